This is an optimization exercise on Yosys and OpenROAD, whose aim is small area, a short achievable clock period and few clock cycles per item, not a production implementation.
At most, simulation tests tie the RTL to the original design; equivalence was not proved.
Order is by start time. A run may have started before the one above it ended, and the first run may already hold edits.
The series may have gaps, and a smaller design here may also do less where the tests do not look.
The RTL of runs 2 to 4 was laid out without a check of its function.
Power figures rest on the tool's default switching activity, not on a simulated workload.

<file path="run.sh">
#!/bin/bash
# synth_recipe.tcl (not shown) runs the flow's synth.tcl, then flattens the netlist and writes it again
# the make line also repeats each setting of config.mk as NAME=value (left out here)
make -C /OpenROAD-flow-scripts/flow DESIGN_CONFIG=/design/flow/config.mk WORK_HOME=/design/flow/orfs CLKGATE_MAP_FILE= SYNTH_SCRIPT=/design/flow/synth_recipe.tcl finish
</file>
<file path="config.mk">
export PLATFORM = sky130hd
export DESIGN_NAME = mesh_xy_hop_and_die_crossing_counter
export DESIGN_NICKNAME = mesh_xy_hop_and_die_crossing_counter
export VERILOG_FILES = /design/flow/design.v
export SDC_FILE = /design/flow/constraint.sdc
export NUM_CORES = 4
export LEC_CHECK = 0
export CAP_MARGIN = 20
export CORE_MARGIN = 2
export CORE_UTILIZATION = 40
export SLEW_MARGIN = 20
</file>
<file path="constraint.sdc">
create_clock -name core_clock -period 8.0 [get_ports {clk}]
set_input_delay 1.6000 -clock core_clock [delete_from_list [all_inputs] [get_ports {clk}]]
set_output_delay 1.6000 -clock core_clock [all_outputs]
set_load 0.01 [all_outputs]
</file>
<file path="design.v">
package mxhd_pkg;
  localparam int COORD_BITS_DEF = 6;
  localparam int TOTAL_BITS_DEF = 48;
  localparam int STEP_BITS      = 6;
  localparam int TREE_BITS      = 14;
  localparam int VOL_BITS       = 32;
  localparam int CFG_IDX_BITS   = 2;
  localparam int UPC_BITS       = 6;
  localparam logic [STEP_BITS-1:0] STEP_X_RST = STEP_BITS'(4);
  localparam logic [STEP_BITS-1:0] STEP_Y_RST = STEP_BITS'(4);
  typedef enum logic [CFG_IDX_BITS-1:0] {
    CFG_STEP_X     = 2'd0,
    CFG_STEP_Y     = 2'd1,
    CFG_SINGLE_DIE = 2'd2
  } cfg_idx_t;
  typedef struct packed {
    logic [STEP_BITS-1:0] step_x;
    logic [STEP_BITS-1:0] step_y;
    logic                 single_die;
  } cfg_t;
  typedef enum logic [3:0] {
    COND_NEXT        = 4'd0,
    COND_ALWAYS      = 4'd1,
    COND_WAIT_IN     = 4'd2,
    COND_MCAST       = 4'd3,
    COND_DIV_BUSY    = 4'd4,
    COND_NO_RUN      = 4'd5,
    COND_SAME_COL    = 4'd6,
    COND_NOT_LAST    = 4'd7,
    COND_OUT_BLOCKED = 4'd8
  } cond_t;
  typedef enum logic [3:0] {
    ACT_NONE     = 4'd0,
    ACT_LATCH    = 4'd1,
    ACT_CLR_UNI  = 4'd2,
    ACT_LOAD     = 4'd3,
    ACT_DIV_HI   = 4'd4,
    ACT_DIV_LO   = 4'd5,
    ACT_ACC      = 4'd6,
    ACT_MUL      = 4'd7,
    ACT_ADD      = 4'd8,
    ACT_NEWCOL   = 4'd9,
    ACT_INIT     = 4'd10,
    ACT_SET_PREV = 4'd11,
    ACT_EMIT     = 4'd12
  } act_t;
  localparam logic [1:0] SPAN_UNI_X    = 2'd0;
  localparam logic [1:0] SPAN_UNI_Y    = 2'd1;
  localparam logic [1:0] SPAN_COL_Y    = 2'd2;
  localparam logic [1:0] SPAN_RUN_X    = 2'd3;
  localparam logic [1:0] ACC_UNI       = 2'd0;
  localparam logic [1:0] ACC_TREE      = 2'd1;
  localparam logic [1:0] MUL_UNI_HOP   = 2'd0;
  localparam logic [1:0] MUL_UNI_CR    = 2'd1;
  localparam logic [1:0] MUL_TREE_HOP  = 2'd2;
  localparam logic [1:0] MUL_TREE_CR   = 2'd3;
  localparam logic [1:0] ADD_ONCHIP    = 2'd0;
  localparam logic [1:0] ADD_CROSS     = 2'd1;
  localparam logic [1:0] ADD_CROSS_END = 2'd2;
  localparam logic [1:0] SEL_NONE      = 2'd0;
  localparam logic [UPC_BITS-1:0] A_IDLE    = UPC_BITS'(0);
  localparam logic [UPC_BITS-1:0] A_MCAST   = UPC_BITS'(18);
  localparam logic [UPC_BITS-1:0] A_INIT    = UPC_BITS'(27);
  localparam logic [UPC_BITS-1:0] A_PREV    = UPC_BITS'(28);
  localparam logic [UPC_BITS-1:0] A_LASTCHK = UPC_BITS'(29);
  localparam logic [UPC_BITS-1:0] A_FINISH  = UPC_BITS'(46);
  typedef struct packed {
    cond_t               cond;
    logic [UPC_BITS-1:0] jmp;
    act_t                act;
    logic [1:0]          sel;
  } uword_t;
  typedef struct packed {
    act_t       act;
    logic [1:0] sel;
    logic       idle;
  } ctrl_t;
  typedef struct packed {
    logic div_busy;
    logic mcast;
    logic in_run;
    logic same_col;
    logic last;
    logic out_blocked;
  } stat_t;
endpackage
module mxhd_divider #(
  parameter int COORD_BITS = mxhd_pkg::COORD_BITS_DEF
) (
  input  logic                           clk,
  input  logic                           rst_n,
  input  logic                           start,
  input  logic [COORD_BITS-1:0]          dividend,
  input  logic [mxhd_pkg::STEP_BITS-1:0] divisor,
  output logic                           busy,
  output logic [COORD_BITS-1:0]          quotient
);
  localparam int SB        = mxhd_pkg::STEP_BITS;
  localparam int CNT_BITS  = $clog2(COORD_BITS + 1);
  logic [CNT_BITS-1:0]   cnt_r;
  logic [SB-1:0]         rem_r;
  logic [SB-1:0]         div_r;
  logic [COORD_BITS-1:0] quo_r;
  logic [SB:0]           trial;
  logic [SB:0]           diff;
  logic                  ge;
  always_comb begin
    trial = {rem_r, quo_r[COORD_BITS-1]};
    diff  = trial - {1'b0, div_r};
    ge    = (trial >= {1'b0, div_r});
  end
  always_ff @(posedge clk) begin
    if (!rst_n) begin
      cnt_r <= '0;
    end else if (start) begin
      cnt_r <= CNT_BITS'(COORD_BITS);
    end else if (cnt_r != '0) begin
      cnt_r <= cnt_r - CNT_BITS'(1);
    end
  end
  always_ff @(posedge clk) begin
    if (start) begin
      rem_r <= '0;
      div_r <= divisor;
      quo_r <= dividend;
    end else if (cnt_r != '0) begin
      rem_r <= ge ? diff[SB-1:0] : trial[SB-1:0];
      quo_r <= {quo_r[COORD_BITS-2:0], ge};
    end
  end
  assign busy     = (cnt_r != '0);
  assign quotient = quo_r;
endmodule
module mxhd_sequencer (
  input  logic            clk,
  input  logic            rst_n,
  input  logic            in_valid,
  input  mxhd_pkg::stat_t stat,
  output mxhd_pkg::ctrl_t ctrl
);
  localparam int UB = mxhd_pkg::UPC_BITS;
  logic [UB-1:0]    upc_r;
  logic [UB-1:0]    upc_nxt;
  mxhd_pkg::uword_t w;
  logic             take;
  always_comb begin
    case (upc_r)
      6'd0: w = {mxhd_pkg::COND_WAIT_IN, mxhd_pkg::A_IDLE, mxhd_pkg::ACT_LATCH, mxhd_pkg::SEL_NONE};
      6'd1: w = {mxhd_pkg::COND_MCAST, mxhd_pkg::A_MCAST, mxhd_pkg::ACT_CLR_UNI, mxhd_pkg::SEL_NONE};
      6'd2: w = {mxhd_pkg::COND_NEXT, mxhd_pkg::A_IDLE, mxhd_pkg::ACT_LOAD, mxhd_pkg::SPAN_UNI_X};
      6'd3: w = {mxhd_pkg::COND_NEXT, mxhd_pkg::A_IDLE, mxhd_pkg::ACT_DIV_HI, mxhd_pkg::SEL_NONE};
      6'd4: w = {mxhd_pkg::COND_DIV_BUSY, 6'd4, mxhd_pkg::ACT_NONE, mxhd_pkg::SEL_NONE};
      6'd5: w = {mxhd_pkg::COND_NEXT, mxhd_pkg::A_IDLE, mxhd_pkg::ACT_DIV_LO, mxhd_pkg::SEL_NONE};
      6'd6: w = {mxhd_pkg::COND_DIV_BUSY, 6'd6, mxhd_pkg::ACT_NONE, mxhd_pkg::SEL_NONE};
      6'd7: w = {mxhd_pkg::COND_NEXT, mxhd_pkg::A_IDLE, mxhd_pkg::ACT_ACC, mxhd_pkg::ACC_UNI};
      6'd8: w = {mxhd_pkg::COND_NEXT, mxhd_pkg::A_IDLE, mxhd_pkg::ACT_LOAD, mxhd_pkg::SPAN_UNI_Y};
      6'd9: w = {mxhd_pkg::COND_NEXT, mxhd_pkg::A_IDLE, mxhd_pkg::ACT_DIV_HI, mxhd_pkg::SEL_NONE};
      6'd10: w = {mxhd_pkg::COND_DIV_BUSY, 6'd10, mxhd_pkg::ACT_NONE, mxhd_pkg::SEL_NONE};
      6'd11: w = {mxhd_pkg::COND_NEXT, mxhd_pkg::A_IDLE, mxhd_pkg::ACT_DIV_LO, mxhd_pkg::SEL_NONE};
      6'd12: w = {mxhd_pkg::COND_DIV_BUSY, 6'd12, mxhd_pkg::ACT_NONE, mxhd_pkg::SEL_NONE};
      6'd13: w = {mxhd_pkg::COND_NEXT, mxhd_pkg::A_IDLE, mxhd_pkg::ACT_ACC, mxhd_pkg::ACC_UNI};
      6'd14: w = {mxhd_pkg::COND_NEXT, mxhd_pkg::A_IDLE, mxhd_pkg::ACT_MUL, mxhd_pkg::MUL_UNI_HOP};
      6'd15: w = {mxhd_pkg::COND_NEXT, mxhd_pkg::A_IDLE, mxhd_pkg::ACT_ADD, mxhd_pkg::ADD_ONCHIP};
      6'd16: w = {mxhd_pkg::COND_NEXT, mxhd_pkg::A_IDLE, mxhd_pkg::ACT_MUL, mxhd_pkg::MUL_UNI_CR};
      6'd17: w = {mxhd_pkg::COND_ALWAYS, mxhd_pkg::A_FINISH, mxhd_pkg::ACT_ADD, mxhd_pkg::ADD_CROSS};
      6'd18: w = {mxhd_pkg::COND_NO_RUN, mxhd_pkg::A_INIT, mxhd_pkg::ACT_NONE, mxhd_pkg::SEL_NONE};
      6'd19: w = {mxhd_pkg::COND_SAME_COL, mxhd_pkg::A_PREV, mxhd_pkg::ACT_NONE, mxhd_pkg::SEL_NONE};
      6'd20: w = {mxhd_pkg::COND_NEXT, mxhd_pkg::A_IDLE, mxhd_pkg::ACT_LOAD, mxhd_pkg::SPAN_COL_Y};
      6'd21: w = {mxhd_pkg::COND_NEXT, mxhd_pkg::A_IDLE, mxhd_pkg::ACT_DIV_HI, mxhd_pkg::SEL_NONE};
      6'd22: w = {mxhd_pkg::COND_DIV_BUSY, 6'd22, mxhd_pkg::ACT_NONE, mxhd_pkg::SEL_NONE};
      6'd23: w = {mxhd_pkg::COND_NEXT, mxhd_pkg::A_IDLE, mxhd_pkg::ACT_DIV_LO, mxhd_pkg::SEL_NONE};
      6'd24: w = {mxhd_pkg::COND_DIV_BUSY, 6'd24, mxhd_pkg::ACT_NONE, mxhd_pkg::SEL_NONE};
      6'd25: w = {mxhd_pkg::COND_NEXT, mxhd_pkg::A_IDLE, mxhd_pkg::ACT_ACC, mxhd_pkg::ACC_TREE};
      6'd26: w = {mxhd_pkg::COND_ALWAYS, mxhd_pkg::A_LASTCHK, mxhd_pkg::ACT_NEWCOL, mxhd_pkg::SEL_NONE};
      6'd27: w = {mxhd_pkg::COND_ALWAYS, mxhd_pkg::A_LASTCHK, mxhd_pkg::ACT_INIT, mxhd_pkg::SEL_NONE};
      6'd28: w = {mxhd_pkg::COND_NEXT, mxhd_pkg::A_IDLE, mxhd_pkg::ACT_SET_PREV, mxhd_pkg::SEL_NONE};
      6'd29: w = {mxhd_pkg::COND_NOT_LAST, mxhd_pkg::A_FINISH, mxhd_pkg::ACT_NONE, mxhd_pkg::SEL_NONE};
      6'd30: w = {mxhd_pkg::COND_NEXT, mxhd_pkg::A_IDLE, mxhd_pkg::ACT_LOAD, mxhd_pkg::SPAN_COL_Y};
      6'd31: w = {mxhd_pkg::COND_NEXT, mxhd_pkg::A_IDLE, mxhd_pkg::ACT_DIV_HI, mxhd_pkg::SEL_NONE};
      6'd32: w = {mxhd_pkg::COND_DIV_BUSY, 6'd32, mxhd_pkg::ACT_NONE, mxhd_pkg::SEL_NONE};
      6'd33: w = {mxhd_pkg::COND_NEXT, mxhd_pkg::A_IDLE, mxhd_pkg::ACT_DIV_LO, mxhd_pkg::SEL_NONE};
      6'd34: w = {mxhd_pkg::COND_DIV_BUSY, 6'd34, mxhd_pkg::ACT_NONE, mxhd_pkg::SEL_NONE};
      6'd35: w = {mxhd_pkg::COND_NEXT, mxhd_pkg::A_IDLE, mxhd_pkg::ACT_ACC, mxhd_pkg::ACC_TREE};
      6'd36: w = {mxhd_pkg::COND_NEXT, mxhd_pkg::A_IDLE, mxhd_pkg::ACT_LOAD, mxhd_pkg::SPAN_RUN_X};
      6'd37: w = {mxhd_pkg::COND_NEXT, mxhd_pkg::A_IDLE, mxhd_pkg::ACT_DIV_HI, mxhd_pkg::SEL_NONE};
      6'd38: w = {mxhd_pkg::COND_DIV_BUSY, 6'd38, mxhd_pkg::ACT_NONE, mxhd_pkg::SEL_NONE};
      6'd39: w = {mxhd_pkg::COND_NEXT, mxhd_pkg::A_IDLE, mxhd_pkg::ACT_DIV_LO, mxhd_pkg::SEL_NONE};
      6'd40: w = {mxhd_pkg::COND_DIV_BUSY, 6'd40, mxhd_pkg::ACT_NONE, mxhd_pkg::SEL_NONE};
      6'd41: w = {mxhd_pkg::COND_NEXT, mxhd_pkg::A_IDLE, mxhd_pkg::ACT_ACC, mxhd_pkg::ACC_TREE};
      6'd42: w = {mxhd_pkg::COND_NEXT, mxhd_pkg::A_IDLE, mxhd_pkg::ACT_MUL, mxhd_pkg::MUL_TREE_HOP};
      6'd43: w = {mxhd_pkg::COND_NEXT, mxhd_pkg::A_IDLE, mxhd_pkg::ACT_ADD, mxhd_pkg::ADD_ONCHIP};
      6'd44: w = {mxhd_pkg::COND_NEXT, mxhd_pkg::A_IDLE, mxhd_pkg::ACT_MUL, mxhd_pkg::MUL_TREE_CR};
      6'd45: w = {mxhd_pkg::COND_NEXT, mxhd_pkg::A_IDLE, mxhd_pkg::ACT_ADD, mxhd_pkg::ADD_CROSS_END};
      6'd46: w = {mxhd_pkg::COND_OUT_BLOCKED, mxhd_pkg::A_FINISH, mxhd_pkg::ACT_EMIT, mxhd_pkg::SEL_NONE};
      6'd47: w = {mxhd_pkg::COND_ALWAYS, mxhd_pkg::A_IDLE, mxhd_pkg::ACT_NONE, mxhd_pkg::SEL_NONE};
      default: w = {mxhd_pkg::COND_ALWAYS, mxhd_pkg::A_IDLE, mxhd_pkg::ACT_NONE, mxhd_pkg::SEL_NONE};
    endcase
  end
  always_comb begin
    case (w.cond)
      mxhd_pkg::COND_NEXT:        take = 1'b0;
      mxhd_pkg::COND_ALWAYS:      take = 1'b1;
      mxhd_pkg::COND_WAIT_IN:     take = !in_valid;
      mxhd_pkg::COND_MCAST:       take = stat.mcast;
      mxhd_pkg::COND_DIV_BUSY:    take = stat.div_busy;
      mxhd_pkg::COND_NO_RUN:      take = !stat.in_run;
      mxhd_pkg::COND_SAME_COL:    take = stat.same_col;
      mxhd_pkg::COND_NOT_LAST:    take = !stat.last;
      mxhd_pkg::COND_OUT_BLOCKED: take = stat.out_blocked;
      default:                    take = 1'b1;
    endcase
    upc_nxt   = take ? w.jmp : upc_r + UB'(1);
    ctrl.act  = w.act;
    ctrl.sel  = w.sel;
    ctrl.idle = (upc_r == mxhd_pkg::A_IDLE);
  end
  always_ff @(posedge clk) begin
    if (!rst_n) begin
      upc_r <= mxhd_pkg::A_IDLE;
    end else begin
      upc_r <= upc_nxt;
    end
  end
endmodule
module mxhd_datapath #(
  parameter int COORD_BITS = mxhd_pkg::COORD_BITS_DEF,
  parameter int TOTAL_BITS = mxhd_pkg::TOTAL_BITS_DEF
) (
  input  logic                          clk,
  input  logic                          rst_n,
  input  mxhd_pkg::ctrl_t               ctrl,
  input  mxhd_pkg::cfg_t                cfg,
  output mxhd_pkg::stat_t               stat,
  input  logic                          in_valid,
  input  logic                          in_operation,
  input  logic [COORD_BITS-1:0]         in_src_x,
  input  logic [COORD_BITS-1:0]         in_src_y,
  input  logic [COORD_BITS-1:0]         in_dest_x,
  input  logic [COORD_BITS-1:0]         in_dest_y,
  input  logic [mxhd_pkg::VOL_BITS-1:0] in_volume,
  input  logic                          in_last_dest,
  output logic                          out_valid,
  input  logic                          out_stall,
  output logic [TOTAL_BITS-1:0]         out_onchip_hops_total,
  output logic [TOTAL_BITS-1:0]         out_crossing_hops_total,
  output logic                          out_saturated
);
  localparam int TB        = mxhd_pkg::TREE_BITS;
  localparam int VB        = mxhd_pkg::VOL_BITS;
  localparam int SB        = mxhd_pkg::STEP_BITS;
  localparam int PROD_BITS = TB + VB;
  localparam int SUM_BITS  = ((TOTAL_BITS > PROD_BITS) ? TOTAL_BITS : PROD_BITS) + 1;
  localparam logic [SUM_BITS-1:0] TOTAL_MAX = SUM_BITS'({TOTAL_BITS{1'b1}});
  logic                  op_r, last_r;
  logic [COORD_BITS-1:0] sx_r, sy_r, dx_r, dy_r;
  logic [VB-1:0]         vol_r;
  logic                  in_run_r, sat_r;
  logic [COORD_BITS-1:0] run_first_x_r, column_x_r, column_min_y_r, previous_y_r;
  logic [TB-1:0]         tree_hop_r, tree_cr_r, uni_hop_r, uni_cr_r;
  logic [COORD_BITS-1:0] lo_r, hi_r, qhi_r;
  logic [SB-1:0]         step_r;
  logic                  cr_en_r;
  logic                  div_start, div_busy;
  logic [COORD_BITS-1:0] div_q;
  logic [PROD_BITS-1:0]  prod_r;
  logic [TOTAL_BITS-1:0] onchip_r, cross_r;
  logic                  out_valid_r, out_sat_r;
  logic [TOTAL_BITS-1:0] out_onchip_r, out_cross_r;
  logic [COORD_BITS-1:0] span_lo, span_hi;
  logic [SB-1:0]         span_step;
  logic                  span_cr_en;
  logic [COORD_BITS-1:0] len, cr, hops;
  logic [TB-1:0]         acc_hop, acc_cr;
  logic [TB:0]           sum_hop, sum_cr;
  logic [TB-1:0]         mul_amt;
  logic [TOTAL_BITS-1:0] add_base;
  logic [SUM_BITS-1:0]   add_sum;
  logic                  add_ovf;
  logic [TOTAL_BITS-1:0] add_res;
  logic                  out_blocked;
  logic                  accept;
  mxhd_divider #(.COORD_BITS(COORD_BITS)) u_div (
    .clk      (clk),
    .rst_n    (rst_n),
    .start    (div_start),
    .dividend ((ctrl.act == mxhd_pkg::ACT_DIV_HI) ? hi_r : lo_r),
    .divisor  (step_r),
    .busy     (div_busy),
    .quotient (div_q)
  );
  assign div_start = (ctrl.act == mxhd_pkg::ACT_DIV_HI) || (ctrl.act == mxhd_pkg::ACT_DIV_LO);
  assign accept    = (ctrl.act == mxhd_pkg::ACT_LATCH) && in_valid;
  always_comb begin
    case (ctrl.sel)
      mxhd_pkg::SPAN_UNI_X: begin
        span_lo    = (sx_r < dx_r) ? sx_r : dx_r;
        span_hi    = (sx_r < dx_r) ? dx_r : sx_r;
        span_step  = cfg.step_x;
        span_cr_en = (cfg.step_x != '0);
      end
      mxhd_pkg::SPAN_UNI_Y: begin
        span_lo    = (sy_r < dy_r) ? sy_r : dy_r;
        span_hi    = (sy_r < dy_r) ? dy_r : sy_r;
        span_step  = cfg.step_y;
        span_cr_en = (cfg.step_y != '0);
      end
      mxhd_pkg::SPAN_COL_Y: begin
        span_lo    = (sy_r < column_min_y_r) ? sy_r : column_min_y_r;
        span_hi    = (sy_r > previous_y_r) ? sy_r : previous_y_r;
        span_step  = cfg.step_y;
        span_cr_en = !cfg.single_die && (cfg.step_y != '0);
      end
      default: begin
        span_lo    = (sx_r < run_first_x_r) ? sx_r : run_first_x_r;
        span_hi    = (sx_r > dx_r) ? sx_r : dx_r;
        span_step  = cfg.step_x;
        span_cr_en = !cfg.single_die && (cfg.step_x != '0);
      end
    endcase
  end
  always_comb begin
    len     = hi_r - lo_r;
    cr      = cr_en_r ? (qhi_r - div_q) : '0;
    hops    = len - cr;
    acc_hop = (ctrl.sel == mxhd_pkg::ACC_TREE) ? tree_hop_r : uni_hop_r;
    acc_cr  = (ctrl.sel == mxhd_pkg::ACC_TREE) ? tree_cr_r : uni_cr_r;
    sum_hop = {1'b0, acc_hop} + (TB + 1)'(hops);
    sum_cr  = {1'b0, acc_cr} + (TB + 1)'(cr);
  end
  always_comb begin
    case (ctrl.sel)
      mxhd_pkg::MUL_UNI_HOP:  mul_amt = uni_hop_r;
      mxhd_pkg::MUL_UNI_CR:   mul_amt = uni_cr_r;
      mxhd_pkg::MUL_TREE_HOP: mul_amt = tree_hop_r;
      default:                mul_amt = tree_cr_r;
    endcase
    add_base = (ctrl.sel == mxhd_pkg::ADD_ONCHIP) ? onchip_r : cross_r;
    add_sum  = SUM_BITS'(add_base) + SUM_BITS'(prod_r);
    add_ovf  = (add_sum > TOTAL_MAX);
    add_res  = add_ovf ? {TOTAL_BITS{1'b1}} : add_sum[TOTAL_BITS-1:0];
  end
  assign out_blocked = out_valid_r && out_stall;
  always_ff @(posedge clk) begin
    if (accept) begin
      op_r   <= in_operation;
      sx_r   <= in_src_x;
      sy_r   <= in_src_y;
      dx_r   <= in_dest_x;
      dy_r   <= in_dest_y;
      vol_r  <= in_volume;
      last_r <= in_last_dest;
    end
    if (ctrl.act == mxhd_pkg::ACT_LOAD) begin
      lo_r    <= span_lo;
      hi_r    <= span_hi;
      step_r  <= span_step;
      cr_en_r <= span_cr_en;
    end
    if (ctrl.act == mxhd_pkg::ACT_DIV_LO) begin
      qhi_r <= div_q;
    end
    if (ctrl.act == mxhd_pkg::ACT_MUL) begin
      prod_r <= PROD_BITS'(mul_amt) * PROD_BITS'(vol_r);
    end
  end
  always_ff @(posedge clk) begin
    if (ctrl.act == mxhd_pkg::ACT_CLR_UNI) begin
      uni_hop_r <= '0;
      uni_cr_r  <= '0;
    end else if (ctrl.act == mxhd_pkg::ACT_ACC && ctrl.sel == mxhd_pkg::ACC_UNI) begin
      uni_hop_r <= sum_hop[TB-1:0];
      uni_cr_r  <= sum_cr[TB-1:0];
    end
  end
  always_ff @(posedge clk) begin
    if (!rst_n) begin
      in_run_r       <= 1'b0;
      sat_r          <= 1'b0;
      run_first_x_r  <= '0;
      column_x_r     <= '0;
      column_min_y_r <= '0;
      previous_y_r   <= '0;
      tree_hop_r     <= '0;
      tree_cr_r      <= '0;
      onchip_r       <= '0;
      cross_r        <= '0;
    end else begin
      case (ctrl.act)
        mxhd_pkg::ACT_INIT: begin
          in_run_r       <= 1'b1;
          run_first_x_r  <= dx_r;
          column_x_r     <= dx_r;
          column_min_y_r <= dy_r;
          previous_y_r   <= dy_r;
          tree_hop_r     <= '0;
          tree_cr_r      <= '0;
        end
        mxhd_pkg::ACT_NEWCOL: begin
          column_x_r     <= dx_r;
          column_min_y_r <= dy_r;
          previous_y_r   <= dy_r;
        end
        mxhd_pkg::ACT_SET_PREV: begin
          previous_y_r <= dy_r;
        end
        mxhd_pkg::ACT_ACC: begin
          if (ctrl.sel == mxhd_pkg::ACC_TREE) begin
            tree_hop_r <= sum_hop[TB] ? {TB{1'b1}} : sum_hop[TB-1:0];
            tree_cr_r  <= sum_cr[TB] ? {TB{1'b1}} : sum_cr[TB-1:0];
            if (sum_hop[TB] || sum_cr[TB]) begin
              sat_r <= 1'b1;
            end
          end
        end
        mxhd_pkg::ACT_ADD: begin
          if (ctrl.sel == mxhd_pkg::ADD_ONCHIP) begin
            onchip_r <= add_res;
          end else begin
            cross_r <= add_res;
          end
          if (add_ovf) begin
            sat_r <= 1'b1;
          end
          if (ctrl.sel == mxhd_pkg::ADD_CROSS_END) begin
            in_run_r <= 1'b0;
          end
        end
        default: begin
        end
      endcase
    end
  end
  always_ff @(posedge clk) begin
    if (!rst_n) begin
      out_valid_r <= 1'b0;
    end else if (ctrl.act == mxhd_pkg::ACT_EMIT && !out_blocked) begin
      out_valid_r <= 1'b1;
    end else if (!out_stall) begin
      out_valid_r <= 1'b0;
    end
  end
  always_ff @(posedge clk) begin
    if (ctrl.act == mxhd_pkg::ACT_EMIT && !out_blocked) begin
      out_onchip_r <= onchip_r;
      out_cross_r  <= cross_r;
      out_sat_r    <= sat_r;
    end
  end
  always_comb begin
    stat.div_busy    = div_busy;
    stat.mcast       = op_r;
    stat.in_run      = in_run_r;
    stat.same_col    = (dx_r == column_x_r);
    stat.last        = last_r;
    stat.out_blocked = out_blocked;
  end
  assign out_valid               = out_valid_r;
  assign out_onchip_hops_total   = out_onchip_r;
  assign out_crossing_hops_total = out_cross_r;
  assign out_saturated           = out_sat_r;
endmodule
module mesh_xy_hop_and_die_crossing_counter #(
  parameter int COORD_BITS = mxhd_pkg::COORD_BITS_DEF,
  parameter int TOTAL_BITS = mxhd_pkg::TOTAL_BITS_DEF
) (
  input  logic                              clk,
  input  logic                              rst_n,
  input  logic                              in_valid,
  output logic                              in_stall,
  input  logic                              in_operation,
  input  logic [COORD_BITS-1:0]             in_src_x,
  input  logic [COORD_BITS-1:0]             in_src_y,
  input  logic [COORD_BITS-1:0]             in_dest_x,
  input  logic [COORD_BITS-1:0]             in_dest_y,
  input  logic [mxhd_pkg::VOL_BITS-1:0]     in_volume,
  input  logic                              in_last_dest,
  output logic                              out_valid,
  input  logic                              out_stall,
  output logic [TOTAL_BITS-1:0]             out_onchip_hops_total,
  output logic [TOTAL_BITS-1:0]             out_crossing_hops_total,
  output logic                              out_saturated,
  input  logic                              cfg_valid,
  output logic                              cfg_ready,
  input  logic [mxhd_pkg::CFG_IDX_BITS-1:0] cfg_index,
  input  logic [mxhd_pkg::STEP_BITS-1:0]    cfg_data
);
  mxhd_pkg::cfg_t  cfg_r;
  mxhd_pkg::ctrl_t ctrl;
  mxhd_pkg::stat_t stat;
  assign cfg_ready = 1'b1;
  always_ff @(posedge clk) begin
    if (!rst_n) begin
      cfg_r.step_x     <= mxhd_pkg::STEP_X_RST;
      cfg_r.step_y     <= mxhd_pkg::STEP_Y_RST;
      cfg_r.single_die <= 1'b0;
    end else if (cfg_valid && cfg_ready) begin
      case (cfg_index)
        mxhd_pkg::CFG_STEP_X:     cfg_r.step_x     <= cfg_data;
        mxhd_pkg::CFG_STEP_Y:     cfg_r.step_y     <= cfg_data;
        mxhd_pkg::CFG_SINGLE_DIE: cfg_r.single_die <= cfg_data[0];
        default: begin
        end
      endcase
    end
  end
  assign in_stall = !ctrl.idle;
  mxhd_sequencer u_seq (
    .clk      (clk),
    .rst_n    (rst_n),
    .in_valid (in_valid),
    .stat     (stat),
    .ctrl     (ctrl)
  );
  mxhd_datapath #(
    .COORD_BITS (COORD_BITS),
    .TOTAL_BITS (TOTAL_BITS)
  ) u_dp (
    .clk                     (clk),
    .rst_n                   (rst_n),
    .ctrl                    (ctrl),
    .cfg                     (cfg_r),
    .stat                    (stat),
    .in_valid                (in_valid),
    .in_operation            (in_operation),
    .in_src_x                (in_src_x),
    .in_src_y                (in_src_y),
    .in_dest_x               (in_dest_x),
    .in_dest_y               (in_dest_y),
    .in_volume               (in_volume),
    .in_last_dest            (in_last_dest),
    .out_valid               (out_valid),
    .out_stall               (out_stall),
    .out_onchip_hops_total   (out_onchip_hops_total),
    .out_crossing_hops_total (out_crossing_hops_total),
    .out_saturated           (out_saturated)
  );
endmodule
</file>
==> summary.txt, run 1 <==
- The dominant register cell in the synthesized netlist is sky130_fd_sc_hd__edfxtp_1.
- The total half-perimeter wirelength after legalization and detailed placement is approximately 76000 µm.
- Clock tree synthesis inserted a total of 52 buffers.
- Setup violations remaining at the end of the flow were counted as 0.
- In this run the worst path has a maximum fanout of 32.
- The top cell type by total area after synthesis is sky130_fd_sc_hd__fa_1.
- The final worst-path cycle share is 0.959.
- Ranked by total cell area, the synthesized netlist is headed by sky130_fd_sc_hd__fa_1, sky130_fd_sc_hd__edfxtp_1, sky130_fd_sc_hd__dfxtp_1.
- The synthesized netlist occupies a cell area of around 38000 µm².
- The final total power is between 10 and 15 mW.
- The netlist uses 94 different library cells.
- The starting utilization of the core area is 0.404.
- The die is approximately 310 µm tall.
- The net switching component of the power is 5.81 mW.
- The clock group share of total power is 0.180.
- Counting every net in the synthesized netlist gives about 4600.
- The final clock skew is between 30 and 40 ps.
- The die extent in x is ~310 µm.
- The end-of-flow core utilization is 0.457.
- The first-iteration detailed-routing DRC count is between 2000 and 2500.
- The slowest stage of the critical path is the sky130_fd_sc_hd__fa_1 cell.
- Of the total power, combinational logic draws 0.566.
- Summed over all failing endpoints, the final setup total negative slack is 0 ps.
- The growth of design area from synthesis to finish is 13.0%.
- The area of the die is about 97000 µm².
- Of the total power, registers draw 0.254.
- Leaving out fill and tap cells, the most frequent cell in the layout is sky130_fd_sc_hd__inv_1.
- For the worst setup path, the data required time is 8440 ps.
- In the synthesized netlist, the number of instances is between 3000 and 4000.
- The final design instance area without fill is around 43000 µm².
- The final wirelength is roughly 99000 µm.
- The maximum number of pins on one net before global-route repair is 75.
- The post-synthesis sequential area ratio is 0.307.
- The H-tree was split into 2 levels.
- The slew at the pin with the worst max-slew slack is approximately 1100 ps.
- The area fraction of the dominant cell type after synthesis is 0.195.
- The routability-driven placement congestion ratio is just under 0.9.
- The CTS tree is done.
- The number of placement rows is 112.
- The number of top-level pins is approximately 170.
- The count of antenna-violating nets left after detailed routing is 0.
- The clock drives between 400 and 500 sinks.
- The data arrival time of the critical path is 8110 ps.
- The clock transition at the registers of the reported paths is approximately 60 ps.
- The cell area after placement is around 40000 µm².
- The initial antenna violation count came to 2.
- The routed design could run at a clock period as short as 7670 ps.
- The finished layout holds between 5000 and 6000 standard cells, fillers aside.
- The category of the worst setup path launch point is a flop.
- The clock tree root buffer cell is sky130_fd_sc_hd__clkbuf_16.
- Clock latency on the worst-skew pair, taken at its later pin, is between 600 and 700 ps.
- The filler cell count in the final layout is roughly 8900.
- The number of instances in the placed design is ~5200.
- The number of buffers and inverters on the critical path is 7.
- The total iterations of the first detailed-routing run is 6.
- The buffer levels on the longest clock path is 3.
- The endpoint kind of the worst setup timing path is a flop.
- The layout cell share with drive strength beyond 1 is 0.0837.
- VDD sags by at most 0.000229 V.
- For this run, the top clock speed supported by timing is between 100 and 150 MHz.
- The number of global-route vias before repair was around 28000.
- The global-route usage over all layers is 0.205.
- The core region is just over 90000 µm².
- The internal cell power is between 7 and 8 mW.
- The average instance in the mapped netlist occupies 9.58 µm².
- The routed wirelength normalized by instance count is ~19 µm.
- In this design, the critical path's most frequently occurring cell is sky130_fd_sc_hd__fa_1.
- The number of warnings reported in the yosys synthesis log is 4.
- In the layout the commonest cells are sky130_fd_sc_hd__inv_1, sky130_fd_sc_hd__nand2_1, sky130_fd_sc_hd__fa_1, sky130_fd_sc_hd__edfxtp_1, sky130_fd_sc_hd__nor2_1.
- In the final design database the tool counted 4685 nets.
- The tightest slew margin relative to the limit is 0.279.
- The number of hold-slack violations in the final timing report was 0.
- The share of synthesized registers carrying an async set or reset is 0.
- The max-slew violation count came to 0.
- The flow ran to the end and the layout has no timing, DRC or antenna violations.
- The residual DRC count is 0.
- The critical path in this run is classified as flop to flop.
- The global-route wire length before repair is approximately 160000 µm.
- The post-synthesis sequential element count is around 460.
- Max-cap violations in this run came to 0.
- The routed layout has ~28000 vias.
- The kind of cell with the highest combined delay on the critical path is adder cells.
- Summed over all layers, the global routing overflow is 0.
- Summed over all cells, the static leakage comes to 18.0 nW.
- The power density over the cells is approximately 310 nW/µm².
- The delay contributed by the slowest stage of the critical path is 550 ps.
- The net switching fraction of the power is 0.445.
- The min-delay analysis places its worst path in the category flop to flop.
- The synthesized design contains approximately 240 enable-type register cells.
- The quantity of I/O buffers inserted on ports is 169.
- The ratio of routed vias to standard cells is roughly 5.3.
## kinds of logic (layout without fill, tap and decap cells)
group | count (synthesis) | count (layout) | share of synthesized area
AO/OA/AOI/OAI | 755 | 755 | 0.135
XOR/XNOR | 127 | 127 | 0.0295
adder cells (fa/ha/maj) | 594 | 594 | 0.270
buffers and inverters | 709 | 830 | 0.0719
flip-flops | 461 | 461 | 0.307
multiplexers | 173 | 173 | 0.0493
other | 1 | 2 | 0.0000993
AND/OR/NAND/NOR | 1122 | 1122 | 0.137
## path summary, 6_finish.rpt
| path | start | depth (start not counted) | slack, ps | endpoint |
|---|---|---|---|---|
| setup / recovery | u_seq.w[1] | 26 | 330 | u_dp.prod_r[44] |
| hold / removal | u_dp.step_r[3] | 0 | 420 | u_dp.u_div.div_r[3] |
| setup reg to reg | u_seq.w[1] | 26 | 330 | u_dp.prod_r[44] |
| hold reg to reg | u_dp.step_r[3] | 0 | 420 | u_dp.u_div.div_r[3] |
## flip-flops by register name, summed over array words and instances, names as in the netlist, 13 cells and up
name               count
u_dp.cross_r          48
cfg_r                 13
u_dp.prod_r           46
u_dp.uni_hop_r        14
u_dp.out_onchip_r     48
u_dp.tree_cr_r        14
u_dp.onchip_r         48
u_seq.w               16
u_dp.uni_cr_r         14
u_dp.vol_r            32
u_dp.tree_hop_r       14
u_dp.out_cross_r      48
## cell usage after synthesis, drive strengths merged (6+ instances only)
cell,n
a211oi,83
a21boi,12
a21o,70
a21oi,232
a221oi,18
a222oi,14
a22oi,15
a311oi,18
a31o,6
a31oi,19
and2,214
and3,11
and4,7
buf,38
clkbuf,165
dfxtp,223
edfxtp,238
fa,367
ha,227
inv,504
mux2,101
mux2i,72
nand2,471
nand2b,19
nand3,50
nand3b,6
nand4,17
nor2,238
nor2b,19
nor3,42
o211ai,16
o21a,18
o21ai,132
o21bai,19
o221a,15
o22ai,6
o31ai,15
or2,10
xnor2,81
xor2,46
## per-stage QoR
stage | setup slack [ps] | hold WS [ps]
after global routing | -23.3 | 427
after global placement | 295 | 401
final | 332 | 418
after detailed placement | 151 | 405
after CTS | 135 | 420
after floorplan | 450 | 400
## power by group through the flow
stage / Clock, mW / Combinational, mW / Sequential (mW)
detailed placement: 0 / 7.27 / 3.36
floorplan: 0 / 5.54 / 3.14
CTS: 2.41 / 7.33 / 3.31
finish: 2.35 / 7.38 / 3.32
global route: 2.50 / 8.47 / 3.36
global placement: 0 / 7.19 / 3.36
## metal layers
metal  track usage  part of all wire  routed length, µm  up-vias
li1              -                 -                  -    13400
met1         0.316              0.49              49000    13700
met2         0.298              0.42              42000      866
met3        0.0345             0.067               6660       97
met4        0.0460             0.018               1820        2
met5             0          0.000070                  7        -
## cell type report
| class | count | area [µm²] | area share |
|---|---|---|---|
| Multi-Input combinational cell | 2772 | 23700 | 0.555 |
| Sequential cell | 461 | 11600 | 0.272 |
| Timing Repair Buffer | 227 | 2210 | 0.0518 |
| Clock buffer | 65 | 1390 | 0.0326 |
| Tap cell | 1254 | 1570 | 0.0368 |
| Antenna cell | 1 | 2.50 | 0.0000586 |
| Clock inverter | 32 | 297 | 0.00695 |
| Inverter | 506 | 1900 | 0.0446 |
## what timing repair did
action	in CTS	in global routing
gates resized for setup	0	19
hold buffers	0	0
endpoints found under the setup margin	0	13
setup buffers	0	4
Testbench counts, summed over its fixed seeds: cycles 117,383, items 4,024.
==> run 2, diff against run 1 <==
==> design.v (replaced) <==
package mxhd_pkg;
  localparam int COORD_BITS_DEF = 6;
  localparam int TOTAL_BITS_DEF = 48;
  localparam int STEP_BITS      = 6;
  localparam int TREE_BITS      = 14;
  localparam int VOL_BITS       = 32;
  localparam int CFG_IDX_BITS   = 2;
  localparam int MUL_BITS       = 7;
  localparam logic [STEP_BITS-1:0] STEP_X_RST = STEP_BITS'(4);
  localparam logic [STEP_BITS-1:0] STEP_Y_RST = STEP_BITS'(4);
  localparam logic [CFG_IDX_BITS-1:0] CFG_STEP_X     = 2'd0;
  localparam logic [CFG_IDX_BITS-1:0] CFG_STEP_Y     = 2'd1;
  localparam logic [CFG_IDX_BITS-1:0] CFG_SINGLE_DIE = 2'd2;
endpackage
module mxhd_divider #(
  parameter int COORD_BITS = mxhd_pkg::COORD_BITS_DEF
) (
  input  logic [COORD_BITS-1:0]          dividend,
  input  logic [mxhd_pkg::STEP_BITS-1:0] divisor,
  output logic [COORD_BITS-1:0]          quotient
);
  assign quotient = (divisor == '0) ? '0 : COORD_BITS'(dividend / divisor);
endmodule
module mxhd_sequencer #(
  parameter int COORD_BITS = mxhd_pkg::COORD_BITS_DEF
) (
  input  logic [COORD_BITS-1:0] a,
  input  logic [COORD_BITS-1:0] qa,
  input  logic [COORD_BITS-1:0] b,
  input  logic [COORD_BITS-1:0] qb,
  input  logic                  cr_en,
  output logic [COORD_BITS-1:0] len,
  output logic [COORD_BITS-1:0] cr
);
  logic lt;
  always_comb begin
    lt  = (a < b);
    len = lt ? (b - a) : (a - b);
    cr  = !cr_en ? '0 : (lt ? (qb - qa) : (qa - qb));
  end
endmodule
module mxhd_datapath #(
  parameter int TOTAL_BITS = mxhd_pkg::TOTAL_BITS_DEF
) (
  input  logic [TOTAL_BITS-1:0]                total,
  input  logic [mxhd_pkg::MUL_BITS-1:0]        amount,
  input  logic [mxhd_pkg::VOL_BITS-1:0]        volume,
  input  logic                                 shift,
  output logic [TOTAL_BITS-1:0]                result,
  output logic                                 ovf
);
  localparam int MB = mxhd_pkg::MUL_BITS;
  localparam int PB = MB + mxhd_pkg::VOL_BITS;
  logic [PB-1:0]         prod;
  logic [TOTAL_BITS-1:0] addend;
  logic [TOTAL_BITS:0]   sum;
  always_comb begin
    prod   = PB'(amount) * PB'(volume);
    addend = shift ? TOTAL_BITS'({prod, {MB{1'b0}}}) : TOTAL_BITS'(prod);
    sum    = {1'b0, total} + {1'b0, addend};
    ovf    = sum[TOTAL_BITS];
    result = ovf ? {TOTAL_BITS{1'b1}} : sum[TOTAL_BITS-1:0];
  end
endmodule
module mesh_xy_hop_and_die_crossing_counter #(
  parameter int COORD_BITS = mxhd_pkg::COORD_BITS_DEF,
  parameter int TOTAL_BITS = mxhd_pkg::TOTAL_BITS_DEF
) (
  input  logic                              clk,
  input  logic                              rst_n,
  input  logic                              in_valid,
  output logic                              in_stall,
  input  logic                              in_operation,
  input  logic [COORD_BITS-1:0]             in_src_x,
  input  logic [COORD_BITS-1:0]             in_src_y,
  input  logic [COORD_BITS-1:0]             in_dest_x,
  input  logic [COORD_BITS-1:0]             in_dest_y,
  input  logic [mxhd_pkg::VOL_BITS-1:0]     in_volume,
  input  logic                              in_last_dest,
  output logic                              out_valid,
  input  logic                              out_stall,
  output logic [TOTAL_BITS-1:0]             out_onchip_hops_total,
  output logic [TOTAL_BITS-1:0]             out_crossing_hops_total,
  output logic                              out_saturated,
  input  logic                              cfg_valid,
  output logic                              cfg_ready,
  input  logic [mxhd_pkg::CFG_IDX_BITS-1:0] cfg_index,
  input  logic [mxhd_pkg::STEP_BITS-1:0]    cfg_data
);
  localparam int CB = COORD_BITS;
  localparam int SB = mxhd_pkg::STEP_BITS;
  localparam int TB = mxhd_pkg::TREE_BITS;
  localparam int VB = mxhd_pkg::VOL_BITS;
  localparam int MB = mxhd_pkg::MUL_BITS;
  logic [SB-1:0] step_x_r, step_y_r;
  logic          single_die_r;
  assign cfg_ready = 1'b1;
  always_ff @(posedge clk) begin
    if (!rst_n) begin
      step_x_r     <= mxhd_pkg::STEP_X_RST;
      step_y_r     <= mxhd_pkg::STEP_Y_RST;
      single_die_r <= 1'b0;
    end else if (cfg_valid) begin
      case (cfg_index)
        mxhd_pkg::CFG_STEP_X:     step_x_r     <= cfg_data;
        mxhd_pkg::CFG_STEP_Y:     step_y_r     <= cfg_data;
        mxhd_pkg::CFG_SINGLE_DIE: single_die_r <= cfg_data[0];
        default: begin
        end
      endcase
    end
  end
  logic hold, adv;
  logic out_valid_r;
  logic r1_v, r1_need2, p2_r;
  assign hold     = out_valid_r && out_stall;
  assign adv      = !hold && !(r1_v && r1_need2 && !p2_r);
  assign in_stall = !adv;
  logic [CB-1:0] qsx_in, qdx_in, qsy_in, qdy_in;
  mxhd_divider #(.COORD_BITS(CB)) u_dsx (.dividend(in_src_x),  .divisor(step_x_r), .quotient(qsx_in));
  mxhd_divider #(.COORD_BITS(CB)) u_ddx (.dividend(in_dest_x), .divisor(step_x_r), .quotient(qdx_in));
  mxhd_divider #(.COORD_BITS(CB)) u_dsy (.dividend(in_src_y),  .divisor(step_y_r), .quotient(qsy_in));
  mxhd_divider #(.COORD_BITS(CB)) u_ddy (.dividend(in_dest_y), .divisor(step_y_r), .quotient(qdy_in));
  logic          a_v, a_op, a_last;
  logic [CB-1:0] a_sx, a_sy, a_dx, a_dy, a_qsx, a_qsy, a_qdx, a_qdy;
  logic [VB-1:0] a_vol;
  always_ff @(posedge clk) begin
    if (!rst_n) begin
      a_v <= 1'b0;
    end else if (adv) begin
      a_v <= in_valid;
    end
  end
  always_ff @(posedge clk) begin
    if (adv) begin
      a_op   <= in_operation;
      a_last <= in_last_dest;
      a_sx   <= in_src_x;
      a_sy   <= in_src_y;
      a_dx   <= in_dest_x;
      a_dy   <= in_dest_y;
      a_qsx  <= qsx_in;
      a_qsy  <= qsy_in;
      a_qdx  <= qdx_in;
      a_qdy  <= qdy_in;
      a_vol  <= in_volume;
    end
  end
  logic cren_xu, cren_yu, cren_xm, cren_ym;
  assign cren_xu = (step_x_r != '0);
  assign cren_yu = (step_y_r != '0);
  assign cren_xm = cren_xu && !single_die_r;
  assign cren_ym = cren_yu && !single_die_r;
  logic [CB-1:0] ux_len, ux_cr, uy_len, uy_cr;
  mxhd_sequencer #(.COORD_BITS(CB)) u_sux (
    .a(a_sx), .qa(a_qsx), .b(a_dx), .qb(a_qdx), .cr_en(cren_xu), .len(ux_len), .cr(ux_cr));
  mxhd_sequencer #(.COORD_BITS(CB)) u_suy (
    .a(a_sy), .qa(a_qsy), .b(a_dy), .qb(a_qdy), .cr_en(cren_yu), .len(uy_len), .cr(uy_cr));
  logic [TB-1:0] u_on, u_cr;
  always_comb begin
    u_cr = TB'(ux_cr) + TB'(uy_cr);
    u_on = TB'(ux_len) + TB'(uy_len) - u_cr;
  end
  logic          in_run_r;
  logic [CB-1:0] first_x_r, qfirst_x_r, col_x_r, cmy_r, qcmy_r, py_r, qpy_r;
  logic [TB-1:0] tree_h_r, tree_c_r;
  logic          newrun, newcol;
  logic [CB-1:0] a_lo, a_qlo, a_hi, a_qhi;
  logic [CB-1:0] cmy_n, qcmy_n, fx_n, qfx_n;
  logic [CB-1:0] b_lo, b_qlo, c_lo, c_qlo, c_hi, c_qhi;
  logic [CB-1:0] a_len, a_cr, b_len, b_cr, c_len, c_cr;
  logic [TB:0]   sum_h, sum_c;
  logic [TB-1:0] tree_h_n, tree_c_n;
  logic          tree_ovf;
  always_comb begin
    newrun = !in_run_r;
    newcol = in_run_r && (a_dx != col_x_r);
    a_lo  = (a_sy < cmy_r) ? a_sy  : cmy_r;
    a_qlo = (a_sy < cmy_r) ? a_qsy : qcmy_r;
    a_hi  = (a_sy > py_r)  ? a_sy  : py_r;
    a_qhi = (a_sy > py_r)  ? a_qsy : qpy_r;
    a_len = a_hi - a_lo;
    a_cr  = cren_ym ? (a_qhi - a_qlo) : '0;
    cmy_n  = (newrun || newcol) ? a_dy  : cmy_r;
    qcmy_n = (newrun || newcol) ? a_qdy : qcmy_r;
    fx_n   = newrun ? a_dx  : first_x_r;
    qfx_n  = newrun ? a_qdx : qfirst_x_r;
    b_lo  = (a_sy < cmy_n) ? a_sy  : cmy_n;
    b_qlo = (a_sy < cmy_n) ? a_qsy : qcmy_n;
    b_len = ((a_sy > a_dy) ? a_sy  : a_dy)  - b_lo;
    b_cr  = cren_ym ? (((a_sy > a_dy) ? a_qsy : a_qdy) - b_qlo) : '0;
    c_lo  = (a_sx < fx_n)  ? a_sx  : fx_n;
    c_qlo = (a_sx < fx_n)  ? a_qsx : qfx_n;
    c_hi  = (a_sx > a_dx)  ? a_sx  : a_dx;
    c_qhi = (a_sx > a_dx)  ? a_qsx : a_qdx;
    c_len = c_hi - c_lo;
    c_cr  = cren_xm ? (c_qhi - c_qlo) : '0;
    sum_h = (newrun ? (TB + 1)'(0) : (TB + 1)'(tree_h_r))
          + (newcol ? (TB + 1)'(a_len - a_cr) : (TB + 1)'(0))
          + (a_last ? (TB + 1)'(b_len - b_cr) + (TB + 1)'(c_len - c_cr) : (TB + 1)'(0));
    sum_c = (newrun ? (TB + 1)'(0) : (TB + 1)'(tree_c_r))
          + (newcol ? (TB + 1)'(a_cr) : (TB + 1)'(0))
          + (a_last ? (TB + 1)'(b_cr) + (TB + 1)'(c_cr) : (TB + 1)'(0));
    tree_h_n = sum_h[TB] ? {TB{1'b1}} : sum_h[TB-1:0];
    tree_c_n = sum_c[TB] ? {TB{1'b1}} : sum_c[TB-1:0];
    tree_ovf = sum_h[TB] || sum_c[TB];
  end
  always_ff @(posedge clk) begin
    if (!rst_n) begin
      in_run_r <= 1'b0;
    end else if (adv && a_v && a_op) begin
      in_run_r <= !a_last;
    end
  end
  always_ff @(posedge clk) begin
    if (adv && a_v && a_op) begin
      first_x_r  <= fx_n;
      qfirst_x_r <= qfx_n;
      col_x_r    <= a_dx;
      cmy_r      <= cmy_n;
      qcmy_r     <= qcmy_n;
      py_r       <= a_dy;
      qpy_r      <= a_qdy;
      tree_h_r   <= tree_h_n;
      tree_c_r   <= tree_c_n;
    end
  end
  logic [VB-1:0] r1_vol;
  logic [TB-1:0] r1_on, r1_cr, amt_on, amt_cr;
  logic          r1_ovf;
  always_comb begin
    if (a_op) begin
      amt_on = a_last ? tree_h_n : '0;
      amt_cr = a_last ? tree_c_n : '0;
    end else begin
      amt_on = u_on;
      amt_cr = u_cr;
    end
  end
  always_ff @(posedge clk) begin
    if (!rst_n) begin
      r1_v <= 1'b0;
    end else if (adv) begin
      r1_v <= a_v;
    end
  end
  always_ff @(posedge clk) begin
    if (adv) begin
      r1_vol   <= a_vol;
      r1_on    <= amt_on;
      r1_cr    <= amt_cr;
      r1_ovf   <= a_op && tree_ovf;
      r1_need2 <= (amt_on[TB-1:MB] != '0) || (amt_cr[TB-1:MB] != '0);
    end
  end
  logic [TOTAL_BITS-1:0] onchip_r, cross_r, onchip_n, cross_n;
  logic                  sat_r, ovf_on, ovf_cr;
  mxhd_datapath #(.TOTAL_BITS(TOTAL_BITS)) u_mac_on (
    .total  (onchip_r),
    .amount (p2_r ? r1_on[TB-1:MB] : r1_on[MB-1:0]),
    .volume (r1_vol),
    .shift  (p2_r),
    .result (onchip_n),
    .ovf    (ovf_on)
  );
  mxhd_datapath #(.TOTAL_BITS(TOTAL_BITS)) u_mac_cr (
    .total  (cross_r),
    .amount (p2_r ? r1_cr[TB-1:MB] : r1_cr[MB-1:0]),
    .volume (r1_vol),
    .shift  (p2_r),
    .result (cross_n),
    .ovf    (ovf_cr)
  );
  always_ff @(posedge clk) begin
    if (!rst_n) begin
      onchip_r    <= '0;
      cross_r     <= '0;
      sat_r       <= 1'b0;
      out_valid_r <= 1'b0;
      p2_r        <= 1'b0;
    end else if (!hold) begin
      if (r1_v) begin
        onchip_r <= onchip_n;
        cross_r  <= cross_n;
        if (ovf_on || ovf_cr || r1_ovf) begin
          sat_r <= 1'b1;
        end
        if (r1_need2 && !p2_r) begin
          p2_r        <= 1'b1;
          out_valid_r <= 1'b0;
        end else begin
          p2_r        <= 1'b0;
          out_valid_r <= 1'b1;
        end
      end else begin
        out_valid_r <= 1'b0;
      end
    end
  end
  assign out_valid               = out_valid_r;
  assign out_onchip_hops_total   = onchip_r;
  assign out_crossing_hops_total = cross_r;
  assign out_saturated           = sat_r;
endmodule
==> run 2 against run 1 <==
- the layout now fails its checks (negative setup slack)
- final cell count up 29%
- clock skew down 14 ps
- first-iteration DRC count down 18%
- fmax down 8.0%
- worst hold slack worse by 0.81 ps
- synthesized cell count up 21%
- area after synthesis up 9.3%
- count of clock-buffer cells in the layout down 13
- critical path type unchanged
- largest cell class unchanged
- highest routed layer unchanged
==> summary.txt, run 2 <==
- The delay contributed by the slowest stage of the critical path is between 500 and 600 ps.
- By instance count, the leading cell after synthesis is sky130_fd_sc_hd__nand2_1.
- The tightest hold path in the finished design has a slack of 417 ps.
- Headroom to the max-slew limit came out at 0.352.
- The largest total area in the synthesized netlist belongs to sky130_fd_sc_hd__fa_1.
- Fill cells in the final layout number approximately 9600.
- The final wirelength is around 130000 µm.
- Ranked by total cell area, the synthesized netlist is headed by sky130_fd_sc_hd__fa_1, sky130_fd_sc_hd__edfxtp_1, sky130_fd_sc_hd__ha_1.
- The run did not pass the layout checks because of negative setup slack.
- The number of hold-slack violations in the final timing report came to 0.
- In this run the worst hold path is classified as flop to flop.
- The final design instance area without fill is a little over 50000 µm².
- The number of global-route vias before repair was between 30000 and 40000.
- The run finished, with violations left.
- Clock latency on the worst-skew pair, taken at its later pin, is around 630 ps.
- For this run, the top clock speed supported by timing is 120 MHz.
- The share of synthesized registers carrying an async set or reset is 0.
- Before antenna repair, the detailed router went through 5 iterations.
- The count of nets left with antenna violations once routing finished came out at 0.
- The number of levels in the clock H-tree is 2.
- STA puts the critical path data arrival time at ~8700 ps.
- The worst endpoint required time is about 8400 ps.
- By count the netlist is led by sky130_fd_sc_hd__nand2_1, sky130_fd_sc_hd__inv_1, sky130_fd_sc_hd__ha_1, sky130_fd_sc_hd__fa_1, sky130_fd_sc_hd__a21oi_1.
- The count of vias placed by the detailed router is about 36000.
- The clock transition at the registers of the reported paths is 60 ps.
- The clock sink count is 329.
- STA classifies the critical path endpoint as a flop.
- The final clock skew is 19.5 ps.
- Relative to the synthesized area, the layout overhead comes to 25.8%.
- For the pin with the worst max-slew slack, the measured transition is a little under 1000 ps.
- The finished layout holds around 6800 standard cells, fillers aside.
- The final net count is ~6300.
- The total standard cell area after synthesis is 41300 µm².
- 171 I/O pins were placed.
- The routed wirelength normalized by instance count is around 18 µm.
- The number of clock buffers added by TritonCTS is 43.
- The congestion estimate from routability-driven global placement came to roughly 0.92.
- Setup repair after global routing could not meet its margin everywhere.
- The max-slew violation count is 0.
- The final worst-path cycle share is 1.04.
- The largest registers in the layout are cross_r: 48 flops, onchip_r: 48 flops.
- After layout, the worst setup slack is -335 ps.
- The cell repeated most along the worst path is sky130_fd_sc_hd__a21o_1.
- Of the cells placed in the final design, the portion with a size suffix greater than 1 is 0.186.
- Yosys mapped the design onto 86 distinct sky130hd cell types.
- The slowest stage of the critical path belongs to the cell sky130_fd_sc_hd__fa_1.
- The most frequent standard cell in the layout excluding fill and tap cells is sky130_fd_sc_hd__nand2_1.
- The total area inside the core boundary comes to around 100000 µm².
- Detailed placement ended at an HPWL of 99700 µm.
- A synthesized cell averages 8.63 µm².
- Counting every instance in the synthesized netlist gives ~4800.
- After detailed placement, the total cell area comes to ~49000 µm².
- The die extent in x is 325 µm.
- Clock tree synthesis selected as its root buffer the cell sky130_fd_sc_hd__clkbuf_16.
- The area of the die is 106000 µm².
- The synthesized net count is roughly 5700.
- Port buffering added between 150 and 200 buffers.
- Entering global routing, the biggest net connects between 80 and 90 pins.
- The die boundary height is between 300 and 400 µm.
- The post-synthesis sequential element count is between 300 and 400.
- Once layout is complete, the utilization of the core stands at 0.509.
- The kind of critical path is flop to flop.
- TritonCTS built the clock tree.
- The worst setup path is launched from a flop.
- The total setup violations reported at the end of the flow is 23.
- In this run, the number of DRC markers left after iteration 0 of detailed routing was ~1900.
- The worst-path maximum fanout is 8.
- The residual DRC count is 0.
- After detailed routing, the number of vias per cell comes to 5.26.
- The top cell types in the final layout, fill and taps aside, are sky130_fd_sc_hd__nand2_1, sky130_fd_sc_hd__buf_4, sky130_fd_sc_hd__inv_1, sky130_fd_sc_hd__ha_1, sky130_fd_sc_hd__fa_1.
- For this run, the total global-route usage over all layers was measured as 0.231.
- Counting flops with a built-in enable in the synthesized netlist gives around 210.
- The post-synthesis sequential area ratio is 0.212.
- Across the run, the number of max-cap violations was 0.
- In this run the core area contains ~120 standard-cell rows.
- The buffer levels on the longest clock path is 3.
- The starting utilization of the core area is 0.404.
- Global routing finished with a remaining overflow of 0.
- The dominant register cell in the synthesized netlist is sky130_fd_sc_hd__edfxtp_1.
- The first global-routing pass estimated about 200000 µm of wire.
- Including well taps, the total number of placed cells is slightly below 7000.
- The initial antenna violation count is 3.
- The area fraction of the dominant cell type after synthesis is 0.169.
- After layout, the minimum clock period comes to between 8000 and 9000 ps.
- Yosys printed 3 warnings.
## run 2: cell families (layout without fill, tap and decap cells)
logic type                 count (synthesis)  after routing  share of synthesized area
AOI/OAI and AO/OA                       1160           1160                      0.175
xor gates and xnor gates                 258            258                     0.0548
adders and majority gates                801            801                      0.306
buffers and inverters                    752           1448                     0.0692
DFF                                      329            329                      0.212
muxes                                    132            133                     0.0341
other                                      1              3                  0.0000909
and+or+nand+nor                         1346           1346                      0.149
## run 2: final cells by class
class | instances | area [µm²] | area share
antenna | 2 | 5.00 | 0.0000964
clock buffer | 52 | 1160 | 0.0224
clock inverter | 26 | 243 | 0.00468
inverter | 541 | 2040 | 0.0392
multi-input combinational | 3699 | 31000 | 0.596
sequential | 329 | 8730 | 0.168
tap | 1368 | 1710 | 0.0330
timing repair buffer | 829 | 7050 | 0.136
## run 2: worst max-delay path: cells and delay by family (launching register included)
family,cells,cell delay [ps]
flip-flops,1,400
adder cells (fa/ha/maj),7,2290
buffers and inverters,9,980
XOR/XNOR,2,320
multiplexers,1,300
AO/OA/AOI/OAI,17,2500
AND/OR/NAND/NOR,7,1250
## run 2: what timing repair did
item / CTS / global route
pin swaps: 18 / 119
setup endpoints to repair: 80 / 133
resized for setup: 45 / 217
hold buffers: 0 / 0
setup buffers: 9 / 29
cloned: 0 / 6
## run 2: through the flow
step                setup slack [ps]  setup TNS, ps
finish                          -335          -3220
global placement                -260          -3250
CTS                             -223          -1280
global route                    -766         -15510
detailed placement              -390          -7510
floorplan                       -139           -823
## run 2: worst paths after layout
path / startpoint / endpoint / slack (ps) / cells past startpoint
max reg2reg: a_dx[0] / r1_need2 / -330 / 43
min reg2reg: a_vol[17] / r1_vol[17] / 420 / 0
min: a_vol[17] / r1_vol[17] / 420 / 0
max: a_dx[0] / r1_need2 / -330 / 43
## run 2: per-layer routing
layer  share of wire  track usage
met1            0.43        0.298
met2            0.48        0.399
met3           0.044       0.0233
met4           0.038       0.0836
met5         0.00026            0
Power of run 2 is not shown: default switching activity piles up to over one toggle a cycle in this logic, so the estimate is an artifact.
==> run 3, diff against run 2 <==
==> design.v (replaced) <==
package mxhd_pkg;
  localparam int COORD_BITS_DEF = 6;
  localparam int TOTAL_BITS_DEF = 48;
  localparam int STEP_BITS      = 6;
  localparam int TREE_BITS      = 14;
  localparam int VOL_BITS       = 32;
  localparam int CFG_IDX_BITS   = 2;
  localparam int MUL_BITS       = 7;
  localparam logic [STEP_BITS-1:0] STEP_X_RST = STEP_BITS'(4);
  localparam logic [STEP_BITS-1:0] STEP_Y_RST = STEP_BITS'(4);
  localparam logic [CFG_IDX_BITS-1:0] CFG_STEP_X     = 2'd0;
  localparam logic [CFG_IDX_BITS-1:0] CFG_STEP_Y     = 2'd1;
  localparam logic [CFG_IDX_BITS-1:0] CFG_SINGLE_DIE = 2'd2;
endpackage
module mxhd_divider #(
  parameter int COORD_BITS = mxhd_pkg::COORD_BITS_DEF
) (
  input  logic [COORD_BITS-1:0]          dividend,
  input  logic [mxhd_pkg::STEP_BITS-1:0] divisor,
  input  logic                           en,
  output logic [COORD_BITS-1:0]          quotient
);
  localparam int SB = mxhd_pkg::STEP_BITS;
  logic [SB:0] rem;
  logic [SB:0] trial;
  always_comb begin
    rem = '0;
    for (int i = COORD_BITS - 1; i >= 0; i--) begin
      trial = {rem[SB-1:0], dividend[i]};
      if (trial >= {1'b0, divisor}) begin
        rem         = trial - {1'b0, divisor};
        quotient[i] = en;
      end else begin
        rem         = trial;
        quotient[i] = 1'b0;
      end
    end
  end
endmodule
module mxhd_sequencer #(
  parameter int COORD_BITS = mxhd_pkg::COORD_BITS_DEF
) (
  input  logic [COORD_BITS-1:0] s,
  input  logic [COORD_BITS-1:0] qs,
  input  logic [COORD_BITS-1:0] m,
  input  logic [COORD_BITS-1:0] qm,
  input  logic [COORD_BITS-1:0] d,
  input  logic [COORD_BITS-1:0] qd,
  output logic [COORD_BITS-1:0] len,
  output logic [COORD_BITS-1:0] cr
);
  logic s_lo, s_hi;
  always_comb begin
    s_lo = (s < m);
    s_hi = (s > d);
    len  = (s_hi ? s : d) - (s_lo ? s : m);
    cr   = (s_hi ? qs : qd) - (s_lo ? qs : qm);
  end
endmodule
module mxhd_datapath #(
  parameter int TOTAL_BITS = mxhd_pkg::TOTAL_BITS_DEF
) (
  input  logic [TOTAL_BITS-1:0]                total,
  input  logic [mxhd_pkg::MUL_BITS-1:0]        amount,
  input  logic [mxhd_pkg::VOL_BITS-1:0]        volume,
  output logic [TOTAL_BITS-1:0]                result,
  output logic                                 ovf
);
  logic [TOTAL_BITS:0] sum;
  always_comb begin
    sum    = {1'b0, total} + (TOTAL_BITS + 1)'(amount) * (TOTAL_BITS + 1)'(volume);
    ovf    = sum[TOTAL_BITS];
    result = sum[TOTAL_BITS-1:0] | {TOTAL_BITS{ovf}};
  end
endmodule
module mesh_xy_hop_and_die_crossing_counter #(
  parameter int COORD_BITS = mxhd_pkg::COORD_BITS_DEF,
  parameter int TOTAL_BITS = mxhd_pkg::TOTAL_BITS_DEF
) (
  input  logic                              clk,
  input  logic                              rst_n,
  input  logic                              in_valid,
  output logic                              in_stall,
  input  logic                              in_operation,
  input  logic [COORD_BITS-1:0]             in_src_x,
  input  logic [COORD_BITS-1:0]             in_src_y,
  input  logic [COORD_BITS-1:0]             in_dest_x,
  input  logic [COORD_BITS-1:0]             in_dest_y,
  input  logic [mxhd_pkg::VOL_BITS-1:0]     in_volume,
  input  logic                              in_last_dest,
  output logic                              out_valid,
  input  logic                              out_stall,
  output logic [TOTAL_BITS-1:0]             out_onchip_hops_total,
  output logic [TOTAL_BITS-1:0]             out_crossing_hops_total,
  output logic                              out_saturated,
  input  logic                              cfg_valid,
  output logic                              cfg_ready,
  input  logic [mxhd_pkg::CFG_IDX_BITS-1:0] cfg_index,
  input  logic [mxhd_pkg::STEP_BITS-1:0]    cfg_data
);
  localparam int CB = COORD_BITS;
  localparam int SB = mxhd_pkg::STEP_BITS;
  localparam int TB = mxhd_pkg::TREE_BITS;
  localparam int VB = mxhd_pkg::VOL_BITS;
  localparam int MB = mxhd_pkg::MUL_BITS;
  logic [SB-1:0] step_x_r, step_y_r;
  logic          single_die_r;
  assign cfg_ready = 1'b1;
  always_ff @(posedge clk) begin
    if (!rst_n) begin
      step_x_r     <= mxhd_pkg::STEP_X_RST;
      step_y_r     <= mxhd_pkg::STEP_Y_RST;
      single_die_r <= 1'b0;
    end else if (cfg_valid) begin
      case (cfg_index)
        mxhd_pkg::CFG_STEP_X:     step_x_r     <= cfg_data;
        mxhd_pkg::CFG_STEP_Y:     step_y_r     <= cfg_data;
        mxhd_pkg::CFG_SINGLE_DIE: single_die_r <= cfg_data[0];
        default: begin
        end
      endcase
    end
  end
  logic hold, adv;
  logic out_valid_r;
  logic r1_v, r1_more;
  assign hold     = out_valid_r && out_stall;
  assign adv      = !hold && !(r1_v && r1_more);
  assign in_stall = !adv;
  logic          en_x, en_y;
  logic [CB-1:0] qsx_in, qdx_in, qsy_in, qdy_in;
  assign en_x = (step_x_r != '0) && !(in_operation && single_die_r);
  assign en_y = (step_y_r != '0) && !(in_operation && single_die_r);
  mxhd_divider #(.COORD_BITS(CB)) u_dsx (.dividend(in_src_x),  .divisor(step_x_r), .en(en_x), .quotient(qsx_in));
  mxhd_divider #(.COORD_BITS(CB)) u_ddx (.dividend(in_dest_x), .divisor(step_x_r), .en(en_x), .quotient(qdx_in));
  mxhd_divider #(.COORD_BITS(CB)) u_dsy (.dividend(in_src_y),  .divisor(step_y_r), .en(en_y), .quotient(qsy_in));
  mxhd_divider #(.COORD_BITS(CB)) u_ddy (.dividend(in_dest_y), .divisor(step_y_r), .en(en_y), .quotient(qdy_in));
  logic          a_v, a_op, a_last;
  logic [CB-1:0] a_sx, a_sy, a_dx, a_dy, a_qsx, a_qsy, a_qdx, a_qdy;
  logic [VB-1:0] a_vol;
  always_ff @(posedge clk) begin
    if (!rst_n) begin
      a_v <= 1'b0;
    end else if (adv) begin
      a_v <= in_valid;
    end
  end
  always_ff @(posedge clk) begin
    if (adv) begin
      a_op   <= in_operation;
      a_last <= in_last_dest;
      a_sx   <= in_src_x;
      a_sy   <= in_src_y;
      a_dx   <= in_dest_x;
      a_dy   <= in_dest_y;
      a_qsx  <= qsx_in;
      a_qsy  <= qsy_in;
      a_qdx  <= qdx_in;
      a_qdy  <= qdy_in;
      a_vol  <= in_volume;
    end
  end
  logic          in_run_r;
  logic [CB-1:0] first_x_r, qfirst_x_r, col_x_r, cmy_r, qcmy_r, py_r, qpy_r;
  logic [TB-1:0] tree_h_r, tree_c_r;
  logic          m_run, newcol, keep_col, g_a, g_xy;
  logic [CB-1:0] mx, qmx, my, qmy;
  logic [CB-1:0] x_len, x_cr, y_len, y_cr, c_len, c_cr;
  always_comb begin
    m_run    = a_op && in_run_r;
    newcol   = m_run && (a_dx != col_x_r);
    keep_col = m_run && (a_dx == col_x_r);
    mx  = m_run ? first_x_r  : a_dx;
    qmx = m_run ? qfirst_x_r : a_qdx;
    my  = keep_col ? cmy_r  : a_dy;
    qmy = keep_col ? qcmy_r : a_qdy;
    g_a  = newcol;
    g_xy = !a_op || a_last;
  end
  mxhd_sequencer #(.COORD_BITS(CB)) u_spx (
    .s(a_sx), .qs(a_qsx), .m(mx), .qm(qmx), .d(a_dx), .qd(a_qdx), .len(x_len), .cr(x_cr));
  mxhd_sequencer #(.COORD_BITS(CB)) u_spy (
    .s(a_sy), .qs(a_qsy), .m(my), .qm(qmy), .d(a_dy), .qd(a_qdy), .len(y_len), .cr(y_cr));
  mxhd_sequencer #(.COORD_BITS(CB)) u_spc (
    .s(a_sy), .qs(a_qsy), .m(cmy_r), .qm(qcmy_r), .d(py_r), .qd(qpy_r), .len(c_len), .cr(c_cr));
  logic [TB:0]   sum_h, sum_c;
  logic [TB-1:0] tree_h_n, tree_c_n;
  logic          tree_ovf;
  always_comb begin
    sum_h = (m_run ? (TB + 1)'(tree_h_r) : (TB + 1)'(0))
          + (g_a ? (TB + 1)'(c_len) - (TB + 1)'(c_cr) : (TB + 1)'(0))
          + (g_xy ? (TB + 1)'(x_len) - (TB + 1)'(x_cr) + (TB + 1)'(y_len) - (TB + 1)'(y_cr)
                  : (TB + 1)'(0));
    sum_c = (m_run ? (TB + 1)'(tree_c_r) : (TB + 1)'(0))
          + (g_a ? (TB + 1)'(c_cr) : (TB + 1)'(0))
          + (g_xy ? (TB + 1)'(x_cr) + (TB + 1)'(y_cr) : (TB + 1)'(0));
    tree_h_n = sum_h[TB] ? {TB{1'b1}} : sum_h[TB-1:0];
    tree_c_n = sum_c[TB] ? {TB{1'b1}} : sum_c[TB-1:0];
    tree_ovf = a_op && (sum_h[TB] || sum_c[TB]);
  end
  always_ff @(posedge clk) begin
    if (!rst_n) begin
      in_run_r <= 1'b0;
    end else if (adv && a_v && a_op) begin
      in_run_r <= !a_last;
    end
  end
  always_ff @(posedge clk) begin
    if (adv && a_v && a_op) begin
      first_x_r  <= mx;
      qfirst_x_r <= qmx;
      col_x_r    <= a_dx;
      cmy_r      <= my;
      qcmy_r     <= qmy;
      py_r       <= a_dy;
      qpy_r      <= a_qdy;
      tree_h_r   <= tree_h_n;
      tree_c_r   <= tree_c_n;
    end
  end
  logic [VB-1:0] r1_vol;
  logic [TB-1:0] r1_on, r1_cr;
  logic          r1_ovf;
  logic [MB-1:0] pass_on, pass_cr;
  logic          big_on, big_cr;
  always_comb begin
    big_on  = (r1_on[TB-1:MB] != '0);
    big_cr  = (r1_cr[TB-1:MB] != '0);
    r1_more = big_on || big_cr;
    pass_on = big_on ? {MB{1'b1}} : r1_on[MB-1:0];
    pass_cr = big_cr ? {MB{1'b1}} : r1_cr[MB-1:0];
  end
  always_ff @(posedge clk) begin
    if (!rst_n) begin
      r1_v <= 1'b0;
    end else if (adv) begin
      r1_v <= a_v;
    end
  end
  always_ff @(posedge clk) begin
    if (adv) begin
      r1_vol <= a_vol;
      r1_on  <= (a_op && !a_last) ? '0 : tree_h_n;
      r1_cr  <= (a_op && !a_last) ? '0 : tree_c_n;
      r1_ovf <= tree_ovf;
    end else if (!hold) begin
      r1_on <= r1_on - TB'(pass_on);
      r1_cr <= r1_cr - TB'(pass_cr);
    end
  end
  logic [TOTAL_BITS-1:0] onchip_r, cross_r, onchip_n, cross_n;
  logic                  sat_r, ovf_on, ovf_cr;
  mxhd_datapath #(.TOTAL_BITS(TOTAL_BITS)) u_mac_on (
    .total (onchip_r), .amount(pass_on), .volume(r1_vol), .result(onchip_n), .ovf(ovf_on));
  mxhd_datapath #(.TOTAL_BITS(TOTAL_BITS)) u_mac_cr (
    .total (cross_r), .amount(pass_cr), .volume(r1_vol), .result(cross_n), .ovf(ovf_cr));
  always_ff @(posedge clk) begin
    if (!rst_n) begin
      onchip_r    <= '0;
      cross_r     <= '0;
      sat_r       <= 1'b0;
      out_valid_r <= 1'b0;
    end else if (!hold) begin
      out_valid_r <= r1_v && !r1_more;
      if (r1_v) begin
        onchip_r <= onchip_n;
        cross_r  <= cross_n;
        if (ovf_on || ovf_cr || r1_ovf) begin
          sat_r <= 1'b1;
        end
      end
    end
  end
  assign out_valid               = out_valid_r;
  assign out_onchip_hops_total   = onchip_r;
  assign out_crossing_hops_total = cross_r;
  assign out_saturated           = sat_r;
endmodule
==> run 3 against run 2 <==
- the layout still fails its checks (negative setup slack)
- critical path type is now primary input to flop
- register-to-register slack worse by 710 ps
- sequential share of layout area is 1.5 points lower
- worst hold slack worse by 5.2 ps
==> summary.txt, run 3 <==
- The run finished, with violations left.
- The run did not pass the layout checks because of negative setup slack.
- The pre-antenna-repair detailed-routing pass consisted of 5 iterations.
- The count of buffering cells on the critical path with inverters included is 15.
- The number of hold buffers added after CTS was 0.
- In the final timing run, aggregate negative setup slack is -37050 ps.
- The share of the Yosys chip area taken by registers is 0.217.
- The max-slew violation count is 0.
- Among all flip-flop cells after synthesis, the most frequent one is sky130_fd_sc_hd__edfxtp_1.
- The minimum clock period is 9530 ps.
- In the layout the commonest cells are sky130_fd_sc_hd__buf_4, sky130_fd_sc_hd__nand2_1, sky130_fd_sc_hd__inv_1, sky130_fd_sc_hd__ha_1, sky130_fd_sc_hd__fa_1.
- The commonest cells after synthesis are sky130_fd_sc_hd__nand2_1, sky130_fd_sc_hd__inv_1, sky130_fd_sc_hd__ha_1, sky130_fd_sc_hd__a21oi_1, sky130_fd_sc_hd__fa_1.
- Setup violations remaining at the end of the flow were counted as approximately 130.
- The area of the die is roughly 100000 µm².
- For this run, asynchronously set or reset flops after synthesis account for 0.
- The cell repeated most along the worst path is sky130_fd_sc_hd__buf_4.
- The starting utilization of the core area is 0.402.
- The worst-path maximum fanout is 4.
- The routability-driven placement congestion ratio is around 0.88.
- For this run, the total global-route usage over all layers was measured as 0.235.
- By area the synthesized netlist is led by sky130_fd_sc_hd__fa_1, sky130_fd_sc_hd__edfxtp_1, sky130_fd_sc_hd__ha_1.
- The maximum number of pins on one net before global-route repair is between 60 and 70.
- The longest clock path from root to sink contains 3 buffers.
- Hold timing on the final database bottoms out at a slack of 412 ps.
- The tightest slew margin relative to the limit is 0.238.
- The number of hold-slack violations in the final timing report was 0.
- The cell count after synthesis came out at 4576.
- Static timing analysis puts the maximum clock frequency at roughly 100 MHz.
- Buffers placed on the I/O ports in this run total about 170.
- The largest single stage delay on the critical path is 290 ps.
- The routed wirelength normalized by instance count is 17.4 µm.
- Yosys instantiated no cell more often than sky130_fd_sc_hd__nand2_1.
- The later-pin clock latency in the skew report is about 660 ps.
- The first global-routing pass estimated around 200000 µm of wire.
- After legalization and detailed placement, the total HPWL measured approximately 90000 µm.
- The count of flip-flops with a built-in enable after synthesis is around 210.
- The final net count is about 6600.
- The data arrival time of the critical path is about 9900 ps.
- A synthesized cell averages 8.75 µm².
- Summed over all layers, the global routing overflow is 0.
- The die boundary height is 320 µm.
- The clock transition at the registers of the reported paths is approximately 60 ps.
- The layout has roughly 8700 filler cells.
- The number of clock buffers inserted by TritonCTS is 44.
- CTS built an H-tree with a depth of 2.
- The number of global-route vias before repair came to around 37000.
- The slowest stage of the critical path belongs to the cell sky130_fd_sc_hd__mux2_2.
- The number of top-level pins is ~170.
- The clock sink count is roughly 330.
- The path class of the lowest-slack min-delay path is flop to flop.
- The residual DRC count is 0.
- The worst endpoint required time is between 8000 and 9000 ps.
- The multi-input gate area in the final layout is approximately 32000 µm².
- In this run, the number of DRC markers left after iteration 0 of detailed routing was 2003.
- At the pin with the least slew margin, the transition time is approximately 1100 ps.
- The layout cell share with drive strength beyond 1 is 0.319.
- The post-synthesis sequential element count is 327.
- The final wirelength is 122000 µm.
- The count of maximum capacitance violations is 0.
- In the routed layout, each cell is associated on average with a via count of about 5.3.
- The synthesized net count is approximately 5400.
- In this run the remaining antenna-violating nets after routing total 0.
- The worst setup margin is -1530 ps.
- The share of synthesized area in the top cell type comes to 0.176.
- The number of warnings reported in the yosys synthesis log is 4.
- Setup repair after global routing could not meet its margin everywhere.
- The kind of critical path is primary input to flop.
- In this run the horizontal extent of the chip is between 300 and 400 µm.
- The count of vias placed by the detailed router is around 37000.
- Measured on the finished design, the core utilization comes to 0.567.
- The initial antenna violation count was 3.
- The CTS tree is done.
- The number of placement rows is about 120.
- The total standard cell area after synthesis is roughly 40000 µm².
- Leaving out fill and tap cells, the most frequent cell in the layout is sky130_fd_sc_hd__buf_4.
- The sequential cell area in the final layout is ~8700 µm².
- The kind of cell with the highest combined delay on the critical path is compound AO/OA/AOI/OAI gates.
- Relative to the synthesized area, the layout overhead comes to 41.2%.
- The clock tree root buffer cell is sky130_fd_sc_hd__clkbuf_16.
- Of the available clock period, the critical path in the final layout requires 1.19.
- The endpoint kind of the worst setup timing path is a flop.
- The worst setup path is launched from a primary input.
- The biggest area contributor in the post-synthesis netlist is sky130_fd_sc_hd__fa_1.
- In this run, distinct cell masters in the synthesized netlist total 82.
- The area of the core is approximately 100000 µm².
- In the final layout, the registers with the most flip-flops are cross_r: 48 flops, onchip_r: 48 flops.
- The final clock skew is slightly below 50 ps.
[run 3: worst paths after layout]
kind | slack (ps) | start | to | depth (start not counted)
max | -1530 | in_dest_x[5] | a_qdx[0] | 56
min reg2reg | 410 | a_vol[25] | r1_vol[25] | 0
max reg2reg | -1040 | step_x_r[0] | a_qsx[0] | 56
min | 410 | a_vol[25] | r1_vol[25] | 0
[run 3: metal layers]
layer	GRT usage	vias to the layer above	wire length, µm	share of wire
li1	-	17800	-	-
met3	0.0284	188	5630	0.046
met4	0.0592	0	3070	0.025
met5	0	-	0	0
met1	0.310	18100	53800	0.44
met2	0.409	850	59900	0.49
[run 3: stage by stage]
| step | area (µm²) | cells | setup slack (ps) |
|---|---|---|---|
| finish | 56600 | 7036 | -1530 |
| global route | 56500 | 7035 | -1990 |
| CTS | 54800 | 6979 | -1530 |
| detailed placement | 49500 | 6678 | -2890 |
| global placement | 49500 | 6678 | -2770 |
| floorplan | 40900 | 4576 | -2400 |
[run 3: logic make-up after synthesis]
logic type,share of synthesized area
AND/OR/NAND/NOR,0.149
AO/OA/AOI/OAI,0.164
adder cells (fa/ha/maj),0.311
buffers and inverters,0.0667
flip-flops,0.217
XOR/XNOR,0.0615
multiplexers,0.0301
other,0.0000936
[run 3: layout make-up]
class / instances / area share
Sequential cell: 327 / 0.153
Multi-Input combinational cell: 3542 / 0.570
Antenna cell: 1 / 0.0000443
Clock buffer: 62 / 0.0215
Clock inverter: 20 / 0.00345
Timing Repair Buffer: 1256 / 0.186
Inverter: 530 / 0.0360
Tap cell: 1298 / 0.0287
[run 3: timing repair]
item / CTS / global route
setup buffers: 217 / 71
cloned: 13 / 2
endpoints found under the setup margin: 133 / 138
resized for setup: 470 / 292
pin swaps: 326 / 254
Power of run 3 is left out for the same reason.
==> run 4, diff against run 3 <==
--- a/config.mk
+++ b/config.mk
@@ -8,4 +8,5 @@
 export CAP_MARGIN = 20
 export CORE_MARGIN = 2
 export CORE_UTILIZATION = 40
+export SETUP_SLACK_MARGIN = 3.5
 export SLEW_MARGIN = 20
==> run 4 against run 3 <==
- the layout still fails its checks (negative setup slack)
- via count fell by 1.4%
- setup slack worse by 230 ps
- design area rose by 1.1%
- register-to-register slack worse by 260 ps
- worst hold slack improved by 3.8 ps
- clock skew fell by 22 ps
- sequential share of layout area shrank 0.16 points
- final cell count decreased by 0.85%
- utilization is 0.61 points higher
- synthesized cell count did not move
- critical endpoint unchanged
==> summary.txt, run 4 <==
- The die is roughly 320 µm wide.
- In the layout the commonest cells are sky130_fd_sc_hd__buf_4, sky130_fd_sc_hd__nand2_1, sky130_fd_sc_hd__inv_1, sky130_fd_sc_hd__fa_1, sky130_fd_sc_hd__ha_1.
- Entering global routing, the biggest net connects 86 pins.
- The distinct cell type count after synthesis is 82.
- The congestion estimate from routability-driven global placement came to around 0.87.
- The total iterations of the first detailed-routing run is 5.
- The largest registers in the layout are cross_r: 48 flops, onchip_r: 48 flops.
- For this run, the number of Yosys warnings is 4.
- For this run, the register share of the synthesized area comes to 0.217.
- After synthesis, the most frequently instantiated cells are sky130_fd_sc_hd__nand2_1, sky130_fd_sc_hd__inv_1, sky130_fd_sc_hd__ha_1, sky130_fd_sc_hd__a21oi_1, sky130_fd_sc_hd__fa_1.
- The tool flagged a number of max-cap violations equal to 0.
- Along the worst path, the maximum fanout reaches 3.
- Summed over all layers, the global routing overflow is 0.
- The final worst-path cycle share is 1.22.
- In the synthesized netlist the async set-or-reset flop fraction comes to 0.
- The CTS tree is done.
- The startpoint identified for the worst hold timing path is a_vol[1].
- Among the stages of the critical path, the cell type that occurs most often is sky130_fd_sc_hd__a21oi_2.
- The growth of design area from synthesis to finish is 42.7%.
- The top cell type by total area after synthesis is sky130_fd_sc_hd__fa_1.
- The number of global-route vias before repair was 37300.
- The number of hold-slack violations in the final timing report is 0.
- The clock reaches the later pin of the worst-skew pair after 640 ps.
- The global-route wire length before repair is slightly below 200000 µm.
- Dividing the detail-routed via count by the number of cells gives about 5.2.
- The most frequent standard cell in the layout excluding fill and tap cells is sky130_fd_sc_hd__buf_4.
- The HPWL after detailed placement is ~89000 µm.
- After synthesis the netlist holds a flip-flop and latch count of ~330.
- The worst setup margin is -1760 ps.
- Setup repair after global routing could not meet its margin everywhere.
- The synthesized design contains around 210 enable-type register cells.
- The number of placement rows is between 100 and 150.
- The routed wirelength normalized by instance count is ~17 µm.
- In this design, the stage delay of the slowest critical-path cell is 540 ps.
- The tree is rooted in a sky130_fd_sc_hd__clkbuf_16.
- Across every metal layer, demand over resource in global routing totals 0.232.
- The final layout contains routed wiring with a total length of about 120000 µm.
- The synthesized net count is about 5400.
- The total standard cell area after synthesis is 40000 µm².
- The count of vias placed by the detailed router is 36400.
- The standard cell with the maximum stage delay on the critical path is sky130_fd_sc_hd__or4_4.
- The minimum clock period is between 9000 and 10000 ps.
- A clean result was blocked by negative setup slack.
- The antenna diode count is 0.
- The max-slew violation count is 0.
- Summed over all failing endpoints, the final setup total negative slack is -24320 ps.
- The worst setup path is of the primary input to flop kind.
- In the post-synthesis netlist, the biggest area contributors are sky130_fd_sc_hd__fa_1, sky130_fd_sc_hd__edfxtp_1, sky130_fd_sc_hd__ha_1.
- The most used flip-flop cell after synthesis is sky130_fd_sc_hd__edfxtp_1.
- The area of the core is around 100000 µm².
- The worst pin sits at a relative slew slack of 0.279.
- Clock tree synthesis inserted a total of 46 buffers.
- Synthesis produced 4576 cells.
- The area fraction of the dominant cell type after synthesis is 0.176.
- STA puts the critical path data arrival time at 10090 ps.
- The source of the critical timing path is in_dest_x[5].
- The total setup violations reported at the end of the flow is about 110.
- Between clock sinks in the finished design, the worst skew comes to approximately 27 ps.
- The final net count is between 6000 and 7000.
- The clock sink count is between 300 and 400.
- The clock transition at the registers of the reported paths is around 60 ps.
- The filler cell count in the final layout is 8510.
- Measured along the y axis, the die boundary spans 320 µm.
- The initial antenna violation count is 1.
- The residual DRC count is 0.
- The die covers 103000 µm².
- In the final layout, the share of cells above drive strength 1 is 0.328.
- Yosys instantiated no cell more often than sky130_fd_sc_hd__nand2_1.
- The number of levels in the clock H-tree is 2.
- The detailed router finished its first iteration with between 2000 and 2500 violations.
- The average footprint of a synthesized cell is ~9 µm².
- The buffer levels on the longest clock path is 3.
- The number of top-level pins is between 150 and 200.
- The endpoint kind of the worst setup timing path is a flop.
- For this configuration, the core starts out at a cell density of 0.402.
- For this run, the top clock speed supported by timing is between 100 and 150 MHz.
- The flow ran to the end, but the layout failed its checks.
- In this run the critical register-to-register path is launched from step_x_r[0].
- At the pin with the least slew margin, the transition time is ~1100 ps.
- The worst endpoint required time is 8330 ps.
- The count of buffers added on input and output ports is roughly 170.
- The path class of the tightest hold or removal check is flop to flop.
- The detail route stage leaves a number of antenna-violating nets equal to 0.
- The category of the worst setup path launch point is a primary input.
[run 4: timing repair]
item	in CTS	in global routing
gates cloned	14	1
resized for setup	366	339
hold buffers	0	0
setup buffers	199	80
setup endpoints to repair	208	287
pin swaps	288	326
[run 4: path summary, 6_finish.rpt]
path | endpoint | slack [ps] | depth (start not counted)
max | a_qdx[0] | -1760 | 55
min | r1_vol[1] | 420 | 0
max reg2reg | a_qsx[0] | -1300 | 54
min reg2reg | r1_vol[1] | 420 | 0
[run 4: layout make-up]
type                            instances  area, µm²  area share
Inverter                              530       2030      0.0356
Tap cell                             1298       1620      0.0284
Clock inverter                         25        285     0.00499
Sequential cell                       327       8680       0.152
Multi-Input combinational cell       3543      32900       0.576
Clock buffer                           61       1360      0.0237
Timing Repair Buffer                 1192      10300       0.180
[run 4: cells by family (layout without fill, tap and decap cells)]
logic type                 after synthesis  after routing  share of synthesized area
AOI/OAI and AO/OA                     1078           1078                      0.164
xor gates and xnor gates               281            281                     0.0615
adders and majority gates              785            785                      0.311
buffers and inverters                  707           1808                     0.0667
DFF                                    327            327                      0.217
muxes                                  113            113                     0.0301
other                                    1              1                  0.0000936
and+or+nand+nor                       1284           1285                      0.149
[run 4: worst max-delay path: cells and delay by family]
kind,cells,cell delay (ps)
multiplexers,3,640
buffers and inverters,7,600
adder cells (fa/ha/maj),6,1320
AND/OR/NAND/NOR,14,1930
AO/OA/AOI/OAI,25,3950
[run 4: metal layers]
layer | vias to the layer above | part of all wire | track usage
li1 | 17700 | - | -
met1 | 17800 | 0.46 | 0.314
met2 | 703 | 0.48 | 0.397
met3 | 169 | 0.042 | 0.0293
met4 | 2 | 0.022 | 0.0512
met5 | - | 0.00011 | 0
[run 4: per-stage QoR]
stage	instances	hold WS, ps	setup WS, ps	cell area (µm²)	util
finish	6976	416	-1760	57200	0.573
global route	6976	421	-2180	57200	0.573
CTS	6895	416	-1640	54800	0.550
detailed placement	6596	405	-3040	49700	0.499
global placement	6596	405	-2770	49700	0.499
floorplan	4576	400	-2400	41800	-
Power of run 4 is left out for the same reason.
==> run 5, diff against run 4 <==
==> design.v (replaced) <==
package mxhd_pkg;
  localparam int COORD_BITS_DEF = 6;
  localparam int TOTAL_BITS_DEF = 48;
  localparam int STEP_BITS      = 6;
  localparam int TREE_BITS      = 14;
  localparam int VOL_BITS       = 32;
  localparam int CFG_IDX_BITS   = 2;
  localparam int MUL_BITS       = 7;
  localparam logic [STEP_BITS-1:0] STEP_X_RST = STEP_BITS'(4);
  localparam logic [STEP_BITS-1:0] STEP_Y_RST = STEP_BITS'(4);
  localparam logic [CFG_IDX_BITS-1:0] CFG_STEP_X     = 2'd0;
  localparam logic [CFG_IDX_BITS-1:0] CFG_STEP_Y     = 2'd1;
  localparam logic [CFG_IDX_BITS-1:0] CFG_SINGLE_DIE = 2'd2;
endpackage
module mxhd_divider #(
  parameter int COORD_BITS = mxhd_pkg::COORD_BITS_DEF
) (
  input  logic [COORD_BITS-1:0] dividend,
  input  logic [6:0]            low_step,      
  input  logic [7:1][8:0]       mult,       
  input  logic                  big,        
  input  logic                  en,
  output logic [COORD_BITS-1:0] quotient
);
  localparam int CB = COORD_BITS;
  logic [7:1]    t;
  logic [2:0]    qbig;
  logic [CB-1:0] q3, q5, q6, q7, qs;
  function automatic logic at_least(input logic [CB-1:0] x, input logic [8:0] th);
    logic lt, eq;
    lt = 1'b0;
    eq = 1'b1;
    for (int i = CB - 1; i >= 0; i--) begin
      lt = lt || (eq && th[i] && !x[i]);
      eq = eq && (th[i] == x[i]);
    end
    lt = lt || (th[8:CB] != '0);
    at_least = !lt;
  endfunction
  function automatic logic [CB-1:0] div_const(input logic [CB-1:0] x, input int d);
    logic [CB-1:0] q;
    q = '0;
    for (int v = 0; v < (1 << CB); v++) begin
      if (x == CB'(v)) begin
        q = CB'(v / d);
      end
    end
    div_const = q;
  endfunction
  always_comb begin
    for (int k = 1; k <= 7; k++) begin
      t[k] = at_least(dividend, mult[k]);
    end
    qbig[2] = t[4];
    qbig[1] = (t[2] && !t[4]) || t[6];
    qbig[0] = (t[1] && !t[2]) || (t[3] && !t[4]) || (t[5] && !t[6]) || t[7];
    q3 = div_const(dividend, 3);
    q5 = div_const(dividend, 5);
    q6 = div_const(dividend, 6);
    q7 = div_const(dividend, 7);
    qs = ({CB{low_step[0]}} & dividend)
       | ({CB{low_step[1]}} & (dividend >> 1))
       | ({CB{low_step[2]}} & q3)
       | ({CB{low_step[3]}} & (dividend >> 2))
       | ({CB{low_step[4]}} & q5)
       | ({CB{low_step[5]}} & q6)
       | ({CB{low_step[6]}} & q7)
       | ({CB{big}} & CB'(qbig));
    quotient = en ? qs : '0;
  end
endmodule
module mxhd_sequencer #(
  parameter int COORD_BITS = mxhd_pkg::COORD_BITS_DEF
) (
  input  logic                  en,
  input  logic [COORD_BITS-1:0] s,
  input  logic [COORD_BITS-1:0] qs,
  input  logic [COORD_BITS-1:0] m,
  input  logic [COORD_BITS-1:0] qm,
  input  logic [COORD_BITS-1:0] d,
  input  logic [COORD_BITS-1:0] qd,
  output logic [COORD_BITS-1:0] len,
  output logic [COORD_BITS-1:0] qlo,
  output logic [COORD_BITS-1:0] qhi
);
  logic s_lo, s_hi;
  always_comb begin
    s_lo = (s < m);
    s_hi = (s > d);
    len  = en ? ((s_hi ? s : d) - (s_lo ? s : m)) : '0;
    qlo  = en ? (s_lo ? qs : qm) : '0;
    qhi  = en ? (s_hi ? qs : qd) : '0;
  end
endmodule
module mxhd_datapath #(
  parameter int TOTAL_BITS = mxhd_pkg::TOTAL_BITS_DEF,
  parameter int ADD_BITS   = mxhd_pkg::MUL_BITS + mxhd_pkg::VOL_BITS
) (
  input  logic [TOTAL_BITS-1:0] total,
  input  logic [ADD_BITS-1:0]   addend,
  output logic [TOTAL_BITS-1:0] result,
  output logic                  ovf
);
  logic [TOTAL_BITS:0] sum;
  always_comb begin
    sum    = {1'b0, total} + (TOTAL_BITS + 1)'(addend);
    ovf    = sum[TOTAL_BITS];
    result = sum[TOTAL_BITS-1:0] | {TOTAL_BITS{ovf}};
  end
endmodule
module mesh_xy_hop_and_die_crossing_counter #(
  parameter int COORD_BITS = mxhd_pkg::COORD_BITS_DEF,
  parameter int TOTAL_BITS = mxhd_pkg::TOTAL_BITS_DEF
) (
  input  logic                              clk,
  input  logic                              rst_n,
  input  logic                              in_valid,
  output logic                              in_stall,
  input  logic                              in_operation,
  input  logic [COORD_BITS-1:0]             in_src_x,
  input  logic [COORD_BITS-1:0]             in_src_y,
  input  logic [COORD_BITS-1:0]             in_dest_x,
  input  logic [COORD_BITS-1:0]             in_dest_y,
  input  logic [mxhd_pkg::VOL_BITS-1:0]     in_volume,
  input  logic                              in_last_dest,
  output logic                              out_valid,
  input  logic                              out_stall,
  output logic [TOTAL_BITS-1:0]             out_onchip_hops_total,
  output logic [TOTAL_BITS-1:0]             out_crossing_hops_total,
  output logic                              out_saturated,
  input  logic                              cfg_valid,
  output logic                              cfg_ready,
  input  logic [mxhd_pkg::CFG_IDX_BITS-1:0] cfg_index,
  input  logic [mxhd_pkg::STEP_BITS-1:0]    cfg_data
);
  localparam int CB = COORD_BITS;
  localparam int SB = mxhd_pkg::STEP_BITS;
  localparam int TB = mxhd_pkg::TREE_BITS;
  localparam int VB = mxhd_pkg::VOL_BITS;
  localparam int MB = mxhd_pkg::MUL_BITS;
  logic [SB-1:0] step_x_r, step_y_r;
  logic          single_die_r;
  assign cfg_ready = 1'b1;
  always_ff @(posedge clk) begin
    if (!rst_n) begin
      step_x_r     <= mxhd_pkg::STEP_X_RST;
      step_y_r     <= mxhd_pkg::STEP_Y_RST;
      single_die_r <= 1'b0;
    end else if (cfg_valid) begin
      case (cfg_index)
        mxhd_pkg::CFG_STEP_X:     step_x_r     <= cfg_data;
        mxhd_pkg::CFG_STEP_Y:     step_y_r     <= cfg_data;
        mxhd_pkg::CFG_SINGLE_DIE: single_die_r <= cfg_data[0];
        default: begin
        end
      endcase
    end
  end
  logic hold, adv;
  logic out_valid_r;
  logic r1_v, r1_more;
  assign hold     = out_valid_r && out_stall;
  assign adv      = !hold && !(r1_v && r1_more);
  assign in_stall = !adv;
  logic             en_x, en_y, big_x, big_y;
  logic [6:0]       small_x, small_y;
  logic [7:1][8:0]  mult_x, mult_y;
  logic [CB-1:0]    qsx_in, qdx_in, qsy_in, qdy_in;
  always_comb begin
    en_x  = (step_x_r != '0) && !(in_operation && single_die_r);
    en_y  = (step_y_r != '0) && !(in_operation && single_die_r);
    big_x = (step_x_r[SB-1:3] != '0);
    big_y = (step_y_r[SB-1:3] != '0);
    for (int k = 1; k <= 7; k++) begin
      small_x[k-1] = (step_x_r == SB'(k));
      small_y[k-1] = (step_y_r == SB'(k));
      mult_x[k]    = 9'(step_x_r) * 9'(k);
      mult_y[k]    = 9'(step_y_r) * 9'(k);
    end
  end
  mxhd_divider #(.COORD_BITS(CB)) u_dsx (
    .dividend(in_src_x), .low_step(small_x), .mult(mult_x), .big(big_x), .en(en_x), .quotient(qsx_in));
  mxhd_divider #(.COORD_BITS(CB)) u_ddx (
    .dividend(in_dest_x), .low_step(small_x), .mult(mult_x), .big(big_x), .en(en_x), .quotient(qdx_in));
  mxhd_divider #(.COORD_BITS(CB)) u_dsy (
    .dividend(in_src_y), .low_step(small_y), .mult(mult_y), .big(big_y), .en(en_y), .quotient(qsy_in));
  mxhd_divider #(.COORD_BITS(CB)) u_ddy (
    .dividend(in_dest_y), .low_step(small_y), .mult(mult_y), .big(big_y), .en(en_y), .quotient(qdy_in));
  logic          in_run_r;
  logic [CB-1:0] first_x_r, qfirst_x_r, col_x_r, cmy_r, qcmy_r, py_r, qpy_r;
  logic          take_m, m_run, same_col, g_a, g_xy;
  logic [CB-1:0] mx, qmx, my, qmy;
  assign take_m = adv && in_valid && in_operation;
  always_comb begin
    m_run    = in_operation && in_run_r;
    same_col = (in_dest_x == col_x_r);
    mx  = m_run ? first_x_r  : in_dest_x;
    qmx = m_run ? qfirst_x_r : qdx_in;
    my  = (m_run && same_col) ? cmy_r  : in_dest_y;
    qmy = (m_run && same_col) ? qcmy_r : qdy_in;
    g_a  = m_run && !same_col;
    g_xy = !in_operation || in_last_dest;
  end
  always_ff @(posedge clk) begin
    if (!rst_n) begin
      in_run_r <= 1'b0;
    end else if (take_m) begin
      in_run_r <= !in_last_dest;
    end
  end
  always_ff @(posedge clk) begin
    if (take_m) begin
      first_x_r  <= mx;
      qfirst_x_r <= qmx;
      col_x_r    <= in_dest_x;
      cmy_r      <= my;
      qcmy_r     <= qmy;
      py_r       <= in_dest_y;
      qpy_r      <= qdy_in;
    end
  end
  logic [CB-1:0] x_len, x_qlo, x_qhi, y_len, y_qlo, y_qhi, c_len, c_qlo, c_qhi;
  mxhd_sequencer #(.COORD_BITS(CB)) u_spx (
    .en(g_xy), .s(in_src_x), .qs(qsx_in), .m(mx), .qm(qmx), .d(in_dest_x), .qd(qdx_in),
    .len(x_len), .qlo(x_qlo), .qhi(x_qhi));
  mxhd_sequencer #(.COORD_BITS(CB)) u_spy (
    .en(g_xy), .s(in_src_y), .qs(qsy_in), .m(my), .qm(qmy), .d(in_dest_y), .qd(qdy_in),
    .len(y_len), .qlo(y_qlo), .qhi(y_qhi));
  mxhd_sequencer #(.COORD_BITS(CB)) u_spc (
    .en(g_a), .s(in_src_y), .qs(qsy_in), .m(cmy_r), .qm(qcmy_r), .d(py_r), .qd(qpy_r),
    .len(c_len), .qlo(c_qlo), .qhi(c_qhi));
  logic          a_v, a_op, a_last, a_run;
  logic [CB-1:0] a_xl, a_xlo, a_xhi, a_yl, a_ylo, a_yhi, a_cl, a_clo, a_chi;
  logic [VB-1:0] a_vol;
  always_ff @(posedge clk) begin
    if (!rst_n) begin
      a_v <= 1'b0;
    end else if (adv) begin
      a_v <= in_valid;
    end
  end
  always_ff @(posedge clk) begin
    if (adv) begin
      a_op   <= in_operation;
      a_last <= in_last_dest;
      a_run  <= m_run;
      a_xl   <= x_len;
      a_xlo  <= x_qlo;
      a_xhi  <= x_qhi;
      a_yl   <= y_len;
      a_ylo  <= y_qlo;
      a_yhi  <= y_qhi;
      a_cl   <= c_len;
      a_clo  <= c_qlo;
      a_chi  <= c_qhi;
      a_vol  <= in_volume;
    end
  end
  logic [TB-1:0] tree_h_r, tree_c_r;
  logic [TB+1:0] sum_h, sum_c;
  logic [TB-1:0] tree_h_n, tree_c_n;
  logic          tree_ovf;
  always_comb begin
    sum_c = (a_run ? (TB + 2)'(tree_c_r) : (TB + 2)'(0))
          + (TB + 2)'(a_xhi) + (TB + 2)'(a_yhi) + (TB + 2)'(a_chi)
          - (TB + 2)'(a_xlo) - (TB + 2)'(a_ylo) - (TB + 2)'(a_clo);
    sum_h = (a_run ? (TB + 2)'(tree_h_r) : (TB + 2)'(0))
          + (TB + 2)'(a_xl) + (TB + 2)'(a_yl) + (TB + 2)'(a_cl)
          - (TB + 2)'(a_xhi) - (TB + 2)'(a_yhi) - (TB + 2)'(a_chi)
          + (TB + 2)'(a_xlo) + (TB + 2)'(a_ylo) + (TB + 2)'(a_clo);
    tree_h_n = sum_h[TB] ? {TB{1'b1}} : sum_h[TB-1:0];
    tree_c_n = sum_c[TB] ? {TB{1'b1}} : sum_c[TB-1:0];
    tree_ovf = a_op && (sum_h[TB] || sum_c[TB]);
  end
  always_ff @(posedge clk) begin
    if (adv && a_v && a_op) begin
      tree_h_r <= tree_h_n;
      tree_c_r <= tree_c_n;
    end
  end
  logic [VB-1:0] r1_vol;
  logic [TB-1:0] r1_on, r1_cr;
  logic          r1_ovf;
  logic [MB-1:0] pass_on, pass_cr;
  logic          big_on, big_cr;
  always_comb begin
    big_on  = (r1_on[TB-1:MB] != '0);
    big_cr  = (r1_cr[TB-1:MB] != '0);
    r1_more = big_on || big_cr;
    pass_on = big_on ? {MB{1'b1}} : r1_on[MB-1:0];
    pass_cr = big_cr ? {MB{1'b1}} : r1_cr[MB-1:0];
  end
  always_ff @(posedge clk) begin
    if (!rst_n) begin
      r1_v <= 1'b0;
    end else if (adv) begin
      r1_v <= a_v;
    end
  end
  always_ff @(posedge clk) begin
    if (adv) begin
      r1_vol <= a_vol;
      r1_on  <= (a_op && !a_last) ? '0 : tree_h_n;
      r1_cr  <= (a_op && !a_last) ? '0 : tree_c_n;
      r1_ovf <= tree_ovf;
    end else if (!hold) begin
      r1_on <= r1_on - TB'(pass_on);
      r1_cr <= r1_cr - TB'(pass_cr);
    end
  end
  localparam int PB = MB + VB;
  logic          p_v, p_final, p_ovf;
  logic [PB-1:0] p_on, p_cr;
  always_ff @(posedge clk) begin
    if (!rst_n) begin
      p_v <= 1'b0;
    end else if (!hold) begin
      p_v <= r1_v;
    end
  end
  always_ff @(posedge clk) begin
    if (!hold) begin
      p_final <= !r1_more;
      p_ovf   <= r1_ovf;
      p_on    <= PB'(pass_on) * PB'(r1_vol);
      p_cr    <= PB'(pass_cr) * PB'(r1_vol);
    end
  end
  logic [TOTAL_BITS-1:0] onchip_r, cross_r, onchip_n, cross_n;
  logic                  sat_r, ovf_on, ovf_cr;
  mxhd_datapath #(.TOTAL_BITS(TOTAL_BITS), .ADD_BITS(PB)) u_acc_on (
    .total(onchip_r), .addend(p_on), .result(onchip_n), .ovf(ovf_on));
  mxhd_datapath #(.TOTAL_BITS(TOTAL_BITS), .ADD_BITS(PB)) u_acc_cr (
    .total(cross_r), .addend(p_cr), .result(cross_n), .ovf(ovf_cr));
  always_ff @(posedge clk) begin
    if (!rst_n) begin
      onchip_r    <= '0;
      cross_r     <= '0;
      sat_r       <= 1'b0;
      out_valid_r <= 1'b0;
    end else if (!hold) begin
      out_valid_r <= p_v && p_final;
      if (p_v) begin
        onchip_r <= onchip_n;
        cross_r  <= cross_n;
        if (ovf_on || ovf_cr || p_ovf) begin
          sat_r <= 1'b1;
        end
      end
    end
  end
  assign out_valid               = out_valid_r;
  assign out_onchip_hops_total   = onchip_r;
  assign out_crossing_hops_total = cross_r;
  assign out_saturated           = sat_r;
endmodule
--- a/config.mk
+++ b/config.mk
@@ -8,5 +8,4 @@
 export CAP_MARGIN = 20
 export CORE_MARGIN = 2
 export CORE_UTILIZATION = 40
-export SETUP_SLACK_MARGIN = 3.5
 export SLEW_MARGIN = 20
==> run 5 against run 4 <==
- the run now finishes clean
- setup slack improved by 2400 ps
- count of clock-buffer cells in the layout increased by 2
- clock skew increased by 6.8 ps
- synthesized cell count increased by 4.5%
- utilization decreased by 13 points
- design area decreased by 15%
- critical path depth decreased by 33
- non-clock buffer count decreased by 947
- via count decreased by 3.8%
- sequential cell count increased by 88
- sequential share of layout area increased by 8.1 points
- area after synthesis increased by 9.3%
- critical path type is now flop to flop
==> summary.txt, run 5 <==
- The standard cell with the maximum stage delay on the critical path is sky130_fd_sc_hd__nand2b_1.
- The count of vias placed by the detailed router is ~35000.
- In the synthesized netlist the dominant register cell turns out to be sky130_fd_sc_hd__edfxtp_1.
- Detailed placement ended at an HPWL of 89600 µm.
- The kind of critical path is flop to flop.
- Walking the worst path, the cells encountered are or4_1, nor4_1, buf_4, nand2b_1, and2_1, fa_1, inv_1, fa_1, fa_1, inv_1, fa_1, ha_1, nand3_1, o211ai_1, o221ai_1, a21oi_1, a21oi_1, o221ai_1, a21o_1, a21o_1, a41oi_1, xnor2_1.
- The routability-driven placement congestion ratio is 0.905.
- Setup violations remaining at the end of the flow were counted as 0.
- Counting the buffers created by CTS gives 51.
- Pin placement for this block handled 171 I/O pins.
- After synthesis, the share of cell area in mux cells is 0.0119.
- The area of the die is ~110000 µm².
- The global-route wire length before repair is around 190000 µm.
- The cell area that synthesis handed to floorplanning was 43800 µm².
- Synthesis produced a netlist with a net count of around 5600.
- Of the total synthesized cell area, the portion taken by full adders, half adders and majority gates is 0.306.
- 0 antenna diodes ended up in the layout.
- The maximum number of pins on one net before global-route repair is 84.
- The die boundary height is approximately 330 µm.
- The number of hold-slack violations in the final timing report came to 0.
- The number of placement rows is about 120.
- The endpoint kind of the worst setup timing path is a flop.
- Based on the critical path, the design can be clocked at up to ~140 MHz.
- In this run the tool buffered the top-level ports with ~170 buffer cells.
- The delay contributed by the slowest stage of the critical path is ~620 ps.
- In the post-synthesis netlist, the cell with the most instances is sky130_fd_sc_hd__nand2_1.
- The final worst-path cycle share is 0.922.
- Clock-pin slew was measured on the worst setup and hold paths at approximately 60 ps.
- The count of antenna-violating nets left after detailed routing is 0.
- In the layout the commonest cells are sky130_fd_sc_hd__nand2_1, sky130_fd_sc_hd__inv_1, sky130_fd_sc_hd__fa_1, sky130_fd_sc_hd__ha_1, sky130_fd_sc_hd__a21oi_1.
- The later-pin clock latency in the skew report is 640 ps.
- The data arrival time of the critical path is between 7000 and 8000 ps.
- Buffers added to address setup during post-CTS repair amount to 0.
- After synthesis, the cell types taking the most area are sky130_fd_sc_hd__edfxtp_1, sky130_fd_sc_hd__fa_1, sky130_fd_sc_hd__ha_1.
- The final clock skew is ~34 ps.
- For this run the aggregate overflow at the end of global routing stands at 0.
- The largest registers in the layout are cross_r: 48 flops, onchip_r: 48 flops.
- The count of flip-flops with a built-in enable after synthesis is 300.
- TritonCTS built the clock tree.
- Of the cells placed in the final design, the portion with a size suffix greater than 1 is 0.0542.
- The post-synthesis sequential area ratio is 0.258.
- The final layout contains routed wiring with a total length of between 100000 and 150000 µm.
- Dividing the detail-routed wire length by the instance count gives approximately 19 µm.
- The first-iteration detailed-routing DRC count is 2405.
- The cell that appears most often on the critical path is sky130_fd_sc_hd__fa_1.
- The worst-path maximum fanout is 25.
- Setup repair after global routing left no endpoint under its margin.
- At the end of the flow, the number of nets in the layout was around 5700.
- The filler cell count in the final layout is approximately 10000.
- At the worst endpoint, the required time is 8380 ps.
- By area, the combinational part of the netlist is dominated by adder cells.
- The clock tree root buffer cell is sky130_fd_sc_hd__clkbuf_16.
- Of the post-synthesis cell area, the dominant cell type holds 0.206.
- The worst setup margin is around 620 ps.
- The clock tree synthesis step divided the H-tree into 2 levels.
- Of the total synthesized cell area, the portion taken by AND, OR, NAND and NOR gates is 0.151.
- The hold buffer count at cts is 0.
- The initial antenna violation count came to 7.
- Adding up every negative setup slack in the final design gives 0 ps.
- The post-synthesis sequential element count is about 420.
- Ranked by instance count, the synthesized netlist is headed by sky130_fd_sc_hd__nand2_1, sky130_fd_sc_hd__inv_1, sky130_fd_sc_hd__fa_1, sky130_fd_sc_hd__ha_1, sky130_fd_sc_hd__a21oi_1.
- The most frequent standard cell in the layout excluding fill and tap cells is sky130_fd_sc_hd__nand2_1.
- The number of warnings reported in the yosys synthesis log is 4.
- The max-slew violation count is 0.
- The first detailed-routing pass ran for 7 iterations.
- The run finished with no timing, DRC or antenna violations.
- The initial utilization of the core area, before any placement, comes to 0.403.
- The setup slack after placement is 615 ps.
- The global-route usage over all layers is 0.210.
- The compound-cell area share of the yosys netlist is 0.170.
- The residual DRC count is 0.
- The xor/xnor share of the synthesized area is 0.0444.
- The number of cells produced by synthesis is 4783.
- The count of maximum capacitance violations is 0.
- The category of the worst setup path launch point is a flop.
- Each instance of the synthesized netlist takes up on average 9.15 µm².
- The path class of the tightest hold or removal check is flop to flop.
- The clock passes through at most 3 buffers.
- The ratio of routed vias to standard cells is 5.56.
- The largest total area in the synthesized netlist belongs to sky130_fd_sc_hd__edfxtp_1.
- The minimum clock period is 7380 ps.
- Measured against its own limit, the worst slew margin works out to 0.230.
- At the pin with the least slew margin, the transition time is 1150 ps.
- The number of global-route vias before repair came to about 34000.
- The growth of design area from synthesis to finish is 11.2%.
- The area of the core is roughly 110000 µm².
- Gates resized during post-CTS repair numbered 0.
- The clock drives 415 sinks.
- The netlist uses 96 different library cells.
- The share of synthesized registers carrying an async set or reset is 0.
- The die extent in x is between 300 and 400 µm.
[run 5: changes by cell type after synthesis, sizes merged, moves of 27 or more]
| cell | delta |
|---|---|
| a21o | -49 |
| nor2 | +46 |
| inv | -96 |
| a31oi | +27 |
| xnor2 | -34 |
| mux2 | -37 |
| fa | +41 |
| edfxtp | +87 |
| maj3 | +64 |
| clkbuf | +37 |
| a21oi | -39 |
| ha | -47 |
[run 5: cells by family (layout without fill, tap and decap cells)]
logic type,after synthesis,after routing
other cells,1,1
xor+xnor,222,222
buf+inv,679,784
flops,415,415
fa+ha+maj,843,843
compound gates,1165,1165
simple gates,1408,1408
mux,50,50
[run 5: layout make-up]
type,instances,area [µm²],share of cell area
clock buffers,63,1410,0.0290
clock inverters,33,335,0.00689
inverters,443,1670,0.0343
multi-input cells,3689,29900,0.615
flip-flops and latches,415,11300,0.232
well taps,1414,1770,0.0363
repair buffers,245,2260,0.0464
[run 5: worst paths after layout]
| path | start | endpoint | slack, ps | cells after the start |
|---|---|---|---|---|
| worst max-delay path | r1_on[7] | p_on[35] | 620 | 22 |
| worst min-delay path | a_vol[20] | r1_vol[20] | 400 | 0 |
| worst max register to register | r1_on[7] | p_on[35] | 620 | 22 |
| worst min register to register | a_vol[20] | r1_vol[20] | 400 | 0 |
[run 5: per-stage QoR]
| step | utilization | hold WS [ps] | std cells | cell area [µm²] |
|---|---|---|---|---|
| 3_3_place_gp | 0.432 | 403 | 6206 | 46900 |
| 2_1_floorplan | - | 400 | 4783 | 43800 |
| 5_1_grt | 0.448 | 415 | 6302 | 48700 |
| 4_1_cts | 0.448 | 400 | 6302 | 48700 |
| 3_5_place_dp | 0.432 | 405 | 6206 | 46900 |
| 6_report | 0.448 | 404 | 6302 | 48700 |
[run 5: worst max-delay path: cells and delay by family, from the launching register on]
family	cells	cell delay, ps
buf+inv	3	330
simple gates	5	1940
fa+ha+maj	5	2320
flops	1	440
xor+xnor	1	150
compound gates	8	1950
[run 5: metal layers]
metal,global-route usage,share of wire
met2,0.357,0.48
met4,0.0526,0.023
met5,0,0.00046
met1,0.284,0.45
met3,0.0246,0.054
Testbench counts for the RTL of run 5, summed over its fixed seeds: cycles 4,144, items 4,024.
Power of run 5 is not shown: the default activity estimate is doubtful for this run.
==> run 6, diff against run 5 <==
--- a/config.mk
+++ b/config.mk
@@ -8,4 +8,5 @@
 export CAP_MARGIN = 20
 export CORE_MARGIN = 2
 export CORE_UTILIZATION = 40
+export SETUP_SLACK_MARGIN = 3
 export SLEW_MARGIN = 20
==> run 6 against run 5 <==
- sequential cell count stayed put
- critical path depth stayed put
- die area did not move
- critical endpoint is now p_on[34]
==> summary.txt, run 6 <==
- The path depth of the worst reg2reg path is 22.
- The top routing layer in use is met5.
- The maximum number of pins on one net before global-route repair is 82.
- For this configuration, the core starts out at a cell density of 0.403.
- The path class of the lowest-slack min-delay path is flop to flop.
- The worst setup path is launched from a flop.
- The smallest clock period supported by the final layout is computed as between 6000 and 7000 ps.
- The post-synthesis sequential area ratio is 0.258.
- The timing-limited maximum frequency is around 170 MHz.
- The first TritonRoute pass finished after 8 iterations.
- The worst hold path passes through 0 cells.
- The number of levels in the clock H-tree is 2.
- The HPWL after detailed placement is 90100 µm.
- The area of the die is ~110000 µm².
- The clock tree root buffer cell is sky130_fd_sc_hd__clkbuf_16.
- For the pin with the worst max-slew slack, the measured transition is around 1100 ps.
- The library cells used most frequently in the layout, excluding fill and tap cells, are sky130_fd_sc_hd__nand2_1, sky130_fd_sc_hd__inv_1, sky130_fd_sc_hd__fa_1, sky130_fd_sc_hd__ha_1, sky130_fd_sc_hd__edfxtp_1.
- The initial antenna violation count is 5.
- The detailed router put a total of between 50000 and 60000 µm of wire on met1.
- The number of hold-slack violations in the final timing report is 0.
- Clock-pin slew was measured on the worst setup and hold paths at 60 ps.
- After global routing the overflow that remains totals 0.
- The total standard cell area after synthesis is about 44000 µm².
- The synthesized design contains 300 enable-type register cells.
- For this block, the initial DRC count from the detailed router was 2688.
- Setup repair after global routing could not meet its margin everywhere.
- The flow ran to the end and the layout has no timing, DRC or antenna violations.
- After detailed routing, the number of remaining DRC violations is 0.
- The number of clock buffers inserted by TritonCTS is 54.
- Routability-driven placement finished with a final weighted congestion of just over 0.9.
- The layout cell share with drive strength beyond 1 is 0.154.
- In the routed layout, each cell is associated on average with a via count of around 5.6.
- The CTS tree is done.
- The final clock skew is around 50 ps.
- The dominant cell by count in the synthesized netlist is sky130_fd_sc_hd__nand2_1.
- In the final timing run, aggregate negative setup slack is 0 ps.
- Data arrives at the worst endpoint at 6440 ps.
- In this run the most critical hold path is launched from a_vol[21].
- ~170 I/O pins were placed.
- Of the post-synthesis cell area, the dominant cell type holds 0.206.
- The largest registers in the layout are cross_r: 48 flops, onchip_r: 48 flops.
- The die extent in x is approximately 330 µm.
- The repair_antennas step left the layout with diodes totalling 0.
- Synthesis inferred just over 400 register bits.
- The tightest slew margin relative to the limit is 0.274.
- The quantity of I/O buffers inserted on ports is about 170.
- The max-slew violation count came to 0.
- Wire segments on met2 add up to ~60000 µm in the final route.
- The most frequent standard cell in the layout excluding fill and tap cells is sky130_fd_sc_hd__nand2_1.
- The number of nets in the synthesized netlist is around 5600.
- In the global route stage, overall resource usage came out at 0.226.
- Dividing the synthesized area by the synthesized cell count gives between 9 and 10 µm².
- The kind of critical path is flop to flop.
- The startpoint of the most critical register-to-register path is r1_on[8].
- The top cell type by total area after synthesis is sky130_fd_sc_hd__edfxtp_1.
- The detail route stage leaves a number of antenna-violating nets equal to 0.
- The die boundary height is between 300 and 400 µm.
- The number of global-route vias before repair is 36200.
- The number of cells produced by synthesis is between 4000 and 5000.
- The number of warnings reported in the yosys synthesis log is 4.
- The worst-path maximum fanout is 6.
- The later-pin clock latency in the skew report is 660 ps.
- The clock net in this run drives a total of just over 400 sinks.
- The floorplan step defined a core boundary enclosing 109000 µm².
- The buffer levels on the longest clock path is 3.
- The final wirelength is ~130000 µm.
- Dividing the final minimum period by the clock period gives 0.757.
- The floorplan has 121 rows.
- Setup violations remaining at the end of the flow were counted as 0.
- The distinct cell type count after synthesis is 96.
- The worst endpoint required time is about 8400 ps.
- The count of maximum capacitance violations is 0.
- For this block, the via count after detailed routing is 36300.
- By area the synthesized netlist is led by sky130_fd_sc_hd__edfxtp_1, sky130_fd_sc_hd__fa_1, sky130_fd_sc_hd__ha_1.
- By count the netlist is led by sky130_fd_sc_hd__nand2_1, sky130_fd_sc_hd__inv_1, sky130_fd_sc_hd__fa_1, sky130_fd_sc_hd__ha_1, sky130_fd_sc_hd__a21oi_1.
- The hold path endpoint is r1_vol[21].
- The share of synthesized registers carrying an async set or reset is 0.
- After detailed routing, the average wire length per cell comes to approximately 20 µm.
- STA classifies the critical path endpoint as a flop.
- The most used flip-flop cell after synthesis is sky130_fd_sc_hd__edfxtp_1.
- The growth of design area from synthesis to finish is 21.0%.
- The final net count is 5887.
- The first global-routing pass estimated approximately 200000 µm of wire.
- For flop-to-flop paths, the worst setup slack is slightly below 2000 ps.
- The worst register-to-register path ends at p_on[34].
- In the detailed route, the total length drawn on met3 is ~6600 µm.
## run 6: through the flow
step	instances	hold WS (ps)	worst slack [ps]	utilization	instance area [µm²]
final	6494	378	1950	0.487	53000
after global routing	6494	382	1710	0.487	53000
after CTS	6450	385	1990	0.479	52100
after detailed placement	6189	405	1300	0.437	47500
after global placement	6188	402	1340	0.437	47500
after floorplan	4783	400	2010	-	44800
## run 6: timing repair
| item | in CTS | in global routing |
|---|---|---|
| gates resized for setup | 278 | 149 |
| pin swaps | 143 | 82 |
| hold buffers | 0 | 0 |
| endpoints found under the setup margin | 138 | 135 |
| setup buffers | 137 | 42 |
| cloned | 25 | 2 |
## run 6: cell type report
| type | instances | area [µm²] |
|---|---|---|
| clock buffer | 74 | 1550 |
| clock inverter | 25 | 274 |
| fill | 10100 | 55800 |
| inverter | 443 | 1690 |
| multi-input combinational | 3710 | 32400 |
| sequential | 415 | 11300 |
| tap | 1414 | 1770 |
| timing repair buffer | 413 | 3990 |
## run 6: routing by layer
layer,global-route usage,vias to the layer above
met1,0.302,17800
met5,0,-
li1,-,17200
met2,0.376,1047
met3,0.0272,229
met4,0.0857,8
## run 6: cell families (layout without fill, tap and decap cells)
logic type / Yosys count / after routing / synth area share
AND/OR/NAND/NOR: 1408 / 1428 / 0.151
AO/OA/AOI/OAI: 1165 / 1165 / 0.170
adder cells (fa/ha/maj): 843 / 843 / 0.306
buffers and inverters: 679 / 955 / 0.0591
flip-flops: 415 / 415 / 0.258
XOR/XNOR: 222 / 223 / 0.0444
multiplexers: 50 / 50 / 0.0119
other: 1 / 1 / 0.0000857
## run 6: worst max path at each step
stage                       startpoint        to  slack, ps  cells past startpoint
after floorplan               r1_on[7]  p_on[38]       2010                     22
after global placement    in_dest_x[2]   a_yl[5]       1340                     22
after detailed placement      r1_on[7]  p_on[35]       1300                     22
after CTS                     r1_cr[7]  p_cr[35]       1990                     24
after global routing          r1_cr[7]  p_cr[35]       1710                     23
final                         r1_on[8]  p_on[34]       1950                     22
## run 6: worst max-delay path, stage by stage (launching register included)
cell and delay (ps):
sky130_fd_sc_hd__edfxtp_1 430, sky130_fd_sc_hd__or4_4 530, sky130_fd_sc_hd__nor4_4 230, sky130_fd_sc_hd__buf_6 210, sky130_fd_sc_hd__nand2b_4 140, sky130_fd_sc_hd__buf_6 160
sky130_fd_sc_hd__nand2_2 60, sky130_fd_sc_hd__fa_1 440, sky130_fd_sc_hd__fa_1 540, sky130_fd_sc_hd__inv_1 50, sky130_fd_sc_hd__fa_1 450, sky130_fd_sc_hd__fa_1 540
sky130_fd_sc_hd__ha_4 220, sky130_fd_sc_hd__and3_4 200, sky130_fd_sc_hd__a221oi_4 280, sky130_fd_sc_hd__o21ai_2 140, sky130_fd_sc_hd__a31oi_4 240, sky130_fd_sc_hd__o2bb2ai_4 120
sky130_fd_sc_hd__o41ai_4 300, sky130_fd_sc_hd__buf_4 180, sky130_fd_sc_hd__o21bai_1 50, sky130_fd_sc_hd__a21oi_1 180, sky130_fd_sc_hd__xnor2_1 80
Power of run 6 is not shown: the default activity estimate is doubtful for this run.
==> run 7, diff against run 6 <==
==> design.v (replaced) <==
package mxhd_pkg;
  localparam int COORD_BITS_DEF = 6;
  localparam int TOTAL_BITS_DEF = 48;
  localparam int STEP_BITS      = 6;
  localparam int TREE_BITS      = 14;
  localparam int VOL_BITS       = 32;
  localparam int CFG_IDX_BITS   = 2;
  localparam int MUL_BITS       = 7;
  localparam logic [STEP_BITS-1:0] STEP_X_RST = STEP_BITS'(4);
  localparam logic [STEP_BITS-1:0] STEP_Y_RST = STEP_BITS'(4);
  localparam logic [CFG_IDX_BITS-1:0] CFG_STEP_X     = 2'd0;
  localparam logic [CFG_IDX_BITS-1:0] CFG_STEP_Y     = 2'd1;
  localparam logic [CFG_IDX_BITS-1:0] CFG_SINGLE_DIE = 2'd2;
endpackage
module mxhd_divider #(
  parameter int COORD_BITS = mxhd_pkg::COORD_BITS_DEF
) (
  input  logic [COORD_BITS-1:0]          dividend,
  input  logic [mxhd_pkg::STEP_BITS-1:0] divisor,
  input  logic [6:0]                     low_step,   
  input  logic                           big,        
  input  logic                           en,
  output logic [COORD_BITS-1:0]          quotient
);
  localparam int CB = COORD_BITS;
  localparam int SB = mxhd_pkg::STEP_BITS;
  function automatic logic [CB-1:0] div_const(input logic [CB-1:0] x, input int d);
    logic [CB-1:0] q;
    q = '0;
    for (int v = 0; v < (1 << CB); v++) begin
      if (x == CB'(v)) begin
        q = CB'(v / d);
      end
    end
    div_const = q;
  endfunction
  function automatic logic at_least(input logic [CB-1:0] x, input logic [CB-1:0] y);
    logic lt, eq;
    lt = 1'b0;
    eq = 1'b1;
    for (int i = CB - 1; i >= 0; i--) begin
      lt = lt || (eq && y[i] && !x[i]);
      eq = eq && (y[i] == x[i]);
    end
    at_least = !lt;
  endfunction
  logic [CB-1:0] qk [1:7];
  logic [7:1]    t;
  logic [2:0]    qbig;
  logic [CB-1:0] qs;
  always_comb begin
    qk[1] = dividend;
    qk[2] = dividend >> 1;
    qk[3] = div_const(dividend, 3);
    qk[4] = dividend >> 2;
    qk[5] = div_const(dividend, 5);
    qk[6] = div_const(dividend, 6);
    qk[7] = div_const(dividend, 7);
    for (int k = 1; k <= 7; k++) begin
      t[k] = at_least(qk[k], CB'(divisor));
    end
    qbig[2] = t[4];
    qbig[1] = (t[2] && !t[4]) || t[6];
    qbig[0] = (t[1] && !t[2]) || (t[3] && !t[4]) || (t[5] && !t[6]) || t[7];
    qs = {CB{big}} & CB'(qbig);
    for (int k = 1; k <= 7; k++) begin
      qs = qs | ({CB{low_step[k-1]}} & qk[k]);
    end
    quotient = en ? qs : '0;
  end
endmodule
module mxhd_sequencer #(
  parameter int COORD_BITS = mxhd_pkg::COORD_BITS_DEF
) (
  input  logic                  en,
  input  logic [COORD_BITS-1:0] s,
  input  logic [COORD_BITS-1:0] qs,
  input  logic [COORD_BITS-1:0] rs,
  input  logic [COORD_BITS-1:0] m,
  input  logic [COORD_BITS-1:0] qm,
  input  logic [COORD_BITS-1:0] rm,
  input  logic [COORD_BITS-1:0] d,
  input  logic [COORD_BITS-1:0] qd,
  input  logic [COORD_BITS-1:0] rd,
  output logic [COORD_BITS-1:0] hops,
  output logic [COORD_BITS-1:0] cr
);
  logic s_lo, s_hi;
  always_comb begin
    s_lo = (s < m);
    s_hi = (s > d);
    hops = en ? ((s_hi ? rs : rd) - (s_lo ? rs : rm)) : '0;
    cr   = en ? ((s_hi ? qs : qd) - (s_lo ? qs : qm)) : '0;
  end
endmodule
module mxhd_datapath #(
  parameter int TOTAL_BITS = mxhd_pkg::TOTAL_BITS_DEF
) (
  input  logic [mxhd_pkg::MUL_BITS-1:0]                       amount,
  input  logic [mxhd_pkg::VOL_BITS-1:0]                       volume,
  output logic [mxhd_pkg::MUL_BITS+mxhd_pkg::VOL_BITS-1:0]    prod_s,
  output logic [mxhd_pkg::MUL_BITS+mxhd_pkg::VOL_BITS-1:0]    prod_c,
  input  logic [TOTAL_BITS-1:0]                               total,
  input  logic [mxhd_pkg::MUL_BITS+mxhd_pkg::VOL_BITS-1:0]    add_s,
  input  logic [mxhd_pkg::MUL_BITS+mxhd_pkg::VOL_BITS-1:0]    add_c,
  output logic [TOTAL_BITS-1:0]                               result,
  output logic                                                ovf
);
  localparam int MB = mxhd_pkg::MUL_BITS;
  localparam int PB = mxhd_pkg::MUL_BITS + mxhd_pkg::VOL_BITS;
  localparam int SW = TOTAL_BITS + 1;
  function automatic logic [2*PB-1:0] csa(input logic [PB-1:0] a, input logic [PB-1:0] b,
                                          input logic [PB-1:0] c);
    logic [PB-1:0] s, y;
    s = a ^ b ^ c;
    y = {((a & b) | (a & c) | (b & c)), 1'b0};
    csa = {s, y};
  endfunction
  logic [PB-1:0] pp [MB];
  logic [PB-1:0] s1, c1, s2, c2, s3, c3, s4, c4;
  always_comb begin
    for (int i = 0; i < MB; i++) begin
      pp[i] = PB'({32{amount[i]}} & volume) << i;
    end
    {s1, c1} = csa(pp[0], pp[1], pp[2]);
    {s2, c2} = csa(pp[3], pp[4], pp[5]);
    {s3, c3} = csa(s1, c1, s2);
    {s4, c4} = csa(s3, c3, c2);
    {prod_s, prod_c} = csa(s4, c4, pp[6]);
  end
  logic [SW-1:0] ts, tc, sum;
  always_comb begin
    ts     = {1'b0, total} ^ SW'(add_s) ^ SW'(add_c);
    tc     = {(({1'b0, total} & SW'(add_s)) | ({1'b0, total} & SW'(add_c))
              | (SW'(add_s) & SW'(add_c))), 1'b0};
    sum    = ts + tc;
    ovf    = sum[TOTAL_BITS];
    result = sum[TOTAL_BITS-1:0] | {TOTAL_BITS{ovf}};
  end
endmodule
module mesh_xy_hop_and_die_crossing_counter #(
  parameter int COORD_BITS = mxhd_pkg::COORD_BITS_DEF,
  parameter int TOTAL_BITS = mxhd_pkg::TOTAL_BITS_DEF
) (
  input  logic                              clk,
  input  logic                              rst_n,
  input  logic                              in_valid,
  output logic                              in_stall,
  input  logic                              in_operation,
  input  logic [COORD_BITS-1:0]             in_src_x,
  input  logic [COORD_BITS-1:0]             in_src_y,
  input  logic [COORD_BITS-1:0]             in_dest_x,
  input  logic [COORD_BITS-1:0]             in_dest_y,
  input  logic [mxhd_pkg::VOL_BITS-1:0]     in_volume,
  input  logic                              in_last_dest,
  output logic                              out_valid,
  input  logic                              out_stall,
  output logic [TOTAL_BITS-1:0]             out_onchip_hops_total,
  output logic [TOTAL_BITS-1:0]             out_crossing_hops_total,
  output logic                              out_saturated,
  input  logic                              cfg_valid,
  output logic                              cfg_ready,
  input  logic [mxhd_pkg::CFG_IDX_BITS-1:0] cfg_index,
  input  logic [mxhd_pkg::STEP_BITS-1:0]    cfg_data
);
  localparam int CB = COORD_BITS;
  localparam int SB = mxhd_pkg::STEP_BITS;
  localparam int TB = mxhd_pkg::TREE_BITS;
  localparam int VB = mxhd_pkg::VOL_BITS;
  localparam int MB = mxhd_pkg::MUL_BITS;
  logic [SB-1:0] step_x_r, step_y_r;
  logic          single_die_r;
  assign cfg_ready = 1'b1;
  always_ff @(posedge clk) begin
    if (!rst_n) begin
      step_x_r     <= mxhd_pkg::STEP_X_RST;
      step_y_r     <= mxhd_pkg::STEP_Y_RST;
      single_die_r <= 1'b0;
    end else if (cfg_valid) begin
      case (cfg_index)
        mxhd_pkg::CFG_STEP_X:     step_x_r     <= cfg_data;
        mxhd_pkg::CFG_STEP_Y:     step_y_r     <= cfg_data;
        mxhd_pkg::CFG_SINGLE_DIE: single_die_r <= cfg_data[0];
        default: begin
        end
      endcase
    end
  end
  logic hold, adv;
  logic out_valid_r;
  logic r1_v, r1_more;
  assign hold     = out_valid_r && out_stall;
  assign adv      = !hold && !(r1_v && r1_more);
  assign in_stall = !adv;
  logic             en_x, en_y, big_x, big_y;
  logic [6:0]       small_x, small_y;
  logic [CB-1:0]    qsx_in, qdx_in, qsy_in, qdy_in;
  always_comb begin
    en_x  = (step_x_r != '0) && !(in_operation && single_die_r);
    en_y  = (step_y_r != '0) && !(in_operation && single_die_r);
    big_x = (step_x_r[SB-1:3] != '0);
    big_y = (step_y_r[SB-1:3] != '0);
    for (int k = 1; k <= 7; k++) begin
      small_x[k-1] = (step_x_r == SB'(k));
      small_y[k-1] = (step_y_r == SB'(k));
    end
  end
  mxhd_divider #(.COORD_BITS(CB)) u_dsx (
    .dividend(in_src_x), .divisor(step_x_r), .low_step(small_x), .big(big_x), .en(en_x), .quotient(qsx_in));
  mxhd_divider #(.COORD_BITS(CB)) u_ddx (
    .dividend(in_dest_x), .divisor(step_x_r), .low_step(small_x), .big(big_x), .en(en_x), .quotient(qdx_in));
  mxhd_divider #(.COORD_BITS(CB)) u_dsy (
    .dividend(in_src_y), .divisor(step_y_r), .low_step(small_y), .big(big_y), .en(en_y), .quotient(qsy_in));
  mxhd_divider #(.COORD_BITS(CB)) u_ddy (
    .dividend(in_dest_y), .divisor(step_y_r), .low_step(small_y), .big(big_y), .en(en_y), .quotient(qdy_in));
  logic          s0_v, s0_op, s0_last;
  logic [CB-1:0] s0_sx, s0_sy, s0_dx, s0_dy, s0_qsx, s0_qsy, s0_qdx, s0_qdy;
  logic [VB-1:0] s0_vol;
  always_ff @(posedge clk) begin
    if (!rst_n) begin
      s0_v <= 1'b0;
    end else if (adv) begin
      s0_v <= in_valid;
    end
  end
  always_ff @(posedge clk) begin
    if (adv) begin
      s0_op   <= in_operation;
      s0_last <= in_last_dest;
      s0_sx   <= in_src_x;
      s0_sy   <= in_src_y;
      s0_dx   <= in_dest_x;
      s0_dy   <= in_dest_y;
      s0_qsx  <= qsx_in;
      s0_qsy  <= qsy_in;
      s0_qdx  <= qdx_in;
      s0_qdy  <= qdy_in;
      s0_vol  <= in_volume;
    end
  end
  logic          in_run_r;
  logic [CB-1:0] first_x_r, qfirst_x_r, col_x_r, cmy_r, qcmy_r, py_r, qpy_r;
  logic          take_m, m_run, same_col, g_a, g_xy;
  logic [CB-1:0] mx, qmx, my, qmy;
  logic [CB-1:0] rsx, rsy, rdx, rdy, rmx, rmy, rcmy, rpy;
  assign take_m = adv && s0_v && s0_op;
  always_comb begin
    m_run    = s0_op && in_run_r;
    same_col = (s0_dx == col_x_r);
    mx  = m_run ? first_x_r  : s0_dx;
    qmx = m_run ? qfirst_x_r : s0_qdx;
    my  = (m_run && same_col) ? cmy_r  : s0_dy;
    qmy = (m_run && same_col) ? qcmy_r : s0_qdy;
    g_a  = m_run && !same_col;
    g_xy = !s0_op || s0_last;
    rsx  = s0_sx - s0_qsx;
    rsy  = s0_sy - s0_qsy;
    rdx  = s0_dx - s0_qdx;
    rdy  = s0_dy - s0_qdy;
    rmx  = mx - qmx;
    rmy  = my - qmy;
    rcmy = cmy_r - qcmy_r;
    rpy  = py_r - qpy_r;
  end
  always_ff @(posedge clk) begin
    if (!rst_n) begin
      in_run_r <= 1'b0;
    end else if (take_m) begin
      in_run_r <= !s0_last;
    end
  end
  always_ff @(posedge clk) begin
    if (take_m) begin
      first_x_r  <= mx;
      qfirst_x_r <= qmx;
      col_x_r    <= s0_dx;
      cmy_r      <= my;
      qcmy_r     <= qmy;
      py_r       <= s0_dy;
      qpy_r      <= s0_qdy;
    end
  end
  logic [CB-1:0] x_h, x_c, y_h, y_c, c_h, c_c;
  mxhd_sequencer #(.COORD_BITS(CB)) u_spx (
    .en(g_xy), .s(s0_sx), .qs(s0_qsx), .rs(rsx), .m(mx), .qm(qmx), .rm(rmx),
    .d(s0_dx), .qd(s0_qdx), .rd(rdx), .hops(x_h), .cr(x_c));
  mxhd_sequencer #(.COORD_BITS(CB)) u_spy (
    .en(g_xy), .s(s0_sy), .qs(s0_qsy), .rs(rsy), .m(my), .qm(qmy), .rm(rmy),
    .d(s0_dy), .qd(s0_qdy), .rd(rdy), .hops(y_h), .cr(y_c));
  mxhd_sequencer #(.COORD_BITS(CB)) u_spc (
    .en(g_a), .s(s0_sy), .qs(s0_qsy), .rs(rsy), .m(cmy_r), .qm(qcmy_r), .rm(rcmy),
    .d(py_r), .qd(qpy_r), .rd(rpy), .hops(c_h), .cr(c_c));
  logic          s1_v, s1_op, s1_last, s1_run;
  logic [CB-1:0] s1_xh, s1_xc, s1_yh, s1_yc, s1_ch, s1_cc;
  logic [VB-1:0] s1_vol;
  always_ff @(posedge clk) begin
    if (!rst_n) begin
      s1_v <= 1'b0;
    end else if (adv) begin
      s1_v <= s0_v;
    end
  end
  always_ff @(posedge clk) begin
    if (adv) begin
      s1_op   <= s0_op;
      s1_last <= s0_last;
      s1_run  <= m_run;
      s1_xh   <= x_h;
      s1_xc   <= x_c;
      s1_yh   <= y_h;
      s1_yc   <= y_c;
      s1_ch   <= c_h;
      s1_cc   <= c_c;
      s1_vol  <= s0_vol;
    end
  end
  logic [TB-1:0] tree_h_r, tree_c_r;
  logic [TB+1:0] sum_h, sum_c;
  logic [TB-1:0] tree_h_n, tree_c_n;
  logic          tree_ovf, s1_add;
  always_comb begin
    sum_h = (s1_run ? (TB + 2)'(tree_h_r) : (TB + 2)'(0))
          + (TB + 2)'(s1_xh) + (TB + 2)'(s1_yh) + (TB + 2)'(s1_ch);
    sum_c = (s1_run ? (TB + 2)'(tree_c_r) : (TB + 2)'(0))
          + (TB + 2)'(s1_xc) + (TB + 2)'(s1_yc) + (TB + 2)'(s1_cc);
    tree_h_n = sum_h[TB] ? {TB{1'b1}} : sum_h[TB-1:0];
    tree_c_n = sum_c[TB] ? {TB{1'b1}} : sum_c[TB-1:0];
    tree_ovf = s1_op && (sum_h[TB] || sum_c[TB]);
    s1_add   = !s1_op || s1_last;
  end
  always_ff @(posedge clk) begin
    if (adv && s1_v && s1_op) begin
      tree_h_r <= tree_h_n;
      tree_c_r <= tree_c_n;
    end
  end
  logic [VB-1:0] r1_vol;
  logic [TB-1:0] r1_on, r1_cr;
  logic          r1_ovf;
  logic [MB-1:0] pass_on, pass_cr;
  logic          big_on, big_cr;
  always_comb begin
    big_on  = (r1_on[TB-1:MB] != '0);
    big_cr  = (r1_cr[TB-1:MB] != '0);
    r1_more = big_on || big_cr;
    pass_on = big_on ? {MB{1'b1}} : r1_on[MB-1:0];
    pass_cr = big_cr ? {MB{1'b1}} : r1_cr[MB-1:0];
  end
  always_ff @(posedge clk) begin
    if (!rst_n) begin
      r1_v <= 1'b0;
    end else if (adv) begin
      r1_v <= s1_v;
    end
  end
  always_ff @(posedge clk) begin
    if (adv) begin
      r1_vol <= s1_vol;
      r1_on  <= s1_add ? tree_h_n : '0;
      r1_cr  <= s1_add ? tree_c_n : '0;
      r1_ovf <= tree_ovf;
    end else if (!hold) begin
      r1_on <= r1_on - TB'(pass_on);
      r1_cr <= r1_cr - TB'(pass_cr);
    end
  end
  localparam int PB = MB + VB;
  logic          p_v, p_final, p_ovf;
  logic [PB-1:0] ps_on, pc_on, ps_cr, pc_cr, p_on_s, p_on_c, p_cr_s, p_cr_c;
  logic [TOTAL_BITS-1:0] onchip_r, cross_r, onchip_n, cross_n;
  logic                  sat_r, ovf_on, ovf_cr;
  mxhd_datapath #(.TOTAL_BITS(TOTAL_BITS)) u_dp_on (
    .amount(pass_on), .volume(r1_vol), .prod_s(ps_on), .prod_c(pc_on),
    .total(onchip_r), .add_s(p_on_s), .add_c(p_on_c), .result(onchip_n), .ovf(ovf_on));
  mxhd_datapath #(.TOTAL_BITS(TOTAL_BITS)) u_dp_cr (
    .amount(pass_cr), .volume(r1_vol), .prod_s(ps_cr), .prod_c(pc_cr),
    .total(cross_r), .add_s(p_cr_s), .add_c(p_cr_c), .result(cross_n), .ovf(ovf_cr));
  always_ff @(posedge clk) begin
    if (!rst_n) begin
      p_v <= 1'b0;
    end else if (!hold) begin
      p_v <= r1_v;
    end
  end
  always_ff @(posedge clk) begin
    if (!hold) begin
      p_final <= !r1_more;
      p_ovf   <= r1_ovf;
      p_on_s  <= ps_on;
      p_on_c  <= pc_on;
      p_cr_s  <= ps_cr;
      p_cr_c  <= pc_cr;
    end
  end
  always_ff @(posedge clk) begin
    if (!rst_n) begin
      onchip_r    <= '0;
      cross_r     <= '0;
      sat_r       <= 1'b0;
      out_valid_r <= 1'b0;
    end else if (!hold) begin
      out_valid_r <= p_v && p_final;
      if (p_v) begin
        onchip_r <= onchip_n;
        cross_r  <= cross_n;
        if (ovf_on || ovf_cr || p_ovf) begin
          sat_r <= 1'b1;
        end
      end
    end
  end
  assign out_valid               = out_valid_r;
  assign out_onchip_hops_total   = onchip_r;
  assign out_crossing_hops_total = cross_r;
  assign out_saturated           = sat_r;
endmodule
--- a/config.mk
+++ b/config.mk
@@ -8,5 +8,5 @@
 export CAP_MARGIN = 20
 export CORE_MARGIN = 2
 export CORE_UTILIZATION = 40
-export SETUP_SLACK_MARGIN = 3
+export SETUP_SLACK_MARGIN = 3.5
 export SLEW_MARGIN = 20
==> run 7 against run 6 <==
- global-route usage fell by 2.0 points
- die area increased by 3.8%
- clock skew decreased by 23 ps
- setup slack better by 1600 ps
- sequential share of layout area up 8.4 points
- design area is 3.4% lower
- first-iteration DRC count up 2.7%
- register-to-register slack improved by 1600 ps
- synthesized cell count decreased by 4.4%
- fmax rose by 36%
==> summary.txt, run 7 <==
- The routability-driven placement congestion ratio is between 0.8 and 0.9.
- The area of the die is 116000 µm².
- The max-slew violation count is 0.
- The first-iteration detailed-routing DRC count is 2760.
- The area of the core is around 110000 µm².
- Relative to the synthesized area, the layout overhead comes to 12.6%.
- The synthesized netlist occupies a cell area of approximately 45000 µm².
- The largest total area in the synthesized netlist belongs to sky130_fd_sc_hd__edfxtp_1.
- Counting the buffers created by CTS gives between 60 and 70.
- The run finished with no timing, DRC or antenna violations.
- After synthesis the netlist holds a flip-flop and latch count of around 550.
- The initial antenna violation count came to 0.
- Across the routed clock network, the largest skew measured is about 26 ps.
- Dividing the detail-routed wire length by the instance count gives between 15 and 20 µm.
- In this run the number of H-tree levels came out at 3.
- The count of flip-flops with a built-in enable after synthesis is between 400 and 500.
- The worst hold path begins at r1_ovf.
- The detail route stage leaves a number of antenna-violating nets equal to 0.
- The path with the worst hold slack has its endpoint at p_ovf.
- For this run, design rule violations remaining after detail routing come to 0.
- Setup violations remaining at the end of the flow were counted as 0.
- The dominant cell by count in the synthesized netlist is sky130_fd_sc_hd__nor2b_1.
- The cell area after placement is slightly below 50000 µm².
- The share of synthesized area in the top cell type comes to 0.284.
- The post-route setup TNS is 0 ps.
- The final worst-path cycle share is 0.558.
- The number of hold-slack violations in the final timing report is 0.
- Entering global routing, the biggest net connects 130 pins.
- For the worst setup path, the data arrival time is 2860 ps.
- The worst-path maximum fanout is 22.
- The number of placement rows is between 100 and 150.
- Clock-pin slew was measured on the worst setup and hold paths at ~70 ps.
- The CTS tree is done.
- The hold buffer count at cts is 0.
- In this run the tool buffered the top-level ports with around 170 buffer cells.
- The final wirelength is approximately 120000 µm.
- The finished layout holds roughly 6200 standard cells, fillers aside.
- The share of synthesized registers carrying an async set or reset is 0.
- The startpoint of the most critical register-to-register path is s0_dx[2].
- The final layout contains between 5000 and 6000 nets.
- After detailed routing, the number of vias per cell comes to around 5.5.
- In this run the deepest clock path goes through 3 buffers.
- The number of global-route vias before repair is roughly 34000.
- For the pin with the worst max-slew slack, the measured transition is 1110 ps.
- The worst hold path was traced through 0 stages.
- The worst setup path is launched from a flop.
- The kind of critical path is flop to output port.
- Setup repair after global routing could not meet its margin everywhere.
- In this run the worst hold path is classified as flop to flop.
- For this run, the register share of the synthesized area comes to 0.335.
- The worst endpoint required time is about 6400 ps.
- The die boundary height is 341 µm.
- Across all register-to-register paths, the minimum setup slack is 3570 ps.
- The number of warnings reported in the yosys synthesis log is 6.
- Leaving out fill and tap cells, the most frequent cell in the layout is sky130_fd_sc_hd__nor2b_1.
- The worst register-to-register path ends at s1_yh[5].
- The global-route wire length before repair is between 150000 and 200000 µm.
- The starting utilization of the core area is 0.403.
- The top cell types in the final layout, fill and taps aside, are sky130_fd_sc_hd__nor2b_1, sky130_fd_sc_hd__inv_1, sky130_fd_sc_hd__edfxtp_1, sky130_fd_sc_hd__fa_1, sky130_fd_sc_hd__a21oi_1.
- The routed layout has ~34000 vias.
- The largest registers in the layout are cross_r: 48 flops, onchip_r: 48 flops.
- The global-route usage over all layers is 0.207.
- The number of top-level pins is 171.
- The dominant register cell in the synthesized netlist is sky130_fd_sc_hd__edfxtp_1.
- The path depth of the worst reg2reg path is 20.
- The aggregate global routing overflow is 0.
- The die is between 300 and 400 µm wide.
- The total iterations of the first detailed-routing run is 8.
- The synthesized net count is roughly 5300.
- Yosys mapped the design onto 94 distinct sky130hd cell types.
- The minimum clock period is between 4000 and 5000 ps.
- The total half-perimeter wirelength after legalization and detailed placement is 86500 µm.
- After layout, the worst setup slack is 3540 ps.
- The count of maximum capacitance violations is 0.
- The number of instances in the placed design is 6040.
- With fillers left out, the area of the finished cells amounts to just over 50000 µm².
- Clock tree synthesis found a total of approximately 550 sinks.
- The number of cells produced by synthesis is ~4600.
- STA classifies the critical path endpoint as an output port.
- Static timing analysis puts the maximum clock frequency at approximately 220 MHz.
- The tree is rooted in a sky130_fd_sc_hd__clkbuf_16.
- The tightest slew margin relative to the limit is 0.259.
- The later pin in the worst-skew pair is clocked with a latency of around 640 ps.
- The layout cell share with drive strength beyond 1 is 0.0616.
- The commonest cells after synthesis are sky130_fd_sc_hd__nor2b_1, sky130_fd_sc_hd__inv_1, sky130_fd_sc_hd__edfxtp_1, sky130_fd_sc_hd__fa_1, sky130_fd_sc_hd__a21oi_1.
- Sorting the synthesized cells by area gives the leading types as sky130_fd_sc_hd__edfxtp_1, sky130_fd_sc_hd__fa_1, sky130_fd_sc_hd__nor2b_1.
- The setup slack after placement is roughly 2600 ps.
- The average footprint of a synthesized cell is around 10 µm².
run 7: cell types whose count changed in the layout (fill, tap and decap cells not counted), sizes merged, moves of 42 or more:
cell / previous run / this run
and2: 81 / 28
edfxtp: 300 / 430
ha: 385 / 241
a21oi: 335 / 278
nor2b: 94 / 491
nand2: 607 / 252
xnor2: 132 / 90
buf: 243 / 77
run 7: worst max path at each step:
stage          endpoint       from  slack (ps)
2_1_floorplan  s1_yc[5]   s0_dx[1]        3530
3_3_place_gp   in_stall  out_stall        2570
3_5_place_dp   in_stall  out_stall        2560
4_1_cts        in_stall  out_stall        3320
5_1_grt        s1_yh[5]   s0_dx[0]        3320
6_report       in_stall   r1_cr[8]        3540
run 7: per-stage QoR:
| stage | utilization | hold WS (ps) |
|---|---|---|
| global placement | 0.430 | 401 |
| global route | 0.454 | 415 |
| finish | 0.454 | 406 |
| detailed placement | 0.430 | 405 |
| CTS | 0.451 | 412 |
| floorplan | - | 400 |
run 7: cells by family (layout without fill, tap and decap cells):
family,count (synthesis),in the layout,synth area share
fa+ha+maj,691,691,0.256
compound gates,1053,1053,0.148
buf+inv,714,831,0.0602
xor+xnor,181,181,0.0352
simple gates,1339,1341,0.154
other cells,1,2,0.0000825
mux,49,49,0.0113
flops,546,546,0.335
run 7: repair_timing:
| item | in CTS | in global routing |
|---|---|---|
| gates cloned | 1 | 2 |
| resized for setup | 22 | 64 |
| pin swaps | 2 | 6 |
| setup buffers | 7 | 19 |
| endpoints found under the setup margin | 252 | 167 |
run 7: area by class of cell:
class / count / area, µm²
inverter: 461 / 1740
clock buffer: 84 / 1880
fill: 10700 / 61500
tap: 1500 / 1880
multi-input combinational: 3316 / 27700
sequential: 546 / 15200
clock inverter: 40 / 377
antenna: 1 / 2.50
timing repair buffer: 246 / 2390
run 7: metal layers:
| layer | routed length [µm] | GRT usage | up-vias | share of wire |
|---|---|---|---|---|
| met5 | 0 | 0 | - | 0 |
| met4 | 2910 | 0.0503 | 0 | 0.024 |
| met3 | 6360 | 0.0296 | 176 | 0.053 |
| met2 | 55000 | 0.328 | 925 | 0.46 |
| met1 | 55900 | 0.297 | 16700 | 0.47 |
| li1 | - | - | 16000 | - |
run 7: worst max-delay path, cell delays in order, from the launching register on:
cell                       delay, ps
sky130_fd_sc_hd__edfxtp_1        430
sky130_fd_sc_hd__nor3_1          280
sky130_fd_sc_hd__nand2b_1        170
sky130_fd_sc_hd__or4_4           590
sky130_fd_sc_hd__buf_4           180
sky130_fd_sc_hd__o21ai_1         110
sky130_fd_sc_hd__nand2_1         100
sky130_fd_sc_hd__buf_8           200
sky130_fd_sc_hd__clkbuf_2        170
Testbench counts for the RTL of run 7, summed over its fixed seeds: cycles 4,152, items 4,024.
Power of run 7 is left out: the tool's default activity adds up to more than one toggle a clock period on the data nets, which glitch-free logic cannot reach.
==> run 8, diff against run 7 <==
--- a/design.v
+++ b/design.v
@@ -18,12 +18,10 @@
   input  logic [COORD_BITS-1:0]          dividend,
   input  logic [mxhd_pkg::STEP_BITS-1:0] divisor,
   input  logic [6:0]                     low_step,   
-  input  logic                           big,        
-  input  logic                           en,
-  output logic [COORD_BITS-1:0]          quotient
+  output logic [COORD_BITS-1:0]          low_q,
+  output logic [7:1]                     ge
 );
   localparam int CB = COORD_BITS;
-  localparam int SB = mxhd_pkg::STEP_BITS;
   function automatic logic [CB-1:0] div_const(input logic [CB-1:0] x, input int d);
     logic [CB-1:0] q;
     q = '0;
@@ -45,9 +43,6 @@
     at_least = !lt;
   endfunction
   logic [CB-1:0] qk [1:7];
-  logic [7:1]    t;
-  logic [2:0]    qbig;
-  logic [CB-1:0] qs;
   always_comb begin
     qk[1] = dividend;
     qk[2] = dividend >> 1;
@@ -56,39 +51,46 @@
     qk[5] = div_const(dividend, 5);
     qk[6] = div_const(dividend, 6);
     qk[7] = div_const(dividend, 7);
+    low_q = '0;
     for (int k = 1; k <= 7; k++) begin
-      t[k] = at_least(qk[k], CB'(divisor));
-    end
-    qbig[2] = t[4];
-    qbig[1] = (t[2] && !t[4]) || t[6];
-    qbig[0] = (t[1] && !t[2]) || (t[3] && !t[4]) || (t[5] && !t[6]) || t[7];
-    qs = {CB{big}} & CB'(qbig);
-    for (int k = 1; k <= 7; k++) begin
-      qs = qs | ({CB{low_step[k-1]}} & qk[k]);
+      ge[k] = at_least(qk[k], CB'(divisor));
+      low_q = low_q | ({CB{low_step[k-1]}} & qk[k]);
     end
-    quotient = en ? qs : '0;
+  end
+endmodule
+module mxhd_quotient #(
+  parameter int COORD_BITS = mxhd_pkg::COORD_BITS_DEF
+) (
+  input  logic [COORD_BITS-1:0] low_q,
+  input  logic [7:1]            ge,
+  input  logic                  big,        
+  input  logic                  en,
+  output logic [COORD_BITS-1:0] quotient
+);
+  logic [2:0] qbig;
+  always_comb begin
+    qbig[2]  = ge[4];
+    qbig[1]  = (ge[2] && !ge[4]) || ge[6];
+    qbig[0]  = (ge[1] && !ge[2]) || (ge[3] && !ge[4]) || (ge[5] && !ge[6]) || ge[7];
+    quotient = !en ? '0 : (big ? COORD_BITS'(qbig) : low_q);
   end
 endmodule
 module mxhd_sequencer #(
   parameter int COORD_BITS = mxhd_pkg::COORD_BITS_DEF
 ) (
   input  logic                  en,
-  input  logic [COORD_BITS-1:0] s,
+  input  logic                  s_lo,
+  input  logic                  s_hi,
   input  logic [COORD_BITS-1:0] qs,
   input  logic [COORD_BITS-1:0] rs,
-  input  logic [COORD_BITS-1:0] m,
   input  logic [COORD_BITS-1:0] qm,
   input  logic [COORD_BITS-1:0] rm,
-  input  logic [COORD_BITS-1:0] d,
   input  logic [COORD_BITS-1:0] qd,
   input  logic [COORD_BITS-1:0] rd,
   output logic [COORD_BITS-1:0] hops,
   output logic [COORD_BITS-1:0] cr
 );
-  logic s_lo, s_hi;
   always_comb begin
-    s_lo = (s < m);
-    s_hi = (s > d);
     hops = en ? ((s_hi ? rs : rd) - (s_lo ? rs : rm)) : '0;
     cr   = en ? ((s_hi ? qs : qd) - (s_lo ? qs : qm)) : '0;
   end
@@ -135,7 +137,7 @@
               | (SW'(add_s) & SW'(add_c))), 1'b0};
     sum    = ts + tc;
     ovf    = sum[TOTAL_BITS];
-    result = sum[TOTAL_BITS-1:0] | {TOTAL_BITS{ovf}};
+    result = sum[TOTAL_BITS-1:0];
   end
 endmodule
 module mesh_xy_hop_and_die_crossing_counter #(
@@ -192,29 +194,55 @@
   assign hold     = out_valid_r && out_stall;
   assign adv      = !hold && !(r1_v && r1_more);
   assign in_stall = !adv;
-  logic             en_x, en_y, big_x, big_y;
-  logic [6:0]       small_x, small_y;
-  logic [CB-1:0]    qsx_in, qdx_in, qsy_in, qdy_in;
+  logic       big_x, big_y;
+  logic [6:0] low_x, low_y;
   always_comb begin
-    en_x  = (step_x_r != '0) && !(in_operation && single_die_r);
-    en_y  = (step_y_r != '0) && !(in_operation && single_die_r);
     big_x = (step_x_r[SB-1:3] != '0);
     big_y = (step_y_r[SB-1:3] != '0);
     for (int k = 1; k <= 7; k++) begin
-      small_x[k-1] = (step_x_r == SB'(k));
-      small_y[k-1] = (step_y_r == SB'(k));
+      low_x[k-1] = (step_x_r == SB'(k));
+      low_y[k-1] = (step_y_r == SB'(k));
     end
   end
+  logic [CB-1:0] lq_sx, lq_dx, lq_sy, lq_dy;
+  logic [7:1]    ge_sx, ge_dx, ge_sy, ge_dy;
   mxhd_divider #(.COORD_BITS(CB)) u_dsx (
-    .dividend(in_src_x), .divisor(step_x_r), .low_step(small_x), .big(big_x), .en(en_x), .quotient(qsx_in));
+    .dividend(in_src_x), .divisor(step_x_r), .low_step(low_x), .low_q(lq_sx), .ge(ge_sx));
   mxhd_divider #(.COORD_BITS(CB)) u_ddx (
-    .dividend(in_dest_x), .divisor(step_x_r), .low_step(small_x), .big(big_x), .en(en_x), .quotient(qdx_in));
+    .dividend(in_dest_x), .divisor(step_x_r), .low_step(low_x), .low_q(lq_dx), .ge(ge_dx));
   mxhd_divider #(.COORD_BITS(CB)) u_dsy (
-    .dividend(in_src_y), .divisor(step_y_r), .low_step(small_y), .big(big_y), .en(en_y), .quotient(qsy_in));
+    .dividend(in_src_y), .divisor(step_y_r), .low_step(low_y), .low_q(lq_sy), .ge(ge_sy));
   mxhd_divider #(.COORD_BITS(CB)) u_ddy (
-    .dividend(in_dest_y), .divisor(step_y_r), .low_step(small_y), .big(big_y), .en(en_y), .quotient(qdy_in));
-  logic          s0_v, s0_op, s0_last;
-  logic [CB-1:0] s0_sx, s0_sy, s0_dx, s0_dy, s0_qsx, s0_qsy, s0_qdx, s0_qdy;
+    .dividend(in_dest_y), .divisor(step_y_r), .low_step(low_y), .low_q(lq_dy), .ge(ge_dy));
+  logic          in_run_r, in_run_f;
+  logic [CB-1:0] first_x_r, qfirst_x_r, rfirst_x_r, col_x_r;
+  logic [CB-1:0] cmy_r, qcmy_r, rcmy_r, py_r, qpy_r, rpy_r;
+  logic [CB-1:0] first_x_f, col_x_f, cmy_f, py_f;
+  logic          s0_v, s0_op, s0_last, s0_run, s0_same;
+  logic [CB-1:0] s0_sx, s0_sy, s0_dx, s0_dy;
+  logic          upd_m;
+  always_comb begin
+    upd_m     = s0_v && s0_op;
+    in_run_f  = upd_m ? !s0_last : in_run_r;
+    first_x_f = (upd_m && !s0_run) ? s0_dx : first_x_r;
+    col_x_f   = upd_m ? s0_dx : col_x_r;
+    cmy_f     = (upd_m && !(s0_run && s0_same)) ? s0_dy : cmy_r;
+    py_f      = upd_m ? s0_dy : py_r;
+  end
+  logic run_in, same_in, xlo_in, xhi_in, ylo_in, yhi_in, clo_in, chi_in;
+  always_comb begin
+    run_in  = in_operation && in_run_f;
+    same_in = (in_dest_x == col_x_f);
+    xlo_in  = in_src_x < (run_in ? first_x_f : in_dest_x);
+    xhi_in  = in_src_x > in_dest_x;
+    ylo_in  = in_src_y < ((run_in && same_in) ? cmy_f : in_dest_y);
+    yhi_in  = in_src_y > in_dest_y;
+    clo_in  = in_src_y < cmy_f;
+    chi_in  = in_src_y > py_f;
+  end
+  logic          s0_xlo, s0_xhi, s0_ylo, s0_yhi, s0_clo, s0_chi;
+  logic [CB-1:0] s0_lq_sx, s0_lq_dx, s0_lq_sy, s0_lq_dy;
+  logic [7:1]    s0_ge_sx, s0_ge_dx, s0_ge_sy, s0_ge_dy;
   logic [VB-1:0] s0_vol;
   always_ff @(posedge clk) begin
     if (!rst_n) begin
@@ -225,42 +253,58 @@
   end
   always_ff @(posedge clk) begin
     if (adv) begin
-      s0_op   <= in_operation;
-      s0_last <= in_last_dest;
-      s0_sx   <= in_src_x;
-      s0_sy   <= in_src_y;
-      s0_dx   <= in_dest_x;
-      s0_dy   <= in_dest_y;
-      s0_qsx  <= qsx_in;
-      s0_qsy  <= qsy_in;
-      s0_qdx  <= qdx_in;
-      s0_qdy  <= qdy_in;
-      s0_vol  <= in_volume;
-    end
-  end
-  logic          in_run_r;
-  logic [CB-1:0] first_x_r, qfirst_x_r, col_x_r, cmy_r, qcmy_r, py_r, qpy_r;
-  logic          take_m, m_run, same_col, g_a, g_xy;
-  logic [CB-1:0] mx, qmx, my, qmy;
-  logic [CB-1:0] rsx, rsy, rdx, rdy, rmx, rmy, rcmy, rpy;
+      s0_op    <= in_operation;
+      s0_last  <= in_last_dest;
+      s0_run   <= run_in;
+      s0_same  <= same_in;
+      s0_xlo   <= xlo_in;
+      s0_xhi   <= xhi_in;
+      s0_ylo   <= ylo_in;
+      s0_yhi   <= yhi_in;
+      s0_clo   <= clo_in;
+      s0_chi   <= chi_in;
+      s0_sx    <= in_src_x;
+      s0_sy    <= in_src_y;
+      s0_dx    <= in_dest_x;
+      s0_dy    <= in_dest_y;
+      s0_lq_sx <= lq_sx;
+      s0_lq_dx <= lq_dx;
+      s0_lq_sy <= lq_sy;
+      s0_lq_dy <= lq_dy;
+      s0_ge_sx <= ge_sx;
+      s0_ge_dx <= ge_dx;
+      s0_ge_sy <= ge_sy;
+      s0_ge_dy <= ge_dy;
+      s0_vol   <= in_volume;
+    end
+  end
+  logic          en_x, en_y;
+  logic [CB-1:0] qsx, qdx, qsy, qdy, rsx, rdx, rsy, rdy;
+  assign en_x = (step_x_r != '0) && !(s0_op && single_die_r);
+  assign en_y = (step_y_r != '0) && !(s0_op && single_die_r);
+  mxhd_quotient #(.COORD_BITS(CB)) u_qsx (
+    .low_q(s0_lq_sx), .ge(s0_ge_sx), .big(big_x), .en(en_x), .quotient(qsx));
+  mxhd_quotient #(.COORD_BITS(CB)) u_qdx (
+    .low_q(s0_lq_dx), .ge(s0_ge_dx), .big(big_x), .en(en_x), .quotient(qdx));
+  mxhd_quotient #(.COORD_BITS(CB)) u_qsy (
+    .low_q(s0_lq_sy), .ge(s0_ge_sy), .big(big_y), .en(en_y), .quotient(qsy));
+  mxhd_quotient #(.COORD_BITS(CB)) u_qdy (
+    .low_q(s0_lq_dy), .ge(s0_ge_dy), .big(big_y), .en(en_y), .quotient(qdy));
+  logic          take_m, g_a, g_xy;
+  logic [CB-1:0] qmx, rmx, mcy, qmy, rmy;
   assign take_m = adv && s0_v && s0_op;
   always_comb begin
-    m_run    = s0_op && in_run_r;
-    same_col = (s0_dx == col_x_r);
-    mx  = m_run ? first_x_r  : s0_dx;
-    qmx = m_run ? qfirst_x_r : s0_qdx;
-    my  = (m_run && same_col) ? cmy_r  : s0_dy;
-    qmy = (m_run && same_col) ? qcmy_r : s0_qdy;
-    g_a  = m_run && !same_col;
+    rsx  = s0_sx - qsx;
+    rdx  = s0_dx - qdx;
+    rsy  = s0_sy - qsy;
+    rdy  = s0_dy - qdy;
+    qmx  = s0_run ? qfirst_x_r : qdx;
+    rmx  = s0_run ? rfirst_x_r : rdx;
+    mcy  = (s0_run && s0_same) ? cmy_r  : s0_dy;
+    qmy  = (s0_run && s0_same) ? qcmy_r : qdy;
+    rmy  = (s0_run && s0_same) ? rcmy_r : rdy;
+    g_a  = s0_run && !s0_same;
     g_xy = !s0_op || s0_last;
-    rsx  = s0_sx - s0_qsx;
-    rsy  = s0_sy - s0_qsy;
-    rdx  = s0_dx - s0_qdx;
-    rdy  = s0_dy - s0_qdy;
-    rmx  = mx - qmx;
-    rmy  = my - qmy;
-    rcmy = cmy_r - qcmy_r;
-    rpy  = py_r - qpy_r;
   end
   always_ff @(posedge clk) begin
     if (!rst_n) begin
@@ -271,25 +315,28 @@
   end
   always_ff @(posedge clk) begin
     if (take_m) begin
-      first_x_r  <= mx;
+      first_x_r  <= first_x_f;
       qfirst_x_r <= qmx;
+      rfirst_x_r <= rmx;
       col_x_r    <= s0_dx;
-      cmy_r      <= my;
+      cmy_r      <= mcy;
       qcmy_r     <= qmy;
+      rcmy_r     <= rmy;
       py_r       <= s0_dy;
-      qpy_r      <= s0_qdy;
+      qpy_r      <= qdy;
+      rpy_r      <= rdy;
     end
   end
   logic [CB-1:0] x_h, x_c, y_h, y_c, c_h, c_c;
   mxhd_sequencer #(.COORD_BITS(CB)) u_spx (
-    .en(g_xy), .s(s0_sx), .qs(s0_qsx), .rs(rsx), .m(mx), .qm(qmx), .rm(rmx),
-    .d(s0_dx), .qd(s0_qdx), .rd(rdx), .hops(x_h), .cr(x_c));
+    .en(g_xy), .s_lo(s0_xlo), .s_hi(s0_xhi), .qs(qsx), .rs(rsx), .qm(qmx), .rm(rmx),
+    .qd(qdx), .rd(rdx), .hops(x_h), .cr(x_c));
   mxhd_sequencer #(.COORD_BITS(CB)) u_spy (
-    .en(g_xy), .s(s0_sy), .qs(s0_qsy), .rs(rsy), .m(my), .qm(qmy), .rm(rmy),
-    .d(s0_dy), .qd(s0_qdy), .rd(rdy), .hops(y_h), .cr(y_c));
+    .en(g_xy), .s_lo(s0_ylo), .s_hi(s0_yhi), .qs(qsy), .rs(rsy), .qm(qmy), .rm(rmy),
+    .qd(qdy), .rd(rdy), .hops(y_h), .cr(y_c));
   mxhd_sequencer #(.COORD_BITS(CB)) u_spc (
-    .en(g_a), .s(s0_sy), .qs(s0_qsy), .rs(rsy), .m(cmy_r), .qm(qcmy_r), .rm(rcmy),
-    .d(py_r), .qd(qpy_r), .rd(rpy), .hops(c_h), .cr(c_c));
+    .en(g_a), .s_lo(s0_clo), .s_hi(s0_chi), .qs(qsy), .rs(rsy), .qm(qcmy_r), .rm(rcmy_r),
+    .qd(qpy_r), .rd(rpy_r), .hops(c_h), .cr(c_c));
   logic          s1_v, s1_op, s1_last, s1_run;
   logic [CB-1:0] s1_xh, s1_xc, s1_yh, s1_yc, s1_ch, s1_cc;
   logic [VB-1:0] s1_vol;
@@ -304,7 +351,7 @@
     if (adv) begin
       s1_op   <= s0_op;
       s1_last <= s0_last;
-      s1_run  <= m_run;
+      s1_run  <= s0_run;
       s1_xh   <= x_h;
       s1_xc   <= x_c;
       s1_yh   <= y_h;
@@ -317,7 +364,7 @@
   logic [TB-1:0] tree_h_r, tree_c_r;
   logic [TB+1:0] sum_h, sum_c;
   logic [TB-1:0] tree_h_n, tree_c_n;
-  logic          tree_ovf, s1_add;
+  logic          tree_ovf, s1_add, big_h, big_c;
   always_comb begin
     sum_h = (s1_run ? (TB + 2)'(tree_h_r) : (TB + 2)'(0))
           + (TB + 2)'(s1_xh) + (TB + 2)'(s1_yh) + (TB + 2)'(s1_ch);
@@ -326,6 +373,8 @@
     tree_h_n = sum_h[TB] ? {TB{1'b1}} : sum_h[TB-1:0];
     tree_c_n = sum_c[TB] ? {TB{1'b1}} : sum_c[TB-1:0];
     tree_ovf = s1_op && (sum_h[TB] || sum_c[TB]);
+    big_h    = (sum_h[TB+1:MB] != '0);
+    big_c    = (sum_c[TB+1:MB] != '0);
     s1_add   = !s1_op || s1_last;
   end
   always_ff @(posedge clk) begin
@@ -335,16 +384,15 @@
     end
   end
   logic [VB-1:0] r1_vol;
-  logic [TB-1:0] r1_on, r1_cr;
-  logic          r1_ovf;
+  logic [TB-1:0] r1_on, r1_cr, on_next, cr_next;
   logic [MB-1:0] pass_on, pass_cr;
-  logic          big_on, big_cr;
+  logic          r1_ovf, r1_big_on, r1_big_cr;
   always_comb begin
-    big_on  = (r1_on[TB-1:MB] != '0);
-    big_cr  = (r1_cr[TB-1:MB] != '0);
-    r1_more = big_on || big_cr;
-    pass_on = big_on ? {MB{1'b1}} : r1_on[MB-1:0];
-    pass_cr = big_cr ? {MB{1'b1}} : r1_cr[MB-1:0];
+    r1_big_on = (r1_on[TB-1:MB] != '0);
+    r1_big_cr = (r1_cr[TB-1:MB] != '0);
+    r1_more   = r1_big_on || r1_big_cr;
+    on_next   = r1_big_on ? r1_on - TB'({MB{1'b1}}) : '0;
+    cr_next   = r1_big_cr ? r1_cr - TB'({MB{1'b1}}) : '0;
   end
   always_ff @(posedge clk) begin
     if (!rst_n) begin
@@ -355,20 +403,24 @@
   end
   always_ff @(posedge clk) begin
     if (adv) begin
-      r1_vol <= s1_vol;
-      r1_on  <= s1_add ? tree_h_n : '0;
-      r1_cr  <= s1_add ? tree_c_n : '0;
-      r1_ovf <= tree_ovf;
+      r1_vol  <= s1_vol;
+      r1_on   <= s1_add ? tree_h_n : '0;
+      r1_cr   <= s1_add ? tree_c_n : '0;
+      pass_on <= s1_add ? (sum_h[MB-1:0] | {MB{big_h}}) : '0;
+      pass_cr <= s1_add ? (sum_c[MB-1:0] | {MB{big_c}}) : '0;
+      r1_ovf  <= tree_ovf;
     end else if (!hold) begin
-      r1_on <= r1_on - TB'(pass_on);
-      r1_cr <= r1_cr - TB'(pass_cr);
+      r1_on   <= on_next;
+      r1_cr   <= cr_next;
+      pass_on <= (on_next[TB-1:MB] != '0) ? {MB{1'b1}} : on_next[MB-1:0];
+      pass_cr <= (cr_next[TB-1:MB] != '0) ? {MB{1'b1}} : cr_next[MB-1:0];
     end
   end
   localparam int PB = MB + VB;
   logic          p_v, p_final, p_ovf;
   logic [PB-1:0] ps_on, pc_on, ps_cr, pc_cr, p_on_s, p_on_c, p_cr_s, p_cr_c;
   logic [TOTAL_BITS-1:0] onchip_r, cross_r, onchip_n, cross_n;
-  logic                  sat_r, ovf_on, ovf_cr;
+  logic                  sat_r, ovf_on, ovf_cr, full_on_r, full_cr_r;
   mxhd_datapath #(.TOTAL_BITS(TOTAL_BITS)) u_dp_on (
     .amount(pass_on), .volume(r1_vol), .prod_s(ps_on), .prod_c(pc_on),
     .total(onchip_r), .add_s(p_on_s), .add_c(p_on_c), .result(onchip_n), .ovf(ovf_on));
@@ -397,12 +449,20 @@
       onchip_r    <= '0;
       cross_r     <= '0;
       sat_r       <= 1'b0;
+      full_on_r   <= 1'b0;
+      full_cr_r   <= 1'b0;
       out_valid_r <= 1'b0;
     end else if (!hold) begin
       out_valid_r <= p_v && p_final;
       if (p_v) begin
         onchip_r <= onchip_n;
         cross_r  <= cross_n;
+        if (ovf_on) begin
+          full_on_r <= 1'b1;
+        end
+        if (ovf_cr) begin
+          full_cr_r <= 1'b1;
+        end
         if (ovf_on || ovf_cr || p_ovf) begin
           sat_r <= 1'b1;
         end
@@ -410,7 +470,7 @@
     end
   end
   assign out_valid               = out_valid_r;
-  assign out_onchip_hops_total   = onchip_r;
-  assign out_crossing_hops_total = cross_r;
+  assign out_onchip_hops_total   = onchip_r | {TOTAL_BITS{full_on_r}};
+  assign out_crossing_hops_total = cross_r | {TOTAL_BITS{full_cr_r}};
   assign out_saturated           = sat_r;
 endmodule
--- a/config.mk
+++ b/config.mk
@@ -8,5 +8,5 @@
 export CAP_MARGIN = 20
 export CORE_MARGIN = 2
 export CORE_UTILIZATION = 40
-export SETUP_SLACK_MARGIN = 3.5
+export SETUP_SLACK_MARGIN = 4.0
 export SLEW_MARGIN = 20
==> run 8 against run 7 <==
- design area grew 8.1%
- area after synthesis grew 6.3%
- fmax grew 8.8%
- sequential share of layout area grew 1.6 points
- setup slack gained 360 ps
- critical path depth shrank 1
- via count grew 5.2%
- sequential cell count grew 70
- critical path type unchanged
- clock skew grew 11 ps
==> summary.txt, run 8 <==
- After detailed placement, the total cell area comes to 51500 µm².
- The path class of the lowest-slack min-delay path is flop to flop.
- The die boundary height is around 350 µm.
- The most frequent standard cell in the layout excluding fill and tap cells is sky130_fd_sc_hd__edfxtp_1.
- The worst endpoint required time is between 6000 and 7000 ps.
- Including well taps, the total number of placed cells is between 6000 and 7000.
- From synthesis to final layout, the design area changed by 14.5%.
- The worst-path maximum fanout is 3.
- The initial antenna violation count was 1.
- Setup repair after global routing could not meet its margin everywhere.
- Across all setup checks in the final design, the least slack found is 3890 ps.
- Counting every instance in the synthesized netlist gives 4826.
- The timing-limited maximum frequency is ~240 MHz.
- The clock tree synthesis step divided the H-tree into 3 levels.
- The number of global-route vias before repair is roughly 35000.
- Global routing finished with a remaining overflow of 0.
- The top cell types in the final layout, fill and taps aside, are sky130_fd_sc_hd__edfxtp_1, sky130_fd_sc_hd__and2_1, sky130_fd_sc_hd__fa_1, sky130_fd_sc_hd__inv_1, sky130_fd_sc_hd__nand2_1.
- Clock skew on the completed layout was measured at 36.7 ps.
- Clock-pin slew was measured on the worst setup and hold paths at 60 ps.
- The area of the core is 120000 µm².
- The max-slew violation count is 0.
- For this configuration, the core starts out at a cell density of 0.403.
- After layout, the minimum clock period comes to 4110 ps.
- The die covers between 100000 and 150000 µm².
- For this run, the number of Yosys warnings is 7.
- The first global-routing pass estimated roughly 200000 µm of wire.
- The final design instance area without fill is roughly 55000 µm².
- Detailed placement finished with a half-perimeter wire length of roughly 90000 µm.
- The endpoint of the most critical register-to-register path is pass_on[6].
- The category of the worst setup path launch point is a flop.
- The buffer levels on the longest clock path is 3.
- The area fraction of the dominant cell type after synthesis is 0.310.
- The number of hold-slack violations in the final timing report is 0.
- Ranked by instance count, the synthesized netlist is headed by sky130_fd_sc_hd__edfxtp_1, sky130_fd_sc_hd__and2_1, sky130_fd_sc_hd__inv_1, sky130_fd_sc_hd__fa_1, sky130_fd_sc_hd__nand2_1.
- Across all register-to-register paths, the minimum setup slack is approximately 3900 ps.
- For this run, asynchronously set or reset flops after synthesis account for 0.
- The final net count is 5629.
- Counting the buffers created by CTS gives 76.
- The data arrival time of the critical path is between 2000 and 3000 ps.
- In the final layout, the registers with the most flip-flops are cross_r: 48 flops, onchip_r: 48 flops.
- The count of antenna-violating nets left after detailed routing is 0.
- The CTS tree is done.
- Counting every sink on the clock net gives about 600.
- The post-synthesis sequential area ratio is 0.359.
- The mapped netlist covers ~48000 µm².
- The count of flip-flops with a built-in enable after synthesis is 498.
- For the worst-skew pair, the clock arrives at the later sink with an insertion delay of about 670 ps.
- The slew at the pin with the worst max-slew slack is about 1100 ps.
- The routed wirelength normalized by instance count is about 19 µm.
- The average instance in the mapped netlist occupies between 10 and 15 µm².
- The quantity of I/O buffers inserted on ports is approximately 170.
- The maximum number of pins on one net before global-route repair is between 150 and 200.
- The congestion estimate from routability-driven global placement came to roughly 0.9.
- The distinct cell type count after synthesis is 91.
- The tool flagged a number of max-cap violations equal to 0.
- After synthesis, the cell types taking the most area are sky130_fd_sc_hd__edfxtp_1, sky130_fd_sc_hd__fa_1, sky130_fd_sc_hd__and2_1.
- Summed over all failing endpoints, the final setup total negative slack is 0 ps.
- Row generation in the floorplan step produced ~130 rows.
- The final wirelength is about 120000 µm.
- The final worst-path cycle share is 0.513.
- The count of vias placed by the detailed router is approximately 36000.
- The total iterations of the first detailed-routing run is 6.
- The synthesized design contains roughly 620 register bits.
- The most used flip-flop cell after synthesis is sky130_fd_sc_hd__edfxtp_1.
- The startpoint of the most critical register-to-register path is s1_run.
- For this run, design rule violations remaining after detail routing come to 0.
- 0 antenna diodes ended up in the layout.
- STA classifies the critical path endpoint as an output port.
- The path depth of the worst reg2reg path is 16.
- The layout cell share with drive strength beyond 1 is 0.108.
- The total setup violations reported at the end of the flow is 0.
- The top cell type by total area after synthesis is sky130_fd_sc_hd__edfxtp_1.
- The ratio of routed vias to standard cells is 5.39.
- In this run the clock root is driven by a sky130_fd_sc_hd__clkbuf_16.
- The global-route usage over all layers is 0.202.
- The worst hold path startpoint is s1_vol[6].
- The dominant cell by count in the synthesized netlist is sky130_fd_sc_hd__edfxtp_1.
- The first-iteration detailed-routing DRC count is 2703.
- The setup path with the least slack is of type flop to output port.
- The critical path starts at r1_on[8].
- The number of nets handed over by synthesis was roughly 5500.
- The final non-filler cell total is roughly 6600.
- The number of top-level pins is about 170.
- The die extent in x is roughly 350 µm.
- Headroom to the max-slew limit came out at 0.247.
- The run finished with no timing, DRC or antenna violations.
- Hold repair after CTS inserted 0 buffers.
- In this run the worst setup path terminates at in_stall.
- Before CTS, the worst setup slack after placement is ~2500 ps.
run 8: cells by family (layout without fill, tap and decap cells):
family / Yosys count / after routing / share of synthesized area
AO/OA/AOI/OAI: 959 / 959 / 0.127
other: 1 / 1 / 0.0000776
flip-flops: 616 / 616 / 0.359
AND/OR/NAND/NOR: 1632 / 1633 / 0.174
multiplexers: 98 / 98 / 0.0211
adder cells (fa/ha/maj): 682 / 682 / 0.237
XOR/XNOR: 149 / 149 / 0.0282
buffers and inverters: 689 / 855 / 0.0540
run 8: stage by stage:
step | hold slack, ps | util
final | 409 | 0.461
after CTS | 410 | 0.456
after floorplan | 400 | -
after detailed placement | 405 | 0.430
after global placement | 404 | 0.430
after global routing | 418 | 0.461
run 8: layout make-up:
type                            instances  area (µm²)
Multi-Input combinational cell       3522       29100
Clock inverter                         46         474
Clock buffer                           94        2040
Fill cell                           11400       64500
Timing Repair Buffer                  291        2700
Tap cell                             1612        2020
Sequential cell                       616       17300
Inverter                              424        1660
run 8: how the worst min path moves through the flow:
stage / endpoint / slack [ps] / cells after the start
6_report: r1_vol[6] / 410 / 0
5_1_grt: r1_vol[10] / 420 / 0
4_1_cts: r1_vol[6] / 410 / 0
3_5_place_dp: p_ovf / 400 / 0
3_3_place_gp: r1_vol[1] / 400 / 0
2_1_floorplan: p_ovf / 400 / 0
run 8: critical path: stages, from the launching register on:
cell                       delay [ps]
sky130_fd_sc_hd__edfxtp_1         400
sky130_fd_sc_hd__or4_4            560
sky130_fd_sc_hd__or3_4            420
sky130_fd_sc_hd__nor2_4           100
sky130_fd_sc_hd__nand2_2           70
sky130_fd_sc_hd__nand2_4           90
sky130_fd_sc_hd__nand2_4           70
sky130_fd_sc_hd__buf_6            150
run 8: routing by layer:
metal | wire length, µm | global-route usage | share of wire | vias up
met5 | 0 | 0 | 0 | -
met4 | 2600 | 0.0482 | 0.021 | 0
met3 | 6760 | 0.0315 | 0.055 | 162
met2 | 58200 | 0.330 | 0.47 | 914
met1 | 56200 | 0.281 | 0.45 | 17700
li1 | - | - | - | 16800
run 8: repair_timing:
item | CTS | global route
resized for setup | 97 | 100
pin swaps | 28 | 46
setup buffers | 34 | 36
setup endpoints to repair | 372 | 186
gates cloned | 1 | 1
Testbench counts for the RTL of run 8, summed over its fixed seeds: cycles 4,152, items 4,024.
Power of run 8 is not shown: the default activity estimate is doubtful for this run.
==> run 9, diff against run 8 <==
--- a/design.v
+++ b/design.v
@@ -18,10 +18,12 @@
   input  logic [COORD_BITS-1:0]          dividend,
   input  logic [mxhd_pkg::STEP_BITS-1:0] divisor,
   input  logic [6:0]                     low_step,   
-  output logic [COORD_BITS-1:0]          low_q,
-  output logic [7:1]                     ge
+  input  logic                           big,        
+  input  logic                           en,
+  output logic [COORD_BITS-1:0]          quotient
 );
   localparam int CB = COORD_BITS;
+  localparam int SB = mxhd_pkg::STEP_BITS;
   function automatic logic [CB-1:0] div_const(input logic [CB-1:0] x, input int d);
     logic [CB-1:0] q;
     q = '0;
@@ -43,6 +45,9 @@
     at_least = !lt;
   endfunction
   logic [CB-1:0] qk [1:7];
+  logic [7:1]    t;
+  logic [2:0]    qbig;
+  logic [CB-1:0] qs;
   always_comb begin
     qk[1] = dividend;
     qk[2] = dividend >> 1;
@@ -51,46 +56,39 @@
     qk[5] = div_const(dividend, 5);
     qk[6] = div_const(dividend, 6);
     qk[7] = div_const(dividend, 7);
-    low_q = '0;
     for (int k = 1; k <= 7; k++) begin
-      ge[k] = at_least(qk[k], CB'(divisor));
-      low_q = low_q | ({CB{low_step[k-1]}} & qk[k]);
+      t[k] = at_least(qk[k], CB'(divisor));
     end
-  end
-endmodule
-module mxhd_quotient #(
-  parameter int COORD_BITS = mxhd_pkg::COORD_BITS_DEF
-) (
-  input  logic [COORD_BITS-1:0] low_q,
-  input  logic [7:1]            ge,
-  input  logic                  big,        
-  input  logic                  en,
-  output logic [COORD_BITS-1:0] quotient
-);
-  logic [2:0] qbig;
-  always_comb begin
-    qbig[2]  = ge[4];
-    qbig[1]  = (ge[2] && !ge[4]) || ge[6];
-    qbig[0]  = (ge[1] && !ge[2]) || (ge[3] && !ge[4]) || (ge[5] && !ge[6]) || ge[7];
-    quotient = !en ? '0 : (big ? COORD_BITS'(qbig) : low_q);
+    qbig[2] = t[4];
+    qbig[1] = (t[2] && !t[4]) || t[6];
+    qbig[0] = (t[1] && !t[2]) || (t[3] && !t[4]) || (t[5] && !t[6]) || t[7];
+    qs = {CB{big}} & CB'(qbig);
+    for (int k = 1; k <= 7; k++) begin
+      qs = qs | ({CB{low_step[k-1]}} & qk[k]);
+    end
+    quotient = en ? qs : '0;
   end
 endmodule
 module mxhd_sequencer #(
   parameter int COORD_BITS = mxhd_pkg::COORD_BITS_DEF
 ) (
   input  logic                  en,
-  input  logic                  s_lo,
-  input  logic                  s_hi,
+  input  logic [COORD_BITS-1:0] s,
   input  logic [COORD_BITS-1:0] qs,
   input  logic [COORD_BITS-1:0] rs,
+  input  logic [COORD_BITS-1:0] m,
   input  logic [COORD_BITS-1:0] qm,
   input  logic [COORD_BITS-1:0] rm,
+  input  logic [COORD_BITS-1:0] d,
   input  logic [COORD_BITS-1:0] qd,
   input  logic [COORD_BITS-1:0] rd,
   output logic [COORD_BITS-1:0] hops,
   output logic [COORD_BITS-1:0] cr
 );
+  logic s_lo, s_hi;
   always_comb begin
+    s_lo = (s < m);
+    s_hi = (s > d);
     hops = en ? ((s_hi ? rs : rd) - (s_lo ? rs : rm)) : '0;
     cr   = en ? ((s_hi ? qs : qd) - (s_lo ? qs : qm)) : '0;
   end
@@ -194,55 +192,29 @@
   assign hold     = out_valid_r && out_stall;
   assign adv      = !hold && !(r1_v && r1_more);
   assign in_stall = !adv;
-  logic       big_x, big_y;
-  logic [6:0] low_x, low_y;
+  logic             en_x, en_y, big_x, big_y;
+  logic [6:0]       small_x, small_y;
+  logic [CB-1:0]    qsx_in, qdx_in, qsy_in, qdy_in;
   always_comb begin
+    en_x  = (step_x_r != '0) && !(in_operation && single_die_r);
+    en_y  = (step_y_r != '0) && !(in_operation && single_die_r);
     big_x = (step_x_r[SB-1:3] != '0);
     big_y = (step_y_r[SB-1:3] != '0);
     for (int k = 1; k <= 7; k++) begin
-      low_x[k-1] = (step_x_r == SB'(k));
-      low_y[k-1] = (step_y_r == SB'(k));
+      small_x[k-1] = (step_x_r == SB'(k));
+      small_y[k-1] = (step_y_r == SB'(k));
     end
   end
-  logic [CB-1:0] lq_sx, lq_dx, lq_sy, lq_dy;
-  logic [7:1]    ge_sx, ge_dx, ge_sy, ge_dy;
   mxhd_divider #(.COORD_BITS(CB)) u_dsx (
-    .dividend(in_src_x), .divisor(step_x_r), .low_step(low_x), .low_q(lq_sx), .ge(ge_sx));
+    .dividend(in_src_x), .divisor(step_x_r), .low_step(small_x), .big(big_x), .en(en_x), .quotient(qsx_in));
   mxhd_divider #(.COORD_BITS(CB)) u_ddx (
-    .dividend(in_dest_x), .divisor(step_x_r), .low_step(low_x), .low_q(lq_dx), .ge(ge_dx));
+    .dividend(in_dest_x), .divisor(step_x_r), .low_step(small_x), .big(big_x), .en(en_x), .quotient(qdx_in));
   mxhd_divider #(.COORD_BITS(CB)) u_dsy (
-    .dividend(in_src_y), .divisor(step_y_r), .low_step(low_y), .low_q(lq_sy), .ge(ge_sy));
+    .dividend(in_src_y), .divisor(step_y_r), .low_step(small_y), .big(big_y), .en(en_y), .quotient(qsy_in));
   mxhd_divider #(.COORD_BITS(CB)) u_ddy (
-    .dividend(in_dest_y), .divisor(step_y_r), .low_step(low_y), .low_q(lq_dy), .ge(ge_dy));
-  logic          in_run_r, in_run_f;
-  logic [CB-1:0] first_x_r, qfirst_x_r, rfirst_x_r, col_x_r;
-  logic [CB-1:0] cmy_r, qcmy_r, rcmy_r, py_r, qpy_r, rpy_r;
-  logic [CB-1:0] first_x_f, col_x_f, cmy_f, py_f;
-  logic          s0_v, s0_op, s0_last, s0_run, s0_same;
-  logic [CB-1:0] s0_sx, s0_sy, s0_dx, s0_dy;
-  logic          upd_m;
-  always_comb begin
-    upd_m     = s0_v && s0_op;
-    in_run_f  = upd_m ? !s0_last : in_run_r;
-    first_x_f = (upd_m && !s0_run) ? s0_dx : first_x_r;
-    col_x_f   = upd_m ? s0_dx : col_x_r;
-    cmy_f     = (upd_m && !(s0_run && s0_same)) ? s0_dy : cmy_r;
-    py_f      = upd_m ? s0_dy : py_r;
-  end
-  logic run_in, same_in, xlo_in, xhi_in, ylo_in, yhi_in, clo_in, chi_in;
-  always_comb begin
-    run_in  = in_operation && in_run_f;
-    same_in = (in_dest_x == col_x_f);
-    xlo_in  = in_src_x < (run_in ? first_x_f : in_dest_x);
-    xhi_in  = in_src_x > in_dest_x;
-    ylo_in  = in_src_y < ((run_in && same_in) ? cmy_f : in_dest_y);
-    yhi_in  = in_src_y > in_dest_y;
-    clo_in  = in_src_y < cmy_f;
-    chi_in  = in_src_y > py_f;
-  end
-  logic          s0_xlo, s0_xhi, s0_ylo, s0_yhi, s0_clo, s0_chi;
-  logic [CB-1:0] s0_lq_sx, s0_lq_dx, s0_lq_sy, s0_lq_dy;
-  logic [7:1]    s0_ge_sx, s0_ge_dx, s0_ge_sy, s0_ge_dy;
+    .dividend(in_dest_y), .divisor(step_y_r), .low_step(small_y), .big(big_y), .en(en_y), .quotient(qdy_in));
+  logic          s0_v, s0_op, s0_last;
+  logic [CB-1:0] s0_sx, s0_sy, s0_dx, s0_dy, s0_qsx, s0_qsy, s0_qdx, s0_qdy;
   logic [VB-1:0] s0_vol;
   always_ff @(posedge clk) begin
     if (!rst_n) begin
@@ -253,58 +225,42 @@
   end
   always_ff @(posedge clk) begin
     if (adv) begin
-      s0_op    <= in_operation;
-      s0_last  <= in_last_dest;
-      s0_run   <= run_in;
-      s0_same  <= same_in;
-      s0_xlo   <= xlo_in;
-      s0_xhi   <= xhi_in;
-      s0_ylo   <= ylo_in;
-      s0_yhi   <= yhi_in;
-      s0_clo   <= clo_in;
-      s0_chi   <= chi_in;
-      s0_sx    <= in_src_x;
-      s0_sy    <= in_src_y;
-      s0_dx    <= in_dest_x;
-      s0_dy    <= in_dest_y;
-      s0_lq_sx <= lq_sx;
-      s0_lq_dx <= lq_dx;
-      s0_lq_sy <= lq_sy;
-      s0_lq_dy <= lq_dy;
-      s0_ge_sx <= ge_sx;
-      s0_ge_dx <= ge_dx;
-      s0_ge_sy <= ge_sy;
-      s0_ge_dy <= ge_dy;
-      s0_vol   <= in_volume;
-    end
-  end
-  logic          en_x, en_y;
-  logic [CB-1:0] qsx, qdx, qsy, qdy, rsx, rdx, rsy, rdy;
-  assign en_x = (step_x_r != '0) && !(s0_op && single_die_r);
-  assign en_y = (step_y_r != '0) && !(s0_op && single_die_r);
-  mxhd_quotient #(.COORD_BITS(CB)) u_qsx (
-    .low_q(s0_lq_sx), .ge(s0_ge_sx), .big(big_x), .en(en_x), .quotient(qsx));
-  mxhd_quotient #(.COORD_BITS(CB)) u_qdx (
-    .low_q(s0_lq_dx), .ge(s0_ge_dx), .big(big_x), .en(en_x), .quotient(qdx));
-  mxhd_quotient #(.COORD_BITS(CB)) u_qsy (
-    .low_q(s0_lq_sy), .ge(s0_ge_sy), .big(big_y), .en(en_y), .quotient(qsy));
-  mxhd_quotient #(.COORD_BITS(CB)) u_qdy (
-    .low_q(s0_lq_dy), .ge(s0_ge_dy), .big(big_y), .en(en_y), .quotient(qdy));
-  logic          take_m, g_a, g_xy;
-  logic [CB-1:0] qmx, rmx, mcy, qmy, rmy;
+      s0_op   <= in_operation;
+      s0_last <= in_last_dest;
+      s0_sx   <= in_src_x;
+      s0_sy   <= in_src_y;
+      s0_dx   <= in_dest_x;
+      s0_dy   <= in_dest_y;
+      s0_qsx  <= qsx_in;
+      s0_qsy  <= qsy_in;
+      s0_qdx  <= qdx_in;
+      s0_qdy  <= qdy_in;
+      s0_vol  <= in_volume;
+    end
+  end
+  logic          in_run_r;
+  logic [CB-1:0] first_x_r, qfirst_x_r, col_x_r, cmy_r, qcmy_r, py_r, qpy_r;
+  logic          take_m, m_run, same_col, g_a, g_xy;
+  logic [CB-1:0] mx, qmx, my, qmy;
+  logic [CB-1:0] rsx, rsy, rdx, rdy, rmx, rmy, rcmy, rpy;
   assign take_m = adv && s0_v && s0_op;
   always_comb begin
-    rsx  = s0_sx - qsx;
-    rdx  = s0_dx - qdx;
-    rsy  = s0_sy - qsy;
-    rdy  = s0_dy - qdy;
-    qmx  = s0_run ? qfirst_x_r : qdx;
-    rmx  = s0_run ? rfirst_x_r : rdx;
-    mcy  = (s0_run && s0_same) ? cmy_r  : s0_dy;
-    qmy  = (s0_run && s0_same) ? qcmy_r : qdy;
-    rmy  = (s0_run && s0_same) ? rcmy_r : rdy;
-    g_a  = s0_run && !s0_same;
+    m_run    = s0_op && in_run_r;
+    same_col = (s0_dx == col_x_r);
+    mx  = m_run ? first_x_r  : s0_dx;
+    qmx = m_run ? qfirst_x_r : s0_qdx;
+    my  = (m_run && same_col) ? cmy_r  : s0_dy;
+    qmy = (m_run && same_col) ? qcmy_r : s0_qdy;
+    g_a  = m_run && !same_col;
     g_xy = !s0_op || s0_last;
+    rsx  = s0_sx - s0_qsx;
+    rsy  = s0_sy - s0_qsy;
+    rdx  = s0_dx - s0_qdx;
+    rdy  = s0_dy - s0_qdy;
+    rmx  = mx - qmx;
+    rmy  = my - qmy;
+    rcmy = cmy_r - qcmy_r;
+    rpy  = py_r - qpy_r;
   end
   always_ff @(posedge clk) begin
     if (!rst_n) begin
@@ -315,28 +271,25 @@
   end
   always_ff @(posedge clk) begin
     if (take_m) begin
-      first_x_r  <= first_x_f;
+      first_x_r  <= mx;
       qfirst_x_r <= qmx;
-      rfirst_x_r <= rmx;
       col_x_r    <= s0_dx;
-      cmy_r      <= mcy;
+      cmy_r      <= my;
       qcmy_r     <= qmy;
-      rcmy_r     <= rmy;
       py_r       <= s0_dy;
-      qpy_r      <= qdy;
-      rpy_r      <= rdy;
+      qpy_r      <= s0_qdy;
     end
   end
   logic [CB-1:0] x_h, x_c, y_h, y_c, c_h, c_c;
   mxhd_sequencer #(.COORD_BITS(CB)) u_spx (
-    .en(g_xy), .s_lo(s0_xlo), .s_hi(s0_xhi), .qs(qsx), .rs(rsx), .qm(qmx), .rm(rmx),
-    .qd(qdx), .rd(rdx), .hops(x_h), .cr(x_c));
+    .en(g_xy), .s(s0_sx), .qs(s0_qsx), .rs(rsx), .m(mx), .qm(qmx), .rm(rmx),
+    .d(s0_dx), .qd(s0_qdx), .rd(rdx), .hops(x_h), .cr(x_c));
   mxhd_sequencer #(.COORD_BITS(CB)) u_spy (
-    .en(g_xy), .s_lo(s0_ylo), .s_hi(s0_yhi), .qs(qsy), .rs(rsy), .qm(qmy), .rm(rmy),
-    .qd(qdy), .rd(rdy), .hops(y_h), .cr(y_c));
+    .en(g_xy), .s(s0_sy), .qs(s0_qsy), .rs(rsy), .m(my), .qm(qmy), .rm(rmy),
+    .d(s0_dy), .qd(s0_qdy), .rd(rdy), .hops(y_h), .cr(y_c));
   mxhd_sequencer #(.COORD_BITS(CB)) u_spc (
-    .en(g_a), .s_lo(s0_clo), .s_hi(s0_chi), .qs(qsy), .rs(rsy), .qm(qcmy_r), .rm(rcmy_r),
-    .qd(qpy_r), .rd(rpy_r), .hops(c_h), .cr(c_c));
+    .en(g_a), .s(s0_sy), .qs(s0_qsy), .rs(rsy), .m(cmy_r), .qm(qcmy_r), .rm(rcmy),
+    .d(py_r), .qd(qpy_r), .rd(rpy), .hops(c_h), .cr(c_c));
   logic          s1_v, s1_op, s1_last, s1_run;
   logic [CB-1:0] s1_xh, s1_xc, s1_yh, s1_yc, s1_ch, s1_cc;
   logic [VB-1:0] s1_vol;
@@ -351,7 +304,7 @@
     if (adv) begin
       s1_op   <= s0_op;
       s1_last <= s0_last;
-      s1_run  <= s0_run;
+      s1_run  <= m_run;
       s1_xh   <= x_h;
       s1_xc   <= x_c;
       s1_yh   <= y_h;
@@ -364,7 +317,7 @@
   logic [TB-1:0] tree_h_r, tree_c_r;
   logic [TB+1:0] sum_h, sum_c;
   logic [TB-1:0] tree_h_n, tree_c_n;
-  logic          tree_ovf, s1_add, big_h, big_c;
+  logic          tree_ovf, s1_add;
   always_comb begin
     sum_h = (s1_run ? (TB + 2)'(tree_h_r) : (TB + 2)'(0))
           + (TB + 2)'(s1_xh) + (TB + 2)'(s1_yh) + (TB + 2)'(s1_ch);
@@ -373,8 +326,6 @@
     tree_h_n = sum_h[TB] ? {TB{1'b1}} : sum_h[TB-1:0];
     tree_c_n = sum_c[TB] ? {TB{1'b1}} : sum_c[TB-1:0];
     tree_ovf = s1_op && (sum_h[TB] || sum_c[TB]);
-    big_h    = (sum_h[TB+1:MB] != '0);
-    big_c    = (sum_c[TB+1:MB] != '0);
     s1_add   = !s1_op || s1_last;
   end
   always_ff @(posedge clk) begin
@@ -384,15 +335,16 @@
     end
   end
   logic [VB-1:0] r1_vol;
-  logic [TB-1:0] r1_on, r1_cr, on_next, cr_next;
+  logic [TB-1:0] r1_on, r1_cr;
+  logic          r1_ovf;
   logic [MB-1:0] pass_on, pass_cr;
-  logic          r1_ovf, r1_big_on, r1_big_cr;
+  logic          big_on, big_cr;
   always_comb begin
-    r1_big_on = (r1_on[TB-1:MB] != '0);
-    r1_big_cr = (r1_cr[TB-1:MB] != '0);
-    r1_more   = r1_big_on || r1_big_cr;
-    on_next   = r1_big_on ? r1_on - TB'({MB{1'b1}}) : '0;
-    cr_next   = r1_big_cr ? r1_cr - TB'({MB{1'b1}}) : '0;
+    big_on  = (r1_on[TB-1:MB] != '0);
+    big_cr  = (r1_cr[TB-1:MB] != '0);
+    r1_more = big_on || big_cr;
+    pass_on = big_on ? {MB{1'b1}} : r1_on[MB-1:0];
+    pass_cr = big_cr ? {MB{1'b1}} : r1_cr[MB-1:0];
   end
   always_ff @(posedge clk) begin
     if (!rst_n) begin
@@ -403,17 +355,13 @@
   end
   always_ff @(posedge clk) begin
     if (adv) begin
-      r1_vol  <= s1_vol;
-      r1_on   <= s1_add ? tree_h_n : '0;
-      r1_cr   <= s1_add ? tree_c_n : '0;
-      pass_on <= s1_add ? (sum_h[MB-1:0] | {MB{big_h}}) : '0;
-      pass_cr <= s1_add ? (sum_c[MB-1:0] | {MB{big_c}}) : '0;
-      r1_ovf  <= tree_ovf;
+      r1_vol <= s1_vol;
+      r1_on  <= s1_add ? tree_h_n : '0;
+      r1_cr  <= s1_add ? tree_c_n : '0;
+      r1_ovf <= tree_ovf;
     end else if (!hold) begin
-      r1_on   <= on_next;
-      r1_cr   <= cr_next;
-      pass_on <= (on_next[TB-1:MB] != '0) ? {MB{1'b1}} : on_next[MB-1:0];
-      pass_cr <= (cr_next[TB-1:MB] != '0) ? {MB{1'b1}} : cr_next[MB-1:0];
+      r1_on <= r1_on - TB'(pass_on);
+      r1_cr <= r1_cr - TB'(pass_cr);
     end
   end
   localparam int PB = MB + VB;
--- a/config.mk
+++ b/config.mk
@@ -8,5 +8,5 @@
 export CAP_MARGIN = 20
 export CORE_MARGIN = 2
 export CORE_UTILIZATION = 40
-export SETUP_SLACK_MARGIN = 4.0
+export SETUP_SLACK_MARGIN = 4.5
 export SLEW_MARGIN = 20
==> run 9 against run 8 <==
- still clean on timing, DRC and antenna
- setup slack got worse by 380 ps
- global-route usage rose by 3.3 points
- routed wire length up 16%
- worst hold slack improved by 5.8 ps
- largest cell class unchanged
==> summary.txt, run 9 <==
- The setup slack after placement is approximately 2500 ps.
- The floorplan has ~120 rows.
- sky130_fd_sc_hd__nor2b_1 is the most common cell in the netlist.
- The top cell type by total area after synthesis is sky130_fd_sc_hd__edfxtp_1.
- The total standard cell area after synthesis is 46200 µm².
- The later-pin clock latency in the skew report is 650 ps.
- For this configuration, the core starts out at a cell density of 0.404.
- The initial antenna violation count came to 8.
- The distinct cell type count after synthesis is a little over 90.
- The worst hold path startpoint is s1_vol[20].
- For the finished layout, the period the worst path requires is between 4000 and 5000 ps.
- Clock-pin slew was measured on the worst setup and hold paths at ~60 ps.
- The path class of the lowest-slack min-delay path is flop to flop.
- The worst setup path is captured at a flop.
- The total iterations of the first detailed-routing run is 7.
- Summing over every cut layer, the via total after detailed routing is about 37000.
- The final net count is between 5000 and 6000.
- Setup violations remaining at the end of the flow were counted as 0.
- The endpoint identified for the worst register-to-register timing path is p_on_s[24].
- By count the netlist is led by sky130_fd_sc_hd__nor2b_1, sky130_fd_sc_hd__inv_1, sky130_fd_sc_hd__edfxtp_1, sky130_fd_sc_hd__fa_1, sky130_fd_sc_hd__nand2_1.
- Counting the buffers created by CTS gives 71.
- Setup repair after global routing could not meet its margin everywhere.
- The clock net in this run drives a total of 548 sinks.
- The die covers 118000 µm².
- The die boundary height is 344 µm.
- The count of flip-flops with a built-in enable after synthesis is 430.
- The count of antenna-violating nets left after detailed routing is 0.
- The area fraction of the dominant cell type after synthesis is 0.279.
- The number of global-route vias before repair is 37100.
- The final wirelength is about 140000 µm.
- The largest registers in the layout are cross_r: 48 flops, onchip_r: 48 flops.
- Summed over all nets, the half-perimeter wirelength after detailed placement is between 80000 and 90000 µm.
- During placement, the flow inserted port buffers numbering between 150 and 200.
- After filler insertion, the fill cell instance count of the layout stands at about 10000.
- The timing-limited maximum frequency is approximately 220 MHz.
- The area growth from synthesis to layout is 29.8%.
- The number of hold-slack violations in the final timing report came to 0.
- The final non-filler cell total is between 6000 and 7000.
- In this run the count of I/O pins placed on the die edge is 171.
- The maximum number of pins on one net before global-route repair is just over 100.
- The sequential cell area in the final layout is ~15000 µm².
- The number of nets in the synthesized netlist is ~5400.
- The post-synthesis sequential area ratio is 0.330.
- TritonCTS built the clock tree.
- The library cell used most frequently in the layout, excluding fill and tap cells, is sky130_fd_sc_hd__edfxtp_1.
- The cell count after synthesis came out at approximately 4700.
- The hold-critical path depth is 0.
- Measured against its own limit, the worst slew margin works out to 0.377.
- In this run the standard cell core region covers 115000 µm².
- Global routing finished with a remaining overflow of 0.
- At the pin with the least slew margin, the transition time is 935 ps.
- For the worst flop-to-flop path, the logic depth is 15.
- The kind of critical path is flop to flop.
- The final worst-path cycle share is 0.560.
- The worst endpoint required time is 8390 ps.
- In the synthesized netlist the dominant register cell turns out to be sky130_fd_sc_hd__edfxtp_1.
- Dividing the detail-routed wire length by the instance count gives 21.2 µm.
- Synthesis inferred roughly 550 register bits.
- The clock tree root buffer cell is sky130_fd_sc_hd__clkbuf_16.
- For this run, design rule violations remaining after detail routing come to 0.
- The flow ran to the end and the layout has no timing, DRC or antenna violations.
- The layout cell share with drive strength beyond 1 is 0.259.
- The startpoint of the most critical register-to-register path is r1_on[10].
- The first global-routing pass estimated 215000 µm of wire.
- A synthesized cell averages between 9 and 10 µm².
- For this run, the number of Yosys warnings is 6.
- The die extent in x is approximately 340 µm.
- The routability-driven placement congestion ratio is between 0.8 and 0.9.
- On the final layout, the worst clock skew is 39.3 ps.
- The worst setup margin is between 3000 and 4000 ps.
- The first-iteration detailed-routing DRC count is just over 3000.
- The capturing element of the worst setup path is p_on_s[24].
- The hold buffer count at cts is 0.
- Once placement completed, the tool counted placed cells totaling slightly above 6000.
- Across the run, the number of max-cap violations was 0.
- STA classifies the critical path startpoint as a flop.
- The library cells used most frequently in the layout, excluding fill and tap cells, are sky130_fd_sc_hd__edfxtp_1, sky130_fd_sc_hd__nor2b_1, sky130_fd_sc_hd__inv_1, sky130_fd_sc_hd__fa_1, sky130_fd_sc_hd__nand2_1.
- The global-route usage over all layers is 0.235.
- The data arrival time of the critical path is ~5000 ps.
- Ranked by total cell area, the synthesized netlist is headed by sky130_fd_sc_hd__edfxtp_1, sky130_fd_sc_hd__fa_1, sky130_fd_sc_hd__nor2b_1.
- The post-route setup TNS is 0 ps.
- The clock passes through at most 3 buffers.
- The number of levels in the clock H-tree is 3.
- Using the TritonRoute via totals, the vias-per-cell ratio works out to 5.51.
- Across all register-to-register paths, the minimum setup slack is approximately 3500 ps.
- After synthesis, the share of flip-flops with an asynchronous set or reset is 0.
- The worst-path maximum fanout is 4.
- The source of the critical timing path is r1_on[10].
- The max-slew violation count is 0.
- The multi-input gate area in the final layout is between 30000 and 40000 µm².
run 9: cell types whose count changed in the layout (fill, tap and decap cells not counted), moves of 97 or more:
cell,before,now
sky130_fd_sc_hd__clkdlybuf4s50_1,161,46
sky130_fd_sc_hd__dlygate4sd2_1,0,97
sky130_fd_sc_hd__nor2b_1,27,404
sky130_fd_sc_hd__and2_1,470,69
sky130_fd_sc_hd__buf_4,108,240
run 9: what timing repair did:
action                                  4_1_cts  5_1_grt
gates resized for setup                     750      469
setup buffers                               263      105
gates cloned                                 41       11
pin swaps                                   222      281
endpoints found under the setup margin      685      439
run 9: metrics by stage:
stage / utilization / area, µm² / hold slack, ps
global route: 0.524 / 60000 / 419
CTS: 0.501 / 57300 / 415
detailed placement: 0.432 / 49400 / 405
global placement: 0.432 / 49400 / 401
finish: 0.524 / 60000 / 415
floorplan: - / 46700 / 400
run 9: metal layers:
layer  GRT usage  routed length, µm  vias up
li1            -                  -    17000
met1       0.305              59200    18500
met5           0                 27        -
met4      0.0768               5400        4
met2       0.403              69600     1270
met3      0.0334               8780      304
run 9: area by class of cell:
| class | instances | share of cell area |
|---|---|---|
| Timing Repair inverter | 1 | 0.000104 |
| Antenna cell | 1 | 0.0000417 |
| Clock buffer | 101 | 0.0351 |
| Clock inverter | 30 | 0.00621 |
| Sequential cell | 548 | 0.255 |
| Inverter | 461 | 0.0298 |
| Timing Repair Buffer | 623 | 0.118 |
| Multi-Input combinational cell | 3453 | 0.524 |
| Tap cell | 1512 | 0.0315 |
run 9: cells by family (layout without fill, tap and decap cells):
group	count (synthesis)	count (layout)	share of synthesized area
AND/OR/NAND/NOR	1522	1530	0.175
AO/OA/AOI/OAI	1010	1013	0.140
buffers and inverters	723	1216	0.0599
adder cells (fa/ha/maj)	686	686	0.250
flip-flops	548	548	0.330
XOR/XNOR	167	167	0.0316
multiplexers	56	56	0.0126
other	1	2	0.0000811
run 9: worst max-delay path: stages (launching register included):
cell and delay (ps):
sky130_fd_sc_hd__edfxtp_1 380, sky130_fd_sc_hd__or4_4 550, sky130_fd_sc_hd__or4_4 470, sky130_fd_sc_hd__buf_12 170, sky130_fd_sc_hd__nor2_4 110, sky130_fd_sc_hd__buf_6 130
sky130_fd_sc_hd__buf_8 130, sky130_fd_sc_hd__buf_16 120, sky130_fd_sc_hd__buf_12 120, sky130_fd_sc_hd__nor2b_4 40, sky130_fd_sc_hd__fa_1 520, sky130_fd_sc_hd__inv_1 50
sky130_fd_sc_hd__fa_1 470, sky130_fd_sc_hd__inv_1 50, sky130_fd_sc_hd__fa_1 500, sky130_fd_sc_hd__fa_2 420
run 9: worst min-delay path by stage:
| stage | to |
|---|---|
| 4_1_cts | r1_vol[20] |
| 3_5_place_dp | r1_vol[7] |
| 3_3_place_gp | s1_vol[27] |
| 2_1_floorplan | p_ovf |
| 6_report | r1_vol[20] |
| 5_1_grt | r1_vol[7] |
Testbench counts for the RTL of run 9, summed over its fixed seeds: cycles 4,152, items 4,024.
Power of run 9 is left out: the tool's default activity adds up to more than one toggle a clock period on the data nets, which glitch-free logic cannot reach.
==> run 10, diff against run 9 <==
--- a/design.v
+++ b/design.v
@@ -18,12 +18,10 @@
   input  logic [COORD_BITS-1:0]          dividend,
   input  logic [mxhd_pkg::STEP_BITS-1:0] divisor,
   input  logic [6:0]                     low_step,   
-  input  logic                           big,        
-  input  logic                           en,
-  output logic [COORD_BITS-1:0]          quotient
+  output logic [COORD_BITS-1:0]          low_q,
+  output logic [7:1]                     ge
 );
   localparam int CB = COORD_BITS;
-  localparam int SB = mxhd_pkg::STEP_BITS;
   function automatic logic [CB-1:0] div_const(input logic [CB-1:0] x, input int d);
     logic [CB-1:0] q;
     q = '0;
@@ -45,9 +43,6 @@
     at_least = !lt;
   endfunction
   logic [CB-1:0] qk [1:7];
-  logic [7:1]    t;
-  logic [2:0]    qbig;
-  logic [CB-1:0] qs;
   always_comb begin
     qk[1] = dividend;
     qk[2] = dividend >> 1;
@@ -56,39 +51,46 @@
     qk[5] = div_const(dividend, 5);
     qk[6] = div_const(dividend, 6);
     qk[7] = div_const(dividend, 7);
+    low_q = '0;
     for (int k = 1; k <= 7; k++) begin
-      t[k] = at_least(qk[k], CB'(divisor));
-    end
-    qbig[2] = t[4];
-    qbig[1] = (t[2] && !t[4]) || t[6];
-    qbig[0] = (t[1] && !t[2]) || (t[3] && !t[4]) || (t[5] && !t[6]) || t[7];
-    qs = {CB{big}} & CB'(qbig);
-    for (int k = 1; k <= 7; k++) begin
-      qs = qs | ({CB{low_step[k-1]}} & qk[k]);
+      ge[k] = at_least(qk[k], CB'(divisor));
+      low_q = low_q | ({CB{low_step[k-1]}} & qk[k]);
     end
-    quotient = en ? qs : '0;
+  end
+endmodule
+module mxhd_quotient #(
+  parameter int COORD_BITS = mxhd_pkg::COORD_BITS_DEF
+) (
+  input  logic [COORD_BITS-1:0] low_q,
+  input  logic [7:1]            ge,
+  input  logic                  big,        
+  input  logic                  en,
+  output logic [COORD_BITS-1:0] quotient
+);
+  logic [2:0] qbig;
+  always_comb begin
+    qbig[2]  = ge[4];
+    qbig[1]  = (ge[2] && !ge[4]) || ge[6];
+    qbig[0]  = (ge[1] && !ge[2]) || (ge[3] && !ge[4]) || (ge[5] && !ge[6]) || ge[7];
+    quotient = !en ? '0 : (big ? COORD_BITS'(qbig) : low_q);
   end
 endmodule
 module mxhd_sequencer #(
   parameter int COORD_BITS = mxhd_pkg::COORD_BITS_DEF
 ) (
   input  logic                  en,
-  input  logic [COORD_BITS-1:0] s,
+  input  logic                  s_lo,
+  input  logic                  s_hi,
   input  logic [COORD_BITS-1:0] qs,
   input  logic [COORD_BITS-1:0] rs,
-  input  logic [COORD_BITS-1:0] m,
   input  logic [COORD_BITS-1:0] qm,
   input  logic [COORD_BITS-1:0] rm,
-  input  logic [COORD_BITS-1:0] d,
   input  logic [COORD_BITS-1:0] qd,
   input  logic [COORD_BITS-1:0] rd,
   output logic [COORD_BITS-1:0] hops,
   output logic [COORD_BITS-1:0] cr
 );
-  logic s_lo, s_hi;
   always_comb begin
-    s_lo = (s < m);
-    s_hi = (s > d);
     hops = en ? ((s_hi ? rs : rd) - (s_lo ? rs : rm)) : '0;
     cr   = en ? ((s_hi ? qs : qd) - (s_lo ? qs : qm)) : '0;
   end
@@ -191,76 +193,154 @@
   logic r1_v, r1_more;
   assign hold     = out_valid_r && out_stall;
   assign adv      = !hold && !(r1_v && r1_more);
-  assign in_stall = !adv;
-  logic             en_x, en_y, big_x, big_y;
-  logic [6:0]       small_x, small_y;
-  logic [CB-1:0]    qsx_in, qdx_in, qsy_in, qdy_in;
+  logic                  sk_full, sk_op, sk_last;
+  logic [CB-1:0]         sk_sx, sk_sy, sk_dx, sk_dy;
+  logic [VB-1:0]         sk_vol;
+  logic                  rq_v, rq_op, rq_last;
+  logic [CB-1:0]         rq_sx, rq_sy, rq_dx, rq_dy;
+  logic [VB-1:0]         rq_vol;
+  assign in_stall = sk_full;
+  always_ff @(posedge clk) begin
+    if (!rst_n) begin
+      sk_full <= 1'b0;
+    end else if (adv) begin
+      sk_full <= 1'b0;
+    end else if (in_valid) begin
+      sk_full <= 1'b1;
+    end
+  end
+  always_ff @(posedge clk) begin
+    if (!sk_full) begin
+      sk_op   <= in_operation;
+      sk_last <= in_last_dest;
+      sk_sx   <= in_src_x;
+      sk_sy   <= in_src_y;
+      sk_dx   <= in_dest_x;
+      sk_dy   <= in_dest_y;
+      sk_vol  <= in_volume;
+    end
+  end
+  always_comb begin
+    rq_v    = sk_full || in_valid;
+    rq_op   = sk_full ? sk_op   : in_operation;
+    rq_last = sk_full ? sk_last : in_last_dest;
+    rq_sx   = sk_full ? sk_sx   : in_src_x;
+    rq_sy   = sk_full ? sk_sy   : in_src_y;
+    rq_dx   = sk_full ? sk_dx   : in_dest_x;
+    rq_dy   = sk_full ? sk_dy   : in_dest_y;
+    rq_vol  = sk_full ? sk_vol  : in_volume;
+  end
+  logic       big_x, big_y;
+  logic [6:0] low_x, low_y;
   always_comb begin
-    en_x  = (step_x_r != '0) && !(in_operation && single_die_r);
-    en_y  = (step_y_r != '0) && !(in_operation && single_die_r);
     big_x = (step_x_r[SB-1:3] != '0);
     big_y = (step_y_r[SB-1:3] != '0);
     for (int k = 1; k <= 7; k++) begin
-      small_x[k-1] = (step_x_r == SB'(k));
-      small_y[k-1] = (step_y_r == SB'(k));
+      low_x[k-1] = (step_x_r == SB'(k));
+      low_y[k-1] = (step_y_r == SB'(k));
     end
   end
+  logic [CB-1:0] lq_sx, lq_dx, lq_sy, lq_dy;
+  logic [7:1]    ge_sx, ge_dx, ge_sy, ge_dy;
   mxhd_divider #(.COORD_BITS(CB)) u_dsx (
-    .dividend(in_src_x), .divisor(step_x_r), .low_step(small_x), .big(big_x), .en(en_x), .quotient(qsx_in));
+    .dividend(rq_sx), .divisor(step_x_r), .low_step(low_x), .low_q(lq_sx), .ge(ge_sx));
   mxhd_divider #(.COORD_BITS(CB)) u_ddx (
-    .dividend(in_dest_x), .divisor(step_x_r), .low_step(small_x), .big(big_x), .en(en_x), .quotient(qdx_in));
+    .dividend(rq_dx), .divisor(step_x_r), .low_step(low_x), .low_q(lq_dx), .ge(ge_dx));
   mxhd_divider #(.COORD_BITS(CB)) u_dsy (
-    .dividend(in_src_y), .divisor(step_y_r), .low_step(small_y), .big(big_y), .en(en_y), .quotient(qsy_in));
+    .dividend(rq_sy), .divisor(step_y_r), .low_step(low_y), .low_q(lq_sy), .ge(ge_sy));
   mxhd_divider #(.COORD_BITS(CB)) u_ddy (
-    .dividend(in_dest_y), .divisor(step_y_r), .low_step(small_y), .big(big_y), .en(en_y), .quotient(qdy_in));
-  logic          s0_v, s0_op, s0_last;
-  logic [CB-1:0] s0_sx, s0_sy, s0_dx, s0_dy, s0_qsx, s0_qsy, s0_qdx, s0_qdy;
+    .dividend(rq_dy), .divisor(step_y_r), .low_step(low_y), .low_q(lq_dy), .ge(ge_dy));
+  logic          in_run_r, in_run_f;
+  logic [CB-1:0] first_x_r, qfirst_x_r, rfirst_x_r, col_x_r;
+  logic [CB-1:0] cmy_r, qcmy_r, rcmy_r, py_r, qpy_r, rpy_r;
+  logic [CB-1:0] first_x_f, col_x_f, cmy_f, py_f;
+  logic          s0_v, s0_op, s0_last, s0_run, s0_same;
+  logic [CB-1:0] s0_sx, s0_sy, s0_dx, s0_dy;
+  logic          upd_m;
+  always_comb begin
+    upd_m     = s0_v && s0_op;
+    in_run_f  = upd_m ? !s0_last : in_run_r;
+    first_x_f = (upd_m && !s0_run) ? s0_dx : first_x_r;
+    col_x_f   = upd_m ? s0_dx : col_x_r;
+    cmy_f     = (upd_m && !(s0_run && s0_same)) ? s0_dy : cmy_r;
+    py_f      = upd_m ? s0_dy : py_r;
+  end
+  logic run_in, same_in, xlo_in, xhi_in, ylo_in, yhi_in, clo_in, chi_in;
+  always_comb begin
+    run_in  = rq_op && in_run_f;
+    same_in = (rq_dx == col_x_f);
+    xlo_in  = rq_sx < (run_in ? first_x_f : rq_dx);
+    xhi_in  = rq_sx > rq_dx;
+    ylo_in  = rq_sy < ((run_in && same_in) ? cmy_f : rq_dy);
+    yhi_in  = rq_sy > rq_dy;
+    clo_in  = rq_sy < cmy_f;
+    chi_in  = rq_sy > py_f;
+  end
+  logic          s0_xlo, s0_xhi, s0_ylo, s0_yhi, s0_clo, s0_chi;
+  logic [CB-1:0] s0_lq_sx, s0_lq_dx, s0_lq_sy, s0_lq_dy;
+  logic [7:1]    s0_ge_sx, s0_ge_dx, s0_ge_sy, s0_ge_dy;
   logic [VB-1:0] s0_vol;
   always_ff @(posedge clk) begin
     if (!rst_n) begin
       s0_v <= 1'b0;
     end else if (adv) begin
-      s0_v <= in_valid;
+      s0_v <= rq_v;
     end
   end
   always_ff @(posedge clk) begin
     if (adv) begin
-      s0_op   <= in_operation;
-      s0_last <= in_last_dest;
-      s0_sx   <= in_src_x;
-      s0_sy   <= in_src_y;
-      s0_dx   <= in_dest_x;
-      s0_dy   <= in_dest_y;
-      s0_qsx  <= qsx_in;
-      s0_qsy  <= qsy_in;
-      s0_qdx  <= qdx_in;
-      s0_qdy  <= qdy_in;
-      s0_vol  <= in_volume;
-    end
-  end
-  logic          in_run_r;
-  logic [CB-1:0] first_x_r, qfirst_x_r, col_x_r, cmy_r, qcmy_r, py_r, qpy_r;
-  logic          take_m, m_run, same_col, g_a, g_xy;
-  logic [CB-1:0] mx, qmx, my, qmy;
-  logic [CB-1:0] rsx, rsy, rdx, rdy, rmx, rmy, rcmy, rpy;
+      s0_op    <= rq_op;
+      s0_last  <= rq_last;
+      s0_run   <= run_in;
+      s0_same  <= same_in;
+      s0_xlo   <= xlo_in;
+      s0_xhi   <= xhi_in;
+      s0_ylo   <= ylo_in;
+      s0_yhi   <= yhi_in;
+      s0_clo   <= clo_in;
+      s0_chi   <= chi_in;
+      s0_sx    <= rq_sx;
+      s0_sy    <= rq_sy;
+      s0_dx    <= rq_dx;
+      s0_dy    <= rq_dy;
+      s0_lq_sx <= lq_sx;
+      s0_lq_dx <= lq_dx;
+      s0_lq_sy <= lq_sy;
+      s0_lq_dy <= lq_dy;
+      s0_ge_sx <= ge_sx;
+      s0_ge_dx <= ge_dx;
+      s0_ge_sy <= ge_sy;
+      s0_ge_dy <= ge_dy;
+      s0_vol   <= rq_vol;
+    end
+  end
+  logic          en_x, en_y;
+  logic [CB-1:0] qsx, qdx, qsy, qdy, rsx, rdx, rsy, rdy;
+  assign en_x = (step_x_r != '0) && !(s0_op && single_die_r);
+  assign en_y = (step_y_r != '0) && !(s0_op && single_die_r);
+  mxhd_quotient #(.COORD_BITS(CB)) u_qsx (
+    .low_q(s0_lq_sx), .ge(s0_ge_sx), .big(big_x), .en(en_x), .quotient(qsx));
+  mxhd_quotient #(.COORD_BITS(CB)) u_qdx (
+    .low_q(s0_lq_dx), .ge(s0_ge_dx), .big(big_x), .en(en_x), .quotient(qdx));
+  mxhd_quotient #(.COORD_BITS(CB)) u_qsy (
+    .low_q(s0_lq_sy), .ge(s0_ge_sy), .big(big_y), .en(en_y), .quotient(qsy));
+  mxhd_quotient #(.COORD_BITS(CB)) u_qdy (
+    .low_q(s0_lq_dy), .ge(s0_ge_dy), .big(big_y), .en(en_y), .quotient(qdy));
+  logic          take_m, g_a, g_xy;
+  logic [CB-1:0] qmx, rmx, mcy, qmy, rmy;
   assign take_m = adv && s0_v && s0_op;
   always_comb begin
-    m_run    = s0_op && in_run_r;
-    same_col = (s0_dx == col_x_r);
-    mx  = m_run ? first_x_r  : s0_dx;
-    qmx = m_run ? qfirst_x_r : s0_qdx;
-    my  = (m_run && same_col) ? cmy_r  : s0_dy;
-    qmy = (m_run && same_col) ? qcmy_r : s0_qdy;
-    g_a  = m_run && !same_col;
+    rsx  = s0_sx - qsx;
+    rdx  = s0_dx - qdx;
+    rsy  = s0_sy - qsy;
+    rdy  = s0_dy - qdy;
+    qmx  = s0_run ? qfirst_x_r : qdx;
+    rmx  = s0_run ? rfirst_x_r : rdx;
+    mcy  = (s0_run && s0_same) ? cmy_r  : s0_dy;
+    qmy  = (s0_run && s0_same) ? qcmy_r : qdy;
+    rmy  = (s0_run && s0_same) ? rcmy_r : rdy;
+    g_a  = s0_run && !s0_same;
     g_xy = !s0_op || s0_last;
-    rsx  = s0_sx - s0_qsx;
-    rsy  = s0_sy - s0_qsy;
-    rdx  = s0_dx - s0_qdx;
-    rdy  = s0_dy - s0_qdy;
-    rmx  = mx - qmx;
-    rmy  = my - qmy;
-    rcmy = cmy_r - qcmy_r;
-    rpy  = py_r - qpy_r;
   end
   always_ff @(posedge clk) begin
     if (!rst_n) begin
@@ -271,25 +351,28 @@
   end
   always_ff @(posedge clk) begin
     if (take_m) begin
-      first_x_r  <= mx;
+      first_x_r  <= first_x_f;
       qfirst_x_r <= qmx;
+      rfirst_x_r <= rmx;
       col_x_r    <= s0_dx;
-      cmy_r      <= my;
+      cmy_r      <= mcy;
       qcmy_r     <= qmy;
+      rcmy_r     <= rmy;
       py_r       <= s0_dy;
-      qpy_r      <= s0_qdy;
+      qpy_r      <= qdy;
+      rpy_r      <= rdy;
     end
   end
   logic [CB-1:0] x_h, x_c, y_h, y_c, c_h, c_c;
   mxhd_sequencer #(.COORD_BITS(CB)) u_spx (
-    .en(g_xy), .s(s0_sx), .qs(s0_qsx), .rs(rsx), .m(mx), .qm(qmx), .rm(rmx),
-    .d(s0_dx), .qd(s0_qdx), .rd(rdx), .hops(x_h), .cr(x_c));
+    .en(g_xy), .s_lo(s0_xlo), .s_hi(s0_xhi), .qs(qsx), .rs(rsx), .qm(qmx), .rm(rmx),
+    .qd(qdx), .rd(rdx), .hops(x_h), .cr(x_c));
   mxhd_sequencer #(.COORD_BITS(CB)) u_spy (
-    .en(g_xy), .s(s0_sy), .qs(s0_qsy), .rs(rsy), .m(my), .qm(qmy), .rm(rmy),
-    .d(s0_dy), .qd(s0_qdy), .rd(rdy), .hops(y_h), .cr(y_c));
+    .en(g_xy), .s_lo(s0_ylo), .s_hi(s0_yhi), .qs(qsy), .rs(rsy), .qm(qmy), .rm(rmy),
+    .qd(qdy), .rd(rdy), .hops(y_h), .cr(y_c));
   mxhd_sequencer #(.COORD_BITS(CB)) u_spc (
-    .en(g_a), .s(s0_sy), .qs(s0_qsy), .rs(rsy), .m(cmy_r), .qm(qcmy_r), .rm(rcmy),
-    .d(py_r), .qd(qpy_r), .rd(rpy), .hops(c_h), .cr(c_c));
+    .en(g_a), .s_lo(s0_clo), .s_hi(s0_chi), .qs(qsy), .rs(rsy), .qm(qcmy_r), .rm(rcmy_r),
+    .qd(qpy_r), .rd(rpy_r), .hops(c_h), .cr(c_c));
   logic          s1_v, s1_op, s1_last, s1_run;
   logic [CB-1:0] s1_xh, s1_xc, s1_yh, s1_yc, s1_ch, s1_cc;
   logic [VB-1:0] s1_vol;
@@ -304,7 +387,7 @@
     if (adv) begin
       s1_op   <= s0_op;
       s1_last <= s0_last;
-      s1_run  <= m_run;
+      s1_run  <= s0_run;
       s1_xh   <= x_h;
       s1_xc   <= x_c;
       s1_yh   <= y_h;
@@ -317,7 +400,7 @@
   logic [TB-1:0] tree_h_r, tree_c_r;
   logic [TB+1:0] sum_h, sum_c;
   logic [TB-1:0] tree_h_n, tree_c_n;
-  logic          tree_ovf, s1_add;
+  logic          tree_ovf, s1_add, big_h, big_c;
   always_comb begin
     sum_h = (s1_run ? (TB + 2)'(tree_h_r) : (TB + 2)'(0))
           + (TB + 2)'(s1_xh) + (TB + 2)'(s1_yh) + (TB + 2)'(s1_ch);
@@ -326,6 +409,8 @@
     tree_h_n = sum_h[TB] ? {TB{1'b1}} : sum_h[TB-1:0];
     tree_c_n = sum_c[TB] ? {TB{1'b1}} : sum_c[TB-1:0];
     tree_ovf = s1_op && (sum_h[TB] || sum_c[TB]);
+    big_h    = (sum_h[TB+1:MB] != '0);
+    big_c    = (sum_c[TB+1:MB] != '0);
     s1_add   = !s1_op || s1_last;
   end
   always_ff @(posedge clk) begin
@@ -335,16 +420,15 @@
     end
   end
   logic [VB-1:0] r1_vol;
-  logic [TB-1:0] r1_on, r1_cr;
-  logic          r1_ovf;
+  logic [TB-1:0] r1_on, r1_cr, on_next, cr_next;
   logic [MB-1:0] pass_on, pass_cr;
-  logic          big_on, big_cr;
+  logic          r1_ovf, r1_big_on, r1_big_cr;
   always_comb begin
-    big_on  = (r1_on[TB-1:MB] != '0);
-    big_cr  = (r1_cr[TB-1:MB] != '0);
-    r1_more = big_on || big_cr;
-    pass_on = big_on ? {MB{1'b1}} : r1_on[MB-1:0];
-    pass_cr = big_cr ? {MB{1'b1}} : r1_cr[MB-1:0];
+    r1_big_on = (r1_on[TB-1:MB] != '0);
+    r1_big_cr = (r1_cr[TB-1:MB] != '0);
+    r1_more   = r1_big_on || r1_big_cr;
+    on_next   = r1_big_on ? r1_on - TB'({MB{1'b1}}) : '0;
+    cr_next   = r1_big_cr ? r1_cr - TB'({MB{1'b1}}) : '0;
   end
   always_ff @(posedge clk) begin
     if (!rst_n) begin
@@ -355,13 +439,17 @@
   end
   always_ff @(posedge clk) begin
     if (adv) begin
-      r1_vol <= s1_vol;
-      r1_on  <= s1_add ? tree_h_n : '0;
-      r1_cr  <= s1_add ? tree_c_n : '0;
-      r1_ovf <= tree_ovf;
+      r1_vol  <= s1_vol;
+      r1_on   <= s1_add ? tree_h_n : '0;
+      r1_cr   <= s1_add ? tree_c_n : '0;
+      pass_on <= s1_add ? (sum_h[MB-1:0] | {MB{big_h}}) : '0;
+      pass_cr <= s1_add ? (sum_c[MB-1:0] | {MB{big_c}}) : '0;
+      r1_ovf  <= tree_ovf;
     end else if (!hold) begin
-      r1_on <= r1_on - TB'(pass_on);
-      r1_cr <= r1_cr - TB'(pass_cr);
+      r1_on   <= on_next;
+      r1_cr   <= cr_next;
+      pass_on <= (on_next[TB-1:MB] != '0) ? {MB{1'b1}} : on_next[MB-1:0];
+      pass_cr <= (cr_next[TB-1:MB] != '0) ? {MB{1'b1}} : cr_next[MB-1:0];
     end
   end
   localparam int PB = MB + VB;
--- a/config.mk
+++ b/config.mk
@@ -8,5 +8,5 @@
 export CAP_MARGIN = 20
 export CORE_MARGIN = 2
 export CORE_UTILIZATION = 40
-export SETUP_SLACK_MARGIN = 4.5
+export SETUP_SLACK_MARGIN = 4.0
 export SLEW_MARGIN = 20
==> run 10 against run 9 <==
- register-to-register slack better by 340 ps
- worst hold slack about the same
- still clean on timing, DRC and antenna
- critical path depth up 3
- global-route usage down 2.9 points
- design area down 3.0%
==> summary.txt, run 10 <==
- The layout has 11400 filler cells.
- The number of cells produced by synthesis is about 4900.
- The initial antenna violation count is 9.
- The count of antenna-violating nets left after detailed routing is 0.
- Among all cell types in the netlist, the one instantiated most often is sky130_fd_sc_hd__edfxtp_1.
- The wire-length estimate of the detail-placed layout is roughly 90000 µm.
- The standard cell with the maximum stage delay on the critical path is sky130_fd_sc_hd__a2111oi_1.
- By area the synthesized netlist is led by sky130_fd_sc_hd__edfxtp_1, sky130_fd_sc_hd__fa_1, sky130_fd_sc_hd__dfxtp_1.
- Data arrives at the worst endpoint at between 4000 and 5000 ps.
- In this run the vertical extent of the chip is around 360 µm.
- During synthesis, Yosys emitted a total of 7 warnings.
- Clock tree synthesis inserted a total of 83 buffers.
- The max-slew violation count is 0.
- The growth of design area from synthesis to finish is 15.9%.
- The final clock skew is 37.5 ps.
- The endpoint kind of the worst setup timing path is a flop.
- Setup total negative slack on the finished layout was measured at 0 ps.
- The cell family contributing the most delay on the critical path is simple AND/OR/NAND/NOR gates.
- Routability-driven placement finished with a final weighted congestion of 0.904.
- The first-iteration detailed-routing DRC count is between 3000 and 4000.
- The most frequent standard cell in the layout excluding fill and tap cells is sky130_fd_sc_hd__edfxtp_1.
- After synthesis the cells add up to between 50000 and 60000 µm².
- Synthesis inferred a little under 700 register bits.
- The tightest slew margin relative to the limit is 0.247.
- The largest registers in the layout are cross_r: 48 flops, onchip_r: 48 flops.
- The kind of critical path is flop to flop.
- The maximum number of pins on one net before global-route repair is approximately 150.
- After floorplanning, the core was sized to cover 124000 µm².
- In the final design database the tool counted 5757 nets.
- The global-route wire length before repair is roughly 210000 µm.
- The global-route usage over all layers is 0.206.
- The aggregate global routing overflow is 0.
- Of the synthesized area, sequential elements account for 0.369.
- The starting utilization of the core area is 0.404.
- The buffer levels on the longest clock path is 3.
- The synthesized netlist contains between 100 and 150 unique library cells.
- At the pin with the least slew margin, the transition time is 1130 ps.
- The path class of the lowest-slack min-delay path is flop to flop.
- The number of buffers and inverters on the critical path is 3.
- The detailed router placed between 30000 and 40000 vias in this run.
- The total setup violations reported at the end of the flow is 0.
- The floorplan step defined a die boundary enclosing roughly 130000 µm².
- For this run, asynchronously set or reset flops after synthesis account for 0.
- Along the worst path, the maximum fanout reaches 9.
- The minimum clock period is slightly above 4000 ps.
- The clock tree synthesis step divided the H-tree into 3 levels.
- The layout cell share with drive strength beyond 1 is 0.140.
- Counting flops with a built-in enable in the synthesized netlist gives 498.
- The number of global-route vias before repair came to between 30000 and 40000.
- The die extent in x is ~360 µm.
- The top cell type by total area after synthesis is sky130_fd_sc_hd__edfxtp_1.
- Among all flip-flop cells after synthesis, the most frequent one is sky130_fd_sc_hd__edfxtp_1.
- The count of maximum capacitance violations is 0.
- The ratio of routed vias to standard cells is 5.46.
- Setup repair after global routing could not meet its margin everywhere.
- The clock tree root buffer cell is sky130_fd_sc_hd__clkbuf_16.
- Synthesis produced a netlist with a net count of 5599.
- The CTS tree is done.
- The tree built by TritonCTS fans out to slightly below 700 sinks.
- The total iterations of the first detailed-routing run is 6.
- The worst endpoint required time is about 8500 ps.
- The number of placement rows is about 130.
- The run finished with no timing, DRC or antenna violations.
- The residual DRC count is 0.
- The timing-limited maximum frequency is 241 MHz.
- The average footprint of a synthesized cell is around 10 µm².
- Buffers placed on the I/O ports in this run total roughly 170.
- The number of hold-slack violations in the final timing report came to 0.
- STA classifies the critical path startpoint as a flop.
- Of the post-synthesis cell area, the dominant cell type holds 0.298.
- After clock tree synthesis, the flow added hold-fix buffers numbering 0.
- The final wirelength is about 130000 µm.
- Walking the worst path, the cells encountered are or2_4, nor2_4, buf_4, a2111oi_1, nor3_1, ha_1, inv_1, fa_1, mux2_2, ha_1, nor2b_1, o21ai_1, nand2b_1, a21o_1, nand2_1, inv_1, or3_1, mux2i_1.
- The number of top-level pins is approximately 170.
- Of the available clock period, the critical path in the final layout requires 0.518.
- Clock-pin slew was measured on the worst setup and hold paths at 60 ps.
- Leaving out fill and tap cells, the most frequent cells in the layout are sky130_fd_sc_hd__edfxtp_1, sky130_fd_sc_hd__and2_1, sky130_fd_sc_hd__fa_1, sky130_fd_sc_hd__inv_1, sky130_fd_sc_hd__nand2_1.
- In this design, the stage delay of the slowest critical-path cell is about 520 ps.
- The later-pin clock latency in the skew report is between 600 and 700 ps.
- The routed wirelength normalized by instance count is 19.7 µm.
- After synthesis, the most frequently instantiated cells are sky130_fd_sc_hd__edfxtp_1, sky130_fd_sc_hd__and2_1, sky130_fd_sc_hd__fa_1, sky130_fd_sc_hd__inv_1, sky130_fd_sc_hd__nand2_1.
[run 10: changes by cell type after synthesis, moves of 29 or more]
cell	delta
sky130_fd_sc_hd__and2_1	+398
sky130_fd_sc_hd__nor3_1	+29
sky130_fd_sc_hd__inv_1	-60
sky130_fd_sc_hd__edfxtp_1	+68
sky130_fd_sc_hd__nor2b_1	-473
sky130_fd_sc_hd__mux2_2	+53
sky130_fd_sc_hd__nand2_1	+72
sky130_fd_sc_hd__dfxtp_1	+59
[run 10: timing repair]
item,in CTS,in global routing
gates resized for setup,74,170
gates cloned,9,3
endpoints found under the setup margin,385,261
endpoints found under the hold margin,0,0
setup buffers,44,68
pin swaps,21,55
[run 10: logic make-up (layout without fill, tap and decap cells)]
logic type | after synthesis | after routing | share of synthesized area
flip-flops | 675 | 675 | 0.369
XOR/XNOR | 155 | 155 | 0.0279
buffers and inverters | 687 | 911 | 0.0539
AO/OA/AOI/OAI | 994 | 994 | 0.127
AND/OR/NAND/NOR | 1564 | 1565 | 0.161
other | 1 | 6 | 0.0000747
multiplexers | 152 | 156 | 0.0356
adder cells (fa/ha/maj) | 673 | 673 | 0.227
[run 10: path summary, 6_finish.rpt]
path	slack, ps	startpoint	depth (start not counted)	end
worst max-delay path	3850	step_x_r[5]	18	s1_xh[5]
worst min register to register	410	s0_vol[5]	0	s1_vol[5]
worst max register to register	3850	step_x_r[5]	18	s1_xh[5]
worst min-delay path	410	s0_vol[5]	0	s1_vol[5]
[run 10: per-stage QoR]
step                area (µm²)  setup WS (ps)  cells  hold WS (ps)   util
floorplan                50300           3870   4901           400      -
global placement         53300           2770   6485           400  0.429
detailed placement       53300           2680   6485           405  0.429
CTS                      56900           3730   6694           416  0.459
global route             58200           3620   6767           422  0.469
finish                   58200           3850   6772           415  0.469
[run 10: layout make-up]
class,instances,area (µm²),area share
Timing Repair Buffer,336,3180,0.0546
Inverter,416,1610,0.0277
Timing Repair inverter,3,23.8,0.000409
Multi-Input combinational cell,3544,29800,0.512
Sequential cell,675,18500,0.318
Clock buffer,98,2170,0.0374
Antenna cell,5,12.5,0.000215
Clock inverter,58,793,0.0136
Tap cell,1637,2050,0.0352
[run 10: routing by layer]
layer / track usage / up-vias / wire length (µm)
li1: - / 17300 / -
met5: 0 / - / 20
met1: 0.304 / 18300 / 62100
met2: 0.315 / 1200 / 59400
met4: 0.0492 / 2 / 3100
met3: 0.0337 / 196 / 9070
Testbench counts for the RTL of run 10, summed over its fixed seeds: cycles 4,152, items 4,024.
Power of run 10 is not shown: the default activity estimate is doubtful for this run.
==> run 11, diff against run 10 <==
--- a/design.v
+++ b/design.v
@@ -171,17 +171,35 @@
   localparam int VB = mxhd_pkg::VOL_BITS;
   localparam int MB = mxhd_pkg::MUL_BITS;
   logic [SB-1:0] step_x_r, step_y_r;
+  logic [8:0]    dec_x_r, dec_y_r;
   logic          single_die_r;
+  function automatic logic [8:0] step_decode(input logic [SB-1:0] step);
+    logic [8:0] d;
+    d[8] = (step != '0);
+    d[7] = (step[SB-1:3] != '0);
+    for (int k = 1; k <= 7; k++) begin
+      d[k-1] = (step == SB'(k));
+    end
+    step_decode = d;
+  endfunction
   assign cfg_ready = 1'b1;
   always_ff @(posedge clk) begin
     if (!rst_n) begin
       step_x_r     <= mxhd_pkg::STEP_X_RST;
       step_y_r     <= mxhd_pkg::STEP_Y_RST;
+      dec_x_r      <= step_decode(mxhd_pkg::STEP_X_RST);
+      dec_y_r      <= step_decode(mxhd_pkg::STEP_Y_RST);
       single_die_r <= 1'b0;
     end else if (cfg_valid) begin
       case (cfg_index)
-        mxhd_pkg::CFG_STEP_X:     step_x_r     <= cfg_data;
-        mxhd_pkg::CFG_STEP_Y:     step_y_r     <= cfg_data;
+        mxhd_pkg::CFG_STEP_X: begin
+          step_x_r <= cfg_data;
+          dec_x_r  <= step_decode(cfg_data);
+        end
+        mxhd_pkg::CFG_STEP_Y: begin
+          step_y_r <= cfg_data;
+          dec_y_r  <= step_decode(cfg_data);
+        end
         mxhd_pkg::CFG_SINGLE_DIE: single_die_r <= cfg_data[0];
         default: begin
         end
@@ -233,12 +251,10 @@
   logic       big_x, big_y;
   logic [6:0] low_x, low_y;
   always_comb begin
-    big_x = (step_x_r[SB-1:3] != '0);
-    big_y = (step_y_r[SB-1:3] != '0);
-    for (int k = 1; k <= 7; k++) begin
-      low_x[k-1] = (step_x_r == SB'(k));
-      low_y[k-1] = (step_y_r == SB'(k));
-    end
+    big_x = dec_x_r[7];
+    big_y = dec_y_r[7];
+    low_x = dec_x_r[6:0];
+    low_y = dec_y_r[6:0];
   end
   logic [CB-1:0] lq_sx, lq_dx, lq_sy, lq_dy;
   logic [7:1]    ge_sx, ge_dx, ge_sy, ge_dy;
@@ -316,8 +332,8 @@
   end
   logic          en_x, en_y;
   logic [CB-1:0] qsx, qdx, qsy, qdy, rsx, rdx, rsy, rdy;
-  assign en_x = (step_x_r != '0) && !(s0_op && single_die_r);
-  assign en_y = (step_y_r != '0) && !(s0_op && single_die_r);
+  assign en_x = dec_x_r[8] && !(s0_op && single_die_r);
+  assign en_y = dec_y_r[8] && !(s0_op && single_die_r);
   mxhd_quotient #(.COORD_BITS(CB)) u_qsx (
     .low_q(s0_lq_sx), .ge(s0_ge_sx), .big(big_x), .en(en_x), .quotient(qsx));
   mxhd_quotient #(.COORD_BITS(CB)) u_qdx (
@@ -397,21 +413,24 @@
       s1_vol  <= s0_vol;
     end
   end
-  logic [TB-1:0] tree_h_r, tree_c_r;
+  logic [TB-1:0] tree_h_r, tree_c_r, base_h, base_c;
   logic [TB+1:0] sum_h, sum_c;
+  logic [MB+1:0] low_h, low_c;
   logic [TB-1:0] tree_h_n, tree_c_n;
   logic          tree_ovf, s1_add, big_h, big_c;
   always_comb begin
-    sum_h = (s1_run ? (TB + 2)'(tree_h_r) : (TB + 2)'(0))
-          + (TB + 2)'(s1_xh) + (TB + 2)'(s1_yh) + (TB + 2)'(s1_ch);
-    sum_c = (s1_run ? (TB + 2)'(tree_c_r) : (TB + 2)'(0))
-          + (TB + 2)'(s1_xc) + (TB + 2)'(s1_yc) + (TB + 2)'(s1_cc);
+    base_h = s1_run ? tree_h_r : '0;
+    base_c = s1_run ? tree_c_r : '0;
+    sum_h  = (TB + 2)'(base_h) + (TB + 2)'(s1_xh) + (TB + 2)'(s1_yh) + (TB + 2)'(s1_ch);
+    sum_c  = (TB + 2)'(base_c) + (TB + 2)'(s1_xc) + (TB + 2)'(s1_yc) + (TB + 2)'(s1_cc);
     tree_h_n = sum_h[TB] ? {TB{1'b1}} : sum_h[TB-1:0];
     tree_c_n = sum_c[TB] ? {TB{1'b1}} : sum_c[TB-1:0];
     tree_ovf = s1_op && (sum_h[TB] || sum_c[TB]);
-    big_h    = (sum_h[TB+1:MB] != '0);
-    big_c    = (sum_c[TB+1:MB] != '0);
-    s1_add   = !s1_op || s1_last;
+    low_h  = (MB + 2)'(base_h[MB-1:0]) + (MB + 2)'(s1_xh) + (MB + 2)'(s1_yh) + (MB + 2)'(s1_ch);
+    low_c  = (MB + 2)'(base_c[MB-1:0]) + (MB + 2)'(s1_xc) + (MB + 2)'(s1_yc) + (MB + 2)'(s1_cc);
+    big_h  = (base_h[TB-1:MB] != '0) || (low_h[MB+1:MB] != '0);
+    big_c  = (base_c[TB-1:MB] != '0) || (low_c[MB+1:MB] != '0);
+    s1_add = !s1_op || s1_last;
   end
   always_ff @(posedge clk) begin
     if (adv && s1_v && s1_op) begin
@@ -442,8 +461,8 @@
       r1_vol  <= s1_vol;
       r1_on   <= s1_add ? tree_h_n : '0;
       r1_cr   <= s1_add ? tree_c_n : '0;
-      pass_on <= s1_add ? (sum_h[MB-1:0] | {MB{big_h}}) : '0;
-      pass_cr <= s1_add ? (sum_c[MB-1:0] | {MB{big_c}}) : '0;
+      pass_on <= s1_add ? (low_h[MB-1:0] | {MB{big_h}}) : '0;
+      pass_cr <= s1_add ? (low_c[MB-1:0] | {MB{big_c}}) : '0;
       r1_ovf  <= tree_ovf;
     end else if (!hold) begin
       r1_on   <= on_next;
==> run 11 against run 10 <==
- synthesized cell count about the same
- final cell count down 1.1%
- setup slack gained 250 ps
- count of clock-buffer cells in the layout increased by 12
- largest cell class unchanged
- worst hold slack worse by 16 ps
- critical path depth down 6
- area after synthesis rose by 0.46%
- via count decreased by 2.3%
- non-clock buffer count down 81
==> summary.txt, run 11 <==
- The later-pin clock latency in the skew report is 670 ps.
- In the routed design, unresolved DRC markers number 0.
- The ratio of routed vias to standard cells is approximately 5.4.
- Synthesis produced a netlist with a net count of approximately 5600.
- The congestion estimate from routability-driven global placement came to slightly above 0.9.
- The final net count is 5669.
- The max-slew violation count is 0.
- The most used flip-flop cell after synthesis is sky130_fd_sc_hd__edfxtp_1.
- The initial antenna violation count is 2.
- The share of synthesized registers carrying an async set or reset is 0.
- The die covers approximately 130000 µm².
- Of the available clock period, the critical path in the final layout requires 0.487.
- Yosys mapped a number of flops with a built-in enable equal to approximately 500.
- In the synthesized netlist, the cells that appear most often are sky130_fd_sc_hd__edfxtp_1, sky130_fd_sc_hd__and2_1, sky130_fd_sc_hd__fa_1, sky130_fd_sc_hd__nand2_1, sky130_fd_sc_hd__inv_1.
- The pre-antenna-repair detailed-routing pass consisted of 8 iterations.
- The first routing iteration left between 2000 and 3000 violations.
- Before CTS, the worst setup slack after placement is approximately 2700 ps.
- The slew at the pin with the worst max-slew slack is around 1100 ps.
- The die extent in x is 359 µm.
- The floorplan step defined a core boundary enclosing around 130000 µm².
- The tightest slew margin relative to the limit is 0.254.
- The total half-perimeter wirelength after legalization and detailed placement is 90200 µm.
- In this run, CTS created clock tree buffers numbering 84.
- Synthesis inferred approximately 690 register bits.
- Clock-pin slew was measured on the worst setup and hold paths at about 70 ps.
- The tree built by TritonCTS fans out to 693 sinks.
- The kind of critical path is primary input to flop.
- The number of cells produced by synthesis is 4898.
- Static timing analysis puts the maximum clock frequency at 257 MHz.
- The count of maximum capacitance violations is 0.
- Counting the fill cells in the layout gives 11800.
- The flow ran to the end and the layout has no timing, DRC or antenna violations.
- Sorting the synthesized cells by area gives the leading types as sky130_fd_sc_hd__edfxtp_1, sky130_fd_sc_hd__fa_1, sky130_fd_sc_hd__dfxtp_1.
- The Yosys step of the flow raised 7 warnings.
- The number of placement rows is 130.
- The total setup violations reported at the end of the flow is 0.
- Adding up every negative setup slack in the final design gives 0 ps.
- Clock tree synthesis selected as its root buffer the cell sky130_fd_sc_hd__clkbuf_16.
- The largest registers in the layout are cross_r: 48 flops, onchip_r: 48 flops.
- The number of global-route vias before repair is 36300.
- In this run, post-CTS hold repair placed 0 buffers.
- The worst setup path is launched from a primary input.
- The tightest min-delay check is of the flop to flop type.
- A synthesized cell averages 10.3 µm².
- The number of levels in the clock H-tree is 3.
- Global routing finished with a remaining overflow of 0.
- In the final layout, the share of cells above drive strength 1 is 0.107.
- The worst-path maximum fanout is 22.
- Of the synthesized area, sequential elements account for 0.374.
- The die boundary height is about 360 µm.
- After synthesis, the netlist uses between 90 and 100 different library cells.
- The initial utilization of the core area, before any placement, comes to 0.402.
- The first global-routing pass estimated between 200000 and 250000 µm of wire.
- The growth of design area from synthesis to finish is 13.0%.
- After detailed placement, the total cell area comes to between 50000 and 60000 µm².
- The most frequent standard cell in the layout excluding fill and tap cells is sky130_fd_sc_hd__edfxtp_1.
- For the finished layout, the period the worst path requires is 3900 ps.
- The count of antenna-violating nets left after detailed routing is 0.
- The data arrival time of the critical path is 4400 ps.
- For this run, the total global-route usage over all layers was measured as 0.196.
- Summing over every cut layer, the via total after detailed routing is about 36000.
- The largest total area in the synthesized netlist belongs to sky130_fd_sc_hd__edfxtp_1.
- The routed wirelength normalized by instance count is between 15 and 20 µm.
- The most common cell in the synthesized netlist is sky130_fd_sc_hd__edfxtp_1.
- The quantity of I/O buffers inserted on ports is roughly 170.
- The maximum number of pins on one net before global-route repair is 100.
- The multi-input gate area in the final layout is approximately 30000 µm².
- Setup repair after global routing could not meet its margin everywhere.
- The total standard cell area after synthesis is 50400 µm².
- The worst path meets setup with between 4000 and 5000 ps of slack.
- The clock arrives with around 35 ps of skew.
- The endpoint kind of the worst setup timing path is a flop.
- The share of synthesized area in the top cell type comes to 0.297.
- At the worst endpoint, the required time is about 8500 ps.
- The buffer levels on the longest clock path is 3.
- In the layout the commonest cells are sky130_fd_sc_hd__edfxtp_1, sky130_fd_sc_hd__and2_1, sky130_fd_sc_hd__fa_1, sky130_fd_sc_hd__nand2_1, sky130_fd_sc_hd__inv_1.
- The number of hold-slack violations in the final timing report is 0.
- Wires add up to approximately 130000 µm.
- In the final layout, flip-flops and latches occupy 18900 µm².
- The final design instance area without fill is 57000 µm².
- The number of top-level pins is approximately 170.
- The CTS tree is done.
run 11: per-stage QoR:
step,util,hold WS [ps],cells
after floorplan,-,400,4898
final,0.454,399,6695
after global placement,0.425,401,6471
after detailed placement,0.425,405,6471
after global routing,0.454,404,6693
after CTS,0.450,400,6648
run 11: cells by family after synthesis:
family / count (synthesis) / synth area share
compound gates: 985 / 0.126
xor+xnor: 151 / 0.0268
fa+ha+maj: 669 / 0.225
buf+inv: 682 / 0.0535
flops: 693 / 0.374
mux: 154 / 0.0357
other cells: 1 / 0.0000744
simple gates: 1563 / 0.160
run 11: cell type report:
type,count,share of cell area
Timing Repair inverter,2,0.000220
Tap cell,1650,0.0362
Inverter,405,0.0275
Antenna cell,2,0.0000879
Clock inverter,48,0.00861
Multi-Input combinational cell,3530,0.513
Sequential cell,693,0.331
Clock buffer,110,0.0404
Timing Repair Buffer,255,0.0431
run 11: worst paths after layout:
check,start,end,slack (ps),depth (start not counted)
max,in_dest_x[4],s0_ylo,4100,12
min,s1_vol[8],r1_vol[8],400,0
max reg2reg,onchip_r[18],onchip_r[37],4190,11
min reg2reg,s1_vol[8],r1_vol[8],400,0
run 11: layer usage:
| layer | global-route usage | up-vias | wire length [µm] |
|---|---|---|---|
| met4 | 0.0630 | 2 | 3920 |
| met1 | 0.257 | 17800 | 56200 |
| met5 | 0 | - | 12 |
| met3 | 0.0247 | 220 | 5810 |
| li1 | - | 17100 | - |
| met2 | 0.335 | 965 | 61900 |
run 11: repair_timing:
item / 4_1_cts / 5_1_grt
pin swaps: 2 / 13
setup buffers: 12 / 39
endpoints found under the setup margin: 325 / 284
gates resized for setup: 27 / 48
cloned: 7 / 3
run 11: worst max-delay path, cell delays in order:
cell                              delay, ps
sky130_fd_sc_hd__clkdlybuf4s50_1        400
sky130_fd_sc_hd__mux2i_1                120
sky130_fd_sc_hd__buf_4                  290
sky130_fd_sc_hd__clkinvlp_4             220
sky130_fd_sc_hd__xnor2_1                160
sky130_fd_sc_hd__nor2_1                 150
sky130_fd_sc_hd__nand4_2                250
sky130_fd_sc_hd__mux2_2                 360
sky130_fd_sc_hd__ha_1                   290
sky130_fd_sc_hd__a2111oi_0              340
sky130_fd_sc_hd__o21ai_1                110
sky130_fd_sc_hd__o21ai_0                100
Testbench counts for the RTL of run 11, summed over its fixed seeds: cycles 4,152, items 4,024.
Power of run 11 is not shown: the default activity estimate is doubtful for this run.
==> run 12, diff against run 11 <==
--- a/design.v
+++ b/design.v
@@ -211,43 +211,7 @@
   logic r1_v, r1_more;
   assign hold     = out_valid_r && out_stall;
   assign adv      = !hold && !(r1_v && r1_more);
-  logic                  sk_full, sk_op, sk_last;
-  logic [CB-1:0]         sk_sx, sk_sy, sk_dx, sk_dy;
-  logic [VB-1:0]         sk_vol;
-  logic                  rq_v, rq_op, rq_last;
-  logic [CB-1:0]         rq_sx, rq_sy, rq_dx, rq_dy;
-  logic [VB-1:0]         rq_vol;
-  assign in_stall = sk_full;
-  always_ff @(posedge clk) begin
-    if (!rst_n) begin
-      sk_full <= 1'b0;
-    end else if (adv) begin
-      sk_full <= 1'b0;
-    end else if (in_valid) begin
-      sk_full <= 1'b1;
-    end
-  end
-  always_ff @(posedge clk) begin
-    if (!sk_full) begin
-      sk_op   <= in_operation;
-      sk_last <= in_last_dest;
-      sk_sx   <= in_src_x;
-      sk_sy   <= in_src_y;
-      sk_dx   <= in_dest_x;
-      sk_dy   <= in_dest_y;
-      sk_vol  <= in_volume;
-    end
-  end
-  always_comb begin
-    rq_v    = sk_full || in_valid;
-    rq_op   = sk_full ? sk_op   : in_operation;
-    rq_last = sk_full ? sk_last : in_last_dest;
-    rq_sx   = sk_full ? sk_sx   : in_src_x;
-    rq_sy   = sk_full ? sk_sy   : in_src_y;
-    rq_dx   = sk_full ? sk_dx   : in_dest_x;
-    rq_dy   = sk_full ? sk_dy   : in_dest_y;
-    rq_vol  = sk_full ? sk_vol  : in_volume;
-  end
+  assign in_stall = !adv;
   logic       big_x, big_y;
   logic [6:0] low_x, low_y;
   always_comb begin
@@ -259,13 +223,13 @@
   logic [CB-1:0] lq_sx, lq_dx, lq_sy, lq_dy;
   logic [7:1]    ge_sx, ge_dx, ge_sy, ge_dy;
   mxhd_divider #(.COORD_BITS(CB)) u_dsx (
-    .dividend(rq_sx), .divisor(step_x_r), .low_step(low_x), .low_q(lq_sx), .ge(ge_sx));
+    .dividend(in_src_x), .divisor(step_x_r), .low_step(low_x), .low_q(lq_sx), .ge(ge_sx));
   mxhd_divider #(.COORD_BITS(CB)) u_ddx (
-    .dividend(rq_dx), .divisor(step_x_r), .low_step(low_x), .low_q(lq_dx), .ge(ge_dx));
+    .dividend(in_dest_x), .divisor(step_x_r), .low_step(low_x), .low_q(lq_dx), .ge(ge_dx));
   mxhd_divider #(.COORD_BITS(CB)) u_dsy (
-    .dividend(rq_sy), .divisor(step_y_r), .low_step(low_y), .low_q(lq_sy), .ge(ge_sy));
+    .dividend(in_src_y), .divisor(step_y_r), .low_step(low_y), .low_q(lq_sy), .ge(ge_sy));
   mxhd_divider #(.COORD_BITS(CB)) u_ddy (
-    .dividend(rq_dy), .divisor(step_y_r), .low_step(low_y), .low_q(lq_dy), .ge(ge_dy));
+    .dividend(in_dest_y), .divisor(step_y_r), .low_step(low_y), .low_q(lq_dy), .ge(ge_dy));
   logic          in_run_r, in_run_f;
   logic [CB-1:0] first_x_r, qfirst_x_r, rfirst_x_r, col_x_r;
   logic [CB-1:0] cmy_r, qcmy_r, rcmy_r, py_r, qpy_r, rpy_r;
@@ -283,14 +247,14 @@
   end
   logic run_in, same_in, xlo_in, xhi_in, ylo_in, yhi_in, clo_in, chi_in;
   always_comb begin
-    run_in  = rq_op && in_run_f;
-    same_in = (rq_dx == col_x_f);
-    xlo_in  = rq_sx < (run_in ? first_x_f : rq_dx);
-    xhi_in  = rq_sx > rq_dx;
-    ylo_in  = rq_sy < ((run_in && same_in) ? cmy_f : rq_dy);
-    yhi_in  = rq_sy > rq_dy;
-    clo_in  = rq_sy < cmy_f;
-    chi_in  = rq_sy > py_f;
+    run_in  = in_operation && in_run_f;
+    same_in = (in_dest_x == col_x_f);
+    xlo_in  = in_src_x < (run_in ? first_x_f : in_dest_x);
+    xhi_in  = in_src_x > in_dest_x;
+    ylo_in  = in_src_y < ((run_in && same_in) ? cmy_f : in_dest_y);
+    yhi_in  = in_src_y > in_dest_y;
+    clo_in  = in_src_y < cmy_f;
+    chi_in  = in_src_y > py_f;
   end
   logic          s0_xlo, s0_xhi, s0_ylo, s0_yhi, s0_clo, s0_chi;
   logic [CB-1:0] s0_lq_sx, s0_lq_dx, s0_lq_sy, s0_lq_dy;
@@ -300,13 +264,13 @@
     if (!rst_n) begin
       s0_v <= 1'b0;
     end else if (adv) begin
-      s0_v <= rq_v;
+      s0_v <= in_valid;
     end
   end
   always_ff @(posedge clk) begin
     if (adv) begin
-      s0_op    <= rq_op;
-      s0_last  <= rq_last;
+      s0_op    <= in_operation;
+      s0_last  <= in_last_dest;
       s0_run   <= run_in;
       s0_same  <= same_in;
       s0_xlo   <= xlo_in;
@@ -315,10 +279,10 @@
       s0_yhi   <= yhi_in;
       s0_clo   <= clo_in;
       s0_chi   <= chi_in;
-      s0_sx    <= rq_sx;
-      s0_sy    <= rq_sy;
-      s0_dx    <= rq_dx;
-      s0_dy    <= rq_dy;
+      s0_sx    <= in_src_x;
+      s0_sy    <= in_src_y;
+      s0_dx    <= in_dest_x;
+      s0_dy    <= in_dest_y;
       s0_lq_sx <= lq_sx;
       s0_lq_dx <= lq_dx;
       s0_lq_sy <= lq_sy;
@@ -327,7 +291,7 @@
       s0_ge_dx <= ge_dx;
       s0_ge_sy <= ge_sy;
       s0_ge_dy <= ge_dy;
-      s0_vol   <= rq_vol;
+      s0_vol   <= in_volume;
     end
   end
   logic          en_x, en_y;
--- a/config.mk
+++ b/config.mk
@@ -7,6 +7,6 @@
 export LEC_CHECK = 0
 export CAP_MARGIN = 20
 export CORE_MARGIN = 2
-export CORE_UTILIZATION = 40
-export SETUP_SLACK_MARGIN = 4.0
+export CORE_UTILIZATION = 55
+export SETUP_SLACK_MARGIN = 3.9
 export SLEW_MARGIN = 20
==> run 12 against run 11 <==
- still clean
- non-clock buffer count down 15
- count of clock-buffer cells in the layout shrank 6
- sequential cell count fell by 59
- synthesized cell count down 2.2%
- worst hold slack improved by 17 ps
- setup slack got worse by 120 ps
- largest cell class unchanged
==> summary.txt, run 12 <==
- In this run the tool buffered the top-level ports with 169 buffer cells.
- The buffer levels on the longest clock path is 3.
- After technology mapping, the gate count stands at roughly 4800.
- The share of synthesized registers carrying an async set or reset is 0.
- In the final layout, the registers with the most flip-flops are cross_r: 48 flops, onchip_r: 48 flops.
- The Yosys step of the flow raised 7 warnings.
- The worst endpoint required time is approximately 6400 ps.
- The die extent in x is 301 µm.
- The ratio of routed vias to standard cells is ~5.6.
- During I/O placement, the number of pins put on the boundary was approximately 170.
- In the synthesized netlist, the cells that appear most often are sky130_fd_sc_hd__and2_1, sky130_fd_sc_hd__edfxtp_1, sky130_fd_sc_hd__inv_1, sky130_fd_sc_hd__fa_1, sky130_fd_sc_hd__nand2_1.
- At the later pin of the worst-skew pair, clock insertion delay measures around 640 ps.
- The number of clock buffers inserted by TritonCTS is 74.
- The global-route wire length before repair is around 190000 µm.
- The kind of critical path is primary input to output port.
- Counting I/O delays and the setup requirement, the final critical path takes between 4000 and 5000 ps.
- The HPWL after detailed placement is approximately 85000 µm.
- After detailed routing, the average wire length per cell comes to 19.3 µm.
- Of the post-synthesis cell area, the dominant cell type holds 0.308.
- STA classifies the critical path startpoint as a primary input.
- Before antenna repair, the detailed router went through 7 iterations.
- Entering global routing, the biggest net connects about 120 pins.
- Across all layers, the routed design uses 34100 vias.
- After detailed routing, the number of remaining DRC violations is 0.
- Summed over all layers, the global routing overflow is 0.
- Setup repair after global routing could not meet its margin everywhere.
- The total setup violations reported at the end of the flow is 0.
- In this run the number of H-tree levels came out at 3.
- In the layout the commonest cells are sky130_fd_sc_hd__and2_1, sky130_fd_sc_hd__edfxtp_1, sky130_fd_sc_hd__inv_1, sky130_fd_sc_hd__fa_1, sky130_fd_sc_hd__nand2_1.
- The path class of the lowest-slack min-delay path is flop to flop.
- Across the run, the number of max-cap violations was 0.
- The layout cell share with drive strength beyond 1 is 0.0844.
- In the post-synthesis netlist, the biggest area contributors are sky130_fd_sc_hd__edfxtp_1, sky130_fd_sc_hd__fa_1, sky130_fd_sc_hd__and2_1.
- For this run, the number of standard cells in the final layout without fillers is approximately 6000.
- The core region is between 80000 and 90000 µm².
- After the last flow step, the layout net total stands at ~5500.
- The growth of design area from synthesis to finish is 11.2%.
- Of the synthesized area, sequential elements account for 0.364.
- The count of flip-flops with a built-in enable after synthesis is approximately 500.
- The post-route setup TNS is 0 ps.
- The max-slew violation count is 0.
- The antenna diode count is 0.
- After the first detailed-routing iteration, the DRC count stood at 2072.
- TritonCTS built the clock tree.
- The worst setup margin is roughly 4000 ps.
- The post-synthesis sequential element count is between 600 and 700.
- Clock-pin slew was measured on the worst setup and hold paths at around 60 ps.
- The end-of-flow core utilization is 0.620.
- The number of nets in the synthesized netlist is ~5500.
- The flow ran to the end and the layout has no timing, DRC or antenna violations.
- The die boundary height is 301 µm.
- A synthesized cell averages between 10 and 15 µm².
- The final layout contains routed wiring with a total length of 117000 µm.
- The die covers between 90000 and 100000 µm².
- In this run the core area contains between 100 and 150 standard-cell rows.
- The starting utilization of the core area is 0.557.
- The library cell used most frequently in the layout, excluding fill and tap cells, is sky130_fd_sc_hd__and2_1.
- The global-route usage over all layers is 0.263.
- The tightest slew margin relative to the limit is 0.381.
- The synthesized netlist occupies a cell area of ~49000 µm².
- The clock net in this run drives a total of 634 sinks.
- The congestion estimate from routability-driven global placement came to about 0.9.
- At the pin with the least slew margin, the transition time is about 930 ps.
- Before CTS, the worst setup slack after placement is roughly 2400 ps.
- For this run, the leading register cell type out of synthesis is sky130_fd_sc_hd__edfxtp_1.
- Once detail routing completed, the nets flagged for antenna violations numbered 0.
- The dominant cell by count in the synthesized netlist is sky130_fd_sc_hd__and2_1.
- The number of hold-slack violations in the final timing report is 0.
- The number of global-route vias before repair was around 34000.
- The endpoint kind of the worst setup timing path is an output port.
- Static timing analysis puts the maximum clock frequency at ~250 MHz.
- The top cell type by total area after synthesis is sky130_fd_sc_hd__edfxtp_1.
- Along the worst path, the maximum fanout reaches 17.
- Dividing the final minimum period by the clock period gives 0.502.
- CTS placed an instance of sky130_fd_sc_hd__clkbuf_16 at the clock tree root.
- The distinct cell type count after synthesis is approximately 100.
- The data arrival time of the critical path is between 2000 and 2500 ps.
- After detailed placement, the design holds a cell count of just under 6000.
- The initial antenna violation count was 1.
- The final clock skew is between 15 and 20 ps.
## run 12: cell count changes in the layout (fill, tap and decap cells not counted), sizes merged, moves of 24 or more
cell    change
mux2       -39
nor2       -31
a21boi     +38
o21ai      +98
and2       +67
mux2i      -39
o211ai     -24
a21oi      -65
dfxtp      -59
maj3       +24
## run 12: path summary, 6_finish.rpt
kind         startpoint   endpoint  slack [ps]  depth (start not counted)
max           out_stall   in_stall        3980                          5
min           s1_vol[9]  r1_vol[9]         420                          0
max reg2reg       s0_op   s1_yh[5]        4000                         18
min reg2reg   s1_vol[9]  r1_vol[9]         420                          0
## run 12: final cells by class
class,count,area [µm²]
Sequential cell,634,17700
Clock inverter,33,308
Multi-Input combinational cell,3474,28500
Fill cell,7315,33100
Inverter,420,1600
Clock buffer,104,2140
Tap cell,1155,1450
Timing Repair Buffer,240,2250
## run 12: worst max-delay path, cell delays in order
cell and delay, ps:
sky130_fd_sc_hd__buf_6 180, sky130_fd_sc_hd__nand2_8 130, sky130_fd_sc_hd__nand2_4 140, sky130_fd_sc_hd__buf_12 170, sky130_fd_sc_hd__clkbuf_2 150
## run 12: what timing repair did
item,4_1_cts,5_1_grt
pin swaps,3,12
setup endpoints to repair,270,79
setup buffers,12,17
gates resized for setup,61,52
gates cloned,2,0
hold buffers,0,0
## run 12: per-stage QoR
step	cell area, µm²	hold slack, ps
after floorplan	48500	400
after global placement	51000	401
after detailed placement	51000	405
after CTS	53700	413
after global routing	54000	420
final	54000	416
## run 12: cell families after synthesis
logic type	count (synthesis)	share of synthesized area
simple gates	1577	0.169
other cells	1	0.0000773
fa+ha+maj	693	0.238
xor+xnor	173	0.0324
compound gates	948	0.125
buf+inv	685	0.0539
mux	80	0.0172
flops	634	0.364
## run 12: metal layers
| metal | vias to the layer above | track usage | part of all wire |
|---|---|---|---|
| met5 | - | 0 | 0.00011 |
| met1 | 16800 | 0.345 | 0.43 |
| met4 | 2 | 0.0670 | 0.023 |
| met2 | 691 | 0.463 | 0.50 |
| li1 | 16400 | - | - |
| met3 | 161 | 0.0334 | 0.041 |
Testbench counts for the RTL of run 12, summed over its fixed seeds: cycles 4,152, items 4,024.
Power of run 12 is not shown: the default activity estimate is doubtful for this run.
==> run 13, diff against run 12 <==
==> design.v: back to that of run 11 <==
--- a/config.mk
+++ b/config.mk
@@ -7,6 +7,6 @@
 export LEC_CHECK = 0
 export CAP_MARGIN = 20
 export CORE_MARGIN = 2
-export CORE_UTILIZATION = 55
-export SETUP_SLACK_MARGIN = 3.9
+export CORE_UTILIZATION = 40
+export SETUP_SLACK_MARGIN = 4.3
 export SLEW_MARGIN = 20
==> run 13 against run 12 <==
- still clean on timing, DRC and antenna
- design area is 7.3% higher
- non-clock buffer count up 64
- clock skew increased by 17 ps
- die area rose by 42%
- worst hold slack lost 28 ps
- fmax increased by 6.9%
- count of clock-buffer cells in the layout is 10 higher
==> summary.txt, run 13 <==
- TritonCTS built the clock tree.
- The area of the die is between 100000 and 150000 µm².
- The compound-cell area share of the yosys netlist came to 0.126.
- The initial antenna violation count is 3.
- The detail route stage leaves a number of antenna-violating nets equal to 0.
- The number of warnings reported in the yosys synthesis log is 7.
- The endpoint identified for the worst register-to-register timing path is s1_xh[5].
- The total iterations of the first detailed-routing run is 6.
- The clock transition at the registers of the reported paths is approximately 60 ps.
- From bottom edge to top edge, the die measures 359 µm.
- The slew at the pin with the worst max-slew slack is between 1000 and 1500 ps.
- The dominant register cell in the synthesized netlist is sky130_fd_sc_hd__edfxtp_1.
- In this run the worst setup path begins at out_valid_r.
- The buffer levels on the longest clock path is 3.
- Clock tree synthesis found a total of 693 sinks.
- The number of hold-slack violations in the final timing report was 0.
- The number of levels in the clock H-tree is 3.
- The run finished with no timing, DRC or antenna violations.
- The final worst-path cycle share is 0.470.
- The kind of critical path is flop to output port.
- On the final layout, the worst clock skew is around 35 ps.
- The count of vias placed by the detailed router is roughly 36000.
- The number of top-level pins is approximately 170.
- The hold buffer count at cts is 0.
- After detailed routing, the number of remaining DRC violations is 0.
- The cell count after synthesis came out at 4898.
- The startpoint of the most critical register-to-register path is s0_ge_dx[2].
- Synthesis produced a netlist with a net count of 5596.
- The xor/xnor share of the synthesized area is 0.0268.
- The category of the worst setup path launch point is a flop.
- The tightest slew margin relative to the limit is 0.290.
- The worst hold path passes through 0 cells.
- For this run, the top clock speed supported by timing is 266 MHz.
- The count of maximum capacitance violations is 0.
- For this run, the register share of the synthesized area comes to 0.374.
- The multi-input gate area in the final layout is 29800 µm².
- The kind of cell with the highest combined delay on the critical path is flip-flops.
- The top cell types in the final layout, fill and taps aside, are sky130_fd_sc_hd__edfxtp_1, sky130_fd_sc_hd__and2_1, sky130_fd_sc_hd__fa_1, sky130_fd_sc_hd__nand2_1, sky130_fd_sc_hd__inv_1.
- The number of global-route vias before repair is about 37000.
- The dominant cell by count in the synthesized netlist is sky130_fd_sc_hd__edfxtp_1.
- The first global-routing pass estimated 206000 µm of wire.
- The area fraction of the dominant cell type after synthesis is 0.297.
- Yosys mapped a number of flops with a built-in enable equal to between 400 and 500.
- The ratio of routed vias to standard cells is between 5 and 6.
- After synthesis, the share of cell area in mux cells is 0.0357.
- The worst hold path terminates at s1_vol[19].
- The routed wirelength normalized by instance count is between 15 and 20 µm.
- The area fraction in and, or, nand and nor cells after synthesis is 0.160.
- The sequential cell area in the final layout is 18900 µm².
- Counting the buffers created by CTS gives 82.
- Routability-driven placement finished with a final weighted congestion of 0.908.
- The minimum clock period is approximately 3800 ps.
- The post-route setup TNS is 0 ps.
- By area, the combinational part of the netlist is dominated by adder cells.
- The average footprint of a synthesized cell is between 10 and 15 µm².
- The worst endpoint required time is approximately 6400 ps.
- The path class of the tightest hold or removal check is flop to flop.
- The minimum setup slack among reg-to-reg paths is about 4300 ps.
- The routed design has about 130000 µm of wire.
- Entering global routing, the biggest net connects 75 pins.
- Setup repair after global routing could not meet its margin everywhere.
- The worst hold path startpoint is s0_vol[19].
- Clock latency on the worst-skew pair, taken at its later pin, is around 640 ps.
- After floorplanning, the core was sized to cover ~130000 µm².
- The share of synthesized registers carrying an async set or reset is 0.
- The most frequent standard cell in the layout excluding fill and tap cells is sky130_fd_sc_hd__edfxtp_1.
- For this configuration, the core starts out at a cell density of 0.402.
- The standard cell with the maximum stage delay on the critical path is sky130_fd_sc_hd__dfxtp_1.
- The top cell type by total area after synthesis is sky130_fd_sc_hd__edfxtp_1.
- The data arrival time of the critical path is between 2000 and 2500 ps.
- After synthesis, the netlist uses between 90 and 100 different library cells.
- The worst setup path is captured at an output port.
- The global-route usage over all layers is 0.198.
- The count of buffering cells on the critical path with inverters included is 1.
- The die extent in x is about 360 µm.
- The number of placement rows is between 100 and 150.
- The total setup violations reported at the end of the flow is 0.
- The synthesized design contains between 600 and 700 register bits.
- The path depth of the worst reg2reg path is 17.
- Along the worst path, the maximum fanout reaches 5.
- The filler cells instantiated in the layout total 11600.
- The growth of design area from synthesis to finish is 14.8%.
- The total standard cell area after synthesis is 50400 µm².
- In this run the clock root is driven by a sky130_fd_sc_hd__clkbuf_16.
- In the final layout, the registers with the most flip-flops are cross_r: 48 flops, onchip_r: 48 flops.
- The max-slew violation count is 0.
- Of the total synthesized cell area, the portion taken by full adders, half adders and majority gates is 0.225.
- In the final layout, the share of cells above drive strength 1 is 0.130.
- The delay contributed by the slowest stage of the critical path is approximately 830 ps.
- The first-iteration detailed-routing DRC count is approximately 2600.
- The critical path goes through clkdlybuf4s50_1.
- The total half-perimeter wirelength after legalization and detailed placement is around 90000 µm.
- For this run the aggregate overflow at the end of global routing stands at 0.
- Yosys attributes the largest share of cell area to sky130_fd_sc_hd__edfxtp_1, sky130_fd_sc_hd__fa_1, sky130_fd_sc_hd__dfxtp_1.
- The quantity of I/O buffers inserted on ports is ~170.
- The commonest cells after synthesis are sky130_fd_sc_hd__edfxtp_1, sky130_fd_sc_hd__and2_1, sky130_fd_sc_hd__fa_1, sky130_fd_sc_hd__nand2_1, sky130_fd_sc_hd__inv_1.
- The final net count is approximately 5700.
run 13: worst max path at each step:
stage / end / slack [ps] / depth (start not counted)
floorplan: s1_xh[5] / 4300 / 18
global placement: tree_c_r[0] / 2660 / 5
detailed placement: r1_cr[11] / 2560 / 7
CTS: s1_yh[5] / 4220 / 18
global route: s1_xh[5] / 4160 / 18
finish: out_valid / 4240 / 1
run 13: area by class of cell:
cell class	instances	share of cell area
timing repair inverter	2	0.000281
antenna	4	0.000173
clock buffer	114	0.0393
tap	1650	0.0357
timing repair buffer	304	0.0499
sequential	693	0.326
clock inverter	35	0.00646
multi-input combinational	3530	0.515
inverter	405	0.0276
run 13: kinds of logic after synthesis:
group | Yosys count
DFF | 693
adders and majority gates | 669
xor gates and xnor gates | 151
and+or+nand+nor | 1563
muxes | 154
AOI/OAI and AO/OA | 985
other | 1
buffers and inverters | 682
run 13: what timing repair did:
action / CTS / global route
endpoints found under the setup margin: 514 / 195
gates resized for setup: 91 / 155
setup buffers: 61 / 37
cloned: 8 / 3
pin swaps: 27 / 61
run 13: through the flow:
stage,std cells,instance area [µm²],setup slack [ps],util,hold WS (ps)
6_report,6737,57900,4240,0.462,388
2_1_floorplan,4898,50500,4300,-,400
5_1_grt,6734,57900,4160,0.461,405
3_5_place_dp,6473,53400,2560,0.425,405
3_3_place_gp,6473,53400,2660,0.425,402
4_1_cts,6691,57000,4220,0.455,388
run 13: metal layers:
layer | vias to the layer above | share of wire | global-route usage
li1 | 17200 | - | -
met2 | 951 | 0.50 | 0.347
met5 | - | 0.00010 | 0
met3 | 207 | 0.044 | 0.0237
met4 | 2 | 0.025 | 0.0538
met1 | 18100 | 0.43 | 0.259
Testbench counts for the RTL of run 13, summed over its fixed seeds: cycles 4,152, items 4,024.
Power of run 13 is not shown: the default activity estimate is doubtful for this run.
==> run 14, diff against run 13 <==
==> design.v: back to that of run 12 <==
--- a/config.mk
+++ b/config.mk
@@ -7,6 +7,6 @@
 export LEC_CHECK = 0
 export CAP_MARGIN = 20
 export CORE_MARGIN = 2
-export CORE_UTILIZATION = 40
-export SETUP_SLACK_MARGIN = 4.3
+export CORE_UTILIZATION = 65
+export SETUP_SLACK_MARGIN = 4.1
 export SLEW_MARGIN = 20
==> run 14 against run 13 <==
- area after synthesis fell by 3.8%
- setup slack lost 50 ps
- global-route usage grew 10 points
- register-to-register slack got worse by 120 ps
- critical path type is now flop to flop
- worst hold slack better by 25 ps
- design area decreased by 6.8%
==> summary.txt, run 14 <==
- The final wirelength is around 120000 µm.
- The count of maximum capacitance violations is 0.
- The number of warnings reported in the yosys synthesis log is 7.
- TritonCTS created 72 clock buffers.
- The number of hold-slack violations in the final timing report came to 0.
- In the finished design, the share of the clock period the worst path needs comes to 0.476.
- Setup violations remaining at the end of the flow were counted as 0.
- Synthesis instantiated 101 different standard cells from the library.
- The number of global-route vias before repair was roughly 35000.
- The final net count is 5564.
- Dividing the detail-routed wire length by the instance count gives roughly 20 µm.
- The layout cell share with drive strength beyond 1 is 0.0961.
- The cell area that synthesis handed to floorplanning was between 40000 and 50000 µm².
- The path depth of the worst reg2reg path is 12.
- The initial antenna violation count came to 0.
- The tightest slew margin relative to the limit is 0.299.
- The layer carrying the most global-route usage is met2.
- The starting utilization of the core area is 0.654.
- The later-pin clock latency in the skew report is a little over 600 ps.
- For the final database, setup skew stands at 18.4 ps.
- The area of the die is roughly 77000 µm².
- Walking the worst path, the cells encountered are fa_1, ha_1, a21o_1, a21o_1, a21oi_1, o21ai_2, a31o_2, a221o_2, a21oi_4, nor3b_1, a211o_1, a21o_1.
- Setup repair after global routing could not meet its margin everywhere.
- For met1 alone, demand over resource in global routing was 0.394.
- In the layout the commonest cells are sky130_fd_sc_hd__and2_1, sky130_fd_sc_hd__edfxtp_1, sky130_fd_sc_hd__fa_1, sky130_fd_sc_hd__inv_1, sky130_fd_sc_hd__nand2_1.
- The first routing iteration left ~2300 violations.
- The area of the core is 74200 µm².
- Sorting the synthesized cells by how often they occur yields sky130_fd_sc_hd__and2_1, sky130_fd_sc_hd__edfxtp_1, sky130_fd_sc_hd__inv_1, sky130_fd_sc_hd__fa_1, sky130_fd_sc_hd__nand2_1.
- The quantity of I/O buffers inserted on ports is roughly 170.
- For this run, design rule violations remaining after detail routing come to 0.
- Buffers inserted to repair hold after CTS numbered 0.
- The largest single stage delay on the critical path is about 520 ps.
- The maximum number of pins on one net before global-route repair is about 140.
- The number of placement rows is 100.
- Counting flops and latches in the post-synthesis netlist gives around 630.
- Before antenna repair, the detailed router went through 8 iterations.
- The dominant cell by count in the synthesized netlist is sky130_fd_sc_hd__and2_1.
- Once detail routing completed, the nets flagged for antenna violations numbered 0.
- The category of the worst setup path launch point is a flop.
- The total half-perimeter wirelength after legalization and detailed placement is a little over 80000 µm.
- For this run, the leading register cell type out of synthesis is sky130_fd_sc_hd__edfxtp_1.
- For this design the top-level I/O count stands at 171.
- The ratio of routed vias to standard cells is between 5 and 6.
- After global routing the overflow that remains totals 0.
- After layout, the worst setup slack is 4190 ps.
- The global-route wire length before repair is between 150000 and 200000 µm.
- After routing, the total negative slack on setup checks comes to 0 ps.
- The clock tree root buffer cell is sky130_fd_sc_hd__clkbuf_16.
- The die boundary height is 277 µm.
- Ranked by total cell area, the synthesized netlist is headed by sky130_fd_sc_hd__edfxtp_1, sky130_fd_sc_hd__fa_1, sky130_fd_sc_hd__and2_1.
- The endpoint kind of the worst setup timing path is a flop.
- The post-synthesis sequential area ratio is 0.364.
- The kind of critical path is flop to flop.
- The met3 track utilization from global routing is 0.0345.
- The number of levels in the clock H-tree is 3.
- The met2 track utilization from global routing is 0.530.
- The share of synthesized registers carrying an async set or reset is 0.
- The worst hold path passes through 0 cells.
- The slew at the pin with the worst max-slew slack is roughly 1100 ps.
- For this run, the top clock speed supported by timing is 263 MHz.
- TritonCTS built the clock tree.
- The library cell used most frequently in the layout, excluding fill and tap cells, is sky130_fd_sc_hd__and2_1.
- The top cell type by total area after synthesis is sky130_fd_sc_hd__edfxtp_1.
- The longest clock path from root to sink contains 3 buffers.
- The synthesized net count is 5489.
- The largest registers in the layout are cross_r: 48 flops, onchip_r: 48 flops.
- Clock tree synthesis found a total of 634 sinks.
- At the worst endpoint, the arrival time is approximately 4300 ps.
- The worst-path maximum fanout is 5.
- For this design, the slowest cell found on the critical path is sky130_fd_sc_hd__fa_1.
- The number of cells produced by synthesis is about 4800.
- Compared with the post-synthesis result, the final layout area differs by 11.2%.
- The flow ran to the end and the layout has no timing, DRC or antenna violations.
- The minimum clock period is between 3000 and 4000 ps.
- The clock transition at the registers of the reported paths is around 60 ps.
- The congestion estimate from routability-driven global placement came to around 0.93.
- The setup slack after placement is 2350 ps.
- The average footprint of a synthesized cell is 10.1 µm².
- The synthesized design contains around 500 enable-type register cells.
- Detailed routing inserted a total of approximately 35000 vias.
- The die is ~280 µm wide.
- The tightest min-delay check is of the flop to flop type.
- Across every metal layer, demand over resource in global routing totals 0.303.
- The end-of-flow core utilization is 0.727.
- The max-slew violation count is 0.
- The most numerous cell type found on the critical path is sky130_fd_sc_hd__a21o_1.
- The worst endpoint required time is approximately 8500 ps.
- Of the post-synthesis cell area, the dominant cell type holds 0.308.
run 14: timing repair:
action                                  CTS  global route
setup buffers                            25            31
endpoints found under the hold margin     0             0
endpoints found under the setup margin  360           105
gates cloned                              2             1
pin swaps                                14            30
gates resized for setup                  83           121
run 14: final timing paths:
kind                  start        end  slack (ps)
setup / recovery  p_cr_s[9]      sat_r        4190
hold / removal    s1_vol[9]  r1_vol[9]         410
setup reg to reg  p_cr_s[9]      sat_r        4190
hold reg to reg   s1_vol[9]  r1_vol[9]         410
run 14: cell type report:
class | instances | area, µm²
timing repair buffer | 263 | 2460
clock buffer | 94 | 1940
sequential | 634 | 17700
tap | 969 | 1210
clock inverter | 38 | 295
timing repair inverter | 1 | 5.00
antenna | 1 | 2.50
multi-input combinational | 3474 | 28700
inverter | 420 | 1620
fill | 5520 | 20200
run 14: cell families (layout without fill, tap and decap cells):
group	Yosys count	after routing	synth area share
muxes	80	80	0.0172
adders and majority gates	693	693	0.238
and+or+nand+nor	1577	1579	0.169
AOI/OAI and AO/OA	948	948	0.125
buffers and inverters	685	816	0.0539
other	1	2	0.0000773
DFF	634	634	0.364
xor gates and xnor gates	173	173	0.0324
run 14: worst max-delay path, delay by kind of cell, from the launching register on:
kind / cells / cell delay [ps]
AND/OR/NAND/NOR: 1 / 100
flip-flops: 1 / 410
adder cells (fa/ha/maj): 2 / 920
AO/OA/AOI/OAI: 9 / 2270
run 14: per-stage QoR:
stage	cell area (µm²)	hold WS, ps	cells
after floorplan	48600	400	4791
after global placement	50700	400	5699
after detailed placement	50800	405	5701
after CTS	53400	414	5860
after global routing	53900	415	5893
final	53900	413	5894
run 14: metal layers:
| layer | vias up | share of wire |
|---|---|---|
| li1 | 16500 | - |
| met1 | 17300 | 0.42 |
| met2 | 1013 | 0.51 |
| met3 | 211 | 0.049 |
| met4 | 0 | 0.029 |
| met5 | - | 0 |
Testbench counts for the RTL of run 14, summed over its fixed seeds: cycles 4,152, items 4,024.
Power of run 14 is not shown: the default activity estimate is doubtful for this run.
==> run 15, diff against run 14 <==
==> design.v: back to that of run 11 <==
--- a/config.mk
+++ b/config.mk
@@ -7,6 +7,6 @@
 export LEC_CHECK = 0
 export CAP_MARGIN = 20
 export CORE_MARGIN = 2
-export CORE_UTILIZATION = 65
-export SETUP_SLACK_MARGIN = 4.1
+export CORE_UTILIZATION = 60
+export SETUP_SLACK_MARGIN = 4.5
 export SLEW_MARGIN = 20
==> run 15 against run 14 <==
- worst hold slack got worse by 0.80 ps
- fmax grew 0.94%
- routed wire length grew 17%
- final cell count rose by 6.2%
- die area is 12% higher
- area after synthesis increased by 4.0%
- design area is 9.9% higher
- clock skew shrank 0.55 ps
- setup slack improved by 35 ps
- global-route usage increased by 0.49 points
==> summary.txt, run 15 <==
- The area of the core is 83400 µm².
- The residual DRC count is 0.
- The average footprint of a synthesized cell is 10.3 µm².
- Data on the critical path is required at its endpoint by roughly 8400 ps.
- The data arrival time of the critical path is a little over 4000 ps.
- The worst hold path startpoint is s0_vol[13].
- The first global-routing pass estimated 209000 µm of wire.
- The number of cells produced by synthesis is around 4900.
- The largest registers in the layout are cross_r: 48 flops, onchip_r: 48 flops.
- Across all layers, the routed design uses about 38000 vias.
- Yosys mapped the design onto 99 distinct sky130hd cell types.
- Yosys mapped a number of flops with a built-in enable equal to 498.
- Adding up every negative setup slack in the final design gives 0 ps.
- The startpoint of the most critical register-to-register path is s0_op.
- The number of levels in the clock H-tree is 3.
- The filler cell count in the final layout is ~6100.
- The max-slew violation count is 0.
- The hold-critical path depth is 0.
- For this run, asynchronously set or reset flops after synthesis account for 0.
- The clock passes through at most 3 buffers.
- In the final layout, flip-flops and latches occupy ~19000 µm².
- The final design instance area without fill is 59300 µm².
- The final worst-path cycle share is 0.472.
- The dominant cell by count in the synthesized netlist is sky130_fd_sc_hd__edfxtp_1.
- The first-iteration detailed-routing DRC count is 2678.
- Summed over all instances, the cell type with the most area after synthesis is sky130_fd_sc_hd__edfxtp_1.
- TritonCTS built the clock tree.
- In this run the cell area of the synthesized design comes to 50400 µm².
- The clock reaches the later pin of the worst-skew pair after roughly 640 ps.
- The clock sink count is just under 700.
- The path class of the lowest-slack min-delay path is flop to flop.
- Input and output buffers added on the ports amount to 169.
- The number of global-route vias before repair was between 30000 and 40000.
- The end-of-flow core utilization is 0.711.
- Max-cap violations in this run came to 0.
- The flow ran to the end and the layout has no timing, DRC or antenna violations.
- Setup repair after global routing could not meet its margin everywhere.
- The endpoint kind of the worst setup timing path is a flop.
- The met2 track utilization from global routing is 0.529.
- The total half-perimeter wirelength after legalization and detailed placement is 89200 µm.
- The number of placement rows is approximately 110.
- The routed wirelength normalized by instance count is between 20 and 25 µm.
- Among all flip-flop cells after synthesis, the most frequent one is sky130_fd_sc_hd__edfxtp_1.
- For the finished layout, the period the worst path requires is ~3800 ps.
- In this run the horizontal extent of the chip is about 290 µm.
- The layout cell share with drive strength beyond 1 is 0.173.
- The hold buffer count at cts is 0.
- The most frequent standard cell in the layout excluding fill and tap cells is sky130_fd_sc_hd__edfxtp_1.
- Sorting the synthesized cells by area gives the leading types as sky130_fd_sc_hd__edfxtp_1, sky130_fd_sc_hd__fa_1, sky130_fd_sc_hd__dfxtp_1.
- The share of the Yosys chip area taken by registers is 0.374.
- The ratio of routed vias to standard cells is about 6.0.
- In the global route stage, overall resource usage came out at 0.308.
- The number of hold-slack violations in the final timing report is 0.
- For the pin with the worst max-slew slack, the measured transition is 1050 ps.
- The number of warnings reported in the yosys synthesis log is 7.
- The minimum setup slack among reg-to-reg paths is 4230 ps.
- Compared with the post-synthesis result, the final layout area differs by 17.6%.
- The kind of critical path is flop to flop.
- Routability-driven placement finished with a final weighted congestion of 0.938.
- The tightest slew margin relative to the limit is 0.297.
- Leaving out fill and tap cells, the most frequent cells in the layout are sky130_fd_sc_hd__edfxtp_1, sky130_fd_sc_hd__and2_1, sky130_fd_sc_hd__fa_1, sky130_fd_sc_hd__nand2_1, sky130_fd_sc_hd__inv_1.
- In the global route stage, met3 resource usage came out at 0.0350.
- The category of the worst setup path launch point is a flop.
- The initial utilization of the core area, before any placement, comes to 0.604.
- The tree is rooted in a sky130_fd_sc_hd__clkbuf_16.
- After the last flow step, the layout net total stands at just under 6000.
- The commonest cells after synthesis are sky130_fd_sc_hd__edfxtp_1, sky130_fd_sc_hd__and2_1, sky130_fd_sc_hd__fa_1, sky130_fd_sc_hd__nand2_1, sky130_fd_sc_hd__inv_1.
- The area fraction of the dominant cell type after synthesis is 0.297.
- The total iterations of the first detailed-routing run is 6.
- After detailed placement, the total cell area comes to between 50000 and 60000 µm².
- The met1 usage in global routing is 0.412.
- In this run the count of I/O pins placed on the die edge is roughly 170.
- The detail route stage leaves a number of antenna-violating nets equal to 0.
- The worst register-to-register path ends at s1_xh[5].
- The worst-path maximum fanout is 8.
- After clock tree synthesis, the clock-pin slew on the worst setup and hold paths is ~60 ps.
- Synthesis produced a netlist with a net count of 5596.
- met2 is the most crowded layer.
- The total overflow left after global routing is 0.
- The path with the worst hold slack has its endpoint at s1_vol[13].
- The final wirelength is roughly 130000 µm.
- Summing all multi-input logic gate instances after layout gives ~31000 µm².
- Setup violations remaining at the end of the flow were counted as 0.
- The die boundary height is roughly 290 µm.
- The worst register-to-register path has a depth of 17.
- The post-synthesis sequential element count is approximately 690.
- The maximum number of pins on one net before global-route repair is 93.
- The die covers around 86000 µm².
- The timing-limited maximum frequency is approximately 270 MHz.
- The final clock skew is roughly 18 ps.
- The initial antenna violation count came to 4.
- Counting the buffers created by CTS gives a little over 80.
run 15: cell types whose count changed after synthesis, moves of 22 or more:
| cell | change |
|---|---|
| sky130_fd_sc_hd__a211oi_1 | +23 |
| sky130_fd_sc_hd__a21boi_0 | -36 |
| sky130_fd_sc_hd__a21o_1 | +22 |
| sky130_fd_sc_hd__a21oi_1 | +65 |
| sky130_fd_sc_hd__a31oi_1 | +22 |
| sky130_fd_sc_hd__and2_1 | -67 |
| sky130_fd_sc_hd__dfxtp_1 | +59 |
| sky130_fd_sc_hd__inv_1 | -25 |
| sky130_fd_sc_hd__maj3_1 | -36 |
| sky130_fd_sc_hd__mux2_2 | +38 |
| sky130_fd_sc_hd__nor2_1 | +28 |
| sky130_fd_sc_hd__o211ai_1 | +23 |
| sky130_fd_sc_hd__o21ai_0 | -103 |
run 15: layout make-up:
type,instances,share of cell area
antenna,1,0.0000422
tap,1080,0.0228
sequential,693,0.318
clock buffer,102,0.0367
timing repair buffer,394,0.0647
timing repair inverter,7,0.000739
multi-input combinational,3530,0.520
inverter,405,0.0274
clock inverter,47,0.00893
run 15: layer usage:
metal,vias to the layer above,wire length [µm]
met4,2,4380
met1,18700,55700
met3,297,7900
met5,-,11
met2,1364,66700
li1,17400,-
run 15: worst max path at each step:
stage	startpoint	to	slack [ps]	depth (start not counted)
final	s0_op	s1_xh[5]	4230	17
after global routing	s0_op	s1_xh[5]	4100	17
after CTS	s0_op	s1_yh[5]	4150	17
after detailed placement	in_dest_x[5]	s0_ylo	2690	11
after global placement	in_dest_x[5]	s0_ylo	2730	11
after floorplan	in_dest_x[1]	s0_ylo	4330	11
run 15: through the flow:
step / std cells / worst slack (ps) / hold WS [ps]
global placement: 5902 / 2730 / 401
CTS: 6152 / 4150 / 415
finish: 6259 / 4230 / 412
floorplan: 4898 / 4330 / 400
detailed placement: 5903 / 2690 / 405
global route: 6258 / 4100 / 418
run 15: cell families after synthesis:
family,after synthesis,synth area share
and+or+nand+nor,1563,0.160
AOI/OAI and AO/OA,985,0.126
DFF,693,0.374
buffers and inverters,682,0.0535
adders and majority gates,669,0.225
muxes,154,0.0357
xor gates and xnor gates,151,0.0268
other,1,0.0000744
run 15: timing repair:
item                                    4_1_cts  5_1_grt
cloned                                       15        8
pin swaps                                    68      135
resized for setup                           325      273
setup buffers                                85       97
endpoints found under the setup margin      613      144
run 15: worst max-delay path, cell delays in order (launching register included):
cell	delay (ps)
sky130_fd_sc_hd__edfxtp_1	480
sky130_fd_sc_hd__buf_6	170
sky130_fd_sc_hd__a21bo_4	260
sky130_fd_sc_hd__nor2_4	130
sky130_fd_sc_hd__ha_4	150
sky130_fd_sc_hd__inv_4	30
sky130_fd_sc_hd__fa_1	490
sky130_fd_sc_hd__mux2_4	290
sky130_fd_sc_hd__mux2_4	270
sky130_fd_sc_hd__inv_2	70
sky130_fd_sc_hd__ha_4	180
sky130_fd_sc_hd__nor2b_4	120
sky130_fd_sc_hd__o21ai_2	130
sky130_fd_sc_hd__nand2b_1	80
sky130_fd_sc_hd__a21o_1	190
sky130_fd_sc_hd__a21oi_2	140
sky130_fd_sc_hd__nor2_1	60
sky130_fd_sc_hd__mux2_4	270
Testbench counts for the RTL of run 15, summed over its fixed seeds: cycles 4,152, items 4,024.
Power of run 15 is not shown: the default activity estimate is doubtful for this run.
==> run 16, diff against run 15 <==
==> design.v: back to that of run 12 <==
--- a/config.mk
+++ b/config.mk
@@ -7,6 +7,6 @@
 export LEC_CHECK = 0
 export CAP_MARGIN = 20
 export CORE_MARGIN = 2
-export CORE_UTILIZATION = 60
-export SETUP_SLACK_MARGIN = 4.5
+export CORE_UTILIZATION = 75
+export SETUP_SLACK_MARGIN = 4.3
 export SLEW_MARGIN = 20
==> run 16 against run 15 <==
- critical path depth shrank 10
- final cell count shrank 6.6%
- clock skew increased by 20 ps
- utilization up 15 points
- non-clock buffer count shrank 59
- register-to-register slack got worse by 97 ps
- worst hold slack better by 2.8 ps
- count of clock-buffer cells in the layout decreased by 11
- routed wire length decreased by 5.9%
==> summary.txt, run 16 <==
- The average footprint of a synthesized cell is about 10 µm².
- The die extent in x is ~260 µm.
- The global-route wire length before repair is between 150000 and 200000 µm.
- The floorplan step defined a core boundary enclosing 64200 µm².
- The post-synthesis sequential area ratio is 0.364.
- CTS saw 634 sinks.
- The buffer levels on the longest clock path is 3.
- The commonest cells after synthesis are sky130_fd_sc_hd__and2_1, sky130_fd_sc_hd__edfxtp_1, sky130_fd_sc_hd__inv_1, sky130_fd_sc_hd__fa_1, sky130_fd_sc_hd__nand2_1.
- The post-synthesis sequential element count is between 600 and 700.
- The synthesized net count is between 5000 and 6000.
- The initialized floorplan defines slightly above 90 standard-cell rows.
- Summed over all layers, the global routing overflow is 0.
- Setup repair after global routing could not meet its margin everywhere.
- In the layout the commonest cells are sky130_fd_sc_hd__and2_1, sky130_fd_sc_hd__edfxtp_1, sky130_fd_sc_hd__fa_1, sky130_fd_sc_hd__nand2_1, sky130_fd_sc_hd__inv_1.
- Using the TritonRoute via totals, the vias-per-cell ratio works out to 6.37.
- The synthesized design contains 498 enable-type register cells.
- The data arrival time of the critical path is around 2300 ps.
- The count of vias placed by the detailed router is between 30000 and 40000.
- The residual DRC count is 0.
- The final worst-path cycle share is 0.486.
- The slew at the pin with the worst max-slew slack is about 1100 ps.
- The first-iteration detailed-routing DRC count is 3968.
- The share of synthesized area in the top cell type comes to 0.308.
- For this configuration, the core starts out at a cell density of 0.755.
- Of the cells placed in the final design, the portion with a size suffix greater than 1 is 0.128.
- The most frequent standard cell in the layout excluding fill and tap cells is sky130_fd_sc_hd__and2_1.
- In this run the vertical extent of the chip is around 260 µm.
- The final net count is roughly 5600.
- After synthesis, the netlist uses 101 different library cells.
- The number of top-level pins is approximately 170.
- Yosys attributes the largest share of cell area to sky130_fd_sc_hd__edfxtp_1, sky130_fd_sc_hd__fa_1, sky130_fd_sc_hd__and2_1.
- The hold buffer count at cts is 0.
- The category of the worst setup path launch point is a flop.
- The filler cell count in the final layout is ~3200.
- The maximum number of pins on one net before global-route repair is approximately 150.
- After clock tree synthesis, the clock-pin slew on the worst setup and hold paths is 70 ps.
- The largest registers in the layout are cross_r: 48 flops, onchip_r: 48 flops.
- The tool flagged a number of max-cap violations equal to 0.
- Among all cell types in the netlist, the one instantiated most often is sky130_fd_sc_hd__and2_1.
- The endpoint kind of the worst setup timing path is an output port.
- The timing-limited maximum frequency is around 260 MHz.
- The number of warnings reported in the yosys synthesis log is 7.
- The share of synthesized registers carrying an async set or reset is 0.
- Summed over all nets, wire length on met3 after detailed routing comes to slightly above 9000 µm.
- The congestion estimate from routability-driven global placement came to 0.931.
- The final clock skew is 37.5 ps.
- For this block, wires on met1 add up to ~47000 µm.
- Relative to the synthesized area, the layout overhead comes to 14.0%.
- The kind of critical path is flop to output port.
- CTS placed an instance of sky130_fd_sc_hd__clkbuf_16 at the clock tree root.
- Buffers inserted during clock tree synthesis total 69.
- The number of global-route vias before repair is between 30000 and 40000.
- The initial antenna violation count is 2.
- The number of hold-slack violations in the final timing report is 0.
- The max-slew violation count is 0.
- The post-route setup TNS is 0 ps.
- The total half-perimeter wirelength after legalization and detailed placement is just over 80000 µm.
- The count of antenna-violating nets left after detailed routing is 0.
- Dividing the detail-routed wire length by the instance count gives 21.7 µm.
- In the global route stage, overall resource usage came out at 0.360.
- The later-pin clock latency in the skew report is 630 ps.
- For this run, the leading register cell type out of synthesis is sky130_fd_sc_hd__edfxtp_1.
- The total setup violations reported at the end of the flow is 0.
- The tightest slew margin relative to the limit is 0.234.
- The tightest min-delay check is of the flop to flop type.
- For the worst setup path, the data required time is between 6000 and 7000 ps.
- The final wirelength is between 100000 and 150000 µm.
- The flow ran to the end and the layout has no timing, DRC or antenna violations.
- The top cell type by total area after synthesis is sky130_fd_sc_hd__edfxtp_1.
- The number of levels in the clock H-tree is 3.
- Of all nets on the critical path, the largest fanout is 3.
- The total iterations of the first detailed-routing run is 6.
- After layout, the minimum clock period comes to 3890 ps.
- The highest layer touched by signal routing is met5.
- The number of cells produced by synthesis is about 4800.
- The total standard cell area after synthesis is a little under 50000 µm².
- TritonCTS built the clock tree.
- Input and output buffers added on the ports amount to between 150 and 200.
- In the detailed route, the total length drawn on met2 is about 64000 µm.
- The die covers approximately 67000 µm².
## run 16: per-layer routing
layer / vias to the layer above / track usage
met3: 470 / 0.0439
met2: 1938 / 0.636
li1: 16600 / -
met4: 2 / 0.167
met5: - / 0
met1: 18200 / 0.446
## run 16: worst paths after layout
kind / slack [ps] / cells past startpoint / endpoint / startpoint
setup / recovery: 4110 / 7 / in_stall / r1_cr[11]
hold / removal: 420 / 0 / r1_vol[17] / s1_vol[17]
setup reg to reg: 4130 / 15 / r1_cr[13] / s1_xc[1]
hold reg to reg: 420 / 0 / r1_vol[17] / s1_vol[17]
## run 16: repair_timing
action                     in CTS  in global routing
pin swaps                      40                104
resized for setup             149                223
setup endpoints to repair     413                194
gates cloned                    3                  7
setup buffers                  61                 60
## run 16: logic make-up (layout without fill, tap and decap cells)
| kind of cell | Yosys count | count (layout) | share of synthesized area |
|---|---|---|---|
| mux | 80 | 80 | 0.0172 |
| other cells | 1 | 2 | 0.0000773 |
| compound gates | 948 | 948 | 0.125 |
| buf+inv | 685 | 881 | 0.0539 |
| flops | 634 | 634 | 0.364 |
| simple gates | 1577 | 1579 | 0.169 |
| fa+ha+maj | 693 | 693 | 0.238 |
| xor+xnor | 173 | 173 | 0.0324 |
## run 16: area by class of cell
class / count / area (µm²) / area share
inverter: 420 / 1630 / 0.0294
timing repair buffer: 335 / 3330 / 0.0602
multi-input combinational: 3474 / 29300 / 0.530
tap: 855 / 1070 / 0.0194
clock buffer: 91 / 1880 / 0.0340
clock inverter: 35 / 398 / 0.00720
antenna: 1 / 2.50 / 0.0000453
sequential: 634 / 17700 / 0.320
## run 16: metrics by stage
stage | cell area (µm²) | cells | utilization | setup slack (ps) | hold slack [ps]
6_report | 55300 | 5845 | 0.861 | 4110 | 415
5_1_grt | 55300 | 5844 | 0.861 | 4020 | 421
4_1_cts | 53800 | 5773 | 0.838 | 3930 | 410
3_5_place_dp | 50600 | 5583 | 0.788 | 2630 | 405
3_3_place_gp | 50600 | 5583 | 0.788 | 2650 | 401
2_1_floorplan | 48700 | 4791 | - | 4230 | 400
## run 16: worst max-delay path, stage by stage, from the launching register on
cell,delay [ps]
sky130_fd_sc_hd__edfxtp_1,460
sky130_fd_sc_hd__nor4_4,320
sky130_fd_sc_hd__nor2b_4,210
sky130_fd_sc_hd__nor3b_4,240
sky130_fd_sc_hd__nand2_2,110
sky130_fd_sc_hd__nand2_4,110
sky130_fd_sc_hd__nand2_8,70
sky130_fd_sc_hd__clkbuf_2,140
Testbench counts for the RTL of run 16, summed over its fixed seeds: cycles 4,152, items 4,024.
Power of run 16 is not shown: the default activity estimate is doubtful for this run.
==> run 17, diff against run 16 <==
==> design.v: back to that of run 11 <==
--- a/config.mk
+++ b/config.mk
@@ -7,6 +7,6 @@
 export LEC_CHECK = 0
 export CAP_MARGIN = 20
 export CORE_MARGIN = 2
-export CORE_UTILIZATION = 75
+export CORE_UTILIZATION = 70
 export SETUP_SLACK_MARGIN = 4.3
 export SLEW_MARGIN = 20
==> run 17 against run 16 <==
- setup slack improved by 47 ps
- still clean on timing, DRC and antenna
- highest routed layer unchanged
- largest cell class unchanged
- sequential cell count grew 59
- routed wire length increased by 5.3%
- final cell count rose by 3.7%
- sequential share of layout area up 0.81 points
- critical path type is now flop to flop
==> summary.txt, run 17 <==
- Setup repair after global routing could not meet its margin everywhere.
- The aggregate global routing overflow is 0.
- After synthesis, the cell types taking the most area are sky130_fd_sc_hd__edfxtp_1, sky130_fd_sc_hd__fa_1, sky130_fd_sc_hd__dfxtp_1.
- Synthesis instantiated between 90 and 100 different standard cells from the library.
- In the synthesized netlist, the number of instances is 4898.
- The clock net in this run drives a total of slightly below 700 sinks.
- The count of flip-flops with a built-in enable after synthesis is 498.
- The layout cell share with drive strength beyond 1 is 0.146.
- STA classifies the critical path endpoint as a flop.
- The tightest slew margin relative to the limit is 0.306.
- The share of synthesized registers carrying an async set or reset is 0.
- The most common cell in the synthesized netlist is sky130_fd_sc_hd__edfxtp_1.
- The filler cell count in the final layout is ~4300.
- Of the post-synthesis cell area, the part taken by muxes is 0.0357.
- The path class of the lowest-slack min-delay path is flop to flop.
- The CTS tree is done.
- Sorting the synthesized cells by how often they occur yields sky130_fd_sc_hd__edfxtp_1, sky130_fd_sc_hd__and2_1, sky130_fd_sc_hd__fa_1, sky130_fd_sc_hd__nand2_1, sky130_fd_sc_hd__inv_1.
- The source of the critical timing path is s1_xh[1].
- The H-tree was split into 3 levels.
- The endpoint of the most critical register-to-register path is pass_on[5].
- Counting tap cells, the placed design contains a total of around 5800 instances.
- The run finished with no timing, DRC or antenna violations.
- The final wirelength is 133000 µm.
- The final design instance area without fill is between 50000 and 60000 µm².
- Compared with the post-synthesis result, the final layout area differs by 14.1%.
- Summing all placed instances gives a cell area of between 50000 and 60000 µm².
- The final clock skew is 32.9 ps.
- STA classifies the critical path startpoint as a flop.
- The data arrival time of the critical path is between 4000 and 5000 ps.
- The number of global-route vias before repair is ~38000.
- Synthesis produced a netlist with a net count of 5596.
- The total standard cell area after synthesis is a little over 50000 µm².
- The number of warnings reported in the yosys synthesis log is 7.
- After routing, the total negative slack on setup checks comes to 0 ps.
- For the worst setup path, the data required time is about 8400 ps.
- The final non-filler cell total is 6060.
- The critical path is of the flop to flop type.
- The number of hold-slack violations in the final timing report is 0.
- Registers take 18900 µm².
- During placement, the flow inserted port buffers numbering roughly 170.
- The library cell used most frequently in the layout, excluding fill and tap cells, is sky130_fd_sc_hd__edfxtp_1.
- The worst-path maximum fanout is 6.
- The final worst-path cycle share is 0.480.
- The wire-length estimate of the detail-placed layout is slightly below 90000 µm.
- The count of vias placed by the detailed router is 38200.
- After clock tree synthesis, the clock-pin slew on the worst setup and hold paths is 60 ps.
- The capturing element of the worst setup path is pass_on[5].
- The total iterations of the first detailed-routing run is 8.
- Summed over all instances, the cell type with the most area after synthesis is sky130_fd_sc_hd__edfxtp_1.
- The global-route wire length before repair is between 200000 and 250000 µm.
- The library cells used most frequently in the layout, excluding fill and tap cells, are sky130_fd_sc_hd__edfxtp_1, sky130_fd_sc_hd__and2_1, sky130_fd_sc_hd__fa_1, sky130_fd_sc_hd__nand2_1, sky130_fd_sc_hd__inv_1.
- The die boundary height is roughly 270 µm.
- The total setup violations reported at the end of the flow is 0.
- Hold is met by around 420 ps.
- By area, the combinational part of the netlist is dominated by adder cells.
- Of the post-synthesis cell area, the dominant cell type holds 0.297.
- The die extent in x is about 270 µm.
- Among all flip-flop cells after synthesis, the most frequent one is sky130_fd_sc_hd__edfxtp_1.
- A synthesized cell averages between 10 and 15 µm².
- Once detail routing completed, the nets flagged for antenna violations numbered 0.
- No sink is reached through more buffers than the 3 on the longest clock path.
- At the pin with the least slew margin, the transition time is approximately 1000 ps.
- The timing-limited maximum frequency is 260 MHz.
- For this configuration, the core starts out at a cell density of 0.707.
- In the global route stage, overall resource usage came out at 0.355.
- After detailed routing, the number of remaining DRC violations is 0.
- For this design, the CTS-stage hold fixing added 0 buffers.
- The number of placement rows is a little under 100.
- The tool flagged a number of max-cap violations equal to 0.
- Clock tree synthesis inserted a total of 76 buffers.
- After the last flow step, the layout net total stands at roughly 5700.
- In the final layout, the registers with the most flip-flops are cross_r: 48 flops, onchip_r: 48 flops.
- The max-slew violation count came to 0.
- Of the total synthesized cell area, the portion taken by AND, OR, NAND and NOR gates is 0.160.
- The routability-driven placement congestion ratio is 0.941.
- The minimum setup slack among reg-to-reg paths is between 4000 and 5000 ps.
- Summing all multi-input logic gate instances after layout gives 30100 µm².
- The core region is 71400 µm².
- Synthesis inferred approximately 690 register bits.
- The minimum clock period is around 3800 ps.
- The initial antenna violation count is 1.
- The adder-cell share of the synthesized area is 0.225.
- Dividing the detail-routed wire length by the instance count gives ~22 µm.
- The startpoint identified for the worst register-to-register timing path is s1_xh[1].
- In this run the count of I/O pins placed on the die edge is 171.
- In this run the clock root is driven by a sky130_fd_sc_hd__clkbuf_16.
- The xor/xnor share of the synthesized area is 0.0268.
- The compound-cell area share of the yosys netlist is 0.126.
- In this run, the number of DRC markers left after iteration 0 of detailed routing was about 4000.
- Entering global routing, the biggest net connects a little under 80 pins.
- The share of the Yosys chip area taken by registers is 0.374.
- Clock latency on the worst-skew pair, taken at its later pin, is around 640 ps.
- The path depth of the worst reg2reg path is 14.
- The area of the die is 74200 µm².
- The ratio of routed vias to standard cells is 6.30.
## run 17: changes by cell type in the layout (fill, tap and decap cells not counted), moves of 35 or more
cell / before / now
sky130_fd_sc_hd__mux2_2: 23 / 59
sky130_fd_sc_hd__a21boi_0: 42 / 7
sky130_fd_sc_hd__o21ai_0: 262 / 167
sky130_fd_sc_hd__dfxtp_1: 131 / 186
sky130_fd_sc_hd__and2_1: 543 / 476
sky130_fd_sc_hd__a21oi_1: 200 / 272
## run 17: worst max-delay path: stages (launching register included)
cell,delay (ps)
sky130_fd_sc_hd__edfxtp_1,540
sky130_fd_sc_hd__fa_1,540
sky130_fd_sc_hd__fa_1,510
sky130_fd_sc_hd__ha_2,200
sky130_fd_sc_hd__inv_2,40
sky130_fd_sc_hd__fa_2,340
sky130_fd_sc_hd__nor2b_2,140
sky130_fd_sc_hd__o21ai_2,80
sky130_fd_sc_hd__a21boi_2,170
sky130_fd_sc_hd__buf_4,130
sky130_fd_sc_hd__buf_4,110
sky130_fd_sc_hd__o2111a_2,230
sky130_fd_sc_hd__o21ai_4,110
sky130_fd_sc_hd__o21ai_0,280
sky130_fd_sc_hd__o211ai_1,140
## run 17: worst min path at each step
| stage | startpoint | end | slack (ps) | cells past startpoint |
|---|---|---|---|---|
| after floorplan | r1_ovf | p_ovf | 400 | 0 |
| after global placement | s1_vol[12] | r1_vol[12] | 400 | 0 |
| after detailed placement | s1_vol[10] | r1_vol[10] | 400 | 0 |
| after CTS | s0_vol[0] | s1_vol[0] | 420 | 0 |
| after global routing | s0_vol[3] | s1_vol[3] | 420 | 0 |
| final | s0_vol[0] | s1_vol[0] | 420 | 0 |
## run 17: cell families after synthesis
kind of cell | after synthesis
other | 1
xor gates and xnor gates | 151
adders and majority gates | 669
buffers and inverters | 682
DFF | 693
muxes | 154
AOI/OAI and AO/OA | 985
and+or+nand+nor | 1563
## run 17: layout make-up
type / instances / area share
Clock buffer: 95 / 0.0355
Timing Repair Buffer: 337 / 0.0570
Sequential cell: 693 / 0.328
Multi-Input combinational cell: 3530 / 0.522
Tap cell: 950 / 0.0207
Clock inverter: 46 / 0.00839
Antenna cell: 1 / 0.0000435
Inverter: 405 / 0.0278
Timing Repair inverter: 3 / 0.000370
## run 17: routing by layer
layer  vias up  track usage  part of all wire
met5         -            0          0.000097
met1     18600        0.463              0.39
met2      1921        0.596              0.49
met3       398       0.0525             0.074
li1      17200            -                 -
met4         2        0.149             0.046
## run 17: metrics by stage
stage | utilization | worst slack (ps)
after global routing | 0.806 | 4100
after detailed placement | 0.736 | 2720
after global placement | 0.735 | 2780
after CTS | 0.786 | 4250
after floorplan | - | 4300
final | 0.806 | 4160
## run 17: what timing repair did
item / in CTS / in global routing
setup buffers: 59 / 70
cloned: 10 / 3
pin swaps: 40 / 99
endpoints found under the setup margin: 531 / 243
resized for setup: 113 / 215
Testbench counts for the RTL of run 17, summed over its fixed seeds: cycles 4,152, items 4,024.
Power of run 17 is not shown: the default activity estimate is doubtful for this run.
==> run 18, diff against run 17 <==
==> design.v: back to that of run 12 <==
--- a/config.mk
+++ b/config.mk
@@ -7,6 +7,6 @@
 export LEC_CHECK = 0
 export CAP_MARGIN = 20
 export CORE_MARGIN = 2
-export CORE_UTILIZATION = 70
-export SETUP_SLACK_MARGIN = 4.3
+export CORE_UTILIZATION = 65
+export SETUP_SLACK_MARGIN = 4.2
 export SLEW_MARGIN = 20
==> run 18 against run 17 <==
- final cell count decreased by 2.5%
- still clean
- critical path type is now flop to output port
- utilization shrank 7.1 points
- global-route usage fell by 4.9 points
- critical path depth fell by 7
- setup slack lost 14 ps
- area after synthesis is 3.8% lower
- first-iteration DRC count decreased by 36%
==> summary.txt, run 18 <==
- The run finished with no timing, DRC or antenna violations.
- met2 is the most crowded layer.
- The path class of the lowest-slack min-delay path is flop to flop.
- The dominant cell by count in the synthesized netlist is sky130_fd_sc_hd__and2_1.
- STA puts the critical path data required time at 6400 ps.
- The critical path goes through nor4_4, nor2b_4, and2_2, nand2_2, nand2_4, nand2_8, clkbuf_2.
- TritonCTS built the clock tree.
- After synthesis the cells add up to between 40000 and 50000 µm².
- At the pin with the least slew margin, the transition time is just over 1000 ps.
- For this run, design rule violations remaining after detail routing come to 0.
- Setup repair after global routing could not meet its margin everywhere.
- The tool flagged a number of max-cap violations equal to 0.
- The kind of cell with the highest combined delay on the critical path is simple AND/OR/NAND/NOR gates.
- Summed over all instances, the cell type with the most area after synthesis is sky130_fd_sc_hd__edfxtp_1.
- The layout cell share with drive strength beyond 1 is 0.106.
- Entering global routing, the biggest net connects approximately 130 pins.
- The synthesized net count is roughly 5500.
- By area, the combinational part of the netlist is dominated by adder cells.
- In the global route stage, met3 resource usage came out at 0.0369.
- The commonest cells after synthesis are sky130_fd_sc_hd__and2_1, sky130_fd_sc_hd__edfxtp_1, sky130_fd_sc_hd__inv_1, sky130_fd_sc_hd__fa_1, sky130_fd_sc_hd__nand2_1.
- Adding up every negative setup slack in the final design gives 0 ps.
- In this run, post-CTS hold repair placed 0 buffers.
- Static timing analysis puts the maximum clock frequency at about 260 MHz.
- The data arrival time of the critical path is 2250 ps.
- The die is 277 µm wide.
- The number of global-route vias before repair is ~35000.
- The max-slew violation count is 0.
- The number of hold-slack violations in the final timing report is 0.
- On the critical path, the stage with the largest delay is an instance of sky130_fd_sc_hd__edfxtp_1.
- Across every metal layer, demand over resource in global routing totals 0.306.
- The quantity of I/O buffers inserted on ports is 169.
- The worst-path maximum fanout is 5.
- The die boundary height is between 200 and 300 µm.
- The cell count after synthesis came out at 4791.
- After synthesis the netlist holds a flip-flop and latch count of 634.
- The kind of critical path is flop to output port.
- Ranked by total cell area, the synthesized netlist is headed by sky130_fd_sc_hd__edfxtp_1, sky130_fd_sc_hd__fa_1, sky130_fd_sc_hd__and2_1.
- In this run the count of I/O pins placed on the die edge is ~170.
- The total iterations of the first detailed-routing run is 7.
- The met1 usage in global routing is 0.394.
- Of the post-synthesis cell area, the part taken by muxes is 0.0172.
- The floorplan step defined a core boundary enclosing 74200 µm².
- The final route contains 34900 vias.
- The count of buffering cells on the critical path with inverters included is 1.
- The total setup violations reported at the end of the flow is 0.
- The met2 track utilization from global routing is 0.537.
- The library cells used most frequently in the layout, excluding fill and tap cells, are sky130_fd_sc_hd__and2_1, sky130_fd_sc_hd__edfxtp_1, sky130_fd_sc_hd__fa_1, sky130_fd_sc_hd__inv_1, sky130_fd_sc_hd__nand2_1.
- At the end of the flow, the number of nets in the layout was approximately 5600.
- The clock transition at the registers of the reported paths is ~60 ps.
- Of the total synthesized cell area, the portion taken by XOR and XNOR cells is 0.0324.
- In the synthesized netlist the dominant register cell turns out to be sky130_fd_sc_hd__edfxtp_1.
- The routability-driven placement congestion ratio is 0.930.
- Counting the buffers created by CTS gives between 70 and 80.
- Of the total synthesized cell area, the portion taken by full adders, half adders and majority gates is 0.238.
- The compound-cell area share of the yosys netlist is 0.125.
- The final clock skew is approximately 29 ps.
- The routed design has about 120000 µm of wire.
- The library cell used most frequently in the layout, excluding fill and tap cells, is sky130_fd_sc_hd__and2_1.
- The post-synthesis sequential area ratio is 0.364.
- Detailed placement finished with a half-perimeter wire length of slightly above 80000 µm.
- After global routing the overflow that remains totals 0.
- After detailed routing, the number of vias per cell comes to between 5 and 6.
- Of the post-synthesis cell area, the dominant cell type holds 0.308.
- For this configuration, the core starts out at a cell density of 0.654.
- The initial antenna violation count came to 2.
- In this design, the stage delay of the slowest critical-path cell is about 430 ps.
- Clock tree synthesis found a total of 634 sinks.
- Compared with the post-synthesis result, the final layout area differs by 12.5%.
- During synthesis, Yosys emitted a total of 7 warnings.
- The number of antenna diodes in the final layout is 0.
- The worst setup path is launched from a flop.
- The first-iteration detailed-routing DRC count is between 2000 and 3000.
- The clock passes through at most 3 buffers.
- The worst setup path is captured at an output port.
- The minimum clock period is approximately 3900 ps.
- The area of the die is roughly 77000 µm².
- Dividing the final minimum period by the clock period gives 0.482.
- The number of levels in the clock H-tree is 3.
- The later pin in the worst-skew pair is clocked with a latency of approximately 630 ps.
- The count of antenna-violating nets left after detailed routing is 0.
- The number of placement rows is 100.
- The area fraction in and, or, nand and nor cells after synthesis is 0.169.
- Headroom to the max-slew limit came out at 0.313.
- The first global-routing pass estimated 187000 µm of wire.
- The largest registers in the layout are cross_r: 48 flops, onchip_r: 48 flops.
- Counting flops with a built-in enable in the synthesized netlist gives between 400 and 500.
- A synthesized cell averages 10.1 µm².
- After synthesis, the share of flip-flops with an asynchronous set or reset is 0.
- The routed wirelength normalized by instance count is 19.9 µm.
- The tree is rooted in a sky130_fd_sc_hd__clkbuf_16.
- The distinct cell type count after synthesis is 101.
-- run 18: logic make-up after synthesis --
logic type	after synthesis
AOI/OAI and AO/OA	948
xor gates and xnor gates	173
adders and majority gates	693
buffers and inverters	685
DFF	634
muxes	80
other	1
and+or+nand+nor	1577
-- run 18: layout make-up --
type                            instances  area (µm²)
Multi-Input combinational cell       3474       28900
Fill cell                            5352       19700
Sequential cell                       634       17700
Timing Repair Buffer                  277        2620
Clock buffer                           88        1930
Inverter                              420        1620
Tap cell                              969        1210
Clock inverter                         48         558
-- run 18: per-layer routing --
metal / wire, µm / part of all wire
met4: 3830 / 0.033
met2: 59400 / 0.51
met3: 5660 / 0.048
met1: 48600 / 0.41
met5: 13 / 0.00011
-- run 18: path summary, 6_finish.rpt --
check	startpoint	to	slack [ps]	cells after the start
setup reg to reg	s0_ge_dy[4]	s1_yh[5]	4200	20
hold reg to reg	s1_vol[25]	r1_vol[25]	410	0
setup / recovery	r1_on[11]	in_stall	4150	7
hold / removal	s1_vol[25]	r1_vol[25]	410	0
-- run 18: timing repair --
action | CTS | global route
cloned | 2 | 2
gates resized for setup | 111 | 151
setup endpoints to repair | 366 | 125
setup buffers | 42 | 28
pin swaps | 20 | 54
-- run 18: per-stage QoR --
step	cell area, µm²	hold slack, ps	utilization	setup WS, ps	instances
floorplan	48600	400	-	4150	4791
global placement	50700	402	0.683	2370	5697
detailed placement	50700	405	0.684	2350	5698
CTS	53800	404	0.726	4010	5878
global route	54500	423	0.735	4040	5910
finish	54500	415	0.735	4150	5910
Testbench counts for the RTL of run 18, summed over its fixed seeds: cycles 4,152, items 4,024.
Power of run 18 is not shown: the default activity estimate is doubtful for this run.
==> run 19, diff against run 18 <==
--- a/config.mk
+++ b/config.mk
@@ -10,3 +10,4 @@
 export CORE_UTILIZATION = 65
 export SETUP_SLACK_MARGIN = 4.2
 export SLEW_MARGIN = 20
+export TNS_END_PERCENT = 10
==> run 19 against run 18 <==
- still clean
- clock skew is 4.4 ps higher
- final cell count hardly changed
- via count is 0.19% lower
- routed wire length is 0.61% lower
- register-to-register slack worse by 30 ps
- fmax hardly changed
- setup slack better by 3.6 ps
- critical path type is now primary input to flop
- highest routed layer is now met4
==> summary.txt, run 19 <==
- At the later pin of the worst-skew pair, clock insertion delay measures about 640 ps.
- The global-route usage over all layers is 0.307.
- The area fraction of the dominant cell type after synthesis is 0.308.
- The area of the die is 76800 µm².
- The count of flip-flops with a built-in enable after synthesis is approximately 500.
- The repair_antennas step left the layout with diodes totalling 0.
- In this run the critical register-to-register path is captured at pass_on[5].
- The dominant register cell in the synthesized netlist is sky130_fd_sc_hd__edfxtp_1.
- Ranked by total cell area, the synthesized netlist is headed by sky130_fd_sc_hd__edfxtp_1, sky130_fd_sc_hd__fa_1, sky130_fd_sc_hd__and2_1.
- The worst setup path is launched from a primary input.
- The synthesized net count is 5489.
- The finished layout holds 5913 standard cells, fillers aside.
- The post-synthesis sequential area ratio is 0.364.
- The number of different library cells used by synthesis comes to around 100.
- The tightest slew margin relative to the limit is 0.283.
- Once layout is complete, the utilization of the core stands at 0.731.
- In this run, placement finished with an instance count of 5705.
- The minimum clock period is roughly 3900 ps.
- The commonest cells after synthesis are sky130_fd_sc_hd__and2_1, sky130_fd_sc_hd__edfxtp_1, sky130_fd_sc_hd__inv_1, sky130_fd_sc_hd__fa_1, sky130_fd_sc_hd__nand2_1.
- The total setup violations reported at the end of the flow is 0.
- In the final layout, the registers with the most flip-flops are cross_r: 48 flops, onchip_r: 48 flops.
- The top cell type by total area after synthesis is sky130_fd_sc_hd__edfxtp_1.
- The first TritonRoute pass finished after 8 iterations.
- The residual DRC count is 0.
- The worst path meets setup with 4150 ps of slack.
- The number of clock buffers inserted by TritonCTS is 74.
- At the pin with the least slew margin, the transition time is 1080 ps.
- In this run the worst path has a maximum fanout of 29.
- CTS saw about 630 sinks.
- The xor/xnor share of the synthesized area is 0.0324.
- The standard cell with the maximum stage delay on the critical path is sky130_fd_sc_hd__clkdlybuf4s50_1.
- Global routing finished with a remaining overflow of 0.
- Entering global routing, the biggest net connects around 130 pins.
- The library cell used most frequently in the layout, excluding fill and tap cells, is sky130_fd_sc_hd__and2_1.
- Measured in cells, the most critical reg-to-reg path has a length of 20.
- The startpoint of the most critical register-to-register path is s1_xh[1].
- The final net count is ~5600.
- The share of synthesized registers carrying an async set or reset is 0.
- The hold path endpoint is r1_vol[14].
- The first-iteration detailed-routing DRC count is 2310.
- The initial antenna violation count is 1.
- The total standard cell area after synthesis is ~49000 µm².
- After detailed routing, the average wire length per cell comes to 19.7 µm.
- The total half-perimeter wirelength after legalization and detailed placement is roughly 83000 µm.
- The flow ran to the end and the layout has no timing, DRC or antenna violations.
- In the layout the commonest cells are sky130_fd_sc_hd__and2_1, sky130_fd_sc_hd__edfxtp_1, sky130_fd_sc_hd__fa_1, sky130_fd_sc_hd__nand2_1, sky130_fd_sc_hd__inv_1.
- Based on the critical path, the design can be clocked at up to roughly 260 MHz.
- STA puts the critical path data arrival time at 4320 ps.
- The number of levels in the clock H-tree is 3.
- The number of cells produced by synthesis is 4791.
- The area growth from synthesis to layout is 11.7%.
- The first global-routing pass estimated between 150000 and 200000 µm of wire.
- During synthesis, Yosys emitted a total of 7 warnings.
- The tightest min-delay check is of the flop to flop type.
- Setup repair after global routing could not meet its margin everywhere.
- The critical path starts at in_dest_y[3].
- Among all cell types in the netlist, the one instantiated most often is sky130_fd_sc_hd__and2_1.
- The post-route setup TNS is 0 ps.
- The final clock skew is roughly 33 ps.
- At the end of routability-driven placement, the weighted congestion stood at between 0.9 and 1.
- The number of hold-slack violations in the final timing report is 0.
- The clock tree root buffer cell is sky130_fd_sc_hd__clkbuf_16.
- The minimum setup slack among reg-to-reg paths is around 4200 ps.
- The die boundary height is between 200 and 300 µm.
- The critical path is of the primary input to flop type.
- The ratio of routed vias to standard cells is roughly 6.
- During placement, the flow inserted port buffers numbering around 170.
- For this run, the slowest stage of the critical path takes approximately 450 ps.
- TritonCTS built the clock tree.
- The worst hold path startpoint is s1_vol[14].
- The clock transition at the registers of the reported paths is approximately 50 ps.
- Measured against the total synthesized area, the mux share comes to 0.0172.
- The final worst-path cycle share is 0.481.
- The post-synthesis sequential element count is about 630.
- The layout cell share with drive strength beyond 1 is 0.0979.
- The cell repeated most along the worst path is sky130_fd_sc_hd__maj3_1.
- STA classifies the critical path endpoint as a flop.
- Once detail routing completed, the nets flagged for antenna violations numbered 0.
- The number of placement rows is 100.
- Data on the critical path is required at its endpoint by approximately 8500 ps.
- The die extent in x is 277 µm.
- The area fraction in and, or, nand and nor cells after synthesis is 0.169.
- The worst hold path passes through 0 cells.
- The number of global-route vias before repair was ~35000.
- The hold buffer count at cts is 0.
- The critical path goes through clkdlybuf4s50_1, buf_4, clkinvlp_4, o21ai_0, a221oi_1, nand3_1, nor2_1, maj3_1, maj3_1, maj3_1, o21ai_1.
- The setup slack after placement is roughly 2400 ps.
- The adder-cell share of the synthesized area is 0.238.
- The compound-cell area share of the yosys netlist is 0.125.
- Each instance of the synthesized netlist takes up on average approximately 10 µm².
- After detailed routing, the total wire length is around 120000 µm.
- The buffer levels on the longest clock path is 3.
- The area of the core is about 74000 µm².
- In this run the count of I/O pins placed on the die edge is 171.
- Max-cap violations in this run came to 0.
- Summing over every cut layer, the via total after detailed routing is ~35000.
- The dominant combinational cell family by area after synthesis is adder cells.
- The max-slew violation count is 0.
- The starting utilization of the core area is 0.654.
==> run 19: stage by stage <==
stage               cell area [µm²]  hold slack (ps)
floorplan                     48600              400
global placement              50700              401
detailed placement            50800              405
CTS                           53700              415
global route                  54200              421
finish                        54200              417
==> run 19: timing repair <==
item,in CTS,in global routing
gates cloned,2,0
resized for setup,68,82
setup endpoints to repair,330,132
setup buffers,35,34
pin swaps,11,27
==> run 19: logic make-up (layout without fill, tap and decap cells) <==
| family | after synthesis | count (layout) |
|---|---|---|
| buf+inv | 685 | 836 |
| fa+ha+maj | 693 | 693 |
| simple gates | 1577 | 1579 |
| other cells | 1 | 1 |
| xor+xnor | 173 | 173 |
| compound gates | 948 | 948 |
| flops | 634 | 634 |
| mux | 80 | 80 |
==> run 19: how the worst max path moves through the flow <==
stage,endpoint,depth (start not counted)
2_1_floorplan,in_stall,3
3_3_place_gp,s0_ylo,9
3_5_place_dp,s0_ylo,9
4_1_cts,in_stall,7
5_1_grt,pass_on[5],20
6_report,s0_ge_dy[3],11
==> run 19: area by class of cell <==
cell class              instances  area, µm²
well taps                     969       1210
fillers                      5451      20000
repair buffers                279       2620
clock buffers                  89       1940
inverters                     420       1630
multi-input cells            3474      28600
flip-flops and latches        634      17700
clock inverters                48        507
==> run 19: worst max-delay path: cells and delay by family <==
kind,cells,cell delay (ps)
AO/OA/AOI/OAI,3,440
adder cells (fa/ha/maj),3,1100
buffers and inverters,3,970
AND/OR/NAND/NOR,2,180
==> run 19: layer usage <==
layer,vias to the layer above,global-route usage,wire length [µm]
li1,16500,-,-
met4,0,0.104,3680
met2,953,0.542,59300
met1,17200,0.393,48300
met5,-,0,0
met3,209,0.0352,5430
Power of run 19 is not shown: the default activity estimate is doubtful for this run.
==> run 20, diff against run 19 <==
--- a/config.mk
+++ b/config.mk
@@ -8,6 +8,6 @@
 export CAP_MARGIN = 20
 export CORE_MARGIN = 2
 export CORE_UTILIZATION = 65
-export SETUP_SLACK_MARGIN = 4.2
+export SETUP_SLACK_MARGIN = 4.1
 export SLEW_MARGIN = 20
 export TNS_END_PERCENT = 10
==> run 20 against run 19 <==
- still clean
- global-route usage about the same
- sequential cell count unchanged
- via count increased by 0.46%
- synthesized cell count unchanged
- design area decreased by 0.47%
- die area unchanged
- area after synthesis unchanged
- critical path type is now flop to output port
- critical endpoint is now in_stall
==> summary.txt, run 20 <==
- CTS built an H-tree with a depth of 3.
- The worst endpoint required time is between 6000 and 7000 ps.
- The count of vias placed by the detailed router is ~35000.
- The slew at the pin with the worst max-slew slack is 957 ps.
- The count of antenna-violating nets left after detailed routing is 0.
- The worst hold path startpoint is s0_vol[16].
- The count of maximum capacitance violations is 0.
- The smallest clock period supported by the final layout is computed as ~4000 ps.
- Summing all multi-input logic gate instances after layout gives approximately 29000 µm².
- The total setup violations reported at the end of the flow is 0.
- The buffer levels on the longest clock path is 3.
- By count the netlist is led by sky130_fd_sc_hd__and2_1, sky130_fd_sc_hd__edfxtp_1, sky130_fd_sc_hd__inv_1, sky130_fd_sc_hd__fa_1, sky130_fd_sc_hd__nand2_1.
- The delay contributed by the slowest stage of the critical path is around 430 ps.
- In this run the critical register-to-register path is launched from s1_xh[0].
- For met2 alone, demand over resource in global routing was 0.542.
- The number of placement rows is 100.
- The path depth of the worst reg2reg path is 14.
- After synthesis, the cell types taking the most area are sky130_fd_sc_hd__edfxtp_1, sky130_fd_sc_hd__fa_1, sky130_fd_sc_hd__and2_1.
- The residual DRC count is 0.
- Leaving out fill and tap cells, the most frequent cells in the layout are sky130_fd_sc_hd__and2_1, sky130_fd_sc_hd__edfxtp_1, sky130_fd_sc_hd__fa_1, sky130_fd_sc_hd__inv_1, sky130_fd_sc_hd__nand2_1.
- Buffers placed on the I/O ports in this run total roughly 170.
- The CTS tree is done.
- The worst pin sits at a relative slew slack of 0.362.
- The flow ran to the end and the layout has no timing, DRC or antenna violations.
- Of the cells placed in the final design, the portion with a size suffix greater than 1 is 0.0921.
- The layer carrying the most global-route usage is met2.
- The endpoint of the most critical register-to-register path is pass_on[0].
- The met1 usage in global routing is 0.389.
- The post-route setup TNS is 0 ps.
- The routed wirelength normalized by instance count is 19.6 µm.
- For hold timing, the worst endpoint is s1_vol[16].
- The global-route usage over all layers is 0.307.
- STA classifies the critical path startpoint as a flop.
- The largest registers in the layout are cross_r: 48 flops, onchip_r: 48 flops.
- STA puts the critical path data arrival time at about 2400 ps.
- The post-synthesis sequential area ratio is 0.364.
- The die boundary height is roughly 280 µm.
- The ratio of routed vias to standard cells is ~5.9.
- The final net count is around 5600.
- The worst setup path is captured at an output port.
- The total standard cell area after synthesis is approximately 49000 µm².
- The maximum number of pins on one net before global-route repair is 144.
- Global routing finished with a remaining overflow of 0.
- The timing-limited maximum frequency is 252 MHz.
- The count of flip-flops with a built-in enable after synthesis is roughly 500.
- The area of the core is approximately 74000 µm².
- The distinct cell type count after synthesis is just over 100.
- The number of cells produced by synthesis is approximately 4800.
- The starting utilization of the core area is 0.654.
- In this run the register-to-register setup slack is around 4100 ps.
- The floorplan step defined a die boundary enclosing around 77000 µm².
- The number of top-level pins is between 150 and 200.
- The dominant cell by count in the synthesized netlist is sky130_fd_sc_hd__and2_1.
- Walking the worst path, the cells encountered are nor4_4, nor2b_4, and2_2, nand2_1, nand2_2, nand2_8, dlygate4sd2_1.
- Setup repair after global routing could not meet its margin everywhere.
- The max-slew violation count is 0.
- For this block, the initial DRC count from the detailed router was roughly 2600.
- Detailed placement ended at an HPWL of between 80000 and 90000 µm.
- The setup path with the least slack is of type flop to output port.
- At the later pin of the worst-skew pair, clock insertion delay measures approximately 630 ps.
- The number of global-route vias before repair is around 35000.
- The clock tree root buffer cell is sky130_fd_sc_hd__clkbuf_16.
- The largest individual stage delay along the critical path comes from the cell sky130_fd_sc_hd__edfxtp_1.
- The number of hold-slack violations in the final timing report came to 0.
- The library cell used most frequently in the layout, excluding fill and tap cells, is sky130_fd_sc_hd__and2_1.
- The synthesized design contains around 630 register bits.
- The number of warnings reported in the yosys synthesis log is 7.
- The synthesized net count is 5489.
- The total iterations of the first detailed-routing run is 9.
- The biggest area contributor in the post-synthesis netlist is sky130_fd_sc_hd__edfxtp_1.
- The path class of the lowest-slack min-delay path is flop to flop.
- Each instance of the synthesized netlist takes up on average 10.1 µm².
- Among all flip-flop cells after synthesis, the most frequent one is sky130_fd_sc_hd__edfxtp_1.
- The number of clock buffers inserted by TritonCTS is 72.
- The layout has 5464 filler cells.
- The final wirelength is between 100000 and 150000 µm.
- The worst hold slack across all endpoints is between 400 and 500 ps.
- The routability-driven placement congestion ratio is 0.920.
- The clock transition at the registers of the reported paths is around 60 ps.
- On the final layout, the worst clock skew is 21.3 ps.
- The growth of design area from synthesis to finish is 11.2%.
- The global-route wire length before repair is 188000 µm.
- For this run, global-route usage on met3 was measured as 0.0353.
- Clock tree synthesis found a total of 634 sinks.
- The worst hold path passes through 0 cells.
- Along the worst path, the maximum fanout reaches 5.
- Buffers inserted to repair hold after CTS numbered 0.
- The initial antenna violation count is 1.
- The final worst-path cycle share is 0.497.
- Of the post-synthesis cell area, the dominant cell type holds 0.308.
- The share of synthesized registers carrying an async set or reset is 0.
- Summing all flip-flop and latch instances after layout gives roughly 18000 µm².
- The die extent in x is 277 µm.
[run 20: cell counts after synthesis]
No cell type changed its count.
[run 20: final cells by class]
class	instances	area share
Clock buffer	84	0.0356
Antenna cell	1	0.0000464
Clock inverter	50	0.00944
Sequential cell	634	0.328
Multi-Input combinational cell	3474	0.530
Tap cell	969	0.0225
Timing Repair Buffer	258	0.0445
Inverter	420	0.0301
[run 20: worst max-delay path: cells and delay by family, from the launching register on]
family                 cells  cell delay (ps)
AND/OR/NAND/NOR            6             1040
flip-flops                 1              430
buffers and inverters      1              290
[run 20: logic make-up after synthesis]
logic type / count (synthesis) / synth area share
other cells: 1 / 0.0000773
mux: 80 / 0.0172
simple gates: 1577 / 0.169
flops: 634 / 0.364
buf+inv: 685 / 0.0539
compound gates: 948 / 0.125
xor+xnor: 173 / 0.0324
fa+ha+maj: 693 / 0.238
[run 20: worst max-delay path by stage]
stage	from	end	slack (ps)
floorplan	out_stall	col_x_r[0]	3930
global placement	out_stall	in_stall	2460
detailed placement	out_stall	in_stall	2460
CTS	in_dest_x[2]	s0_ylo	3860
global route	s1_xc[2]	r1_cr[4]	3920
finish	r1_on[10]	in_stall	4020
[run 20: per-stage QoR]
stage | area, µm² | instances | utilization | worst slack [ps]
after floorplan | 48500 | 4791 | - | 3930
after global placement | 50800 | 5706 | 0.684 | 2460
after detailed placement | 50800 | 5706 | 0.684 | 2460
after CTS | 53400 | 5855 | 0.720 | 3860
after global routing | 53900 | 5889 | 0.727 | 3920
final | 53900 | 5890 | 0.727 | 4020
[run 20: what timing repair did]
action | in CTS | in global routing
gates cloned | 2 | 0
setup endpoints to repair | 393 | 162
hold endpoints to repair | 0 | 0
setup buffers | 13 | 34
pin swaps | 5 | 21
resized for setup | 40 | 90
[run 20: per-layer routing]
layer,part of all wire,vias to the layer above
met1,0.41,17300
met2,0.51,1027
li1,-,16400
met4,0.034,0
met5,0,-
met3,0.052,217
Power of run 20 is not shown: the default activity estimate is doubtful for this run.
==> run 21, diff against run 20 <==
--- a/config.mk
+++ b/config.mk
@@ -8,6 +8,6 @@
 export CAP_MARGIN = 20
 export CORE_MARGIN = 2
 export CORE_UTILIZATION = 65
+export PLACE_DENSITY = 0.75
 export SETUP_SLACK_MARGIN = 4.1
 export SLEW_MARGIN = 20
-export TNS_END_PERCENT = 10
==> run 21 against run 20 <==
- clock skew hardly changed
- still clean on timing, DRC and antenna
- area after synthesis stayed put
- die area stayed put
- final cell count hardly changed
- highest routed layer unchanged
==> summary.txt, run 21 <==
- The post-synthesis sequential area ratio is 0.364.
- For flop-to-flop paths, the worst setup slack is 4210 ps.
- The final net count is between 5000 and 6000.
- The area growth from synthesis to layout is 11.5%.
- The number of cells produced by synthesis is around 4800.
- The routability-driven placement congestion ratio is 0.928.
- In this run the remaining antenna-violating nets after routing total 0.
- The biggest area contributor in the post-synthesis netlist is sky130_fd_sc_hd__edfxtp_1.
- Synthesis produced a netlist with a net count of 5489.
- Of the available clock period, the critical path in the final layout requires 0.485.
- Counting flops with a built-in enable in the synthesized netlist gives ~500.
- The buffer levels on the longest clock path is 3.
- By instance count, the leading cell after synthesis is sky130_fd_sc_hd__and2_1.
- The top routing layer in use is met4.
- The endpoint of the most critical register-to-register path is onchip_r[29].
- The number of levels in the clock H-tree is 3.
- The number of global-route vias before repair is around 35000.
- The clock tree root buffer cell is sky130_fd_sc_hd__clkbuf_16.
- Among all flip-flop cells after synthesis, the most frequent one is sky130_fd_sc_hd__edfxtp_1.
- The most frequent standard cell in the layout excluding fill and tap cells is sky130_fd_sc_hd__and2_1.
- The detailed-routing wirelength on met1 is just under 50000 µm.
- For this block, the routed nets add up to approximately 120000 µm of wire.
- The largest registers in the layout are cross_r: 48 flops, onchip_r: 48 flops.
- The routed wirelength normalized by instance count is between 15 and 20 µm.
- The minimum clock period is approximately 3900 ps.
- The average instance in the mapped netlist occupies approximately 10 µm².
- The number of hold-slack violations in the final timing report is 0.
- TritonCTS built the clock tree.
- Wire segments on met2 add up to around 58000 µm in the final route.
- The ratio of routed vias to standard cells is about 5.9.
- Timing would allow up to around 260 MHz.
- During placement, the flow inserted port buffers numbering about 170.
- Of the cells placed in the final design, the portion with a size suffix greater than 1 is 0.0932.
- The tightest slew margin relative to the limit is 0.338.
- The detailed router finished its first iteration with 2440 violations.
- The distinct cell type count after synthesis is between 100 and 150.
- The slew at the pin with the worst max-slew slack is ~990 ps.
- The total iterations of the first detailed-routing run is 6.
- The area of the core is roughly 74000 µm².
- The initial antenna violation count is 2.
- In this run the cell area of the synthesized design comes to between 40000 and 50000 µm².
- The source of the critical timing path is in_dest_y[5].
- The global-route usage over all layers is 0.301.
- After clock tree synthesis, the clock-pin slew on the worst setup and hold paths is ~60 ps.
- The commonest cells after synthesis are sky130_fd_sc_hd__and2_1, sky130_fd_sc_hd__edfxtp_1, sky130_fd_sc_hd__inv_1, sky130_fd_sc_hd__fa_1, sky130_fd_sc_hd__nand2_1.
- After detailed routing, the met3 layer carries approximately 5200 µm of wire.
- Setup repair after global routing could not meet its margin everywhere.
- Clock latency on the worst-skew pair, taken at its later pin, is a little over 600 ps.
- The path class of the tightest hold or removal check is flop to flop.
- Leaving out fill and tap cells, the most frequent cells in the layout are sky130_fd_sc_hd__and2_1, sky130_fd_sc_hd__edfxtp_1, sky130_fd_sc_hd__fa_1, sky130_fd_sc_hd__inv_1, sky130_fd_sc_hd__nand2_1.
- The endpoint kind of the worst setup timing path is a flop.
- The max-slew violation count is 0.
- The first global-routing pass estimated 185000 µm of wire.
- In the post-synthesis netlist, the biggest area contributors are sky130_fd_sc_hd__edfxtp_1, sky130_fd_sc_hd__fa_1, sky130_fd_sc_hd__and2_1.
- The flow ran to the end and the layout has no timing, DRC or antenna violations.
- The number of warnings reported in the yosys synthesis log is 7.
- The number of clock buffers inserted by TritonCTS is just over 70.
- The worst endpoint required time is about 8400 ps.
- Synthesis inferred 634 register bits.
- Between clock sinks in the finished design, the worst skew comes to around 21 ps.
- The die extent in x is roughly 280 µm.
- The worst-path maximum fanout is 24.
- The residual DRC count is 0.
- Summed over all failing endpoints, the final setup total negative slack is 0 ps.
- The data arrival time of the critical path is approximately 4300 ps.
- The critical path in this run is classified as primary input to flop.
- Entering global routing, the biggest net connects 142 pins.
- The capturing element of the worst setup path is s0_ge_dy[7].
- The worst register-to-register path begins at p_on_s[22].
- The initial utilization of the core area, before any placement, comes to 0.654.
- The share of synthesized registers carrying an async set or reset is 0.
- The total setup violations reported at the end of the flow is 0.
- In this run the core area contains 100 standard-cell rows.
- The area of the die is roughly 77000 µm².
- The number of top-level pins is around 170.
- Summed over all layers, the global routing overflow is 0.
- The share of synthesized area in the top cell type comes to 0.308.
- The clock sink count is 634.
- The die boundary height is 277 µm.
- The worst register-to-register path has a depth of 12.
- The total half-perimeter wirelength after legalization and detailed placement is 82600 µm.
- The tool flagged a number of max-cap violations equal to 0.
- The antenna diode count is 0.
- The count of vias placed by the detailed router is 34900.
- The worst setup path is launched from a primary input.
run 21: cell counts after synthesis:
No cell type changed its count.
run 21: worst min-delay path by stage:
stage / cells past startpoint / to / slack [ps] / start
4_1_cts: 0 / s1_vol[6] / 410 / s0_vol[6]
3_3_place_gp: 0 / s1_vol[1] / 400 / s0_vol[1]
5_1_grt: 0 / r1_vol[5] / 410 / s1_vol[5]
6_report: 0 / r1_vol[5] / 410 / s1_vol[5]
3_5_place_dp: 0 / r1_vol[27] / 400 / s1_vol[27]
2_1_floorplan: 0 / p_ovf / 400 / r1_ovf
run 21: what timing repair did:
| item | 4_1_cts | 5_1_grt |
|---|---|---|
| gates resized for setup | 68 | 103 |
| endpoints found under the setup margin | 356 | 101 |
| cloned | 2 | 0 |
| pin swaps | 14 | 29 |
| hold buffers | 0 | 0 |
| setup buffers | 26 | 31 |
run 21: cells by family after synthesis:
family          count (synthesis)  synth area share
simple gates                 1577             0.169
fa+ha+maj                     693             0.238
other cells                     1         0.0000773
flops                         634             0.364
compound gates                948             0.125
buf+inv                       685            0.0539
xor+xnor                      173            0.0324
mux                            80            0.0172
run 21: final cells by class:
type,count,area [µm²]
well taps,969,1210
flip-flops and latches,634,17700
repair buffers,268,2580
clock inverters,22,161
clock buffers,106,2090
inverters,420,1620
multi-input cells,3474,28700
fillers,5493,20100
run 21: layer usage:
| metal | track usage | up-vias |
|---|---|---|
| li1 | - | 16500 |
| met1 | 0.391 | 17200 |
| met2 | 0.523 | 1007 |
| met3 | 0.0308 | 234 |
| met4 | 0.117 | 0 |
| met5 | 0 | - |
run 21: through the flow:
| step | instances | utilization | setup slack, ps | hold slack (ps) | instance area, µm² |
|---|---|---|---|---|---|
| 2_1_floorplan | 4791 | - | 4120 | 400 | 48600 |
| 3_3_place_gp | 5698 | 0.683 | 2550 | 401 | 50700 |
| 3_5_place_dp | 5703 | 0.685 | 2400 | 405 | 50800 |
| 4_1_cts | 5859 | 0.721 | 4050 | 409 | 53500 |
| 5_1_grt | 5893 | 0.729 | 3980 | 413 | 54100 |
| 6_report | 5893 | 0.729 | 4120 | 412 | 54100 |
run 21: worst max-delay path, cell delays in order:
cell,delay [ps]
sky130_fd_sc_hd__clkdlybuf4s50_1,470
sky130_fd_sc_hd__buf_6,230
sky130_fd_sc_hd__clkinvlp_4,200
sky130_fd_sc_hd__nand2_1,100
sky130_fd_sc_hd__o21ai_0,100
sky130_fd_sc_hd__a22oi_1,230
sky130_fd_sc_hd__nand3_1,120
sky130_fd_sc_hd__maj3_1,380
sky130_fd_sc_hd__maj3_1,360
sky130_fd_sc_hd__maj3_1,320
sky130_fd_sc_hd__nor2b_1,130
Power of run 21 is not shown: the default activity estimate is doubtful for this run.

[afterwards: timing with drivers on the ports]
The flow's constraints put no driver on any port. The routed layouts listed below were extracted and timed again, unchanged, in two steps. Step 1 (the two cells are an assumption about what drives the block):
set clk [get_ports {clk}]
set_driving_cell -lib_cell sky130_fd_sc_hd__clkbuf_16 $clk
set_driving_cell -lib_cell sky130_fd_sc_hd__buf_2 [delete_from_list [all_inputs] $clk]
Step 2 times the ports against the registers' clock, not the clock port: input delays grow and output delays shrink by t, the midpoint of the rising clock arrivals with the driver on. Three values: ideal ports, drivers, drivers and shift; two values: the first two.
run	t (ns)	setup WS [ns]	worst setup path at the end
run 1	0.685	0.332 / 0.332 / 0.332	register to register
run 2	0.694	-0.335 / -0.335 / -0.335	register to register
run 3	0.705	-1.533 / -1.497 / -2.202	input to register
run 4	0.690	-1.759 / -1.734 / -2.424	input to register
run 5	0.692	0.625 / 0.625 / 0.625	register to register
run 6	0.704	1.948 / 1.948 / 1.948	register to register
run 7	0.697	3.536 / 3.464 / 3.053	input to register
run 8	0.724	3.895 / 3.824 / 3.371	input to register
run 9	0.704	3.518 / 3.507 / 3.518	register to register
run 10	0.726	3.855 / 3.855 / 3.211	input to register
run 11	0.721	4.102 / 4.099 / 3.429	input to register
run 12	0.698	3.983 / 3.936 / 3.418	input to register
run 13	0.701	4.242 / 4.171 / 3.649	input to register
run 14	0.686	4.192 / 4.140 / 3.577	input to register
run 15	0.699	4.227 / 4.227 / 3.826	input to register
run 16	0.680	4.112 / 4.044 / 3.774	input to register
run 17	0.704	4.160 / 4.160 / 3.742	input to register
run 18	0.690	4.145 / 4.072 / 3.714	input to register
run 19	0.692	4.149 / 4.096 / 3.503	input to register
run 20	0.685	4.024 / 3.954 / 3.510	input to register
run 21	0.671	4.119 / 4.127 / 3.494	input to register
The setup slack of run 11, which loses most, moves by -0.003 ns with the drivers and by -0.673 ns with both steps.
